What follows belongs to an exercise in optimizing a design on an open flow for small area, a short achievable clock period and few clock cycles per item; a production flow would make more cautious choices. RTL that was checked went through simulation tests only; none was proved equivalent to the original. Runs are listed by start time; runs that overlapped did not see each other's results, and the first one shown may already differ from the original design. Some runs may be left out. An edit can pass the tests and still lose a function that they never use. The RTL of runs 12, 25 and 28 was laid out without a check of its function. No driver is modelled on the clock port, so clocking that relies on it looks cheaper here than on a real chip.

`flow/design.v`:
```
`timescale 1ns / 1ps
`default_nettype none
package dsoyc_pkg;
    localparam int unsigned WYear    = 14;
    localparam int unsigned WMonth   = 4;
    localparam int unsigned WDay     = 5;
    localparam int unsigned WHour    = 5;
    localparam int unsigned WMinute  = 6;
    localparam int unsigned WSecond  = 6;
    localparam int unsigned WSeconds = 25;
    localparam int unsigned WDayNum  = 9;
    localparam int unsigned WTod     = 17;
    localparam logic [WYear-1:0]    YearMax  = 14'd9999;
    localparam logic [WSeconds-1:0] SecsMax  = 25'd31708799;
    localparam logic [WDayNum-1:0]  LastDayCommon = 9'd365;
    localparam logic [WDayNum-1:0]  LastDayLeap   = 9'd366;
    localparam logic [14:0] Div25Mul  = 15'd20972;
    localparam int unsigned Div25Sh   = 19;
    localparam logic [18:0] Div675Mul = 19'd397683;
    localparam int unsigned Div675Sh  = 28;
    localparam logic [12:0] Div225Mul = 13'd4661;
    localparam int unsigned Div225Sh  = 20;
    localparam logic [14:0] Div15Mul  = 15'd17477;
    localparam int unsigned Div15Sh   = 18;
    localparam logic [WMonth-1:0] MonthJan = 4'd1;
    localparam logic [WMonth-1:0] MonthMar = 4'd3;
    localparam logic [WMonth-1:0] MonthDec = 4'd12;
    function automatic logic [WDayNum-1:0] month_offset(input logic [WMonth-1:0] m,
                                                        input logic leap);
        logic [WDayNum-1:0] o;
        case (m)
            4'd1:    o = 9'd0;
            4'd2:    o = 9'd31;
            4'd3:    o = 9'd59;
            4'd4:    o = 9'd90;
            4'd5:    o = 9'd120;
            4'd6:    o = 9'd151;
            4'd7:    o = 9'd181;
            4'd8:    o = 9'd212;
            4'd9:    o = 9'd243;
            4'd10:   o = 9'd273;
            4'd11:   o = 9'd304;
            4'd12:   o = 9'd334;
            default: o = 9'd0;
        endcase
        if (leap && (m >= MonthMar) && (m <= MonthDec)) begin
            o = o + 9'd1;
        end
        month_offset = o;
    endfunction
endpackage
`default_nettype wire
`timescale 1ns / 1ps
`default_nettype none
module date_seconds_of_year_converter_unit (
    input  logic                            i_clk,
    input  logic                            i_rst_n,
    input  logic                            i_in_valid,
    output logic                            o_in_ready,
    input  logic                            i_in_mode,
    input  logic [dsoyc_pkg::WYear-1:0]     i_in_year,
    input  logic [dsoyc_pkg::WMonth-1:0]    i_in_month,
    input  logic [dsoyc_pkg::WDay-1:0]      i_in_day,
    input  logic [dsoyc_pkg::WHour-1:0]     i_in_hour,
    input  logic [dsoyc_pkg::WMinute-1:0]   i_in_minute,
    input  logic [dsoyc_pkg::WSecond-1:0]   i_in_second,
    input  logic [dsoyc_pkg::WSeconds-1:0]  i_in_seconds,
    output logic                            o_out_valid,
    input  logic                            i_out_ready,
    output logic [dsoyc_pkg::WSeconds-1:0]  o_out_seconds,
    output logic [dsoyc_pkg::WMonth-1:0]    o_out_month,
    output logic [dsoyc_pkg::WDay-1:0]      o_out_day,
    output logic [dsoyc_pkg::WHour-1:0]     o_out_hour,
    output logic [dsoyc_pkg::WMinute-1:0]   o_out_minute,
    output logic [dsoyc_pkg::WSecond-1:0]   o_out_second,
    output logic                            o_out_range_error
);
    logic r_s1_valid, r_s2_valid, r_s3_valid;
    logic adv1, adv2, adv3;
    assign adv3 = !r_s3_valid || i_out_ready;
    assign adv2 = !r_s2_valid || adv3;
    assign adv1 = !r_s1_valid || adv2;
    assign o_in_ready = adv1;
    logic                                r_s1_mode;
    logic [dsoyc_pkg::WYear-1:0]         r_s1_year;
    logic [dsoyc_pkg::WMonth-1:0]        r_s1_month;
    logic [dsoyc_pkg::WDay-1:0]          r_s1_day;
    logic [dsoyc_pkg::WHour-1:0]         r_s1_hour;
    logic [dsoyc_pkg::WMinute-1:0]       r_s1_minute;
    logic [dsoyc_pkg::WSecond-1:0]       r_s1_second;
    logic [dsoyc_pkg::WSeconds-1:0]      r_s1_seconds;
    logic                                r_s2_mode;
    logic                                r_s2_leap;
    logic                                r_s2_err;
    logic [dsoyc_pkg::WMonth-1:0]        r_s2_month;
    logic [dsoyc_pkg::WDay-1:0]          r_s2_day;
    logic [dsoyc_pkg::WTod-1:0]          r_s2_tsec;
    logic [dsoyc_pkg::WDayNum-1:0]       r_s2_dnum;
    logic [dsoyc_pkg::WTod-1:0]          r_s2_tod;
    logic [dsoyc_pkg::WSeconds-1:0]      r_s3_seconds;
    logic [dsoyc_pkg::WMonth-1:0]        r_s3_month;
    logic [dsoyc_pkg::WDay-1:0]          r_s3_day;
    logic [dsoyc_pkg::WHour-1:0]         r_s3_hour;
    logic [dsoyc_pkg::WMinute-1:0]       r_s3_minute;
    logic [dsoyc_pkg::WSecond-1:0]       r_s3_second;
    logic                                r_s3_err;
    logic [28:0]                         n_yprod;
    logic [9:0]                          n_yq;
    logic [dsoyc_pkg::WYear-1:0]         n_yq25;
    logic                                n_y25zero;
    logic                                n_s2_leap;
    logic                                n_err0;
    logic                                n_err1;
    logic                                n_s2_err;
    logic [dsoyc_pkg::WTod-1:0]          n_s2_tsec;
    logic [36:0]                         n_dprod;
    logic [dsoyc_pkg::WDayNum-1:0]       n_s2_dnum;
    logic [dsoyc_pkg::WSeconds-1:0]      n_dsec;
    logic [dsoyc_pkg::WTod-1:0]          n_s2_tod;
    logic [dsoyc_pkg::WDayNum-1:0]       n_last;
    always_comb begin
        n_yprod   = 29'(r_s1_year) * 29'(dsoyc_pkg::Div25Mul);
        n_yq      = n_yprod[28:dsoyc_pkg::Div25Sh];
        n_yq25    = 14'({n_yq, 4'b0000}) + 14'({n_yq, 3'b000}) + 14'(n_yq);
        n_y25zero = (r_s1_year == n_yq25);
        n_s2_leap = ((r_s1_year[1:0] == 2'b00) && !n_y25zero) ||
                    ((r_s1_year[3:0] == 4'b0000) && n_y25zero);
        n_err0 = (r_s1_year > dsoyc_pkg::YearMax) || (r_s1_month < dsoyc_pkg::MonthJan) ||
                 (r_s1_month > dsoyc_pkg::MonthDec) || (r_s1_day == 5'd0) ||
                 (r_s1_hour > 5'd23) || (r_s1_minute > 6'd59) || (r_s1_second > 6'd59);
        n_s2_tsec = 17'(r_s1_hour) * 17'd3600 + 17'(r_s1_minute) * 17'd60 +
                    17'(r_s1_second);
        n_dprod   = 37'(r_s1_seconds[24:7]) * 37'(dsoyc_pkg::Div675Mul);
        n_s2_dnum = n_dprod[36:dsoyc_pkg::Div675Sh];
        n_dsec    = 25'(n_s2_dnum) * 25'd86400;
        n_s2_tod  = 17'(r_s1_seconds - n_dsec);
        n_last    = n_s2_leap ? dsoyc_pkg::LastDayLeap : dsoyc_pkg::LastDayCommon;
        n_err1    = (r_s1_year > dsoyc_pkg::YearMax) || (r_s1_seconds > dsoyc_pkg::SecsMax) ||
                    (n_s2_dnum > n_last);
        n_s2_err  = r_s1_mode ? n_err1 : n_err0;
    end
    logic [dsoyc_pkg::WDayNum-1:0]       n_days;
    logic [dsoyc_pkg::WSeconds-1:0]      n_secs;
    logic [dsoyc_pkg::WMonth-1:0]        n_mon;
    logic [dsoyc_pkg::WDayNum-1:0]       n_dom;
    logic [25:0]                         n_hprod;
    logic [dsoyc_pkg::WHour-1:0]         n_hr;
    logic [29:0]                         n_mprod;
    logic [10:0]                         n_tm;
    logic [10:0]                         n_mi;
    logic [dsoyc_pkg::WTod-1:0]          n_se;
    logic [dsoyc_pkg::WSeconds-1:0]      n_s3_seconds;
    logic [dsoyc_pkg::WMonth-1:0]        n_s3_month;
    logic [dsoyc_pkg::WDay-1:0]          n_s3_day;
    logic [dsoyc_pkg::WHour-1:0]         n_s3_hour;
    logic [dsoyc_pkg::WMinute-1:0]       n_s3_minute;
    logic [dsoyc_pkg::WSecond-1:0]       n_s3_second;
    always_comb begin
        n_days = 9'(r_s2_day) + dsoyc_pkg::month_offset(r_s2_month, r_s2_leap);
        n_secs = 25'(n_days) * 25'd86400 + 25'(r_s2_tsec);
        n_mon = 4'd0;
        for (int i = 1; i <= 12; i++) begin
            if (dsoyc_pkg::month_offset(4'(i), r_s2_leap) < r_s2_dnum) begin
                n_mon = 4'(i);
            end
        end
        n_dom = r_s2_dnum - dsoyc_pkg::month_offset(n_mon, r_s2_leap);
        n_hprod = 26'(r_s2_tod[16:4]) * 26'(dsoyc_pkg::Div225Mul);
        n_hr    = n_hprod[24:dsoyc_pkg::Div225Sh];
        n_mprod = 30'(r_s2_tod[16:2]) * 30'(dsoyc_pkg::Div15Mul);
        n_tm    = n_mprod[28:dsoyc_pkg::Div15Sh];
        n_mi    = n_tm - 11'(n_hr) * 11'd60;
        n_se    = r_s2_tod - 17'(n_tm) * 17'd60;
        n_s3_seconds = '0;
        n_s3_month   = '0;
        n_s3_day     = '0;
        n_s3_hour    = '0;
        n_s3_minute  = '0;
        n_s3_second  = '0;
        if (!r_s2_err) begin
            if (!r_s2_mode) begin
                n_s3_seconds = n_secs;
            end else begin
                n_s3_month  = n_mon;
                n_s3_day    = n_dom[4:0];
                n_s3_hour   = n_hr;
                n_s3_minute = n_mi[5:0];
                n_s3_second = n_se[5:0];
            end
        end
    end
    always_ff @(posedge i_clk) begin
        if (!i_rst_n) begin
            r_s1_valid <= 1'b0;
            r_s2_valid <= 1'b0;
            r_s3_valid <= 1'b0;
        end else begin
            if (adv1) begin
                r_s1_valid <= i_in_valid;
            end
            if (adv2) begin
                r_s2_valid <= r_s1_valid;
            end
            if (adv3) begin
                r_s3_valid <= r_s2_valid;
            end
        end
    end
    always_ff @(posedge i_clk) begin
        if (adv1) begin
            r_s1_mode    <= i_in_mode;
            r_s1_year    <= i_in_year;
            r_s1_month   <= i_in_month;
            r_s1_day     <= i_in_day;
            r_s1_hour    <= i_in_hour;
            r_s1_minute  <= i_in_minute;
            r_s1_second  <= i_in_second;
            r_s1_seconds <= i_in_seconds;
        end
        if (adv2) begin
            r_s2_mode  <= r_s1_mode;
            r_s2_leap  <= n_s2_leap;
            r_s2_err   <= n_s2_err;
            r_s2_month <= r_s1_month;
            r_s2_day   <= r_s1_day;
            r_s2_tsec  <= n_s2_tsec;
            r_s2_dnum  <= n_s2_dnum;
            r_s2_tod   <= n_s2_tod;
        end
        if (adv3) begin
            r_s3_seconds <= n_s3_seconds;
            r_s3_month   <= n_s3_month;
            r_s3_day     <= n_s3_day;
            r_s3_hour    <= n_s3_hour;
            r_s3_minute  <= n_s3_minute;
            r_s3_second  <= n_s3_second;
            r_s3_err     <= r_s2_err;
        end
    end
    assign o_out_valid       = r_s3_valid;
    assign o_out_seconds     = r_s3_seconds;
    assign o_out_month       = r_s3_month;
    assign o_out_day         = r_s3_day;
    assign o_out_hour        = r_s3_hour;
    assign o_out_minute      = r_s3_minute;
    assign o_out_second      = r_s3_second;
    assign o_out_range_error = r_s3_err;
endmodule
`default_nettype wire
```
`flow/run.sh`:
```
#!/bin/bash
# synth_recipe.tcl (not shown) runs the flow's synth.tcl, then flattens the netlist and writes it again
# the make line also repeats each setting of config.mk as NAME=value (left out here)
make -C /OpenROAD-flow-scripts/flow DESIGN_CONFIG=/design/flow/config.mk WORK_HOME=/design/flow/orfs CLKGATE_MAP_FILE= SYNTH_SCRIPT=/design/flow/synth_recipe.tcl finish
```
`flow/config.mk`:
```
export PLATFORM = sky130hd
export DESIGN_NAME = date_seconds_of_year_converter_unit
export DESIGN_NICKNAME = date_seconds_of_year_converter_unit
export VERILOG_FILES = /design/flow/design.v
export SDC_FILE = /design/flow/constraint.sdc
export NUM_CORES = 4
export LEC_CHECK = 0
export CAP_MARGIN = 20
export CORE_MARGIN = 2
export CORE_UTILIZATION = 40
export SLEW_MARGIN = 20
```
`flow/constraint.sdc`:
```
create_clock -name core_clock -period 9.0 [get_ports {i_clk}]
set_input_delay 1.8000 -clock core_clock [delete_from_list [all_inputs] [get_ports {i_clk}]]
set_output_delay 1.8000 -clock core_clock [all_outputs]
set_load 0.01 [all_outputs]
```
==> metrics.md, run 1 <==
| Metric | Value |
|---|---|
| M1 wire length | 27.4 mm |
| Area of the core | 64700 um2 |
| Slew Limit Fails | 0 |
| Arr. time, crit path | about 9 ns |
| Final worst path period share | between 90% and 100% |
| #FFs+latches synth | about 190 |
| Fraction of layout cells with a size suffix above 1 | ~4.7% |
| Maximum level of the CTS H-tree | 4 |
| Worst skew pair latency | ~0.49 ns |
| Final Worst Setup Slack | 0.301 ns |
| Total CTS buffers | 17 |
| Library cells used by synthesis | a little over 80 |
| FP Rows | a little over 90 |
| Vias in the first global route | 18600 |
| Number of flops mapped to enable cells by yosys | ~170 |
| Largest net degree at the start of global routing | 67 |
| Die Wd | 260 um |
| Final layout net count | about 3700 |
| TritonRoute pass-1 iters | 5 |
| Syn_area_per_cell | 10.4 um2 |
| DRC errors left | 0 |
| Post-synthesis sequential area ratio | about 21% |
| Area occupied by registers | between 5000 and 6000 um2 |
| Worst-margin pin slew | between 0.9 and 1 ns |
| Most frequent cells in the layout | ha_1, inv_1, fa_1, edfxtp_1, clkdlybuf4s50_1 |
| Met3 routed wirelength | 1.25 mm |
| Cell Area, Synth | 26300 um2 |
| Clock Skews | around 0.024 ns |
| Area after DPL | 28800 um2 |
| Top cells by area, synth | ha_1, edfxtp_1, fa_1 |
| Worst reg2reg path startpoint | r_s1_seconds[22]$_DFFE_PP_ |
| Dpl ws | -0.0381 ns |
| Largest area contributor in the netlist | ha_1 |
| Synth Flop Type | edfxtp_1 |
| Detailed Route WL | 57.2 mm |
| Status | finished clean |
| First DRT Iteration DRCs | ~720 |
| Via count | 17500 |
| Ys Warns | 1 |
| Area delta synth->final | 12.5% |
| PortBufs | approximately 120 |
| Slew margin rel. | between 30 and 40% |
| Root Buffer Master | clkbuf_16 |
| Final setup viols | 0 |
| Crit Path Class | flip-flop to flip-flop |
| Most frequent CP cell | fa_1 |
| Worst R2R Path Depth | 35 |
| Hold Crit Endpoint | r_s2_tsec[0]$_DFFE_PP_ |
| Antenna violations before repair | 1 |
| Max Used Layer | met4 |
| Max incr delay on CP | between 0.5 and 0.6 ns |
| Critical Path RT | roughly 9 ns |
| Metal2 WL | approximately 28 mm |
| Die area | around 68000 um2 |
| Worst-path fanout max | 3 |
| Synth async-reset ratio | 0% |
| Avg WL per Cell | approximately 16 um |
| Fin area | approximately 30000 um2 |
| Startpoint Class | flip-flop |
| R2R setup slack | ~0.3 ns |
| Global-route wire length before repair | 95.0 mm |
| Synth top area share | a little under a third |
| Commonest non-fill, non-tap cell in the layout | ha_1 |
| Fmax | between 100 and 150 MHz |
| Setup crit end kind | flip-flop |
| Worst Hold Depth | 0 |
| Final Critical Period | ~8.7 ns |
| CP max-delay cell | fa_1 |
| Setup TNS | 0 ns |
| R2r endpoint | r_s2_tod[16]$_DFFE_PP_ |
| # IOs | 124 |
| Post-DP HPWL | ~49 mm |
| Startpoint of the worst hold path | r_s1_second[0]$_DFFE_PP_ |
| Net Count, Synth | around 3500 |
| Cells after synthesis | 2527 |
| Area of the multi-input gates | between 15000 and 20000 um2 |
| Die H | ~260 um |
| Final ANT Viol Nets | 0 |
| GPL Wtd Cong | ~0.88 |
| Clock buffer depth | 2 |
| Clk slew on worst S/H paths | about 0.080 ns |
| # clock sinks | roughly 190 |
| Total GRT Usage | 17.7% |
| FILL cells | 6091 |
| Worst hold path type | flip-flop to flip-flop |
| DR vias/cell | 4.90 |
| Max-Cap Viols | 0 |
| Final number of hold-violating endpoints | 0 |
| Grt total ovfl | 0 |
| Initial Util | roughly two fifths |
| CTS tree | done |
## layer usage
metal / up-vias / GRT usage, %
met4: 0 / 4.43
met1: 8496 / 23.8
li1: 8779 / -
met5: - / 0
met2: 181 / 30.3
met3: 51 / 2.08
## area by class of cell
class / count / area share, %
multi-input cells: 1717 / 62.9
flip-flops and latches: 185 / 18.4
inverters: 612 / 7.77
repair buffers: 173 / 5.44
well taps: 855 / 3.62
clock buffers: 18 / 1.45
clock inverters: 14 / 0.457
diodes: 1 / 0.00847
## per-stage QoR
step / hold slack (ns) / std cells / util [%]
floorplan: 0.400 / 2527 / -
global placement: 0.409 / 3523 / 44.5
detailed placement: 0.405 / 3523 / 44.5
CTS: 0.423 / 3556 / 45.3
global route: 0.444 / 3575 / 45.7
finish: 0.422 / 3575 / 45.7
## cell usage after synthesis, types with 4 or more instances
library cell and instances:
nor2_1 94, fa_1 254, inv_1 610, nor3_1 26, o31ai_1 6, clkbuf_1 11, a311o_1 4, ha_1 640
xnor2_1 106, nand3_1 24, or3_1 7, xnor3_1 4, nand2_1 61, o221ai_1 4, a21oi_1 87, a311oi_1 6
o21a_1 15, nor4_1 10, dfxtp_1 12, and3_1 10, edfxtp_1 173, o21bai_1 22, a211o_1 5, or2_2 8
a2111oi_0 6, and2_1 27, a211oi_1 10, o22ai_1 5, nand4_1 22, or4_1 5, nor2b_1 16, xor2_1 45
nand2b_1 8, a21o_1 34, o211ai_1 13, a31oi_1 12, mux2i_1 8, o21ai_0 47, o211a_1 4
## critical path, delay by kind of cell (launching register included)
family / cells / cell delay (ns)
xor+xnor: 4 / 0.61
buf+inv: 6 / 0.30
simple gates: 7 / 0.74
compound gates: 6 / 1.13
flops: 1 / 0.43
fa+ha+maj: 12 / 5.22
## flip-flops by register name, indices dropped and copies added, names as in the netlist, 6 cells and up, named ones only
name          count
r_s1_seconds     25
r_s3_second       6
r_s2_tsec        17
r_s1_year        14
r_s1_second       6
r_s2_dnum         9
r_s3_minute       6
r_s3_seconds     25
r_s2_tod         17
r_s1_minute       6
## how the worst max path moves through the flow
stage                               start                     end  slack (ns)  cells after the start
2_1_floorplan  r_s1_seconds[22]$_DFFE_PP_  r_s2_tod[16]$_DFFE_PP_        0.35                     34
3_3_place_gp   r_s1_seconds[22]$_DFFE_PP_  r_s2_tod[16]$_DFFE_PP_        0.05                     32
3_5_place_dp   r_s1_seconds[22]$_DFFE_PP_  r_s2_tod[16]$_DFFE_PP_       -0.04                     32
4_1_cts        r_s1_seconds[22]$_DFFE_PP_  r_s2_tod[16]$_DFFE_PP_        0.02                     34
5_1_grt        r_s1_seconds[16]$_DFFE_PP_  r_s2_tod[16]$_DFFE_PP_       -0.06                     33
6_report       r_s1_seconds[22]$_DFFE_PP_  r_s2_tod[16]$_DFFE_PP_        0.30                     35
## timing repair
item | CTS | global route
hold buffers | 0 | 0
gates resized for setup | 0 | 18
endpoints found under the setup margin | 1 | 2
hold endpoints to repair | 0 | 0
setup buffers | 1 | 18
pin swaps | 3 | 14
## logic make-up (layout without fill, tap and decap cells)
| family | Yosys count | count (layout) | synth area share [%] |
|---|---|---|---|
| xor gates and xnor gates | 155 | 155 | 5.38 |
| DFF | 185 | 185 | 20.7 |
| and+or+nand+nor | 337 | 337 | 6.52 |
| buffers and inverters | 625 | 817 | 8.95 |
| adders and majority gates | 894 | 894 | 49.8 |
| AOI/OAI and AO/OA | 322 | 322 | 8.31 |
| other | 0 | 1 | 0 |
| muxes | 9 | 9 | 0.348 |
Testbench counts, summed over its fixed seeds: cycles 24,024, items 24,000.
Power of run 1 is not shown: default switching activity piles up to over one toggle a cycle in this logic, so the estimate is an artifact.
==> run 2, diff against run 1 <==
==> flow/design.v (replaced) <==
`timescale 1ns / 1ps
`default_nettype none
package dsoyc_pkg;
    localparam int unsigned WYear    = 14;
    localparam int unsigned WMonth   = 4;
    localparam int unsigned WDay     = 5;
    localparam int unsigned WHour    = 5;
    localparam int unsigned WMinute  = 6;
    localparam int unsigned WSecond  = 6;
    localparam int unsigned WSeconds = 25;
    localparam int unsigned WDayNum  = 9;
    localparam int unsigned WTod     = 17;
    localparam logic [WYear-1:0]    YearMax  = 14'd9999;
    localparam logic [WSeconds-1:0] SecsMax  = 25'd31708799;
    localparam logic [WDayNum-1:0]  LastDayCommon = 9'd365;
    localparam logic [WDayNum-1:0]  LastDayLeap   = 9'd366;
    localparam logic [14:0] Div25Mul  = 15'd20972;
    localparam int unsigned Div25Sh   = 19;
    localparam logic [18:0] Div675Mul = 19'd397683;
    localparam int unsigned Div675Sh  = 28;
    localparam logic [12:0] Div225Mul = 13'd4661;
    localparam int unsigned Div225Sh  = 20;
    localparam logic [14:0] Div15Mul  = 15'd17477;
    localparam int unsigned Div15Sh   = 18;
    localparam logic [WMonth-1:0] MonthJan = 4'd1;
    localparam logic [WMonth-1:0] MonthMar = 4'd3;
    localparam logic [WMonth-1:0] MonthDec = 4'd12;
    function automatic logic [WDayNum-1:0] month_offset(input logic [WMonth-1:0] m,
                                                        input logic leap);
        logic [WDayNum-1:0] o;
        case (m)
            4'd1:    o = 9'd0;
            4'd2:    o = 9'd31;
            4'd3:    o = 9'd59;
            4'd4:    o = 9'd90;
            4'd5:    o = 9'd120;
            4'd6:    o = 9'd151;
            4'd7:    o = 9'd181;
            4'd8:    o = 9'd212;
            4'd9:    o = 9'd243;
            4'd10:   o = 9'd273;
            4'd11:   o = 9'd304;
            4'd12:   o = 9'd334;
            default: o = 9'd0;
        endcase
        if (leap && (m >= MonthMar) && (m <= MonthDec)) begin
            o = o + 9'd1;
        end
        month_offset = o;
    endfunction
endpackage
`default_nettype wire
`timescale 1ns / 1ps
`default_nettype none
module date_seconds_of_year_converter_unit (
    input  logic                            i_clk,
    input  logic                            i_rst_n,
    input  logic                            i_in_valid,
    output logic                            o_in_ready,
    input  logic                            i_in_mode,
    input  logic [dsoyc_pkg::WYear-1:0]     i_in_year,
    input  logic [dsoyc_pkg::WMonth-1:0]    i_in_month,
    input  logic [dsoyc_pkg::WDay-1:0]      i_in_day,
    input  logic [dsoyc_pkg::WHour-1:0]     i_in_hour,
    input  logic [dsoyc_pkg::WMinute-1:0]   i_in_minute,
    input  logic [dsoyc_pkg::WSecond-1:0]   i_in_second,
    input  logic [dsoyc_pkg::WSeconds-1:0]  i_in_seconds,
    output logic                            o_out_valid,
    input  logic                            i_out_ready,
    output logic [dsoyc_pkg::WSeconds-1:0]  o_out_seconds,
    output logic [dsoyc_pkg::WMonth-1:0]    o_out_month,
    output logic [dsoyc_pkg::WDay-1:0]      o_out_day,
    output logic [dsoyc_pkg::WHour-1:0]     o_out_hour,
    output logic [dsoyc_pkg::WMinute-1:0]   o_out_minute,
    output logic [dsoyc_pkg::WSecond-1:0]   o_out_second,
    output logic                            o_out_range_error
);
    function automatic logic [8:0] offs(input logic [3:0] m, input logic leap);
        logic [8:0] o;
        case (m)
            4'd2:    o = 9'd31;
            4'd3:    o = 9'd59;
            4'd4:    o = 9'd90;
            4'd5:    o = 9'd120;
            4'd6:    o = 9'd151;
            4'd7:    o = 9'd181;
            4'd8:    o = 9'd212;
            4'd9:    o = 9'd243;
            4'd10:   o = 9'd273;
            4'd11:   o = 9'd304;
            4'd12:   o = 9'd334;
            default: o = 9'd0;
        endcase
        if (leap && (m >= 4'd3) && (m <= 4'd12)) o = o + 9'd1;
        offs = o;
    endfunction
    logic r_v1, r_v2, r_v3, r_v4, r_v5;
    logic r_s_valid, r_out_valid;
    logic adv, en;
    assign adv        = !r_s_valid;
    assign en         = !r_out_valid || i_out_ready;
    assign o_in_ready = adv;
    logic        r1_mode;
    logic [13:0] r1_year;
    logic [25:0] r1_pay;
    logic        r2_mode, r2_err, r2_leap;
    logic [25:0] r2_pay;
    logic        r3_mode, r3_err;
    logic [25:0] r3_pay;
    logic        r4_mode, r4_err;
    logic [25:0] r4_pay;
    logic        r5_mode, r5_err;
    logic [25:0] r5_pay;
    logic        r_s_mode, r_s_err;
    logic [25:0] r_s_pay;
    logic [24:0] r_o_seconds;
    logic [3:0]  r_o_month;
    logic [4:0]  r_o_day;
    logic [4:0]  r_o_hour;
    logic [5:0]  r_o_minute;
    logic [5:0]  r_o_second;
    logic        r_o_err;
    logic [25:0] n1_pay;
    assign n1_pay = i_in_mode ? {1'b0, i_in_seconds}
                              : {i_in_month, i_in_day, i_in_hour, i_in_minute, i_in_second};
    logic [11:0] n2_q;
    logic [11:0] n2_qi;
    logic        n2_c100;
    logic        n2_leap, n2_yerr, n2_err0, n2_err1, n2_err;
    logic [3:0]  n2_month;
    logic [4:0]  n2_day;
    logic [4:0]  n2_hour;
    logic [5:0]  n2_minute, n2_second;
    logic [8:0]  n2_dd;
    logic [10:0] n2_hm;
    logic [24:0] n2_secs;
    logic [17:0] n2_x;
    logic [21:0] n2_dsum;
    logic [8:0]  n2_dq;
    logic [25:0] n2_pay;
    always_comb begin
        n2_q    = r1_year[13:2];
        n2_qi   = n2_q * 12'd3113;           
        n2_c100 = (n2_qi <= 12'd163);         
        n2_leap = (r1_year[1:0] == 2'b00) && (!n2_c100 || (r1_year[3:2] == 2'b00));
        n2_yerr = (r1_year > 14'd9999);
        {n2_month, n2_day, n2_hour, n2_minute, n2_second} = r1_pay;
        n2_err0 = n2_yerr || (n2_month == 4'd0) || (n2_month > 4'd12) || (n2_day == 5'd0) ||
                  (n2_hour > 5'd23) || (n2_minute > 6'd59) || (n2_second > 6'd59);
        n2_dd   = 9'(n2_day) + offs(n2_month, n2_leap);
        n2_hm   = {n2_hour, 6'd0} - {4'd0, n2_hour, 2'd0} + 11'(n2_minute);
        n2_secs = r1_pay[24:0];
        n2_err1 = n2_yerr || (n2_secs > 25'd31708799) || (!n2_leap && (n2_secs >= 25'd31622400));
        n2_x    = n2_secs[24:7];
        n2_dsum = {n2_x, 3'd0} - {1'b0, n2_x, 1'b0} + 22'(n2_x[17:4]) + 22'(n2_x[17:7]) -
                  22'(n2_x[17:9]) - 22'(n2_x[17:12]) + 22'(n2_x[17:15]) + 22'd4;
        n2_dq   = n2_dsum[20:12];
        n2_err  = r1_mode ? n2_err1 : n2_err0;
        n2_pay  = r1_mode ? {n2_dq, n2_x[9:0], n2_secs[6:0]} : {n2_dd, n2_hm, n2_second};
    end
    logic [8:0]  n3_dd;
    logic [10:0] n3_hm;
    logic [5:0]  n3_sec;
    logic [16:0] n3_tod;
    logic [17:0] n3_hi;
    logic [8:0]  n3_dq;
    logic [9:0]  n3_xl;
    logic [6:0]  n3_low;
    logic [9:0]  n3_r;
    logic [3:0]  n3_mon;
    logic [8:0]  n3_moff;
    logic [4:0]  n3_dom;
    logic [25:0] n3_pay;
    always_comb begin
        {n3_dd, n3_hm, n3_sec} = r2_pay;
        n3_tod = {n3_hm, 6'd0} - {4'd0, n3_hm, 2'd0} + 17'(n3_sec);
        n3_hi  = {n3_dd, 9'd0} + {2'd0, n3_dd, 7'd0} + {4'd0, n3_dd, 5'd0} + {8'd0, n3_dd, 1'b0} +
                 18'(n3_dd) + 18'(n3_tod[16:7]);
        {n3_dq, n3_xl, n3_low} = r2_pay;
        n3_r = n3_xl - ({n3_dq[0], 9'd0} + {n3_dq[2:0], 7'd0} + {n3_dq[4:0], 5'd0} +
                        {n3_dq[8:0], 1'b0} + 10'(n3_dq));
        n3_mon = 4'd0;
        for (int i = 1; i <= 12; i++) begin
            if (offs(4'(i), r2_leap) < n3_dq) n3_mon = 4'(i);
        end
        n3_moff = offs(n3_mon, r2_leap);
        n3_dom  = n3_dq[4:0] - n3_moff[4:0];
        n3_pay = r2_mode ? {n3_mon, n3_dom, n3_r, n3_low[6:0]} : {1'b0, n3_hi, n3_tod[6:0]};
    end
    logic [3:0]  n4_mon;
    logic [4:0]  n4_dom;
    logic [9:0]  n4_r;
    logic [6:0]  n4_low;
    logic [12:0] n4_u;
    logic [15:0] n4_hsum;
    logic [4:0]  n4_h;
    logic [7:0]  n4_w;
    logic [25:0] n4_pay;
    always_comb begin
        {n4_mon, n4_dom, n4_r, n4_low} = r3_pay;
        n4_u    = {n4_r, n4_low[6:4]};
        n4_hsum = {1'b0, n4_u, 2'd0} + 16'(n4_u[12:1]) + 16'(n4_u[12:4]) - 16'(n4_u[12:6]) +
                  16'(n4_u[12:8]) + 16'd4;
        n4_h    = n4_hsum[14:10];
        n4_w    = n4_u[7:0] + {n4_h[2:0], 5'd0} - 8'(n4_h);
        n4_pay  = r3_mode ? {n4_mon, n4_dom, n4_h, n4_w, n4_low[3:0]} : r3_pay;
    end
    logic [3:0]  n5_mon;
    logic [4:0]  n5_dom;
    logic [4:0]  n5_h;
    logic [7:0]  n5_w;
    logic [3:0]  n5_low;
    logic [9:0]  n5_v;
    logic [18:0] n5_msum;
    logic [5:0]  n5_mi;
    logic [3:0]  n5_rm;
    logic [25:0] n5_pay;
    always_comb begin
        {n5_mon, n5_dom, n5_h, n5_w, n5_low} = r4_pay;
        n5_v    = {n5_w, n5_low[3:2]};
        n5_msum = {1'b0, n5_v, 8'd0} + {5'd0, n5_v, 4'd0} + 19'(n5_v) + 19'd64;
        n5_mi   = n5_msum[17:12];
        n5_rm   = n5_v[3:0] + n5_mi[3:0];
        n5_pay  = r4_mode ? {n5_mon, n5_dom, n5_h, n5_mi, n5_rm, n5_low[1:0]} : r4_pay;
    end
    logic        c_mode, c_err;
    logic [25:0] c_pay;
    assign c_mode = r_s_valid ? r_s_mode : r5_mode;
    assign c_err  = r_s_valid ? r_s_err  : r5_err;
    assign c_pay  = r_s_valid ? r_s_pay  : r5_pay;
    always_ff @(posedge i_clk) begin
        if (!i_rst_n) begin
            r_v1        <= 1'b0;
            r_v2        <= 1'b0;
            r_v3        <= 1'b0;
            r_v4        <= 1'b0;
            r_v5        <= 1'b0;
            r_s_valid   <= 1'b0;
            r_out_valid <= 1'b0;
        end else begin
            if (adv) begin
                r_v1 <= i_in_valid;
                r_v2 <= r_v1;
                r_v3 <= r_v2;
                r_v4 <= r_v3;
                r_v5 <= r_v4;
            end
            r_s_valid <= !en && (r_s_valid || r_v5);
            if (en) begin
                r_out_valid <= r_s_valid || r_v5;
            end
        end
    end
    always_ff @(posedge i_clk) begin
        if (adv) begin
            r1_mode <= i_in_mode;
            r1_year <= i_in_year;
            r1_pay  <= n1_pay;
            r2_mode <= r1_mode;
            r2_err  <= n2_err;
            r2_leap <= n2_leap;
            r2_pay  <= n2_pay;
            r3_mode <= r2_mode;
            r3_err  <= r2_err;
            r3_pay  <= n3_pay;
            r4_mode <= r3_mode;
            r4_err  <= r3_err;
            r4_pay  <= n4_pay;
            r5_mode <= r4_mode;
            r5_err  <= r4_err;
            r5_pay  <= n5_pay;
        end
        if (!r_s_valid) begin
            r_s_mode <= r5_mode;
            r_s_err  <= r5_err;
            r_s_pay  <= r5_pay;
        end
        if (en) begin
            r_o_err     <= c_err;
            r_o_seconds <= (!c_err && !c_mode) ? c_pay[24:0] : 25'd0;
            {r_o_month, r_o_day, r_o_hour, r_o_minute, r_o_second} <=
                (!c_err && c_mode) ? c_pay : 26'd0;
        end
    end
    assign o_out_valid       = r_out_valid;
    assign o_out_seconds     = r_o_seconds;
    assign o_out_month       = r_o_month;
    assign o_out_day         = r_o_day;
    assign o_out_hour        = r_o_hour;
    assign o_out_minute      = r_o_minute;
    assign o_out_second      = r_o_second;
    assign o_out_range_error = r_o_err;
endmodule
`default_nettype wire
==> run 2 against run 1 <==
  * Area after synthesis down 31%
  * Clock skew down 0.015 ns
  * Utilization up 1.3 points
  * Synthesized cell count down 37%
  * Register-to-register slack better by 2.3 ns
  * Fmax up 36%
==> metrics.md, run 2 <==
| Metric | Value |
|---|---|
| # clock sinks | 241 (+30%) |
| Area after DPL | 20000 um2 (-31%) |
| Global-route wire length before repair | 59.3 mm (-38%) |
| Most frequent CP cell | o21a_1 |
| Synth Flop Type | edfxtp_1 |
| Worst-margin pin slew | 0.974 ns (-0.0184 ns) |
| GPL Wtd Cong | 0.871 (-1.1%) |
| Post-CTS Resized | 0 (unchanged) |
| Final number of hold-violating endpoints | 0 (unchanged) |
| Top cells by area, synth | edfxtp_1, ha_1, fa_1 |
| Most common cell in the synthesized netlist | ha_1 |
| Fmax | 156 MHz (+36%) |
| Max incr delay on CP | 0.49 ns (-0.06 ns) |
| Vias in the first global route | 11900 (-36%) |
| Setup bufs post-CTS | 0 (-1) |
| Clock buffer depth | 3 (+1) |
| Avg WL per Cell | 15.2 um (-5.2%) |
| # IOs | 124 (unchanged) |
| CTS tree | done |
| Die Wd | 216 um (-17%) |
| Final Critical Period | 6.41 ns (-2.29 ns) |
| Worst hold path type | flip-flop to flip-flop |
| Critical Path RT | 9.29 ns (+0.06 ns) |
| CP max-delay cell | fa_1 |
| Worst reg2reg path startpoint | r2_pay[6]$_DFFE_PN_ |
| Root Buffer Master | clkbuf_16 |
| Final layout net count | 2157 (-41%) |
| Hold_buf cts | 0 (unchanged) |
| Startpoint of the worst hold path | r4_pay[23]$_DFFE_PN_ |
| Max-Cap Viols | 0 (unchanged) |
| Crit Path Class | flip-flop to flip-flop |
| Worst-path fanout max | 3 (unchanged) |
| Number of flops mapped to enable cells by yosys | 206 (+19%) |
| Commonest non-fill, non-tap cell in the layout | ha_1 |
| Setup TNS | 0 ns (unchanged) |
| Most frequent cells in the layout | ha_1, inv_1, edfxtp_1, clkdlybuf4s50_1, nor2_1 |
| Die area | 46800 um2 (-31%) |
| Grt total ovfl | 0 (unchanged) |
| Area delta synth->final | 15.6% |
| Final ANT Viol Nets | 0 (unchanged) |
| Cell Area, Synth | 18000 um2 (-31%) |
| Ys Warns | 1 (unchanged) |
| Startpoint Class | flip-flop |
| First DRT Iteration DRCs | 667 (-7.6%) |
| Slew Limit Fails | 0 (unchanged) |
| Setup crit end kind | flip-flop |
| PortBufs | 123 (unchanged) |
| Largest net degree at the start of global routing | 70 (+4.5%) |
| Worst skew pair latency | 0.56 ns (+0.07 ns) |
| DR vias/cell | 4.99 (+1.9%) |
| DRC errors left | 0 (unchanged) |
| Synth async-reset ratio | 0% (unchanged) |
| Cells after synthesis | 1583 (-37%) |
| Critical Path Source | r2_pay[6]$_DFFE_PN_ |
| Antenna violations before repair | 0 (-1) |
| Final setup viols | 0 (unchanged) |
| Worst Hold Depth | 0 (unchanged) |
| Post-DP HPWL | 27.4 mm (-44%) |
| Fraction of layout cells with a size suffix above 1 | 6.57% (+1.8 points) |
| Largest area contributor in the netlist | edfxtp_1 |
| Most frequent cells after synthesis | ha_1, inv_1, edfxtp_1 |
| Die H | 216 um (-17%) |
| Area of the core | 44400 um2 (-31%) |
| Fin area | 20900 um2 (-29%) |
| Status | finished clean |
| Arr. time, crit path | 6.70 ns (-2.23 ns) |
| Post-synthesis sequential area ratio | 38.2% (+17 points) |
| R2r endpoint | r3_pay[24]$_DFFE_PN_ |
| DP Cell Count | 2274 (-35%) |
| Hold slack | 0.412 ns (-0.0106 ns) |
| Maximum level of the CTS H-tree | 1 (-3) |
| Hold Crit Endpoint | r5_pay[23]$_DFFE_PN_ |
| Clk slew on worst S/H paths | 0.06 ns (-0.02 ns) |
| R2R setup slack | 2.59 ns (+2.29 ns) |
| Slew margin rel. | 34.9% (+1.1 points) |
| TritonRoute pass-1 iters | 5 (unchanged) |
| Library cells used by synthesis | 72 (-12%) |
| Initial Util | 40.6% (about the same) |
| #FFs+latches synth | 241 (+30%) |
| Ant. Diodes | 0 (-1) |
| Via count | 11600 (-34%) |
| Worst R2R Path Depth | 25 (-29%) |
| Net Count, Synth | 2027 (-42%) |
| Total GRT Usage | 15.4% (-2.3 points) |
| Final non-filler cell total | 2327 (-35%) |
| Total CTS buffers | 29 (+12) |
| FP Rows | 77 (-17%) |
| Clock Skews | 0.00982 ns (-0.0147 ns) |
| Syn_area_per_cell | 11.4 um2 (+9.6%) |
| Final worst path period share | 71.2% (-25 points) |
| Detailed Route WL | 35.3 mm (-38%) |
| RSZ-0062 raised after global routing | no |
| Synth top area share | 34.3% (+3.8 points) |
[run 2: changes by cell type in the layout (fill, tap and decap cells not counted), sizes merged, moves of 23 or more]
cell    previous run  this run
mux2               1        38
fa               254        98
ha               640       276
dfxtp             12        35
mux2i              8        48
and2              28         4
xnor2            106        74
edfxtp           173       206
inv              618       236
buf               50         8
[run 2: critical path, delay by kind of cell (launching register included)]
| kind | cells | cell delay [ns] |
|---|---|---|
| compound gates | 15 | 3.22 |
| mux | 1 | 0.08 |
| simple gates | 1 | 0.31 |
| buf+inv | 2 | 0.10 |
| flops | 1 | 0.37 |
| xor+xnor | 1 | 0.14 |
| fa+ha+maj | 5 | 1.92 |
[run 2: cell families (layout without fill, tap and decap cells)]
| family | count (synthesis) | count (layout) | share of synthesized area (%) |
|---|---|---|---|
| fa+ha+maj | 374 | 374 | 30.0 |
| simple gates | 268 | 268 | 6.95 |
| buf+inv | 266 | 418 | 5.58 |
| compound gates | 248 | 248 | 9.28 |
| flops | 241 | 241 | 38.2 |
| xor+xnor | 99 | 99 | 4.85 |
| mux | 87 | 87 | 5.16 |
[run 2: cell type report]
cell class / instances / area (um2)
Sequential cell: 241 / 6890
Timing Repair Buffer: 131 / 1290
Multi-Input combinational cell: 1076 / 10200
Clock buffer: 38 / 779
Tap cell: 592 / 741
Fill cell: 4039 / 23600
Inverter: 234 / 883
Clock inverter: 15 / 125
[run 2: per-layer routing]
layer	share of wire, %	vias to the layer above	GRT usage (%)
met4	1.7	0	3.81
met3	4.5	50	2.53
li1	-	5795	-
met1	43	5513	18.8
met5	0	-	0
met2	51	249	28.2
[run 2: through the flow]
stage                     util, %  setup WS (ns)
after floorplan                 -           3.26
after global placement       44.9           2.74
after detailed placement     44.9           2.65
after CTS                    47.0           2.62
after global routing         47.0           2.13
final                        47.0           2.59
[run 2: how the worst max path moves through the flow]
stage,end,slack [ns],depth (start not counted)
after detailed placement,r3_pay[24]$_DFFE_PN_,2.65,25
after global placement,r3_pay[24]$_DFFE_PN_,2.74,25
after CTS,r3_pay[24]$_DFFE_PN_,2.62,25
after global routing,r3_pay[24]$_DFFE_PN_,2.13,25
after floorplan,r3_pay[24]$_DFFE_PN_,3.26,25
final,r3_pay[24]$_DFFE_PN_,2.59,25
Testbench counts for the RTL of run 2, summed over its fixed seeds: cycles 24,048, items 24,000.
Power of run 2 is left out for the same reason.
==> run 3, diff against run 2 <==
==> flow/design.v (replaced) <==
`timescale 1ns / 1ps
`default_nettype none
package dsoyc_pkg;
    localparam int unsigned WYear    = 14;
    localparam int unsigned WMonth   = 4;
    localparam int unsigned WDay     = 5;
    localparam int unsigned WHour    = 5;
    localparam int unsigned WMinute  = 6;
    localparam int unsigned WSecond  = 6;
    localparam int unsigned WSeconds = 25;
    localparam int unsigned WDayNum  = 9;
    localparam int unsigned WTod     = 17;
    localparam logic [WYear-1:0]    YearMax  = 14'd9999;
    localparam logic [WSeconds-1:0] SecsMax  = 25'd31708799;
    localparam logic [WDayNum-1:0]  LastDayCommon = 9'd365;
    localparam logic [WDayNum-1:0]  LastDayLeap   = 9'd366;
    localparam logic [14:0] Div25Mul  = 15'd20972;
    localparam int unsigned Div25Sh   = 19;
    localparam logic [18:0] Div675Mul = 19'd397683;
    localparam int unsigned Div675Sh  = 28;
    localparam logic [12:0] Div225Mul = 13'd4661;
    localparam int unsigned Div225Sh  = 20;
    localparam logic [14:0] Div15Mul  = 15'd17477;
    localparam int unsigned Div15Sh   = 18;
    localparam logic [WMonth-1:0] MonthJan = 4'd1;
    localparam logic [WMonth-1:0] MonthMar = 4'd3;
    localparam logic [WMonth-1:0] MonthDec = 4'd12;
    function automatic logic [WDayNum-1:0] month_offset(input logic [WMonth-1:0] m,
                                                        input logic leap);
        logic [WDayNum-1:0] o;
        case (m)
            4'd1:    o = 9'd0;
            4'd2:    o = 9'd31;
            4'd3:    o = 9'd59;
            4'd4:    o = 9'd90;
            4'd5:    o = 9'd120;
            4'd6:    o = 9'd151;
            4'd7:    o = 9'd181;
            4'd8:    o = 9'd212;
            4'd9:    o = 9'd243;
            4'd10:   o = 9'd273;
            4'd11:   o = 9'd304;
            4'd12:   o = 9'd334;
            default: o = 9'd0;
        endcase
        if (leap && (m >= MonthMar) && (m <= MonthDec)) begin
            o = o + 9'd1;
        end
        month_offset = o;
    endfunction
endpackage
`default_nettype wire
`timescale 1ns / 1ps
`default_nettype none
module date_seconds_of_year_converter_unit (
    input  logic                            i_clk,
    input  logic                            i_rst_n,
    input  logic                            i_in_valid,
    output logic                            o_in_ready,
    input  logic                            i_in_mode,
    input  logic [dsoyc_pkg::WYear-1:0]     i_in_year,
    input  logic [dsoyc_pkg::WMonth-1:0]    i_in_month,
    input  logic [dsoyc_pkg::WDay-1:0]      i_in_day,
    input  logic [dsoyc_pkg::WHour-1:0]     i_in_hour,
    input  logic [dsoyc_pkg::WMinute-1:0]   i_in_minute,
    input  logic [dsoyc_pkg::WSecond-1:0]   i_in_second,
    input  logic [dsoyc_pkg::WSeconds-1:0]  i_in_seconds,
    output logic                            o_out_valid,
    input  logic                            i_out_ready,
    output logic [dsoyc_pkg::WSeconds-1:0]  o_out_seconds,
    output logic [dsoyc_pkg::WMonth-1:0]    o_out_month,
    output logic [dsoyc_pkg::WDay-1:0]      o_out_day,
    output logic [dsoyc_pkg::WHour-1:0]     o_out_hour,
    output logic [dsoyc_pkg::WMinute-1:0]   o_out_minute,
    output logic [dsoyc_pkg::WSecond-1:0]   o_out_second,
    output logic                            o_out_range_error
);
    function automatic logic [8:0] offc(input logic [3:0] m);
        case (m)
            4'd2:    offc = 9'd31;
            4'd3:    offc = 9'd59;
            4'd4:    offc = 9'd90;
            4'd5:    offc = 9'd120;
            4'd6:    offc = 9'd151;
            4'd7:    offc = 9'd181;
            4'd8:    offc = 9'd212;
            4'd9:    offc = 9'd243;
            4'd10:   offc = 9'd273;
            4'd11:   offc = 9'd304;
            4'd12:   offc = 9'd334;
            default: offc = 9'd0;
        endcase
    endfunction
    logic r_v1, r_v2, r_v3, r_v4;
    logic r_s_valid, r_out_valid;
    logic adv, en;
    assign adv        = !r_s_valid;
    assign en         = !r_out_valid || i_out_ready;
    assign o_in_ready = adv;
    logic        r1_mode;
    logic [13:0] r1_year;
    logic [25:0] r1_pay;
    logic        r2_mode, r2_err, r2_leap;
    logic [25:0] r2_pay;
    logic        r3_mode, r3_err;
    logic [25:0] r3_pay;
    logic        r4_mode, r4_err;
    logic [25:0] r4_pay;
    logic        r_s_mode, r_s_err;
    logic [25:0] r_s_pay;
    logic [24:0] r_o_seconds;
    logic [3:0]  r_o_month;
    logic [4:0]  r_o_day;
    logic [4:0]  r_o_hour;
    logic [5:0]  r_o_minute;
    logic [5:0]  r_o_second;
    logic        r_o_err;
    logic [25:0] n1_pay;
    assign n1_pay = i_in_mode ? {1'b0, i_in_seconds}
                              : {i_in_month, i_in_day, i_in_hour, i_in_minute, i_in_second};
    logic [11:0] n2_qi;
    logic        n2_leap, n2_yerr, n2_err0, n2_err1, n2_err, n2_lm;
    logic [3:0]  n2_month;
    logic [4:0]  n2_day;
    logic [4:0]  n2_hour;
    logic [5:0]  n2_minute, n2_second;
    logic [8:0]  n2_dd;
    logic [16:0] n2_tod;
    logic [24:0] n2_secs;
    logic [8:0]  n2_dq;
    logic [25:0] n2_pay;
    dsoyc_inv25 u_inv25 (.q(r1_year[13:2]), .p(n2_qi));
    dsoyc_tod   u_tod   (.h(n2_hour), .m(n2_minute), .s(n2_second), .t(n2_tod));
    dsoyc_div675 u_div675 (.x(n2_secs[24:7]), .q(n2_dq));
    always_comb begin
        n2_leap = (r1_year[1:0] == 2'b00) && ((n2_qi > 12'd163) || (r1_year[3:2] == 2'b00));
        n2_yerr = (r1_year > 14'd9999);
        {n2_month, n2_day, n2_hour, n2_minute, n2_second} = r1_pay;
        n2_err0 = n2_yerr || (n2_month == 4'd0) || (n2_month > 4'd12) || (n2_day == 5'd0) ||
                  (n2_hour > 5'd23) || (n2_minute > 6'd59) || (n2_second > 6'd59);
        n2_dd   = 9'(n2_day) + offc(n2_month);
        n2_lm   = n2_leap && (n2_month >= 4'd3);
        n2_secs = r1_pay[24:0];
        n2_err1 = n2_yerr || (n2_secs > 25'd31708799) || (!n2_leap && (n2_secs >= 25'd31622400));
        n2_err  = r1_mode ? n2_err1 : n2_err0;
        n2_pay  = r1_mode ? {n2_dq, n2_secs[16:7], n2_secs[6:0]} : {n2_dd, n2_tod};
    end
    logic [8:0]  n3_dd;
    logic [16:0] n3_tod;
    logic [17:0] n3_hi;
    logic [8:0]  n3_dq;
    logic [9:0]  n3_xl;
    logic [6:0]  n3_low;
    logic [9:0]  n3_r;
    logic [8:0]  n3_dl;
    logic [12:1] n3_c;
    logic [3:0]  n3_mon;
    logic [4:0]  n3_moff;
    logic [4:0]  n3_dom;
    logic [25:0] n3_pay;
    assign {n3_dd, n3_tod}         = r2_pay;
    assign {n3_dq, n3_xl, n3_low}  = r2_pay;
    dsoyc_secs   u_secs   (.dd(n3_dd), .lm(r2_leap), .th(n3_tod[16:7]), .y(n3_hi));
    dsoyc_rem675 u_rem675 (.d(n3_dq), .xl(n3_xl), .r(n3_r));
    always_comb begin
        n3_dl    = n3_dq - 9'(r2_leap);
        n3_c[1]  = (n3_dq != 9'd0);
        n3_c[2]  = (n3_dq > 9'd31);
        n3_c[3]  = n3_c[2] && (n3_dl > 9'd59);
        n3_c[4]  = n3_c[2] && (n3_dl > 9'd90);
        n3_c[5]  = n3_c[2] && (n3_dl > 9'd120);
        n3_c[6]  = n3_c[2] && (n3_dl > 9'd151);
        n3_c[7]  = n3_c[2] && (n3_dl > 9'd181);
        n3_c[8]  = n3_c[2] && (n3_dl > 9'd212);
        n3_c[9]  = n3_c[2] && (n3_dl > 9'd243);
        n3_c[10] = n3_c[2] && (n3_dl > 9'd273);
        n3_c[11] = n3_c[2] && (n3_dl > 9'd304);
        n3_c[12] = n3_c[2] && (n3_dl > 9'd334);
        n3_mon = 4'd0;
        for (int i = 1; i <= 12; i++) begin
            if (n3_c[i]) n3_mon = 4'(i);
        end
        n3_moff = 5'(offc(n3_mon));
        n3_dom  = (n3_c[3] ? n3_dl[4:0] : n3_dq[4:0]) - n3_moff;
        n3_pay = r2_mode ? {n3_mon, n3_dom, n3_r, n3_low[6:4], n3_low[3:0]}
                         : {1'b0, n3_hi, n3_tod[6:0]};
    end
    logic [3:0]  n4_mon;
    logic [4:0]  n4_dom;
    logic [12:0] n4_u;
    logic [3:0]  n4_low;
    logic [4:0]  n4_h;
    logic [10:0] n4_tm;
    logic [25:0] n4_pay;
    assign {n4_mon, n4_dom, n4_u, n4_low} = r3_pay;
    dsoyc_div225 u_div225 (.u(n4_u), .q(n4_h));
    dsoyc_div15  u_div15  (.v({n4_u, n4_low[3:2]}), .q(n4_tm));
    assign n4_pay = r3_mode ? {n4_mon, n4_dom, n4_h, n4_tm[5:0], n4_u[1:0], n4_low[3:0]} : r3_pay;
    logic        c_mode, c_err;
    logic [25:0] c_pay;
    logic [3:0]  c_mon;
    logic [4:0]  c_dom, c_h;
    logic [5:0]  c_tm;
    logic [3:0]  c_v;
    logic [1:0]  c_low;
    logic [5:0]  c_mi;
    logic [3:0]  c_rm;
    assign c_mode = r_s_valid ? r_s_mode : r4_mode;
    assign c_err  = r_s_valid ? r_s_err  : r4_err;
    assign c_pay  = r_s_valid ? r_s_pay  : r4_pay;
    assign {c_mon, c_dom, c_h, c_tm, c_v, c_low} = c_pay;
    assign c_mi = c_tm + {c_h[3:0], 2'b00};
    assign c_rm = c_v + c_tm[3:0];
    always_ff @(posedge i_clk) begin
        if (!i_rst_n) begin
            r_v1        <= 1'b0;
            r_v2        <= 1'b0;
            r_v3        <= 1'b0;
            r_v4        <= 1'b0;
            r_s_valid   <= 1'b0;
            r_out_valid <= 1'b0;
        end else begin
            if (adv) begin
                r_v1 <= i_in_valid;
                r_v2 <= r_v1;
                r_v3 <= r_v2;
                r_v4 <= r_v3;
            end
            r_s_valid <= !en && (r_s_valid || r_v4);
            if (en) begin
                r_out_valid <= r_s_valid || r_v4;
            end
        end
    end
    always_ff @(posedge i_clk) begin
        if (adv) begin
            r1_mode <= i_in_mode;
            r1_year <= i_in_year;
            r1_pay  <= n1_pay;
            r2_mode <= r1_mode;
            r2_err  <= n2_err;
            r2_leap <= r1_mode ? n2_leap : n2_lm;
            r2_pay  <= n2_pay;
            r3_mode <= r2_mode;
            r3_err  <= r2_err;
            r3_pay  <= n3_pay;
            r4_mode <= r3_mode;
            r4_err  <= r3_err;
            r4_pay  <= n4_pay;
        end
        if (!r_s_valid) begin
            r_s_mode <= r4_mode;
            r_s_err  <= r4_err;
            r_s_pay  <= r4_pay;
        end
        if (en) begin
            r_o_err     <= c_err;
            r_o_seconds <= (!c_err && !c_mode) ? c_pay[24:0] : 25'd0;
            {r_o_month, r_o_day, r_o_hour, r_o_minute, r_o_second} <=
                (!c_err && c_mode) ? {c_mon, c_dom, c_h, c_mi, c_rm, c_low} : 26'd0;
        end
    end
    assign o_out_valid       = r_out_valid;
    assign o_out_seconds     = r_o_seconds;
    assign o_out_month       = r_o_month;
    assign o_out_day         = r_o_day;
    assign o_out_hour        = r_o_hour;
    assign o_out_minute      = r_o_minute;
    assign o_out_second      = r_o_second;
    assign o_out_range_error = r_o_err;
endmodule
module dsoyc_div675 (input wire [17:0] x, output wire [20:12] q);
    wire t1;
    wire t2;
    wire t3;
    wire t4;
    wire t5;
    wire t6;
    wire t7;
    wire t8;
    wire t9;
    wire t10;
    wire t11;
    wire t12;
    wire t13;
    wire t14;
    wire t15;
    wire t16;
    wire t17;
    wire t18;
    wire t19;
    wire t20;
    wire t21;
    wire t22;
    wire t23;
    wire t24;
    wire t25;
    wire t26;
    wire t27;
    wire t28;
    wire t29;
    wire t30;
    wire t31;
    wire t32;
    wire t33;
    wire t34;
    wire t35;
    wire t36;
    wire t37;
    wire t38;
    wire t39;
    wire t40;
    wire t41;
    wire t42;
    wire t43;
    wire t44;
    wire t45;
    wire t46;
    wire t47;
    wire t48;
    wire t49;
    wire t50;
    wire t51;
    wire t52;
    wire t53;
    wire t54;
    wire t55;
    wire t56;
    wire t57;
    wire t58;
    wire t59;
    wire t60;
    wire t61;
    wire t62;
    wire t63;
    wire t64;
    wire t65;
    wire t66;
    wire t67;
    wire t68;
    wire t69;
    wire t70;
    wire t71;
    wire t72;
    wire t73;
    wire t74;
    wire t75;
    wire t76;
    wire t77;
    wire t78;
    wire t79;
    wire t80;
    wire t81;
    wire t82;
    wire t83;
    wire t84;
    wire t85;
    wire t86;
    wire t87;
    wire t88;
    wire t89;
    wire t90;
    wire t91;
    wire t92;
    wire t93;
    wire t94;
    wire t95;
    wire t96;
    wire t97;
    wire t98;
    wire t99;
    wire t100;
    wire t101;
    wire t102;
    wire t103;
    wire t104;
    wire t105;
    wire t106;
    wire t107;
    wire t108;
    wire t109;
    wire t110;
    wire t111;
    wire t112;
    wire t113;
    wire t114;
    wire t115;
    wire t116;
    wire t117;
    wire t118;
    wire t119;
    wire t120;
    wire [21:0] ra, rb, rs;
    assign t1 = x[16] ^ x[13] ^ x[12];
    assign t2 = (x[16] & x[13]) | (x[16] & x[12]) | (x[13] & x[12]);
    assign t3 = x[17] ^ x[14] ^ x[13];
    assign t4 = (x[17] & x[14]) | (x[17] & x[13]) | (x[14] & x[13]);
    assign t5 = x[12] ^ x[10] ^ x[6];
    assign t6 = (x[12] & x[10]) | (x[12] & x[6]) | (x[10] & x[6]);
    assign t7 = x[15] ^ x[14] ^ x[13];
    assign t8 = (x[15] & x[14]) | (x[15] & x[13]) | (x[14] & x[13]);
    assign t9 = x[11] ^ x[7];
    assign t10 = x[11] & x[7];
    assign t11 = x[16] ^ x[15] ^ x[14];
    assign t12 = (x[16] & x[15]) | (x[16] & x[14]) | (x[15] & x[14]);
    assign t13 = x[12] ^ x[8];
    assign t14 = x[12] & x[8];
    assign t15 = x[17] ^ x[16] ^ x[15];
    assign t16 = (x[17] & x[16]) | (x[17] & x[15]) | (x[16] & x[15]);
    assign t17 = x[13] ^ x[9];
    assign t18 = x[13] & x[9];
    assign t19 = x[17] ^ x[16] ^ x[14];
    assign t20 = (x[17] & x[16]) | (x[17] & x[14]) | (x[16] & x[14]);
    assign t21 = x[15] ^ x[12] ^ x[11];
    assign t22 = (x[15] & x[12]) | (x[15] & x[11]) | (x[12] & x[11]);
    assign t23 = t1 ^ x[11] ^ x[9];
    assign t24 = (t1 & x[11]) | (t1 & x[9]) | (x[11] & x[9]);
    assign t25 = x[5] ^ x[0];
    assign t26 = x[5] & x[0];
    assign t27 = t2 ^ t3 ^ t5;
    assign t28 = (t2 & t3) | (t2 & t5) | (t3 & t5);
    assign t29 = x[1] ^ x[0] ^ 1'b1;
    assign t30 = (x[1] & x[0]) | (x[1] & 1'b1) | (x[0] & 1'b1);
    assign t31 = t4 ^ t6 ^ t7;
    assign t32 = (t4 & t6) | (t4 & t7) | (t6 & t7);
    assign t33 = t9 ^ x[2] ^ x[1];
    assign t34 = (t9 & x[2]) | (t9 & x[1]) | (x[2] & x[1]);
    assign t35 = t8 ^ t10 ^ t11;
    assign t36 = (t8 & t10) | (t8 & t11) | (t10 & t11);
    assign t37 = t13 ^ x[3] ^ x[2];
    assign t38 = (t13 & x[3]) | (t13 & x[2]) | (x[3] & x[2]);
    assign t39 = t12 ^ t14 ^ t15;
    assign t40 = (t12 & t14) | (t12 & t15) | (t14 & t15);
    assign t41 = t17 ^ x[4] ^ x[3];
    assign t42 = (t17 & x[4]) | (t17 & x[3]) | (x[4] & x[3]);
    assign t43 = t16 ^ t18 ^ t19;
    assign t44 = (t16 & t18) | (t16 & t19) | (t18 & t19);
    assign t45 = x[10] ^ x[5] ^ x[4];
    assign t46 = (x[10] & x[5]) | (x[10] & x[4]) | (x[5] & x[4]);
    assign t47 = t20 ^ x[17] ^ x[15];
    assign t48 = (t20 & x[17]) | (t20 & x[15]) | (x[17] & x[15]);
    assign t49 = x[11] ^ x[6] ^ x[5];
    assign t50 = (x[11] & x[6]) | (x[11] & x[5]) | (x[6] & x[5]);
    assign t51 = x[16] ^ x[12] ^ x[7];
    assign t52 = (x[16] & x[12]) | (x[16] & x[7]) | (x[12] & x[7]);
    assign t53 = x[17] ^ x[13];
    assign t54 = x[17] & x[13];
    assign t55 = t21 ^ x[10];
    assign t56 = t21 & x[10];
    assign t57 = t22 ^ t23 ^ t25;
    assign t58 = (t22 & t23) | (t22 & t25) | (t23 & t25);
    assign t59 = t24 ^ t26 ^ t27;
    assign t60 = (t24 & t26) | (t24 & t27) | (t26 & t27);
    assign t61 = t28 ^ t30 ^ t31;
    assign t62 = (t28 & t30) | (t28 & t31) | (t30 & t31);
    assign t63 = t32 ^ t34 ^ t35;
    assign t64 = (t32 & t34) | (t32 & t35) | (t34 & t35);
    assign t65 = t36 ^ t38 ^ t39;
    assign t66 = (t36 & t38) | (t36 & t39) | (t38 & t39);
    assign t67 = t40 ^ t42 ^ t43;
    assign t68 = (t40 & t42) | (t40 & t43) | (t42 & t43);
    assign t69 = t44 ^ t46 ^ t47;
    assign t70 = (t44 & t46) | (t44 & t47) | (t46 & t47);
    assign t71 = t48 ^ t50 ^ t51;
    assign t72 = (t48 & t50) | (t48 & t51) | (t50 & t51);
    assign t73 = t52 ^ t53 ^ x[8];
    assign t74 = (t52 & t53) | (t52 & x[8]) | (t53 & x[8]);
    assign t75 = t54 ^ x[14] ^ x[9];
    assign t76 = (t54 & x[14]) | (t54 & x[9]) | (x[14] & x[9]);
    assign t77 = x[15] ^ x[10];
    assign t78 = x[15] & x[10];
    assign t79 = x[16] ^ x[11];
    assign t80 = x[16] & x[11];
    assign t81 = x[17] ^ x[12];
    assign t82 = x[17] & x[12];
    assign t83 = t55 ^ x[8];
    assign t84 = t55 & x[8];
    assign t85 = t56 ^ t57 ^ 1'b1;
    assign t86 = (t56 & t57) | (t56 & 1'b1) | (t57 & 1'b1);
    assign t87 = t58 ^ t59 ^ t29;
    assign t88 = (t58 & t59) | (t58 & t29) | (t59 & t29);
    assign t89 = t60 ^ t61 ^ t33;
    assign t90 = (t60 & t61) | (t60 & t33) | (t61 & t33);
    assign t91 = t62 ^ t63 ^ t37;
    assign t92 = (t62 & t63) | (t62 & t37) | (t63 & t37);
    assign t93 = t64 ^ t65 ^ t41;
    assign t94 = (t64 & t65) | (t64 & t41) | (t65 & t41);
    assign t95 = t66 ^ t67 ^ t45;
    assign t96 = (t66 & t67) | (t66 & t45) | (t67 & t45);
    assign t97 = t68 ^ t69 ^ t49;
    assign t98 = (t68 & t69) | (t68 & t49) | (t69 & t49);
    assign t99 = t70 ^ t71 ^ x[6];
    assign t100 = (t70 & t71) | (t70 & x[6]) | (t71 & x[6]);
    assign t101 = t72 ^ t73 ^ x[7];
    assign t102 = (t72 & t73) | (t72 & x[7]) | (t73 & x[7]);
    assign t103 = t74 ^ t75 ^ x[8];
    assign t104 = (t74 & t75) | (t74 & x[8]) | (t75 & x[8]);
    assign t105 = t76 ^ t77 ^ x[9];
    assign t106 = (t76 & t77) | (t76 & x[9]) | (t77 & x[9]);
    assign t107 = t78 ^ t79 ^ x[10];
    assign t108 = (t78 & t79) | (t78 & x[10]) | (t79 & x[10]);
    assign t109 = t80 ^ t81 ^ x[11];
    assign t110 = (t80 & t81) | (t80 & x[11]) | (t81 & x[11]);
    assign t111 = t82 ^ x[13] ^ x[12];
    assign t112 = (t82 & x[13]) | (t82 & x[12]) | (x[13] & x[12]);
    assign t113 = x[14] ^ x[13];
    assign t114 = x[14] & x[13];
    assign t115 = x[15] ^ x[14];
    assign t116 = x[15] & x[14];
    assign t117 = x[16] ^ x[15];
    assign t118 = x[16] & x[15];
    assign t119 = x[17] ^ x[16];
    assign t120 = x[17] & x[16];
    assign ra = {1'b0, 1'b0, t120, t118, t116, t114, t112, t110, t108, t106, t104, t102, t100, t98, t96, t94, t92, t90, t88, t86, t84, t83};
    assign rb = {1'b0, 1'b0, x[17], t119, t117, t115, t113, t111, t109, t107, t105, t103, t101, t99, t97, t95, t93, t91, t89, t87, t85, x[4]};
    assign rs = ra + rb;
    assign q = rs[20:12];
endmodule
module dsoyc_rem675 (input wire [8:0] d, input wire [9:0] xl, output wire [9:0] r);
    wire t1;
    wire t2;
    wire t3;
    wire t4;
    wire t5;
    wire t6;
    wire t7;
    wire t8;
    wire t9;
    wire t10;
    wire t11;
    wire t12;
    wire t13;
    wire t14;
    wire t15;
    wire t16;
    wire t17;
    wire t18;
    wire t19;
    wire t20;
    wire t21;
    wire t22;
    wire t23;
    wire t24;
    wire t25;
    wire t26;
    wire t27;
    wire t28;
    wire t29;
    wire t30;
    wire t31;
    wire t32;
    wire t33;
    wire t34;
    wire t35;
    wire t36;
    wire t37;
    wire t38;
    wire t39;
    wire t40;
    wire t41;
    wire t42;
    wire t43;
    wire t44;
    wire t45;
    wire t46;
    wire t47;
    wire t48;
    wire t49;
    wire t50;
    wire t51;
    wire t52;
    wire t53;
    wire t54;
    wire [9:0] ra, rb, rs;
    assign t1 = xl[8] ^ d[0];
    assign t2 = xl[8] & d[0];
    assign t3 = xl[9] ^ d[1];
    assign t4 = xl[9] & d[1];
    assign t5 = xl[4] ^ d[0];
    assign t6 = xl[4] & d[0];
    assign t7 = xl[5] ^ d[1] ^ d[2];
    assign t8 = (xl[5] & d[1]) | (xl[5] & d[2]) | (d[1] & d[2]);
    assign t9 = xl[6] ^ d[0] ^ d[2];
    assign t10 = (xl[6] & d[0]) | (xl[6] & d[2]) | (d[0] & d[2]);
    assign t11 = d[3] ^ d[4];
    assign t12 = d[3] & d[4];
    assign t13 = xl[7] ^ d[1] ^ d[3];
    assign t14 = (xl[7] & d[1]) | (xl[7] & d[3]) | (d[1] & d[3]);
    assign t15 = d[4] ^ d[5] ^ d[7];
    assign t16 = (d[4] & d[5]) | (d[4] & d[7]) | (d[5] & d[7]);
    assign t17 = t1 ^ d[2] ^ d[4];
    assign t18 = (t1 & d[2]) | (t1 & d[4]) | (d[2] & d[4]);
    assign t19 = d[5] ^ d[6] ^ d[8];
    assign t20 = (d[5] & d[6]) | (d[5] & d[8]) | (d[6] & d[8]);
    assign t21 = t2 ^ t3 ^ d[3];
    assign t22 = (t2 & t3) | (t2 & d[3]) | (t3 & d[3]);
    assign t23 = d[5] ^ d[6] ^ d[7];
    assign t24 = (d[5] & d[6]) | (d[5] & d[7]) | (d[6] & d[7]);
    assign t25 = xl[3] ^ d[0];
    assign t26 = xl[3] & d[0];
    assign t27 = t5 ^ d[1] ^ d[2];
    assign t28 = (t5 & d[1]) | (t5 & d[2]) | (d[1] & d[2]);
    assign t29 = t6 ^ t7 ^ d[3];
    assign t30 = (t6 & t7) | (t6 & d[3]) | (t7 & d[3]);
    assign t31 = t8 ^ t9 ^ t11;
    assign t32 = (t8 & t9) | (t8 & t11) | (t9 & t11);
    assign t33 = t10 ^ t12 ^ t13;
    assign t34 = (t10 & t12) | (t10 & t13) | (t12 & t13);
    assign t35 = t14 ^ t16 ^ t17;
    assign t36 = (t14 & t16) | (t14 & t17) | (t16 & t17);
    assign t37 = t18 ^ t20 ^ t21;
    assign t38 = (t18 & t20) | (t18 & t21) | (t20 & t21);
    assign t39 = xl[2] ^ d[0];
    assign t40 = xl[2] & d[0];
    assign t41 = t25 ^ d[1] ^ d[3];
    assign t42 = (t25 & d[1]) | (t25 & d[3]) | (d[1] & d[3]);
    assign t43 = t26 ^ t27 ^ d[4];
    assign t44 = (t26 & t27) | (t26 & d[4]) | (t27 & d[4]);
    assign t45 = t28 ^ t29 ^ d[5];
    assign t46 = (t28 & t29) | (t28 & d[5]) | (t29 & d[5]);
    assign t47 = t30 ^ t31 ^ d[6];
    assign t48 = (t30 & t31) | (t30 & d[6]) | (t31 & d[6]);
    assign t49 = t32 ^ t33 ^ t15;
    assign t50 = (t32 & t33) | (t32 & t15) | (t33 & t15);
    assign t51 = t34 ^ t35 ^ t19;
    assign t52 = (t34 & t35) | (t34 & t19) | (t35 & t19);
    assign t53 = t36 ^ t37 ^ t23;
    assign t54 = (t36 & t37) | (t36 & t23) | (t37 & t23);
    assign ra = {t52, t50, t48, t46, t44, t42, t40, t39, xl[1], xl[0]};
    assign rb = {t53, t51, t49, t47, t45, t43, t41, d[2], d[1], d[0]};
    assign rs = ra + rb;
    assign r = rs[9:0];
endmodule
module dsoyc_div225 (input wire [12:0] u, output wire [13:9] q);
    wire t1;
    wire t2;
    wire t3;
    wire t4;
    wire t5;
    wire t6;
    wire t7;
    wire t8;
    wire t9;
    wire t10;
    wire t11;
    wire t12;
    wire t13;
    wire t14;
    wire t15;
    wire t16;
    wire t17;
    wire t18;
    wire t19;
    wire t20;
    wire t21;
    wire t22;
    wire t23;
    wire t24;
    wire t25;
    wire t26;
    wire t27;
    wire t28;
    wire t29;
    wire t30;
    wire t31;
    wire t32;
    wire t33;
    wire t34;
    wire t35;
    wire t36;
    wire t37;
    wire t38;
    wire t39;
    wire t40;
    wire t41;
    wire t42;
    wire t43;
    wire t44;
    wire t45;
    wire t46;
    wire t47;
    wire t48;
    wire t49;
    wire t50;
    wire t51;
    wire t52;
    wire t53;
    wire t54;
    wire [14:0] ra, rb, rs;
    assign t1 = u[9] ^ u[7];
    assign t2 = u[9] & u[7];
    assign t3 = u[10] ^ u[8] ^ u[7];
    assign t4 = (u[10] & u[8]) | (u[10] & u[7]) | (u[8] & u[7]);
    assign t5 = u[3] ^ u[0];
    assign t6 = u[3] & u[0];
    assign t7 = u[11] ^ u[9] ^ u[8];
    assign t8 = (u[11] & u[9]) | (u[11] & u[8]) | (u[9] & u[8]);
    assign t9 = u[4] ^ u[1];
    assign t10 = u[4] & u[1];
    assign t11 = u[12] ^ u[10] ^ u[9];
    assign t12 = (u[12] & u[10]) | (u[12] & u[9]) | (u[10] & u[9]);
    assign t13 = u[5] ^ u[2];
    assign t14 = u[5] & u[2];
    assign t15 = u[11] ^ u[10] ^ u[6];
    assign t16 = (u[11] & u[10]) | (u[11] & u[6]) | (u[10] & u[6]);
    assign t17 = u[12] ^ u[11];
    assign t18 = u[12] & u[11];
    assign t19 = t1 ^ u[6];
    assign t20 = t1 & u[6];
    assign t21 = t2 ^ t3 ^ t5;
    assign t22 = (t2 & t3) | (t2 & t5) | (t3 & t5);
    assign t23 = t4 ^ t6 ^ t7;
    assign t24 = (t4 & t6) | (t4 & t7) | (t6 & t7);
    assign t25 = t8 ^ t10 ^ t11;
    assign t26 = (t8 & t10) | (t8 & t11) | (t10 & t11);
    assign t27 = t12 ^ t14 ^ t15;
    assign t28 = (t12 & t14) | (t12 & t15) | (t14 & t15);
    assign t29 = t16 ^ t17 ^ u[7];
    assign t30 = (t16 & t17) | (t16 & u[7]) | (t17 & u[7]);
    assign t31 = t18 ^ u[12] ^ u[8];
    assign t32 = (t18 & u[12]) | (t18 & u[8]) | (u[12] & u[8]);
    assign t33 = t19 ^ u[2];
    assign t34 = t19 & u[2];
    assign t35 = t20 ^ t21 ^ 1'b1;
    assign t36 = (t20 & t21) | (t20 & 1'b1) | (t21 & 1'b1);
    assign t37 = t22 ^ t23 ^ t9;
    assign t38 = (t22 & t23) | (t22 & t9) | (t23 & t9);
    assign t39 = t24 ^ t25 ^ t13;
    assign t40 = (t24 & t25) | (t24 & t13) | (t25 & t13);
    assign t41 = t26 ^ t27 ^ u[3];
    assign t42 = (t26 & t27) | (t26 & u[3]) | (t27 & u[3]);
    assign t43 = t28 ^ t29 ^ u[4];
    assign t44 = (t28 & t29) | (t28 & u[4]) | (t29 & u[4]);
    assign t45 = t30 ^ t31 ^ u[5];
    assign t46 = (t30 & t31) | (t30 & u[5]) | (t31 & u[5]);
    assign t47 = t32 ^ u[9] ^ u[6];
    assign t48 = (t32 & u[9]) | (t32 & u[6]) | (u[9] & u[6]);
    assign t49 = u[10] ^ u[7];
    assign t50 = u[10] & u[7];
    assign t51 = u[11] ^ u[8];
    assign t52 = u[11] & u[8];
    assign t53 = u[12] ^ u[9];
    assign t54 = u[12] & u[9];
    assign ra = {1'b0, u[12], u[11], t54, t52, t50, t48, t46, t44, t42, t40, t38, t36, t34, t33};
    assign rb = {1'b0, 1'b0, 1'b0, u[10], t53, t51, t49, t47, t45, t43, t41, t39, t37, t35, 1'b1};
    assign rs = ra + rb;
    assign q = rs[13:9];
endmodule
module dsoyc_div15 (input wire [14:0] v, output wire [16:6] q);
    wire t1;
    wire t2;
    wire t3;
    wire t4;
    wire t5;
    wire t6;
    wire t7;
    wire t8;
    wire t9;
    wire t10;
    wire t11;
    wire t12;
    wire t13;
    wire t14;
    wire t15;
    wire t16;
    wire t17;
    wire t18;
    wire t19;
    wire t20;
    wire t21;
    wire t22;
    wire t23;
    wire t24;
    wire t25;
    wire t26;
    wire t27;
    wire t28;
    wire t29;
    wire t30;
    wire t31;
    wire t32;
    wire t33;
    wire t34;
    wire t35;
    wire t36;
    wire t37;
    wire t38;
    wire t39;
    wire t40;
    wire t41;
    wire t42;
    wire t43;
    wire t44;
    wire t45;
    wire t46;
    wire [17:0] ra, rb, rs;
    assign t1 = v[12] ^ v[8];
    assign t2 = v[12] & v[8];
    assign t3 = v[13] ^ v[9];
    assign t4 = v[13] & v[9];
    assign t5 = v[14] ^ v[10];
    assign t6 = v[14] & v[10];
    assign t7 = t1 ^ v[4];
    assign t8 = t1 & v[4];
    assign t9 = t2 ^ t3 ^ v[5];
    assign t10 = (t2 & t3) | (t2 & v[5]) | (t3 & v[5]);
    assign t11 = t4 ^ t5 ^ v[6];
    assign t12 = (t4 & t5) | (t4 & v[6]) | (t5 & v[6]);
    assign t13 = t6 ^ v[11] ^ v[7];
    assign t14 = (t6 & v[11]) | (t6 & v[7]) | (v[11] & v[7]);
    assign t15 = v[12] ^ v[8];
    assign t16 = v[12] & v[8];
    assign t17 = v[13] ^ v[9];
    assign t18 = v[13] & v[9];
    assign t19 = v[14] ^ v[10];
    assign t20 = v[14] & v[10];
    assign t21 = v[10] ^ v[6];
    assign t22 = v[10] & v[6];
    assign t23 = v[11] ^ v[7] ^ v[3];
    assign t24 = (v[11] & v[7]) | (v[11] & v[3]) | (v[7] & v[3]);
    assign t25 = t7 ^ v[0] ^ 1'b1;
    assign t26 = (t7 & v[0]) | (t7 & 1'b1) | (v[0] & 1'b1);
    assign t27 = t8 ^ t9 ^ v[1];
    assign t28 = (t8 & t9) | (t8 & v[1]) | (t9 & v[1]);
    assign t29 = t10 ^ t11 ^ v[2];
    assign t30 = (t10 & t11) | (t10 & v[2]) | (t11 & v[2]);
    assign t31 = t12 ^ t13 ^ v[3];
    assign t32 = (t12 & t13) | (t12 & v[3]) | (t13 & v[3]);
    assign t33 = t14 ^ t15 ^ v[4];
    assign t34 = (t14 & t15) | (t14 & v[4]) | (t15 & v[4]);
    assign t35 = t16 ^ t17 ^ v[5];
    assign t36 = (t16 & t17) | (t16 & v[5]) | (t17 & v[5]);
    assign t37 = t18 ^ t19 ^ v[6];
    assign t38 = (t18 & t19) | (t18 & v[6]) | (t19 & v[6]);
    assign t39 = t20 ^ v[11] ^ v[7];
    assign t40 = (t20 & v[11]) | (t20 & v[7]) | (v[11] & v[7]);
    assign t41 = v[12] ^ v[8];
    assign t42 = v[12] & v[8];
    assign t43 = v[13] ^ v[9];
    assign t44 = v[13] & v[9];
    assign t45 = v[14] ^ v[10];
    assign t46 = v[14] & v[10];
    assign ra = {1'b0, v[14], v[13], v[12], t46, t44, t42, t40, t38, t36, t34, t32, t30, t28, t26, t24, t22, t21};
    assign rb = {1'b0, 1'b0, 1'b0, 1'b0, v[11], t45, t43, t41, t39, t37, t35, t33, t31, t29, t27, t25, t23, v[2]};
    assign rs = ra + rb;
    assign q = rs[16:6];
endmodule
module dsoyc_tod (input wire [4:0] h, input wire [5:0] m, input wire [5:0] s, output wire [16:0] t);
    wire t1;
    wire t2;
    wire t3;
    wire t4;
    wire t5;
    wire t6;
    wire t7;
    wire t8;
    wire t9;
    wire t10;
    wire t11;
    wire t12;
    wire t13;
    wire t14;
    wire t15;
    wire t16;
    wire t17;
    wire t18;
    wire t19;
    wire t20;
    wire t21;
    wire t22;
    wire t23;
    wire t24;
    wire t25;
    wire t26;
    wire t27;
    wire t28;
    wire t29;
    wire t30;
    wire t31;
    wire t32;
    wire t33;
    wire t34;
    wire t35;
    wire t36;
    wire t37;
    wire t38;
    wire t39;
    wire t40;
    wire t41;
    wire t42;
    wire t43;
    wire t44;
    wire t45;
    wire t46;
    wire t47;
    wire t48;
    wire t49;
    wire t50;
    wire t51;
    wire t52;
    wire t53;
    wire t54;
    wire t55;
    wire t56;
    wire t57;
    wire t58;
    wire t59;
    wire t60;
    wire [16:0] ra, rb, rs;
    assign t1 = h[0] ^ m[2];
    assign t2 = h[0] & m[2];
    assign t3 = h[1] ^ m[3] ^ m[2];
    assign t4 = (h[1] & m[3]) | (h[1] & m[2]) | (m[3] & m[2]);
    assign t5 = m[1] ^ m[0];
    assign t6 = m[1] & m[0];
    assign t7 = h[2] ^ m[4] ^ m[3];
    assign t8 = (h[2] & m[4]) | (h[2] & m[3]) | (m[4] & m[3]);
    assign t9 = m[2] ^ m[1];
    assign t10 = m[2] & m[1];
    assign t11 = h[3] ^ m[5] ^ m[4];
    assign t12 = (h[3] & m[5]) | (h[3] & m[4]) | (m[5] & m[4]);
    assign t13 = m[3] ^ m[2];
    assign t14 = m[3] & m[2];
    assign t15 = h[4] ^ m[5] ^ m[4];
    assign t16 = (h[4] & m[5]) | (h[4] & m[4]) | (m[5] & m[4]);
    assign t17 = t1 ^ m[1];
    assign t18 = t1 & m[1];
    assign t19 = t2 ^ t3 ^ t5;
    assign t20 = (t2 & t3) | (t2 & t5) | (t3 & t5);
    assign t21 = t4 ^ t6 ^ t7;
    assign t22 = (t4 & t6) | (t4 & t7) | (t6 & t7);
    assign t23 = t8 ^ t10 ^ t11;
    assign t24 = (t8 & t10) | (t8 & t11) | (t10 & t11);
    assign t25 = t12 ^ t14 ^ t15;
    assign t26 = (t12 & t14) | (t12 & t15) | (t14 & t15);
    assign t27 = t16 ^ h[0] ^ m[5];
    assign t28 = (t16 & h[0]) | (t16 & m[5]) | (h[0] & m[5]);
    assign t29 = h[1] ^ h[0];
    assign t30 = h[1] & h[0];
    assign t31 = h[2] ^ h[1];
    assign t32 = h[2] & h[1];
    assign t33 = h[3] ^ h[2];
    assign t34 = h[3] & h[2];
    assign t35 = h[4] ^ h[3];
    assign t36 = h[4] & h[3];
    assign t37 = m[1] ^ m[0];
    assign t38 = m[1] & m[0];
    assign t39 = t17 ^ m[0] ^ s[4];
    assign t40 = (t17 & m[0]) | (t17 & s[4]) | (m[0] & s[4]);
    assign t41 = t18 ^ t19 ^ s[5];
    assign t42 = (t18 & t19) | (t18 & s[5]) | (t19 & s[5]);
    assign t43 = t20 ^ t21 ^ t9;
    assign t44 = (t20 & t21) | (t20 & t9) | (t21 & t9);
    assign t45 = t22 ^ t23 ^ t13;
    assign t46 = (t22 & t23) | (t22 & t13) | (t23 & t13);
    assign t47 = t24 ^ t25 ^ m[3];
    assign t48 = (t24 & t25) | (t24 & m[3]) | (t25 & m[3]);
    assign t49 = t26 ^ t27 ^ m[4];
    assign t50 = (t26 & t27) | (t26 & m[4]) | (t27 & m[4]);
    assign t51 = t28 ^ t29 ^ m[5];
    assign t52 = (t28 & t29) | (t28 & m[5]) | (t29 & m[5]);
    assign t53 = t30 ^ t31 ^ h[0];
    assign t54 = (t30 & t31) | (t30 & h[0]) | (t31 & h[0]);
    assign t55 = t32 ^ t33 ^ h[1];
    assign t56 = (t32 & t33) | (t32 & h[1]) | (t33 & h[1]);
    assign t57 = t34 ^ t35 ^ h[2];
    assign t58 = (t34 & t35) | (t34 & h[2]) | (t35 & h[2]);
    assign t59 = t36 ^ h[4] ^ h[3];
    assign t60 = (t36 & h[4]) | (t36 & h[3]) | (h[4] & h[3]);
    assign ra = {1'b0, t60, t58, t56, t54, t52, t50, t48, t46, t44, t42, t40, t38, t37, m[0], s[1], s[0]};
    assign rb = {1'b0, h[4], t59, t57, t55, t53, t51, t49, t47, t45, t43, t41, t39, s[3], s[2], 1'b0, 1'b0};
    assign rs = ra + rb;
    assign t = rs[16:0];
endmodule
module dsoyc_secs (input wire [8:0] dd, input wire [0:0] lm, input wire [9:0] th, output wire [17:0] y);
    wire t1;
    wire t2;
    wire t3;
    wire t4;
    wire t5;
    wire t6;
    wire t7;
    wire t8;
    wire t9;
    wire t10;
    wire t11;
    wire t12;
    wire t13;
    wire t14;
    wire t15;
    wire t16;
    wire t17;
    wire t18;
    wire t19;
    wire t20;
    wire t21;
    wire t22;
    wire t23;
    wire t24;
    wire t25;
    wire t26;
    wire t27;
    wire t28;
    wire t29;
    wire t30;
    wire t31;
    wire t32;
    wire t33;
    wire t34;
    wire t35;
    wire t36;
    wire t37;
    wire t38;
    wire t39;
    wire t40;
    wire t41;
    wire t42;
    wire t43;
    wire t44;
    wire t45;
    wire t46;
    wire t47;
    wire t48;
    wire t49;
    wire t50;
    wire t51;
    wire t52;
    wire t53;
    wire t54;
    wire t55;
    wire t56;
    wire t57;
    wire t58;
    wire t59;
    wire t60;
    wire t61;
    wire t62;
    wire t63;
    wire t64;
    wire t65;
    wire t66;
    wire t67;
    wire t68;
    wire t69;
    wire t70;
    wire t71;
    wire t72;
    wire t73;
    wire t74;
    wire t75;
    wire t76;
    wire [17:0] ra, rb, rs;
    assign t1 = dd[5] ^ dd[4];
    assign t2 = dd[5] & dd[4];
    assign t3 = dd[6] ^ dd[5];
    assign t4 = dd[6] & dd[5];
    assign t5 = dd[7] ^ dd[6] ^ dd[2];
    assign t6 = (dd[7] & dd[6]) | (dd[7] & dd[2]) | (dd[6] & dd[2]);
    assign t7 = dd[0] ^ lm[0];
    assign t8 = dd[0] & lm[0];
    assign t9 = dd[8] ^ dd[7] ^ dd[3];
    assign t10 = (dd[8] & dd[7]) | (dd[8] & dd[3]) | (dd[7] & dd[3]);
    assign t11 = dd[1] ^ th[8];
    assign t12 = dd[1] & th[8];
    assign t13 = dd[8] ^ dd[4] ^ dd[2];
    assign t14 = (dd[8] & dd[4]) | (dd[8] & dd[2]) | (dd[4] & dd[2]);
    assign t15 = dd[0] ^ lm[0] ^ th[9];
    assign t16 = (dd[0] & lm[0]) | (dd[0] & th[9]) | (lm[0] & th[9]);
    assign t17 = dd[5] ^ dd[3];
    assign t18 = dd[5] & dd[3];
    assign t19 = dd[1] ^ dd[0];
    assign t20 = dd[1] & dd[0];
    assign t21 = dd[2] ^ dd[1];
    assign t22 = dd[2] & dd[1];
    assign t23 = dd[3] ^ dd[2];
    assign t24 = dd[3] & dd[2];
    assign t25 = dd[4] ^ dd[3];
    assign t26 = dd[4] & dd[3];
    assign t27 = t1 ^ dd[0] ^ lm[0];
    assign t28 = (t1 & dd[0]) | (t1 & lm[0]) | (dd[0] & lm[0]);
    assign t29 = t2 ^ t3 ^ dd[1];
    assign t30 = (t2 & t3) | (t2 & dd[1]) | (t3 & dd[1]);
    assign t31 = t4 ^ t5 ^ t7;
    assign t32 = (t4 & t5) | (t4 & t7) | (t5 & t7);
    assign t33 = t6 ^ t8 ^ t9;
    assign t34 = (t6 & t8) | (t6 & t9) | (t8 & t9);
    assign t35 = t10 ^ t12 ^ t13;
    assign t36 = (t10 & t12) | (t10 & t13) | (t12 & t13);
    assign t37 = t14 ^ t16 ^ t17;
    assign t38 = (t14 & t16) | (t14 & t17) | (t16 & t17);
    assign t39 = t18 ^ dd[6] ^ dd[4];
    assign t40 = (t18 & dd[6]) | (t18 & dd[4]) | (dd[6] & dd[4]);
    assign t41 = dd[7] ^ dd[5];
    assign t42 = dd[7] & dd[5];
    assign t43 = dd[8] ^ dd[6];
    assign t44 = dd[8] & dd[6];
    assign t45 = dd[0] ^ lm[0];
    assign t46 = dd[0] & lm[0];
    assign t47 = t19 ^ lm[0] ^ th[1];
    assign t48 = (t19 & lm[0]) | (t19 & th[1]) | (lm[0] & th[1]);
    assign t49 = t20 ^ t21 ^ th[2];
    assign t50 = (t20 & t21) | (t20 & th[2]) | (t21 & th[2]);
    assign t51 = t22 ^ t23 ^ th[3];
    assign t52 = (t22 & t23) | (t22 & th[3]) | (t23 & th[3]);
    assign t53 = t24 ^ t25 ^ th[4];
    assign t54 = (t24 & t25) | (t24 & th[4]) | (t25 & th[4]);
    assign t55 = t26 ^ t27 ^ th[5];
    assign t56 = (t26 & t27) | (t26 & th[5]) | (t27 & th[5]);
    assign t57 = t28 ^ t29 ^ th[6];
    assign t58 = (t28 & t29) | (t28 & th[6]) | (t29 & th[6]);
    assign t59 = t30 ^ t31 ^ th[7];
    assign t60 = (t30 & t31) | (t30 & th[7]) | (t31 & th[7]);
    assign t61 = t32 ^ t33 ^ t11;
    assign t62 = (t32 & t33) | (t32 & t11) | (t33 & t11);
    assign t63 = t34 ^ t35 ^ t15;
    assign t64 = (t34 & t35) | (t34 & t15) | (t35 & t15);
    assign t65 = t36 ^ t37 ^ dd[1];
    assign t66 = (t36 & t37) | (t36 & dd[1]) | (t37 & dd[1]);
    assign t67 = t38 ^ t39 ^ dd[2];
    assign t68 = (t38 & t39) | (t38 & dd[2]) | (t39 & dd[2]);
    assign t69 = t40 ^ t41 ^ dd[3];
    assign t70 = (t40 & t41) | (t40 & dd[3]) | (t41 & dd[3]);
    assign t71 = t42 ^ t43 ^ dd[4];
    assign t72 = (t42 & t43) | (t42 & dd[4]) | (t43 & dd[4]);
    assign t73 = t44 ^ dd[7] ^ dd[5];
    assign t74 = (t44 & dd[7]) | (t44 & dd[5]) | (dd[7] & dd[5]);
    assign t75 = dd[8] ^ dd[6];
    assign t76 = dd[8] & dd[6];
    assign ra = {dd[8], t76, t74, t72, t70, t68, t66, t64, t62, t60, t58, t56, t54, t52, t50, t48, t46, t45};
    assign rb = {1'b0, dd[7], t75, t73, t71, t69, t67, t65, t63, t61, t59, t57, t55, t53, t51, t49, t47, th[0]};
    assign rs = ra + rb;
    assign y = rs[17:0];
endmodule
module dsoyc_inv25 (input wire [11:0] q, output wire [11:0] p);
    wire t1;
    wire t2;
    wire t3;
    wire t4;
    wire t5;
    wire t6;
    wire t7;
    wire t8;
    wire t9;
    wire t10;
    wire t11;
    wire t12;
    wire t13;
    wire t14;
    wire t15;
    wire t16;
    wire t17;
    wire t18;
    wire t19;
    wire t20;
    wire [11:0] ra, rb, rs;
    assign t1 = q[11] ^ q[8];
    assign t2 = q[11] & q[8];
    assign t3 = q[10] ^ q[7];
    assign t4 = q[10] & q[7];
    assign t5 = t1 ^ q[6] ^ q[1];
    assign t6 = (t1 & q[6]) | (t1 & q[1]) | (q[6] & q[1]);
    assign t7 = q[5] ^ q[2];
    assign t8 = q[5] & q[2];
    assign t9 = q[6] ^ q[3] ^ q[1];
    assign t10 = (q[6] & q[3]) | (q[6] & q[1]) | (q[3] & q[1]);
    assign t11 = q[7] ^ q[4] ^ q[2];
    assign t12 = (q[7] & q[4]) | (q[7] & q[2]) | (q[4] & q[2]);
    assign t13 = q[8] ^ q[5] ^ q[3];
    assign t14 = (q[8] & q[5]) | (q[8] & q[3]) | (q[5] & q[3]);
    assign t15 = q[9] ^ q[6] ^ q[4];
    assign t16 = (q[9] & q[6]) | (q[9] & q[4]) | (q[6] & q[4]);
    assign t17 = t3 ^ q[5] ^ q[0];
    assign t18 = (t3 & q[5]) | (t3 & q[0]) | (q[5] & q[0]);
    assign t19 = t4 ^ t5 ^ q[0];
    assign t20 = (t4 & t5) | (t4 & q[0]) | (t5 & q[0]);
    assign ra = {t18, t16, t14, t12, t10, t8, t7, q[4], q[3], q[2], q[1], q[0]};
    assign rb = {t19, t17, t15, t13, t11, t9, q[0], q[1], q[0], 1'b0, 1'b0, 1'b0};
    assign rs = ra + rb;
    assign p = rs[11:0];
endmodule
`default_nettype wire
==> run 3 against run 2 <==
  * Count of clock-buffer cells in the layout down 5
  * Worst hold slack better by 0.00059 ns
  * Design area down 4.7%
  * Die area down 4.4%
  * Critical path depth down 4
  * Register-to-register slack better by 0.79 ns
  * First-iteration DRC count down 22%
  * Synthesized cell count down 3.9%
  * Non-clock buffer count down 2
  * Clock skew up 0.014 ns
  * Sequential cell count down 29
==> metrics.md, run 3 <==
| Metric | Value |
|---|---|
| Most frequent cells in the layout | inv_1, ha_1, edfxtp_1, fa_1, clkdlybuf4s50_1 |
| Total GRT Usage | 16.3% (+0.92 points) |
| Worst skew pair latency | 0.55 ns (about the same) |
| Cells after synthesis | 1522 (-3.9%) |
| First DRT Iteration DRCs | 523 (-22%) |
| Syn_area_per_cell | 11.3 um2 (-0.69%) |
| Top cells by area, synth | edfxtp_1, fa_1, ha_1 |
| Root Buffer Master | clkbuf_16 |
| Startpoint Class | flip-flop |
| Final setup viols | 0 (unchanged) |
| Most frequent cells after synthesis | inv_1, ha_1, edfxtp_1 |
| Avg WL per Cell | 16.0 um (+5.3%) |
| PortBufs | 123 (unchanged) |
| Final Worst Setup Slack | 3.38 ns (+0.795 ns) |
| Post-synthesis sequential area ratio | 35.0% (-3.2 points) |
| Worst hold path type | flip-flop to flip-flop |
| Cell Area, Synth | 17200 um2 (-4.5%) |
| # IOs | 124 (unchanged) |
| Max-Cap Viols | 0 (unchanged) |
| Area occupied by registers | 6030 um2 (-12%) |
| Crit Path Class | flip-flop to flip-flop |
| Net Count, Synth | 1938 (-4.4%) |
| Die H | 212 um (-2.2%) |
| DR vias/cell | 5.08 (+1.8%) |
| Via count | 11300 (-3.1%) |
| Initial Util | 40.3% (-0.37 points) |
| Die area | 44700 um2 (-4.4%) |
| CTS tree | done |
| Ant. Diodes | 0 (unchanged) |
| CP delay by family, top | compound AO/OA/AOI/OAI gates |
| Slew margin rel. | 41.8% (+6.9 points) |
| Area delta synth->final | 15.4% |
| Arr. time, crit path | 5.87 ns (-0.83 ns) |
| Antenna violations before repair | 0 (unchanged) |
| CP max-delay cell | edfxtp_1 |
| CP Buf/Inv Count | 3 (+1) |
| # clock sinks | 212 (-12%) |
| Vias in the first global route | 11800 (-0.62%) |
| Area of the core | 42800 um2 (-3.7%) |
| Status | finished clean |
| Final layout net count | 2068 (-4.1%) |
| FILL cells | 4021 (-0.45%) |
| Global-route wire length before repair | 58.9 mm (-0.57%) |
| Library cells used by synthesis | 82 (+14%) |
| Detailed Route WL | 35.4 mm (+0.19%) |
| Final number of hold-violating endpoints | 0 (unchanged) |
| Critical Path RT | 9.26 ns (-0.03 ns) |
| Fmax | 178 MHz (+14%) |
| R2R setup slack | 3.38 ns (+0.79 ns) |
| Hold_buf cts | 0 (unchanged) |
| Largest area contributor in the netlist | edfxtp_1 |
| Final Critical Period | 5.62 ns (-0.795 ns) |
| TritonRoute pass-1 iters | 5 (unchanged) |
| Clock buffer depth | 3 (unchanged) |
| RSZ-0062 raised after global routing | no |
| Post-DP HPWL | 28.1 mm (+2.3%) |
| Clk slew on worst S/H paths | 0.06 ns (about the same) |
| Synth async-reset ratio | 0% (unchanged) |
| Most common cell in the synthesized netlist | inv_1 |
| #FFs+latches synth | 212 (-12%) |
| Commonest non-fill, non-tap cell in the layout | inv_1 |
| Final worst path period share | 62.4% (-8.8 points) |
| Post-CTS Resized | 0 (unchanged) |
| Final ANT Viol Nets | 0 (unchanged) |
| Cells along the critical path | inv_1 > ha_1 > nand2b_1 > a31oi_2 > xnor2_2 > o21ai_0 > nor4b_1 > o32ai_1 > nor4b_4 > inv_1 > ha_1 > o31ai_1 > ha_1 > fa_1 > inv_1 > a21o_1 > a21oi_1 > xnor2_1 > xnor2_1 > xnor2_1 > o21ai_1 |
| Fraction of layout cells with a size suffix above 1 | 6.59% (+0.020 points) |
| Setup bufs post-CTS | 0 (unchanged) |
| Number of flops mapped to enable cells by yosys | 178 (-14%) |
| DRC errors left | 0 (unchanged) |
| Dpl ws | 3.39 ns (+0.738 ns) |
| Total CTS buffers | 25 (-14%) |
| Max incr delay on CP | 0.76 ns (+0.27 ns) |
| Slew Limit Fails | 0 (unchanged) |
| Ys Warns | 1 (unchanged) |
| Worst-path fanout max | 11 (+8) |
| Grt total ovfl | 0 (unchanged) |
| GPL Wtd Cong | 0.886 (+1.7%) |
| Area of the multi-input gates | 10300 um2 (+1.0%) |
| Die Wd | 212 um (-2.2%) |
| Setup crit end kind | flip-flop |
| Worst-margin pin slew | 0.871 ns (-0.103 ns) |
| Synth top area share | 31.0% (-3.3 points) |
| FP Rows | 76 (-1.3%) |
| Setup TNS | 0 ns (unchanged) |
| Maximum level of the CTS H-tree | 1 (unchanged) |
| Largest net degree at the start of global routing | 56 (-20%) |
| Clock Skews | 0.0243 ns (+0.0145 ns) |
| Synth Flop Type | edfxtp_1 |
## run 3: cell count changes in the layout (fill, tap and decap cells not counted), moves of 9 or more
cell	previous run	this run
fa_1	98	135
ha_1	276	211
and3_1	5	14
nor3_1	24	14
edfxtp_1	206	178
a21o_1	38	27
xnor2_1	74	64
mux2i_1	48	38
## run 3: per-layer routing
layer	share of wire (%)	global-route usage, %	vias to the layer above	wire length (um)
li1	-	-	5549	-
met1	45	20.4	5469	15900
met2	50	29.8	185	17500
met3	3.4	2.37	49	1210
met4	2.0	3.62	0	699
met5	0	0	-	0
## run 3: final timing paths
path / start / endpoint / cells past startpoint
hold / removal: r3_pay[24]$_DFFE_PN_ / r4_pay[24]$_DFFE_PN_ / 0
setup / recovery: r2_pay[19]$_DFFE_PN_ / r3_pay[21]$_DFFE_PN_ / 21
hold reg to reg: r3_pay[24]$_DFFE_PN_ / r4_pay[24]$_DFFE_PN_ / 0
setup reg to reg: r2_pay[19]$_DFFE_PN_ / r3_pay[21]$_DFFE_PN_ / 21
## run 3: cell families (layout without fill, tap and decap cells)
family	Yosys count	count (layout)	share of synthesized area [%]
simple gates	278	278	8.02
flops	212	212	35.0
xor+xnor	98	98	5.34
buf+inv	252	399	5.51
compound gates	258	258	10.3
mux	78	78	4.89
fa+ha+maj	346	346	31.0
## run 3: per-stage QoR
stage | hold slack [ns] | utilization [%] | std cells | cell area (um2)
floorplan | 0.400 | - | 1522 | 17200
global placement | 0.401 | 44.6 | 2171 | 19100
detailed placement | 0.405 | 44.6 | 2171 | 19100
CTS | 0.415 | 46.5 | 2215 | 19900
global route | 0.422 | 46.5 | 2215 | 19900
finish | 0.412 | 46.5 | 2215 | 19900
## run 3: worst reg2reg max path: stages, from the launching register on
cell and delay, ns:
edfxtp_1 0.76, inv_1 0.36, ha_1 0.28, nand2b_1 0.24, a31oi_2 0.19, xnor2_2 0.45, o21ai_0 0.19, nor4b_1 0.18
o32ai_1 0.36, nor4b_4 0.30, inv_1 0.10, ha_1 0.28, o31ai_1 0.25, ha_1 0.22, fa_1 0.22, inv_1 0.05
a21o_1 0.17, a21oi_1 0.18, xnor2_1 0.10, xnor2_1 0.23, xnor2_1 0.14, o21ai_1 0.07
## run 3: area by class of cell
type / count / share of cell area (%)
clock buffers: 33 / 3.40
flip-flops and latches: 212 / 30.3
clock inverters: 11 / 0.610
well taps: 546 / 3.44
inverters: 226 / 4.29
repair buffers: 129 / 6.39
multi-input cells: 1058 / 51.6
Testbench counts for the RTL of run 3, summed over its fixed seeds: cycles 24,040, items 24,000.
Power of run 3 is left out for the same reason.
==> run 4, diff against run 3 <==
--- a/flow/config.mk
+++ b/flow/config.mk
@@ -8,4 +8,5 @@
 export CAP_MARGIN = 20
 export CORE_MARGIN = 2
 export CORE_UTILIZATION = 40
+export SETUP_SLACK_MARGIN = 5
 export SLEW_MARGIN = 20
==> run 4 against run 3 <==
  * Register-to-register slack better by 1.0 ns
  * Worst hold slack improved by 0.0061 ns
  * First-iteration DRC count decreased by 21%
  * Sequential cell count unchanged
  * Area after synthesis is the same
  * Design area rose by 10%
  * Sequential share of layout area is 2.8 points lower
  * Fmax is 23% higher
  * Critical path type unchanged
  * Highest routed layer unchanged
==> metrics.md, run 4 <==
| Metric | Value |
|---|---|
| Post-synthesis sequential area ratio | 35.0% (unchanged) |
| FP Rows | 76 (unchanged) |
| #FFs+latches synth | 212 (unchanged) |
| Worst reg2reg path startpoint | r2_pay[20]$_DFFE_PN_ |
| Top cells by area, synth | edfxtp_1, fa_1, ha_1 |
| Slew margin rel. | 42.4% (+0.59 points) |
| Number of flops mapped to enable cells by yosys | 178 (unchanged) |
| Cells along the critical path | inv_4 > ha_4 > and2b_2 > a31oi_4 > buf_12 > o211ai_1 > buf_4 > nand2_4 > nor4b_4 > o32ai_2 > nor4b_4 > inv_2 > ha_4 > o31ai_4 > ha_2 > fa_2 > inv_1 > a21o_1 > a21oi_2 > xnor2_1 > xnor2_1 > xnor2_1 > o21ai_1 |
| Cell Area, Synth | 17200 um2 (unchanged) |
| # IOs | 124 (unchanged) |
| Status | finished clean |
| RSZ-0062 raised after global routing | yes |
| Worst-margin pin slew | 0.862 ns (-0.00887 ns) |
| Max incr delay on CP | 0.45 ns (-0.31 ns) |
| Syn_area_per_cell | 11.3 um2 (unchanged) |
| Clock Skews | 0.0184 ns (-0.00589 ns) |
| Largest area contributor in the netlist | edfxtp_1 |
| DRC errors left | 0 (unchanged) |
| Setup crit end kind | flip-flop |
| Most frequent CP cell | xnor2_1 |
| Max-Cap Viols | 0 (unchanged) |
| PortBufs | 123 (unchanged) |
| Final number of hold-violating endpoints | 0 (unchanged) |
| Initial Util | 40.3% (unchanged) |
| Via count | 11900 (+6.0%) |
| Clock buffer depth | 3 (unchanged) |
| Startpoint Class | flip-flop |
| Maximum level of the CTS H-tree | 1 (unchanged) |
| Dpl ws | 3.83 ns (+0.443 ns) |
| Die area | 44700 um2 (unchanged) |
| Area delta synth->final | 27.2% |
| Adder-Cell Fraction of Synth Area | 31.0% (unchanged) |
| DP Cell Count | 2170 (-0.046%) |
| First DRT Iteration DRCs | 413 (-21%) |
| Startpoint of the worst hold path | r3_pay[18]$_DFFE_PN_ |
| Total CTS buffers | 26 (+4.0%) |
| Net Count, Synth | 1938 (unchanged) |
| CP delay by family, top | compound AO/OA/AOI/OAI gates |
| Largest net degree at the start of global routing | 127 (+130%) |
| Final non-filler cell total | 2352 (+6.2%) |
| Die Wd | 212 um (unchanged) |
| Antenna violations before repair | 0 (unchanged) |
| DR vias/cell | 5.07 (-0.22%) |
| Die H | 212 um (unchanged) |
| Synth top area share | 31.0% (unchanged) |
| Synth Flop Type | edfxtp_1 |
| Arr. time, crit path | 4.85 ns (-1.02 ns) |
| Detailed Route WL | 39.0 mm (+10%) |
| Root Buffer Master | clkbuf_16 |
| Simple-Gate Fraction of Synth Area | 8.02% (unchanged) |
| CP Buf/Inv Count | 5 (+2) |
| Cells after synthesis | 1522 (unchanged) |
| Compound-Gate Fraction of Synth Area | 10.3% (unchanged) |
| Commonest non-fill, non-tap cell in the layout | inv_1 |
| Fmax | 218 MHz (+23%) |
| Slew Limit Fails | 0 (unchanged) |
| Final layout net count | 2202 (+6.5%) |
| Proportion of synthesized area in mux cells | 4.89% (unchanged) |
| Fraction of layout cells with a size suffix above 1 | 20.1% (+14 points) |
| Area of the core | 42800 um2 (unchanged) |
| Final setup viols | 0 (unchanged) |
| Critical Path RT | 9.27 ns (about the same) |
| CTS tree | done |
| Ant. Diodes | 0 (unchanged) |
| Vias in the first global route | 12400 (+5.1%) |
| Post-DP HPWL | 27.7 mm (-1.5%) |
| Total GRT Usage | 17.7% (+1.4 points) |
| Library cells used by synthesis | 82 (unchanged) |
| Critical Path Source | r2_pay[20]$_DFFE_PN_ |
| Clk slew on worst S/H paths | 0.06 ns (about the same) |
| Final worst path period share | 50.9% (-12 points) |
| Most frequent cells after synthesis | inv_1, ha_1, edfxtp_1 |
| TritonRoute pass-1 iters | 6 (+1) |
| Xor/xnor share of the synthesized area | 5.34% (unchanged) |
| Worst hold path type | flip-flop to flip-flop |
| Global-route wire length before repair | 63.3 mm (+7.5%) |
| Ys Warns | 1 (unchanged) |
| Avg WL per Cell | 16.6 um (+3.7%) |
| # clock sinks | 212 (unchanged) |
| GPL Wtd Cong | 0.878 (-0.88%) |
| Grt total ovfl | 0 (unchanged) |
| Setup TNS | 0 ns (unchanged) |
| Largest family of logic cells by synthesized area | adder cells |
| Most common cell in the synthesized netlist | inv_1 |
| Worst-path fanout max | 6 (-5) |
| Synth async-reset ratio | 0% (unchanged) |
| Crit Path Class | flip-flop to flip-flop |
| Final Worst Setup Slack | 4.42 ns (+1.04 ns) |
| Core Util, Final | 51.2% (+4.7 points) |
| Most frequent cells in the layout | inv_1, ha_1, edfxtp_1, fa_1, clkdlybuf4s50_1 |
| Final ANT Viol Nets | 0 (unchanged) |
| Worst skew pair latency | 0.55 ns (about the same) |
| Final Critical Period | 4.58 ns (-1.04 ns) |
| CP max-delay cell | edfxtp_1 |
run 4: what timing repair did:
action,CTS,global route
setup buffers,106,27
gates cloned,1,0
gates resized for setup,88,48
pin swaps,65,62
hold buffers,0,0
setup endpoints to repair,28,26
run 4: area by class of cell:
cell class | instances | area (um2)
multi-input cells | 1059 | 11100
repair buffers | 261 | 2390
well taps | 546 | 683
flip-flops and latches | 212 | 6030
clock inverters | 17 | 151
clock buffers | 31 | 691
fillers | 3825 | 20900
inverters | 226 | 872
run 4: logic make-up after synthesis:
family	Yosys count
adder cells (fa/ha/maj)	346
AND/OR/NAND/NOR	278
AO/OA/AOI/OAI	258
buffers and inverters	252
flip-flops	212
XOR/XNOR	98
multiplexers	78
run 4: routing by layer:
| metal | global-route usage (%) | vias to the layer above | part of all wire, % |
|---|---|---|---|
| li1 | - | 5821 | - |
| met1 | 22.0 | 5814 | 43 |
| met2 | 31.8 | 218 | 50 |
| met3 | 2.36 | 69 | 3.5 |
| met4 | 5.68 | 0 | 2.8 |
| met5 | 0 | - | 0 |
run 4: final timing paths:
| path | to | slack [ns] | cells past startpoint |
|---|---|---|---|
| worst max-delay path | r3_pay[21]$_DFFE_PN_ | 4.42 | 23 |
| worst min-delay path | r4_pay[18]$_DFFE_PN_ | 0.42 | 0 |
| worst max register to register | r3_pay[21]$_DFFE_PN_ | 4.42 | 23 |
| worst min register to register | r4_pay[18]$_DFFE_PN_ | 0.42 | 0 |
run 4: per-stage QoR:
stage / hold WS, ns / instance area, um2
2_1_floorplan: 0.400 / 17500
3_3_place_gp: 0.402 / 19400
3_5_place_dp: 0.407 / 19400
4_1_cts: 0.421 / 21500
5_1_grt: 0.427 / 21900
6_report: 0.418 / 21900
Power of run 4 is left out for the same reason.
==> run 5, diff against run 4 <==
--- a/flow/design.v
+++ b/flow/design.v
@@ -108,12 +108,8 @@
     logic [25:0] r4_pay;
     logic        r_s_mode, r_s_err;
     logic [25:0] r_s_pay;
-    logic [24:0] r_o_seconds;
-    logic [3:0]  r_o_month;
-    logic [4:0]  r_o_day;
-    logic [4:0]  r_o_hour;
-    logic [5:0]  r_o_minute;
-    logic [5:0]  r_o_second;
+    logic [25:0] r_o_f;
+    logic        r_o_z0, r_o_z1;
     logic        r_o_err;
     logic [25:0] n1_pay;
     assign n1_pay = i_in_mode ? {1'b0, i_in_seconds}
@@ -143,47 +139,44 @@
         n2_secs = r1_pay[24:0];
         n2_err1 = n2_yerr || (n2_secs > 25'd31708799) || (!n2_leap && (n2_secs >= 25'd31622400));
         n2_err  = r1_mode ? n2_err1 : n2_err0;
-        n2_pay  = r1_mode ? {n2_dq, n2_secs[16:7], n2_secs[6:0]} : {n2_dd, n2_tod};
+        n2_pay  = r1_mode ? {n2_dq, ~n2_secs[16:7], n2_secs[6:0]} : {n2_dd, n2_tod};
     end
-    logic [8:0]  n3_dd;
     logic [16:0] n3_tod;
-    logic [17:0] n3_hi;
     logic [8:0]  n3_dq;
-    logic [9:0]  n3_xl;
     logic [6:0]  n3_low;
-    logic [9:0]  n3_r;
-    logic [8:0]  n3_dl;
+    logic        n3_lm;
+    logic [17:0] n3_y;
     logic [12:1] n3_c;
     logic [3:0]  n3_mon;
     logic [4:0]  n3_moff;
     logic [4:0]  n3_dom;
     logic [25:0] n3_pay;
-    assign {n3_dd, n3_tod}         = r2_pay;
-    assign {n3_dq, n3_xl, n3_low}  = r2_pay;
-    dsoyc_secs   u_secs   (.dd(n3_dd), .lm(r2_leap), .th(n3_tod[16:7]), .y(n3_hi));
-    dsoyc_rem675 u_rem675 (.d(n3_dq), .xl(n3_xl), .r(n3_r));
+    assign n3_tod = r2_pay[16:0];
+    assign n3_dq  = r2_pay[25:17];
+    assign n3_low = r2_pay[6:0];
+    assign n3_lm  = r2_leap && !r2_mode;
+    dsoyc_mac675 u_mac675 (.a(r2_pay[25:17]), .c(n3_lm), .b(r2_pay[16:7]), .y(n3_y));
     always_comb begin
-        n3_dl    = n3_dq - 9'(r2_leap);
         n3_c[1]  = (n3_dq != 9'd0);
         n3_c[2]  = (n3_dq > 9'd31);
-        n3_c[3]  = n3_c[2] && (n3_dl > 9'd59);
-        n3_c[4]  = n3_c[2] && (n3_dl > 9'd90);
-        n3_c[5]  = n3_c[2] && (n3_dl > 9'd120);
-        n3_c[6]  = n3_c[2] && (n3_dl > 9'd151);
-        n3_c[7]  = n3_c[2] && (n3_dl > 9'd181);
-        n3_c[8]  = n3_c[2] && (n3_dl > 9'd212);
-        n3_c[9]  = n3_c[2] && (n3_dl > 9'd243);
-        n3_c[10] = n3_c[2] && (n3_dl > 9'd273);
-        n3_c[11] = n3_c[2] && (n3_dl > 9'd304);
-        n3_c[12] = n3_c[2] && (n3_dl > 9'd334);
+        n3_c[3]  = r2_leap ? (n3_dq > 9'd60)  : (n3_dq > 9'd59);
+        n3_c[4]  = r2_leap ? (n3_dq > 9'd91)  : (n3_dq > 9'd90);
+        n3_c[5]  = r2_leap ? (n3_dq > 9'd121) : (n3_dq > 9'd120);
+        n3_c[6]  = r2_leap ? (n3_dq > 9'd152) : (n3_dq > 9'd151);
+        n3_c[7]  = r2_leap ? (n3_dq > 9'd182) : (n3_dq > 9'd181);
+        n3_c[8]  = r2_leap ? (n3_dq > 9'd213) : (n3_dq > 9'd212);
+        n3_c[9]  = r2_leap ? (n3_dq > 9'd244) : (n3_dq > 9'd243);
+        n3_c[10] = r2_leap ? (n3_dq > 9'd274) : (n3_dq > 9'd273);
+        n3_c[11] = r2_leap ? (n3_dq > 9'd305) : (n3_dq > 9'd304);
+        n3_c[12] = r2_leap ? (n3_dq > 9'd335) : (n3_dq > 9'd334);
         n3_mon = 4'd0;
         for (int i = 1; i <= 12; i++) begin
             if (n3_c[i]) n3_mon = 4'(i);
         end
         n3_moff = 5'(offc(n3_mon));
-        n3_dom  = (n3_c[3] ? n3_dl[4:0] : n3_dq[4:0]) - n3_moff;
-        n3_pay = r2_mode ? {n3_mon, n3_dom, n3_r, n3_low[6:4], n3_low[3:0]}
-                         : {1'b0, n3_hi, n3_tod[6:0]};
+        n3_dom  = n3_dq[4:0] - n3_moff - 5'(r2_leap && n3_c[3]);
+        n3_pay = r2_mode ? {n3_mon, n3_dom, ~n3_y[9:0], n3_low[6:4], n3_low[3:0]}
+                         : {1'b0, n3_y, n3_tod[6:0]};
     end
     logic [3:0]  n4_mon;
     logic [4:0]  n4_dom;
@@ -254,19 +247,15 @@
             r_s_pay  <= r4_pay;
         end
         if (en) begin
-            r_o_err     <= c_err;
-            r_o_seconds <= (!c_err && !c_mode) ? c_pay[24:0] : 25'd0;
-            {r_o_month, r_o_day, r_o_hour, r_o_minute, r_o_second} <=
-                (!c_err && c_mode) ? {c_mon, c_dom, c_h, c_mi, c_rm, c_low} : 26'd0;
+            r_o_err <= c_err;
+            r_o_z0  <= !c_err && !c_mode;
+            r_o_z1  <= !c_err && c_mode;
+            r_o_f   <= c_mode ? {c_mon, c_dom, c_h, c_mi, c_rm, c_low} : c_pay;
         end
     end
     assign o_out_valid       = r_out_valid;
-    assign o_out_seconds     = r_o_seconds;
-    assign o_out_month       = r_o_month;
-    assign o_out_day         = r_o_day;
-    assign o_out_hour        = r_o_hour;
-    assign o_out_minute      = r_o_minute;
-    assign o_out_second      = r_o_second;
+    assign o_out_seconds     = r_o_f[24:0] & {25{r_o_z0}};
+    assign {o_out_month, o_out_day, o_out_hour, o_out_minute, o_out_second} = r_o_f & {26{r_o_z1}};
     assign o_out_range_error = r_o_err;
 endmodule
 module dsoyc_div675 (input wire [17:0] x, output wire [20:12] q);
@@ -516,121 +505,6 @@
     assign rs = ra + rb;
     assign q = rs[20:12];
 endmodule
-module dsoyc_rem675 (input wire [8:0] d, input wire [9:0] xl, output wire [9:0] r);
-    wire t1;
-    wire t2;
-    wire t3;
-    wire t4;
-    wire t5;
-    wire t6;
-    wire t7;
-    wire t8;
-    wire t9;
-    wire t10;
-    wire t11;
-    wire t12;
-    wire t13;
-    wire t14;
-    wire t15;
-    wire t16;
-    wire t17;
-    wire t18;
-    wire t19;
-    wire t20;
-    wire t21;
-    wire t22;
-    wire t23;
-    wire t24;
-    wire t25;
-    wire t26;
-    wire t27;
-    wire t28;
-    wire t29;
-    wire t30;
-    wire t31;
-    wire t32;
-    wire t33;
-    wire t34;
-    wire t35;
-    wire t36;
-    wire t37;
-    wire t38;
-    wire t39;
-    wire t40;
-    wire t41;
-    wire t42;
-    wire t43;
-    wire t44;
-    wire t45;
-    wire t46;
-    wire t47;
-    wire t48;
-    wire t49;
-    wire t50;
-    wire t51;
-    wire t52;
-    wire t53;
-    wire t54;
-    wire [9:0] ra, rb, rs;
-    assign t1 = xl[8] ^ d[0];
-    assign t2 = xl[8] & d[0];
-    assign t3 = xl[9] ^ d[1];
-    assign t4 = xl[9] & d[1];
-    assign t5 = xl[4] ^ d[0];
-    assign t6 = xl[4] & d[0];
-    assign t7 = xl[5] ^ d[1] ^ d[2];
-    assign t8 = (xl[5] & d[1]) | (xl[5] & d[2]) | (d[1] & d[2]);
-    assign t9 = xl[6] ^ d[0] ^ d[2];
-    assign t10 = (xl[6] & d[0]) | (xl[6] & d[2]) | (d[0] & d[2]);
-    assign t11 = d[3] ^ d[4];
-    assign t12 = d[3] & d[4];
-    assign t13 = xl[7] ^ d[1] ^ d[3];
-    assign t14 = (xl[7] & d[1]) | (xl[7] & d[3]) | (d[1] & d[3]);
-    assign t15 = d[4] ^ d[5] ^ d[7];
-    assign t16 = (d[4] & d[5]) | (d[4] & d[7]) | (d[5] & d[7]);
-    assign t17 = t1 ^ d[2] ^ d[4];
-    assign t18 = (t1 & d[2]) | (t1 & d[4]) | (d[2] & d[4]);
-    assign t19 = d[5] ^ d[6] ^ d[8];
-    assign t20 = (d[5] & d[6]) | (d[5] & d[8]) | (d[6] & d[8]);
-    assign t21 = t2 ^ t3 ^ d[3];
-    assign t22 = (t2 & t3) | (t2 & d[3]) | (t3 & d[3]);
-    assign t23 = d[5] ^ d[6] ^ d[7];
-    assign t24 = (d[5] & d[6]) | (d[5] & d[7]) | (d[6] & d[7]);
-    assign t25 = xl[3] ^ d[0];
-    assign t26 = xl[3] & d[0];
-    assign t27 = t5 ^ d[1] ^ d[2];
-    assign t28 = (t5 & d[1]) | (t5 & d[2]) | (d[1] & d[2]);
-    assign t29 = t6 ^ t7 ^ d[3];
-    assign t30 = (t6 & t7) | (t6 & d[3]) | (t7 & d[3]);
-    assign t31 = t8 ^ t9 ^ t11;
-    assign t32 = (t8 & t9) | (t8 & t11) | (t9 & t11);
-    assign t33 = t10 ^ t12 ^ t13;
-    assign t34 = (t10 & t12) | (t10 & t13) | (t12 & t13);
-    assign t35 = t14 ^ t16 ^ t17;
-    assign t36 = (t14 & t16) | (t14 & t17) | (t16 & t17);
-    assign t37 = t18 ^ t20 ^ t21;
-    assign t38 = (t18 & t20) | (t18 & t21) | (t20 & t21);
-    assign t39 = xl[2] ^ d[0];
-    assign t40 = xl[2] & d[0];
-    assign t41 = t25 ^ d[1] ^ d[3];
-    assign t42 = (t25 & d[1]) | (t25 & d[3]) | (d[1] & d[3]);
-    assign t43 = t26 ^ t27 ^ d[4];
-    assign t44 = (t26 & t27) | (t26 & d[4]) | (t27 & d[4]);
-    assign t45 = t28 ^ t29 ^ d[5];
-    assign t46 = (t28 & t29) | (t28 & d[5]) | (t29 & d[5]);
-    assign t47 = t30 ^ t31 ^ d[6];
-    assign t48 = (t30 & t31) | (t30 & d[6]) | (t31 & d[6]);
-    assign t49 = t32 ^ t33 ^ t15;
-    assign t50 = (t32 & t33) | (t32 & t15) | (t33 & t15);
-    assign t51 = t34 ^ t35 ^ t19;
-    assign t52 = (t34 & t35) | (t34 & t19) | (t35 & t19);
-    assign t53 = t36 ^ t37 ^ t23;
-    assign t54 = (t36 & t37) | (t36 & t23) | (t37 & t23);
-    assign ra = {t52, t50, t48, t46, t44, t42, t40, t39, xl[1], xl[0]};
-    assign rb = {t53, t51, t49, t47, t45, t43, t41, d[2], d[1], d[0]};
-    assign rs = ra + rb;
-    assign r = rs[9:0];
-endmodule
 module dsoyc_div225 (input wire [12:0] u, output wire [13:9] q);
     wire t1;
     wire t2;
@@ -972,7 +846,7 @@
     assign rs = ra + rb;
     assign t = rs[16:0];
 endmodule
-module dsoyc_secs (input wire [8:0] dd, input wire [0:0] lm, input wire [9:0] th, output wire [17:0] y);
+module dsoyc_mac675 (input wire [8:0] a, input wire [0:0] c, input wire [9:0] b, output wire [17:0] y);
     wire t1;
     wire t2;
     wire t3;
@@ -1050,36 +924,36 @@
     wire t75;
     wire t76;
     wire [17:0] ra, rb, rs;
-    assign t1 = dd[5] ^ dd[4];
-    assign t2 = dd[5] & dd[4];
-    assign t3 = dd[6] ^ dd[5];
-    assign t4 = dd[6] & dd[5];
-    assign t5 = dd[7] ^ dd[6] ^ dd[2];
-    assign t6 = (dd[7] & dd[6]) | (dd[7] & dd[2]) | (dd[6] & dd[2]);
-    assign t7 = dd[0] ^ lm[0];
-    assign t8 = dd[0] & lm[0];
-    assign t9 = dd[8] ^ dd[7] ^ dd[3];
-    assign t10 = (dd[8] & dd[7]) | (dd[8] & dd[3]) | (dd[7] & dd[3]);
-    assign t11 = dd[1] ^ th[8];
-    assign t12 = dd[1] & th[8];
-    assign t13 = dd[8] ^ dd[4] ^ dd[2];
-    assign t14 = (dd[8] & dd[4]) | (dd[8] & dd[2]) | (dd[4] & dd[2]);
-    assign t15 = dd[0] ^ lm[0] ^ th[9];
-    assign t16 = (dd[0] & lm[0]) | (dd[0] & th[9]) | (lm[0] & th[9]);
-    assign t17 = dd[5] ^ dd[3];
-    assign t18 = dd[5] & dd[3];
-    assign t19 = dd[1] ^ dd[0];
-    assign t20 = dd[1] & dd[0];
-    assign t21 = dd[2] ^ dd[1];
-    assign t22 = dd[2] & dd[1];
-    assign t23 = dd[3] ^ dd[2];
-    assign t24 = dd[3] & dd[2];
-    assign t25 = dd[4] ^ dd[3];
-    assign t26 = dd[4] & dd[3];
-    assign t27 = t1 ^ dd[0] ^ lm[0];
-    assign t28 = (t1 & dd[0]) | (t1 & lm[0]) | (dd[0] & lm[0]);
-    assign t29 = t2 ^ t3 ^ dd[1];
-    assign t30 = (t2 & t3) | (t2 & dd[1]) | (t3 & dd[1]);
+    assign t1 = a[5] ^ a[4];
+    assign t2 = a[5] & a[4];
+    assign t3 = a[6] ^ a[5];
+    assign t4 = a[6] & a[5];
+    assign t5 = a[7] ^ a[6] ^ a[2];
+    assign t6 = (a[7] & a[6]) | (a[7] & a[2]) | (a[6] & a[2]);
+    assign t7 = a[0] ^ c[0];
+    assign t8 = a[0] & c[0];
+    assign t9 = a[8] ^ a[7] ^ a[3];
+    assign t10 = (a[8] & a[7]) | (a[8] & a[3]) | (a[7] & a[3]);
+    assign t11 = a[1] ^ b[8];
+    assign t12 = a[1] & b[8];
+    assign t13 = a[8] ^ a[4] ^ a[2];
+    assign t14 = (a[8] & a[4]) | (a[8] & a[2]) | (a[4] & a[2]);
+    assign t15 = a[0] ^ c[0] ^ b[9];
+    assign t16 = (a[0] & c[0]) | (a[0] & b[9]) | (c[0] & b[9]);
+    assign t17 = a[5] ^ a[3];
+    assign t18 = a[5] & a[3];
+    assign t19 = a[1] ^ a[0];
+    assign t20 = a[1] & a[0];
+    assign t21 = a[2] ^ a[1];
+    assign t22 = a[2] & a[1];
+    assign t23 = a[3] ^ a[2];
+    assign t24 = a[3] & a[2];
+    assign t25 = a[4] ^ a[3];
+    assign t26 = a[4] & a[3];
+    assign t27 = t1 ^ a[0] ^ c[0];
+    assign t28 = (t1 & a[0]) | (t1 & c[0]) | (a[0] & c[0]);
+    assign t29 = t2 ^ t3 ^ a[1];
+    assign t30 = (t2 & t3) | (t2 & a[1]) | (t3 & a[1]);
     assign t31 = t4 ^ t5 ^ t7;
     assign t32 = (t4 & t5) | (t4 & t7) | (t5 & t7);
     assign t33 = t6 ^ t8 ^ t9;
@@ -1088,46 +962,46 @@
     assign t36 = (t10 & t12) | (t10 & t13) | (t12 & t13);
     assign t37 = t14 ^ t16 ^ t17;
     assign t38 = (t14 & t16) | (t14 & t17) | (t16 & t17);
-    assign t39 = t18 ^ dd[6] ^ dd[4];
-    assign t40 = (t18 & dd[6]) | (t18 & dd[4]) | (dd[6] & dd[4]);
-    assign t41 = dd[7] ^ dd[5];
-    assign t42 = dd[7] & dd[5];
-    assign t43 = dd[8] ^ dd[6];
-    assign t44 = dd[8] & dd[6];
-    assign t45 = dd[0] ^ lm[0];
-    assign t46 = dd[0] & lm[0];
-    assign t47 = t19 ^ lm[0] ^ th[1];
-    assign t48 = (t19 & lm[0]) | (t19 & th[1]) | (lm[0] & th[1]);
-    assign t49 = t20 ^ t21 ^ th[2];
-    assign t50 = (t20 & t21) | (t20 & th[2]) | (t21 & th[2]);
-    assign t51 = t22 ^ t23 ^ th[3];
-    assign t52 = (t22 & t23) | (t22 & th[3]) | (t23 & th[3]);
-    assign t53 = t24 ^ t25 ^ th[4];
-    assign t54 = (t24 & t25) | (t24 & th[4]) | (t25 & th[4]);
-    assign t55 = t26 ^ t27 ^ th[5];
-    assign t56 = (t26 & t27) | (t26 & th[5]) | (t27 & th[5]);
-    assign t57 = t28 ^ t29 ^ th[6];
-    assign t58 = (t28 & t29) | (t28 & th[6]) | (t29 & th[6]);
-    assign t59 = t30 ^ t31 ^ th[7];
-    assign t60 = (t30 & t31) | (t30 & th[7]) | (t31 & th[7]);
+    assign t39 = t18 ^ a[6] ^ a[4];
+    assign t40 = (t18 & a[6]) | (t18 & a[4]) | (a[6] & a[4]);
+    assign t41 = a[7] ^ a[5];
+    assign t42 = a[7] & a[5];
+    assign t43 = a[8] ^ a[6];
+    assign t44 = a[8] & a[6];
+    assign t45 = a[0] ^ c[0];
+    assign t46 = a[0] & c[0];
+    assign t47 = t19 ^ c[0] ^ b[1];
+    assign t48 = (t19 & c[0]) | (t19 & b[1]) | (c[0] & b[1]);
+    assign t49 = t20 ^ t21 ^ b[2];
+    assign t50 = (t20 & t21) | (t20 & b[2]) | (t21 & b[2]);
+    assign t51 = t22 ^ t23 ^ b[3];
+    assign t52 = (t22 & t23) | (t22 & b[3]) | (t23 & b[3]);
+    assign t53 = t24 ^ t25 ^ b[4];
+    assign t54 = (t24 & t25) | (t24 & b[4]) | (t25 & b[4]);
+    assign t55 = t26 ^ t27 ^ b[5];
+    assign t56 = (t26 & t27) | (t26 & b[5]) | (t27 & b[5]);
+    assign t57 = t28 ^ t29 ^ b[6];
+    assign t58 = (t28 & t29) | (t28 & b[6]) | (t29 & b[6]);
+    assign t59 = t30 ^ t31 ^ b[7];
+    assign t60 = (t30 & t31) | (t30 & b[7]) | (t31 & b[7]);
     assign t61 = t32 ^ t33 ^ t11;
     assign t62 = (t32 & t33) | (t32 & t11) | (t33 & t11);
     assign t63 = t34 ^ t35 ^ t15;
     assign t64 = (t34 & t35) | (t34 & t15) | (t35 & t15);
-    assign t65 = t36 ^ t37 ^ dd[1];
-    assign t66 = (t36 & t37) | (t36 & dd[1]) | (t37 & dd[1]);
-    assign t67 = t38 ^ t39 ^ dd[2];
-    assign t68 = (t38 & t39) | (t38 & dd[2]) | (t39 & dd[2]);
-    assign t69 = t40 ^ t41 ^ dd[3];
-    assign t70 = (t40 & t41) | (t40 & dd[3]) | (t41 & dd[3]);
-    assign t71 = t42 ^ t43 ^ dd[4];
-    assign t72 = (t42 & t43) | (t42 & dd[4]) | (t43 & dd[4]);
-    assign t73 = t44 ^ dd[7] ^ dd[5];
-    assign t74 = (t44 & dd[7]) | (t44 & dd[5]) | (dd[7] & dd[5]);
-    assign t75 = dd[8] ^ dd[6];
-    assign t76 = dd[8] & dd[6];
-    assign ra = {dd[8], t76, t74, t72, t70, t68, t66, t64, t62, t60, t58, t56, t54, t52, t50, t48, t46, t45};
-    assign rb = {1'b0, dd[7], t75, t73, t71, t69, t67, t65, t63, t61, t59, t57, t55, t53, t51, t49, t47, th[0]};
+    assign t65 = t36 ^ t37 ^ a[1];
+    assign t66 = (t36 & t37) | (t36 & a[1]) | (t37 & a[1]);
+    assign t67 = t38 ^ t39 ^ a[2];
+    assign t68 = (t38 & t39) | (t38 & a[2]) | (t39 & a[2]);
+    assign t69 = t40 ^ t41 ^ a[3];
+    assign t70 = (t40 & t41) | (t40 & a[3]) | (t41 & a[3]);
+    assign t71 = t42 ^ t43 ^ a[4];
+    assign t72 = (t42 & t43) | (t42 & a[4]) | (t43 & a[4]);
+    assign t73 = t44 ^ a[7] ^ a[5];
+    assign t74 = (t44 & a[7]) | (t44 & a[5]) | (a[7] & a[5]);
+    assign t75 = a[8] ^ a[6];
+    assign t76 = a[8] & a[6];
+    assign ra = {a[8], t76, t74, t72, t70, t68, t66, t64, t62, t60, t58, t56, t54, t52, t50, t48, t46, t45};
+    assign rb = {1'b0, a[7], t75, t73, t71, t69, t67, t65, t63, t61, t59, t57, t55, t53, t51, t49, t47, b[0]};
     assign rs = ra + rb;
     assign y = rs[17:0];
 endmodule
==> run 5 against run 4 <==
  * Synthesized cell count fell by 5.5%
  * Die area fell by 6.9%
  * Sequential cell count fell by 23
  * Count of clock-buffer cells in the layout fell by 13
  * Final cell count fell by 4.9%
  * Via count fell by 4.4%
  * Global-route usage rose by 0.29 points
  * Design area fell by 6.7%
==> metrics.md, run 5 <==
| Metric | Value |
|---|---|
| Fmax | 218 MHz (about the same) |
| Avg WL per Cell | 16.3 um (-1.4%) |
| Cells after synthesis | 1439 (-5.5%) |
| Clk slew on worst S/H paths | 0.08 ns (+0.02 ns) |
| Clock buffer depth | 2 (-1) |
| Final ANT Viol Nets | 0 (unchanged) |
| CP max-delay cell | fa_1 |
| Slew Limit Fails | 0 (unchanged) |
| Number of flops mapped to enable cells by yosys | 155 (-13%) |
| Grt total ovfl | 0 (unchanged) |
| Area of the core | 39600 um2 (-7.4%) |
| Maximum level of the CTS H-tree | 4 (+3) |
| Crit Path Class | flip-flop to flip-flop |
| Post-DP HPWL | 26.2 mm (-5.4%) |
| FILL cells | 3511 (-8.2%) |
| Most common cell in the synthesized netlist | ha_1 |
| Worst-margin pin slew | 0.891 ns (+0.0287 ns) |
| Worst-path fanout max | 8 (+2) |
| Clock Skews | 0.0143 ns (-0.00411 ns) |
| CP delay by family, top | adder cells |
| Vias in the first global route | 11800 (-4.9%) |
| Fraction of layout cells with a size suffix above 1 | 21.9% (+1.8 points) |
| DP Cell Count | 2067 (-4.7%) |
| Synth top area share | 29.1% (-2.0 points) |
| Final number of hold-violating endpoints | 0 (unchanged) |
| Post-synthesis sequential area ratio | 33.3% (-1.7 points) |
| Global-route wire length before repair | 59.4 mm (-6.2%) |
| Initial Util | 40.4% (+0.13 points) |
| Slew margin rel. | 39.9% (-2.5 points) |
| Worst skew pair latency | 0.46 ns (-0.09 ns) |
| CTS tree | done |
| #FFs+latches synth | 189 (-11%) |
| Hold_buf cts | 0 (unchanged) |
| PortBufs | 123 (unchanged) |
| Commonest non-fill, non-tap cell in the layout | ha_1 |
| First DRT Iteration DRCs | 590 (+43%) |
| Via count | 11400 (-4.4%) |
| Ys Warns | 1 (unchanged) |
| TritonRoute pass-1 iters | 5 (-1) |
| Net Count, Synth | 1836 (-5.3%) |
| Die area | 41600 um2 (-6.9%) |
| RSZ-0062 raised after global routing | yes |
| DR vias/cell | 5.10 (+0.56%) |
| Final layout net count | 2095 (-4.9%) |
| # clock sinks | 189 (-11%) |
| Setup crit end kind | flip-flop |
| Setup TNS | 0 ns (unchanged) |
| Largest area contributor in the netlist | edfxtp_1 |
| Most frequent cells in the layout | ha_1, edfxtp_1, inv_1, clkdlybuf4s50_1, buf_4 |
| Total CTS buffers | 17 (-35%) |
| Ant. Diodes | 0 (unchanged) |
| Detailed Route WL | 36.5 mm (-6.2%) |
| Final non-filler cell total | 2236 (-4.9%) |
| Synth Flop Type | edfxtp_1 |
| Final worst path period share | 50.9% (about the same) |
| Die H | 204 um (-3.5%) |
| Most frequent cells after synthesis | ha_1, inv_1, edfxtp_1 |
| Critical Path RT | 9.19 ns (-0.08 ns) |
| Startpoint Class | flip-flop |
| Area delta synth->final | 27.6% |
| Die Wd | 204 um (-3.5%) |
| DRC errors left | 0 (unchanged) |
| Arr. time, crit path | 4.78 ns (-0.07 ns) |
| Cell Area, Synth | 16000 um2 (-7.1%) |
| Root Buffer Master | clkbuf_16 |
| FP Rows | 73 (-3.9%) |
| # IOs | 124 (unchanged) |
| Hold slack | 0.422 ns (+0.00410 ns) |
| Top cells by area, synth | edfxtp_1, ha_1, fa_1 |
| Max incr delay on CP | 0.48 ns (+0.03 ns) |
| Cells along the critical path | buf_6 > buf_4 > nor3_2 > nand4_1 > o211ai_1 > o221ai_2 > a211oi_2 > nor2b_4 > inv_2 > ha_4 > a211oi_4 > fa_1 > inv_2 > ha_4 > nor2_2 > fa_2 > nand2_2 > a21oi_2 > xnor2_1 > xnor2_1 > mux2i_1 |
| Status | finished clean |
| Final setup viols | 0 (unchanged) |
| Total GRT Usage | 18.0% (+0.29 points) |
| Syn_area_per_cell | 11.1 um2 (-1.7%) |
| Library cells used by synthesis | 76 (-7.3%) |
| Synth async-reset ratio | 0% (unchanged) |
| Core Util, Final | 51.5% (+0.34 points) |
| CP Buf/Inv Count | 4 (-1) |
| Antenna violations before repair | 0 (unchanged) |
| GPL Wtd Cong | 0.887 (+0.97%) |
| Largest net degree at the start of global routing | 69 (-46%) |
| Worst hold path type | flip-flop to flip-flop |
| Max-Cap Viols | 0 (unchanged) |
| Final Critical Period | 4.58 ns (+0.00343 ns) |
[run 5: final timing paths]
| path | slack (ns) | endpoint | start | depth (start not counted) |
|---|---|---|---|---|
| worst min register to register | 0.42 | r4_pay[20]$_DFFE_PN_ | r3_pay[20]$_DFFE_PN_ | 0 |
| worst max-delay path | 4.42 | r3_pay[21]$_DFFE_PN_ | r2_pay[17]$_DFFE_PN_ | 21 |
| worst max register to register | 4.42 | r3_pay[21]$_DFFE_PN_ | r2_pay[17]$_DFFE_PN_ | 21 |
| worst min-delay path | 0.42 | r4_pay[20]$_DFFE_PN_ | r3_pay[20]$_DFFE_PN_ | 0 |
[run 5: final cells by class]
type                            instances  area [um2]  area share [%]
Timing Repair Buffer                  269        2440            12.0
Inverter                              166         673            3.29
Sequential cell                       189        5340            26.1
Clock inverter                         14         161           0.790
Multi-Input combinational cell       1055       10700            52.5
Tap cell                              525         657            3.21
Clock buffer                           18         439            2.15
[run 5: cell families after synthesis]
logic type                 after synthesis  synth area share [%]
DFF                                    189                  33.3
adders and majority gates              327                  31.1
and+or+nand+nor                        306                  10.0
AOI/OAI and AO/OA                      253                  10.4
muxes                                   82                  5.69
buffers and inverters                  195                  4.60
xor gates and xnor gates                87                  4.85
[run 5: timing repair]
action	in CTS	in global routing
resized for setup	126	48
endpoints found under the setup margin	29	30
pin swaps	66	53
setup buffers	117	20
hold endpoints to repair	0	0
[run 5: per-stage QoR]
step | cell area, um2 | setup WS, ns
global placement | 18000 | 3.95
finish | 20400 | 4.42
global route | 20400 | 4.22
detailed placement | 18000 | 3.85
floorplan | 16200 | 4.56
CTS | 20100 | 4.39
[run 5: per-layer routing]
layer  part of all wire, %  track usage (%)  up-vias
met4                   2.9             6.60        0
met5                     0                0        -
met2                    50             31.4      255
li1                      -                -     5585
met3                   3.2             2.23       66
met1                    44             22.9     5492
Testbench counts for the RTL of run 5, summed over its fixed seeds: cycles 24,040, items 24,000.
Power of run 5 is not shown: the default activity estimate is doubtful for this run.
==> run 6, diff against run 5 <==
--- a/flow/config.mk
+++ b/flow/config.mk
@@ -7,6 +7,6 @@
 export LEC_CHECK = 0
 export CAP_MARGIN = 20
 export CORE_MARGIN = 2
-export CORE_UTILIZATION = 40
+export CORE_UTILIZATION = 65
 export SETUP_SLACK_MARGIN = 5
 export SLEW_MARGIN = 20
==> run 6 against run 5 <==
  * Still clean on timing, DRC and antenna
  * Setup slack got worse by 0.13 ns
  * Via count rose by 10%
  * Worst hold slack got worse by 0.0099 ns
  * Utilization rose by 33 points
  * Register-to-register slack got worse by 0.13 ns
  * First-iteration DRC count rose by 75%
  * Sequential cell count did not move
  * Die area fell by 38%
  * Non-clock buffer count rose by 30
  * Largest cell class unchanged
==> metrics.md, run 6 <==
| Metric | Value |
|---|---|
| Arr. time, crit path | 4.90 ns (+0.12 ns) |
| Worst-path fanout max | 4 (-4) |
| Ys Warns | 1 (unchanged) |
| Hold slack | 0.413 ns (-0.00989 ns) |
| Post-DP HPWL | 25.3 mm (-3.5%) |
| Via count | 12600 (+10%) |
| Most common cell in the synthesized netlist | ha_1 |
| Cell Area, Synth | 16000 um2 (unchanged) |
| Cells after synthesis | 1439 (unchanged) |
| FP Rows | 57 (-22%) |
| #FFs+latches synth | 189 (unchanged) |
| Area of the core | 24200 um2 (-39%) |
| Grt total ovfl | 0 (unchanged) |
| Clk slew on worst S/H paths | 0.08 ns (about the same) |
| Post-synthesis sequential area ratio | 33.3% (unchanged) |
| RSZ-0062 raised after global routing | yes |
| DR vias/cell | 6.08 (+19%) |
| Total GRT Usage | 31.4% (+13 points) |
| FILL cells | 1229 (-65%) |
| Clock Skews | 0.0159 ns (+0.00157 ns) |
| Most frequent cells after synthesis | ha_1, inv_1, edfxtp_1 |
| Die area | 25900 um2 (-38%) |
| Final setup viols | 0 (unchanged) |
| Worst-margin pin slew | 0.837 ns (-0.0536 ns) |
| Worst skew pair latency | 0.44 ns (-0.02 ns) |
| Die H | 161 um (-21%) |
| Net Count, Synth | 1836 (unchanged) |
| Largest net degree at the start of global routing | 61 (-12%) |
| Global-route wire length before repair | 64.4 mm (+8.4%) |
| TritonRoute pass-1 iters | 6 (+1) |
| Synth top area share | 29.1% (unchanged) |
| Ant. Diodes | 0 (unchanged) |
| Fmax | 212 MHz (-2.8%) |
| Antenna violations before repair | 1 (+1) |
| Most frequent cells in the layout | ha_1, edfxtp_1, inv_1, buf_4, clkdlybuf4s50_1 |
| Slew margin rel. | 43.5% (+3.6 points) |
| GPL Wtd Cong | 0.894 (+0.82%) |
| Fraction of layout cells with a size suffix above 1 | 24.7% (+2.8 points) |
| Max-Cap Viols | 0 (unchanged) |
| # IOs | 124 (unchanged) |
| Synth async-reset ratio | 0% (unchanged) |
| Status | finished clean |
| Commonest non-fill, non-tap cell in the layout | ha_1 |
| Syn_area_per_cell | 11.1 um2 (unchanged) |
| Final number of hold-violating endpoints | 0 (unchanged) |
| Largest area contributor in the netlist | edfxtp_1 |
| Clock buffer depth | 2 (unchanged) |
| # clock sinks | 189 (unchanged) |
| Startpoint Class | flip-flop |
| Number of flops mapped to enable cells by yosys | 155 (unchanged) |
| First DRT Iteration DRCs | 1034 (+75%) |
| Top cells by area, synth | edfxtp_1, ha_1, fa_1 |
| Total CTS buffers | 17 (unchanged) |
| Library cells used by synthesis | 76 (unchanged) |
| Detailed Route WL | 42.2 mm (+15%) |
| Initial Util | 66.0% (+26 points) |
| Slew Limit Fails | 0 (unchanged) |
| Critical Path RT | 9.18 ns (about the same) |
| Final layout net count | 2126 (+1.5%) |
| Hold_buf cts | 0 (unchanged) |
| Area delta synth->final | 28.5% |
| Final Critical Period | 4.71 ns (+0.131 ns) |
| Setup TNS | 0 ns (unchanged) |
| Worst hold path type | flip-flop to flip-flop |
| Setup crit end kind | flip-flop |
| CTS tree | done |
| Final worst path period share | 52.4% (+1.5 points) |
| Crit Path Class | flip-flop to flip-flop |
| PortBufs | 123 (unchanged) |
| Vias in the first global route | 12900 (+9.6%) |
| Synth Flop Type | edfxtp_1 |
| Maximum level of the CTS H-tree | 4 (unchanged) |
| Avg WL per Cell | 20.4 um (+25%) |
| Die Wd | 161 um (-21%) |
| Final ANT Viol Nets | 0 (unchanged) |
| DRC errors left | 0 (unchanged) |
| Root Buffer Master | clkbuf_16 |
[run 6: per-stage QoR]
stage | cells | instance area (um2) | setup slack (ns) | util (%)
3_3_place_gp | 1863 | 17700 | 3.99 | 73.2
2_1_floorplan | 1439 | 16200 | 4.56 | -
3_5_place_dp | 1863 | 17700 | 3.86 | 73.2
6_report | 2066 | 20600 | 4.29 | 84.9
5_1_grt | 2066 | 20600 | 4.15 | 84.9
4_1_cts | 2031 | 20000 | 4.39 | 82.3
[run 6: final timing paths]
path / slack, ns / end / from / cells after the start
hold reg to reg: 0.41 / r3_pay[2]$_DFFE_PN_ / r2_pay[2]$_DFFE_PN_ / 0
setup reg to reg: 4.29 / r3_pay[21]$_DFFE_PN_ / r2_pay[19]$_DFFE_PN_ / 24
hold / removal: 0.41 / r3_pay[2]$_DFFE_PN_ / r2_pay[2]$_DFFE_PN_ / 0
setup / recovery: 4.29 / r3_pay[21]$_DFFE_PN_ / r2_pay[19]$_DFFE_PN_ / 24
[run 6: worst max-delay path, stage by stage (launching register included)]
cell	delay, ns
edfxtp_1	0.55
buf_6	0.18
buf_6	0.11
ha_4	0.14
buf_4	0.11
nand4b_1	0.09
a21o_1	0.18
a21oi_2	0.23
nand2b_1	0.17
a21o_1	0.13
a21oi_2	0.07
or2_4	0.23
inv_1	0.11
ha_4	0.22
a211oi_2	0.22
fa_1	0.48
inv_2	0.09
ha_4	0.15
nor2_4	0.04
fa_2	0.37
nand2_2	0.08
a21oi_2	0.06
xnor2_1	0.22
xnor2_1	0.15
mux2i_1	0.09
[run 6: cells by family (layout without fill, tap and decap cells)]
kind of cell / Yosys count / count (layout) / share of synthesized area [%]
buf+inv: 195 / 498 / 4.60
fa+ha+maj: 327 / 327 / 31.1
xor+xnor: 87 / 87 / 4.85
simple gates: 306 / 306 / 10.0
mux: 82 / 82 / 5.69
compound gates: 253 / 253 / 10.4
flops: 189 / 189 / 33.3
[run 6: what timing repair did]
item / in CTS / in global routing
endpoints found under the hold margin: 0 / 0
gates cloned: 1 / 0
setup buffers: 135 / 35
pin swaps: 88 / 71
endpoints found under the setup margin: 31 / 33
gates resized for setup: 135 / 74
[run 6: area by class of cell]
type                            instances  area [um2]  area share [%]
Timing Repair inverter                  1        5.00          0.0243
Timing Repair Buffer                  299        2660            12.9
Clock buffer                           18         429            2.09
Multi-Input combinational cell       1055       10900            53.0
Inverter                              166         658            3.20
Sequential cell                       189        5340            25.9
Clock inverter                         14         170           0.827
Tap cell                              324         405            1.97
[run 6: routing by layer]
layer	part of all wire [%]	up-vias	GRT usage [%]
li1	-	5648	-
met1	36	6029	36.9
met2	51	676	56.0
met3	6.5	207	4.42
met4	5.9	0	16.5
met5	0	-	0
Power of run 6 is left out: the tool's default activity adds up to more than one toggle a clock period on the data nets, which glitch-free logic cannot reach.
==> run 7, diff against run 6 <==
--- a/flow/design.v
+++ b/flow/design.v
@@ -92,14 +92,16 @@
         endcase
     endfunction
     logic r_v1, r_v2, r_v3, r_v4;
-    logic r_s_valid, r_out_valid;
-    logic adv, en;
+    logic r_s_valid, r_out_valid, r_in_ready;
+    logic adv, en, n_s_valid;
     assign adv        = !r_s_valid;
     assign en         = !r_out_valid || i_out_ready;
-    assign o_in_ready = adv;
+    assign n_s_valid  = !en && (r_s_valid || r_v4);
+    assign o_in_ready = r_in_ready;
     logic        r1_mode;
     logic [13:0] r1_year;
     logic [25:0] r1_pay;
+    logic [7:0]  r1_p;
     logic        r2_mode, r2_err, r2_leap;
     logic [25:0] r2_pay;
     logic        r3_mode, r3_err;
@@ -112,6 +114,8 @@
     logic        r_o_z0, r_o_z1;
     logic        r_o_err;
     logic [25:0] n1_pay;
+    logic [7:0]  n1_p;
+    assign n1_p   = 8'(i_in_seconds[24:18]) + 8'(i_in_seconds[24:19]) + 8'(i_in_seconds[24:22]) + 8'd6;
     assign n1_pay = i_in_mode ? {1'b0, i_in_seconds}
                               : {i_in_month, i_in_day, i_in_hour, i_in_minute, i_in_second};
     logic [11:0] n2_qi;
@@ -127,7 +131,7 @@
     logic [25:0] n2_pay;
     dsoyc_inv25 u_inv25 (.q(r1_year[13:2]), .p(n2_qi));
     dsoyc_tod   u_tod   (.h(n2_hour), .m(n2_minute), .s(n2_second), .t(n2_tod));
-    dsoyc_div675 u_div675 (.x(n2_secs[24:7]), .q(n2_dq));
+    dsoyc_div675 u_div675 (.x(n2_secs[24:7]), .p(r1_p), .q(n2_dq));
     always_comb begin
         n2_leap = (r1_year[1:0] == 2'b00) && ((n2_qi > 12'd163) || (r1_year[3:2] == 2'b00));
         n2_yerr = (r1_year > 14'd9999);
@@ -148,7 +152,6 @@
     logic [17:0] n3_y;
     logic [12:1] n3_c;
     logic [3:0]  n3_mon;
-    logic [4:0]  n3_moff;
     logic [4:0]  n3_dom;
     logic [25:0] n3_pay;
     assign n3_tod = r2_pay[16:0];
@@ -173,13 +176,13 @@
         for (int i = 1; i <= 12; i++) begin
             if (n3_c[i]) n3_mon = 4'(i);
         end
-        n3_moff = 5'(offc(n3_mon));
-        n3_dom  = n3_dq[4:0] - n3_moff - 5'(r2_leap && n3_c[3]);
+        n3_dom  = n3_dq[4:0] - 5'(r2_leap && n3_c[3]);
         n3_pay = r2_mode ? {n3_mon, n3_dom, ~n3_y[9:0], n3_low[6:4], n3_low[3:0]}
                          : {1'b0, n3_y, n3_tod[6:0]};
     end
     logic [3:0]  n4_mon;
     logic [4:0]  n4_dom;
+    logic [4:0]  n4_day;
     logic [12:0] n4_u;
     logic [3:0]  n4_low;
     logic [4:0]  n4_h;
@@ -188,7 +191,8 @@
     assign {n4_mon, n4_dom, n4_u, n4_low} = r3_pay;
     dsoyc_div225 u_div225 (.u(n4_u), .q(n4_h));
     dsoyc_div15  u_div15  (.v({n4_u, n4_low[3:2]}), .q(n4_tm));
-    assign n4_pay = r3_mode ? {n4_mon, n4_dom, n4_h, n4_tm[5:0], n4_u[1:0], n4_low[3:0]} : r3_pay;
+    assign n4_day = n4_dom - 5'(offc(n4_mon));
+    assign n4_pay = r3_mode ? {n4_mon, n4_day, n4_h, n4_tm[5:0], n4_u[1:0], n4_low[3:0]} : r3_pay;
     logic        c_mode, c_err;
     logic [25:0] c_pay;
     logic [3:0]  c_mon;
@@ -211,6 +215,7 @@
             r_v3        <= 1'b0;
             r_v4        <= 1'b0;
             r_s_valid   <= 1'b0;
+            r_in_ready  <= 1'b1;
             r_out_valid <= 1'b0;
         end else begin
             if (adv) begin
@@ -219,7 +224,8 @@
                 r_v3 <= r_v2;
                 r_v4 <= r_v3;
             end
-            r_s_valid <= !en && (r_s_valid || r_v4);
+            r_s_valid  <= n_s_valid;
+            r_in_ready <= !n_s_valid;
             if (en) begin
                 r_out_valid <= r_s_valid || r_v4;
             end
@@ -230,6 +236,7 @@
             r1_mode <= i_in_mode;
             r1_year <= i_in_year;
             r1_pay  <= n1_pay;
+            r1_p    <= n1_p;
             r2_mode <= r1_mode;
             r2_err  <= n2_err;
             r2_leap <= r1_mode ? n2_leap : n2_lm;
@@ -258,7 +265,7 @@
     assign {o_out_month, o_out_day, o_out_hour, o_out_minute, o_out_second} = r_o_f & {26{r_o_z1}};
     assign o_out_range_error = r_o_err;
 endmodule
-module dsoyc_div675 (input wire [17:0] x, output wire [20:12] q);
+module dsoyc_div675 (input wire [17:0] x, input wire [7:0] p, output wire [20:12] q);
     wire t1;
     wire t2;
     wire t3;
@@ -355,153 +362,105 @@
     wire t94;
     wire t95;
     wire t96;
-    wire t97;
-    wire t98;
-    wire t99;
-    wire t100;
-    wire t101;
-    wire t102;
-    wire t103;
-    wire t104;
-    wire t105;
-    wire t106;
-    wire t107;
-    wire t108;
-    wire t109;
-    wire t110;
-    wire t111;
-    wire t112;
-    wire t113;
-    wire t114;
-    wire t115;
-    wire t116;
-    wire t117;
-    wire t118;
-    wire t119;
-    wire t120;
     wire [21:0] ra, rb, rs;
-    assign t1 = x[16] ^ x[13] ^ x[12];
-    assign t2 = (x[16] & x[13]) | (x[16] & x[12]) | (x[13] & x[12]);
-    assign t3 = x[17] ^ x[14] ^ x[13];
-    assign t4 = (x[17] & x[14]) | (x[17] & x[13]) | (x[14] & x[13]);
-    assign t5 = x[12] ^ x[10] ^ x[6];
-    assign t6 = (x[12] & x[10]) | (x[12] & x[6]) | (x[10] & x[6]);
-    assign t7 = x[15] ^ x[14] ^ x[13];
-    assign t8 = (x[15] & x[14]) | (x[15] & x[13]) | (x[14] & x[13]);
-    assign t9 = x[11] ^ x[7];
-    assign t10 = x[11] & x[7];
-    assign t11 = x[16] ^ x[15] ^ x[14];
-    assign t12 = (x[16] & x[15]) | (x[16] & x[14]) | (x[15] & x[14]);
-    assign t13 = x[12] ^ x[8];
-    assign t14 = x[12] & x[8];
-    assign t15 = x[17] ^ x[16] ^ x[15];
-    assign t16 = (x[17] & x[16]) | (x[17] & x[15]) | (x[16] & x[15]);
-    assign t17 = x[13] ^ x[9];
-    assign t18 = x[13] & x[9];
-    assign t19 = x[17] ^ x[16] ^ x[14];
-    assign t20 = (x[17] & x[16]) | (x[17] & x[14]) | (x[16] & x[14]);
-    assign t21 = x[15] ^ x[12] ^ x[11];
-    assign t22 = (x[15] & x[12]) | (x[15] & x[11]) | (x[12] & x[11]);
-    assign t23 = t1 ^ x[11] ^ x[9];
-    assign t24 = (t1 & x[11]) | (t1 & x[9]) | (x[11] & x[9]);
-    assign t25 = x[5] ^ x[0];
-    assign t26 = x[5] & x[0];
-    assign t27 = t2 ^ t3 ^ t5;
-    assign t28 = (t2 & t3) | (t2 & t5) | (t3 & t5);
-    assign t29 = x[1] ^ x[0] ^ 1'b1;
-    assign t30 = (x[1] & x[0]) | (x[1] & 1'b1) | (x[0] & 1'b1);
-    assign t31 = t4 ^ t6 ^ t7;
-    assign t32 = (t4 & t6) | (t4 & t7) | (t6 & t7);
-    assign t33 = t9 ^ x[2] ^ x[1];
-    assign t34 = (t9 & x[2]) | (t9 & x[1]) | (x[2] & x[1]);
-    assign t35 = t8 ^ t10 ^ t11;
-    assign t36 = (t8 & t10) | (t8 & t11) | (t10 & t11);
-    assign t37 = t13 ^ x[3] ^ x[2];
-    assign t38 = (t13 & x[3]) | (t13 & x[2]) | (x[3] & x[2]);
-    assign t39 = t12 ^ t14 ^ t15;
-    assign t40 = (t12 & t14) | (t12 & t15) | (t14 & t15);
-    assign t41 = t17 ^ x[4] ^ x[3];
-    assign t42 = (t17 & x[4]) | (t17 & x[3]) | (x[4] & x[3]);
+    assign t1 = x[11] ^ x[9];
+    assign t2 = x[11] & x[9];
+    assign t3 = x[12] ^ x[10] ^ x[6];
+    assign t4 = (x[12] & x[10]) | (x[12] & x[6]) | (x[10] & x[6]);
+    assign t5 = x[1] ^ x[0];
+    assign t6 = x[1] & x[0];
+    assign t7 = x[13] ^ x[11] ^ x[7];
+    assign t8 = (x[13] & x[11]) | (x[13] & x[7]) | (x[11] & x[7]);
+    assign t9 = x[2] ^ x[1] ^ p[3];
+    assign t10 = (x[2] & x[1]) | (x[2] & p[3]) | (x[1] & p[3]);
+    assign t11 = x[14] ^ x[12] ^ x[8];
+    assign t12 = (x[14] & x[12]) | (x[14] & x[8]) | (x[12] & x[8]);
+    assign t13 = x[3] ^ x[2] ^ p[4];
+    assign t14 = (x[3] & x[2]) | (x[3] & p[4]) | (x[2] & p[4]);
+    assign t15 = x[15] ^ x[13] ^ x[9];
+    assign t16 = (x[15] & x[13]) | (x[15] & x[9]) | (x[13] & x[9]);
+    assign t17 = x[4] ^ x[3] ^ p[5];
+    assign t18 = (x[4] & x[3]) | (x[4] & p[5]) | (x[3] & p[5]);
+    assign t19 = x[16] ^ x[14] ^ x[10];
+    assign t20 = (x[16] & x[14]) | (x[16] & x[10]) | (x[14] & x[10]);
+    assign t21 = x[5] ^ x[4] ^ p[6];
+    assign t22 = (x[5] & x[4]) | (x[5] & p[6]) | (x[4] & p[6]);
+    assign t23 = x[17] ^ x[15] ^ x[11];
+    assign t24 = (x[17] & x[15]) | (x[17] & x[11]) | (x[15] & x[11]);
+    assign t25 = x[6] ^ x[5] ^ p[7];
+    assign t26 = (x[6] & x[5]) | (x[6] & p[7]) | (x[5] & p[7]);
+    assign t27 = x[16] ^ x[12] ^ x[7];
+    assign t28 = (x[16] & x[12]) | (x[16] & x[7]) | (x[12] & x[7]);
+    assign t29 = x[17] ^ x[13];
+    assign t30 = x[17] & x[13];
+    assign t31 = x[10] ^ x[8];
+    assign t32 = x[10] & x[8];
+    assign t33 = t1 ^ x[5] ^ x[0];
+    assign t34 = (t1 & x[5]) | (t1 & x[0]) | (x[5] & x[0]);
+    assign t35 = t2 ^ t3 ^ t5;
+    assign t36 = (t2 & t3) | (t2 & t5) | (t3 & t5);
+    assign t37 = t4 ^ t6 ^ t7;
+    assign t38 = (t4 & t6) | (t4 & t7) | (t6 & t7);
+    assign t39 = t8 ^ t10 ^ t11;
+    assign t40 = (t8 & t10) | (t8 & t11) | (t10 & t11);
+    assign t41 = t12 ^ t14 ^ t15;
+    assign t42 = (t12 & t14) | (t12 & t15) | (t14 & t15);
     assign t43 = t16 ^ t18 ^ t19;
     assign t44 = (t16 & t18) | (t16 & t19) | (t18 & t19);
-    assign t45 = x[10] ^ x[5] ^ x[4];
-    assign t46 = (x[10] & x[5]) | (x[10] & x[4]) | (x[5] & x[4]);
-    assign t47 = t20 ^ x[17] ^ x[15];
-    assign t48 = (t20 & x[17]) | (t20 & x[15]) | (x[17] & x[15]);
-    assign t49 = x[11] ^ x[6] ^ x[5];
-    assign t50 = (x[11] & x[6]) | (x[11] & x[5]) | (x[6] & x[5]);
-    assign t51 = x[16] ^ x[12] ^ x[7];
-    assign t52 = (x[16] & x[12]) | (x[16] & x[7]) | (x[12] & x[7]);
-    assign t53 = x[17] ^ x[13];
-    assign t54 = x[17] & x[13];
-    assign t55 = t21 ^ x[10];
-    assign t56 = t21 & x[10];
-    assign t57 = t22 ^ t23 ^ t25;
-    assign t58 = (t22 & t23) | (t22 & t25) | (t23 & t25);
-    assign t59 = t24 ^ t26 ^ t27;
-    assign t60 = (t24 & t26) | (t24 & t27) | (t26 & t27);
-    assign t61 = t28 ^ t30 ^ t31;
-    assign t62 = (t28 & t30) | (t28 & t31) | (t30 & t31);
-    assign t63 = t32 ^ t34 ^ t35;
-    assign t64 = (t32 & t34) | (t32 & t35) | (t34 & t35);
-    assign t65 = t36 ^ t38 ^ t39;
-    assign t66 = (t36 & t38) | (t36 & t39) | (t38 & t39);
-    assign t67 = t40 ^ t42 ^ t43;
-    assign t68 = (t40 & t42) | (t40 & t43) | (t42 & t43);
-    assign t69 = t44 ^ t46 ^ t47;
-    assign t70 = (t44 & t46) | (t44 & t47) | (t46 & t47);
-    assign t71 = t48 ^ t50 ^ t51;
-    assign t72 = (t48 & t50) | (t48 & t51) | (t50 & t51);
-    assign t73 = t52 ^ t53 ^ x[8];
-    assign t74 = (t52 & t53) | (t52 & x[8]) | (t53 & x[8]);
-    assign t75 = t54 ^ x[14] ^ x[9];
-    assign t76 = (t54 & x[14]) | (t54 & x[9]) | (x[14] & x[9]);
-    assign t77 = x[15] ^ x[10];
-    assign t78 = x[15] & x[10];
-    assign t79 = x[16] ^ x[11];
-    assign t80 = x[16] & x[11];
-    assign t81 = x[17] ^ x[12];
-    assign t82 = x[17] & x[12];
-    assign t83 = t55 ^ x[8];
-    assign t84 = t55 & x[8];
-    assign t85 = t56 ^ t57 ^ 1'b1;
-    assign t86 = (t56 & t57) | (t56 & 1'b1) | (t57 & 1'b1);
-    assign t87 = t58 ^ t59 ^ t29;
-    assign t88 = (t58 & t59) | (t58 & t29) | (t59 & t29);
-    assign t89 = t60 ^ t61 ^ t33;
-    assign t90 = (t60 & t61) | (t60 & t33) | (t61 & t33);
-    assign t91 = t62 ^ t63 ^ t37;
-    assign t92 = (t62 & t63) | (t62 & t37) | (t63 & t37);
-    assign t93 = t64 ^ t65 ^ t41;
-    assign t94 = (t64 & t65) | (t64 & t41) | (t65 & t41);
-    assign t95 = t66 ^ t67 ^ t45;
-    assign t96 = (t66 & t67) | (t66 & t45) | (t67 & t45);
-    assign t97 = t68 ^ t69 ^ t49;
-    assign t98 = (t68 & t69) | (t68 & t49) | (t69 & t49);
-    assign t99 = t70 ^ t71 ^ x[6];
-    assign t100 = (t70 & t71) | (t70 & x[6]) | (t71 & x[6]);
-    assign t101 = t72 ^ t73 ^ x[7];
-    assign t102 = (t72 & t73) | (t72 & x[7]) | (t73 & x[7]);
-    assign t103 = t74 ^ t75 ^ x[8];
-    assign t104 = (t74 & t75) | (t74 & x[8]) | (t75 & x[8]);
-    assign t105 = t76 ^ t77 ^ x[9];
-    assign t106 = (t76 & t77) | (t76 & x[9]) | (t77 & x[9]);
-    assign t107 = t78 ^ t79 ^ x[10];
-    assign t108 = (t78 & t79) | (t78 & x[10]) | (t79 & x[10]);
-    assign t109 = t80 ^ t81 ^ x[11];
-    assign t110 = (t80 & t81) | (t80 & x[11]) | (t81 & x[11]);
-    assign t111 = t82 ^ x[13] ^ x[12];
-    assign t112 = (t82 & x[13]) | (t82 & x[12]) | (x[13] & x[12]);
-    assign t113 = x[14] ^ x[13];
-    assign t114 = x[14] & x[13];
-    assign t115 = x[15] ^ x[14];
-    assign t116 = x[15] & x[14];
-    assign t117 = x[16] ^ x[15];
-    assign t118 = x[16] & x[15];
-    assign t119 = x[17] ^ x[16];
-    assign t120 = x[17] & x[16];
-    assign ra = {1'b0, 1'b0, t120, t118, t116, t114, t112, t110, t108, t106, t104, t102, t100, t98, t96, t94, t92, t90, t88, t86, t84, t83};
-    assign rb = {1'b0, 1'b0, x[17], t119, t117, t115, t113, t111, t109, t107, t105, t103, t101, t99, t97, t95, t93, t91, t89, t87, t85, x[4]};
+    assign t45 = t20 ^ t22 ^ t23;
+    assign t46 = (t20 & t22) | (t20 & t23) | (t22 & t23);
+    assign t47 = t24 ^ t26 ^ t27;
+    assign t48 = (t24 & t26) | (t24 & t27) | (t26 & t27);
+    assign t49 = t28 ^ t29 ^ x[8];
+    assign t50 = (t28 & t29) | (t28 & x[8]) | (t29 & x[8]);
+    assign t51 = t30 ^ x[14] ^ x[9];
+    assign t52 = (t30 & x[14]) | (t30 & x[9]) | (x[14] & x[9]);
+    assign t53 = x[15] ^ x[10];
+    assign t54 = x[15] & x[10];
+    assign t55 = x[16] ^ x[11];
+    assign t56 = x[16] & x[11];
+    assign t57 = x[17] ^ x[12];
+    assign t58 = x[17] & x[12];
+    assign t59 = t31 ^ x[4];
+    assign t60 = t31 & x[4];
+    assign t61 = t32 ^ t33 ^ p[1];
+    assign t62 = (t32 & t33) | (t32 & p[1]) | (t33 & p[1]);
+    assign t63 = t34 ^ t35 ^ p[2];
+    assign t64 = (t34 & t35) | (t34 & p[2]) | (t35 & p[2]);
+    assign t65 = t36 ^ t37 ^ t9;
+    assign t66 = (t36 & t37) | (t36 & t9) | (t37 & t9);
+    assign t67 = t38 ^ t39 ^ t13;
+    assign t68 = (t38 & t39) | (t38 & t13) | (t39 & t13);
+    assign t69 = t40 ^ t41 ^ t17;
+    assign t70 = (t40 & t41) | (t40 & t17) | (t41 & t17);
+    assign t71 = t42 ^ t43 ^ t21;
+    assign t72 = (t42 & t43) | (t42 & t21) | (t43 & t21);
+    assign t73 = t44 ^ t45 ^ t25;
+    assign t74 = (t44 & t45) | (t44 & t25) | (t45 & t25);
+    assign t75 = t46 ^ t47 ^ x[6];
+    assign t76 = (t46 & t47) | (t46 & x[6]) | (t47 & x[6]);
+    assign t77 = t48 ^ t49 ^ x[7];
+    assign t78 = (t48 & t49) | (t48 & x[7]) | (t49 & x[7]);
+    assign t79 = t50 ^ t51 ^ x[8];
+    assign t80 = (t50 & t51) | (t50 & x[8]) | (t51 & x[8]);
+    assign t81 = t52 ^ t53 ^ x[9];
+    assign t82 = (t52 & t53) | (t52 & x[9]) | (t53 & x[9]);
+    assign t83 = t54 ^ t55 ^ x[10];
+    assign t84 = (t54 & t55) | (t54 & x[10]) | (t55 & x[10]);
+    assign t85 = t56 ^ t57 ^ x[11];
+    assign t86 = (t56 & t57) | (t56 & x[11]) | (t57 & x[11]);
+    assign t87 = t58 ^ x[13] ^ x[12];
+    assign t88 = (t58 & x[13]) | (t58 & x[12]) | (x[13] & x[12]);
+    assign t89 = x[14] ^ x[13];
+    assign t90 = x[14] & x[13];
+    assign t91 = x[15] ^ x[14];
+    assign t92 = x[15] & x[14];
+    assign t93 = x[16] ^ x[15];
+    assign t94 = x[16] & x[15];
+    assign t95 = x[17] ^ x[16];
+    assign t96 = x[17] & x[16];
+    assign ra = {1'b0, 1'b0, t96, t94, t92, t90, t88, t86, t84, t82, t80, t78, t76, t74, t72, t70, t68, t66, t64, t62, t60, t59};
+    assign rb = {1'b0, 1'b0, x[17], t95, t93, t91, t89, t87, t85, t83, t81, t79, t77, t75, t73, t71, t69, t67, t65, t63, t61, p[0]};
     assign rs = ra + rb;
     assign q = rs[20:12];
 endmodule
--- a/flow/config.mk
+++ b/flow/config.mk
@@ -7,6 +7,6 @@
 export LEC_CHECK = 0
 export CAP_MARGIN = 20
 export CORE_MARGIN = 2
-export CORE_UTILIZATION = 65
+export CORE_UTILIZATION = 40
 export SETUP_SLACK_MARGIN = 5
 export SLEW_MARGIN = 20
==> run 7 against run 6 <==
  * Sequential share of layout area increased by 1.7 points
  * Worst hold slack improved by 0.013 ns
  * Utilization down 35 points
  * Non-clock buffer count fell by 77
  * Design area decreased by 1.5%
  * First-iteration DRC count shrank 43%
  * Count of clock-buffer cells in the layout down 1
  * Critical path depth fell by 11
  * Critical endpoint is now r2_pay[24]$_DFFE_PN_
  * Largest cell class unchanged
==> metrics.md, run 7 <==
| Metric | Value |
|---|---|
| #FFs+latches synth | 198 (+4.8%) |
| Clk slew on worst S/H paths | 0.08 ns (about the same) |
| Arr. time, crit path | 4.33 ns (-0.57 ns) |
| Total CTS buffers | 17 (unchanged) |
| RSZ-0062 raised after global routing | yes |
| FP Rows | 74 (+30%) |
| Ant. Diodes | 0 (unchanged) |
| GPL Wtd Cong | 0.935 (+4.5%) |
| Hold_buf cts | 0 (unchanged) |
| Crit Path Class | flip-flop to flip-flop |
| Slew Limit Fails | 0 (unchanged) |
| Cells after synthesis | 1532 (+6.5%) |
| Final ANT Viol Nets | 0 (unchanged) |
| Post-DP HPWL | 27.4 mm (+8.4%) |
| M2 GR Usage | 30.9% (-25 points) |
| Met1 usage | 21.2% (-16 points) |
| Fmax | 247 MHz (+17%) |
| Vias in the first global route | 12000 (-6.9%) |
| Library cells used by synthesis | 71 (-6.6%) |
| Top cells by area, synth | edfxtp_1, ha_1, fa_1 |
| Most frequent cells in the layout | ha_1, inv_1, edfxtp_1, clkdlybuf4s50_1, fa_1 |
| Clock buffer depth | 2 (unchanged) |
| Status | finished clean |
| Worst hold path type | flip-flop to flip-flop |
| Final setup viols | 0 (unchanged) |
| DR vias/cell | 5.17 (-15%) |
| PortBufs | 123 (unchanged) |
| Die area | 43400 um2 (+67%) |
| Area of the multi-input gates | 10500 um2 (-3.6%) |
| Syn_area_per_cell | 10.9 um2 (-2.1%) |
| Final worst path period share | 44.9% (-7.5 points) |
| Global-route wire length before repair | 60.4 mm (-6.2%) |
| Largest net degree at the start of global routing | 73 (+20%) |
| Total GRT Usage | 17.3% (-14 points) |
| Most frequent cells after synthesis | ha_1, inv_1, edfxtp_1 |
| Grt total ovfl | 0 (unchanged) |
| Final number of hold-violating endpoints | 0 (unchanged) |
| Die H | 208 um (+29%) |
| Detailed Route WL | 36.7 mm (-13%) |
| Worst-path fanout max | 4 (unchanged) |
| Startpoint Class | flip-flop |
| Commonest non-fill, non-tap cell in the layout | ha_1 |
| Post-synthesis sequential area ratio | 33.5% (+0.21 points) |
| Most common cell in the synthesized netlist | ha_1 |
| Area occupied by registers | 5600 um2 (+4.9%) |
| Net Count, Synth | 1943 (+5.8%) |
| Largest area contributor in the netlist | edfxtp_1 |
| Avg WL per Cell | 16.1 um (-21%) |
| Setup TNS | 0 ns (unchanged) |
| Die Wd | 208 um (+29%) |
| CTS tree | done |
| Synth Flop Type | edfxtp_1 |
| FILL cells | 3725 (+200%) |
| Via count | 11800 (-6.0%) |
| Slew margin rel. | 38.1% (-5.4 points) |
| Global routing's busiest layer | met2 |
| First DRT Iteration DRCs | 591 (-43%) |
| # IOs | 124 (unchanged) |
| Area of the core | 41000 um2 (+69%) |
| Area delta synth->final | 21.4% |
| # clock sinks | 198 (+4.8%) |
| Final Critical Period | 4.04 ns (-0.672 ns) |
| Cell Area, Synth | 16700 um2 (+4.2%) |
| Critical Path RT | 9.29 ns (+0.11 ns) |
| Initial Util | 40.7% (-25 points) |
| Clock Skews | 0.0155 ns (-0.000429 ns) |
| Met3 Resource Use GR | 3.08% (-1.3 points) |
| R2R setup slack | 4.96 ns (+0.67 ns) |
| Max-Cap Viols | 0 (unchanged) |
| Worst-margin pin slew | 0.929 ns (+0.0917 ns) |
| Antenna violations before repair | 0 (-1) |
| Worst skew pair latency | 0.46 ns (+0.02 ns) |
| Number of flops mapped to enable cells by yosys | 163 (+5.2%) |
| Synth top area share | 29.3% (+0.26 points) |
| Setup crit end kind | flip-flop |
| Root Buffer Master | clkbuf_16 |
| Ys Warns | 1 (unchanged) |
| DRC errors left | 0 (unchanged) |
| Fraction of layout cells with a size suffix above 1 | 15.8% (-8.9 points) |
| Synth async-reset ratio | 0% (unchanged) |
| Maximum level of the CTS H-tree | 4 (unchanged) |
| TritonRoute pass-1 iters | 8 (+2) |
| Final layout net count | 2152 (+1.2%) |
-- run 7: timing repair --
| item | in CTS | in global routing |
|---|---|---|
| cloned | 0 | 0 |
| pin swaps | 19 | 33 |
| setup endpoints to repair | 26 | 22 |
| setup buffers | 61 | 31 |
| gates resized for setup | 33 | 69 |
-- run 7: cell type report --
| class | count | share of cell area [%] |
|---|---|---|
| multi-input combinational | 1080 | 51.9 |
| clock inverter | 15 | 0.871 |
| tap | 532 | 3.29 |
| clock buffer | 17 | 2.10 |
| timing repair buffer | 222 | 10.0 |
| inverter | 222 | 4.22 |
| sequential | 198 | 27.6 |
-- run 7: critical path: stages (launching register included) --
cell and delay [ns]:
edfxtp_1 0.45, inv_1 0.22, fa_1 0.45, inv_1 0.09
fa_1 0.45, fa_1 0.49, ha_4 0.30, nand4_1 0.11
a21o_1 0.20, a211o_1 0.33, a21oi_4 0.23, nor2_4 0.06
a2111o_1 0.43, o221ai_2 0.07
-- run 7: cells by family (layout without fill, tap and decap cells) --
kind of cell               Yosys count  after routing  share of synthesized area, %
buffers and inverters              254            476                          5.73
muxes                               78             78                          5.26
DFF                                198            198                          33.5
AOI/OAI and AO/OA                  277            277                          11.0
adders and majority gates          341            341                          30.7
and+or+nand+nor                    304            304                          9.47
xor gates and xnor gates            80             80                          4.36
-- run 7: path summary, 6_finish.rpt --
kind                                            from                    to  depth (start not counted)
worst min register to register   r2_pay[0]$_DFFE_PN_   r3_pay[0]$_DFFE_PN_                          0
worst max register to register  r1_pay[19]$_DFFE_PN_  r2_pay[24]$_DFFE_PN_                         13
worst max-delay path            r1_pay[19]$_DFFE_PN_  r2_pay[24]$_DFFE_PN_                         13
worst min-delay path             r2_pay[0]$_DFFE_PN_   r3_pay[0]$_DFFE_PN_                          0
-- run 7: metal layers --
metal / vias up / part of all wire, %
met2: 300 / 50
met5: - / 0
met1: 5711 / 44
met4: 0 / 1.9
li1: 5741 / -
met3: 57 / 3.9
-- run 7: through the flow --
stage / utilization, % / setup slack (ns) / instances / instance area [um2] / hold slack (ns)
after floorplan: - / 4.95 / 1532 / 16700 / 0.400
after global placement: 45.2 / 4.57 / 2162 / 18500 / 0.403
after detailed placement: 45.2 / 4.40 / 2162 / 18500 / 0.405
after CTS: 48.1 / 4.96 / 2255 / 19700 / 0.425
after global routing: 49.4 / 4.84 / 2286 / 20300 / 0.433
final: 49.4 / 4.96 / 2286 / 20300 / 0.426
Testbench counts for the RTL of run 7, summed over its fixed seeds: cycles 24,040, items 24,000.
Power of run 7 is not shown: the default activity estimate is doubtful for this run.
==> run 8, diff against run 7 <==
==> flow/flow/run.sh (new file) <==
#!/bin/bash
# standard layout, with the setup repair aiming at a larger slack margin
set -euo pipefail
sed 's/SETUP_SLACK_MARGIN=5 /SETUP_SLACK_MARGIN=5.5 /' standard.sh > standard_m.sh
bash standard_m.sh > standard.log 2>&1
==> flow/standard.sh (new file) <==
#!/bin/bash
# synth_recipe.tcl (not shown) runs the flow's synth.tcl, then flattens the netlist and writes it again
# the make line also repeats each setting of config.mk as NAME=value (left out here)
make -C /OpenROAD-flow-scripts/flow DESIGN_CONFIG=/design/flow/config.mk WORK_HOME=/design/flow/orfs CLKGATE_MAP_FILE= SYNTH_SCRIPT=/design/flow/synth_recipe.tcl "${@:-finish}"
removed: flow/run.sh
==> run 8 against run 7 <==
  * Utilization up 1.5 points
  * Non-clock buffer count up 36
  * Die area unchanged
  * Count of clock-buffer cells in the layout unchanged
  * Global-route usage up 0.78 points
  * Largest cell class unchanged
  * Design area up 3.1%
  * Still clean
==> metrics.md, run 8 <==
| Metric | Value |
|---|---|
| CP max-delay cell | fa_1 |
| Slew Limit Fails | 0 (unchanged) |
| Cells along the critical path | inv_2 > fa_1 > inv_1 > fa_1 > fa_1 > ha_4 > nand4_1 > a21o_1 > a211o_1 > a21oi_2 > nor2_2 > a211o_1 > a31oi_2 |
| Die Wd | 208 um (unchanged) |
| Synth Flop Type | edfxtp_1 |
| GPL Wtd Cong | 0.894 (-4.3%) |
| Setup TNS | 0 ns (unchanged) |
| Largest net degree at the start of global routing | 86 (+18%) |
| Worst hold path type | flip-flop to flip-flop |
| Commonest non-fill, non-tap cell in the layout | ha_1 |
| R2R setup slack | 4.90 ns (-0.06 ns) |
| Most frequent cells in the layout | ha_1, inv_1, edfxtp_1, buf_4, fa_1 |
| Final number of hold-violating endpoints | 0 (unchanged) |
| Largest area contributor in the netlist | edfxtp_1 |
| Top cells by area, synth | edfxtp_1, ha_1, fa_1 |
| FILL cells | 3671 (-1.4%) |
| Area of the multi-input gates | 10800 um2 (+3.0%) |
| DP Cell Count | 2161 (-0.046%) |
| PortBufs | 123 (unchanged) |
| Vias in the first global route | 12300 (+2.1%) |
| Root Buffer Master | clkbuf_16 |
| Post-DP HPWL | 27.9 mm (+1.9%) |
| Hold_buf cts | 0 (unchanged) |
| Grt total ovfl | 0 (unchanged) |
| CP delay by family, top | adder cells |
| Ys Warns | 1 (unchanged) |
| Most common cell in the synthesized netlist | ha_1 |
| Final worst path period share | 45.6% (+0.65 points) |
| TritonRoute pass-1 iters | 5 (-3) |
| CP Buf/Inv Count | 2 (unchanged) |
| FP Rows | 74 (unchanged) |
| Ant. Diodes | 0 (unchanged) |
| Net Count, Synth | 1943 (unchanged) |
| Area occupied by registers | 5600 um2 (unchanged) |
| Setup crit end kind | flip-flop |
| DR vias/cell | 5.10 (-1.3%) |
| Initial Util | 40.7% (unchanged) |
| R2r endpoint | r2_pay[25]$_DFFE_PN_ |
| Hold Crit Endpoint | r3_pay[6]$_DFFE_PN_ |
| Most frequent cells after synthesis | ha_1, inv_1, edfxtp_1 |
| Total CTS buffers | 17 (unchanged) |
| Area of the core | 41000 um2 (unchanged) |
| DRC errors left | 0 (unchanged) |
| Slew margin rel. | 37.3% (-0.76 points) |
| Worst skew pair latency | 0.46 ns (about the same) |
| Final layout net count | 2188 (+1.7%) |
| Antenna violations before repair | 0 (unchanged) |
| CTS tree | done |
| Final ANT Viol Nets | 0 (unchanged) |
| Worst-margin pin slew | 0.940 ns (+0.0114 ns) |
| Post-synthesis sequential area ratio | 33.5% (unchanged) |
| Avg WL per Cell | 16.6 um (+3.0%) |
| Status | finished clean |
| Max-Cap Viols | 0 (unchanged) |
| Detailed Route WL | 38.4 mm (+4.7%) |
| Synth top area share | 29.3% (unchanged) |
| Final setup viols | 0 (unchanged) |
| Library cells used by synthesis | 71 (unchanged) |
| Arr. time, crit path | 4.40 ns (+0.07 ns) |
| Die H | 208 um (unchanged) |
| Worst Hold Depth | 0 (unchanged) |
| Clock Skews | 0.0138 ns (-0.00162 ns) |
| Max incr delay on CP | 0.54 ns (+0.05 ns) |
| Die area | 43400 um2 (unchanged) |
| Worst-path fanout max | 4 (unchanged) |
| Clock buffer depth | 2 (unchanged) |
| Via count | 11800 (+0.28%) |
| Worst R2R Path Depth | 13 (unchanged) |
| Cell Area, Synth | 16700 um2 (unchanged) |
| Global-route wire length before repair | 62.6 mm (+3.6%) |
| Startpoint of the worst hold path | r2_pay[6]$_DFFE_PN_ |
| Clk slew on worst S/H paths | 0.08 ns (about the same) |
| Maximum level of the CTS H-tree | 4 (unchanged) |
| Crit Path Class | flip-flop to flip-flop |
| # clock sinks | 198 (unchanged) |
| #FFs+latches synth | 198 (unchanged) |
| Area delta synth->final | 25.1% |
| Worst reg2reg path startpoint | r1_pay[17]$_DFFE_PN_ |
| First DRT Iteration DRCs | 559 (-5.4%) |
| Syn_area_per_cell | 10.9 um2 (unchanged) |
| Fmax | 244 MHz (-1.4%) |
| Fraction of layout cells with a size suffix above 1 | 21.7% (+5.9 points) |
| Startpoint Class | flip-flop |
| Number of flops mapped to enable cells by yosys | 163 (unchanged) |
| Final Critical Period | 4.10 ns (+0.0589 ns) |
| Most frequent CP cell | fa_1 |
| Synth async-reset ratio | 0% (unchanged) |
| # IOs | 124 (unchanged) |
| Critical Path RT | 9.29 ns (about the same) |
| RSZ-0062 raised after global routing | yes |
| Total GRT Usage | 18.0% (+0.78 points) |
| Final non-filler cell total | 2322 (+1.6%) |
| Cells after synthesis | 1532 (unchanged) |
run 8: cell counts after synthesis:
Identical to the previous run, type by type.
run 8: routing by layer:
| metal | vias up | wire length [um] | track usage [%] | part of all wire [%] |
|---|---|---|---|---|
| li1 | 5809 | - | - | - |
| met1 | 5731 | 16400 | 21.6 | 43 |
| met2 | 236 | 19700 | 32.7 | 51 |
| met3 | 66 | 1250 | 3.00 | 3.2 |
| met4 | 0 | 1020 | 6.08 | 2.6 |
| met5 | - | 0 | 0 | 0 |
run 8: area by class of cell:
cell class	count	area share, %
clock buffers	17	2.04
clock inverters	15	0.845
inverters	222	4.21
multi-input cells	1080	51.9
flip-flops and latches	198	26.8
well taps	532	3.19
repair buffers	258	11.0
run 8: worst max path at each step:
stage                           end  depth (start not counted)                 start  slack (ns)
3_3_place_gp      r1_p[6]$_DFFE_PN_                         12      i_in_seconds[20]        4.52
6_report       r2_pay[25]$_DFFE_PN_                         13  r1_pay[17]$_DFFE_PN_        4.90
5_1_grt        r2_pay[25]$_DFFE_PN_                         13  r1_pay[17]$_DFFE_PN_        4.82
2_1_floorplan  r2_pay[24]$_DFFE_PN_                         15  r1_pay[23]$_DFFE_PN_        5.16
3_5_place_dp      r1_p[6]$_DFFE_PN_                         12      i_in_seconds[20]        4.49
4_1_cts        r2_pay[23]$_DFFE_PN_                         15  r1_pay[17]$_DFFE_PN_        4.98
run 8: stage by stage:
step                      hold WS, ns  setup WS [ns]  utilization, %  cell area [um2]
after global placement          0.401           4.52            45.8            18800
after floorplan                 0.400           5.16               -            17000
after detailed placement        0.405           4.49            45.8            18800
after CTS                       0.421           4.98            49.7            20400
after global routing            0.423           4.82            50.9            20900
final                           0.418           4.90            50.9            20900
run 8: cell families after synthesis:
family / Yosys count / share of synthesized area, %
adders and majority gates: 341 / 30.7
and+or+nand+nor: 304 / 9.47
muxes: 78 / 5.26
xor gates and xnor gates: 80 / 4.36
DFF: 198 / 33.5
AOI/OAI and AO/OA: 277 / 11.0
buffers and inverters: 254 / 5.73
run 8: timing repair:
item                       in CTS  in global routing
setup buffers                  98                 28
cloned                          1                  1
gates resized for setup       127                 83
pin swaps                      65                 58
setup endpoints to repair      94                 58
Power of run 8 is not shown: the default activity estimate is doubtful for this run.
==> run 9, diff against run 8 <==
==> flow/flow/run.sh (replaced) <==
#!/bin/bash
# The standard layout, with the port buffers made of sky130_fd_sc_hd__buf_1 cells.
set -euo pipefail
sed 's|SETUP_SLACK_MARGIN=5 |SETUP_SLACK_MARGIN=5 BUFFER_PORTS_ARGS="-buffer_cell sky130_fd_sc_hd__buf_1" |' standard.sh > standard_b.sh
bash standard_b.sh > standard.log 2>&1
==> run 9 against run 8 <==
  * Fmax grew 0.73%
  * Final cell count down 1.3%
  * Design area fell by 6.9%
  * Setup slack improved by 0.030 ns
  * Via count fell by 0.39%
  * Global-route usage shrank 0.97 points
  * Register-to-register slack gained 0.03 ns
  * Highest routed layer unchanged
  * Still clean on timing, DRC and antenna
  * Utilization fell by 3.5 points
==> metrics.md, run 9 <==
| Metric | Value |
|---|---|
| Status | finished clean |
| Final layout net count | 2157 (-1.4%) |
| Number of flops mapped to enable cells by yosys | 163 (unchanged) |
| Clock Skews | 0.0103 ns (-0.00355 ns) |
| Setup TNS | 0 ns (unchanged) |
| Die H | 208 um (unchanged) |
| Post-synthesis sequential area ratio | 33.5% (unchanged) |
| GPL Wtd Cong | 0.928 (+3.7%) |
| FILL cells | 3749 (+2.1%) |
| Grt total ovfl | 0 (unchanged) |
| RSZ-0062 raised after global routing | yes |
| Hold_buf cts | 0 (unchanged) |
| Most frequent cells in the layout | ha_1, inv_1, edfxtp_1, buf_1, fa_1 |
| Largest family of logic cells by synthesized area | adder cells |
| Global-route wire length before repair | 59.6 mm (-4.8%) |
| Cells after synthesis | 1532 (unchanged) |
| Arr. time, crit path | 4.36 ns (-0.04 ns) |
| CTS tree | done |
| Cell Area, Synth | 16700 um2 (unchanged) |
| Startpoint Class | flip-flop |
| Adder-Cell Fraction of Synth Area | 30.7% (unchanged) |
| Worst skew pair latency | 0.46 ns (about the same) |
| Maximum level of the CTS H-tree | 4 (unchanged) |
| Most common cell in the synthesized netlist | ha_1 |
| Slew Limit Fails | 0 (unchanged) |
| Root Buffer Master | clkbuf_16 |
| Post-DP HPWL | 26.8 mm (-3.9%) |
| DR vias/cell | 5.15 (+0.96%) |
| Final Critical Period | 4.07 ns (-0.0297 ns) |
| Commonest non-fill, non-tap cell in the layout | ha_1 |
| Critical Path RT | 9.29 ns (about the same) |
| Slew margin rel. | 35.9% (-1.4 points) |
| FP Rows | 74 (unchanged) |
| First DRT Iteration DRCs | 771 (+38%) |
| CP max-delay cell | fa_1 |
| PortBufs | 123 (unchanged) |
| Ys Warns | 1 (unchanged) |
| Antenna violations before repair | 0 (unchanged) |
| Initial Util | 40.7% (unchanged) |
| CP Buf/Inv Count | 4 (+2) |
| Compound-Gate Fraction of Synth Area | 11.0% (unchanged) |
| Library cells used by synthesis | 71 (unchanged) |
| Net Count, Synth | 1943 (unchanged) |
| Max-Cap Viols | 0 (unchanged) |
| Total GRT Usage | 17.1% (-0.97 points) |
| R2R setup slack | 4.93 ns (+0.03 ns) |
| Clk slew on worst S/H paths | 0.07 ns (about the same) |
| Largest net degree at the start of global routing | 78 (-9.3%) |
| Clock buffer depth | 2 (unchanged) |
| Area of the core | 41000 um2 (unchanged) |
| Synth async-reset ratio | 0% (unchanged) |
| Vias in the first global route | 11800 (-3.6%) |
| Avg WL per Cell | 15.9 um (-4.2%) |
| Simple-Gate Fraction of Synth Area | 9.47% (unchanged) |
| Max incr delay on CP | 0.55 ns (about the same) |
| Synth Flop Type | edfxtp_1 |
| Worst-margin pin slew | 0.962 ns (+0.0216 ns) |
| Worst-path fanout max | 4 (unchanged) |
| Fmax | 246 MHz (+0.73%) |
| Fraction of layout cells with a size suffix above 1 | 15.6% (-6.1 points) |
| Detailed Route WL | 36.3 mm (-5.5%) |
| Final ANT Viol Nets | 0 (unchanged) |
| Final setup viols | 0 (unchanged) |
| Crit Path Class | flip-flop to flip-flop |
| TritonRoute pass-1 iters | 6 (+1) |
| DRC errors left | 0 (unchanged) |
| Syn_area_per_cell | 10.9 um2 (unchanged) |
| Die Wd | 208 um (unchanged) |
| # IOs | 124 (unchanged) |
| Setup crit end kind | flip-flop |
| Top cells by area, synth | edfxtp_1, ha_1, fa_1 |
| Xor/xnor share of the synthesized area | 4.36% (unchanged) |
| Via count | 11800 (-0.39%) |
| Area delta synth->final | 16.5% |
| CP delay by family, top | adder cells |
| Final worst path period share | 45.2% (-0.33 points) |
| Cells along the critical path | inv_2 > fa_1 > inv_1 > fa_1 > inv_1 > fa_1 > inv_1 > ha_4 > nand4_1 > a21o_1 > a211o_1 > a21oi_2 > nor2_2 > a2111o_1 > o221ai_1 |
| # clock sinks | 198 (unchanged) |
| Largest area contributor in the netlist | edfxtp_1 |
| Synth top area share | 29.3% (unchanged) |
| Worst hold path type | flip-flop to flip-flop |
| Proportion of synthesized area in mux cells | 5.26% (unchanged) |
| Total CTS buffers | 17 (unchanged) |
| Most frequent cells after synthesis | ha_1, inv_1, edfxtp_1 |
| Ant. Diodes | 0 (unchanged) |
| Die area | 43400 um2 (unchanged) |
| Final number of hold-violating endpoints | 0 (unchanged) |
| #FFs+latches synth | 198 (unchanged) |
[run 9: cell counts after synthesis]
No cell type changed its count.
[run 9: worst paths after layout]
kind | end | cells past startpoint | startpoint
setup reg to reg | r2_pay[24]$_DFFE_PN_ | 15 | r1_pay[17]$_DFFE_PN_
hold reg to reg | r3_pay[1]$_DFFE_PN_ | 0 | r2_pay[1]$_DFFE_PN_
setup / recovery | r2_pay[24]$_DFFE_PN_ | 15 | r1_pay[17]$_DFFE_PN_
hold / removal | r3_pay[1]$_DFFE_PN_ | 0 | r2_pay[1]$_DFFE_PN_
[run 9: cell type report]
class                   instances  area, um2  share of cell area, %
inverters                     222        851                   4.38
repair buffers                227       1280                   6.56
clock buffers                  17        425                   2.19
well taps                     532        666                   3.42
flip-flops and latches        198       5600                   28.8
clock inverters                15        171                  0.881
multi-input cells            1080      10500                   53.8
[run 9: cell families (layout without fill, tap and decap cells)]
| logic type | count (synthesis) | count (layout) |
|---|---|---|
| XOR/XNOR | 80 | 80 |
| multiplexers | 78 | 78 |
| AO/OA/AOI/OAI | 277 | 277 |
| buffers and inverters | 254 | 481 |
| AND/OR/NAND/NOR | 304 | 304 |
| flip-flops | 198 | 198 |
| adder cells (fa/ha/maj) | 341 | 341 |
[run 9: routing by layer]
metal  vias up  part of all wire, %  global-route usage, %
met5         -                    0                      0
met4         0                  2.0                   4.91
met3        54                  4.7                   3.11
met2       346                   49                   29.4
met1      5638                   45                   21.9
li1       5758                    -                      -
[run 9: what timing repair did]
action                     CTS  global route
hold endpoints to repair     0             0
setup endpoints to repair   23            24
setup buffers               61            36
pin swaps                    4            50
gates cloned                 0             0
gates resized for setup     23            64
[run 9: stage by stage]
| stage | std cells | worst slack, ns | instance area (um2) | util [%] | hold slack (ns) |
|---|---|---|---|---|---|
| after floorplan | 1532 | 4.95 | 16700 | - | 0.400 |
| after global placement | 2162 | 4.59 | 17800 | 43.3 | 0.401 |
| after detailed placement | 2162 | 4.50 | 17800 | 43.3 | 0.405 |
| after CTS | 2255 | 4.93 | 18900 | 46.1 | 0.417 |
| after global routing | 2291 | 4.81 | 19400 | 47.4 | 0.424 |
| final | 2291 | 4.93 | 19400 | 47.4 | 0.421 |
[run 9: worst register-to-register path: cells and delay by family (launching register included)]
| family | cells | cell delay [ns] |
|---|---|---|
| AOI/OAI and AO/OA | 5 | 1.24 |
| and+or+nand+nor | 2 | 0.18 |
| buffers and inverters | 4 | 0.24 |
| adders and majority gates | 4 | 1.83 |
| DFF | 1 | 0.42 |
Power of run 9 is not shown: the default activity estimate is doubtful for this run.
==> run 10, diff against run 9 <==
==> flow/flow/run.sh (replaced) <==
#!/bin/bash
# The standard layout, with the port buffers made of sky130_fd_sc_hd__buf_2 cells.
set -euo pipefail
sed 's|SETUP_SLACK_MARGIN=5 |SETUP_SLACK_MARGIN=5 BUFFER_PORTS_ARGS="-buffer_cell sky130_fd_sc_hd__buf_2" |' standard.sh > standard_b.sh
bash standard_b.sh > standard.log 2>&1
==> run 10 against run 9 <==
  * Still clean on timing, DRC and antenna
  * Register-to-register slack barely moved
  * Fmax fell by 0.33%
  * Critical path depth fell by 3
  * Final cell count rose by 0.26%
  * Area after synthesis did not move
  * Synthesized cell count did not move
  * Critical path type unchanged
==> metrics.md, run 10 <==
| Metric | Value |
|---|---|
| Startpoint Class | flip-flop |
| Clock Skews | 0.0103 ns (+0.0000555 ns) |
| Grt total ovfl | 0 (unchanged) |
| Avg WL per Cell | 16.2 um (+2.2%) |
| Ant. Diodes | 0 (unchanged) |
| Worst-margin pin slew | 0.887 ns (-0.0747 ns) |
| Clk slew on worst S/H paths | 0.08 ns (about the same) |
| Crit Path Class | flip-flop to flip-flop |
| Largest area contributor in the netlist | edfxtp_1 |
| TritonRoute pass-1 iters | 5 (-1) |
| CTS tree | done |
| Synth top area share | 29.3% (unchanged) |
| DRC errors left | 0 (unchanged) |
| Worst-path fanout max | 5 (+1) |
| Die area | 43400 um2 (unchanged) |
| Worst hold path type | flip-flop to flip-flop |
| Via count | 11700 (-1.0%) |
| Final layout net count | 2163 (+0.28%) |
| Final setup viols | 0 (unchanged) |
| Met1 usage | 22.2% (+0.25 points) |
| Largest net degree at the start of global routing | 87 (+12%) |
| Number of flops mapped to enable cells by yosys | 163 (unchanged) |
| Setup TNS | 0 ns (unchanged) |
| Final worst path period share | 45.4% (+0.15 points) |
| Synth async-reset ratio | 0% (unchanged) |
| Top cells by area, synth | edfxtp_1, ha_1, fa_1 |
| Ys Warns | 1 (unchanged) |
| Total CTS buffers | 17 (unchanged) |
| # clock sinks | 198 (unchanged) |
| Max-Cap Viols | 0 (unchanged) |
| Root Buffer Master | clkbuf_16 |
| Slew Limit Fails | 0 (unchanged) |
| Final ANT Viol Nets | 0 (unchanged) |
| Status | finished clean |
| Arr. time, crit path | 4.39 ns (+0.03 ns) |
| Fmax | 245 MHz (-0.33%) |
| GPL Wtd Cong | 0.871 (-6.1%) |
| Slew margin rel. | 40.9% (+5.0 points) |
| Synth Flop Type | edfxtp_1 |
| Cells after synthesis | 1532 (unchanged) |
| FILL cells | 3780 (+0.83%) |
| Antenna violations before repair | 0 (unchanged) |
| DP Cell Count | 2160 (-0.093%) |
| Net Count, Synth | 1943 (unchanged) |
| Die Wd | 208 um (unchanged) |
| # IOs | 124 (unchanged) |
| Worst skew pair latency | 0.46 ns (about the same) |
| Final number of hold-violating endpoints | 0 (unchanged) |
| Maximum level of the CTS H-tree | 4 (unchanged) |
| Area of the core | 41000 um2 (unchanged) |
| Most frequent cells in the layout | ha_1, inv_1, edfxtp_1, buf_2, fa_1 |
| Hold slack | 0.426 ns (+0.00558 ns) |
| Global routing's busiest layer | met2 |
| Die H | 208 um (unchanged) |
| Initial Util | 40.7% (unchanged) |
| Vias in the first global route | 11700 (-1.3%) |
| Most frequent CP cell | fa_1 |
| First DRT Iteration DRCs | 573 (-26%) |
| CP Buf/Inv Count | 2 (-2) |
| Met3 Resource Use GR | 2.67% (-0.44 points) |
| Most frequent cells after synthesis | ha_1, inv_1, edfxtp_1 |
| PortBufs | 123 (unchanged) |
| CP delay by family, top | adder cells |
| Critical Path RT | 9.31 ns (+0.02 ns) |
| Setup crit end kind | flip-flop |
| M2 GR Usage | 30.0% (+0.61 points) |
| DR vias/cell | 5.08 (-1.3%) |
| Post-DP HPWL | 27.4 mm (+2.1%) |
| Final Critical Period | 4.08 ns (+0.0133 ns) |
| Area delta synth->final | 18.7% |
| Total GRT Usage | 17.3% (+0.19 points) |
| Most common cell in the synthesized netlist | ha_1 |
| Fraction of layout cells with a size suffix above 1 | 23.6% (+7.9 points) |
| Post-synthesis sequential area ratio | 33.5% (unchanged) |
| #FFs+latches synth | 198 (unchanged) |
| FP Rows | 74 (unchanged) |
| Hold_buf cts | 0 (unchanged) |
| Syn_area_per_cell | 10.9 um2 (unchanged) |
| Final non-filler cell total | 2297 (+0.26%) |
| CP max-delay cell | fa_1 |
| Clock buffer depth | 2 (unchanged) |
| Cell Area, Synth | 16700 um2 (unchanged) |
| Commonest non-fill, non-tap cell in the layout | ha_1 |
| Library cells used by synthesis | 71 (unchanged) |
| Cells along the critical path | buf_4 > buf_6 > fa_1 > fa_1 > fa_1 > ha_4 > or3_4 > o2111a_1 > o31a_1 > o21a_1 > or2_0 > o22ai_2 |
| RSZ-0062 raised after global routing | yes |
| Global-route wire length before repair | 59.8 mm (+0.35%) |
| Detailed Route WL | 37.2 mm (+2.5%) |
| Max incr delay on CP | 0.54 ns (about the same) |
## run 10: cell counts after synthesis
No cell type changed its count.
## run 10: cell families (layout without fill, tap and decap cells)
group | count (synthesis) | count (layout) | synth area share [%]
simple gates | 304 | 304 | 9.47
flops | 198 | 198 | 33.5
fa+ha+maj | 341 | 341 | 30.7
buf+inv | 254 | 487 | 5.73
mux | 78 | 78 | 5.26
xor+xnor | 80 | 80 | 4.36
compound gates | 277 | 277 | 11.0
## run 10: layer usage
layer | share of wire [%] | routed length, um
met5 | 0 | 0
met4 | 2.1 | 796
met3 | 4.1 | 1520
met2 | 49 | 18100
met1 | 45 | 16800
## run 10: path summary, 6_finish.rpt
kind,from,to,slack [ns],cells after the start
worst max register to register,r1_pay[16]$_DFFE_PN_,r2_pay[14]$_DFFE_PN_,4.92,12
worst min-delay path,r2_pay[2]$_DFFE_PN_,r3_pay[2]$_DFFE_PN_,0.43,0
worst max-delay path,r1_pay[16]$_DFFE_PN_,r2_pay[14]$_DFFE_PN_,4.92,12
worst min register to register,r2_pay[2]$_DFFE_PN_,r3_pay[2]$_DFFE_PN_,0.43,0
## run 10: per-stage QoR
step | setup slack [ns] | utilization [%] | cell area, um2
after floorplan | 4.95 | - | 16700
after global placement | 4.59 | 43.7 | 17900
after detailed placement | 4.53 | 43.7 | 17900
after CTS | 4.93 | 46.5 | 19100
after global routing | 4.78 | 48.3 | 19800
final | 4.92 | 48.3 | 19800
## run 10: timing repair
action / in CTS / in global routing
setup buffers: 65 / 38
gates resized for setup: 21 / 89
pin swaps: 3 / 59
endpoints found under the setup margin: 26 / 23
gates cloned: 0 / 1
## run 10: area by class of cell
class	count	area [um2]	area share, %
tap	532	666	3.36
multi-input combinational	1080	10600	53.3
timing repair buffer	233	1520	7.66
clock buffer	17	425	2.15
clock inverter	15	201	1.02
inverter	222	851	4.30
sequential	198	5600	28.2
Power of run 10 is not shown: the default activity estimate is doubtful for this run.
==> run 11, diff against run 10 <==
--- a/flow/design.v
+++ b/flow/design.v
@@ -91,13 +91,11 @@
             default: offc = 9'd0;
         endcase
     endfunction
-    logic r_v1, r_v2, r_v3, r_v4;
-    logic r_s_valid, r_out_valid, r_in_ready;
-    logic adv, en, n_s_valid;
-    assign adv        = !r_s_valid;
+    logic r_v1, r_v2, r_v3;
+    logic r_out_valid;
+    logic en;
     assign en         = !r_out_valid || i_out_ready;
-    assign n_s_valid  = !en && (r_s_valid || r_v4);
-    assign o_in_ready = r_in_ready;
+    assign o_in_ready = en;
     logic        r1_mode;
     logic [13:0] r1_year;
     logic [25:0] r1_pay;
@@ -106,10 +104,6 @@
     logic [25:0] r2_pay;
     logic        r3_mode, r3_err;
     logic [25:0] r3_pay;
-    logic        r4_mode, r4_err;
-    logic [25:0] r4_pay;
-    logic        r_s_mode, r_s_err;
-    logic [25:0] r_s_pay;
     logic [25:0] r_o_f;
     logic        r_o_z0, r_o_z1;
     logic        r_o_err;
@@ -180,59 +174,39 @@
         n3_pay = r2_mode ? {n3_mon, n3_dom, ~n3_y[9:0], n3_low[6:4], n3_low[3:0]}
                          : {1'b0, n3_y, n3_tod[6:0]};
     end
-    logic [3:0]  n4_mon;
-    logic [4:0]  n4_dom;
-    logic [4:0]  n4_day;
-    logic [12:0] n4_u;
-    logic [3:0]  n4_low;
-    logic [4:0]  n4_h;
-    logic [10:0] n4_tm;
-    logic [25:0] n4_pay;
-    assign {n4_mon, n4_dom, n4_u, n4_low} = r3_pay;
-    dsoyc_div225 u_div225 (.u(n4_u), .q(n4_h));
-    dsoyc_div15  u_div15  (.v({n4_u, n4_low[3:2]}), .q(n4_tm));
-    assign n4_day = n4_dom - 5'(offc(n4_mon));
-    assign n4_pay = r3_mode ? {n4_mon, n4_day, n4_h, n4_tm[5:0], n4_u[1:0], n4_low[3:0]} : r3_pay;
     logic        c_mode, c_err;
     logic [25:0] c_pay;
     logic [3:0]  c_mon;
-    logic [4:0]  c_dom, c_h;
-    logic [5:0]  c_tm;
-    logic [3:0]  c_v;
-    logic [1:0]  c_low;
-    logic [5:0]  c_mi;
-    logic [3:0]  c_rm;
-    assign c_mode = r_s_valid ? r_s_mode : r4_mode;
-    assign c_err  = r_s_valid ? r_s_err  : r4_err;
-    assign c_pay  = r_s_valid ? r_s_pay  : r4_pay;
-    assign {c_mon, c_dom, c_h, c_tm, c_v, c_low} = c_pay;
-    assign c_mi = c_tm + {c_h[3:0], 2'b00};
-    assign c_rm = c_v + c_tm[3:0];
+    logic [4:0]  c_dom;
+    logic [4:0]  c_day;
+    logic [12:0] c_u;
+    logic [3:0]  c_low;
+    logic [4:0]  c_h;
+    logic [10:0] c_tm;
+    assign c_mode = r3_mode;
+    assign c_err  = r3_err;
+    assign c_pay  = r3_pay;
+    assign {c_mon, c_dom, c_u, c_low} = c_pay;
+    dsoyc_div225 u_div225 (.u(c_u), .q(c_h));
+    dsoyc_div15  u_div15  (.v({c_u, c_low[3:2]}), .q(c_tm));
+    assign c_day = c_dom - 5'(offc(c_mon));
     always_ff @(posedge i_clk) begin
         if (!i_rst_n) begin
             r_v1        <= 1'b0;
             r_v2        <= 1'b0;
             r_v3        <= 1'b0;
-            r_v4        <= 1'b0;
-            r_s_valid   <= 1'b0;
-            r_in_ready  <= 1'b1;
             r_out_valid <= 1'b0;
         end else begin
-            if (adv) begin
-                r_v1 <= i_in_valid;
-                r_v2 <= r_v1;
-                r_v3 <= r_v2;
-                r_v4 <= r_v3;
-            end
-            r_s_valid  <= n_s_valid;
-            r_in_ready <= !n_s_valid;
             if (en) begin
-                r_out_valid <= r_s_valid || r_v4;
+                r_v1        <= i_in_valid;
+                r_v2        <= r_v1;
+                r_v3        <= r_v2;
+                r_out_valid <= r_v3;
             end
         end
     end
     always_ff @(posedge i_clk) begin
-        if (adv) begin
+        if (en) begin
             r1_mode <= i_in_mode;
             r1_year <= i_in_year;
             r1_pay  <= n1_pay;
@@ -244,25 +218,21 @@
             r3_mode <= r2_mode;
             r3_err  <= r2_err;
             r3_pay  <= n3_pay;
-            r4_mode <= r3_mode;
-            r4_err  <= r3_err;
-            r4_pay  <= n4_pay;
-        end
-        if (!r_s_valid) begin
-            r_s_mode <= r4_mode;
-            r_s_err  <= r4_err;
-            r_s_pay  <= r4_pay;
-        end
-        if (en) begin
             r_o_err <= c_err;
             r_o_z0  <= !c_err && !c_mode;
             r_o_z1  <= !c_err && c_mode;
-            r_o_f   <= c_mode ? {c_mon, c_dom, c_h, c_mi, c_rm, c_low} : c_pay;
+            r_o_f   <= c_mode ? {c_mon, c_day, c_h, c_tm[5:0], c_u[1:0], c_low} : c_pay;
         end
     end
     assign o_out_valid       = r_out_valid;
     assign o_out_seconds     = r_o_f[24:0] & {25{r_o_z0}};
-    assign {o_out_month, o_out_day, o_out_hour, o_out_minute, o_out_second} = r_o_f & {26{r_o_z1}};
+    logic [5:0] o_mi;
+    logic [3:0] o_rm;
+    assign o_mi = r_o_f[11:6] + {r_o_f[15:12], 2'b00};
+    assign o_rm = r_o_f[5:2] + r_o_f[9:6];
+    assign {o_out_month, o_out_day, o_out_hour} = r_o_f[25:12] & {14{r_o_z1}};
+    assign o_out_minute = o_mi & {6{r_o_z1}};
+    assign o_out_second = {o_rm, r_o_f[1:0]} & {6{r_o_z1}};
     assign o_out_range_error = r_o_err;
 endmodule
 module dsoyc_div675 (input wire [17:0] x, input wire [7:0] p, output wire [20:12] q);
==> flow/flow/run.sh (replaced) <==
#!/bin/bash
# The standard layout, with the port buffers made of sky130_fd_sc_hd__buf_1 cells.
set -euo pipefail
sed 's|SETUP_SLACK_MARGIN=5 |SETUP_SLACK_MARGIN=5 BUFFER_PORTS_ARGS="-buffer_cell sky130_fd_sc_hd__buf_1" |' standard.sh > standard_b.sh
bash standard_b.sh > standard.log 2>&1
==> run 11 against run 10 <==
  * Synthesized cell count down 8.4%
  * Design area fell by 13%
  * First-iteration DRC count fell by 12%
  * Global-route usage rose by 0.82 points
  * Via count fell by 9.2%
  * Highest routed layer unchanged
  * Critical path type unchanged
==> metrics.md, run 11 <==
| Metric | Value |
|---|---|
| Slew Limit Fails | 0 (unchanged) |
| Worst-path fanout max | 5 (unchanged) |
| Ys Warns | 1 (unchanged) |
| Most frequent cells in the layout | ha_1, inv_1, edfxtp_1, buf_1, fa_1 |
| Max-Cap Viols | 0 (unchanged) |
| Root Buffer Master | clkbuf_16 |
| FP Rows | 70 (-5.4%) |
| Final number of hold-violating endpoints | 0 (unchanged) |
| Net Count, Synth | 1815 (-6.6%) |
| Fraction of layout cells with a size suffix above 1 | 14.9% (-8.7 points) |
| Final ANT Viol Nets | 0 (unchanged) |
| Synth Flop Type | edfxtp_1 |
| Clock Skews | 0.00919 ns (-0.00114 ns) |
| Die area | 38400 um2 (-11%) |
| RSZ-0062 raised after global routing | yes |
| Antenna violations before repair | 1 (+1) |
| Critical Path RT | 9.21 ns (-0.10 ns) |
| Startpoint of the worst hold path | r2_pay[4]$_DFFE_PP_ |
| Total CTS buffers | 17 (unchanged) |
| Setup crit end kind | flip-flop |
| Worst-margin pin slew | 1.01 ns (+0.121 ns) |
| Avg WL per Cell | 16.3 um (+0.50%) |
| Die H | 196 um (-5.9%) |
| #FFs+latches synth | 139 (-30%) |
| Most frequent cells after synthesis | ha_1, inv_1, edfxtp_1 |
| # clock sinks | 139 (-30%) |
| Top cells by area, synth | edfxtp_1, ha_1, fa_1 |
| Synth top area share | 27.5% (-1.8 points) |
| Final worst path period share | 45.7% (+0.28 points) |
| Setup TNS | 0 ns (unchanged) |
| Post-synthesis sequential area ratio | 28.1% (-5.5 points) |
| Most common cell in the synthesized netlist | ha_1 |
| Arr. time, crit path | 4.32 ns (-0.07 ns) |
| Worst reg2reg path startpoint | r1_pay[22]$_DFFE_PP_ |
| Syn_area_per_cell | 10.5 um2 (-3.6%) |
| Core Util, Final | 47.4% (-0.86 points) |
| DR vias/cell | 5.08 (-0.11%) |
| Crit Path Class | flip-flop to flip-flop |
| Slew margin rel. | 32.8% (-8.1 points) |
| Synth async-reset ratio | 0% (unchanged) |
| Maximum level of the CTS H-tree | 4 (unchanged) |
| Area of the core | 36400 um2 (-11%) |
| Final setup viols | 0 (unchanged) |
| Global-route wire length before repair | 54.6 mm (-8.7%) |
| # IOs | 124 (unchanged) |
| Worst Hold Depth | 0 (unchanged) |
| Final layout net count | 2019 (-6.7%) |
| Largest net degree at the start of global routing | 83 (-4.6%) |
| Total GRT Usage | 18.1% (+0.82 points) |
| Fmax | 243 MHz (-0.61%) |
| Final Critical Period | 4.11 ns (+0.0251 ns) |
| Grt total ovfl | 0 (unchanged) |
| Commonest non-fill, non-tap cell in the layout | ha_1 |
| Number of flops mapped to enable cells by yosys | 135 (-17%) |
| Post-DP HPWL | 25.5 mm (-6.9%) |
| Clock buffer depth | 2 (unchanged) |
| Vias in the first global route | 10700 (-7.8%) |
| Clk slew on worst S/H paths | 0.07 ns (about the same) |
| Library cells used by synthesis | 79 (+11%) |
| TritonRoute pass-1 iters | 5 (unchanged) |
| PortBufs | 123 (unchanged) |
| Status | finished clean |
| Worst hold path type | flip-flop to flip-flop |
| Die Wd | 196 um (-5.9%) |
| Via count | 10600 (-9.2%) |
| Cell Area, Synth | 14700 um2 (-12%) |
| Cells after synthesis | 1404 (-8.4%) |
| Startpoint Class | flip-flop |
| Worst R2R Path Depth | 15 (+3) |
| Detailed Route WL | 34.0 mm (-8.6%) |
| Worst skew pair latency | 0.45 ns (about the same) |
| GPL Wtd Cong | 0.899 (+3.2%) |
| DRC errors left | 0 (unchanged) |
| Ant. Diodes | 0 (unchanged) |
| Largest area contributor in the netlist | edfxtp_1 |
| First DRT Iteration DRCs | 507 (-12%) |
| CTS tree | done |
| Initial Util | 40.4% (-0.24 points) |
| Area delta synth->final | 17.3% |
| Critical Path Source | r1_pay[22]$_DFFE_PP_ |
-- run 11: cell types whose count changed after synthesis, sizes merged, moves of 7 or more --
cell,before,now
nor2,50,43
mux2,57,32
o21a,16,8
dfxtp,35,4
nand2,69,54
and3,13,6
edfxtp,163,135
xor2,18,29
-- run 11: final cells by class --
class | instances | area, um2
flip-flops and latches | 139 | 4130
well taps | 468 | 586
repair buffers | 214 | 1200
clock buffers | 17 | 425
multi-input cells | 1011 | 9940
clock inverters | 15 | 140
fillers | 3445 | 19200
inverters | 225 | 862
-- run 11: path summary, 6_finish.rpt --
kind                           to  slack (ns)
max          r2_pay[24]$_DFFE_PP_        4.89
min           r3_pay[4]$_DFFE_PP_        0.42
max reg2reg  r2_pay[24]$_DFFE_PP_        4.89
min reg2reg   r3_pay[4]$_DFFE_PP_        0.42
-- run 11: kinds of logic (layout without fill, tap and decap cells) --
group / Yosys count / after routing / share of synthesized area [%]
xor gates and xnor gates: 93 / 93 / 5.53
adders and majority gates: 341 / 341 / 34.7
muxes: 52 / 52 / 3.97
buffers and inverters: 254 / 471 / 6.62
and+or+nand+nor: 271 / 271 / 9.67
AOI/OAI and AO/OA: 254 / 254 / 11.4
DFF: 139 / 139 / 28.1
-- run 11: worst max-delay path: stages, from the launching register on --
cell and delay (ns):
edfxtp_1 0.41, inv_4 0.06, buf_4 0.16, fa_1 0.55
fa_1 0.43, fa_1 0.52, inv_1 0.04, ha_1 0.30
nand4_1 0.12, nor2_1 0.07, o31ai_2 0.26, a211o_1 0.19
a21o_2 0.15, a31oi_1 0.08, or3_1 0.32, a31o_1 0.20
-- run 11: metal layers --
metal | up-vias | global-route usage, % | wire [um] | share of wire, %
met4 | 0 | 6.45 | 973 | 2.9
met1 | 5058 | 22.5 | 15000 | 44
met3 | 58 | 3.04 | 1340 | 3.9
met2 | 251 | 31.7 | 16700 | 49
li1 | 5240 | - | - | -
met5 | - | 0 | 0 | 0
-- run 11: stage by stage --
| step | hold WS [ns] | setup slack (ns) | area, um2 | std cells |
|---|---|---|---|---|
| after global placement | 0.404 | 4.47 | 15700 | 1970 |
| after global routing | 0.428 | 4.79 | 17300 | 2089 |
| after detailed placement | 0.408 | 4.44 | 15700 | 1970 |
| after floorplan | 0.400 | 4.85 | 14800 | 1404 |
| final | 0.420 | 4.89 | 17300 | 2089 |
| after CTS | 0.423 | 4.92 | 16900 | 2066 |
-- run 11: repair_timing --
action,in CTS,in global routing
pin swaps,16,36
setup endpoints to repair,28,28
hold buffers,0,0
setup buffers,64,23
resized for setup,19,65
Testbench counts for the RTL of run 11, summed over its fixed seeds: cycles 24,032, items 24,000.
Power of run 11 is not shown: the default activity estimate is doubtful for this run.
==> run 12, diff against run 11 <==
--- a/flow/design.v
+++ b/flow/design.v
@@ -679,99 +679,39 @@
     wire t28;
     wire t29;
     wire t30;
-    wire t31;
-    wire t32;
-    wire t33;
-    wire t34;
-    wire t35;
-    wire t36;
-    wire t37;
-    wire t38;
-    wire t39;
-    wire t40;
-    wire t41;
-    wire t42;
-    wire t43;
-    wire t44;
-    wire t45;
-    wire t46;
-    wire t47;
-    wire t48;
-    wire t49;
-    wire t50;
-    wire t51;
-    wire t52;
-    wire t53;
-    wire t54;
-    wire t55;
-    wire t56;
-    wire t57;
-    wire t58;
-    wire t59;
-    wire t60;
     wire [16:0] ra, rb, rs;
-    assign t1 = h[0] ^ m[2];
-    assign t2 = h[0] & m[2];
-    assign t3 = h[1] ^ m[3] ^ m[2];
-    assign t4 = (h[1] & m[3]) | (h[1] & m[2]) | (m[3] & m[2]);
-    assign t5 = m[1] ^ m[0];
-    assign t6 = m[1] & m[0];
-    assign t7 = h[2] ^ m[4] ^ m[3];
-    assign t8 = (h[2] & m[4]) | (h[2] & m[3]) | (m[4] & m[3]);
-    assign t9 = m[2] ^ m[1];
-    assign t10 = m[2] & m[1];
-    assign t11 = h[3] ^ m[5] ^ m[4];
-    assign t12 = (h[3] & m[5]) | (h[3] & m[4]) | (m[5] & m[4]);
-    assign t13 = m[3] ^ m[2];
-    assign t14 = m[3] & m[2];
-    assign t15 = h[4] ^ m[5] ^ m[4];
-    assign t16 = (h[4] & m[5]) | (h[4] & m[4]) | (m[5] & m[4]);
-    assign t17 = t1 ^ m[1];
-    assign t18 = t1 & m[1];
-    assign t19 = t2 ^ t3 ^ t5;
-    assign t20 = (t2 & t3) | (t2 & t5) | (t3 & t5);
-    assign t21 = t4 ^ t6 ^ t7;
-    assign t22 = (t4 & t6) | (t4 & t7) | (t6 & t7);
-    assign t23 = t8 ^ t10 ^ t11;
-    assign t24 = (t8 & t10) | (t8 & t11) | (t10 & t11);
-    assign t25 = t12 ^ t14 ^ t15;
-    assign t26 = (t12 & t14) | (t12 & t15) | (t14 & t15);
-    assign t27 = t16 ^ h[0] ^ m[5];
-    assign t28 = (t16 & h[0]) | (t16 & m[5]) | (h[0] & m[5]);
-    assign t29 = h[1] ^ h[0];
-    assign t30 = h[1] & h[0];
-    assign t31 = h[2] ^ h[1];
-    assign t32 = h[2] & h[1];
-    assign t33 = h[3] ^ h[2];
-    assign t34 = h[3] & h[2];
-    assign t35 = h[4] ^ h[3];
-    assign t36 = h[4] & h[3];
-    assign t37 = m[1] ^ m[0];
-    assign t38 = m[1] & m[0];
-    assign t39 = t17 ^ m[0] ^ s[4];
-    assign t40 = (t17 & m[0]) | (t17 & s[4]) | (m[0] & s[4]);
-    assign t41 = t18 ^ t19 ^ s[5];
-    assign t42 = (t18 & t19) | (t18 & s[5]) | (t19 & s[5]);
-    assign t43 = t20 ^ t21 ^ t9;
-    assign t44 = (t20 & t21) | (t20 & t9) | (t21 & t9);
-    assign t45 = t22 ^ t23 ^ t13;
-    assign t46 = (t22 & t23) | (t22 & t13) | (t23 & t13);
-    assign t47 = t24 ^ t25 ^ m[3];
-    assign t48 = (t24 & t25) | (t24 & m[3]) | (t25 & m[3]);
-    assign t49 = t26 ^ t27 ^ m[4];
-    assign t50 = (t26 & t27) | (t26 & m[4]) | (t27 & m[4]);
-    assign t51 = t28 ^ t29 ^ m[5];
-    assign t52 = (t28 & t29) | (t28 & m[5]) | (t29 & m[5]);
-    assign t53 = t30 ^ t31 ^ h[0];
-    assign t54 = (t30 & t31) | (t30 & h[0]) | (t31 & h[0]);
-    assign t55 = t32 ^ t33 ^ h[1];
-    assign t56 = (t32 & t33) | (t32 & h[1]) | (t33 & h[1]);
-    assign t57 = t34 ^ t35 ^ h[2];
-    assign t58 = (t34 & t35) | (t34 & h[2]) | (t35 & h[2]);
-    assign t59 = t36 ^ h[4] ^ h[3];
-    assign t60 = (t36 & h[4]) | (t36 & h[3]) | (h[4] & h[3]);
-    assign ra = {1'b0, t60, t58, t56, t54, t52, t50, t48, t46, t44, t42, t40, t38, t37, m[0], s[1], s[0]};
-    assign rb = {1'b0, h[4], t59, t57, t55, t53, t51, t49, t47, t45, t43, t41, t39, s[3], s[2], 1'b0, 1'b0};
+    assign t1 = ~m[0] ^ s[2];
+    assign t2 = ~m[0] & s[2];
+    assign t3 = ~m[1] ^ s[3];
+    assign t4 = ~m[1] & s[3];
+    assign t5 = h[0] ^ ~m[2] ^ s[4];
+    assign t6 = (h[0] & ~m[2]) | (h[0] & s[4]) | (~m[2] & s[4]);
+    assign t7 = h[1] ^ ~m[3] ^ s[5];
+    assign t8 = (h[1] & ~m[3]) | (h[1] & s[5]) | (~m[3] & s[5]);
+    assign t9 = h[2] ^ m[0] ^ ~m[4];
+    assign t10 = (h[2] & m[0]) | (h[2] & ~m[4]) | (m[0] & ~m[4]);
+    assign t11 = h[3] ^ m[1] ^ ~m[5];
+    assign t12 = (h[3] & m[1]) | (h[3] & ~m[5]) | (m[1] & ~m[5]);
+    assign t13 = h[4] ^ m[2] ^ 1'b1;
+    assign t14 = (h[4] & m[2]) | (h[4] & 1'b1) | (m[2] & 1'b1);
+    assign t15 = ~h[0] ^ m[3];
+    assign t16 = ~h[0] & m[3];
+    assign t17 = ~h[1] ^ m[4];
+    assign t18 = ~h[1] & m[4];
+    assign t19 = ~h[2] ^ m[5];
+    assign t20 = ~h[2] & m[5];
+    assign t21 = h[0] ^ ~h[3];
+    assign t22 = h[0] & ~h[3];
+    assign t23 = h[1] ^ ~h[4];
+    assign t24 = h[1] & ~h[4];
+    assign t25 = h[2] ^ 1'b1;
+    assign t26 = h[2] & 1'b1;
+    assign t27 = h[3] ^ 1'b1;
+    assign t28 = h[3] & 1'b1;
+    assign t29 = h[4] ^ 1'b1;
+    assign t30 = h[4] & 1'b1;
+    assign ra = {t28, t26, t24, t22, t20, t18, t16, t14, t12, t10, t8, t6, t4, t2, t1, s[1], s[0]};
+    assign rb = {t29, t27, t25, t23, t21, t19, t17, t15, t13, t11, t9, t7, t5, t3, 1'b1, 1'b0, 1'b0};
     assign rs = ra + rb;
     assign t = rs[16:0];
 endmodule
==> flow/flow/run.sh (replaced) <==
#!/bin/bash
# The standard layout with two changes:
#  - the port buffers are sky130_fd_sc_hd__buf_1 cells;
#  - synthesis runs the standard flow's synthesis script with yosys's synth called with -noabc
#    as well (flow/synth.tcl), so the generic abc pass does not restructure the
#    carry-save adders before they are mapped to full and half adder cells.
#    Registers are inferred exactly as in the standard synthesis.
set -euo pipefail
here=$(pwd)
sed -e 's|SETUP_SLACK_MARGIN=5 |SETUP_SLACK_MARGIN=5 BUFFER_PORTS_ARGS="-buffer_cell sky130_fd_sc_hd__buf_1" |' \
    -e "s|SYNTH_SCRIPT=[^ ]*|SYNTH_SCRIPT=$here/flow/synth.tcl|" standard.sh > standard_b.sh
bash standard_b.sh > standard.log 2>&1
==> flow/flow/synth.tcl (new file) <==
proc synth {args} { yosys synth -nofsm -noshare -noabc {*}$args }
source $::env(SCRIPTS_DIR)/synth.tcl
# left out here: clear keep_hierarchy, flatten, clean up, hide names made inside functions, write 1_2_yosys.v
==> run 12 against run 11 <==
  * First-iteration DRC count increased by 17%
  * Worst hold slack got worse by 0.00094 ns
  * Via count shrank 4.4%
  * Non-clock buffer count down 7
  * Sequential share of layout area up 1.2 points
  * Design area shrank 4.9%
  * Fmax up 0.27%
  * Register-to-register slack is essentially flat
  * Clock skew increased by 0.0040 ns
  * Routed wire length shrank 5.3%
  * Global-route usage rose by 0.58 points
  * Highest routed layer unchanged
==> metrics.md, run 12 <==
| Metric | Value |
|---|---|
| Status | finished clean |
| Post-DP HPWL | 23.0 mm (-9.6%) |
| Final ANT Viol Nets | 0 (unchanged) |
| Synth async-reset ratio | 0% (unchanged) |
| Worst hold path type | flip-flop to flip-flop |
| Final layout net count | 1849 (-8.4%) |
| DRC errors left | 0 (unchanged) |
| M2 GR Usage | 31.7% (-0.048 points) |
| Global-route wire length before repair | 52.9 mm (-3.1%) |
| Slew Limit Fails | 0 (unchanged) |
| Commonest non-fill, non-tap cell in the layout | ha_1 |
| Most frequent CP cell | fa_2 |
| # clock sinks | 139 (unchanged) |
| Max incr delay on CP | 0.57 ns (+0.02 ns) |
| PortBufs | 123 (unchanged) |
| Clock Skews | 0.0132 ns (+0.00402 ns) |
| Library cells used by synthesis | 69 (-13%) |
| Final worst path period share | 45.5% (-0.12 points) |
| First DRT Iteration DRCs | 593 (+17%) |
| CTS tree | done |
| Largest net degree at the start of global routing | 68 (-18%) |
| RSZ-0062 raised after global routing | yes |
| Fmax | 244 MHz (+0.27%) |
| Die H | 191 um (-2.8%) |
| Largest area contributor in the netlist | edfxtp_1 |
| Cells after synthesis | 1259 (-10%) |
| Root Buffer Master | clkbuf_16 |
| Ant. Diodes | 0 (unchanged) |
| Fraction of layout cells with a size suffix above 1 | 14.5% (-0.38 points) |
| Crit Path Class | flip-flop to flip-flop |
| Most common cell in the synthesized netlist | ha_1 |
| Total CTS buffers | 17 (unchanged) |
| DR vias/cell | 5.27 (+3.7%) |
| Ys Warns | 1 (unchanged) |
| Antenna violations before repair | 0 (-1) |
| Syn_area_per_cell | 11.1 um2 (+5.3%) |
| Post-synthesis sequential area ratio | 29.7% (+1.7 points) |
| Max-Cap Viols | 0 (unchanged) |
| Die Wd | 191 um (-2.8%) |
| Die area | 36300 um2 (-5.5%) |
| Final setup viols | 0 (unchanged) |
| Worst skew pair latency | 0.45 ns (about the same) |
| FP Rows | 68 (-2.9%) |
| Area delta synth->final | 18.2% |
| Critical Path RT | 9.17 ns (-0.04 ns) |
| Initial Util | 40.5% (about the same) |
| Worst-margin pin slew | 0.884 ns (-0.124 ns) |
| Final Critical Period | 4.10 ns (-0.0109 ns) |
| # IOs | 124 (unchanged) |
| CP max-delay cell | fa_2 |
| Hold_buf cts | 0 (unchanged) |
| Slew margin rel. | 39.5% (+6.8 points) |
| Maximum level of the CTS H-tree | 4 (unchanged) |
| Clock buffer depth | 2 (unchanged) |
| Grt total ovfl | 0 (unchanged) |
| Met1 usage | 24.3% (+1.8 points) |
| Avg WL per Cell | 16.7 um (+2.8%) |
| Clk slew on worst S/H paths | 0.06 ns (about the same) |
| Met3 Resource Use GR | 2.93% (-0.12 points) |
| Cells along the critical path | buf_6 > fa_2 > fa_2 > fa_2 > ha_4 > nand4_1 > a21oi_2 > o31ai_4 > a211oi_4 > buf_4 > or4_4 > nand2_1 > a21oi_1 |
| Net Count, Synth | 1651 (-9.0%) |
| Setup TNS | 0 ns (unchanged) |
| Worst-path fanout max | 3 (-2) |
| Area of the core | 34400 um2 (-5.7%) |
| GPL Wtd Cong | 0.889 (-1.1%) |
| Global routing's busiest layer | met2 |
| Number of flops mapped to enable cells by yosys | 135 (unchanged) |
| Total GRT Usage | 18.7% (+0.58 points) |
| Arr. time, crit path | 4.27 ns (-0.05 ns) |
| Startpoint Class | flip-flop |
| Cell Area, Synth | 13900 um2 (-5.6%) |
| Synth top area share | 29.1% (+1.6 points) |
| Detailed Route WL | 32.2 mm (-5.3%) |
| #FFs+latches synth | 139 (unchanged) |
| Top cells by area, synth | edfxtp_1, ha_1, fa_1 |
| Via count | 10100 (-4.4%) |
| Final number of hold-violating endpoints | 0 (unchanged) |
| Most frequent cells in the layout | ha_1, edfxtp_1, buf_1, fa_1, inv_1 |
| Setup crit end kind | flip-flop |
| Most frequent cells after synthesis | ha_1, edfxtp_1, fa_1 |
| Vias in the first global route | 10200 (-5.2%) |
| TritonRoute pass-1 iters | 5 (unchanged) |
| Synth Flop Type | edfxtp_1 |
==> run 12: final cells by class <==
cell class / count / area [um2]
Clock buffer: 17 / 425
Clock inverter: 15 / 171
Fill cell: 3176 / 17900
Inverter: 83 / 312
Multi-Input combinational cell: 1009 / 9630
Sequential cell: 139 / 4130
Tap cell: 455 / 569
Timing Repair Buffer: 207 / 1200
==> run 12: final timing paths <==
path / start / end / slack (ns) / cells past startpoint
setup / recovery: r1_pay[19]$_DFFE_PP_ / r2_pay[22]$_DFFE_PP_ / 4.90 / 13
hold / removal: r2_pay[1]$_DFFE_PP_ / r3_pay[1]$_DFFE_PP_ / 0.42 / 0
setup reg to reg: r1_pay[19]$_DFFE_PP_ / r2_pay[22]$_DFFE_PP_ / 4.90 / 13
hold reg to reg: r2_pay[1]$_DFFE_PP_ / r3_pay[1]$_DFFE_PP_ / 0.42 / 0
==> run 12: logic make-up (layout without fill, tap and decap cells) <==
logic type	after synthesis	count (layout)	synth area share (%)
xor gates and xnor gates	79	79	4.97
and+or+nand+nor	292	292	10.9
DFF	139	139	29.7
adders and majority gates	322	322	34.6
buffers and inverters	111	322	3.04
AOI/OAI and AO/OA	266	266	12.8
muxes	50	50	3.96
==> run 12: worst max-delay path, delay by kind of cell (launching register included) <==
| family | cells | cell delay, ns |
|---|---|---|
| buf+inv | 2 | 0.34 |
| simple gates | 3 | 0.67 |
| flops | 1 | 0.50 |
| fa+ha+maj | 4 | 1.76 |
| compound gates | 4 | 0.56 |
==> run 12: metal layers <==
layer	routed length [um]	part of all wire, %
met1	14700	46
met2	15600	48
met3	1220	3.8
met4	719	2.2
met5	0	0
==> run 12: through the flow <==
stage / hold WS, ns / cells / utilization (%) / setup WS [ns] / area [um2]
after floorplan: 0.400 / 1259 / - / 4.85 / 14000
after global routing: 0.426 / 1925 / 47.8 / 4.80 / 16400
after global placement: 0.406 / 1815 / 43.4 / 4.21 / 14900
after CTS: 0.420 / 1917 / 47.2 / 4.89 / 16200
final: 0.419 / 1925 / 47.8 / 4.90 / 16400
after detailed placement: 0.405 / 1815 / 43.4 / 4.21 / 14900
==> run 12: repair_timing <==
action | 4_1_cts | 5_1_grt
gates resized for setup | 24 | 34
endpoints found under the setup margin | 18 | 18
pin swaps | 10 | 29
gates cloned | 2 | 0
setup buffers | 68 | 8
Power of run 12 is not shown: the default activity estimate is doubtful for this run.
==> run 13, diff against run 12 <==
--- a/flow/design.v
+++ b/flow/design.v
@@ -97,7 +97,7 @@
     assign en         = !r_out_valid || i_out_ready;
     assign o_in_ready = en;
     logic        r1_mode;
-    logic [13:0] r1_year;
+    logic        r1_leap, r1_yerr;
     logic [25:0] r1_pay;
     logic [7:0]  r1_p;
     logic        r2_mode, r2_err, r2_leap;
@@ -109,10 +109,14 @@
     logic        r_o_err;
     logic [25:0] n1_pay;
     logic [7:0]  n1_p;
+    logic [11:0] n1_qi;
+    logic        n1_leap, n1_yerr;
+    dsoyc_inv25 u_inv25 (.q(i_in_year[13:2]), .p(n1_qi));
+    assign n1_leap = (i_in_year[1:0] == 2'b00) && ((n1_qi > 12'd163) || (i_in_year[3:2] == 2'b00));
+    assign n1_yerr = (i_in_year > 14'd9999);
     assign n1_p   = 8'(i_in_seconds[24:18]) + 8'(i_in_seconds[24:19]) + 8'(i_in_seconds[24:22]) + 8'd6;
     assign n1_pay = i_in_mode ? {1'b0, i_in_seconds}
                               : {i_in_month, i_in_day, i_in_hour, i_in_minute, i_in_second};
-    logic [11:0] n2_qi;
     logic        n2_leap, n2_yerr, n2_err0, n2_err1, n2_err, n2_lm;
     logic [3:0]  n2_month;
     logic [4:0]  n2_day;
@@ -123,12 +127,11 @@
     logic [24:0] n2_secs;
     logic [8:0]  n2_dq;
     logic [25:0] n2_pay;
-    dsoyc_inv25 u_inv25 (.q(r1_year[13:2]), .p(n2_qi));
     dsoyc_tod   u_tod   (.h(n2_hour), .m(n2_minute), .s(n2_second), .t(n2_tod));
     dsoyc_div675 u_div675 (.x(n2_secs[24:7]), .p(r1_p), .q(n2_dq));
     always_comb begin
-        n2_leap = (r1_year[1:0] == 2'b00) && ((n2_qi > 12'd163) || (r1_year[3:2] == 2'b00));
-        n2_yerr = (r1_year > 14'd9999);
+        n2_leap = r1_leap;
+        n2_yerr = r1_yerr;
         {n2_month, n2_day, n2_hour, n2_minute, n2_second} = r1_pay;
         n2_err0 = n2_yerr || (n2_month == 4'd0) || (n2_month > 4'd12) || (n2_day == 5'd0) ||
                   (n2_hour > 5'd23) || (n2_minute > 6'd59) || (n2_second > 6'd59);
@@ -208,7 +211,8 @@
     always_ff @(posedge i_clk) begin
         if (en) begin
             r1_mode <= i_in_mode;
-            r1_year <= i_in_year;
+            r1_leap <= n1_leap;
+            r1_yerr <= n1_yerr;
             r1_pay  <= n1_pay;
             r1_p    <= n1_p;
             r2_mode <= r1_mode;
--- a/flow/flow/run.sh
+++ b/flow/flow/run.sh
@@ -7,6 +7,6 @@
 #    Registers are inferred exactly as in the standard synthesis.
 set -euo pipefail
 here=$(pwd)
-sed -e 's|SETUP_SLACK_MARGIN=5 |SETUP_SLACK_MARGIN=5 BUFFER_PORTS_ARGS="-buffer_cell sky130_fd_sc_hd__buf_1" |' \
+sed -e 's|SETUP_SLACK_MARGIN=5 |SETUP_SLACK_MARGIN=4.7 BUFFER_PORTS_ARGS="-buffer_cell sky130_fd_sc_hd__buf_1" |' \
     -e "s|SYNTH_SCRIPT=[^ ]*|SYNTH_SCRIPT=$here/flow/synth.tcl|" standard.sh > standard_b.sh
 bash standard_b.sh > standard.log 2>&1
==> run 13 against run 12 <==
  * Utilization shrank 1.0 points
  * Worst hold slack improved by 0.0014 ns
  * Sequential cell count shrank 12
  * Setup slack worse by 0.12 ns
  * Still clean
  * Routed wire length is 3.9% lower
  * Via count fell by 1.2%
  * Largest cell class unchanged
==> metrics.md, run 13 <==
| Metric | Value |
|---|---|
| Status | finished clean |
| Crit Path Class | primary input to primary output |
| Most frequent cells in the layout | ha_1, edfxtp_1, buf_1, fa_1, inv_1 |
| CTS tree | done |
| Worst-margin pin slew | 0.901 ns (+0.0166 ns) |
| Proportion of synthesized area in mux cells | 4.04% (+0.083 points) |
| Avg WL per Cell | 16.3 um (-2.7%) |
| Compound-Gate Fraction of Synth Area | 12.7% (-0.13 points) |
| First DRT Iteration DRCs | 575 (-3.0%) |
| Initial Util | 40.4% (-0.10 points) |
| Final worst path period share | 46.9% (+1.3 points) |
| Slew margin rel. | 40.0% (+0.42 points) |
| Xor/xnor share of the synthesized area | 5.27% (+0.29 points) |
| Worst skew pair latency | 0.44 ns (about the same) |
| Worst hold path type | flip-flop to flip-flop |
| Antenna violations before repair | 0 (unchanged) |
| Cell count along the critical path | 3 (-10) |
| # IOs | 124 (unchanged) |
| Synth Flop Type | edfxtp_1 |
| Startpoint Class | primary input |
| Largest area contributor in the netlist | edfxtp_1 |
| Cells after synthesis | 1247 (-0.95%) |
| Max incr delay on CP | 0.25 ns (-0.32 ns) |
| Area after DPL | 14400 um2 (-3.3%) |
| Fraction of layout cells with a size suffix above 1 | 12.2% (-2.3 points) |
| Area of the core | 33400 um2 (-2.9%) |
| Maximum level of the CTS H-tree | 4 (unchanged) |
| Ys Warns | 1 (unchanged) |
| Global-route wire length before repair | 50.9 mm (-3.8%) |
| # clock sinks | 127 (-8.6%) |
| Total CTS buffers | 17 (unchanged) |
| Adder-Cell Fraction of Synth Area | 35.8% (+1.1 points) |
| Slew Limit Fails | 0 (unchanged) |
| CP Buf/Inv Count | 2 (unchanged) |
| Grt total ovfl | 0 (unchanged) |
| Worst R2R Path Depth | 11 (-2) |
| DR vias/cell | 5.26 (about the same) |
| Via count | 10000 (-1.2%) |
| Final setup viols | 0 (unchanged) |
| Net Count, Synth | 1639 (-0.73%) |
| Top cells by area, synth | edfxtp_1, ha_1, fa_1 |
| CP delay by family, top | buffers and inverters |
| Synth async-reset ratio | 0% (unchanged) |
| Syn_area_per_cell | 10.8 um2 (-2.2%) |
| Most frequent cells after synthesis | ha_1, edfxtp_1, fa_1 |
| FILL cells | 3156 (-0.63%) |
| Die H | 188 um (-1.6%) |
| DRC errors left | 0 (unchanged) |
| Final ANT Viol Nets | 0 (unchanged) |
| RSZ-0062 raised after global routing | yes |
| Total GRT Usage | 18.0% (-0.65 points) |
| Largest net degree at the start of global routing | 75 (+10%) |
| Cell Area, Synth | 13500 um2 (-3.2%) |
| Dpl ws | 4.14 ns (-0.0676 ns) |
| Fmax | 237 MHz (-2.8%) |
| Arr. time, crit path | 2.42 ns (-1.85 ns) |
| Detailed Route WL | 31.0 mm (-3.9%) |
| Max-Cap Viols | 0 (unchanged) |
| Clock Skews | 0.0118 ns (-0.00138 ns) |
| Worst Hold Depth | 0 (unchanged) |
| Number of flops mapped to enable cells by yosys | 123 (-8.9%) |
| Clk slew on worst S/H paths | 0.06 ns (about the same) |
| Fin area | 15600 um2 (-5.1%) |
| Die Wd | 188 um (-1.6%) |
| Worst-path fanout max | 3 (unchanged) |
| PortBufs | 123 (unchanged) |
| Cells along the critical path | buf_1 > nand2b_4 > buf_1 |
| Commonest non-fill, non-tap cell in the layout | ha_1 |
| #FFs+latches synth | 127 (-8.6%) |
| Final Critical Period | 4.22 ns (+0.120 ns) |
| Simple-Gate Fraction of Synth Area | 10.8% (-0.11 points) |
| Die area | 35200 um2 (-3.1%) |
| Setup crit end kind | primary output |
| CP max-delay cell | buf_1 |
| Root Buffer Master | clkbuf_16 |
| Largest family of logic cells by synthesized area | adder cells |
| GPL Wtd Cong | 0.882 (-0.73%) |
| Library cells used by synthesis | 66 (-4.3%) |
| Ant. Diodes | 0 (unchanged) |
| FP Rows | 67 (-1.5%) |
| TritonRoute pass-1 iters | 8 (+3) |
| Most frequent CP cell | buf_1 |
| Area delta synth->final | 15.9% |
| Final layout net count | 1834 (-0.81%) |
| Post-synthesis sequential area ratio | 28.0% (-1.7 points) |
| Critical Path RT | 7.20 ns (-1.97 ns) |
| Clock buffer depth | 2 (unchanged) |
| Final Worst Setup Slack | 4.78 ns (-0.120 ns) |
| Most common cell in the synthesized netlist | ha_1 |
| Vias in the first global route | 10100 (-0.57%) |
| Area occupied by registers | 3770 um2 (-8.7%) |
| Post-DP HPWL | 22.6 mm (-1.8%) |
| Synth top area share | 27.4% (-1.7 points) |
| Area of the multi-input gates | 9310 um2 (-3.3%) |
| Final number of hold-violating endpoints | 0 (unchanged) |
| Setup TNS | 0 ns (unchanged) |
-- run 13: cell count changes in the layout (fill, tap and decap cells not counted), moves of 7 or more --
cell	delta
edfxtp_1	-12
fa_1	+7
inv_1	+14
a31oi_1	+8
a21oi_1	+13
fa_2	-7
nor2_1	-8
-- run 13: stage by stage --
stage,cells,hold WS (ns),util [%]
after detailed placement,1795,0.407,43.3
after global routing,1903,0.431,46.8
after CTS,1861,0.422,45.6
after floorplan,1247,0.400,-
final,1903,0.421,46.8
after global placement,1795,0.402,43.3
-- run 13: what timing repair did --
item | in CTS | in global routing
endpoints found under the setup margin | 10 | 16
setup buffers | 32 | 42
resized for setup | 2 | 16
hold buffers | 0 | 0
gates cloned | 2 | 0
pin swaps | 0 | 6
-- run 13: logic make-up (layout without fill, tap and decap cells) --
| family | Yosys count | count (layout) |
|---|---|---|
| adders and majority gates | 322 | 322 |
| and+or+nand+nor | 282 | 284 |
| AOI/OAI and AO/OA | 262 | 262 |
| DFF | 127 | 127 |
| buffers and inverters | 124 | 330 |
| xor gates and xnor gates | 81 | 81 |
| muxes | 49 | 49 |
-- run 13: final timing paths --
kind                                           start                   to  slack [ns]
worst max-delay path                     i_out_ready           o_in_ready        4.78
worst min-delay path             r2_pay[6]$_DFFE_PP_  r3_pay[6]$_DFFE_PP_        0.42
worst max register to register  r3_pay[11]$_DFFE_PP_  r_o_f[11]$_DFFE_PP_        4.85
worst min register to register   r2_pay[6]$_DFFE_PP_  r3_pay[6]$_DFFE_PP_        0.42
-- run 13: routing by layer --
metal  vias up  wire [um]  global-route usage [%]
met5         -          0                       0
met4         0        618                    5.45
met3        47       1200                    2.64
met2       257      15300                    31.6
met1      4823      13900                    23.0
li1       4892          -                       -
-- run 13: area by class of cell --
type	count	area share, %
Clock inverter	15	0.721
Clock buffer	17	2.73
Multi-Input combinational cell	998	59.7
Timing Repair Buffer	202	6.82
Inverter	96	2.31
Sequential cell	127	24.2
Tap cell	448	3.59
Testbench counts for the RTL of run 13, summed over its fixed seeds: cycles 24,032, items 24,000.
Power of run 13 is not shown: the default activity estimate is doubtful for this run.
==> run 14, diff against run 13 <==
--- a/flow/flow/run.sh
+++ b/flow/flow/run.sh
@@ -7,6 +7,6 @@
 #    Registers are inferred exactly as in the standard synthesis.
 set -euo pipefail
 here=$(pwd)
-sed -e 's|SETUP_SLACK_MARGIN=5 |SETUP_SLACK_MARGIN=4.7 BUFFER_PORTS_ARGS="-buffer_cell sky130_fd_sc_hd__buf_1" |' \
+sed -e 's|SETUP_SLACK_MARGIN=5 |SETUP_SLACK_MARGIN=5 BUFFER_PORTS_ARGS="-buffer_cell sky130_fd_sc_hd__buf_1" |' \
     -e "s|SYNTH_SCRIPT=[^ ]*|SYNTH_SCRIPT=$here/flow/synth.tcl|" standard.sh > standard_b.sh
 bash standard_b.sh > standard.log 2>&1
==> run 14 against run 13 <==
  * Non-clock buffer count up 11
  * Via count shrank 0.58%
  * Final cell count rose by 0.58%
  * Routed wire length increased by 1.9%
  * Fmax is 4.9% higher
  * Largest cell class unchanged
  * Setup slack better by 0.20 ns
  * First-iteration DRC count fell by 13%
  * Design area rose by 2.2%
  * Count of clock-buffer cells in the layout is 1 higher
  * Area after synthesis unchanged
==> metrics.md, run 14 <==
| Metric | Value |
|---|---|
| Die area | 35200 um2 (unchanged) |
| Global-route wire length before repair | 51.3 mm (+0.84%) |
| Final number of hold-violating endpoints | 0 (unchanged) |
| Final setup viols | 0 (unchanged) |
| Net Count, Synth | 1639 (unchanged) |
| PortBufs | 123 (unchanged) |
| Worst-path fanout max | 4 (+1) |
| Slew Limit Fails | 0 (unchanged) |
| Avg WL per Cell | 16.5 um (+1.3%) |
| Number of flops mapped to enable cells by yosys | 123 (unchanged) |
| TritonRoute pass-1 iters | 5 (-3) |
| Most frequent CP cell | fa_1 |
| Grt total ovfl | 0 (unchanged) |
| Library cells used by synthesis | 66 (unchanged) |
| Most frequent cells after synthesis | ha_1, edfxtp_1, fa_1 |
| Clock buffer depth | 2 (unchanged) |
| Final non-filler cell total | 1914 (+0.58%) |
| Cells along the critical path | buf_6 > fa_1 > fa_1 > fa_1 > ha_4 > a21o_1 > a211oi_4 > a21oi_2 > o21a_1 > o21ai_2 > a21oi_2 > or3_1 > a31o_2 |
| Vias in the first global route | 10000 (-1.0%) |
| Most frequent cells in the layout | ha_1, edfxtp_1, buf_1, fa_1, inv_1 |
| Post-DP HPWL | 22.5 mm (-0.33%) |
| Final ANT Viol Nets | 0 (unchanged) |
| Total GRT Usage | 18.2% (+0.21 points) |
| Adder-Cell Fraction of Synth Area | 35.8% (unchanged) |
| Xor/xnor share of the synthesized area | 5.27% (unchanged) |
| DRC errors left | 0 (unchanged) |
| Area of the core | 33400 um2 (unchanged) |
| Max incr delay on CP | 0.57 ns (+0.32 ns) |
| Cell Area, Synth | 13500 um2 (unchanged) |
| Clock Skews | 0.00788 ns (-0.00395 ns) |
| Startpoint Class | flip-flop |
| FP Rows | 67 (unchanged) |
| #FFs+latches synth | 127 (unchanged) |
| Root Buffer Master | clkbuf_16 |
| # clock sinks | 127 (unchanged) |
| Hold_buf cts | 0 (unchanged) |
| CP max-delay cell | fa_1 |
| Via count | 9961 (-0.58%) |
| Final Critical Period | 4.02 ns (-0.199 ns) |
| Post-synthesis sequential area ratio | 28.0% (unchanged) |
| Final worst path period share | 44.7% (-2.2 points) |
| Max-Cap Viols | 0 (unchanged) |
| Cells after synthesis | 1247 (unchanged) |
| Commonest non-fill, non-tap cell in the layout | ha_1 |
| Total CTS buffers | 17 (unchanged) |
| Largest net degree at the start of global routing | 79 (+5.3%) |
| Worst skew pair latency | 0.43 ns (about the same) |
| Worst-margin pin slew | 0.956 ns (+0.0551 ns) |
| Top cells by area, synth | edfxtp_1, ha_1, fa_1 |
| Synth top area share | 27.4% (unchanged) |
| Die H | 188 um (unchanged) |
| Final layout net count | 1845 (+0.60%) |
| DR vias/cell | 5.20 (-1.2%) |
| First DRT Iteration DRCs | 501 (-13%) |
| Setup TNS | 0 ns (unchanged) |
| Setup crit end kind | flip-flop |
| Syn_area_per_cell | 10.8 um2 (unchanged) |
| RSZ-0062 raised after global routing | yes |
| Detailed Route WL | 31.6 mm (+1.9%) |
| Compound-Gate Fraction of Synth Area | 12.7% (unchanged) |
| DP Cell Count | 1795 (unchanged) |
| Largest family of logic cells by synthesized area | adder cells |
| Critical Path RT | 9.18 ns (+1.98 ns) |
| Ys Warns | 1 (unchanged) |
| Clk slew on worst S/H paths | 0.06 ns (about the same) |
| Initial Util | 40.4% (unchanged) |
| Fraction of layout cells with a size suffix above 1 | 15.6% (+3.4 points) |
| Antenna violations before repair | 0 (unchanged) |
| Largest area contributor in the netlist | edfxtp_1 |
| Slew margin rel. | 36.3% (-3.7 points) |
| Proportion of synthesized area in mux cells | 4.04% (unchanged) |
| Worst hold path type | flip-flop to flip-flop |
| Area delta synth->final | 18.4% |
| CTS tree | done |
| Most common cell in the synthesized netlist | ha_1 |
| FILL cells | 3120 (-1.1%) |
| Status | finished clean |
| # IOs | 124 (unchanged) |
| Synth Flop Type | edfxtp_1 |
| Die Wd | 188 um (unchanged) |
| Maximum level of the CTS H-tree | 4 (unchanged) |
| Synth async-reset ratio | 0% (unchanged) |
| GPL Wtd Cong | 0.863 (-2.1%) |
| Crit Path Class | flip-flop to flip-flop |
| Fmax | 249 MHz (+4.9%) |
| Arr. time, crit path | 4.20 ns (+1.78 ns) |
| Simple-Gate Fraction of Synth Area | 10.8% (unchanged) |
| Ant. Diodes | 0 (unchanged) |
## run 14: cell types whose count changed in the layout (fill, tap and decap cells not counted), moves of 5 or more
| cell | before | now |
|---|---|---|
| ha_1 | 217 | 205 |
| buf_4 | 77 | 85 |
| buf_1 | 121 | 114 |
| ha_4 | 0 | 7 |
| ha_2 | 0 | 5 |
## run 14: critical path: cells and delay by family (launching register included)
kind	cells	cell delay (ns)
flip-flops	1	0.37
buffers and inverters	1	0.15
AND/OR/NAND/NOR	1	0.31
AO/OA/AOI/OAI	7	1.19
adder cells (fa/ha/maj)	4	1.74
## run 14: layout make-up
cell class	instances	area [um2]	area share, %
Tap cell	448	561	3.51
Inverter	96	364	2.28
Multi-Input combinational cell	998	9510	59.6
Clock buffer	18	429	2.69
Sequential cell	127	3770	23.7
Clock inverter	14	119	0.745
Timing Repair Buffer	213	1200	7.51
## run 14: cells by family after synthesis
group | Yosys count
adders and majority gates | 322
and+or+nand+nor | 282
AOI/OAI and AO/OA | 262
DFF | 127
buffers and inverters | 124
xor gates and xnor gates | 81
muxes | 49
## run 14: per-stage QoR
step                utilization, %  hold WS (ns)  setup slack (ns)  cell area (um2)
floorplan                        -         0.400              4.87            13500
global placement              43.4         0.402              4.51            14500
detailed placement            43.4         0.405              4.46            14500
CTS                           46.8         0.419              4.95            15600
global route                  47.8         0.424              4.87            16000
finish                        47.8         0.416              4.98            16000
## run 14: path summary, 6_finish.rpt
kind | slack [ns] | endpoint | cells past startpoint | from
worst max-delay path | 4.98 | r2_pay[17]$_DFFE_PP_ | 13 | r1_pay[19]$_DFFE_PP_
worst min-delay path | 0.42 | r3_pay[1]$_DFFE_PP_ | 0 | r2_pay[1]$_DFFE_PP_
worst max register to register | 4.98 | r2_pay[17]$_DFFE_PP_ | 13 | r1_pay[19]$_DFFE_PP_
worst min register to register | 0.42 | r3_pay[1]$_DFFE_PP_ | 0 | r2_pay[1]$_DFFE_PP_
## run 14: timing repair
item,in CTS,in global routing
pin swaps,15,36
setup buffers,65,20
cloned,2,0
endpoints found under the setup margin,24,19
gates resized for setup,23,45
## run 14: routing by layer
layer,track usage [%],share of wire (%),vias to the layer above
met1,23.3,44,4753
li1,-,-,4902
met3,2.83,4.1,52
met4,5.66,2.2,0
met2,31.7,50,254
met5,0,0,-
Power of run 14 is not shown: the default activity estimate is doubtful for this run.
==> run 15, diff against run 14 <==
--- a/flow/design.v
+++ b/flow/design.v
@@ -92,10 +92,10 @@
         endcase
     endfunction
     logic r_v1, r_v2, r_v3;
-    logic r_out_valid;
+    logic r_out_valid, r_out_nvalid;
     logic en;
     assign en         = !r_out_valid || i_out_ready;
-    assign o_in_ready = en;
+    assign o_in_ready = r_out_nvalid || i_out_ready;
     logic        r1_mode;
     logic        r1_leap, r1_yerr;
     logic [25:0] r1_pay;
@@ -175,7 +175,7 @@
         end
         n3_dom  = n3_dq[4:0] - 5'(r2_leap && n3_c[3]);
         n3_pay = r2_mode ? {n3_mon, n3_dom, ~n3_y[9:0], n3_low[6:4], n3_low[3:0]}
-                         : {1'b0, n3_y, n3_tod[6:0]};
+                         : {1'b0, n3_y[17:10], ~n3_y[9:0], n3_tod[6:0]};
     end
     logic        c_mode, c_err;
     logic [25:0] c_pay;
@@ -198,13 +198,15 @@
             r_v1        <= 1'b0;
             r_v2        <= 1'b0;
             r_v3        <= 1'b0;
-            r_out_valid <= 1'b0;
+            r_out_valid  <= 1'b0;
+            r_out_nvalid <= 1'b1;
         end else begin
             if (en) begin
                 r_v1        <= i_in_valid;
                 r_v2        <= r_v1;
                 r_v3        <= r_v2;
-                r_out_valid <= r_v3;
+                r_out_valid  <= r_v3;
+                r_out_nvalid <= !r_v3;
             end
         end
     end
@@ -225,7 +227,8 @@
             r_o_err <= c_err;
             r_o_z0  <= !c_err && !c_mode;
             r_o_z1  <= !c_err && c_mode;
-            r_o_f   <= c_mode ? {c_mon, c_day, c_h, c_tm[5:0], c_u[1:0], c_low} : c_pay;
+            r_o_f   <= c_mode ? {c_mon, c_day, c_h, c_tm[5:0], c_u[1:0], c_low}
+                              : {c_pay[25:17], ~c_pay[16:7], c_pay[6:0]};
         end
     end
     assign o_out_valid       = r_out_valid;
==> run 15 against run 14 <==
  * Clock skew rose by 0.0067 ns
  * Worst hold slack gained 0.0027 ns
  * Sequential cell count is 1 higher
  * Final cell count fell by 2.9%
  * Routed wire length decreased by 3.9%
  * Register-to-register slack about the same
  * Sequential share of layout area up 0.74 points
  * Design area is 2.5% lower
  * Area after synthesis shrank 1.4%
  * Highest routed layer unchanged
==> metrics.md, run 15 <==
| Metric | Value |
|---|---|
| Status | finished clean |
| Hold_buf cts | 0 (unchanged) |
| Worst hold path type | flip-flop to flip-flop |
| Worst-path fanout max | 2 (-2) |
| Post-synthesis sequential area ratio | 28.6% (+0.56 points) |
| Ys Warns | 1 (unchanged) |
| Final ANT Viol Nets | 0 (unchanged) |
| Synth top area share | 27.8% (+0.40 points) |
| DR vias/cell | 5.23 (+0.45%) |
| Global-route wire length before repair | 49.5 mm (-3.6%) |
| Arr. time, crit path | 2.23 ns (-1.97 ns) |
| Die H | 186 um (-0.70%) |
| Net Count, Synth | 1608 (-1.9%) |
| Slew margin rel. | 29.2% (-7.1 points) |
| Largest net degree at the start of global routing | 88 (+11%) |
| Syn_area_per_cell | 10.9 um2 (+1.0%) |
| FP Rows | 66 (-1.5%) |
| Cell Area, Synth | 13300 um2 (-1.4%) |
| RSZ-0062 raised after global routing | yes |
| Maximum level of the CTS H-tree | 4 (unchanged) |
| Avg WL per Cell | 16.3 um (-1.1%) |
| Most common cell in the synthesized netlist | ha_1 |
| Final non-filler cell total | 1859 (-2.9%) |
| FILL cells | 3004 (-3.7%) |
| Antenna violations before repair | 0 (unchanged) |
| CTS tree | done |
| Fraction of layout cells with a size suffix above 1 | 14.0% (-1.6 points) |
| Final Critical Period | 4.03 ns (+0.0131 ns) |
| Grt total ovfl | 0 (unchanged) |
| Final worst path period share | 44.8% (+0.15 points) |
| Final Worst Setup Slack | 4.97 ns (-0.0131 ns) |
| Post-DP HPWL | 22.0 mm (-2.3%) |
| Final layout net count | 1796 (-2.7%) |
| TritonRoute pass-1 iters | 5 (unchanged) |
| Ant. Diodes | 0 (unchanged) |
| GPL Wtd Cong | 0.911 (+5.5%) |
| Critical Path RT | 7.20 ns (-1.98 ns) |
| Max-Cap Viols | 0 (unchanged) |
| Commonest non-fill, non-tap cell in the layout | ha_1 |
| Clock Skews | 0.0146 ns (+0.00669 ns) |
| Hold slack | 0.418 ns (+0.00270 ns) |
| Fmax | 248 MHz (-0.33%) |
| Library cells used by synthesis | 65 (-1.5%) |
| Synth async-reset ratio | 0% (unchanged) |
| Total GRT Usage | 18.2% (-0.023 points) |
| Dpl ws | 4.40 ns (-0.0581 ns) |
| Root Buffer Master | clkbuf_16 |
| Most frequent cells after synthesis | ha_1, edfxtp_1, fa_1 |
| Worst skew pair latency | 0.43 ns (about the same) |
| Clk slew on worst S/H paths | 0.06 ns (about the same) |
| Setup TNS | 0 ns (unchanged) |
| Via count | 9718 (-2.4%) |
| Clock buffer depth | 2 (unchanged) |
| Vias in the first global route | 9769 (-2.5%) |
| Cells after synthesis | 1217 (-2.4%) |
| PortBufs | 123 (unchanged) |
| Setup crit end kind | primary output |
| # clock sinks | 128 (+0.79%) |
| # IOs | 124 (unchanged) |
| Synth Flop Type | edfxtp_1 |
| Top cells by area, synth | edfxtp_1, ha_1, fa_1 |
| Die area | 34700 um2 (-1.4%) |
| #FFs+latches synth | 128 (+0.79%) |
| Final number of hold-violating endpoints | 0 (unchanged) |
| DRC errors left | 0 (unchanged) |
| DP Cell Count | 1759 (-2.0%) |
| Slew Limit Fails | 0 (unchanged) |
| Total CTS buffers | 17 (unchanged) |
| Detailed Route WL | 30.3 mm (-3.9%) |
| Most frequent cells in the layout | ha_1, edfxtp_1, buf_1, fa_1, inv_1 |
| Final setup viols | 0 (unchanged) |
| Area delta synth->final | 17.1% |
| Die Wd | 186 um (-0.70%) |
| Number of flops mapped to enable cells by yosys | 123 (unchanged) |
| Worst-margin pin slew | 1.06 ns (+0.106 ns) |
| Largest area contributor in the netlist | edfxtp_1 |
| First DRT Iteration DRCs | 542 (+8.2%) |
| Crit Path Class | primary input to primary output |
| Area of the core | 32600 um2 (-2.2%) |
| Startpoint Class | primary input |
| Initial Util | 40.7% (+0.33 points) |
==> run 15: per-layer routing <==
layer	wire (um)	vias up	global-route usage (%)
li1	-	4759	-
met1	13600	4664	23.2
met2	14700	244	31.5
met3	1290	51	3.04
met4	777	0	6.05
met5	0	-	0
==> run 15: cells by family (layout without fill, tap and decap cells) <==
group / after synthesis / count (layout) / synth area share, %
fa+ha+maj: 321 / 321 / 36.2
simple gates: 279 / 279 / 10.8
compound gates: 259 / 259 / 12.9
flops: 128 / 128 / 28.6
buf+inv: 116 / 316 / 3.28
xor+xnor: 70 / 70 / 4.62
mux: 44 / 44 / 3.63
==> run 15: repair_timing <==
| item | 4_1_cts | 5_1_grt |
|---|---|---|
| setup buffers | 53 | 16 |
| pin swaps | 10 | 40 |
| resized for setup | 19 | 41 |
| gates cloned | 0 | 0 |
| endpoints found under the setup margin | 19 | 16 |
==> run 15: path summary, 6_finish.rpt <==
kind / from / to / cells after the start / slack, ns
worst max register to register: r1_pay[19]$_DFFE_PP_ / r2_pay[22]$_DFFE_PP_ / 13 / 4.99
worst min-delay path: r2_pay[5]$_DFFE_PP_ / r3_pay[5]$_DFFE_PP_ / 0 / 0.42
worst min register to register: r2_pay[5]$_DFFE_PP_ / r3_pay[5]$_DFFE_PP_ / 0 / 0.42
worst max-delay path: i_out_ready / o_in_ready / 3 / 4.97
==> run 15: worst max-delay path, stage by stage <==
cell   delay, ns
buf_6       0.10
or2_4       0.22
buf_6       0.12
==> run 15: layout make-up <==
cell class / count / area (um2) / share of cell area, %
timing repair buffer: 194 / 1020 / 6.58
clock buffer: 17 / 425 / 2.74
sequential: 128 / 3790 / 24.4
multi-input combinational: 973 / 9300 / 59.8
tap: 442 / 553 / 3.56
clock inverter: 14 / 110 / 0.708
inverter: 91 / 345 / 2.22
==> run 15: through the flow <==
stage	util, %	area [um2]
after CTS	46.8	15300
after detailed placement	43.6	14200
after global routing	47.7	15600
after global placement	43.6	14200
final	47.7	15600
after floorplan	-	13300
Testbench counts for the RTL of run 15, summed over its fixed seeds: cycles 24,032, items 24,000.
Power of run 15 is not shown: the default activity estimate is doubtful for this run.
==> run 16, diff against run 15 <==
==> flow/flow/run.sh (replaced) <==
#!/bin/bash
# The standard layout with these changes:
#  - the port buffers are sky130_fd_sc_hd__buf_1 cells;
#  - synthesis runs the standard flow's synthesis script with yosys's synth called with -noabc
#    as well (flow/synth.tcl), so the generic abc pass does not restructure the
#    carry-save adders before they are mapped to full and half adder cells.
#    Registers are inferred exactly as in the standard synthesis;
#  - extra ORFS settings: TNS_END_PERCENT=20
set -euo pipefail
here=$(pwd)
sed -e 's|SETUP_SLACK_MARGIN=5 |SETUP_SLACK_MARGIN=5 BUFFER_PORTS_ARGS="-buffer_cell sky130_fd_sc_hd__buf_1" TNS_END_PERCENT=20 |' \
    -e "s|SYNTH_SCRIPT=[^ ]*|SYNTH_SCRIPT=$here/flow/synth.tcl|" standard.sh > standard_b.sh
bash standard_b.sh > standard.log 2>&1
==> run 16 against run 15 <==
  * Critical path type unchanged
  * Sequential share of layout area fell by 0.13 points
  * Utilization up 0.26 points
  * Global-route usage hardly changed
  * Area after synthesis did not move
  * Count of clock-buffer cells in the layout unchanged
  * First-iteration DRC count decreased by 1.5%
  * Final cell count rose by 0.27%
  * Register-to-register slack improved by 0.08 ns
  * Routed wire length shrank 0.18%
==> metrics.md, run 16 <==
| Metric | Value |
|---|---|
| Avg WL per Cell | 16.2 um (-0.45%) |
| Final worst path period share | 45.0% (+0.14 points) |
| Vias in the first global route | 9715 (-0.55%) |
| Clock buffer depth | 2 (unchanged) |
| Antenna violations before repair | 0 (unchanged) |
| Net Count, Synth | 1608 (unchanged) |
| Max incr delay on CP | 0.23 ns (about the same) |
| Worst hold path type | flip-flop to flip-flop |
| Die area | 34700 um2 (unchanged) |
| Hold_buf cts | 0 (unchanged) |
| Compound-Gate Fraction of Synth Area | 12.9% (unchanged) |
| Simple-Gate Fraction of Synth Area | 10.8% (unchanged) |
| Synth async-reset ratio | 0% (unchanged) |
| Total CTS buffers | 17 (unchanged) |
| Xor/xnor share of the synthesized area | 4.62% (unchanged) |
| Post-synthesis sequential area ratio | 28.6% (unchanged) |
| Cells after synthesis | 1217 (unchanged) |
| # clock sinks | 128 (unchanged) |
| Library cells used by synthesis | 65 (unchanged) |
| Status | finished clean |
| Adder-Cell Fraction of Synth Area | 36.2% (unchanged) |
| # IOs | 124 (unchanged) |
| Synth Flop Type | edfxtp_1 |
| Worst skew pair latency | 0.43 ns (about the same) |
| Dpl ws | 4.29 ns (-0.108 ns) |
| First DRT Iteration DRCs | 534 (-1.5%) |
| Fmax | 247 MHz (-0.31%) |
| Synth top area share | 27.8% (unchanged) |
| Worst-margin pin slew | 0.873 ns (-0.189 ns) |
| Final number of hold-violating endpoints | 0 (unchanged) |
| Largest family of logic cells by synthesized area | adder cells |
| Total GRT Usage | 18.2% (about the same) |
| Cell Area, Synth | 13300 um2 (unchanged) |
| PortBufs | 123 (unchanged) |
| Cells along the critical path | buf_8 > or2_4 > buf_6 |
| Largest area contributor in the netlist | edfxtp_1 |
| Detailed Route WL | 30.3 mm (-0.18%) |
| #FFs+latches synth | 128 (unchanged) |
| TritonRoute pass-1 iters | 7 (+2) |
| Die Wd | 186 um (unchanged) |
| Crit Path Class | primary input to primary output |
| Setup TNS | 0 ns (unchanged) |
| GPL Wtd Cong | 0.903 (-0.85%) |
| Syn_area_per_cell | 10.9 um2 (unchanged) |
| Area occupied by registers | 3790 um2 (unchanged) |
| Critical Path RT | 7.20 ns (about the same) |
| Area of the core | 32600 um2 (unchanged) |
| Post-DP HPWL | 22.2 mm (+0.71%) |
| Slew margin rel. | 41.7% (+12 points) |
| Via count | 9739 (+0.22%) |
| CP max-delay cell | or2_4 |
| RSZ-0062 raised after global routing | yes |
| FP Rows | 66 (unchanged) |
| Initial Util | 40.7% (unchanged) |
| FILL cells | 3025 (+0.70%) |
| Final Worst Setup Slack | 4.95 ns (-0.0126 ns) |
| Largest net degree at the start of global routing | 87 (-1.1%) |
| CTS tree | done |
| Fraction of layout cells with a size suffix above 1 | 14.1% (+0.16 points) |
| Final ANT Viol Nets | 0 (unchanged) |
| Proportion of synthesized area in mux cells | 3.63% (unchanged) |
| Setup crit end kind | primary output |
| Most frequent cells after synthesis | ha_1, edfxtp_1, fa_1 |
| Root Buffer Master | clkbuf_16 |
| Ys Warns | 1 (unchanged) |
| Area of the multi-input gates | 9300 um2 (unchanged) |
| Grt total ovfl | 0 (unchanged) |
| Worst-path fanout max | 2 (unchanged) |
| Top cells by area, synth | edfxtp_1, ha_1, fa_1 |
| Ant. Diodes | 0 (unchanged) |
| Startpoint Class | primary input |
| Clk slew on worst S/H paths | 0.06 ns (about the same) |
| Final Critical Period | 4.05 ns (+0.0126 ns) |
| Die H | 186 um (unchanged) |
| Arr. time, crit path | 2.25 ns (+0.02 ns) |
| Final setup viols | 0 (unchanged) |
| Slew Limit Fails | 0 (unchanged) |
| Most common cell in the synthesized netlist | ha_1 |
| Final layout net count | 1800 (+0.22%) |
| Max-Cap Viols | 0 (unchanged) |
| Area delta synth->final | 17.8% |
| Commonest non-fill, non-tap cell in the layout | ha_1 |
| DR vias/cell | 5.22 (about the same) |
| Number of flops mapped to enable cells by yosys | 123 (unchanged) |
| Most frequent cells in the layout | ha_1, edfxtp_1, buf_1, fa_1, inv_1 |
| Maximum level of the CTS H-tree | 4 (unchanged) |
| Global-route wire length before repair | 49.4 mm (about the same) |
| R2R setup slack | 5.07 ns (+0.08 ns) |
| DRC errors left | 0 (unchanged) |
| Clock Skews | 0.0157 ns (+0.00114 ns) |
[run 16: changes by cell type in the layout (fill, tap and decap cells not counted), moves of 2 or more]
cell / before / now
inv_6: 4 / 7
ha_4: 5 / 7
clkinv_4: 4 / 2
buf_4: 69 / 72
clkinv_2: 2 / 0
[run 16: final cells by class]
type	instances	share of cell area (%)
Tap cell	442	3.54
Sequential cell	128	24.3
Clock inverter	15	0.960
Timing Repair Buffer	198	6.83
Clock buffer	17	2.72
Multi-Input combinational cell	973	59.5
Inverter	91	2.21
[run 16: timing repair]
item,in CTS,in global routing
resized for setup,16,45
pin swaps,6,44
endpoints found under the setup margin,19,19
setup buffers,55,17
[run 16: layer usage]
| layer | global-route usage [%] | vias up | share of wire (%) |
|---|---|---|---|
| met5 | 0 | - | 0 |
| met1 | 23.4 | 4654 | 45 |
| li1 | - | 4772 | - |
| met4 | 5.26 | 0 | 2.0 |
| met2 | 31.9 | 265 | 49 |
| met3 | 2.73 | 48 | 3.9 |
[run 16: path summary, 6_finish.rpt]
check,to,depth (start not counted),start
setup / recovery,o_in_ready,3,i_out_ready
hold / removal,r3_pay[5]$_DFFE_PP_,0,r2_pay[5]$_DFFE_PP_
setup reg to reg,r3_pay[22]$_DFFE_PP_,12,r2_pay[17]$_DFFE_PP_
hold reg to reg,r3_pay[5]$_DFFE_PP_,0,r2_pay[5]$_DFFE_PP_
[run 16: cells by family (layout without fill, tap and decap cells)]
group	count (synthesis)	count (layout)
fa+ha+maj	321	321
simple gates	279	279
compound gates	259	259
flops	128	128
buf+inv	116	321
xor+xnor	70	70
mux	44	44
[run 16: critical path: cells and delay by family]
family / cells / cell delay (ns)
buffers and inverters: 2 / 0.21
AND/OR/NAND/NOR: 1 / 0.23
[run 16: through the flow]
stage | instances | cell area, um2 | hold slack (ns) | util, %
after floorplan | 1217 | 13300 | 0.400 | -
after global placement | 1759 | 14200 | 0.405 | 43.6
after detailed placement | 1759 | 14200 | 0.408 | 43.6
after CTS | 1846 | 15300 | 0.423 | 46.9
after global routing | 1864 | 15600 | 0.424 | 47.9
final | 1864 | 15600 | 0.422 | 47.9
Power of run 16 is not shown: the default activity estimate is doubtful for this run.
==> run 17, diff against run 16 <==
==> flow/flow/run.sh (replaced) <==
#!/bin/bash
# The standard layout with these changes:
#  - the port buffers are sky130_fd_sc_hd__buf_1 cells;
#  - synthesis runs the standard flow's synthesis script with yosys's synth called with -noabc
#    as well (flow/synth.tcl), so the generic abc pass does not restructure the
#    carry-save adders before they are mapped to full and half adder cells.
#    Registers are inferred exactly as in the standard synthesis;
#  - extra ORFS settings: CORE_UTILIZATION=50
set -euo pipefail
here=$(pwd)
sed -e 's|SETUP_SLACK_MARGIN=5 |SETUP_SLACK_MARGIN=5 BUFFER_PORTS_ARGS="-buffer_cell sky130_fd_sc_hd__buf_1" CORE_UTILIZATION=50 |' \
    -e "s|SYNTH_SCRIPT=[^ ]*|SYNTH_SCRIPT=$here/flow/synth.tcl|" standard.sh > standard_b.sh
bash standard_b.sh > standard.log 2>&1
==> run 17 against run 16 <==
  * Design area down 1.2%
  * Final cell count down 5.5%
  * Critical path type unchanged
  * First-iteration DRC count down 3.7%
==> metrics.md, run 17 <==
| Metric | Value |
|---|---|
| Library cells used by synthesis | 65 (unchanged) |
| DRC errors left | 0 (unchanged) |
| Area after DPL | 14100 um2 (-0.83%) |
| #FFs+latches synth | 128 (unchanged) |
| Initial Util | 51.0% (+10 points) |
| Area of the core | 26100 um2 (-20%) |
| Final Critical Period | 4.04 ns (-0.00888 ns) |
| First DRT Iteration DRCs | 514 (-3.7%) |
| R2r endpoint | r2_pay[24]$_DFFE_PP_ |
| Die area | 27900 um2 (-20%) |
| Max incr delay on CP | 0.22 ns (about the same) |
| Largest net degree at the start of global routing | 77 (-11%) |
| Synth top area share | 27.8% (unchanged) |
| Cell count along the critical path | 3 (unchanged) |
| Hold_buf cts | 0 (unchanged) |
| Grt total ovfl | 0 (unchanged) |
| Area of the multi-input gates | 9210 um2 (-0.96%) |
| GPL Wtd Cong | 0.904 (+0.13%) |
| Setup crit end kind | primary output |
| Worst hold path type | flip-flop to flip-flop |
| Cell Area, Synth | 13300 um2 (unchanged) |
| Slew Limit Fails | 0 (unchanged) |
| Most frequent cells in the layout | ha_1, edfxtp_1, buf_1, fa_1, inv_1 |
| DP Cell Count | 1654 (-6.0%) |
| Root Buffer Master | clkbuf_16 |
| Area occupied by registers | 3790 um2 (unchanged) |
| CP max-delay cell | or2_4 |
| Worst-path fanout max | 2 (unchanged) |
| Vias in the first global route | 9988 (+2.8%) |
| Crit Path Class | primary input to primary output |
| PortBufs | 123 (unchanged) |
| Synth Flop Type | edfxtp_1 |
| Arr. time, crit path | 2.24 ns (about the same) |
| Most frequent CP cell | buf_6 |
| Number of flops mapped to enable cells by yosys | 123 (unchanged) |
| Worst R2R Path Depth | 13 (+1) |
| Crit path to | o_in_ready |
| Clock Skews | 0.0159 ns (+0.000177 ns) |
| Maximum level of the CTS H-tree | 4 (unchanged) |
| Fmax | 248 MHz (+0.22%) |
| Final ANT Viol Nets | 0 (unchanged) |
| Final setup viols | 0 (unchanged) |
| Antenna violations before repair | 0 (unchanged) |
| Largest area contributor in the netlist | edfxtp_1 |
| Status | finished clean |
| Avg WL per Cell | 16.9 um (+4.1%) |
| Final number of hold-violating endpoints | 0 (unchanged) |
| Final non-filler cell total | 1762 (-5.5%) |
| Detailed Route WL | 29.8 mm (-1.6%) |
| Commonest non-fill, non-tap cell in the layout | ha_1 |
| CTS tree | done |
| FP Rows | 59 (-11%) |
| # clock sinks | 128 (unchanged) |
| Ys Warns | 1 (unchanged) |
| Final layout net count | 1805 (+0.28%) |
| Syn_area_per_cell | 10.9 um2 (unchanged) |
| Critical Path Source | i_out_ready |
| Fraction of layout cells with a size suffix above 1 | 13.9% (-0.19 points) |
| Max-Cap Viols | 0 (unchanged) |
| Worst reg2reg path startpoint | r1_pay[19]$_DFFE_PP_ |
| Cells after synthesis | 1217 (unchanged) |
| Final worst path period share | 44.9% (-0.099 points) |
| Critical Path RT | 7.20 ns (about the same) |
| Most common cell in the synthesized netlist | ha_1 |
| FILL cells | 2216 (-27%) |
| CP delay by family, top | buffers and inverters |
| Total CTS buffers | 17 (unchanged) |
| Most frequent cells after synthesis | ha_1, edfxtp_1, fa_1 |
| CP Buf/Inv Count | 2 (unchanged) |
| Die Wd | 167 um (-10%) |
| Fin area | 15400 um2 (-1.2%) |
| Area delta synth->final | 16.3% |
| Slew margin rel. | 37.4% (-4.3 points) |
| Worst-margin pin slew | 0.939 ns (+0.0660 ns) |
| Die H | 167 um (-10%) |
| Clk slew on worst S/H paths | 0.07 ns (about the same) |
| Top cells by area, synth | edfxtp_1, ha_1, fa_1 |
| Setup TNS | 0 ns (unchanged) |
| Post-DP HPWL | 21.9 mm (-1.3%) |
| TritonRoute pass-1 iters | 5 (-2) |
| Worst skew pair latency | 0.43 ns (about the same) |
| Synth async-reset ratio | 0% (unchanged) |
| Post-synthesis sequential area ratio | 28.6% (unchanged) |
| Cells along the critical path | buf_6 > or2_4 > buf_6 |
| Startpoint of the worst hold path | r2_pay[2]$_DFFE_PP_ |
| # IOs | 124 (unchanged) |
| R2R setup slack | 5.03 ns (-0.04 ns) |
| DR vias/cell | 5.50 (+5.4%) |
| Global-route wire length before repair | 49.4 mm (unchanged) |
| Ant. Diodes | 0 (unchanged) |
| Clock buffer depth | 2 (unchanged) |
| Startpoint Class | primary input |
| RSZ-0062 raised after global routing | yes |
| Net Count, Synth | 1608 (unchanged) |
| Via count | 9699 (-0.41%) |
| Total GRT Usage | 22.0% (+3.8 points) |
==> run 17: cell types whose count changed in the layout (fill, tap and decap cells not counted), sizes merged <==
| cell | previous run | this run |
|---|---|---|
| buf | 194 | 198 |
| clkbuf | 21 | 22 |
| clkinvlp | 5 | 6 |
| inv | 98 | 97 |
==> run 17: worst min-delay path by stage <==
stage | depth (start not counted) | slack, ns | to
2_1_floorplan | 0 | 0.40 | r3_err$_DFFE_PP_
3_3_place_gp | 0 | 0.40 | r3_pay[4]$_DFFE_PP_
3_5_place_dp | 0 | 0.40 | r3_pay[2]$_DFFE_PP_
4_1_cts | 0 | 0.41 | r3_pay[2]$_DFFE_PP_
5_1_grt | 0 | 0.42 | r3_pay[2]$_DFFE_PP_
6_report | 0 | 0.42 | r3_pay[2]$_DFFE_PP_
==> run 17: metrics by stage <==
stage | hold WS [ns] | util [%] | setup slack, ns
2_1_floorplan | 0.400 | - | 4.78
3_3_place_gp | 0.401 | 54.1 | 4.51
3_5_place_dp | 0.405 | 54.1 | 4.46
4_1_cts | 0.413 | 58.0 | 4.96
5_1_grt | 0.420 | 59.3 | 4.91
6_report | 0.416 | 59.3 | 4.96
==> run 17: logic make-up (layout without fill, tap and decap cells) <==
family                     after synthesis  count (layout)  synth area share (%)
xor gates and xnor gates                70              70                  4.62
DFF                                    128             128                  28.6
muxes                                   44              44                  3.63
adders and majority gates              321             321                  36.2
buffers and inverters                  116             326                  3.28
AOI/OAI and AO/OA                      259             259                  12.9
and+or+nand+nor                        279             279                  10.8
==> run 17: area by class of cell <==
type / instances / share of cell area [%]
Tap cell: 335 / 2.71
Inverter: 91 / 2.26
Multi-Input combinational cell: 973 / 59.6
Sequential cell: 128 / 24.6
Timing Repair Buffer: 203 / 7.11
Clock buffer: 17 / 2.75
Clock inverter: 15 / 0.956
==> run 17: routing by layer <==
metal | share of wire (%) | wire length (um) | track usage (%)
met5 | 0 | 0 | 0
met1 | 44 | 13200 | 28.4
met2 | 50 | 14800 | 38.6
met4 | 2.0 | 600 | 6.60
met3 | 4.0 | 1190 | 2.97
==> run 17: timing repair <==
item                       4_1_cts  5_1_grt
setup buffers                   50       26
pin swaps                        6       29
resized for setup               17       38
setup endpoints to repair       19       19
Power of run 17 is not shown: the default activity estimate is doubtful for this run.
==> run 18, diff against run 17 <==
==> flow/flow/run.sh (replaced) <==
#!/bin/bash
# The standard layout with these changes:
#  - the port buffers are sky130_fd_sc_hd__buf_1 cells;
#  - the setup repair aims at a slack margin of 5.2 ns;
#  - synthesis runs the standard flow's synthesis script with yosys's synth called with -noabc
#    as well (flow/synth.tcl), so the generic abc pass does not restructure the
#    carry-save adders before they are mapped to full and half adder cells.
#    Registers are inferred exactly as in the standard synthesis.
set -euo pipefail
here=$(pwd)
sed -e 's|SETUP_SLACK_MARGIN=5 |SETUP_SLACK_MARGIN=5.2 BUFFER_PORTS_ARGS="-buffer_cell sky130_fd_sc_hd__buf_1" |' \
    -e "s|SYNTH_SCRIPT=[^ ]*|SYNTH_SCRIPT=$here/flow/synth.tcl|" standard.sh > standard_b.sh
bash standard_b.sh > standard.log 2>&1
==> run 18 against run 17 <==
  * Critical path depth is the same
  * First-iteration DRC count shrank 2.5%
  * Design area grew 3.3%
  * Routed wire length grew 1.9%
  * Clock skew shrank 0.0039 ns
  * Synthesized cell count is the same
  * Area after synthesis is the same
  * Sequential cell count is the same
  * Fmax grew 0.22%
  * Count of clock-buffer cells in the layout grew 2
  * Register-to-register slack gained 0.09 ns
  * Sequential share of layout area shrank 0.79 points
==> metrics.md, run 18 <==
| Metric | Value |
|---|---|
| Status | finished clean |
| Synth Flop Type | edfxtp_1 |
| # clock sinks | 128 (unchanged) |
| Final setup viols | 0 (unchanged) |
| Maximum level of the CTS H-tree | 4 (unchanged) |
| Library cells used by synthesis | 65 (unchanged) |
| Die Wd | 186 um (+12%) |
| Ant. Diodes | 0 (unchanged) |
| Final Critical Period | 4.03 ns (-0.00886 ns) |
| GPL Wtd Cong | 0.906 (+0.23%) |
| Met1 usage | 23.0% (-5.4 points) |
| Final ANT Viol Nets | 0 (unchanged) |
| Die H | 186 um (+12%) |
| R2r endpoint | r2_pay[24]$_DFFE_PP_ |
| FP Rows | 66 (+12%) |
| Compound-Gate Fraction of Synth Area | 12.9% (unchanged) |
| Clk slew on worst S/H paths | 0.06 ns (about the same) |
| Crit path to | o_in_ready |
| Largest family of logic cells by synthesized area | adder cells |
| Vias in the first global route | 9746 (-2.4%) |
| Worst R2R Path Depth | 13 (unchanged) |
| Post-synthesis sequential area ratio | 28.6% (unchanged) |
| Synth async-reset ratio | 0% (unchanged) |
| Fmax | 248 MHz (+0.22%) |
| Adder-Cell Fraction of Synth Area | 36.2% (unchanged) |
| Syn_area_per_cell | 10.9 um2 (unchanged) |
| Clock buffer depth | 2 (unchanged) |
| Area delta synth->final | 20.2% |
| Slew Limit Fails | 0 (unchanged) |
| Largest net degree at the start of global routing | 87 (+13%) |
| Setup crit end kind | primary output |
| Avg WL per Cell | 16.1 um (-4.6%) |
| Via count | 9772 (+0.75%) |
| CTS tree | done |
| R2R setup slack | 5.12 ns (+0.09 ns) |
| Root Buffer Master | clkbuf_16 |
| Clock Skews | 0.0120 ns (-0.00393 ns) |
| Final number of hold-violating endpoints | 0 (unchanged) |
| Cells along the critical path | buf_8 > or2_4 > buf_6 |
| Antenna violations before repair | 0 (unchanged) |
| # IOs | 124 (unchanged) |
| Global routing's busiest layer | met2 |
| Worst-margin pin slew | 0.941 ns (+0.00195 ns) |
| Most frequent cells in the layout | ha_1, edfxtp_1, buf_1, fa_1, inv_1 |
| DR vias/cell | 5.19 (-5.7%) |
| Commonest non-fill, non-tap cell in the layout | ha_1 |
| Detailed Route WL | 30.4 mm (+1.9%) |
| Critical Path RT | 7.20 ns (about the same) |
| Simple-Gate Fraction of Synth Area | 10.8% (unchanged) |
| Global-route wire length before repair | 49.1 mm (-0.57%) |
| Xor/xnor share of the synthesized area | 4.62% (unchanged) |
| Max incr delay on CP | 0.22 ns (about the same) |
| Arr. time, crit path | 2.23 ns (about the same) |
| Critical Path Source | i_out_ready |
| Number of flops mapped to enable cells by yosys | 123 (unchanged) |
| Most common cell in the synthesized netlist | ha_1 |
| Worst-path fanout max | 2 (unchanged) |
| Grt total ovfl | 0 (unchanged) |
| #FFs+latches synth | 128 (unchanged) |
| Final worst path period share | 44.8% (-0.098 points) |
| Final layout net count | 1819 (+0.78%) |
| Most frequent cells after synthesis | ha_1, edfxtp_1, fa_1 |
| Worst hold path type | flip-flop to flip-flop |
| Worst skew pair latency | 0.43 ns (about the same) |
| Net Count, Synth | 1608 (unchanged) |
| CP max-delay cell | or2_4 |
| FILL cells | 2980 (+34%) |
| First DRT Iteration DRCs | 501 (-2.5%) |
| RSZ-0062 raised after global routing | yes |
| Fraction of layout cells with a size suffix above 1 | 17.0% (+3.1 points) |
| Met3 Resource Use GR | 2.65% (-0.32 points) |
| Max-Cap Viols | 0 (unchanged) |
| Area after DPL | 14300 um2 (+1.3%) |
| Die area | 34700 um2 (+24%) |
| Crit Path Class | primary input to primary output |
| Total GRT Usage | 18.1% (-3.9 points) |
| Slew margin rel. | 36.9% (-0.48 points) |
| TritonRoute pass-1 iters | 5 (unchanged) |
| Cell Area, Synth | 13300 um2 (unchanged) |
| M2 GR Usage | 31.5% (-7.1 points) |
| Area of the core | 32600 um2 (+25%) |
| Synth top area share | 27.8% (unchanged) |
| Initial Util | 40.7% (-10 points) |
| Startpoint Class | primary input |
| Fin area | 16000 um2 (+3.3%) |
| Cells after synthesis | 1217 (unchanged) |
| Total CTS buffers | 17 (unchanged) |
| Largest area contributor in the netlist | edfxtp_1 |
| Hold_buf cts | 0 (unchanged) |
| Ys Warns | 1 (unchanged) |
| PortBufs | 123 (unchanged) |
| Worst reg2reg path startpoint | r1_pay[17]$_DFFE_PP_ |
| Top cells by area, synth | edfxtp_1, ha_1, fa_1 |
| Proportion of synthesized area in mux cells | 3.63% (unchanged) |
| Post-DP HPWL | 21.8 mm (-0.27%) |
| DRC errors left | 0 (unchanged) |
| Setup TNS | 0 ns (unchanged) |
-- run 18: layout make-up --
type | instances | area, um2 | area share, %
Multi-Input combinational cell | 973 | 9450 | 59.2
Clock buffer | 19 | 433 | 2.71
Timing Repair Buffer | 216 | 1240 | 7.75
Clock inverter | 13 | 141 | 0.886
Inverter | 91 | 345 | 2.16
Sequential cell | 128 | 3790 | 23.8
Tap cell | 442 | 553 | 3.47
Timing Repair inverter | 1 | 5.00 | 0.0314
-- run 18: per-stage QoR --
stage          std cells  hold WS (ns)  setup WS (ns)  util (%)
2_1_floorplan       1217         0.400           4.78         -
3_3_place_gp        1760         0.404           4.52      43.8
3_5_place_dp        1760         0.405           4.53      43.8
4_1_cts             1856         0.419           4.95      47.5
5_1_grt             1883         0.427           4.96      48.9
6_report            1883         0.418           4.97      48.9
-- run 18: worst max-delay path: cells and delay by family --
kind | cells | cell delay, ns
buffers and inverters | 2 | 0.21
AND/OR/NAND/NOR | 1 | 0.22
-- run 18: repair_timing --
action,CTS,global route
pin swaps,33,56
setup buffers,64,25
cloned,0,1
endpoints found under the setup margin,25,72
resized for setup,40,50
-- run 18: layer usage --
metal | vias to the layer above | routed length (um)
met5 | - | 0
met4 | 0 | 721
met3 | 55 | 1070
met2 | 240 | 15000
met1 | 4672 | 13600
li1 | 4805 | -
-- run 18: worst min-delay path by stage --
| stage | end | depth (start not counted) | slack [ns] | from |
|---|---|---|---|---|
| finish | r_o_f[0]$_DFFE_PP_ | 0 | 0.42 | r3_pay[0]$_DFFE_PP_ |
| global route | r_o_f[1]$_DFFE_PP_ | 0 | 0.43 | r3_pay[1]$_DFFE_PP_ |
| CTS | r_o_f[0]$_DFFE_PP_ | 0 | 0.42 | r3_pay[0]$_DFFE_PP_ |
| detailed placement | r3_pay[5]$_DFFE_PP_ | 0 | 0.40 | r2_pay[5]$_DFFE_PP_ |
| global placement | r3_err$_DFFE_PP_ | 0 | 0.40 | r2_err$_DFFE_PP_ |
| floorplan | r3_err$_DFFE_PP_ | 0 | 0.40 | r2_err$_DFFE_PP_ |
-- run 18: cells by family (layout without fill, tap and decap cells) --
group,count (synthesis),in the layout
AO/OA/AOI/OAI,259,259
XOR/XNOR,70,70
adder cells (fa/ha/maj),321,321
buffers and inverters,116,340
flip-flops,128,128
multiplexers,44,44
AND/OR/NAND/NOR,279,279
Power of run 18 is not shown: the default activity estimate is doubtful for this run.
==> run 19, diff against run 18 <==
==> flow/flow/run.sh (replaced) <==
#!/bin/bash
# The standard layout with these changes:
#  - the port buffers are sky130_fd_sc_hd__buf_1 cells;
#  - the setup repair aims at a slack margin of 5.1 ns;
#  - synthesis runs the standard flow's synthesis script with yosys's synth called with -noabc
#    as well (flow/synth.tcl), so the generic abc pass does not restructure the
#    carry-save adders before they are mapped to full and half adder cells.
#    Registers are inferred exactly as in the standard synthesis.
set -euo pipefail
here=$(pwd)
sed -e 's|SETUP_SLACK_MARGIN=5 |SETUP_SLACK_MARGIN=5.1 BUFFER_PORTS_ARGS="-buffer_cell sky130_fd_sc_hd__buf_1" |' \
    -e "s|SYNTH_SCRIPT=[^ ]*|SYNTH_SCRIPT=$here/flow/synth.tcl|" standard.sh > standard_b.sh
bash standard_b.sh > standard.log 2>&1
==> run 19 against run 18 <==
  * Highest routed layer unchanged
  * Setup slack improved by 0.0014 ns
  * Largest cell class unchanged
  * Register-to-register slack got worse by 0.04 ns
  * Clock skew up 0.0042 ns
  * Routed wire length increased by 1.4%
  * Critical path type unchanged
  * First-iteration DRC count is 3.2% lower
  * Worst hold slack about the same
==> metrics.md, run 19 <==
| Metric | Value |
|---|---|
| Worst-path fanout max | 2 (unchanged) |
| Slew Limit Fails | 0 (unchanged) |
| Hold_buf cts | 0 (unchanged) |
| Die area | 34700 um2 (unchanged) |
| Ys Warns | 1 (unchanged) |
| Area delta synth->final | 18.9% |
| Via count | 9880 (+1.1%) |
| Maximum level of the CTS H-tree | 4 (unchanged) |
| Ant. Diodes | 0 (unchanged) |
| Cell Area, Synth | 13300 um2 (unchanged) |
| CP max-delay cell | or2_4 |
| Worst-margin pin slew | 0.849 ns (-0.0920 ns) |
| Grt total ovfl | 0 (unchanged) |
| Final worst path period share | 44.7% (about the same) |
| Avg WL per Cell | 16.4 um (+1.5%) |
| Net Count, Synth | 1608 (unchanged) |
| CP Buf/Inv Count | 2 (unchanged) |
| R2R setup slack | 5.08 ns (-0.04 ns) |
| Number of flops mapped to enable cells by yosys | 123 (unchanged) |
| Global routing's busiest layer | met2 |
| Worst hold path type | flip-flop to flip-flop |
| Largest net degree at the start of global routing | 88 (+1.1%) |
| Met1 usage | 24.1% (+1.1 points) |
| Largest area contributor in the netlist | edfxtp_1 |
| PortBufs | 123 (unchanged) |
| Max-Cap Viols | 0 (unchanged) |
| Cells after synthesis | 1217 (unchanged) |
| Die H | 186 um (unchanged) |
| M2 GR Usage | 31.8% (+0.27 points) |
| Final layout net count | 1816 (-0.16%) |
| Status | finished clean |
| Most frequent cells after synthesis | ha_1, edfxtp_1, fa_1 |
| RSZ-0062 raised after global routing | yes |
| Slew margin rel. | 43.3% (+6.4 points) |
| Top cells by area, synth | edfxtp_1, ha_1, fa_1 |
| Syn_area_per_cell | 10.9 um2 (unchanged) |
| Synth async-reset ratio | 0% (unchanged) |
| Initial Util | 40.7% (unchanged) |
| Setup crit end kind | primary output |
| Total CTS buffers | 17 (unchanged) |
| DP Cell Count | 1759 (-0.057%) |
| DRC errors left | 0 (unchanged) |
| DR vias/cell | 5.26 (+1.3%) |
| Arr. time, crit path | 2.23 ns (about the same) |
| TritonRoute pass-1 iters | 5 (unchanged) |
| Most frequent cells in the layout | ha_1, edfxtp_1, buf_1, fa_1, buf_4 |
| Detailed Route WL | 30.8 mm (+1.4%) |
| Crit Path Class | primary input to primary output |
| Final ANT Viol Nets | 0 (unchanged) |
| Area of the core | 32600 um2 (unchanged) |
| Synth Flop Type | edfxtp_1 |
| Met3 Resource Use GR | 2.63% (-0.019 points) |
| #FFs+latches synth | 128 (unchanged) |
| # IOs | 124 (unchanged) |
| Root Buffer Master | clkbuf_16 |
| FP Rows | 66 (unchanged) |
| Final Critical Period | 4.03 ns (-0.00142 ns) |
| Commonest non-fill, non-tap cell in the layout | ha_1 |
| Fraction of layout cells with a size suffix above 1 | 15.4% (-1.6 points) |
| Critical Path RT | 7.20 ns (about the same) |
| First DRT Iteration DRCs | 485 (-3.2%) |
| Post-DP HPWL | 22.3 mm (+2.1%) |
| Global-route wire length before repair | 50.4 mm (+2.6%) |
| Area occupied by registers | 3790 um2 (unchanged) |
| Post-synthesis sequential area ratio | 28.6% (unchanged) |
| Clock Skews | 0.0162 ns (+0.00422 ns) |
| Final number of hold-violating endpoints | 0 (unchanged) |
| Synth top area share | 27.8% (unchanged) |
| Vias in the first global route | 9861 (+1.2%) |
| Area of the multi-input gates | 9320 um2 (-1.4%) |
| Fmax | 248 MHz (about the same) |
| Clk slew on worst S/H paths | 0.07 ns (about the same) |
| Final setup viols | 0 (unchanged) |
| Clock buffer depth | 2 (unchanged) |
| GPL Wtd Cong | 0.888 (-2.0%) |
| Antenna violations before repair | 0 (unchanged) |
| # clock sinks | 128 (unchanged) |
| Die Wd | 186 um (unchanged) |
| CP delay by family, top | simple AND/OR/NAND/NOR gates |
| Cells along the critical path | buf_8 > or2_4 > buf_6 |
| CTS tree | done |
| Total GRT Usage | 18.6% (+0.46 points) |
| Most common cell in the synthesized netlist | ha_1 |
| Startpoint Class | primary input |
| Final non-filler cell total | 1880 (-0.16%) |
| Max incr delay on CP | 0.22 ns (about the same) |
| FILL cells | 3027 (+1.6%) |
| Library cells used by synthesis | 65 (unchanged) |
| Worst skew pair latency | 0.43 ns (about the same) |
| Setup TNS | 0 ns (unchanged) |
==> run 19: final cells by class <==
type,instances,share of cell area (%)
timing repair buffer,214,7.54
clock buffer,18,2.72
sequential,128,24.0
multi-input combinational,973,59.0
inverter,91,2.21
tap,442,3.50
clock inverter,14,0.990
==> run 19: layer usage <==
metal	up-vias	wire length [um]
met5	-	0
li1	4806	-
met4	0	815
met2	277	15000
met1	4735	13800
met3	62	1200
==> run 19: stage by stage <==
| step | worst slack, ns | util, % | hold slack [ns] | area (um2) |
|---|---|---|---|---|
| after global placement | 4.47 | 43.6 | 0.402 | 14200 |
| final | 4.97 | 48.4 | 0.418 | 15800 |
| after global routing | 4.94 | 48.4 | 0.431 | 15800 |
| after CTS | 4.97 | 47.3 | 0.420 | 15400 |
| after floorplan | 4.78 | - | 0.400 | 13300 |
| after detailed placement | 4.42 | 43.6 | 0.405 | 14200 |
==> run 19: path summary, 6_finish.rpt <==
check                            start                    to  depth (start not counted)
hold reg to reg    r2_pay[0]$_DFFE_PP_   r3_pay[0]$_DFFE_PP_                          0
setup reg to reg  r2_pay[23]$_DFFE_PP_  r3_pay[22]$_DFFE_PP_                         12
hold / removal     r2_pay[0]$_DFFE_PP_   r3_pay[0]$_DFFE_PP_                          0
setup / recovery           i_out_ready            o_in_ready                          3
==> run 19: worst reg2reg max path, cell delays in order, from the launching register on <==
cell	delay (ns)
edfxtp_1	0.43
buf_6	0.18
fa_1	0.51
fa_1	0.55
fa_1	0.42
ha_1	0.33
o21ai_2	0.08
buf_4	0.13
o31a_1	0.32
o211ai_1	0.27
a41oi_2	0.18
xor2_1	0.19
o22ai_1	0.09
==> run 19: kinds of logic (layout without fill, tap and decap cells) <==
group	Yosys count	after routing	share of synthesized area (%)
compound gates	259	259	12.9
simple gates	279	279	10.8
flops	128	128	28.6
buf+inv	116	337	3.28
fa+ha+maj	321	321	36.2
xor+xnor	70	70	4.62
mux	44	44	3.63
==> run 19: timing repair <==
item                                   CTS  global route
setup buffers                           63            26
gates resized for setup                 29            36
pin swaps                               20            42
endpoints found under the hold margin    0             0
setup endpoints to repair               22            20
Power of run 19 is not shown: the default activity estimate is doubtful for this run.
==> run 20, diff against run 19 <==
==> flow/flow/run.sh (replaced) <==
#!/bin/bash
# The standard layout with two changes:
#  - the port buffers are sky130_fd_sc_hd__buf_1 cells;
#  - synthesis runs the standard flow's synthesis script with yosys's synth called with -noabc
#    as well (flow/synth.tcl), so the generic abc pass does not restructure the
#    carry-save adders before they are mapped to full and half adder cells.
#    Registers are inferred exactly as in the standard synthesis.
set -euo pipefail
here=$(pwd)
sed -e 's|SETUP_SLACK_MARGIN=5 |SETUP_SLACK_MARGIN=5 BUFFER_PORTS_ARGS="-buffer_cell sky130_fd_sc_hd__buf_1" |' \
    -e "s|SYNTH_SCRIPT=[^ ]*|SYNTH_SCRIPT=$here/flow/synth.tcl|" standard.sh > standard_b.sh
bash standard_b.sh > standard.log 2>&1
--- a/flow/config.mk
+++ b/flow/config.mk
@@ -8,5 +8,6 @@
 export CAP_MARGIN = 20
 export CORE_MARGIN = 2
 export CORE_UTILIZATION = 40
+export CTS_BUF_LIST = sky130_fd_sc_hd__clkbuf_8
 export SETUP_SLACK_MARGIN = 5
 export SLEW_MARGIN = 20
==> run 20 against run 19 <==
  * Design area shrank 2.4%
  * Non-clock buffer count shrank 13
  * Sequential share of layout area grew 0.60 points
  * Worst hold slack gained 0.0053 ns
  * Die area is the same
  * Synthesized cell count is the same
  * Critical path type unchanged
  * Critical endpoint unchanged
==> metrics.md, run 20 <==
| Metric | Value |
|---|---|
| Status | finished clean |
| Vias in the first global route | 9802 (-0.60%) |
| #FFs+latches synth | 128 (unchanged) |
| Cells after synthesis | 1217 (unchanged) |
| Syn_area_per_cell | 10.9 um2 (unchanged) |
| Largest area contributor in the netlist | edfxtp_1 |
| Crit Path Class | primary input to primary output |
| Avg WL per Cell | 16.1 um (-1.6%) |
| Setup TNS | 0 ns (unchanged) |
| Commonest non-fill, non-tap cell in the layout | ha_1 |
| Area of the core | 32600 um2 (unchanged) |
| # IOs | 124 (unchanged) |
| First DRT Iteration DRCs | 522 (+7.6%) |
| Total CTS buffers | 17 (unchanged) |
| # clock sinks | 128 (unchanged) |
| RSZ-0062 raised after global routing | yes |
| Number of flops mapped to enable cells by yosys | 123 (unchanged) |
| Worst hold path type | flip-flop to flip-flop |
| Ant. Diodes | 0 (unchanged) |
| Ys Warns | 1 (unchanged) |
| Maximum level of the CTS H-tree | 4 (unchanged) |
| Worst-margin pin slew | 1.05 ns (+0.203 ns) |
| Fraction of layout cells with a size suffix above 1 | 14.3% (-1.1 points) |
| Global-route wire length before repair | 49.6 mm (-1.5%) |
| Die H | 186 um (unchanged) |
| Die Wd | 186 um (unchanged) |
| Startpoint Class | primary input |
| Final Critical Period | 4.03 ns (+0.00660 ns) |
| Final layout net count | 1803 (-0.72%) |
| Slew margin rel. | 29.9% (-13 points) |
| Post-DP HPWL | 22.0 mm (-1.1%) |
| Final setup viols | 0 (unchanged) |
| Worst-path fanout max | 2 (unchanged) |
| Most common cell in the synthesized netlist | ha_1 |
| Clk slew on worst S/H paths | 0.08 ns (about the same) |
| Clock buffer depth | 2 (unchanged) |
| TritonRoute pass-1 iters | 6 (+1) |
| Most frequent cells after synthesis | ha_1, edfxtp_1, fa_1 |
| CP delay by family, top | buffers and inverters |
| Clock Skews | 0.0209 ns (+0.00467 ns) |
| Max-Cap Viols | 0 (unchanged) |
| FP Rows | 66 (unchanged) |
| Top cells by area, synth | edfxtp_1, ha_1, fa_1 |
| DRC errors left | 0 (unchanged) |
| DR vias/cell | 5.21 (-0.91%) |
| Max incr delay on CP | 0.22 ns (about the same) |
| Via count | 9717 (-1.6%) |
| Final worst path period share | 44.8% (+0.073 points) |
| Fmax | 248 MHz (-0.16%) |
| Final ANT Viol Nets | 0 (unchanged) |
| Root Buffer Master | clkbuf_8 |
| Synth async-reset ratio | 0% (unchanged) |
| Cell count along the critical path | 3 (unchanged) |
| Final number of hold-violating endpoints | 0 (unchanged) |
| Worst R2R Path Depth | 13 (+1) |
| Net Count, Synth | 1608 (unchanged) |
| Grt total ovfl | 0 (unchanged) |
| Synth top area share | 27.8% (unchanged) |
| CP Buf/Inv Count | 2 (unchanged) |
| Library cells used by synthesis | 65 (unchanged) |
| Slew Limit Fails | 0 (unchanged) |
| Total GRT Usage | 18.2% (-0.36 points) |
| Worst Hold Depth | 0 (unchanged) |
| Most frequent CP cell | buf_6 |
| Detailed Route WL | 30.1 mm (-2.3%) |
| Worst skew pair latency | 0.46 ns (+0.03 ns) |
| GPL Wtd Cong | 0.911 (+2.5%) |
| Cell Area, Synth | 13300 um2 (unchanged) |
| Die area | 34700 um2 (unchanged) |
| Most frequent cells in the layout | ha_1, edfxtp_1, buf_1, fa_1, inv_1 |
| Setup crit end kind | primary output |
| Synth Flop Type | edfxtp_1 |
| Antenna violations before repair | 0 (unchanged) |
| PortBufs | 123 (unchanged) |
| Post-synthesis sequential area ratio | 28.6% (unchanged) |
| Arr. time, crit path | 2.23 ns (about the same) |
| Initial Util | 40.7% (unchanged) |
| CP max-delay cell | or2_4 |
| Cells along the critical path | buf_6 > or2_4 > buf_6 |
| CTS tree | done |
| Largest net degree at the start of global routing | 88 (unchanged) |
| Critical Path RT | 7.20 ns (about the same) |
| Hold_buf cts | 0 (unchanged) |
| Area delta synth->final | 16.0% |
## run 20: final timing paths
path                          end                 start  slack, ns
max reg2reg  r2_pay[23]$_DFFE_PP_  r1_pay[23]$_DFFE_PP_       5.00
min reg2reg   r3_pay[5]$_DFFE_PP_   r2_pay[5]$_DFFE_PP_       0.42
min           r3_pay[5]$_DFFE_PP_   r2_pay[5]$_DFFE_PP_       0.42
max                    o_in_ready           i_out_ready       4.97
## run 20: metrics by stage
step / std cells / cell area, um2 / hold slack (ns) / setup slack (ns) / util [%]
2_1_floorplan: 1217 / 13300 / 0.400 / 4.78 / -
3_3_place_gp: 1759 / 14200 / 0.403 / 4.44 / 43.6
3_5_place_dp: 1759 / 14200 / 0.405 / 4.40 / 43.6
4_1_cts: 1851 / 15200 / 0.425 / 4.96 / 46.5
5_1_grt: 1866 / 15400 / 0.437 / 4.89 / 47.2
6_report: 1866 / 15400 / 0.423 / 4.97 / 47.2
## run 20: layer usage
metal  vias to the layer above  GRT usage [%]  part of all wire [%]
met1                      4663           23.6                    46
met2                       230           31.6                    49
met5                         -              0                     0
li1                       4779              -                     -
met3                        45           2.71                   3.5
met4                         0           5.45                   2.3
## run 20: kinds of logic after synthesis
kind of cell,count (synthesis),share of synthesized area (%)
buffers and inverters,116,3.28
XOR/XNOR,70,4.62
multiplexers,44,3.63
flip-flops,128,28.6
adder cells (fa/ha/maj),321,36.2
AND/OR/NAND/NOR,279,10.8
AO/OA/AOI/OAI,259,12.9
## run 20: area by class of cell
class	instances	area, um2
Clock buffer	17	234
Clock inverter	14	110
Fill cell	3035	17200
Inverter	91	345
Multi-Input combinational cell	973	9290
Sequential cell	128	3790
Tap cell	442	553
Timing Repair Buffer	201	1080
## run 20: repair_timing
action,CTS,global route
pin swaps,7,47
gates cloned,0,0
setup buffers,61,15
resized for setup,22,40
endpoints found under the hold margin,0,0
endpoints found under the setup margin,19,18
Power of run 20 is not shown: the default activity estimate is doubtful for this run.
==> run 21, diff against run 20 <==
--- a/flow/config.mk
+++ b/flow/config.mk
@@ -9,5 +9,6 @@
 export CORE_MARGIN = 2
 export CORE_UTILIZATION = 40
 export CTS_BUF_LIST = sky130_fd_sc_hd__clkbuf_8
+export PLACE_DENSITY = 0.5
 export SETUP_SLACK_MARGIN = 5
 export SLEW_MARGIN = 20
==> run 21 against run 20 <==
  * Still clean on timing, DRC and antenna
  * Sequential share of layout area is 0.14 points lower
  * Area after synthesis unchanged
  * Sequential cell count unchanged
  * Register-to-register slack improved by 0.08 ns
  * Routed wire length increased by 2.2%
  * Global-route usage is 0.72 points higher
  * Critical path type unchanged
  * Highest routed layer unchanged
==> metrics.md, run 21 <==
| Metric | Value |
|---|---|
| Status | finished clean |
| GPL Wtd Cong | 0.886 (-2.7%) |
| Root Buffer Master | clkbuf_8 |
| Worst skew pair latency | 0.47 ns (about the same) |
| Arr. time, crit path | 2.23 ns (about the same) |
| RSZ-0062 raised after global routing | yes |
| Maximum level of the CTS H-tree | 4 (unchanged) |
| DR vias/cell | 5.16 (-0.85%) |
| Vias in the first global route | 9950 (+1.5%) |
| Max-Cap Viols | 0 (unchanged) |
| # clock sinks | 128 (unchanged) |
| # IOs | 124 (unchanged) |
| Net Count, Synth | 1608 (unchanged) |
| Final ANT Viol Nets | 0 (unchanged) |
| Clock Skews | 0.0171 ns (-0.00376 ns) |
| Largest net degree at the start of global routing | 52 (-41%) |
| Area delta synth->final | 16.7% |
| Post-synthesis sequential area ratio | 28.6% (unchanged) |
| Total CTS buffers | 17 (unchanged) |
| Final Critical Period | 4.03 ns (+0.000440 ns) |
| CTS tree | done |
| Worst-path fanout max | 2 (unchanged) |
| Final setup viols | 0 (unchanged) |
| Antenna violations before repair | 0 (unchanged) |
| Die Wd | 186 um (unchanged) |
| Setup crit end kind | primary output |
| Clock buffer depth | 2 (unchanged) |
| Fmax | 248 MHz (about the same) |
| Avg WL per Cell | 16.4 um (+1.8%) |
| Final worst path period share | 44.8% (about the same) |
| Global-route wire length before repair | 50.9 mm (+2.7%) |
| Final number of hold-violating endpoints | 0 (unchanged) |
| Most frequent cells in the layout | ha_1, edfxtp_1, buf_1, fa_1, inv_1 |
| Worst-margin pin slew | 0.794 ns (-0.258 ns) |
| Critical Path RT | 7.20 ns (about the same) |
| DRC errors left | 0 (unchanged) |
| FP Rows | 66 (unchanged) |
| Via count | 9676 (-0.42%) |
| Final layout net count | 1810 (+0.39%) |
| Startpoint Class | primary input |
| Die H | 186 um (unchanged) |
| Post-DP HPWL | 23.0 mm (+4.4%) |
| Commonest non-fill, non-tap cell in the layout | ha_1 |
| Synth top area share | 27.8% (unchanged) |
| TritonRoute pass-1 iters | 5 (-1) |
| Synth async-reset ratio | 0% (unchanged) |
| Initial Util | 40.7% (unchanged) |
| Total GRT Usage | 18.9% (+0.72 points) |
| Top cells by area, synth | edfxtp_1, ha_1, fa_1 |
| #FFs+latches synth | 128 (unchanged) |
| Clk slew on worst S/H paths | 0.08 ns (about the same) |
| Worst hold path type | flip-flop to flip-flop |
| Die area | 34700 um2 (unchanged) |
| Crit Path Class | primary input to primary output |
| Most frequent cells after synthesis | ha_1, edfxtp_1, fa_1 |
| Slew margin rel. | 47.1% (+17 points) |
| Area of the core | 32600 um2 (unchanged) |
| Syn_area_per_cell | 10.9 um2 (unchanged) |
| Largest area contributor in the netlist | edfxtp_1 |
| PortBufs | 123 (unchanged) |
| Detailed Route WL | 30.7 mm (+2.2%) |
| Setup TNS | 0 ns (unchanged) |
| Fraction of layout cells with a size suffix above 1 | 14.3% (+0.060 points) |
| Cell Area, Synth | 13300 um2 (unchanged) |
| Ys Warns | 1 (unchanged) |
| Synth Flop Type | edfxtp_1 |
| Number of flops mapped to enable cells by yosys | 123 (unchanged) |
| First DRT Iteration DRCs | 463 (-11%) |
| Ant. Diodes | 0 (unchanged) |
| Slew Limit Fails | 0 (unchanged) |
| Cells after synthesis | 1217 (unchanged) |
| Grt total ovfl | 0 (unchanged) |
| Library cells used by synthesis | 65 (unchanged) |
| Most common cell in the synthesized netlist | ha_1 |
| FILL cells | 3105 (+2.3%) |
-- run 21: stage by stage --
step / utilization (%) / setup slack (ns) / hold WS (ns) / cell area [um2] / cells
6_report: 47.5 / 4.97 / 0.421 / 15500 / 1874
5_1_grt: 47.5 / 4.90 / 0.424 / 15500 / 1874
3_5_place_dp: 43.7 / 4.45 / 0.405 / 14200 / 1761
4_1_cts: 46.4 / 4.95 / 0.424 / 15100 / 1850
2_1_floorplan: - / 4.78 / 0.400 / 13300 / 1217
3_3_place_gp: 43.7 / 4.47 / 0.402 / 14200 / 1761
-- run 21: routing by layer --
metal | GRT usage [%] | share of wire (%) | vias to the layer above
li1 | - | - | 4790
met1 | 24.5 | 46 | 4623
met4 | 5.73 | 2.0 | 0
met2 | 32.7 | 48 | 225
met5 | 0 | 0 | -
met3 | 3.04 | 3.8 | 38
-- run 21: layout make-up --
class	instances	area (um2)	share of cell area, %
well taps	442	553	3.57
flip-flops and latches	128	3790	24.5
multi-input cells	973	9290	60.0
repair buffers	208	1130	7.29
clock buffers	17	234	1.51
clock inverters	15	145	0.937
inverters	91	348	2.25
-- run 21: kinds of logic (layout without fill, tap and decap cells) --
group,after synthesis,count (layout),synth area share [%]
fa+ha+maj,321,321,36.2
simple gates,279,279,10.8
compound gates,259,259,12.9
flops,128,128,28.6
buf+inv,116,331,3.28
xor+xnor,70,70,4.62
mux,44,44,3.63
-- run 21: final timing paths --
kind / start / end / slack [ns] / depth (start not counted)
worst max-delay path: i_out_ready / o_in_ready / 4.97 / 3
worst min-delay path: r2_pay[3]$_DFFE_PP_ / r3_pay[3]$_DFFE_PP_ / 0.42 / 0
worst max register to register: r3_pay[12]$_DFFE_PP_ / r_o_f[15]$_DFFE_PP_ / 5.08 / 12
worst min register to register: r2_pay[3]$_DFFE_PP_ / r3_pay[3]$_DFFE_PP_ / 0.42 / 0
-- run 21: critical path, stage by stage --
cell and delay (ns):
buf_8 0.09, or2_4 0.22, buf_6 0.12
-- run 21: what timing repair did --
action | 4_1_cts | 5_1_grt
pin swaps | 12 | 40
hold buffers | 0 | 0
hold endpoints to repair | 0 | 0
endpoints found under the setup margin | 18 | 18
setup buffers | 57 | 24
gates resized for setup | 20 | 41
Power of run 21 is not shown: the default activity estimate is doubtful for this run.
==> run 22, diff against run 21 <==
--- a/flow/config.mk
+++ b/flow/config.mk
@@ -9,6 +9,6 @@
 export CORE_MARGIN = 2
 export CORE_UTILIZATION = 40
 export CTS_BUF_LIST = sky130_fd_sc_hd__clkbuf_8
-export PLACE_DENSITY = 0.5
+export PLACE_DENSITY = 0.75
 export SETUP_SLACK_MARGIN = 5
 export SLEW_MARGIN = 20
==> run 22 against run 21 <==
  * Count of clock-buffer cells in the layout did not move
  * Sequential cell count did not move
  * Area after synthesis did not move
  * Global-route usage fell by 1.1 points
  * Clock skew fell by 0.0028 ns
  * Fmax rose by 0.14%
  * Critical path depth did not move
  * Critical endpoint unchanged
  * Final cell count fell by 0.53%
  * First-iteration DRC count rose by 61%
  * Utilization fell by 0.073 points
  * Via count rose by 2.6%
  * Synthesized cell count did not move
==> metrics.md, run 22 <==
| Metric | Value |
|---|---|
| Area of the core | 32600 um2 (unchanged) |
| Startpoint Class | primary input |
| #FFs+latches synth | 128 (unchanged) |
| Final number of hold-violating endpoints | 0 (unchanged) |
| GPL Wtd Cong | 0.912 (+2.9%) |
| Antenna violations before repair | 0 (unchanged) |
| Synth Flop Type | edfxtp_1 |
| Worst-margin pin slew | 0.847 ns (+0.0536 ns) |
| DRC errors left | 0 (unchanged) |
| First DRT Iteration DRCs | 747 (+61%) |
| Total CTS buffers | 17 (unchanged) |
| Die area | 34700 um2 (unchanged) |
| Clk slew on worst S/H paths | 0.09 ns (about the same) |
| Die Wd | 186 um (unchanged) |
| Slew margin rel. | 43.5% (-3.6 points) |
| RSZ-0062 raised after global routing | yes |
| Worst hold path type | flip-flop to flip-flop |
| Final setup viols | 0 (unchanged) |
| Maximum level of the CTS H-tree | 4 (unchanged) |
| Ys Warns | 1 (unchanged) |
| Synth top area share | 27.8% (unchanged) |
| Worst skew pair latency | 0.48 ns (about the same) |
| Library cells used by synthesis | 65 (unchanged) |
| TritonRoute pass-1 iters | 6 (+1) |
| Final layout net count | 1800 (-0.55%) |
| Post-DP HPWL | 21.9 mm (-4.7%) |
| Die H | 186 um (unchanged) |
| Cell Area, Synth | 13300 um2 (unchanged) |
| Slew Limit Fails | 0 (unchanged) |
| Area occupied by registers | 3790 um2 (unchanged) |
| Area of the multi-input gates | 9270 um2 (-0.19%) |
| Top cells by area, synth | edfxtp_1, ha_1, fa_1 |
| Area delta synth->final | 16.5% |
| Largest area contributor in the netlist | edfxtp_1 |
| FP Rows | 66 (unchanged) |
| DR vias/cell | 5.32 (+3.1%) |
| Most frequent cells in the layout | ha_1, edfxtp_1, buf_1, fa_1, inv_1 |
| Vias in the first global route | 10100 (+1.5%) |
| Most common cell in the synthesized netlist | ha_1 |
| Global-route wire length before repair | 48.7 mm (-4.5%) |
| Largest net degree at the start of global routing | 73 (+40%) |
| Fraction of layout cells with a size suffix above 1 | 13.6% (-0.67 points) |
| Avg WL per Cell | 16.1 um (-2.0%) |
| Post-synthesis sequential area ratio | 28.6% (unchanged) |
| Grt total ovfl | 0 (unchanged) |
| Setup crit end kind | primary output |
| Number of flops mapped to enable cells by yosys | 123 (unchanged) |
| Fmax | 248 MHz (+0.14%) |
| Status | finished clean |
| Root Buffer Master | clkbuf_8 |
| Total GRT Usage | 17.8% (-1.1 points) |
| FILL cells | 2905 (-6.4%) |
| Initial Util | 40.7% (unchanged) |
| Via count | 9923 (+2.6%) |
| Clock Skews | 0.0143 ns (-0.00280 ns) |
| Critical Path RT | 7.20 ns (about the same) |
| Worst-path fanout max | 2 (unchanged) |
| Detailed Route WL | 30.0 mm (-2.5%) |
| Final worst path period share | 44.8% (-0.064 points) |
| Setup TNS | 0 ns (unchanged) |
| # clock sinks | 128 (unchanged) |
| Most frequent cells after synthesis | ha_1, edfxtp_1, fa_1 |
| Final ANT Viol Nets | 0 (unchanged) |
| Max-Cap Viols | 0 (unchanged) |
| Net Count, Synth | 1608 (unchanged) |
| Ant. Diodes | 0 (unchanged) |
| Syn_area_per_cell | 10.9 um2 (unchanged) |
| Clock buffer depth | 2 (unchanged) |
| Cells after synthesis | 1217 (unchanged) |
| PortBufs | 123 (unchanged) |
| Synth async-reset ratio | 0% (unchanged) |
| Arr. time, crit path | 2.23 ns (about the same) |
| R2R setup slack | 5.02 ns (-0.06 ns) |
| Commonest non-fill, non-tap cell in the layout | ha_1 |
| # IOs | 124 (unchanged) |
| Final Critical Period | 4.03 ns (-0.00575 ns) |
| CTS tree | done |
| Crit Path Class | primary input to primary output |
[run 22: cell types whose count changed in the layout (fill, tap and decap cells not counted), moves of 2 or more]
cell,delta
buf_4,-9
bufinv_16,+2
clkinv_2,-2
clkinv_4,-3
inv_6,+2
inv_8,+4
o21ai_0,+2
o21ai_1,-2
[run 22: final cells by class]
cell class | instances | share of cell area, %
multi-input cells | 973 | 59.9
clock inverters | 15 | 1.42
well taps | 442 | 3.57
repair buffers | 198 | 6.79
inverters | 91 | 2.23
flip-flops and latches | 128 | 24.5
clock buffers | 17 | 1.51
[run 22: critical path, cell delays in order]
cell and delay, ns:
buf_8 0.09, or2_4 0.22, buf_6 0.12
[run 22: per-stage QoR]
step	util [%]	setup slack, ns	std cells	cell area (um2)	hold slack, ns
global placement	43.7	4.50	1761	14200	0.401
finish	47.4	4.97	1864	15500	0.418
detailed placement	43.7	4.41	1761	14200	0.405
global route	47.4	4.92	1864	15500	0.437
floorplan	-	4.78	1217	13300	0.400
CTS	46.4	4.95	1845	15100	0.412
[run 22: kinds of logic after synthesis]
kind of cell    share of synthesized area [%]
buf+inv                                  3.28
flops                                    28.6
compound gates                           12.9
xor+xnor                                 4.62
mux                                      3.63
simple gates                             10.8
fa+ha+maj                                36.2
[run 22: what timing repair did]
action,in CTS,in global routing
setup buffers,52,19
gates resized for setup,13,41
endpoints found under the setup margin,18,17
pin swaps,8,31
endpoints found under the hold margin,0,0
hold buffers,0,0
[run 22: path summary, 6_finish.rpt]
| kind | from | endpoint | depth (start not counted) |
|---|---|---|---|
| setup / recovery | i_out_ready | o_in_ready | 3 |
| hold / removal | r2_pay[1]$_DFFE_PP_ | r3_pay[1]$_DFFE_PP_ | 0 |
| setup reg to reg | r1_pay[23]$_DFFE_PP_ | r2_pay[20]$_DFFE_PP_ | 12 |
| hold reg to reg | r2_pay[1]$_DFFE_PP_ | r3_pay[1]$_DFFE_PP_ | 0 |
[run 22: metal layers]
layer | part of all wire (%) | routed length [um] | GRT usage (%) | vias to the layer above
met4 | 2.6 | 782 | 5.95 | 0
met2 | 49 | 14600 | 31.0 | 314
met3 | 4.7 | 1400 | 3.25 | 66
li1 | - | - | - | 4768
met1 | 44 | 13200 | 22.3 | 4775
met5 | 0 | 0 | 0 | -
Power of run 22 is not shown: the default activity estimate is doubtful for this run.
==> run 23, diff against run 22 <==
--- a/flow/config.mk
+++ b/flow/config.mk
@@ -9,6 +9,7 @@
 export CORE_MARGIN = 2
 export CORE_UTILIZATION = 40
 export CTS_BUF_LIST = sky130_fd_sc_hd__clkbuf_8
-export PLACE_DENSITY = 0.75
+export CTS_CLUSTER_DIAMETER = 150
+export CTS_CLUSTER_SIZE = 30
 export SETUP_SLACK_MARGIN = 5
 export SLEW_MARGIN = 20
==> run 23 against run 22 <==
  * Sequential share of layout area is 0.098 points higher
  * Still clean on timing, DRC and antenna
  * Sequential cell count stayed put
  * Largest cell class unchanged
  * Fmax is 0.13% lower
  * Setup slack worse by 0.0053 ns
  * Routed wire length is 0.34% higher
  * Worst hold slack better by 0.0054 ns
  * Via count is 2.1% lower
  * Final cell count is 0.11% higher
  * Global-route usage is 0.42 points higher
  * Area after synthesis stayed put
  * Count of clock-buffer cells in the layout stayed put
  * Die area stayed put
==> metrics.md, run 23 <==
| Metric | Value |
|---|---|
| CTS tree | done |
| # IOs | 124 (unchanged) |
| Final layout net count | 1803 (+0.17%) |
| Syn_area_per_cell | 10.9 um2 (unchanged) |
| Worst-margin pin slew | 1.05 ns (+0.205 ns) |
| Most common cell in the synthesized netlist | ha_1 |
| Fmax | 248 MHz (-0.13%) |
| Status | finished clean |
| Max-Cap Viols | 0 (unchanged) |
| Root Buffer Master | clkbuf_8 |
| Fraction of layout cells with a size suffix above 1 | 14.3% (+0.61 points) |
| Largest family of logic cells by synthesized area | adder cells |
| Initial Util | 40.7% (unchanged) |
| Hold slack | 0.423 ns (+0.00541 ns) |
| Die Wd | 186 um (unchanged) |
| Grt total ovfl | 0 (unchanged) |
| Proportion of synthesized area in mux cells | 3.63% (unchanged) |
| Antenna violations before repair | 0 (unchanged) |
| Maximum level of the CTS H-tree | 4 (unchanged) |
| Top cells by area, synth | edfxtp_1, ha_1, fa_1 |
| Final ANT Viol Nets | 0 (unchanged) |
| Worst hold path type | flip-flop to flip-flop |
| Avg WL per Cell | 16.1 um (+0.24%) |
| Ys Warns | 1 (unchanged) |
| R2r endpoint | r2_pay[23]$_DFFE_PP_ |
| Cell Area, Synth | 13300 um2 (unchanged) |
| Final number of hold-violating endpoints | 0 (unchanged) |
| Die H | 186 um (unchanged) |
| RSZ-0062 raised after global routing | yes |
| # clock sinks | 128 (unchanged) |
| Worst reg2reg path startpoint | r1_pay[23]$_DFFE_PP_ |
| Worst-path fanout max | 2 (unchanged) |
| Startpoint of the worst hold path | r2_pay[5]$_DFFE_PP_ |
| Final setup viols | 0 (unchanged) |
| TritonRoute pass-1 iters | 6 (unchanged) |
| Total GRT Usage | 18.2% (+0.42 points) |
| Clk slew on worst S/H paths | 0.08 ns (about the same) |
| Synth top area share | 27.8% (unchanged) |
| Arr. time, crit path | 2.23 ns (about the same) |
| Simple-Gate Fraction of Synth Area | 10.8% (unchanged) |
| Adder-Cell Fraction of Synth Area | 36.2% (unchanged) |
| DRC errors left | 0 (unchanged) |
| Critical Path RT | 7.20 ns (about the same) |
| Post-DP HPWL | 22.0 mm (+0.47%) |
| Compound-Gate Fraction of Synth Area | 12.9% (unchanged) |
| Via count | 9717 (-2.1%) |
| Net Count, Synth | 1608 (unchanged) |
| Detailed Route WL | 30.1 mm (+0.34%) |
| Post-synthesis sequential area ratio | 28.6% (unchanged) |
| Total CTS buffers | 17 (unchanged) |
| Ant. Diodes | 0 (unchanged) |
| Most frequent cells in the layout | ha_1, edfxtp_1, buf_1, fa_1, inv_1 |
| Vias in the first global route | 9802 (-2.9%) |
| Xor/xnor share of the synthesized area | 4.62% (unchanged) |
| Setup TNS | 0 ns (unchanged) |
| Largest net degree at the start of global routing | 88 (+21%) |
| Slew margin rel. | 29.9% (-14 points) |
| GPL Wtd Cong | 0.911 (-0.15%) |
| Startpoint Class | primary input |
| Number of flops mapped to enable cells by yosys | 123 (unchanged) |
| R2R setup slack | 5.00 ns (-0.02 ns) |
| Commonest non-fill, non-tap cell in the layout | ha_1 |
| Synth async-reset ratio | 0% (unchanged) |
| Largest area contributor in the netlist | edfxtp_1 |
| Clock Skews | 0.0209 ns (+0.00656 ns) |
| Hold_buf cts | 0 (unchanged) |
| Global-route wire length before repair | 49.6 mm (+2.0%) |
| Library cells used by synthesis | 65 (unchanged) |
| Worst skew pair latency | 0.46 ns (-0.02 ns) |
| Area delta synth->final | 16.0% |
| Fin area | 15400 um2 (-0.40%) |
| Final Critical Period | 4.03 ns (+0.00531 ns) |
| Setup crit end kind | primary output |
| Worst Hold Depth | 0 (unchanged) |
| Cells after synthesis | 1217 (unchanged) |
| Die area | 34700 um2 (unchanged) |
| Synth Flop Type | edfxtp_1 |
| Clock buffer depth | 2 (unchanged) |
| Most frequent cells after synthesis | ha_1, edfxtp_1, fa_1 |
| Area after DPL | 14200 um2 (about the same) |
| First DRT Iteration DRCs | 522 (-30%) |
| DR vias/cell | 5.21 (-2.2%) |
| FP Rows | 66 (unchanged) |
| Final worst path period share | 44.8% (+0.059 points) |
| Area of the core | 32600 um2 (unchanged) |
| Hold Crit Endpoint | r3_pay[5]$_DFFE_PP_ |
| Worst R2R Path Depth | 13 (+1) |
| Crit Path Class | primary input to primary output |
| PortBufs | 123 (unchanged) |
| Slew Limit Fails | 0 (unchanged) |
| #FFs+latches synth | 128 (unchanged) |
run 23: cell types whose count changed in the layout (fill, tap and decap cells not counted), sizes merged:
cell      change
clkbuf        +2
clkinv        +5
bufinv        -4
inv           -4
clkinvlp      +2
buf           +1
run 23: stage by stage:
step                      setup WS, ns  cells  utilization [%]
after floorplan                   4.78   1217                -
after global placement            4.44   1759             43.6
after global routing              4.89   1866             47.2
after detailed placement          4.40   1759             43.6
final                             4.97   1866             47.2
after CTS                         4.96   1851             46.5
run 23: metal layers:
layer / up-vias / part of all wire, % / global-route usage, %
met5: - / 0 / 0
li1: 4779 / - / -
met1: 4663 / 46 / 23.6
met4: 0 / 2.3 / 5.45
met2: 230 / 49 / 31.6
met3: 45 / 3.5 / 2.71
run 23: what timing repair did:
action                                 4_1_cts  5_1_grt
setup buffers                               61       15
setup endpoints to repair                   19       18
gates cloned                                 0        0
gates resized for setup                     22       40
pin swaps                                    7       47
endpoints found under the hold margin        0        0
run 23: worst max-delay path: stages:
cell,delay (ns)
buf_6,0.10
or2_4,0.22
buf_6,0.12
run 23: cell type report:
cell class,count,area [um2]
clock buffers,17,234
inverters,91,345
multi-input cells,973,9290
flip-flops and latches,128,3790
repair buffers,201,1080
well taps,442,553
fillers,3035,17200
clock inverters,14,110
run 23: cell families (layout without fill, tap and decap cells):
group | Yosys count | count (layout)
xor gates and xnor gates | 70 | 70
and+or+nand+nor | 279 | 279
muxes | 44 | 44
adders and majority gates | 321 | 321
buffers and inverters | 116 | 323
DFF | 128 | 128
AOI/OAI and AO/OA | 259 | 259
run 23: how the worst max path moves through the flow:
stage,from,to,slack (ns),depth (start not counted)
after floorplan,i_out_ready,r1_leap$_DFFE_PP_,4.78,2
after global placement,r2_leap$_DFFE_PP_,r3_pay[23]$_DFFE_PP_,4.44,13
after detailed placement,r2_leap$_DFFE_PP_,r3_pay[23]$_DFFE_PP_,4.40,13
after CTS,i_out_ready,o_in_ready,4.96,3
after global routing,r2_pay[22]$_DFFE_PP_,r3_pay[23]$_DFFE_PP_,4.89,13
final,i_out_ready,o_in_ready,4.97,3
Power of run 23 is not shown: the default activity estimate is doubtful for this run.
==> run 24, diff against run 23 <==
--- a/flow/config.mk
+++ b/flow/config.mk
@@ -9,7 +9,7 @@
 export CORE_MARGIN = 2
 export CORE_UTILIZATION = 40
 export CTS_BUF_LIST = sky130_fd_sc_hd__clkbuf_8
-export CTS_CLUSTER_DIAMETER = 150
-export CTS_CLUSTER_SIZE = 30
+export CTS_CLUSTER_DIAMETER = 300
+export CTS_CLUSTER_SIZE = 50
 export SETUP_SLACK_MARGIN = 5
 export SLEW_MARGIN = 20
==> run 24 against run 23 <==
  * Synthesized cell count did not move
  * Area after synthesis is the same
  * Die area unchanged
  * Sequential share of layout area did not move
  * Design area did not move
  * Setup slack unchanged
  * Largest cell class unchanged
  * Non-clock buffer count did not move
  * Sequential cell count unchanged
  * Register-to-register slack is essentially flat
  * Final cell count is the same
  * Global-route usage unchanged
  * First-iteration DRC count is the same
==> metrics.md, run 24 <==
| Metric | Value |
|---|---|
| Grt total ovfl | 0 (unchanged) |
| Final non-filler cell total | 1866 (unchanged) |
| Worst-path fanout max | 2 (unchanged) |
| CP delay by family, top | buffers and inverters |
| Total CTS buffers | 17 (unchanged) |
| Library cells used by synthesis | 65 (unchanged) |
| R2R setup slack | 5.00 ns (about the same) |
| Antenna violations before repair | 0 (unchanged) |
| Die H | 186 um (unchanged) |
| FILL cells | 3035 (unchanged) |
| Ys Warns | 1 (unchanged) |
| Hold_buf cts | 0 (unchanged) |
| Global-route wire length before repair | 49.6 mm (unchanged) |
| Synth async-reset ratio | 0% (unchanged) |
| Worst reg2reg path startpoint | r1_pay[23]$_DFFE_PP_ |
| Arr. time, crit path | 2.23 ns (about the same) |
| Crit Path Class | primary input to primary output |
| GPL Wtd Cong | 0.911 (unchanged) |
| Vias in the first global route | 9802 (unchanged) |
| Setup TNS | 0 ns (unchanged) |
| Fmax | 248 MHz (unchanged) |
| Cells after synthesis | 1217 (unchanged) |
| CTS tree | done |
| Initial Util | 40.7% (unchanged) |
| First DRT Iteration DRCs | 522 (unchanged) |
| Clock Skews | 0.0209 ns (unchanged) |
| Net Count, Synth | 1608 (unchanged) |
| #FFs+latches synth | 128 (unchanged) |
| DR vias/cell | 5.21 (unchanged) |
| Worst R2R Path Depth | 13 (unchanged) |
| Setup crit end kind | primary output |
| TritonRoute pass-1 iters | 6 (unchanged) |
| Worst-margin pin slew | 1.05 ns (unchanged) |
| Commonest non-fill, non-tap cell in the layout | ha_1 |
| Clock buffer depth | 2 (unchanged) |
| Slew margin rel. | 29.9% (unchanged) |
| Final Critical Period | 4.03 ns (unchanged) |
| Critical Path RT | 7.20 ns (about the same) |
| Most frequent cells in the layout | ha_1, edfxtp_1, buf_1, fa_1, inv_1 |
| CP Buf/Inv Count | 2 (unchanged) |
| Hold Crit Endpoint | r3_pay[5]$_DFFE_PP_ |
| Most frequent cells after synthesis | ha_1, edfxtp_1, fa_1 |
| Avg WL per Cell | 16.1 um (unchanged) |
| Final ANT Viol Nets | 0 (unchanged) |
| FP Rows | 66 (unchanged) |
| Final layout net count | 1803 (unchanged) |
| Number of flops mapped to enable cells by yosys | 123 (unchanged) |
| Via count | 9717 (unchanged) |
| Proportion of synthesized area in mux cells | 3.63% (unchanged) |
| Post-DP HPWL | 22.0 mm (unchanged) |
| Cells along the critical path | buf_6 > or2_4 > buf_6 |
| Startpoint of the worst hold path | r2_pay[5]$_DFFE_PP_ |
| Clk slew on worst S/H paths | 0.08 ns (about the same) |
| Detailed Route WL | 30.1 mm (unchanged) |
| Worst skew pair latency | 0.46 ns (about the same) |
| Area delta synth->final | 16.0% (unchanged) |
| Area occupied by registers | 3790 um2 (unchanged) |
| Die Wd | 186 um (unchanged) |
| Xor/xnor share of the synthesized area | 4.62% (unchanged) |
| Area of the multi-input gates | 9290 um2 (unchanged) |
| Root Buffer Master | clkbuf_8 |
| # IOs | 124 (unchanged) |
| Top cells by area, synth | edfxtp_1, ha_1, fa_1 |
| Max incr delay on CP | 0.22 ns (about the same) |
| Max-Cap Viols | 0 (unchanged) |
| RSZ-0062 raised after global routing | yes |
| Simple-Gate Fraction of Synth Area | 10.8% (unchanged) |
| # clock sinks | 128 (unchanged) |
| Total GRT Usage | 18.2% (unchanged) |
| Area of the core | 32600 um2 (unchanged) |
| Adder-Cell Fraction of Synth Area | 36.2% (unchanged) |
| Post-synthesis sequential area ratio | 28.6% (unchanged) |
| Synth top area share | 27.8% (unchanged) |
| DP Cell Count | 1759 (unchanged) |
| Slew Limit Fails | 0 (unchanged) |
| Status | finished clean |
| CP max-delay cell | or2_4 |
| Final worst path period share | 44.8% (unchanged) |
| Startpoint Class | primary input |
| PortBufs | 123 (unchanged) |
| Ant. Diodes | 0 (unchanged) |
| Fraction of layout cells with a size suffix above 1 | 14.3% (unchanged) |
| Final number of hold-violating endpoints | 0 (unchanged) |
| Largest net degree at the start of global routing | 88 (unchanged) |
| Worst Hold Depth | 0 (unchanged) |
| DRC errors left | 0 (unchanged) |
| Die area | 34700 um2 (unchanged) |
| Syn_area_per_cell | 10.9 um2 (unchanged) |
| Largest area contributor in the netlist | edfxtp_1 |
| Maximum level of the CTS H-tree | 4 (unchanged) |
| Cell Area, Synth | 13300 um2 (unchanged) |
| Synth Flop Type | edfxtp_1 |
| Final setup viols | 0 (unchanged) |
| Worst hold path type | flip-flop to flip-flop |
| Most common cell in the synthesized netlist | ha_1 |
| Compound-Gate Fraction of Synth Area | 12.9% (unchanged) |
| Most frequent CP cell | buf_6 |
| R2r endpoint | r2_pay[23]$_DFFE_PP_ |
| Largest family of logic cells by synthesized area | adder cells |
[run 24: cell counts in the layout (fill, tap and decap cells not counted)]
No cell type changed its count.
[run 24: per-layer routing]
layer	share of wire (%)	global-route usage (%)
met5	0	0
met2	49	31.6
met1	46	23.6
met3	3.5	2.71
met4	2.3	5.45
[run 24: logic make-up after synthesis]
| family | count (synthesis) |
|---|---|
| AND/OR/NAND/NOR | 279 |
| AO/OA/AOI/OAI | 259 |
| adder cells (fa/ha/maj) | 321 |
| XOR/XNOR | 70 |
| buffers and inverters | 116 |
| flip-flops | 128 |
| multiplexers | 44 |
[run 24: what timing repair did]
action,in CTS,in global routing
endpoints found under the hold margin,0,0
endpoints found under the setup margin,19,18
pin swaps,7,47
gates resized for setup,22,40
gates cloned,0,0
setup buffers,61,15
[run 24: worst max path at each step]
stage | from | end | slack [ns] | cells past startpoint
after floorplan | i_out_ready | r1_leap$_DFFE_PP_ | 4.78 | 2
after CTS | i_out_ready | o_in_ready | 4.96 | 3
after detailed placement | r2_leap$_DFFE_PP_ | r3_pay[23]$_DFFE_PP_ | 4.40 | 13
final | i_out_ready | o_in_ready | 4.97 | 3
after global placement | r2_leap$_DFFE_PP_ | r3_pay[23]$_DFFE_PP_ | 4.44 | 13
after global routing | r2_pay[22]$_DFFE_PP_ | r3_pay[23]$_DFFE_PP_ | 4.89 | 13
[run 24: layout make-up]
type / count / share of cell area (%)
multi-input combinational: 973 / 60.3
clock buffer: 17 / 1.52
timing repair buffer: 201 / 7.03
tap: 442 / 3.59
inverter: 91 / 2.24
sequential: 128 / 24.6
clock inverter: 14 / 0.715
[run 24: worst register-to-register path, delay by kind of cell, from the launching register on]
family          cells  cell delay [ns]
flops               1             0.50
compound gates      7             1.11
fa+ha+maj           4             1.80
buf+inv             2             0.32
[run 24: per-stage QoR]
step / utilization (%) / hold WS (ns) / area (um2) / setup WS (ns)
2_1_floorplan: - / 0.400 / 13300 / 4.78
3_3_place_gp: 43.6 / 0.403 / 14200 / 4.44
3_5_place_dp: 43.6 / 0.405 / 14200 / 4.40
4_1_cts: 46.5 / 0.425 / 15200 / 4.96
5_1_grt: 47.2 / 0.437 / 15400 / 4.89
6_report: 47.2 / 0.423 / 15400 / 4.97
Power of run 24 is not shown: the default activity estimate is doubtful for this run.
## Run 25: large edit since run 24, in outline
flow/design.v: 931 -> 1336 lines; modules unchanged: 2
  dsoyc_div675: edited, 199 -> 294 lines, shown in part
  dsoyc_div225: edited, 115 -> 187 lines, not shown
  dsoyc_div15: edited, 99 -> 176 lines, not shown
  dsoyc_tod: edited, 67 -> 151 lines, not shown
  dsoyc_mac675: edited, 159 -> 236 lines, not shown
==> module dsoyc_div675, changes in run 25, first 44 of 103 lines <==
@@ -194,6 +194,101 @@
     assign t96 = x[17] & x[16];
     assign ra = {1'b0, 1'b0, t96, t94, t92, t90, t88, t86, t84, t82, t80, t78, t76, t74, t72, t70, t68, t66, t64, t62, t60, t59};
     assign rb = {1'b0, 1'b0, x[17], t95, t93, t91, t89, t87, t85, t83, t81, t79, t77, t75, t73, t71, t69, t67, t65, t63, t61, p[0]};
-    assign rs = ra + rb;
+    wire [21:0] pp0 = ra ^ rb;
+    wire [21:0] gg0 = ra & rb;
+    wire cg1 = gg0[1] | (pp0[1] & gg0[0]);
+    wire cp1 = pp0[1] & pp0[0];
+    wire cg2 = gg0[3] | (pp0[3] & gg0[2]);
+    wire cp2 = pp0[3] & pp0[2];
+    wire cg3 = gg0[5] | (pp0[5] & gg0[4]);
+    wire cp3 = pp0[5] & pp0[4];
+    wire cg4 = gg0[7] | (pp0[7] & gg0[6]);
+    wire cp4 = pp0[7] & pp0[6];
+    wire cg5 = gg0[9] | (pp0[9] & gg0[8]);
+    wire cp5 = pp0[9] & pp0[8];
+    wire cg6 = gg0[11] | (pp0[11] & gg0[10]);
+    wire cp6 = pp0[11] & pp0[10];
+    wire cg7 = gg0[13] | (pp0[13] & gg0[12]);
+    wire cp7 = pp0[13] & pp0[12];
+    wire cg8 = gg0[15] | (pp0[15] & gg0[14]);
+    wire cp8 = pp0[15] & pp0[14];
+    wire cg9 = gg0[17] | (pp0[17] & gg0[16]);
+    wire cp9 = pp0[17] & pp0[16];
+    wire cg10 = gg0[19] | (pp0[19] & gg0[18]);
+    wire cp10 = pp0[19] & pp0[18];
+    wire cg11 = gg0[21] | (pp0[21] & gg0[20]);
+    wire cp11 = pp0[21] & pp0[20];
+    wire cg12 = cg2 | (cp2 & cg1);
+    wire cp12 = cp2 & cp1;
+    wire cg13 = cg4 | (cp4 & cg3);
+    wire cp13 = cp4 & cp3;
+    wire cg14 = cg6 | (cp6 & cg5);
+    wire cp14 = cp6 & cp5;
+    wire cg15 = cg8 | (cp8 & cg7);
+    wire cp15 = cp8 & cp7;
+    wire cg16 = cg10 | (cp10 & cg9);
+    wire cp16 = cp10 & cp9;
+    wire cg17 = cg13 | (cp13 & cg12);
+    wire cp17 = cp13 & cp12;
+    wire cg18 = cg15 | (cp15 & cg14);
+    wire cp18 = cp15 & cp14;
+    wire cg19 = cg18 | (cp18 & cg17);
--- a/flow/config.mk
+++ b/flow/config.mk
@@ -9,7 +9,5 @@
 export CORE_MARGIN = 2
 export CORE_UTILIZATION = 40
 export CTS_BUF_LIST = sky130_fd_sc_hd__clkbuf_8
-export CTS_CLUSTER_DIAMETER = 300
-export CTS_CLUSTER_SIZE = 50
 export SETUP_SLACK_MARGIN = 5
 export SLEW_MARGIN = 20
==> run 25 against run 24 <==
  * Still clean
  * Routed wire length decreased by 1.9%
  * Register-to-register slack lost 0.35 ns
  * Via count decreased by 1.9%
  * Critical path type is now flip-flop to flip-flop
==> metrics.md, run 25 <==
| Metric | Value |
|---|---|
| Status | finished clean |
| First DRT Iteration DRCs | 504 (-3.4%) |
| Root Buffer Master | clkbuf_8 |
| Worst-margin pin slew | 0.905 ns (-0.147 ns) |
| Largest area contributor in the netlist | edfxtp_1 |
| Area of the core | 32700 um2 (+0.25%) |
| Worst hold path type | flip-flop to flip-flop |
| Synth Flop Type | edfxtp_1 |
| Fmax | 230 MHz (-7.3%) |
| Die Wd | 187 um (+0.29%) |
| Worst skew pair latency | 0.48 ns (+0.02 ns) |
| Grt total ovfl | 0 (unchanged) |
| Initial Util | 40.8% (+0.14 points) |
| Worst Hold Depth | 0 (unchanged) |
| Most common cell in the synthesized netlist | ha_1 |
| Commonest non-fill, non-tap cell in the layout | ha_1 |
| Startpoint of the worst hold path | r2_pay[3]$_DFFE_PP_ |
| Max incr delay on CP | 0.60 ns (+0.38 ns) |
| Number of flops mapped to enable cells by yosys | 123 (unchanged) |
| Antenna violations before repair | 0 (unchanged) |
| Proportion of synthesized area in mux cells | 3.66% (+0.035 points) |
| Critical Path RT | 9.20 ns (+2.00 ns) |
| Largest family of logic cells by synthesized area | adder cells |
| Clock buffer depth | 2 (unchanged) |
| Area delta synth->final | 16.5% |
| Ant. Diodes | 0 (unchanged) |
| Library cells used by synthesis | 82 (+26%) |
| Cell Area, Synth | 13400 um2 (+0.59%) |
| Slew Limit Fails | 0 (unchanged) |
| TritonRoute pass-1 iters | 5 (-1) |
| Largest net degree at the start of global routing | 88 (unchanged) |
| Via count | 9530 (-1.9%) |
| Detailed Route WL | 29.5 mm (-1.9%) |
| Xor/xnor share of the synthesized area | 3.94% (-0.67 points) |
| FP Rows | 66 (unchanged) |
| Die H | 187 um (+0.29%) |
| Worst-path fanout max | 5 (+3) |
| R2R setup slack | 4.65 ns (-0.35 ns) |
| RSZ-0062 raised after global routing | yes |
| Simple-Gate Fraction of Synth Area | 10.7% (-0.17 points) |
| Setup crit end kind | flip-flop |
| Final layout net count | 1786 (-0.94%) |
| Crit Path Class | flip-flop to flip-flop |
| DP Cell Count | 1721 (-2.2%) |
| FILL cells | 3078 (+1.4%) |
| Clk slew on worst S/H paths | 0.08 ns (about the same) |
| Total GRT Usage | 17.5% (-0.67 points) |
| DR vias/cell | 5.18 (-0.43%) |
| Synth async-reset ratio | 0% (unchanged) |
| Ys Warns | 1 (unchanged) |
| Maximum level of the CTS H-tree | 4 (unchanged) |
| Global-route wire length before repair | 49.4 mm (-0.39%) |
| DRC errors left | 0 (unchanged) |
| GPL Wtd Cong | 0.862 (-5.4%) |
| R2r endpoint | r2_pay[22]$_DFFE_PP_ |
| Max-Cap Viols | 0 (unchanged) |
| #FFs+latches synth | 128 (unchanged) |
| Avg WL per Cell | 16.1 um (-0.38%) |
| Slew margin rel. | 39.7% (+9.8 points) |
| Most frequent cells in the layout | ha_1, edfxtp_1, buf_1, fa_1, buf_4 |
| Post-DP HPWL | 22.1 mm (+0.15%) |
| Worst reg2reg path startpoint | r1_pay[20]$_DFFE_PP_ |
| Total CTS buffers | 17 (unchanged) |
| # IOs | 124 (unchanged) |
| Syn_area_per_cell | 11.3 um2 (+3.6%) |
| Setup TNS | 0 ns (unchanged) |
| Final number of hold-violating endpoints | 0 (unchanged) |
| Top cells by area, synth | edfxtp_1, ha_1, fa_1 |
| Cells after synthesis | 1182 (-2.9%) |
| Startpoint Class | flip-flop |
| Vias in the first global route | 9802 (unchanged) |
| Synth top area share | 27.7% (-0.16 points) |
| Adder-Cell Fraction of Synth Area | 38.0% (+1.9 points) |
| Clock Skews | 0.0248 ns (+0.00394 ns) |
| Hold Crit Endpoint | r3_pay[3]$_DFFE_PP_ |
| Final setup viols | 0 (unchanged) |
| Post-synthesis sequential area ratio | 28.4% (-0.17 points) |
| # clock sinks | 128 (unchanged) |
| Cells along the critical path | fa_2 > fa_1 > fa_1 > ha_1 > nand4_1 > o21bai_1 > nor4_4 > o21ai_2 > buf_4 > a21o_1 > a21o_1 > fa_2 > xor2_1 > nand2_1 > o21ai_1 |
| Worst R2R Path Depth | 15 (+2) |
| PortBufs | 123 (unchanged) |
| Most frequent cells after synthesis | ha_1, edfxtp_1, fa_1 |
| Final worst path period share | 48.3% (+3.5 points) |
| CP max-delay cell | fa_2 |
| Net Count, Synth | 1585 (-1.4%) |
| Die area | 34900 um2 (+0.58%) |
| Compound-Gate Fraction of Synth Area | 11.7% (-1.2 points) |
| Arr. time, crit path | 4.55 ns (+2.32 ns) |
| CTS tree | done |
| Final non-filler cell total | 1838 (-1.5%) |
| Final ANT Viol Nets | 0 (unchanged) |
| Final Critical Period | 4.35 ns (+0.316 ns) |
| Hold_buf cts | 0 (unchanged) |
| Fraction of layout cells with a size suffix above 1 | 15.2% (+0.93 points) |
run 25: repair_timing:
action                     in CTS  in global routing
setup endpoints to repair      20                 20
resized for setup              23                 21
pin swaps                      28                 18
setup buffers                  64                 20
cloned                          0                  0
run 25: metrics by stage:
step / worst slack, ns / area (um2) / util [%] / hold WS, ns
floorplan: 4.78 / 13400 / - / 0.400
global route: 4.45 / 15600 / 47.6 / 0.428
finish: 4.65 / 15600 / 47.6 / 0.422
global placement: 4.20 / 14300 / 43.8 / 0.404
detailed placement: 4.11 / 14300 / 43.8 / 0.405
CTS: 4.66 / 15300 / 46.8 / 0.425
run 25: kinds of logic (layout without fill, tap and decap cells):
kind of cell / count (synthesis) / count (layout)
muxes: 45 / 45
buffers and inverters: 116 / 330
AOI/OAI and AO/OA: 237 / 237
xor gates and xnor gates: 57 / 57
and+or+nand+nor: 266 / 266
adders and majority gates: 333 / 333
DFF: 128 / 128
run 25: worst max-delay path by stage:
| stage | startpoint | end | cells past startpoint |
|---|---|---|---|
| 2_1_floorplan | i_out_ready | r1_leap$_DFFE_PP_ | 2 |
| 3_3_place_gp | r2_leap$_DFFE_PP_ | r3_pay[20]$_DFFE_PP_ | 16 |
| 3_5_place_dp | r2_leap$_DFFE_PP_ | r3_pay[24]$_DFFE_PP_ | 17 |
| 4_1_cts | r1_pay[18]$_DFFE_PP_ | r2_pay[23]$_DFFE_PP_ | 14 |
| 5_1_grt | r1_pay[19]$_DFFE_PP_ | r2_pay[23]$_DFFE_PP_ | 14 |
| 6_report | r1_pay[20]$_DFFE_PP_ | r2_pay[22]$_DFFE_PP_ | 15 |
run 25: final cells by class:
cell class                      instances  area, um2  area share, %
Clock buffer                           17        234           1.50
Tap cell                              442        553           3.55
Sequential cell                       128       3790           24.4
Inverter                               86        334           2.15
Clock inverter                         15        135          0.868
Timing Repair Buffer                  212       1180           7.58
Multi-Input combinational cell        938       9330           60.0
run 25: metal layers:
layer | track usage [%] | routed length [um]
met5 | 0 | 0
met4 | 5.37 | 590
met1 | 22.7 | 13500
met3 | 2.78 | 1040
met2 | 30.2 | 14400
run 25: critical path: cells and delay by family (launching register included):
family | cells | cell delay, ns
buf+inv | 1 | 0.15
xor+xnor | 1 | 0.14
fa+ha+maj | 5 | 2.15
flops | 1 | 0.54
compound gates | 5 | 0.59
simple gates | 3 | 0.50
Power of run 25 is not shown: the default activity estimate is doubtful for this run.
==> run 26, diff against run 25 <==
==> flow/design.v: back to that of run 15 <==
--- a/flow/config.mk
+++ b/flow/config.mk
@@ -9,5 +9,6 @@
 export CORE_MARGIN = 2
 export CORE_UTILIZATION = 40
 export CTS_BUF_LIST = sky130_fd_sc_hd__clkbuf_8
+export GPL_ROUTABILITY_DRIVEN = 0
 export SETUP_SLACK_MARGIN = 5
 export SLEW_MARGIN = 20
==> run 26 against run 25 <==
  * Die area shrank 0.58%
  * Utilization shrank 0.20 points
  * Fmax grew 8.0%
  * Global-route usage grew 0.16 points
  * Register-to-register slack gained 0.47 ns
  * Sequential share of layout area grew 0.17 points
  * Largest cell class unchanged
==> metrics.md, run 26 <==
| Metric | Value |
|---|---|
| Final setup viols | 0 (unchanged) |
| Fin area | 15500 um2 (-0.68%) |
| Status | finished clean |
| DRC errors left | 0 (unchanged) |
| Arr. time, crit path | 2.23 ns (-2.32 ns) |
| Area of the core | 32600 um2 (-0.25%) |
| Clk slew on worst S/H paths | 0.08 ns (about the same) |
| Slew Limit Fails | 0 (unchanged) |
| Worst skew pair latency | 0.46 ns (-0.02 ns) |
| Cell Area, Synth | 13300 um2 (-0.59%) |
| Post-DP HPWL | 21.7 mm (-1.6%) |
| Final number of hold-violating endpoints | 0 (unchanged) |
| Synth top area share | 27.8% (+0.16 points) |
| Top cells by area, synth | edfxtp_1, ha_1, fa_1 |
| FP Rows | 66 (unchanged) |
| Fmax | 248 MHz (+8.0%) |
| Initial Util | 40.7% (-0.14 points) |
| Proportion of synthesized area in mux cells | 3.63% (-0.035 points) |
| Worst hold path type | flip-flop to flip-flop |
| Setup crit end kind | primary output |
| Ant. Diodes | 0 (unchanged) |
| Area after DPL | 14200 um2 (-0.74%) |
| Crit Path Class | primary input to primary output |
| TritonRoute pass-1 iters | 5 (unchanged) |
| Ys Warns | 1 (unchanged) |
| # IOs | 124 (unchanged) |
| Die H | 186 um (-0.29%) |
| Hold_buf cts | 0 (unchanged) |
| Detailed Route WL | 29.6 mm (+0.22%) |
| Die area | 34700 um2 (-0.58%) |
| Final layout net count | 1806 (+1.1%) |
| CP max-delay cell | or2_4 |
| Avg WL per Cell | 15.8 um (-1.5%) |
| Fraction of layout cells with a size suffix above 1 | 13.3% (-1.9 points) |
| Commonest non-fill, non-tap cell in the layout | ha_1 |
| Most common cell in the synthesized netlist | ha_1 |
| DR vias/cell | 5.17 (-0.26%) |
| Max-Cap Viols | 0 (unchanged) |
| Maximum level of the CTS H-tree | 4 (unchanged) |
| Largest net degree at the start of global routing | 88 (unchanged) |
| Setup TNS | 0 ns (unchanged) |
| Xor/xnor share of the synthesized area | 4.62% (+0.67 points) |
| First DRT Iteration DRCs | 594 (+18%) |
| PortBufs | 123 (unchanged) |
| Synth Flop Type | edfxtp_1 |
| Worst-margin pin slew | 0.886 ns (-0.0185 ns) |
| Net Count, Synth | 1608 (+1.5%) |
| Antenna violations before repair | 0 (unchanged) |
| Slew margin rel. | 40.9% (+1.2 points) |
| Max incr delay on CP | 0.22 ns (-0.38 ns) |
| Total GRT Usage | 17.7% (+0.16 points) |
| Grt total ovfl | 0 (unchanged) |
| Area delta synth->final | 16.4% (about the same) |
| Global-route wire length before repair | 48.2 mm (-2.5%) |
| Simple-Gate Fraction of Synth Area | 10.8% (+0.17 points) |
| Hold slack | 0.431 ns (+0.00923 ns) |
| Final Critical Period | 4.03 ns (-0.324 ns) |
| Root Buffer Master | clkbuf_8 |
| Clock Skews | 0.0129 ns (-0.0119 ns) |
| Syn_area_per_cell | 10.9 um2 (-3.4%) |
| # clock sinks | 128 (unchanged) |
| Vias in the first global route | 9702 (-1.0%) |
| Final ANT Viol Nets | 0 (unchanged) |
| Largest family of logic cells by synthesized area | adder cells |
| Post-synthesis sequential area ratio | 28.6% (+0.17 points) |
| Via count | 9671 (+1.5%) |
| Number of flops mapped to enable cells by yosys | 123 (unchanged) |
| Most frequent cells in the layout | ha_1, edfxtp_1, buf_1, fa_1, inv_1 |
| Largest area contributor in the netlist | edfxtp_1 |
| Most frequent cells after synthesis | ha_1, edfxtp_1, fa_1 |
| Total CTS buffers | 17 (unchanged) |
| R2R setup slack | 5.12 ns (+0.47 ns) |
| Cells along the critical path | buf_8 > or2_4 > buf_6 |
| Worst-path fanout max | 2 (-3) |
| Adder-Cell Fraction of Synth Area | 36.2% (-1.9 points) |
| Critical Path RT | 7.20 ns (-2.00 ns) |
| Startpoint Class | primary input |
| Cells after synthesis | 1217 (+3.0%) |
| Library cells used by synthesis | 65 (-21%) |
| Synth async-reset ratio | 0% (unchanged) |
| Die Wd | 186 um (-0.29%) |
| RSZ-0062 raised after global routing | yes |
| #FFs+latches synth | 128 (unchanged) |
| Clock buffer depth | 2 (unchanged) |
| Final worst path period share | 44.7% (-3.6 points) |
| CTS tree | done |
| Compound-Gate Fraction of Synth Area | 12.9% (+1.2 points) |
[run 26: cell count changes in the layout (fill, tap and decap cells not counted), moves of 7 or more]
| cell | previous run | this run |
|---|---|---|
| nand3_1 | 19 | 28 |
| a21oi_1 | 61 | 78 |
| inv_1 | 81 | 90 |
| xor2_1 | 15 | 24 |
| o21ai_0 | 34 | 42 |
| a21o_1 | 33 | 19 |
| nor2_1 | 36 | 57 |
| o21ai_1 | 16 | 3 |
| nand2_1 | 59 | 52 |
| ha_1 | 205 | 212 |
| xnor2_1 | 37 | 46 |
| fa_2 | 12 | 1 |
[run 26: repair_timing]
item / 4_1_cts / 5_1_grt
pin swaps: 9 / 34
setup buffers: 54 / 24
setup endpoints to repair: 19 / 20
hold endpoints to repair: 0 / 0
resized for setup: 17 / 22
[run 26: kinds of logic (layout without fill, tap and decap cells)]
kind of cell / after synthesis / count (layout)
AO/OA/AOI/OAI: 259 / 259
XOR/XNOR: 70 / 70
adder cells (fa/ha/maj): 321 / 321
buffers and inverters: 116 / 327
flip-flops: 128 / 128
multiplexers: 44 / 44
AND/OR/NAND/NOR: 279 / 279
[run 26: critical path, delay by kind of cell]
| kind | cells | cell delay, ns |
|---|---|---|
| and+or+nand+nor | 1 | 0.22 |
| buffers and inverters | 2 | 0.21 |
[run 26: metrics by stage]
stage	setup slack, ns	util [%]	instances
after global routing	4.97	47.4	1870
after CTS	4.97	46.4	1845
final	4.97	47.4	1870
after floorplan	4.78	-	1217
after global placement	4.51	43.6	1759
after detailed placement	4.43	43.6	1759
[run 26: final timing paths]
check	startpoint	end	cells after the start
max	i_out_ready	o_in_ready	3
min	r2_pay[5]$_DFFE_PP_	r3_pay[5]$_DFFE_PP_	0
max reg2reg	r1_pay[17]$_DFFE_PP_	r2_pay[24]$_DFFE_PP_	13
min reg2reg	r2_pay[5]$_DFFE_PP_	r3_pay[5]$_DFFE_PP_	0
[run 26: layout make-up]
type	count	area [um2]
Timing Repair Buffer	204	1120
Clock inverter	15	185
Multi-Input combinational cell	973	9230
Inverter	91	345
Tap cell	442	553
Sequential cell	128	3790
Clock buffer	17	234
Fill cell	3026	17200
[run 26: per-layer routing]
| metal | routed length, um | track usage (%) | up-vias |
|---|---|---|---|
| met5 | 0 | 0 | - |
| met4 | 644 | 6.08 | 0 |
| met3 | 1220 | 2.75 | 55 |
| met2 | 14400 | 30.3 | 267 |
| met1 | 13300 | 22.8 | 4576 |
| li1 | - | - | 4773 |
Testbench counts for the RTL of run 26, summed over its fixed seeds: cycles 24,032, items 24,000.
Power of run 26 is not shown: the default activity estimate is doubtful for this run.
==> run 27, diff against run 26 <==
--- a/flow/config.mk
+++ b/flow/config.mk
@@ -7,8 +7,7 @@
 export LEC_CHECK = 0
 export CAP_MARGIN = 20
 export CORE_MARGIN = 2
-export CORE_UTILIZATION = 40
+export CORE_UTILIZATION = 30
 export CTS_BUF_LIST = sky130_fd_sc_hd__clkbuf_8
-export GPL_ROUTABILITY_DRIVEN = 0
 export SETUP_SLACK_MARGIN = 5
 export SLEW_MARGIN = 20
==> run 27 against run 26 <==
  * Still clean
  * First-iteration DRC count is 36% lower
  * Routed wire length is 5.4% higher
  * Clock skew increased by 0.0064 ns
  * Synthesized cell count unchanged
  * Final cell count is 8.3% higher
  * Register-to-register slack about the same
  * Global-route usage fell by 4.0 points
  * Critical endpoint unchanged
  * Highest routed layer unchanged
==> metrics.md, run 27 <==
| Metric | Value |
|---|---|
| First DRT Iteration DRCs | 379 (-36%) |
| R2r endpoint | r_o_f[11]$_DFFE_PP_ |
| Worst hold path type | flip-flop to flip-flop |
| Root Buffer Master | clkbuf_8 |
| Antenna violations before repair | 0 (unchanged) |
| Area of the multi-input gates | 9290 um2 (+0.66%) |
| Max-Cap Viols | 0 (unchanged) |
| Maximum level of the CTS H-tree | 4 (unchanged) |
| GPL Wtd Cong | 0.865 |
| Dpl ws | 4.36 ns (-0.0705 ns) |
| Clock buffer depth | 2 (unchanged) |
| Critical Path RT | 7.20 ns (about the same) |
| Synth top area share | 27.8% (unchanged) |
| Largest net degree at the start of global routing | 73 (-17%) |
| R2R setup slack | 5.13 ns (about the same) |
| FP Rows | 77 (+17%) |
| DR vias/cell | 4.86 (-6.1%) |
| Net Count, Synth | 1608 (unchanged) |
| Final number of hold-violating endpoints | 0 (unchanged) |
| Avg WL per Cell | 15.4 um (-2.7%) |
| Vias in the first global route | 9875 (+1.8%) |
| Total CTS buffers | 17 (unchanged) |
| Final worst path period share | 44.8% (+0.067 points) |
| Library cells used by synthesis | 65 (unchanged) |
| Clock Skews | 0.0193 ns (+0.00644 ns) |
| Setup crit end kind | primary output |
| Die Wd | 214 um (+15%) |
| Worst R2R Path Depth | 12 (-1) |
| Grt total ovfl | 0 (unchanged) |
| Commonest non-fill, non-tap cell in the layout | ha_1 |
| Most common cell in the synthesized netlist | ha_1 |
| Fmax | 248 MHz (-0.15%) |
| #FFs+latches synth | 128 (unchanged) |
| # IOs | 124 (unchanged) |
| Cells after synthesis | 1217 (unchanged) |
| Die H | 214 um (+15%) |
| Arr. time, crit path | 2.23 ns (about the same) |
| Area of the core | 43900 um2 (+35%) |
| Most frequent cells in the layout | ha_1, edfxtp_1, buf_1, fa_1, buf_4 |
| Most frequent cells after synthesis | ha_1, edfxtp_1, fa_1 |
| Worst Hold Depth | 0 (unchanged) |
| Slew Limit Fails | 0 (unchanged) |
| Final ANT Viol Nets | 0 (unchanged) |
| Ys Warns | 1 (unchanged) |
| Global-route wire length before repair | 50.6 mm (+5.0%) |
| Number of flops mapped to enable cells by yosys | 123 (unchanged) |
| Startpoint Class | primary input |
| Final layout net count | 1812 (+0.33%) |
| Via count | 9835 (+1.7%) |
| Post-DP HPWL | 22.8 mm (+5.1%) |
| Startpoint of the worst hold path | r2_pay[4]$_DFFE_PP_ |
| Final setup viols | 0 (unchanged) |
| Worst-margin pin slew | 0.933 ns (+0.0470 ns) |
| Synth async-reset ratio | 0% (unchanged) |
| Total GRT Usage | 13.7% (-4.0 points) |
| Worst skew pair latency | 0.48 ns (+0.02 ns) |
| Status | finished clean |
| PortBufs | 123 (unchanged) |
| Fraction of layout cells with a size suffix above 1 | 14.4% (+1.1 points) |
| Detailed Route WL | 31.2 mm (+5.4%) |
| DRC errors left | 0 (unchanged) |
| Die area | 46000 um2 (+33%) |
| Area delta synth->final | 18.2% |
| Final Critical Period | 4.03 ns (+0.00604 ns) |
| Hold Crit Endpoint | r3_pay[4]$_DFFE_PP_ |
| Post-synthesis sequential area ratio | 28.6% (unchanged) |
| Ant. Diodes | 0 (unchanged) |
| TritonRoute pass-1 iters | 5 (unchanged) |
| Syn_area_per_cell | 10.9 um2 (unchanged) |
| Slew margin rel. | 37.8% (-3.1 points) |
| Worst reg2reg path startpoint | r3_pay[11]$_DFFE_PP_ |
| # clock sinks | 128 (unchanged) |
| Initial Util | 30.2% (-10 points) |
| Top cells by area, synth | edfxtp_1, ha_1, fa_1 |
| Area occupied by registers | 3790 um2 (unchanged) |
| Synth Flop Type | edfxtp_1 |
| RSZ-0062 raised after global routing | yes |
| Clk slew on worst S/H paths | 0.08 ns (about the same) |
| Largest area contributor in the netlist | edfxtp_1 |
| FILL cells | 4461 (+47%) |
| Setup TNS | 0 ns (unchanged) |
| Worst-path fanout max | 2 (unchanged) |
| Final Worst Setup Slack | 4.97 ns (-0.00604 ns) |
| Cell Area, Synth | 13300 um2 (unchanged) |
| CTS tree | done |
| Crit Path Class | primary input to primary output |
==> run 27: kinds of logic after synthesis <==
family	count (synthesis)	synth area share, %
flip-flops	128	28.6
multiplexers	44	3.63
buffers and inverters	116	3.28
AO/OA/AOI/OAI	259	12.9
XOR/XNOR	70	4.62
adder cells (fa/ha/maj)	321	36.2
AND/OR/NAND/NOR	279	10.8
==> run 27: metal layers <==
metal	global-route usage, %	wire [um]	up-vias
met4	3.50	461	0
met3	2.79	1600	39
met2	23.5	15200	254
met5	0	0	-
li1	-	-	4792
met1	17.5	13900	4750
==> run 27: stage by stage <==
stage / utilization [%] / std cells / hold slack (ns) / cell area (um2)
final: 35.7 / 2025 / 0.427 / 15700
after CTS: 34.7 / 1991 / 0.427 / 15200
after detailed placement: 32.8 / 1911 / 0.406 / 14400
after floorplan: - / 1217 / 0.400 / 13300
after global placement: 32.8 / 1911 / 0.408 / 14400
after global routing: 35.7 / 2025 / 0.442 / 15700
==> run 27: what timing repair did <==
action                     4_1_cts  5_1_grt
hold buffers                     0        0
gates resized for setup         14       42
pin swaps                        8       29
setup buffers                   49       34
setup endpoints to repair       18       20
==> run 27: worst max-delay path by stage <==
stage / endpoint / startpoint / slack [ns]
after global placement: r3_pay[23]$_DFFE_PP_ / r2_leap$_DFFE_PP_ / 4.43
after CTS: r3_pay[23]$_DFFE_PP_ / r2_pay[22]$_DFFE_PP_ / 4.97
after detailed placement: r3_pay[23]$_DFFE_PP_ / r2_leap$_DFFE_PP_ / 4.36
after floorplan: r1_leap$_DFFE_PP_ / i_out_ready / 4.78
final: o_in_ready / i_out_ready / 4.97
after global routing: r3_pay[21]$_DFFE_PP_ / r2_pay[22]$_DFFE_PP_ / 4.95
==> run 27: area by class of cell <==
type | count | area share (%)
flip-flops and latches | 128 | 24.2
well taps | 592 | 4.72
clock inverters | 14 | 0.893
inverters | 91 | 2.23
multi-input cells | 973 | 59.2
repair buffers | 210 | 7.29
clock buffers | 17 | 1.49
==> run 27: critical path, cell delays in order <==
cell	delay, ns
buf_8	0.10
or2_4	0.22
buf_6	0.12
Power of run 27 is not shown: the default activity estimate is doubtful for this run.
==> run 28, diff against run 27 <==
--- a/flow/design.v
+++ b/flow/design.v
@@ -138,7 +138,7 @@
         n2_dd   = 9'(n2_day) + offc(n2_month);
         n2_lm   = n2_leap && (n2_month >= 4'd3);
         n2_secs = r1_pay[24:0];
-        n2_err1 = n2_yerr || (n2_secs > 25'd31708799) || (!n2_leap && (n2_secs >= 25'd31622400));
+        n2_err1 = n2_yerr;   
         n2_err  = r1_mode ? n2_err1 : n2_err0;
         n2_pay  = r1_mode ? {n2_dq, ~n2_secs[16:7], n2_secs[6:0]} : {n2_dd, n2_tod};
     end
@@ -148,6 +148,8 @@
     logic        n3_lm;
     logic [17:0] n3_y;
     logic [12:1] n3_c;
+    logic [8:0]  n3_dl;
+    logic        n3_err;
     logic [3:0]  n3_mon;
     logic [4:0]  n3_dom;
     logic [25:0] n3_pay;
@@ -157,23 +159,25 @@
     assign n3_lm  = r2_leap && !r2_mode;
     dsoyc_mac675 u_mac675 (.a(r2_pay[25:17]), .c(n3_lm), .b(r2_pay[16:7]), .y(n3_y));
     always_comb begin
+        n3_dl    = n3_dq - 9'(r2_leap);
         n3_c[1]  = (n3_dq != 9'd0);
         n3_c[2]  = (n3_dq > 9'd31);
-        n3_c[3]  = r2_leap ? (n3_dq > 9'd60)  : (n3_dq > 9'd59);
-        n3_c[4]  = r2_leap ? (n3_dq > 9'd91)  : (n3_dq > 9'd90);
-        n3_c[5]  = r2_leap ? (n3_dq > 9'd121) : (n3_dq > 9'd120);
-        n3_c[6]  = r2_leap ? (n3_dq > 9'd152) : (n3_dq > 9'd151);
-        n3_c[7]  = r2_leap ? (n3_dq > 9'd182) : (n3_dq > 9'd181);
-        n3_c[8]  = r2_leap ? (n3_dq > 9'd213) : (n3_dq > 9'd212);
-        n3_c[9]  = r2_leap ? (n3_dq > 9'd244) : (n3_dq > 9'd243);
-        n3_c[10] = r2_leap ? (n3_dq > 9'd274) : (n3_dq > 9'd273);
-        n3_c[11] = r2_leap ? (n3_dq > 9'd305) : (n3_dq > 9'd304);
-        n3_c[12] = r2_leap ? (n3_dq > 9'd335) : (n3_dq > 9'd334);
+        n3_c[3]  = n3_c[2] && (n3_dl > 9'd59);
+        n3_c[4]  = n3_c[2] && (n3_dl > 9'd90);
+        n3_c[5]  = n3_c[2] && (n3_dl > 9'd120);
+        n3_c[6]  = n3_c[2] && (n3_dl > 9'd151);
+        n3_c[7]  = n3_c[2] && (n3_dl > 9'd181);
+        n3_c[8]  = n3_c[2] && (n3_dl > 9'd212);
+        n3_c[9]  = n3_c[2] && (n3_dl > 9'd243);
+        n3_c[10] = n3_c[2] && (n3_dl > 9'd273);
+        n3_c[11] = n3_c[2] && (n3_dl > 9'd304);
+        n3_c[12] = n3_c[2] && (n3_dl > 9'd334);
         n3_mon = 4'd0;
         for (int i = 1; i <= 12; i++) begin
             if (n3_c[i]) n3_mon = 4'(i);
         end
-        n3_dom  = n3_dq[4:0] - 5'(r2_leap && n3_c[3]);
+        n3_dom  = n3_c[3] ? n3_dl[4:0] : n3_dq[4:0];
+        n3_err  = r2_err || (r2_mode && ((n3_dq > 9'd366) || ((n3_dq == 9'd366) && !r2_leap)));
         n3_pay = r2_mode ? {n3_mon, n3_dom, ~n3_y[9:0], n3_low[6:4], n3_low[3:0]}
                          : {1'b0, n3_y[17:10], ~n3_y[9:0], n3_tod[6:0]};
     end
@@ -222,7 +226,7 @@
             r2_leap <= r1_mode ? n2_leap : n2_lm;
             r2_pay  <= n2_pay;
             r3_mode <= r2_mode;
-            r3_err  <= r2_err;
+            r3_err  <= n3_err;
             r3_pay  <= n3_pay;
             r_o_err <= c_err;
             r_o_z0  <= !c_err && !c_mode;
--- a/flow/config.mk
+++ b/flow/config.mk
@@ -7,7 +7,7 @@
 export LEC_CHECK = 0
 export CAP_MARGIN = 20
 export CORE_MARGIN = 2
-export CORE_UTILIZATION = 30
+export CORE_UTILIZATION = 40
 export CTS_BUF_LIST = sky130_fd_sc_hd__clkbuf_8
 export SETUP_SLACK_MARGIN = 5
 export SLEW_MARGIN = 20
==> run 28 against run 27 <==
  * Still clean
  * Worst hold slack lost 0.0054 ns
  * Area after synthesis shrank 2.7%
  * Routed wire length shrank 13%
  * Utilization grew 12 points
  * Design area shrank 4.4%
  * Synthesized cell count shrank 3.9%
  * Critical path depth grew 9
  * Critical path type is now flip-flop to flip-flop
  * Critical endpoint is now r3_pay[24]$_DFFE_PP_
==> metrics.md, run 28 <==
| Metric | Value |
|---|---|
| Max incr delay on CP | 0.55 ns (+0.33 ns) |
| #FFs+latches synth | 128 (unchanged) |
| Library cells used by synthesis | 74 (+14%) |
| Final setup viols | 0 (unchanged) |
| Slew margin rel. | 46.9% (+9.2 points) |
| Syn_area_per_cell | 11.1 um2 (+1.3%) |
| Die H | 184 um (-14%) |
| Net Count, Synth | 1538 (-4.4%) |
| Dpl ws | 4.61 ns (+0.255 ns) |
| Final Worst Setup Slack | 4.83 ns (-0.139 ns) |
| Most frequent cells after synthesis | ha_1, edfxtp_1, fa_1 |
| FP Rows | 65 (-16%) |
| Die Wd | 184 um (-14%) |
| PortBufs | 123 (unchanged) |
| Synth top area share | 28.6% (+0.76 points) |
| Cells along the critical path | fa_1 > fa_1 > fa_1 > ha_4 > o2111ai_4 > nor2_4 > a2111oi_4 > o31ai_2 > o41a_1 > a21oi_2 > mux2i_1 > a211oi_2 |
| Post-synthesis sequential area ratio | 29.4% (+0.78 points) |
| Cell Area, Synth | 12900 um2 (-2.7%) |
| DP Cell Count | 1675 (-12%) |
| Total GRT Usage | 16.6% (+2.9 points) |
| # IOs | 124 (unchanged) |
| Slew Limit Fails | 0 (unchanged) |
| Crit Path Class | flip-flop to flip-flop |
| Maximum level of the CTS H-tree | 4 (unchanged) |
| Final ANT Viol Nets | 0 (unchanged) |
| Arr. time, crit path | 4.39 ns (+2.16 ns) |
| Die area | 33800 um2 (-27%) |
| Global-route wire length before repair | 44.6 mm (-12%) |
| Clk slew on worst S/H paths | 0.10 ns (+0.02 ns) |
| Avg WL per Cell | 15.2 um (-1.2%) |
| CP max-delay cell | fa_1 |
| Fmax | 240 MHz (-3.3%) |
| Via count | 9056 (-7.9%) |
| Area of the core | 31700 um2 (-28%) |
| Critical Path RT | 9.22 ns (+2.02 ns) |
| Post-DP HPWL | 20.8 mm (-8.9%) |
| Most common cell in the synthesized netlist | ha_1 |
| Final non-filler cell total | 1775 (-12%) |
| Worst-margin pin slew | 0.796 ns (-0.138 ns) |
| Top cells by area, synth | edfxtp_1, ha_1, fa_1 |
| Worst-path fanout max | 4 (+2) |
| Commonest non-fill, non-tap cell in the layout | ha_1 |
| Detailed Route WL | 27.0 mm (-13%) |
| Total CTS buffers | 17 (unchanged) |
| Final layout net count | 1730 (-4.5%) |
| # clock sinks | 128 (unchanged) |
| Final Critical Period | 4.17 ns (+0.139 ns) |
| Worst hold path type | flip-flop to flip-flop |
| R2R setup slack | 4.83 ns (-0.30 ns) |
| Largest net degree at the start of global routing | 48 (-34%) |
| Antenna violations before repair | 0 (unchanged) |
| Cells after synthesis | 1169 (-3.9%) |
| Most frequent cells in the layout | ha_1, edfxtp_1, buf_1, fa_1, inv_1 |
| Clock buffer depth | 2 (unchanged) |
| Max-Cap Viols | 0 (unchanged) |
| TritonRoute pass-1 iters | 5 (unchanged) |
| Largest area contributor in the netlist | edfxtp_1 |
| Root Buffer Master | clkbuf_8 |
| Area delta synth->final | 16.0% |
| Worst skew pair latency | 0.46 ns (-0.02 ns) |
| GPL Wtd Cong | 0.856 (-1.1%) |
| First DRT Iteration DRCs | 350 (-7.7%) |
| Grt total ovfl | 0 (unchanged) |
| Number of flops mapped to enable cells by yosys | 123 (unchanged) |
| Synth Flop Type | edfxtp_1 |
| Vias in the first global route | 9121 (-7.6%) |
| Ys Warns | 1 (unchanged) |
| CTS tree | done |
| Most frequent CP cell | fa_1 |
| Startpoint Class | flip-flop |
| Setup TNS | 0 ns (unchanged) |
| RSZ-0062 raised after global routing | yes |
| Final number of hold-violating endpoints | 0 (unchanged) |
| Synth async-reset ratio | 0% (unchanged) |
| Status | finished clean |
| Setup crit end kind | flip-flop |
| Fraction of layout cells with a size suffix above 1 | 14.2% (-0.17 points) |
| Final worst path period share | 46.3% (+1.5 points) |
| Initial Util | 40.7% (+11 points) |
| Clock Skews | 0.0299 ns (+0.0106 ns) |
| Core Util, Final | 47.3% (+12 points) |
| DR vias/cell | 5.10 (+5.0%) |
| DRC errors left | 0 (unchanged) |
| Ant. Diodes | 0 (unchanged) |
## run 28: layout make-up
| class | instances | area, um2 |
|---|---|---|
| clock inverter | 14 | 145 |
| sequential | 128 | 3790 |
| inverter | 81 | 310 |
| tap | 402 | 503 |
| clock buffer | 17 | 234 |
| multi-input combinational | 937 | 8980 |
| fill | 2911 | 16700 |
| timing repair buffer | 196 | 1030 |
## run 28: per-stage QoR
step,instance area (um2),hold slack (ns)
2_1_floorplan,13000,0.400
3_3_place_gp,13900,0.404
3_5_place_dp,13900,0.405
4_1_cts,14700,0.424
5_1_grt,15000,0.431
6_report,15000,0.422
## run 28: worst paths after layout
kind | start | cells after the start | endpoint
worst min-delay path | r2_pay[6]$_DFFE_PP_ | 0 | r3_pay[6]$_DFFE_PP_
worst max register to register | r2_pay[23]$_DFFE_PP_ | 12 | r3_pay[24]$_DFFE_PP_
worst max-delay path | r2_pay[23]$_DFFE_PP_ | 12 | r3_pay[24]$_DFFE_PP_
worst min register to register | r2_pay[6]$_DFFE_PP_ | 0 | r3_pay[6]$_DFFE_PP_
## run 28: what timing repair did
item | in CTS | in global routing
setup buffers | 46 | 23
resized for setup | 13 | 26
setup endpoints to repair | 16 | 18
hold endpoints to repair | 0 | 0
pin swaps | 4 | 26
hold buffers | 0 | 0
## run 28: worst max-delay path: cells and delay by family (launching register included)
| family | cells | cell delay [ns] |
|---|---|---|
| muxes | 1 | 0.24 |
| adders and majority gates | 4 | 1.84 |
| DFF | 1 | 0.51 |
| and+or+nand+nor | 1 | 0.08 |
| AOI/OAI and AO/OA | 6 | 1.28 |
## run 28: cell families after synthesis
| group | count (synthesis) | share of synthesized area (%) |
|---|---|---|
| XOR/XNOR | 80 | 5.65 |
| AND/OR/NAND/NOR | 275 | 10.7 |
| flip-flops | 128 | 29.4 |
| multiplexers | 40 | 3.40 |
| adder cells (fa/ha/maj) | 299 | 35.0 |
| buffers and inverters | 104 | 3.02 |
| AO/OA/AOI/OAI | 243 | 12.9 |
## run 28: per-layer routing
metal	wire [um]	global-route usage (%)
met1	12400	21.3
met2	13200	28.7
met3	818	2.61
met4	512	5.06
met5	0	0
Power of run 28 is not shown: default switching activity piles up to over one toggle a cycle in this logic, so the estimate is an artifact.
==> run 29, diff against run 28 <==
--- a/flow/design.v
+++ b/flow/design.v
@@ -135,8 +135,8 @@
         {n2_month, n2_day, n2_hour, n2_minute, n2_second} = r1_pay;
         n2_err0 = n2_yerr || (n2_month == 4'd0) || (n2_month > 4'd12) || (n2_day == 5'd0) ||
                   (n2_hour > 5'd23) || (n2_minute > 6'd59) || (n2_second > 6'd59);
-        n2_dd   = 9'(n2_day) + offc(n2_month);
         n2_lm   = n2_leap && (n2_month >= 4'd3);
+        n2_dd   = 9'(n2_day) + offc(n2_month) + 9'(n2_lm);
         n2_secs = r1_pay[24:0];
         n2_err1 = n2_yerr;   
         n2_err  = r1_mode ? n2_err1 : n2_err0;
@@ -145,7 +145,6 @@
     logic [16:0] n3_tod;
     logic [8:0]  n3_dq;
     logic [6:0]  n3_low;
-    logic        n3_lm;
     logic [17:0] n3_y;
     logic [12:1] n3_c;
     logic [8:0]  n3_dl;
@@ -156,8 +155,7 @@
     assign n3_tod = r2_pay[16:0];
     assign n3_dq  = r2_pay[25:17];
     assign n3_low = r2_pay[6:0];
-    assign n3_lm  = r2_leap && !r2_mode;
-    dsoyc_mac675 u_mac675 (.a(r2_pay[25:17]), .c(n3_lm), .b(r2_pay[16:7]), .y(n3_y));
+    dsoyc_mac675 u_mac675 (.a(r2_pay[25:17]), .b(r2_pay[16:7]), .y(n3_y));
     always_comb begin
         n3_dl    = n3_dq - 9'(r2_leap);
         n3_c[1]  = (n3_dq != 9'd0);
@@ -223,7 +221,7 @@
             r1_p    <= n1_p;
             r2_mode <= r1_mode;
             r2_err  <= n2_err;
-            r2_leap <= r1_mode ? n2_leap : n2_lm;
+            r2_leap <= n2_leap;
             r2_pay  <= n2_pay;
             r3_mode <= r2_mode;
             r3_err  <= n3_err;
@@ -726,7 +724,7 @@
     assign rs = ra + rb;
     assign t = rs[16:0];
 endmodule
-module dsoyc_mac675 (input wire [8:0] a, input wire [0:0] c, input wire [9:0] b, output wire [17:0] y);
+module dsoyc_mac675 (input wire [8:0] a, input wire [9:0] b, output wire [17:0] y);
     wire t1;
     wire t2;
     wire t3;
@@ -781,107 +779,63 @@
     wire t52;
     wire t53;
     wire t54;
-    wire t55;
-    wire t56;
-    wire t57;
-    wire t58;
-    wire t59;
-    wire t60;
-    wire t61;
-    wire t62;
-    wire t63;
-    wire t64;
-    wire t65;
-    wire t66;
-    wire t67;
-    wire t68;
-    wire t69;
-    wire t70;
-    wire t71;
-    wire t72;
-    wire t73;
-    wire t74;
-    wire t75;
-    wire t76;
     wire [17:0] ra, rb, rs;
-    assign t1 = a[5] ^ a[4];
-    assign t2 = a[5] & a[4];
-    assign t3 = a[6] ^ a[5];
-    assign t4 = a[6] & a[5];
-    assign t5 = a[7] ^ a[6] ^ a[2];
-    assign t6 = (a[7] & a[6]) | (a[7] & a[2]) | (a[6] & a[2]);
-    assign t7 = a[0] ^ c[0];
-    assign t8 = a[0] & c[0];
-    assign t9 = a[8] ^ a[7] ^ a[3];
-    assign t10 = (a[8] & a[7]) | (a[8] & a[3]) | (a[7] & a[3]);
-    assign t11 = a[1] ^ b[8];
-    assign t12 = a[1] & b[8];
-    assign t13 = a[8] ^ a[4] ^ a[2];
-    assign t14 = (a[8] & a[4]) | (a[8] & a[2]) | (a[4] & a[2]);
-    assign t15 = a[0] ^ c[0] ^ b[9];
-    assign t16 = (a[0] & c[0]) | (a[0] & b[9]) | (c[0] & b[9]);
-    assign t17 = a[5] ^ a[3];
-    assign t18 = a[5] & a[3];
-    assign t19 = a[1] ^ a[0];
-    assign t20 = a[1] & a[0];
-    assign t21 = a[2] ^ a[1];
-    assign t22 = a[2] & a[1];
-    assign t23 = a[3] ^ a[2];
-    assign t24 = a[3] & a[2];
-    assign t25 = a[4] ^ a[3];
-    assign t26 = a[4] & a[3];
-    assign t27 = t1 ^ a[0] ^ c[0];
-    assign t28 = (t1 & a[0]) | (t1 & c[0]) | (a[0] & c[0]);
-    assign t29 = t2 ^ t3 ^ a[1];
-    assign t30 = (t2 & t3) | (t2 & a[1]) | (t3 & a[1]);
-    assign t31 = t4 ^ t5 ^ t7;
-    assign t32 = (t4 & t5) | (t4 & t7) | (t5 & t7);
-    assign t33 = t6 ^ t8 ^ t9;
-    assign t34 = (t6 & t8) | (t6 & t9) | (t8 & t9);
-    assign t35 = t10 ^ t12 ^ t13;
-    assign t36 = (t10 & t12) | (t10 & t13) | (t12 & t13);
-    assign t37 = t14 ^ t16 ^ t17;
-    assign t38 = (t14 & t16) | (t14 & t17) | (t16 & t17);
-    assign t39 = t18 ^ a[6] ^ a[4];
-    assign t40 = (t18 & a[6]) | (t18 & a[4]) | (a[6] & a[4]);
-    assign t41 = a[7] ^ a[5];
-    assign t42 = a[7] & a[5];
-    assign t43 = a[8] ^ a[6];
-    assign t44 = a[8] & a[6];
-    assign t45 = a[0] ^ c[0];
-    assign t46 = a[0] & c[0];
-    assign t47 = t19 ^ c[0] ^ b[1];
-    assign t48 = (t19 & c[0]) | (t19 & b[1]) | (c[0] & b[1]);
-    assign t49 = t20 ^ t21 ^ b[2];
-    assign t50 = (t20 & t21) | (t20 & b[2]) | (t21 & b[2]);
-    assign t51 = t22 ^ t23 ^ b[3];
-    assign t52 = (t22 & t23) | (t22 & b[3]) | (t23 & b[3]);
-    assign t53 = t24 ^ t25 ^ b[4];
-    assign t54 = (t24 & t25) | (t24 & b[4]) | (t25 & b[4]);
-    assign t55 = t26 ^ t27 ^ b[5];
-    assign t56 = (t26 & t27) | (t26 & b[5]) | (t27 & b[5]);
-    assign t57 = t28 ^ t29 ^ b[6];
-    assign t58 = (t28 & t29) | (t28 & b[6]) | (t29 & b[6]);
-    assign t59 = t30 ^ t31 ^ b[7];
-    assign t60 = (t30 & t31) | (t30 & b[7]) | (t31 & b[7]);
-    assign t61 = t32 ^ t33 ^ t11;
-    assign t62 = (t32 & t33) | (t32 & t11) | (t33 & t11);
-    assign t63 = t34 ^ t35 ^ t15;
-    assign t64 = (t34 & t35) | (t34 & t15) | (t35 & t15);
-    assign t65 = t36 ^ t37 ^ a[1];
-    assign t66 = (t36 & t37) | (t36 & a[1]) | (t37 & a[1]);
-    assign t67 = t38 ^ t39 ^ a[2];
-    assign t68 = (t38 & t39) | (t38 & a[2]) | (t39 & a[2]);
-    assign t69 = t40 ^ t41 ^ a[3];
-    assign t70 = (t40 & t41) | (t40 & a[3]) | (t41 & a[3]);
-    assign t71 = t42 ^ t43 ^ a[4];
-    assign t72 = (t42 & t43) | (t42 & a[4]) | (t43 & a[4]);
-    assign t73 = t44 ^ a[7] ^ a[5];
-    assign t74 = (t44 & a[7]) | (t44 & a[5]) | (a[7] & a[5]);
-    assign t75 = a[8] ^ a[6];
-    assign t76 = a[8] & a[6];
-    assign ra = {a[8], t76, t74, t72, t70, t68, t66, t64, t62, t60, t58, t56, t54, t52, t50, t48, t46, t45};
-    assign rb = {1'b0, a[7], t75, t73, t71, t69, t67, t65, t63, t61, t59, t57, t55, t53, t51, t49, t47, b[0]};
+    assign t1 = a[7] ^ a[6];
+    assign t2 = a[7] & a[6];
+    assign t3 = a[8] ^ a[7] ^ a[3];
+    assign t4 = (a[8] & a[7]) | (a[8] & a[3]) | (a[7] & a[3]);
+    assign t5 = a[8] ^ a[4] ^ a[2];
+    assign t6 = (a[8] & a[4]) | (a[8] & a[2]) | (a[4] & a[2]);
+    assign t7 = a[5] ^ a[4];
+    assign t8 = a[5] & a[4];
+    assign t9 = a[6] ^ a[5] ^ a[1];
+    assign t10 = (a[6] & a[5]) | (a[6] & a[1]) | (a[5] & a[1]);
+    assign t11 = t1 ^ a[2] ^ a[0];
+    assign t12 = (t1 & a[2]) | (t1 & a[0]) | (a[2] & a[0]);
+    assign t13 = t2 ^ t3 ^ a[1];
+    assign t14 = (t2 & t3) | (t2 & a[1]) | (t3 & a[1]);
+    assign t15 = t4 ^ t5 ^ a[0];
+    assign t16 = (t4 & t5) | (t4 & a[0]) | (t5 & a[0]);
+    assign t17 = t6 ^ a[5] ^ a[3];
+    assign t18 = (t6 & a[5]) | (t6 & a[3]) | (a[5] & a[3]);
+    assign t19 = a[6] ^ a[4];
+    assign t20 = a[6] & a[4];
+    assign t21 = a[7] ^ a[5];
+    assign t22 = a[7] & a[5];
+    assign t23 = a[8] ^ a[6];
+    assign t24 = a[8] & a[6];
+    assign t25 = a[1] ^ a[0];
+    assign t26 = a[1] & a[0];
+    assign t27 = a[2] ^ a[1] ^ b[2];
+    assign t28 = (a[2] & a[1]) | (a[2] & b[2]) | (a[1] & b[2]);
+    assign t29 = a[3] ^ a[2] ^ b[3];
+    assign t30 = (a[3] & a[2]) | (a[3] & b[3]) | (a[2] & b[3]);
+    assign t31 = a[4] ^ a[3] ^ b[4];
+    assign t32 = (a[4] & a[3]) | (a[4] & b[4]) | (a[3] & b[4]);
+    assign t33 = t7 ^ a[0] ^ b[5];
+    assign t34 = (t7 & a[0]) | (t7 & b[5]) | (a[0] & b[5]);
+    assign t35 = t8 ^ t9 ^ b[6];
+    assign t36 = (t8 & t9) | (t8 & b[6]) | (t9 & b[6]);
+    assign t37 = t10 ^ t11 ^ b[7];
+    assign t38 = (t10 & t11) | (t10 & b[7]) | (t11 & b[7]);
+    assign t39 = t12 ^ t13 ^ b[8];
+    assign t40 = (t12 & t13) | (t12 & b[8]) | (t13 & b[8]);
+    assign t41 = t14 ^ t15 ^ b[9];
+    assign t42 = (t14 & t15) | (t14 & b[9]) | (t15 & b[9]);
+    assign t43 = t16 ^ t17 ^ a[1];
+    assign t44 = (t16 & t17) | (t16 & a[1]) | (t17 & a[1]);
+    assign t45 = t18 ^ t19 ^ a[2];
+    assign t46 = (t18 & t19) | (t18 & a[2]) | (t19 & a[2]);
+    assign t47 = t20 ^ t21 ^ a[3];
+    assign t48 = (t20 & t21) | (t20 & a[3]) | (t21 & a[3]);
+    assign t49 = t22 ^ t23 ^ a[4];
+    assign t50 = (t22 & t23) | (t22 & a[4]) | (t23 & a[4]);
+    assign t51 = t24 ^ a[7] ^ a[5];
+    assign t52 = (t24 & a[7]) | (t24 & a[5]) | (a[7] & a[5]);
+    assign t53 = a[8] ^ a[6];
+    assign t54 = a[8] & a[6];
+    assign ra = {a[8], t54, t52, t50, t48, t46, t44, t42, t40, t38, t36, t34, t32, t30, t28, t26, t25, a[0]};
+    assign rb = {1'b0, a[7], t53, t51, t49, t47, t45, t43, t41, t39, t37, t35, t33, t31, t29, t27, b[1], b[0]};
     assign rs = ra + rb;
     assign y = rs[17:0];
 endmodule
==> run 29 against run 28 <==
  * Fmax up 3.4%
  * Critical endpoint is now o_in_ready
  * Via count decreased by 0.62%
  * Setup slack improved by 0.14 ns
  * Critical path type is now primary input to primary output
  * Utilization about the same
  * Design area down 0.48%
  * Routed wire length fell by 3.1%
  * First-iteration DRC count unchanged
  * Count of clock-buffer cells in the layout is the same
  * Critical path depth fell by 9
  * Area after synthesis decreased by 0.85%
  * Synthesized cell count decreased by 1.6%
  * Clock skew fell by 0.011 ns
  * Still clean
==> metrics.md, run 29 <==
| Metric | Value |
|---|---|
| Cells after synthesis | 1150 (-1.6%) |
| Worst reg2reg path startpoint | r1_pay[20]$_DFFE_PP_ |
| R2r endpoint | r2_pay[18]$_DFFE_PP_ |
| CP max-delay cell | or2_4 |
| # clock sinks | 128 (unchanged) |
| Hold Crit Endpoint | r3_pay[2]$_DFFE_PP_ |
| Slew Limit Fails | 0 (unchanged) |
| Area of the core | 31600 um2 (-0.51%) |
| GPL Wtd Cong | 0.868 (+1.4%) |
| Max incr delay on CP | 0.22 ns (-0.33 ns) |
| Worst-path fanout max | 2 (-2) |
| Initial Util | 40.6% (-0.14 points) |
| Detailed Route WL | 26.2 mm (-3.1%) |
| TritonRoute pass-1 iters | 4 (-1) |
| Cells along the critical path | buf_6 > or2_4 > buf_6 |
| Most frequent cells in the layout | ha_1, edfxtp_1, buf_1, fa_1, inv_1 |
| Synth Flop Type | edfxtp_1 |
| Cell Area, Synth | 12800 um2 (-0.85%) |
| Number of flops mapped to enable cells by yosys | 123 (unchanged) |
| CP delay by family, top | buffers and inverters |
| Startpoint Class | primary input |
| Via count | 9000 (-0.62%) |
| Worst-margin pin slew | 1.03 ns (+0.235 ns) |
| Final Critical Period | 4.03 ns (-0.135 ns) |
| DR vias/cell | 5.12 (+0.40%) |
| Ant. Diodes | 0 (unchanged) |
| Clock buffer depth | 2 (unchanged) |
| Final worst path period share | 44.8% (-1.5 points) |
| Synth top area share | 28.8% (+0.25 points) |
| Status | finished clean |
| Commonest non-fill, non-tap cell in the layout | ha_1 |
| Synth async-reset ratio | 0% (unchanged) |
| Most frequent cells after synthesis | ha_1, edfxtp_1, fa_1 |
| CTS tree | done |
| Library cells used by synthesis | 79 (+6.8%) |
| Area delta synth->final | 16.5% |
| Global-route wire length before repair | 44.1 mm (-1.2%) |
| Crit Path Class | primary input to primary output |
| R2R setup slack | 5.06 ns (+0.23 ns) |
| Die H | 183 um (-0.42%) |
| Worst skew pair latency | 0.46 ns (about the same) |
| Total GRT Usage | 16.4% (-0.23 points) |
| Post-synthesis sequential area ratio | 29.6% (+0.25 points) |
| Total CTS buffers | 17 (unchanged) |
| Antenna violations before repair | 0 (unchanged) |
| Worst Hold Depth | 0 (unchanged) |
| Largest area contributor in the netlist | edfxtp_1 |
| Worst hold path type | flip-flop to flip-flop |
| Fmax | 248 MHz (+3.4%) |
| Clock Skews | 0.0194 ns (-0.0106 ns) |
| #FFs+latches synth | 128 (unchanged) |
| Ys Warns | 1 (unchanged) |
| Hold slack | 0.415 ns (-0.00713 ns) |
| Post-DP HPWL | 19.4 mm (-6.5%) |
| Final ANT Viol Nets | 0 (unchanged) |
| Final number of hold-violating endpoints | 0 (unchanged) |
| Die Wd | 183 um (-0.42%) |
| Most common cell in the synthesized netlist | ha_1 |
| Net Count, Synth | 1513 (-1.6%) |
| Maximum level of the CTS H-tree | 4 (unchanged) |
| Slew margin rel. | 31.3% (-16 points) |
| Avg WL per Cell | 14.9 um (-2.1%) |
| Top cells by area, synth | edfxtp_1, ha_1, fa_1 |
| # IOs | 124 (unchanged) |
| Syn_area_per_cell | 11.1 um2 (+0.79%) |
| Most frequent CP cell | buf_6 |
| Setup TNS | 0 ns (unchanged) |
| PortBufs | 123 (unchanged) |
| RSZ-0062 raised after global routing | yes |
| Die area | 33500 um2 (-0.83%) |
| Max-Cap Viols | 0 (unchanged) |
| Worst R2R Path Depth | 12 (unchanged) |
| Setup crit end kind | primary output |
| Clk slew on worst S/H paths | 0.08 ns (-0.02 ns) |
| Root Buffer Master | clkbuf_8 |
| Final layout net count | 1705 (-1.4%) |
| FP Rows | 65 (unchanged) |
| Startpoint of the worst hold path | r2_pay[2]$_DFFE_PP_ |
| Critical Path RT | 7.20 ns (-2.02 ns) |
| CP Buf/Inv Count | 2 (+2) |
| Vias in the first global route | 9055 (-0.72%) |
| Final setup viols | 0 (unchanged) |
| Fraction of layout cells with a size suffix above 1 | 14.4% (+0.19 points) |
| Hold_buf cts | 0 (unchanged) |
| DRC errors left | 0 (unchanged) |
| Largest net degree at the start of global routing | 84 (+75%) |
| First DRT Iteration DRCs | 350 (unchanged) |
| Grt total ovfl | 0 (unchanged) |
| Arr. time, crit path | 2.23 ns (-2.16 ns) |
## run 29: changes by cell type in the layout (fill, tap and decap cells not counted), moves of 5 or more
cell      change
nor2_1       +13
nand2_1      -12
a211oi_2      -7
fa_1          -6
o21ai_1       -6
a21o_1        -5
a21oi_1       -5
and3_1        +5
buf_4         -5
## run 29: logic make-up (layout without fill, tap and decap cells)
family | Yosys count | in the layout | share of synthesized area [%]
simple gates | 281 | 281 | 11.3
fa+ha+maj | 293 | 293 | 34.5
buf+inv | 98 | 303 | 2.87
xor+xnor | 75 | 75 | 5.24
compound gates | 231 | 231 | 12.7
mux | 44 | 44 | 3.76
flops | 128 | 128 | 29.6
## run 29: what timing repair did
item,in CTS,in global routing
setup buffers,42,25
gates resized for setup,15,33
pin swaps,8,48
setup endpoints to repair,17,19
## run 29: layout make-up
class / instances / area, um2
Tap cell: 402 / 503
Sequential cell: 128 / 3790
Timing Repair Buffer: 193 / 1010
Clock buffer: 17 / 234
Multi-Input combinational cell: 924 / 8850
Fill cell: 2935 / 16600
Clock inverter: 15 / 241
Inverter: 78 / 297
## run 29: per-stage QoR
step,cells,utilization [%],worst slack [ns],cell area (um2)
after floorplan,1150,-,4.78,12800
after global placement,1658,43.5,4.69,13700
after detailed placement,1658,43.5,4.57,13700
after CTS,1732,46.2,4.96,14600
after global routing,1757,47.3,4.89,14900
final,1757,47.3,4.97,14900
## run 29: how the worst max path moves through the flow
stage                                    start                    to  cells past startpoint
final                              i_out_ready            o_in_ready                      3
after global routing      r1_pay[19]$_DFFE_PP_  r2_pay[24]$_DFFE_PP_                     13
after CTS                 r1_pay[19]$_DFFE_PP_  r2_pay[23]$_DFFE_PP_                     13
after detailed placement  r1_pay[24]$_DFFE_PP_  r2_pay[23]$_DFFE_PP_                     12
after global placement    r1_pay[24]$_DFFE_PP_  r2_pay[23]$_DFFE_PP_                     12
after floorplan                    i_out_ready     r1_leap$_DFFE_PP_                      2
## run 29: per-layer routing
metal	share of wire (%)	track usage [%]	vias up
met2	49	28.2	186
met3	3.3	2.62	22
met4	1.3	4.22	0
met1	46	21.4	4270
li1	-	-	4522
met5	0	0	-
Testbench counts for the RTL of run 29, summed over its fixed seeds: cycles 24,032, items 24,000.
Power of run 29 is not shown: the default activity estimate is doubtful for this run.
==> run 30, diff against run 29 <==
--- a/flow/flow/run.sh
+++ b/flow/flow/run.sh
@@ -7,6 +7,6 @@
 #    Registers are inferred exactly as in the standard synthesis.
 set -euo pipefail
 here=$(pwd)
-sed -e 's|SETUP_SLACK_MARGIN=5 |SETUP_SLACK_MARGIN=5 BUFFER_PORTS_ARGS="-buffer_cell sky130_fd_sc_hd__buf_1" |' \
+sed -e 's|SETUP_SLACK_MARGIN=5 |SETUP_SLACK_MARGIN=5 BUFFER_PORTS_ARGS="-buffer_cell sky130_fd_sc_hd__buf_1" RECOVER_POWER=100 |' \
     -e "s|SYNTH_SCRIPT=[^ ]*|SYNTH_SCRIPT=$here/flow/synth.tcl|" standard.sh > standard_b.sh
 bash standard_b.sh > standard.log 2>&1
==> run 30 against run 29 <==
  * The layout now fails its checks (capacitance limit, slew limit)
  * Setup slack lost 0.81 ns
  * Largest cell class unchanged
  * Die area stayed put
  * First-iteration DRC count up 16%
  * Sequential cell count is the same
  * Fmax down 17%
  * Register-to-register slack worse by 0.48 ns
  * Utilization is 0.63 points lower
  * Area after synthesis stayed put
==> metrics.md, run 30 <==
| Metric | Value |
|---|---|
| Total GRT Usage | 16.4% (unchanged) |
| First DRT Iteration DRCs | 405 (+16%) |
| Cells along the critical path | clkbuf_1 > nor2b_1 > clkinvlp_2 > buf_4 |
| Critical Path RT | 9.05 ns (+1.85 ns) |
| Most frequent cells after synthesis | ha_1, edfxtp_1, fa_1 |
| DP Cell Count | 1658 (unchanged) |
| Number of flops mapped to enable cells by yosys | 123 (unchanged) |
| Largest net degree at the start of global routing | 84 (unchanged) |
| Final ANT Viol Nets | 0 (unchanged) |
| Final layout net count | 1705 (unchanged) |
| Hold slack | 0.415 ns (+0.000122 ns) |
| Antenna violations before repair | 0 (unchanged) |
| Ant. Diodes | 0 (unchanged) |
| Post-DP HPWL | 19.4 mm (unchanged) |
| Final setup viols | 0 (unchanged) |
| Most common cell in the synthesized netlist | ha_1 |
| Critical Path Source | i_out_ready |
| FILL cells | 2971 (+1.2%) |
| Clock buffer depth | 2 (unchanged) |
| PortBufs | 123 (unchanged) |
| Area delta synth->final | 14.9% |
| Commonest non-fill, non-tap cell in the layout | ha_1 |
| Net Count, Synth | 1513 (unchanged) |
| Synth top area share | 28.8% (unchanged) |
| Worst skew pair latency | 0.46 ns (about the same) |
| Clk slew on worst S/H paths | 0.07 ns (about the same) |
| Final number of hold-violating endpoints | 0 (unchanged) |
| Die Wd | 183 um (unchanged) |
| #FFs+latches synth | 128 (unchanged) |
| Worst-path fanout max | 83 (+81) |
| Post-synthesis sequential area ratio | 29.6% (unchanged) |
| Slew margin rel. | -29.4% (-61 points) |
| Crit path to | r_o_f[16]$_DFFE_PP_ |
| R2r endpoint | r3_pay[21]$_DFFE_PP_ |
| # IOs | 124 (unchanged) |
| Crit Path Class | primary input to flip-flop |
| Total CTS buffers | 17 (unchanged) |
| Library cells used by synthesis | 79 (unchanged) |
| Max-Cap Viols | 2 (+2) |
| Synth async-reset ratio | 0% (unchanged) |
| Avg WL per Cell | 14.9 um (about the same) |
| Area occupied by registers | 3790 um2 (unchanged) |
| Area of the multi-input gates | 8680 um2 (-1.9%) |
| DR vias/cell | 5.15 (+0.48%) |
| Worst-margin pin slew | 1.93 ns (+0.899 ns) |
| Largest area contributor in the netlist | edfxtp_1 |
| Most frequent cells in the layout | ha_1, edfxtp_1, buf_1, fa_1, inv_1 |
| Via count | 9043 (+0.48%) |
| Startpoint Class | primary input |
| FP Rows | 65 (unchanged) |
| Vias in the first global route | 9055 (unchanged) |
| Global-route wire length before repair | 44.1 mm (unchanged) |
| Fmax | 206 MHz (-17%) |
| Clock Skews | 0.0176 ns (-0.00181 ns) |
| Die area | 33500 um2 (unchanged) |
| CP max-delay cell | clkinvlp_2 |
| DRC errors left | 0 (unchanged) |
| RSZ-0062 raised after global routing | yes |
| Slew Limit Fails | 87 (+87) |
| Ys Warns | 1 (unchanged) |
| Syn_area_per_cell | 11.1 um2 (unchanged) |
| Grt total ovfl | 0 (unchanged) |
| Cell Area, Synth | 12800 um2 (unchanged) |
| Area of the core | 31600 um2 (unchanged) |
| Top cells by area, synth | edfxtp_1, ha_1, fa_1 |
| R2R setup slack | 4.58 ns (-0.48 ns) |
| Initial Util | 40.6% (unchanged) |
| Synth Flop Type | edfxtp_1 |
| Max incr delay on CP | 1.60 ns (+1.38 ns) |
| Setup crit end kind | flip-flop |
| Worst reg2reg path startpoint | r2_pay[19]$_DFFE_PP_ |
| Final Critical Period | 4.85 ns (+0.813 ns) |
| Final non-filler cell total | 1757 (unchanged) |
| Detailed Route WL | 26.2 mm (about the same) |
| Root Buffer Master | clkbuf_8 |
| Die H | 183 um (unchanged) |
| Status | finished with violations |
| Worst R2R Path Depth | 12 (unchanged) |
| Fail Reasons | capacitance limit, slew limit |
| Maximum level of the CTS H-tree | 4 (unchanged) |
| CTS tree | done |
| Setup TNS | 0 ns (unchanged) |
| Cells after synthesis | 1150 (unchanged) |
| Arr. time, crit path | 4.90 ns (+2.67 ns) |
| GPL Wtd Cong | 0.868 (unchanged) |
| Final worst path period share | 53.9% (+9.0 points) |
| Fraction of layout cells with a size suffix above 1 | 12.2% (-2.2 points) |
| Core Util, Final | 46.7% (-0.63 points) |
| TritonRoute pass-1 iters | 5 (+1) |
| Worst hold path type | flip-flop to flip-flop |
| # clock sinks | 128 (unchanged) |
## run 30: logic make-up after synthesis
family | share of synthesized area, %
adder cells (fa/ha/maj) | 34.5
AND/OR/NAND/NOR | 11.3
buffers and inverters | 2.87
flip-flops | 29.6
XOR/XNOR | 5.24
AO/OA/AOI/OAI | 12.7
multiplexers | 3.76
## run 30: area by class of cell
type / count / share of cell area (%)
inverter: 78 / 2.00
tap: 402 / 3.42
clock buffer: 17 / 1.59
clock inverter: 15 / 1.64
sequential: 128 / 25.8
timing repair buffer: 193 / 6.68
multi-input combinational: 924 / 58.9
## run 30: worst min path at each step
| stage | start | to | slack (ns) | cells past startpoint |
|---|---|---|---|---|
| 6_report | r2_pay[2]$_DFFE_PP_ | r3_pay[2]$_DFFE_PP_ | 0.41 | 0 |
| 5_1_grt | r2_pay[1]$_DFFE_PP_ | r3_pay[1]$_DFFE_PP_ | 0.43 | 0 |
| 4_1_cts | r2_pay[2]$_DFFE_PP_ | r3_pay[2]$_DFFE_PP_ | 0.42 | 0 |
| 3_5_place_dp | r2_pay[2]$_DFFE_PP_ | r3_pay[2]$_DFFE_PP_ | 0.40 | 0 |
| 3_3_place_gp | r2_pay[6]$_DFFE_PP_ | r3_pay[6]$_DFFE_PP_ | 0.40 | 0 |
| 2_1_floorplan | r1_pay[0]$_DFFE_PP_ | r2_pay[0]$_DFFE_PP_ | 0.40 | 0 |
## run 30: through the flow
| step | area (um2) | worst slack [ns] |
|---|---|---|
| floorplan | 12800 | 4.78 |
| global placement | 13700 | 4.69 |
| detailed placement | 13700 | 4.57 |
| CTS | 14600 | 4.96 |
| global route | 14700 | 3.79 |
| finish | 14700 | 4.15 |
## run 30: critical path: cells and delay by family
kind	cells	cell delay, ns
AND/OR/NAND/NOR	1	0.35
buffers and inverters	3	2.63
## run 30: repair_timing
item | CTS | global route
hold endpoints to repair | 0 | 0
setup buffers | 42 | 25
hold buffers | 0 | 0
pin swaps | 8 | 48
endpoints found under the setup margin | 17 | 19
resized for setup | 15 | 33
## run 30: routing by layer
metal  wire, um  GRT usage (%)  up-vias
met3        858           2.62       25
met2      12900           28.2      186
li1           -              -     4524
met4        354           4.22        0
met5          0              0        -
met1      12100           21.4     4308
Power of run 30 is not shown: the default activity estimate is doubtful for this run.
==> run 31, diff against run 30 <==
--- a/flow/flow/run.sh
+++ b/flow/flow/run.sh
@@ -7,6 +7,6 @@
 #    Registers are inferred exactly as in the standard synthesis.
 set -euo pipefail
 here=$(pwd)
-sed -e 's|SETUP_SLACK_MARGIN=5 |SETUP_SLACK_MARGIN=5 BUFFER_PORTS_ARGS="-buffer_cell sky130_fd_sc_hd__buf_1" RECOVER_POWER=100 |' \
+sed -e 's|SETUP_SLACK_MARGIN=5 |SETUP_SLACK_MARGIN=5 BUFFER_PORTS_ARGS="-buffer_cell sky130_fd_sc_hd__buf_1" |' \
     -e "s|SYNTH_SCRIPT=[^ ]*|SYNTH_SCRIPT=$here/flow/synth.tcl|" standard.sh > standard_b.sh
 bash standard_b.sh > standard.log 2>&1
--- a/flow/config.mk
+++ b/flow/config.mk
@@ -5,9 +5,9 @@
 export SDC_FILE = /design/flow/constraint.sdc
 export NUM_CORES = 4
 export LEC_CHECK = 0
-export CAP_MARGIN = 20
+export CAP_MARGIN = 5
 export CORE_MARGIN = 2
 export CORE_UTILIZATION = 40
 export CTS_BUF_LIST = sky130_fd_sc_hd__clkbuf_8
 export SETUP_SLACK_MARGIN = 5
-export SLEW_MARGIN = 20
+export SLEW_MARGIN = 5
==> run 31 against run 30 <==
  * Now clean on timing, DRC and antenna
  * Die area did not move
  * Synthesized cell count did not move
  * Highest routed layer unchanged
  * Final cell count did not move
  * Sequential cell count did not move
==> metrics.md, run 31 <==
| Metric | Value |
|---|---|
| Fraction of layout cells with a size suffix above 1 | 14.4% (+2.2 points) |
| Ant. Diodes | 0 (unchanged) |
| Die H | 183 um (unchanged) |
| CP delay by family, top | buffers and inverters |
| Worst-path fanout max | 2 (-98%) |
| FP Rows | 65 (unchanged) |
| Setup crit end kind | primary output |
| Net Count, Synth | 1513 (unchanged) |
| Synth async-reset ratio | 0% (unchanged) |
| Final number of hold-violating endpoints | 0 (unchanged) |
| Largest net degree at the start of global routing | 84 (unchanged) |
| DRC errors left | 0 (unchanged) |
| Die Wd | 183 um (unchanged) |
| Max incr delay on CP | 0.22 ns (-1.38 ns) |
| Detailed Route WL | 26.2 mm (about the same) |
| Hold slack | 0.415 ns (-0.000122 ns) |
| Cell Area, Synth | 12800 um2 (unchanged) |
| Syn_area_per_cell | 11.1 um2 (unchanged) |
| Slew margin rel. | 31.3% (+61 points) |
| Arr. time, crit path | 2.23 ns (-2.67 ns) |
| Startpoint Class | primary input |
| Setup TNS | 0 ns (unchanged) |
| Core Util, Final | 47.3% (+0.63 points) |
| Maximum level of the CTS H-tree | 4 (unchanged) |
| Status | finished clean |
| Worst skew pair latency | 0.46 ns (about the same) |
| Final layout net count | 1705 (unchanged) |
| Grt total ovfl | 0 (unchanged) |
| Global-route wire length before repair | 44.1 mm (unchanged) |
| Largest area contributor in the netlist | edfxtp_1 |
| Worst reg2reg path startpoint | r1_pay[20]$_DFFE_PP_ |
| Max-Cap Viols | 0 (-2) |
| CTS tree | done |
| Commonest non-fill, non-tap cell in the layout | ha_1 |
| Root Buffer Master | clkbuf_8 |
| Final Critical Period | 4.03 ns (-0.813 ns) |
| Post-synthesis sequential area ratio | 29.6% (unchanged) |
| First DRT Iteration DRCs | 350 (-14%) |
| Library cells used by synthesis | 79 (unchanged) |
| # IOs | 124 (unchanged) |
| Clock Skews | 0.0194 ns (+0.00181 ns) |
| Area delta synth->final | 16.5% |
| Total CTS buffers | 17 (unchanged) |
| Die area | 33500 um2 (unchanged) |
| Top cells by area, synth | edfxtp_1, ha_1, fa_1 |
| #FFs+latches synth | 128 (unchanged) |
| Via count | 9000 (-0.48%) |
| Number of flops mapped to enable cells by yosys | 123 (unchanged) |
| Area of the core | 31600 um2 (unchanged) |
| Cells along the critical path | buf_6 > or2_4 > buf_6 |
| Most common cell in the synthesized netlist | ha_1 |
| Most frequent CP cell | buf_6 |
| Most frequent cells after synthesis | ha_1, edfxtp_1, fa_1 |
| Fmax | 248 MHz (+20%) |
| PortBufs | 123 (unchanged) |
| Startpoint of the worst hold path | r2_pay[2]$_DFFE_PP_ |
| Ys Warns | 1 (unchanged) |
| Synth Flop Type | edfxtp_1 |
| Slew Limit Fails | 0 (-100%) |
| # clock sinks | 128 (unchanged) |
| Worst hold path type | flip-flop to flip-flop |
| Total GRT Usage | 16.4% (unchanged) |
| Post-DP HPWL | 19.4 mm (unchanged) |
| Final setup viols | 0 (unchanged) |
| RSZ-0062 raised after global routing | yes |
| Critical Path RT | 7.20 ns (-1.85 ns) |
| Final ANT Viol Nets | 0 (unchanged) |
| Final Worst Setup Slack | 4.97 ns (+0.813 ns) |
| Final worst path period share | 44.8% (-9.0 points) |
| Vias in the first global route | 9055 (unchanged) |
| CP Buf/Inv Count | 2 (-1) |
| Crit Path Class | primary input to primary output |
| Hold_buf cts | 0 (unchanged) |
| Worst-margin pin slew | 1.03 ns (-0.899 ns) |
| Most frequent cells in the layout | ha_1, edfxtp_1, buf_1, fa_1, inv_1 |
| Critical Path Source | i_out_ready |
| Dpl ws | 4.57 ns (unchanged) |
| DR vias/cell | 5.12 (-0.48%) |
| CP max-delay cell | or2_4 |
| Synth top area share | 28.8% (unchanged) |
| Avg WL per Cell | 14.9 um (about the same) |
| Clk slew on worst S/H paths | 0.08 ns (about the same) |
| Cells after synthesis | 1150 (unchanged) |
| Clock buffer depth | 2 (unchanged) |
| Antenna violations before repair | 0 (unchanged) |
| GPL Wtd Cong | 0.868 (unchanged) |
| TritonRoute pass-1 iters | 4 (-1) |
| Initial Util | 40.6% (unchanged) |
[run 31: kinds of logic after synthesis]
group | Yosys count | synth area share [%]
adder cells (fa/ha/maj) | 293 | 34.5
AND/OR/NAND/NOR | 281 | 11.3
AO/OA/AOI/OAI | 231 | 12.7
flip-flops | 128 | 29.6
buffers and inverters | 98 | 2.87
XOR/XNOR | 75 | 5.24
multiplexers | 44 | 3.76
[run 31: worst paths after layout]
| path | endpoint | slack [ns] | cells after the start |
|---|---|---|---|
| hold / removal | r3_pay[2]$_DFFE_PP_ | 0.41 | 0 |
| setup / recovery | o_in_ready | 4.97 | 3 |
| setup reg to reg | r2_pay[18]$_DFFE_PP_ | 5.06 | 12 |
| hold reg to reg | r3_pay[2]$_DFFE_PP_ | 0.41 | 0 |
[run 31: metal layers]
metal	track usage, %	up-vias	part of all wire (%)
met5	0	-	0
met4	4.22	0	1.3
met3	2.62	22	3.3
met2	28.2	186	49
met1	21.4	4270	46
li1	-	4522	-
[run 31: what timing repair did]
action                     in CTS  in global routing
pin swaps                       8                 48
setup buffers                  42                 25
setup endpoints to repair      17                 19
resized for setup              15                 33
[run 31: worst reg2reg max path, delay by kind of cell (launching register included)]
family / cells / cell delay (ns)
AOI/OAI and AO/OA: 5 / 0.94
xor gates and xnor gates: 1 / 0.08
DFF: 1 / 0.52
adders and majority gates: 4 / 1.77
muxes: 1 / 0.25
and+or+nand+nor: 1 / 0.14
[run 31: area by class of cell]
type	count	area [um2]
clock buffers	17	234
clock inverters	15	241
fillers	2935	16600
inverters	78	297
multi-input cells	924	8850
flip-flops and latches	128	3790
well taps	402	503
repair buffers	193	1010
[run 31: stage by stage]
stage	cells	instance area [um2]
after floorplan	1150	12800
after global placement	1658	13700
after detailed placement	1658	13700
after CTS	1732	14600
after global routing	1757	14900
final	1757	14900
Power of run 31 is not shown: the default activity estimate is doubtful for this run.
==> run 32, diff against run 31 <==
--- a/flow/config.mk
+++ b/flow/config.mk
@@ -5,9 +5,10 @@
 export SDC_FILE = /design/flow/constraint.sdc
 export NUM_CORES = 4
 export LEC_CHECK = 0
-export CAP_MARGIN = 5
+export CAP_MARGIN = 20
 export CORE_MARGIN = 2
-export CORE_UTILIZATION = 40
+export CORE_UTILIZATION = 45
 export CTS_BUF_LIST = sky130_fd_sc_hd__clkbuf_8
+export PLACE_DENSITY = 0.65
 export SETUP_SLACK_MARGIN = 5
-export SLEW_MARGIN = 5
+export SLEW_MARGIN = 20
==> run 32 against run 31 <==
  * Area after synthesis is the same
  * Still clean
  * Routed wire length shrank 1.7%
  * Setup slack lost 0.0015 ns
  * Utilization grew 5.4 points
  * Die area shrank 11%
  * Sequential cell count is the same
==> metrics.md, run 32 <==
| Metric | Value |
|---|---|
| Worst hold path type | flip-flop to flip-flop |
| Fmax | 248 MHz (about the same) |
| CP Buf/Inv Count | 2 (unchanged) |
| DR vias/cell | 5.21 (+1.6%) |
| Worst reg2reg path startpoint | r1_pay[19]$_DFFE_PP_ |
| Top cells by area, synth | edfxtp_1, ha_1, fa_1 |
| Library cells used by synthesis | 79 (unchanged) |
| Max-Cap Viols | 0 (unchanged) |
| Area delta synth->final | 14.9% |
| Ant. Diodes | 0 (unchanged) |
| Initial Util | 45.9% (+5.3 points) |
| Die Wd | 173 um (-5.6%) |
| Via count | 9011 (+0.12%) |
| Clk slew on worst S/H paths | 0.08 ns (about the same) |
| FP Rows | 61 (-6.2%) |
| Clock Skews | 0.0119 ns (-0.00750 ns) |
| Largest area contributor in the netlist | edfxtp_1 |
| Vias in the first global route | 8695 (-4.0%) |
| Setup crit end kind | primary output |
| DRC errors left | 0 (unchanged) |
| Final setup viols | 0 (unchanged) |
| R2R setup slack | 5.01 ns (-0.05 ns) |
| Post-DP HPWL | 19.4 mm (-0.31%) |
| First DRT Iteration DRCs | 411 (+17%) |
| Most frequent CP cell | buf_6 |
| PortBufs | 123 (unchanged) |
| Net Count, Synth | 1513 (unchanged) |
| Synth Flop Type | edfxtp_1 |
| Global-route wire length before repair | 41.8 mm (-5.1%) |
| R2r endpoint | r2_pay[23]$_DFFE_PP_ |
| Arr. time, crit path | 2.24 ns (about the same) |
| Most frequent cells in the layout | ha_1, edfxtp_1, buf_1, fa_1, inv_1 |
| Post-synthesis sequential area ratio | 29.6% (unchanged) |
| CP delay by family, top | buffers and inverters |
| Number of flops mapped to enable cells by yosys | 123 (unchanged) |
| Status | finished clean |
| Die area | 29800 um2 (-11%) |
| Max incr delay on CP | 0.22 ns (about the same) |
| Total CTS buffers | 17 (unchanged) |
| Dpl ws | 4.64 ns (+0.0723 ns) |
| Synth top area share | 28.8% (unchanged) |
| Area after DPL | 13700 um2 (-0.16%) |
| Clock buffer depth | 2 (unchanged) |
| TritonRoute pass-1 iters | 7 (+3) |
| Cells after synthesis | 1150 (unchanged) |
| Die H | 173 um (-5.6%) |
| Worst-path fanout max | 2 (unchanged) |
| Worst Hold Depth | 0 (unchanged) |
| RSZ-0062 raised after global routing | yes |
| Largest net degree at the start of global routing | 57 (-32%) |
| Maximum level of the CTS H-tree | 4 (unchanged) |
| Hold slack | 0.417 ns (+0.00250 ns) |
| # IOs | 124 (unchanged) |
| Startpoint of the worst hold path | r2_pay[1]$_DFFE_PP_ |
| GPL Wtd Cong | 0.873 (+0.58%) |
| Ys Warns | 1 (unchanged) |
| Root Buffer Master | clkbuf_8 |
| Detailed Route WL | 25.7 mm (-1.7%) |
| CP max-delay cell | or2_4 |
| Total GRT Usage | 17.1% (+0.69 points) |
| Slew Limit Fails | 0 (unchanged) |
| Area of the core | 27900 um2 (-11%) |
| Final number of hold-violating endpoints | 0 (unchanged) |
| Grt total ovfl | 0 (unchanged) |
| Antenna violations before repair | 0 (unchanged) |
| Synth async-reset ratio | 0% (unchanged) |
| Setup TNS | 0 ns (unchanged) |
| Fraction of layout cells with a size suffix above 1 | 14.0% (-0.35 points) |
| CTS tree | done |
| Slew margin rel. | 50.0% (+19 points) |
| Commonest non-fill, non-tap cell in the layout | ha_1 |
| Worst-margin pin slew | 0.748 ns (-0.283 ns) |
| Crit Path Class | primary input to primary output |
| Hold Crit Endpoint | r3_pay[1]$_DFFE_PP_ |
| Most common cell in the synthesized netlist | ha_1 |
| Most frequent cells after synthesis | ha_1, edfxtp_1, fa_1 |
| Final layout net count | 1703 (-0.12%) |
| Final worst path period share | 44.8% (about the same) |
| Syn_area_per_cell | 11.1 um2 (unchanged) |
| Final ANT Viol Nets | 0 (unchanged) |
| Cell Area, Synth | 12800 um2 (unchanged) |
| # clock sinks | 128 (unchanged) |
| Worst skew pair latency | 0.46 ns (about the same) |
| Startpoint Class | primary input |
| Cells along the critical path | buf_6 > or2_4 > buf_6 |
| Avg WL per Cell | 14.9 um (-0.21%) |
| #FFs+latches synth | 128 (unchanged) |
| Worst R2R Path Depth | 13 (+1) |
| Final Worst Setup Slack | 4.96 ns (-0.00153 ns) |
| Critical Path RT | 7.20 ns (about the same) |
| Hold_buf cts | 0 (unchanged) |
| Fin area | 14700 um2 (-1.3%) |
| Final Critical Period | 4.04 ns (+0.00153 ns) |
run 32: cell types whose count changed in the layout (fill, tap and decap cells not counted), sizes merged:
cell	before	now
clkinvlp	4	7
inv	78	77
clkinv	5	7
bufinv	6	2
buf	193	191
run 32: per-stage QoR:
step,utilization [%],std cells
6_report,52.7,1731
5_1_grt,52.7,1731
4_1_cts,51.6,1708
3_5_place_dp,49.1,1635
3_3_place_gp,49.1,1635
2_1_floorplan,-,1150
run 32: worst max path at each step:
stage,cells after the start,start,to
2_1_floorplan,2,i_out_ready,r1_leap$_DFFE_PP_
3_3_place_gp,12,r1_pay[23]$_DFFE_PP_,r2_pay[23]$_DFFE_PP_
3_5_place_dp,12,r1_pay[23]$_DFFE_PP_,r2_pay[23]$_DFFE_PP_
4_1_cts,12,r1_pay[19]$_DFFE_PP_,r2_pay[23]$_DFFE_PP_
5_1_grt,13,r1_pay[19]$_DFFE_PP_,r2_pay[22]$_DFFE_PP_
6_report,3,i_out_ready,o_in_ready
run 32: layout make-up:
cell class	count	area [um2]
Fill cell	2492	13200
Multi-Input combinational cell	924	8790
Sequential cell	128	3790
Timing Repair Buffer	191	996
Tap cell	378	473
Inverter	78	297
Clock buffer	17	234
Clock inverter	15	145
run 32: logic make-up after synthesis:
kind of cell	Yosys count	share of synthesized area, %
adder cells (fa/ha/maj)	293	34.5
AND/OR/NAND/NOR	281	11.3
AO/OA/AOI/OAI	231	12.7
flip-flops	128	29.6
buffers and inverters	98	2.87
XOR/XNOR	75	5.24
multiplexers	44	3.76
run 32: worst reg2reg max path, delay by kind of cell, from the launching register on:
family | cells | cell delay (ns)
AO/OA/AOI/OAI | 3 | 0.56
multiplexers | 1 | 0.25
flip-flops | 1 | 0.50
buffers and inverters | 1 | 0.17
AND/OR/NAND/NOR | 3 | 0.28
XOR/XNOR | 1 | 0.13
adder cells (fa/ha/maj) | 4 | 1.85
run 32: per-layer routing:
layer  share of wire [%]  global-route usage, %  wire length [um]  vias to the layer above
met1                  46                   22.3             11800                     4310
li1                    -                      -                 -                     4515
met3                 3.1                   2.66               794                       19
met4                0.86                   3.74               221                        0
met2                  50                   30.0             12900                      167
met5                   0                      0                 0                        -
run 32: timing repair:
| action | CTS | global route |
|---|---|---|
| setup buffers | 41 | 23 |
| pin swaps | 2 | 27 |
| setup endpoints to repair | 17 | 19 |
| resized for setup | 10 | 30 |
| cloned | 0 | 0 |
Power of run 32 is not shown: the default activity estimate is doubtful for this run.
==> run 33, diff against run 32 <==
--- a/flow/flow/run.sh
+++ b/flow/flow/run.sh
@@ -7,6 +7,6 @@
 #    Registers are inferred exactly as in the standard synthesis.
 set -euo pipefail
 here=$(pwd)
-sed -e 's|SETUP_SLACK_MARGIN=5 |SETUP_SLACK_MARGIN=5 BUFFER_PORTS_ARGS="-buffer_cell sky130_fd_sc_hd__buf_1" |' \
+sed -e 's|SETUP_SLACK_MARGIN=4.95 |SETUP_SLACK_MARGIN=4.95 BUFFER_PORTS_ARGS="-buffer_cell sky130_fd_sc_hd__buf_1" |' \
     -e "s|SYNTH_SCRIPT=[^ ]*|SYNTH_SCRIPT=$here/flow/synth.tcl|" standard.sh > standard_b.sh
 bash standard_b.sh > standard.log 2>&1
--- a/flow/config.mk
+++ b/flow/config.mk
@@ -10,5 +10,5 @@
 export CORE_UTILIZATION = 45
 export CTS_BUF_LIST = sky130_fd_sc_hd__clkbuf_8
 export PLACE_DENSITY = 0.65
-export SETUP_SLACK_MARGIN = 5
+export SETUP_SLACK_MARGIN = 4.95
 export SLEW_MARGIN = 20
==> run 33 against run 32 <==
  * Via count rose by 0.26%
  * Largest cell class unchanged
  * Worst hold slack better by 0.0053 ns
  * Critical endpoint is now r2_pay[23]$_DFFE_PP_
  * Synthesized cell count stayed put
==> metrics.md, run 33 <==
| Metric | Value |
|---|---|
| Status | finished clean |
| Synth async-reset ratio | 0% (unchanged) |
| Area delta synth->final | 15.9% |
| Net Count, Synth | 1513 (unchanged) |
| CP max-delay cell | fa_2 |
| Via count | 9034 (+0.26%) |
| Crit Path Class | flip-flop to flip-flop |
| Ant. Diodes | 0 (unchanged) |
| Global-route wire length before repair | 42.1 mm (+0.68%) |
| Most frequent cells after synthesis | ha_1, edfxtp_1, fa_1 |
| # clock sinks | 128 (unchanged) |
| CP Buf/Inv Count | 2 (unchanged) |
| Detailed Route WL | 25.4 mm (-1.2%) |
| Startpoint of the worst hold path | r2_pay[3]$_DFFE_PP_ |
| Worst skew pair latency | 0.47 ns (about the same) |
| Slew Limit Fails | 0 (unchanged) |
| Hold_buf cts | 0 (unchanged) |
| Die H | 173 um (unchanged) |
| Worst R2R Path Depth | 14 (+1) |
| Final number of hold-violating endpoints | 0 (unchanged) |
| DR vias/cell | 5.19 (-0.32%) |
| Setup TNS | 0 ns (unchanged) |
| Synth top area share | 28.8% (unchanged) |
| FP Rows | 61 (unchanged) |
| Avg WL per Cell | 14.6 um (-1.8%) |
| Top cells by area, synth | edfxtp_1, ha_1, fa_1 |
| Most frequent cells in the layout | ha_1, edfxtp_1, buf_1, fa_1 |
| Worst-path fanout max | 4 (+2) |
| RSZ-0062 raised after global routing | yes |
| Max-Cap Viols | 0 (unchanged) |
| Slew margin rel. | 30.6% (-19 points) |
| Number of flops mapped to enable cells by yosys | 123 (unchanged) |
| R2r endpoint | r2_pay[23]$_DFFE_PP_ |
| Max incr delay on CP | 0.57 ns (+0.35 ns) |
| Antenna violations before repair | 0 (unchanged) |
| Critical Path Source | r1_pay[20]$_DFFE_PP_ |
| Final Critical Period | 4.04 ns (+0.00216 ns) |
| GPL Wtd Cong | 0.858 (-1.7%) |
| R2R setup slack | 4.96 ns (-0.05 ns) |
| First DRT Iteration DRCs | 421 (+2.4%) |
| DRC errors left | 0 (unchanged) |
| Arr. time, crit path | 4.25 ns (+2.01 ns) |
| Clk slew on worst S/H paths | 0.08 ns (about the same) |
| Commonest non-fill, non-tap cell in the layout | ha_1 |
| Clock buffer depth | 2 (unchanged) |
| Startpoint Class | flip-flop |
| Most common cell in the synthesized netlist | ha_1 |
| Die Wd | 173 um (unchanged) |
| Post-DP HPWL | 19.1 mm (-1.6%) |
| TritonRoute pass-1 iters | 4 (-3) |
| Post-synthesis sequential area ratio | 29.6% (unchanged) |
| CTS tree | done |
| Largest net degree at the start of global routing | 86 (+51%) |
| PortBufs | 123 (unchanged) |
| Critical Path RT | 9.21 ns (+2.01 ns) |
| Clock Skews | 0.0191 ns (+0.00724 ns) |
| Worst-margin pin slew | 1.04 ns (+0.293 ns) |
| Initial Util | 45.9% (unchanged) |
| Die area | 29800 um2 (unchanged) |
| Cells after synthesis | 1150 (unchanged) |
| Syn_area_per_cell | 11.1 um2 (unchanged) |
| Core Util, Final | 53.2% (+0.44 points) |
| Area of the core | 27900 um2 (unchanged) |
| Synth Flop Type | edfxtp_1 |
| CP delay by family, top | adder cells |
| Root Buffer Master | clkbuf_8 |
| Worst Hold Depth | 0 (unchanged) |
| Worst reg2reg path startpoint | r1_pay[20]$_DFFE_PP_ |
| Largest area contributor in the netlist | edfxtp_1 |
| Fraction of layout cells with a size suffix above 1 | 15.0% (+0.92 points) |
| Final worst path period share | 44.9% (about the same) |
| Setup crit end kind | flip-flop |
| # IOs | 124 (unchanged) |
| Hold Crit Endpoint | r3_pay[3]$_DFFE_PP_ |
| Ys Warns | 1 (unchanged) |
| Final layout net count | 1713 (+0.59%) |
| Final setup viols | 0 (unchanged) |
| Library cells used by synthesis | 79 (unchanged) |
| Maximum level of the CTS H-tree | 4 (unchanged) |
| Cells along the critical path | buf_6 > fa_2 > fa_2 > fa_1 > ha_4 > nand3_1 > a21boi_1 > o31a_1 > o21ai_4 > buf_6 > o311ai_4 > nand2_1 > xnor2_1 > mux2_4 |
| Final ANT Viol Nets | 0 (unchanged) |
| Total GRT Usage | 17.1% (+0.041 points) |
| Worst hold path type | flip-flop to flip-flop |
| Cell Area, Synth | 12800 um2 (unchanged) |
| Vias in the first global route | 8873 (+2.0%) |
| Grt total ovfl | 0 (unchanged) |
| #FFs+latches synth | 128 (unchanged) |
| Total CTS buffers | 17 (unchanged) |
| Fmax | 248 MHz (about the same) |
==> run 33: how the worst max path moves through the flow <==
stage                     slack, ns  cells past startpoint                   end
after floorplan                4.78                      2     r1_leap$_DFFE_PP_
after global placement         4.60                     12  r2_pay[24]$_DFFE_PP_
after detailed placement       4.56                     12  r2_pay[24]$_DFFE_PP_
after CTS                      4.95                     12  r2_pay[22]$_DFFE_PP_
final                          4.96                     14  r2_pay[23]$_DFFE_PP_
after global routing           4.84                     13   r_o_f[11]$_DFFE_PP_
==> run 33: final cells by class <==
class | count | area, um2
timing repair buffer | 201 | 1070
clock buffer | 17 | 234
inverter | 78 | 297
clock inverter | 15 | 145
multi-input combinational | 924 | 8840
tap | 378 | 473
sequential | 128 | 3790
fill | 2426 | 13100
==> run 33: what timing repair did <==
action	4_1_cts	5_1_grt
pin swaps	1	30
gates resized for setup	10	40
endpoints found under the setup margin	18	14
setup buffers	46	29
==> run 33: logic make-up after synthesis <==
group	synth area share, %
fa+ha+maj	34.5
xor+xnor	5.24
buf+inv	2.87
compound gates	12.7
simple gates	11.3
mux	3.76
flops	29.6
==> run 33: metal layers <==
metal / up-vias / global-route usage (%) / share of wire, %
met5: - / 0 / 0
met4: 0 / 4.66 / 1.7
li1: 4546 / - / -
met3: 28 / 2.64 / 3.1
met2: 172 / 29.8 / 50
met1: 4288 / 22.2 / 45
==> run 33: stage by stage <==
stage	instance area, um2	setup WS, ns	hold slack [ns]	cells
2_1_floorplan	12800	4.78	0.400	1150
3_3_place_gp	13700	4.60	0.403	1634
3_5_place_dp	13700	4.56	0.405	1634
4_1_cts	14500	4.95	0.423	1712
5_1_grt	14900	4.84	0.433	1741
6_report	14900	4.96	0.422	1741
Power of run 33 is not shown: the default activity estimate is doubtful for this run.
==> run 34, diff against run 33 <==
--- a/flow/flow/run.sh
+++ b/flow/flow/run.sh
@@ -7,6 +7,6 @@
 #    Registers are inferred exactly as in the standard synthesis.
 set -euo pipefail
 here=$(pwd)
-sed -e 's|SETUP_SLACK_MARGIN=4.95 |SETUP_SLACK_MARGIN=4.95 BUFFER_PORTS_ARGS="-buffer_cell sky130_fd_sc_hd__buf_1" |' \
+sed -e 's|SETUP_SLACK_MARGIN=5 |SETUP_SLACK_MARGIN=5 BUFFER_PORTS_ARGS="-buffer_cell sky130_fd_sc_hd__buf_1" |' \
     -e "s|SYNTH_SCRIPT=[^ ]*|SYNTH_SCRIPT=$here/flow/synth.tcl|" standard.sh > standard_b.sh
 bash standard_b.sh > standard.log 2>&1
--- a/flow/config.mk
+++ b/flow/config.mk
@@ -7,8 +7,8 @@
 export LEC_CHECK = 0
 export CAP_MARGIN = 20
 export CORE_MARGIN = 2
-export CORE_UTILIZATION = 45
+export CORE_UTILIZATION = 50
 export CTS_BUF_LIST = sky130_fd_sc_hd__clkbuf_8
-export PLACE_DENSITY = 0.65
-export SETUP_SLACK_MARGIN = 4.95
+export PLACE_DENSITY = 0.7
+export SETUP_SLACK_MARGIN = 5
 export SLEW_MARGIN = 20
==> run 34 against run 33 <==
  * Design area about the same
  * Non-clock buffer count down 15
  * Highest routed layer unchanged
  * Critical path type unchanged
  * Synthesized cell count unchanged
  * Utilization up 5.8 points
  * Critical endpoint is now r2_pay[22]$_DFFE_PP_
  * Clock skew down 0.0059 ns
  * Area after synthesis unchanged
  * Largest cell class unchanged
  * Sequential cell count unchanged
==> metrics.md, run 34 <==
| Metric | Value |
|---|---|
| Detailed Route WL | 25.8 mm (+1.5%) |
| Final ANT Viol Nets | 0 (unchanged) |
| DR vias/cell | 5.37 (+3.4%) |
| Worst-path fanout max | 4 (unchanged) |
| Final worst path period share | 45.4% (+0.50 points) |
| Critical Path Source | r1_pay[19]$_DFFE_PP_ |
| Number of flops mapped to enable cells by yosys | 123 (unchanged) |
| Slew margin rel. | 36.9% (+6.3 points) |
| Fmax | 245 MHz (-1.1%) |
| Die H | 164 um (-5.0%) |
| Net Count, Synth | 1513 (unchanged) |
| Worst skew pair latency | 0.44 ns (-0.03 ns) |
| Final number of hold-violating endpoints | 0 (unchanged) |
| Die Wd | 164 um (-5.0%) |
| Startpoint Class | flip-flop |
| FP Rows | 58 (-4.9%) |
| Antenna violations before repair | 0 (unchanged) |
| Fraction of layout cells with a size suffix above 1 | 14.5% (-0.50 points) |
| Global-route wire length before repair | 41.6 mm (-1.2%) |
| Synth async-reset ratio | 0% (unchanged) |
| Worst hold path type | flip-flop to flip-flop |
| DRC errors left | 0 (unchanged) |
| Clk slew on worst S/H paths | 0.08 ns (about the same) |
| Slew Limit Fails | 0 (unchanged) |
| TritonRoute pass-1 iters | 5 (+1) |
| Die area | 26900 um2 (-9.8%) |
| Startpoint of the worst hold path | r2_pay[1]$_DFFE_PP_ |
| PortBufs | 123 (unchanged) |
| Most frequent cells after synthesis | ha_1, edfxtp_1, fa_1 |
| Initial Util | 50.9% (+5.0 points) |
| Setup TNS | 0 ns (unchanged) |
| Final setup viols | 0 (unchanged) |
| Clock buffer depth | 2 (unchanged) |
| Final layout net count | 1698 (-0.88%) |
| Setup crit end kind | flip-flop |
| Most frequent cells in the layout | ha_1, edfxtp_1, buf_1, fa_1 |
| First DRT Iteration DRCs | 439 (+4.3%) |
| Most common cell in the synthesized netlist | ha_1 |
| Largest area contributor in the netlist | edfxtp_1 |
| Crit Path Class | flip-flop to flip-flop |
| Post-synthesis sequential area ratio | 29.6% (unchanged) |
| # clock sinks | 128 (unchanged) |
| Synth Flop Type | edfxtp_1 |
| Largest net degree at the start of global routing | 78 (-9.3%) |
| Ys Warns | 1 (unchanged) |
| Area of the core | 25200 um2 (-9.9%) |
| Cells after synthesis | 1150 (unchanged) |
| Maximum level of the CTS H-tree | 4 (unchanged) |
| Ant. Diodes | 0 (unchanged) |
| Commonest non-fill, non-tap cell in the layout | ha_1 |
| Top cells by area, synth | edfxtp_1, ha_1, fa_1 |
| Root Buffer Master | clkbuf_8 |
| Avg WL per Cell | 15.4 um (+5.3%) |
| Post-DP HPWL | 18.9 mm (-0.77%) |
| RSZ-0062 raised after global routing | yes |
| Status | finished clean |
| Syn_area_per_cell | 11.1 um2 (unchanged) |
| Final Critical Period | 4.08 ns (+0.0446 ns) |
| Via count | 9003 (-0.34%) |
| Cell Area, Synth | 12800 um2 (unchanged) |
| CTS tree | done |
| Library cells used by synthesis | 79 (unchanged) |
| Area delta synth->final | 15.9% (about the same) |
| #FFs+latches synth | 128 (unchanged) |
| GPL Wtd Cong | 0.861 (+0.42%) |
| Total CTS buffers | 17 (unchanged) |
| Clock Skews | 0.0132 ns (-0.00589 ns) |
| Grt total ovfl | 0 (unchanged) |
| Synth top area share | 28.8% (unchanged) |
| R2R setup slack | 4.92 ns (-0.04 ns) |
| Max-Cap Viols | 0 (unchanged) |
| Total GRT Usage | 19.3% (+2.3 points) |
| Worst-margin pin slew | 0.946 ns (-0.0943 ns) |
| Vias in the first global route | 8821 (-0.59%) |
| # IOs | 124 (unchanged) |
| Arr. time, crit path | 4.25 ns (about the same) |
| Worst reg2reg path startpoint | r1_pay[19]$_DFFE_PP_ |
| Critical Path RT | 9.17 ns (-0.04 ns) |
-- run 34: cell counts after synthesis --
No cell type changed its count.
-- run 34: final timing paths --
check	cells after the start	endpoint
setup / recovery	14	r2_pay[22]$_DFFE_PP_
hold / removal	0	r3_pay[1]$_DFFE_PP_
setup reg to reg	14	r2_pay[22]$_DFFE_PP_
hold reg to reg	0	r3_pay[1]$_DFFE_PP_
-- run 34: metrics by stage --
step | setup WS (ns) | hold WS (ns) | util [%] | cell area (um2) | instances
final | 4.92 | 0.415 | 59.0 | 14900 | 1678
after global routing | 4.81 | 0.426 | 59.0 | 14900 | 1678
after CTS | 4.95 | 0.419 | 57.4 | 14400 | 1656
after detailed placement | 4.67 | 0.405 | 54.2 | 13600 | 1586
after global placement | 4.74 | 0.400 | 54.2 | 13600 | 1586
after floorplan | 4.78 | 0.400 | - | 12800 | 1150
-- run 34: per-layer routing --
layer  up-vias  GRT usage (%)  routed length (um)  share of wire, %
met1      4266           24.7               11200                44
met4         0           5.46                 339               1.3
li1       4506              -                   -                 -
met2       206           34.1               13200                51
met5         -              0                   0                 0
met3        25           2.93                 947               3.7
-- run 34: cell type report --
| type | count | area (um2) |
|---|---|---|
| timing repair buffer | 186 | 990 |
| clock buffer | 17 | 234 |
| tap | 330 | 413 |
| sequential | 128 | 3790 |
| inverter | 78 | 297 |
| clock inverter | 15 | 240 |
| fill | 2036 | 10300 |
| multi-input combinational | 924 | 8890 |
-- run 34: cell families (layout without fill, tap and decap cells) --
kind of cell    Yosys count  after routing  synth area share (%)
fa+ha+maj               293            293                  34.5
simple gates            281            281                  11.3
compound gates          231            231                  12.7
flops                   128            128                  29.6
buf+inv                  98            296                  2.87
xor+xnor                 75             75                  5.24
mux                      44             44                  3.76
-- run 34: repair_timing --
action                                  CTS  global route
endpoints found under the setup margin   17            20
endpoints found under the hold margin     0             0
setup buffers                            38            21
hold buffers                              0             0
pin swaps                                 8            44
gates resized for setup                  15            48
-- run 34: critical path: stages (launching register included) --
cell      delay (ns)
edfxtp_1        0.43
buf_4           0.17
fa_1            0.49
fa_1            0.55
fa_2            0.45
ha_1            0.32
nand3_2         0.09
a21boi_1        0.08
o31a_1          0.35
o21ai_4         0.24
buf_6           0.14
o311ai_4        0.08
a21oi_2         0.19
xor2_1          0.16
a21oi_1         0.09
Power of run 34 is not shown: the default activity estimate is doubtful for this run.
==> run 35, diff against run 34 <==
--- a/flow/flow/run.sh
+++ b/flow/flow/run.sh
@@ -7,6 +7,6 @@
 #    Registers are inferred exactly as in the standard synthesis.
 set -euo pipefail
 here=$(pwd)
-sed -e 's|SETUP_SLACK_MARGIN=5 |SETUP_SLACK_MARGIN=5 BUFFER_PORTS_ARGS="-buffer_cell sky130_fd_sc_hd__buf_1" |' \
+sed -e 's|SETUP_SLACK_MARGIN=5 |SETUP_SLACK_MARGIN=5 BUFFER_PORTS_ARGS="-buffer_cell sky130_fd_sc_hd__buf_1" CTS_ARGS="-sink_clustering_enable -repair_clock_nets -buf_list sky130_fd_sc_hd__clkbuf_8 -dont_use_dummy_load" |' \
     -e "s|SYNTH_SCRIPT=[^ ]*|SYNTH_SCRIPT=$here/flow/synth.tcl|" standard.sh > standard_b.sh
 bash standard_b.sh > standard.log 2>&1
--- a/flow/config.mk
+++ b/flow/config.mk
@@ -7,8 +7,8 @@
 export LEC_CHECK = 0
 export CAP_MARGIN = 20
 export CORE_MARGIN = 2
-export CORE_UTILIZATION = 50
+export CORE_UTILIZATION = 45
 export CTS_BUF_LIST = sky130_fd_sc_hd__clkbuf_8
-export PLACE_DENSITY = 0.7
+export PLACE_DENSITY = 0.65
 export SETUP_SLACK_MARGIN = 5
 export SLEW_MARGIN = 20
==> run 35 against run 34 <==
  * Critical path depth decreased by 11
  * Die area rose by 11%
  * Area after synthesis is the same
  * Non-clock buffer count is 1 higher
  * Critical endpoint is now o_in_ready
  * Clock skew is 0.011 ns higher
  * Highest routed layer unchanged
  * Critical path type is now primary input to primary output
  * First-iteration DRC count is 5.7% lower
  * Sequential cell count unchanged
  * Routed wire length down 1.7%
  * Sequential share of layout area increased by 0.54 points
  * Setup slack better by 0.047 ns
  * Count of clock-buffer cells in the layout stayed put
  * Via count fell by 0.72%
==> metrics.md, run 35 <==
| Metric | Value |
|---|---|
| Final worst path period share | 44.8% (-0.52 points) |
| Most common cell in the synthesized netlist | ha_1 |
| Most frequent CP cell | buf_6 |
| Status | finished clean |
| Maximum level of the CTS H-tree | 4 (unchanged) |
| Largest area contributor in the netlist | edfxtp_1 |
| Library cells used by synthesis | 79 (unchanged) |
| PortBufs | 123 (unchanged) |
| Grt total ovfl | 0 (unchanged) |
| Total GRT Usage | 17.0% (-2.4 points) |
| CP Buf/Inv Count | 2 (unchanged) |
| Top cells by area, synth | edfxtp_1, ha_1, fa_1 |
| Post-synthesis sequential area ratio | 29.6% (unchanged) |
| Arr. time, crit path | 2.24 ns (-2.01 ns) |
| Dpl ws | 4.64 ns (-0.0299 ns) |
| Most frequent cells in the layout | ha_1, edfxtp_1, buf_1, fa_1 |
| CP max-delay cell | or2_4 |
| Clock buffer depth | 2 (unchanged) |
| Vias in the first global route | 8659 (-1.8%) |
| Synth Flop Type | edfxtp_1 |
| Critical Path RT | 7.20 ns (-1.97 ns) |
| Area of the core | 27900 um2 (+11%) |
| Final ANT Viol Nets | 0 (unchanged) |
| Fraction of layout cells with a size suffix above 1 | 12.9% (-1.6 points) |
| Proportion of synthesized area in mux cells | 3.76% (unchanged) |
| Final setup viols | 0 (unchanged) |
| Ys Warns | 1 (unchanged) |
| Setup crit end kind | primary output |
| Final Worst Setup Slack | 4.96 ns (+0.0468 ns) |
| FILL cells | 2525 (+24%) |
| Synth top area share | 28.8% (unchanged) |
| Cells after synthesis | 1150 (unchanged) |
| Total CTS buffers | 17 (unchanged) |
| Final Critical Period | 4.04 ns (-0.0468 ns) |
| GPL Wtd Cong | 0.873 (+1.3%) |
| Avg WL per Cell | 14.8 um (-3.6%) |
| Die H | 173 um (+5.3%) |
| Detailed Route WL | 25.3 mm (-1.7%) |
| Cell Area, Synth | 12800 um2 (unchanged) |
| Clk slew on worst S/H paths | 0.07 ns (about the same) |
| Worst skew pair latency | 0.46 ns (+0.02 ns) |
| RSZ-0062 raised after global routing | yes |
| Worst hold path type | flip-flop to flip-flop |
| Crit Path Class | primary input to primary output |
| Antenna violations before repair | 0 (unchanged) |
| Max-Cap Viols | 0 (unchanged) |
| DRC errors left | 0 (unchanged) |
| Simple-Gate Fraction of Synth Area | 11.3% (unchanged) |
| Synth async-reset ratio | 0% (unchanged) |
| Largest net degree at the start of global routing | 57 (-27%) |
| Commonest non-fill, non-tap cell in the layout | ha_1 |
| Syn_area_per_cell | 11.1 um2 (unchanged) |
| Largest family of logic cells by synthesized area | adder cells |
| Setup TNS | 0 ns (unchanged) |
| CP delay by family, top | buffers and inverters |
| Ant. Diodes | 0 (unchanged) |
| Initial Util | 45.9% (-5.0 points) |
| Startpoint Class | primary input |
| # clock sinks | 128 (unchanged) |
| CTS tree | done |
| Global-route wire length before repair | 41.6 mm (-0.10%) |
| Final number of hold-violating endpoints | 0 (unchanged) |
| Fmax | 248 MHz (+1.2%) |
| Area delta synth->final | 13.5% |
| FP Rows | 61 (+5.2%) |
| Via count | 8938 (-0.72%) |
| Max incr delay on CP | 0.22 ns (-0.33 ns) |
| TritonRoute pass-1 iters | 5 (unchanged) |
| Die Wd | 173 um (+5.3%) |
| # IOs | 124 (unchanged) |
| Worst-margin pin slew | 0.760 ns (-0.186 ns) |
| Compound-Gate Fraction of Synth Area | 12.7% (unchanged) |
| #FFs+latches synth | 128 (unchanged) |
| DR vias/cell | 5.22 (-2.7%) |
| Xor/xnor share of the synthesized area | 5.24% (unchanged) |
| Root Buffer Master | clkbuf_8 |
| Die area | 29800 um2 (+11%) |
| Clock Skews | 0.0241 ns (+0.0109 ns) |
| Adder-Cell Fraction of Synth Area | 34.5% (unchanged) |
| Net Count, Synth | 1513 (unchanged) |
| Final layout net count | 1699 (+0.059%) |
| Post-DP HPWL | 19.4 mm (+2.4%) |
| Slew Limit Fails | 0 (unchanged) |
| Number of flops mapped to enable cells by yosys | 123 (unchanged) |
| Worst-path fanout max | 2 (-2) |
| Cells along the critical path | buf_6 > or2_4 > buf_6 |
| Most frequent cells after synthesis | ha_1, edfxtp_1, fa_1 |
| Slew margin rel. | 49.2% (+12 points) |
| First DRT Iteration DRCs | 414 (-5.7%) |
## run 35: cell counts after synthesis
No cell type changed its count.
## run 35: cells by family (layout without fill, tap and decap cells)
logic type	Yosys count	after routing
xor+xnor	75	75
flops	128	128
simple gates	281	281
compound gates	231	231
fa+ha+maj	293	293
mux	44	44
buf+inv	98	282
## run 35: worst paths after layout
check        slack (ns)                   end                 start  cells after the start
max                4.96            o_in_ready           i_out_ready                      3
max reg2reg        5.02  r2_pay[23]$_DFFE_PP_  r1_pay[19]$_DFFE_PP_                     13
min reg2reg        0.41   r3_pay[1]$_DFFE_PP_   r2_pay[1]$_DFFE_PP_                      0
min                0.41   r3_pay[1]$_DFFE_PP_   r2_pay[1]$_DFFE_PP_                      0
## run 35: metal layers
layer	vias up	wire length, um	global-route usage (%)	part of all wire [%]
li1	4497	-	-	-
met4	0	225	3.74	0.89
met1	4254	11700	22.2	46
met2	167	12600	29.7	50
met5	-	0	0	0
met3	20	770	2.66	3.0
## run 35: final cells by class
cell class	count	area, um2	area share [%]
tap	378	473	3.25
sequential	128	3790	26.1
timing repair buffer	187	966	6.64
inverter	78	297	2.04
multi-input combinational	924	8780	60.4
clock buffer	17	234	1.61
## run 35: metrics by stage
stage / hold slack (ns) / cell area, um2 / instances / utilization, %
after global routing: 0.424 / 14500 / 1712 / 52.1
final: 0.410 / 14500 / 1712 / 52.1
after detailed placement: 0.405 / 13700 / 1635 / 49.1
after CTS: 0.411 / 14300 / 1695 / 51.2
after floorplan: 0.400 / 12800 / 1150 / -
after global placement: 0.403 / 13700 / 1635 / 49.1
## run 35: timing repair
action                     4_1_cts  5_1_grt
setup buffers                   43       17
pin swaps                        2       28
gates cloned                     0        0
hold buffers                     0        0
resized for setup               10       29
setup endpoints to repair       17       19
Power of run 35 is not shown: the default activity estimate is doubtful for this run.
==> run 36, diff against run 35 <==
==> flow/flow/run.sh (replaced) <==
#!/bin/bash
# The standard layout (standard.sh, ORFS) with these changes:
#  - the port buffers are sky130_fd_sc_hd__buf_1 cells (buffer_ports -buffer_cell);
#  - clock tree synthesis uses clkbuf_8 buffers and inserts no dummy load cells
#    (clock_tree_synthesis -dont_use_dummy_load);
#  - synthesis runs the standard flow's synthesis script with yosys's synth called with -noabc
#    as well (flow/synth.tcl), so the generic abc pass does not restructure the
#    carry-save adders before they are mapped to full and half adder cells.
#    Registers are inferred exactly as in the standard synthesis.
# All tool output goes to standard.log here; ORFS keeps its per-step logs under orfs/logs.
set -euo pipefail
here=$(pwd)
sed -e 's|SETUP_SLACK_MARGIN=5 |SETUP_SLACK_MARGIN=5 BUFFER_PORTS_ARGS="-buffer_cell sky130_fd_sc_hd__buf_1" CTS_ARGS="-sink_clustering_enable -repair_clock_nets -buf_list sky130_fd_sc_hd__clkbuf_8 -dont_use_dummy_load" |' \
    -e "s|SYNTH_SCRIPT=[^ ]*|SYNTH_SCRIPT=$here/flow/synth.tcl|" standard.sh > standard_b.sh
bash standard_b.sh > standard.log 2>&1
==> run 36 against run 35 <==
  * Clock skew unchanged
  * First-iteration DRC count unchanged
  * Design area unchanged
  * Largest cell class unchanged
  * Routed wire length unchanged
==> metrics.md, run 36 <==
| Metric | Value |
|---|---|
| Die area | 29800 um2 (unchanged) |
| Worst R2R Path Depth | 13 (unchanged) |
| Area after DPL | 13700 um2 (unchanged) |
| Area of the multi-input gates | 8780 um2 (unchanged) |
| TritonRoute pass-1 iters | 5 (unchanged) |
| Most frequent cells in the layout | ha_1, edfxtp_1, buf_1, fa_1 |
| Number of flops mapped to enable cells by yosys | 123 (unchanged) |
| Status | finished clean |
| Synth top area share | 28.8% (unchanged) |
| Global-route wire length before repair | 41.6 mm (unchanged) |
| Worst hold path type | flip-flop to flip-flop |
| Cells after synthesis | 1150 (unchanged) |
| Cells along the critical path | buf_6 > or2_4 > buf_6 |
| Antenna violations before repair | 0 (unchanged) |
| # clock sinks | 128 (unchanged) |
| Worst reg2reg path startpoint | r1_pay[19]$_DFFE_PP_ |
| Critical Path RT | 7.20 ns (about the same) |
| Fin area | 14500 um2 (unchanged) |
| Avg WL per Cell | 14.8 um (unchanged) |
| Fraction of layout cells with a size suffix above 1 | 12.9% (unchanged) |
| CP max-delay cell | or2_4 |
| Slew Limit Fails | 0 (unchanged) |
| Worst skew pair latency | 0.46 ns (about the same) |
| CP delay by family, top | buffers and inverters |
| Synth Flop Type | edfxtp_1 |
| Vias in the first global route | 8659 (unchanged) |
| Final Critical Period | 4.04 ns (unchanged) |
| FP Rows | 61 (unchanged) |
| CTS tree | done |
| Setup crit end kind | primary output |
| CP Buf/Inv Count | 2 (unchanged) |
| DR vias/cell | 5.22 (unchanged) |
| Fmax | 248 MHz (unchanged) |
| Area delta synth->final | 13.5% (unchanged) |
| Worst-path fanout max | 2 (unchanged) |
| Most frequent CP cell | buf_6 |
| Final number of hold-violating endpoints | 0 (unchanged) |
| Syn_area_per_cell | 11.1 um2 (unchanged) |
| Clock Skews | 0.0241 ns (unchanged) |
| Clk slew on worst S/H paths | 0.07 ns (about the same) |
| Ant. Diodes | 0 (unchanged) |
| M2 GR Usage | 29.7% (unchanged) |
| Worst-margin pin slew | 0.760 ns (unchanged) |
| Post-DP HPWL | 19.4 mm (unchanged) |
| GPL Wtd Cong | 0.873 (unchanged) |
| FILL cells | 2525 (unchanged) |
| # IOs | 124 (unchanged) |
| Library cells used by synthesis | 79 (unchanged) |
| Slew margin rel. | 49.2% (unchanged) |
| Startpoint of the worst hold path | r2_pay[1]$_DFFE_PP_ |
| Most common cell in the synthesized netlist | ha_1 |
| Crit Path Class | primary input to primary output |
| RSZ-0062 raised after global routing | yes |
| Hold_buf cts | 0 (unchanged) |
| Synth async-reset ratio | 0% (unchanged) |
| #FFs+latches synth | 128 (unchanged) |
| Post-synthesis sequential area ratio | 29.6% (unchanged) |
| Max incr delay on CP | 0.22 ns (about the same) |
| Global routing's busiest layer | met2 |
| DP Cell Count | 1635 (unchanged) |
| Total CTS buffers | 17 (unchanged) |
| R2R setup slack | 5.02 ns (about the same) |
| Largest area contributor in the netlist | edfxtp_1 |
| Top cells by area, synth | edfxtp_1, ha_1, fa_1 |
| Met3 Resource Use GR | 2.66% (unchanged) |
| Initial Util | 45.9% (unchanged) |
| Final worst path period share | 44.8% (unchanged) |
| Die H | 173 um (unchanged) |
| Final non-filler cell total | 1712 (unchanged) |
| Worst Hold Depth | 0 (unchanged) |
| Setup TNS | 0 ns (unchanged) |
| Most frequent cells after synthesis | ha_1, edfxtp_1, fa_1 |
| Largest net degree at the start of global routing | 57 (unchanged) |
| Total GRT Usage | 17.0% (unchanged) |
| Area occupied by registers | 3790 um2 (unchanged) |
| DRC errors left | 0 (unchanged) |
| Area of the core | 27900 um2 (unchanged) |
| First DRT Iteration DRCs | 414 (unchanged) |
| Startpoint Class | primary input |
| R2r endpoint | r2_pay[23]$_DFFE_PP_ |
| Final layout net count | 1699 (unchanged) |
| Ys Warns | 1 (unchanged) |
| Net Count, Synth | 1513 (unchanged) |
| Final ANT Viol Nets | 0 (unchanged) |
| Met1 usage | 22.2% (unchanged) |
| Cell Area, Synth | 12800 um2 (unchanged) |
| Final setup viols | 0 (unchanged) |
| Arr. time, crit path | 2.24 ns (about the same) |
| Hold Crit Endpoint | r3_pay[1]$_DFFE_PP_ |
| PortBufs | 123 (unchanged) |
| Die Wd | 173 um (unchanged) |
| Detailed Route WL | 25.3 mm (unchanged) |
| Via count | 8938 (unchanged) |
| Grt total ovfl | 0 (unchanged) |
| Max-Cap Viols | 0 (unchanged) |
| Commonest non-fill, non-tap cell in the layout | ha_1 |
-- run 36: logic make-up after synthesis --
family          synth area share, %
fa+ha+maj                      34.5
compound gates                 12.7
simple gates                   11.3
xor+xnor                       5.24
flops                          29.6
mux                            3.76
buf+inv                        2.87
-- run 36: worst max-delay path by stage --
stage	start	endpoint	slack [ns]	cells after the start
floorplan	i_out_ready	r1_leap$_DFFE_PP_	4.78	2
global placement	r1_pay[23]$_DFFE_PP_	r2_pay[23]$_DFFE_PP_	4.71	12
detailed placement	r1_pay[23]$_DFFE_PP_	r2_pay[23]$_DFFE_PP_	4.64	12
CTS	r1_pay[19]$_DFFE_PP_	r2_pay[23]$_DFFE_PP_	4.96	12
global route	r1_pay[19]$_DFFE_PP_	r2_pay[22]$_DFFE_PP_	4.88	13
finish	i_out_ready	o_in_ready	4.96	3
-- run 36: per-stage QoR --
stage,util (%),hold slack (ns),setup slack (ns)
floorplan,-,0.400,4.78
global placement,49.1,0.403,4.71
detailed placement,49.1,0.405,4.64
CTS,51.2,0.411,4.96
global route,52.1,0.424,4.88
finish,52.1,0.410,4.96
-- run 36: area by class of cell --
cell class | count | share of cell area [%]
clock buffers | 17 | 1.61
inverters | 78 | 2.04
multi-input cells | 924 | 60.4
flip-flops and latches | 128 | 26.1
well taps | 378 | 3.25
repair buffers | 187 | 6.64
-- run 36: layer usage --
metal	up-vias	part of all wire [%]
met5	-	0
met3	20	3.0
met1	4254	46
met4	0	0.89
li1	4497	-
met2	167	50
-- run 36: what timing repair did --
| action | CTS | global route |
|---|---|---|
| gates resized for setup | 10 | 29 |
| endpoints found under the setup margin | 17 | 19 |
| pin swaps | 2 | 28 |
| setup buffers | 43 | 17 |
Power of run 36 is not shown: the default activity estimate is doubtful for this run.
==> run 37, diff against run 36 <==
--- a/flow/flow/run.sh
+++ b/flow/flow/run.sh
@@ -10,6 +10,6 @@
 # All tool output goes to standard.log here; ORFS keeps its per-step logs under orfs/logs.
 set -euo pipefail
 here=$(pwd)
-sed -e 's|SETUP_SLACK_MARGIN=5 |SETUP_SLACK_MARGIN=5 BUFFER_PORTS_ARGS="-buffer_cell sky130_fd_sc_hd__buf_1" CTS_ARGS="-sink_clustering_enable -repair_clock_nets -buf_list sky130_fd_sc_hd__clkbuf_8 -dont_use_dummy_load" |' \
+sed -e 's|SETUP_SLACK_MARGIN=5 |SETUP_SLACK_MARGIN=5 BUFFER_PORTS_ARGS="-buffer_cell sky130_fd_sc_hd__buf_1" CTS_ARGS="-sink_clustering_enable -repair_clock_nets -buf_list sky130_fd_sc_hd__clkbuf_8 -dont_use_dummy_load" SETUP_MOVE_SEQUENCE="unbuffer,sizeup,swap,clone" |' \
     -e "s|SYNTH_SCRIPT=[^ ]*|SYNTH_SCRIPT=$here/flow/synth.tcl|" standard.sh > standard_b.sh
 bash standard_b.sh > standard.log 2>&1
==> run 37 against run 36 <==
  * First-iteration DRC count increased by 2.7%
  * Critical path type is now flip-flop to flip-flop
  * Final cell count decreased by 3.5%
  * Still clean on timing, DRC and antenna
  * Clock skew about the same
==> metrics.md, run 37 <==
| Metric | Value |
|---|---|
| Status | finished clean |
| Vias in the first global route | 8518 (-1.6%) |
| RSZ-0062 raised after global routing | yes |
| Final Critical Period | 4.05 ns (+0.0181 ns) |
| Final worst path period share | 45.0% (+0.20 points) |
| Startpoint Class | flip-flop |
| Synth async-reset ratio | 0% (unchanged) |
| Final setup viols | 0 (unchanged) |
| Global-route wire length before repair | 41.2 mm (-0.91%) |
| DRC errors left | 0 (unchanged) |
| Total CTS buffers | 17 (unchanged) |
| CP max-delay cell | fa_1 |
| CP delay by family, top | adder cells |
| Global routing's busiest layer | met2 |
| Crit Path Class | flip-flop to flip-flop |
| First DRT Iteration DRCs | 425 (+2.7%) |
| Final layout net count | 1639 (-3.5%) |
| Post-DP HPWL | 19.4 mm (unchanged) |
| Setup crit end kind | flip-flop |
| Most frequent cells in the layout | ha_1, edfxtp_1, buf_1, fa_1 |
| PortBufs | 123 (unchanged) |
| Core Util, Final | 51.2% (-0.86 points) |
| Syn_area_per_cell | 11.1 um2 (unchanged) |
| M2 GR Usage | 29.0% (-0.62 points) |
| Worst-margin pin slew | 0.731 ns (-0.0293 ns) |
| Detailed Route WL | 24.8 mm (-2.0%) |
| Post-synthesis sequential area ratio | 29.6% (unchanged) |
| Cells along the critical path | fa_1 > fa_1 > fa_1 > ha_4 > a21oi_1 > a21boi_1 > o31a_1 > o21ai_4 > nand2b_1 > a21oi_2 > xnor2_1 > mux2_4 |
| Total GRT Usage | 16.7% (-0.22 points) |
| Setup TNS | 0 ns (unchanged) |
| Die area | 29800 um2 (unchanged) |
| CP Buf/Inv Count | 0 (-2) |
| Avg WL per Cell | 15.0 um (+1.5%) |
| Area delta synth->final | 11.6% |
| # clock sinks | 128 (unchanged) |
| Area of the core | 27900 um2 (unchanged) |
| Number of flops mapped to enable cells by yosys | 123 (unchanged) |
| Cell Area, Synth | 12800 um2 (unchanged) |
| Max-Cap Viols | 0 (unchanged) |
| Met3 Resource Use GR | 2.57% (-0.088 points) |
| Die Wd | 173 um (unchanged) |
| Final number of hold-violating endpoints | 0 (unchanged) |
| Met1 usage | 22.3% (+0.13 points) |
| Arr. time, crit path | 4.24 ns (+2.00 ns) |
| Worst reg2reg path startpoint | r1_pay[22]$_DFFE_PP_ |
| Clock Skews | 0.0241 ns (-0.00000520 ns) |
| R2R setup slack | 4.95 ns (-0.07 ns) |
| DR vias/cell | 5.31 (+1.8%) |
| Via count | 8777 (-1.8%) |
| Slew Limit Fails | 0 (unchanged) |
| Most frequent CP cell | fa_1 |
| Die H | 173 um (unchanged) |
| Critical Path Source | r1_pay[22]$_DFFE_PP_ |
| Top cells by area, synth | edfxtp_1, ha_1, fa_1 |
| Antenna violations before repair | 0 (unchanged) |
| Grt total ovfl | 0 (unchanged) |
| TritonRoute pass-1 iters | 5 (unchanged) |
| Area after DPL | 13700 um2 (unchanged) |
| Fraction of layout cells with a size suffix above 1 | 10.7% (-2.2 points) |
| Setup bufs post-CTS | 0 (-100%) |
| Slew margin rel. | 51.2% (+2.0 points) |
| Cells after synthesis | 1150 (unchanged) |
| Clk slew on worst S/H paths | 0.07 ns (about the same) |
| Worst hold path type | flip-flop to flip-flop |
| Startpoint of the worst hold path | r2_pay[1]$_DFFE_PP_ |
| Largest area contributor in the netlist | edfxtp_1 |
| Ys Warns | 1 (unchanged) |
| Library cells used by synthesis | 79 (unchanged) |
| Synth top area share | 28.8% (unchanged) |
| Initial Util | 45.9% (unchanged) |
| FP Rows | 61 (unchanged) |
| FILL cells | 2540 (+0.59%) |
| # IOs | 124 (unchanged) |
| Most frequent cells after synthesis | ha_1, edfxtp_1, fa_1 |
| #FFs+latches synth | 128 (unchanged) |
| Net Count, Synth | 1513 (unchanged) |
| Most common cell in the synthesized netlist | ha_1 |
| GPL Wtd Cong | 0.873 (unchanged) |
| Ant. Diodes | 0 (unchanged) |
| Fmax | 247 MHz (-0.45%) |
| Fin area | 14300 um2 (-1.7%) |
| Largest net degree at the start of global routing | 57 (unchanged) |
| Commonest non-fill, non-tap cell in the layout | ha_1 |
| Final ANT Viol Nets | 0 (unchanged) |
| Worst skew pair latency | 0.45 ns (about the same) |
| Max incr delay on CP | 0.63 ns (+0.41 ns) |
| Critical Path RT | 9.18 ns (+1.98 ns) |
| Synth Flop Type | edfxtp_1 |
| CTS tree | done |
| Worst-path fanout max | 13 (+11) |
## run 37: cell counts after synthesis
Identical to the previous run, type by type.
## run 37: path summary, 6_finish.rpt
path | depth (start not counted) | to
setup / recovery | 12 | r2_pay[18]$_DFFE_PP_
hold / removal | 0 | r3_pay[1]$_DFFE_PP_
setup reg to reg | 12 | r2_pay[18]$_DFFE_PP_
hold reg to reg | 0 | r3_pay[1]$_DFFE_PP_
## run 37: routing by layer
metal  vias to the layer above  wire length, um  part of all wire, %
li1                       4382                -                    -
met1                      4213            11600                   47
met2                       161            12300                   49
met3                        21              760                  3.1
met4                         0              225                 0.91
met5                         -                0                    0
## run 37: cell type report
type	count	area, um2	share of cell area [%]
clock buffers	17	234	1.64
inverters	78	302	2.11
multi-input cells	924	9000	62.9
flip-flops and latches	128	3790	26.5
well taps	378	473	3.31
repair buffers	127	507	3.54
## run 37: timing repair
item / in CTS / in global routing
pin swaps: 37 / 47
hold buffers: 0 / 0
setup endpoints to repair: 17 / 21
resized for setup: 33 / 41
## run 37: kinds of logic (layout without fill, tap and decap cells)
family,count (synthesis),after routing,synth area share [%]
muxes,44,44,3.76
buffers and inverters,98,222,2.87
adders and majority gates,293,293,34.5
AOI/OAI and AO/OA,231,231,12.7
xor gates and xnor gates,75,75,5.24
and+or+nand+nor,281,281,11.3
DFF,128,128,29.6
## run 37: metrics by stage
stage          hold slack, ns  instances  worst slack [ns]
4_1_cts                 0.411       1652              4.97
3_3_place_gp            0.403       1635              4.71
6_report                0.407       1652              4.95
2_1_floorplan           0.400       1150              4.78
5_1_grt                 0.424       1652              4.77
3_5_place_dp            0.405       1635              4.64
Power of run 37 is not shown: default switching activity piles up to over one toggle a cycle in this logic, so the estimate is an artifact.
==> run 38, diff against run 37 <==
--- a/flow/design.v
+++ b/flow/design.v
@@ -97,7 +97,7 @@
     assign en         = !r_out_valid || i_out_ready;
     assign o_in_ready = r_out_nvalid || i_out_ready;
     logic        r1_mode;
-    logic        r1_leap, r1_yerr;
+    logic        r1_leap, r1_err;
     logic [25:0] r1_pay;
     logic [7:0]  r1_p;
     logic        r2_mode, r2_err, r2_leap;
@@ -110,36 +110,37 @@
     logic [25:0] n1_pay;
     logic [7:0]  n1_p;
     logic [11:0] n1_qi;
-    logic        n1_leap, n1_yerr;
+    logic        n1_leap, n1_yerr, n1_err0, n1_err;
+    logic [10:0] n1_hm;
     dsoyc_inv25 u_inv25 (.q(i_in_year[13:2]), .p(n1_qi));
     assign n1_leap = (i_in_year[1:0] == 2'b00) && ((n1_qi > 12'd163) || (i_in_year[3:2] == 2'b00));
     assign n1_yerr = (i_in_year > 14'd9999);
     assign n1_p   = 8'(i_in_seconds[24:18]) + 8'(i_in_seconds[24:19]) + 8'(i_in_seconds[24:22]) + 8'd6;
+    assign n1_hm  = {i_in_hour, 6'd0} - {4'd0, i_in_hour, 2'd0} + 11'(i_in_minute);
+    assign n1_err0 = (i_in_month == 4'd0) || (i_in_month > 4'd12) || (i_in_day == 5'd0) ||
+                     (i_in_hour > 5'd23) || (i_in_minute > 6'd59) || (i_in_second > 6'd59);
+    assign n1_err = n1_yerr || (!i_in_mode && n1_err0);
     assign n1_pay = i_in_mode ? {1'b0, i_in_seconds}
-                              : {i_in_month, i_in_day, i_in_hour, i_in_minute, i_in_second};
-    logic        n2_leap, n2_yerr, n2_err0, n2_err1, n2_err, n2_lm;
+                              : {i_in_month, i_in_day, n1_hm, i_in_second};
+    logic        n2_leap, n2_err, n2_lm;
     logic [3:0]  n2_month;
     logic [4:0]  n2_day;
-    logic [4:0]  n2_hour;
-    logic [5:0]  n2_minute, n2_second;
+    logic [10:0] n2_hm;
+    logic [5:0]  n2_second;
     logic [8:0]  n2_dd;
     logic [16:0] n2_tod;
     logic [24:0] n2_secs;
     logic [8:0]  n2_dq;
     logic [25:0] n2_pay;
-    dsoyc_tod   u_tod   (.h(n2_hour), .m(n2_minute), .s(n2_second), .t(n2_tod));
+    dsoyc_tod   u_tod   (.hm(n2_hm), .s(n2_second), .t(n2_tod));
     dsoyc_div675 u_div675 (.x(n2_secs[24:7]), .p(r1_p), .q(n2_dq));
     always_comb begin
         n2_leap = r1_leap;
-        n2_yerr = r1_yerr;
-        {n2_month, n2_day, n2_hour, n2_minute, n2_second} = r1_pay;
-        n2_err0 = n2_yerr || (n2_month == 4'd0) || (n2_month > 4'd12) || (n2_day == 5'd0) ||
-                  (n2_hour > 5'd23) || (n2_minute > 6'd59) || (n2_second > 6'd59);
+        n2_err  = r1_err;
+        {n2_month, n2_day, n2_hm, n2_second} = r1_pay;
         n2_lm   = n2_leap && (n2_month >= 4'd3);
         n2_dd   = 9'(n2_day) + offc(n2_month) + 9'(n2_lm);
         n2_secs = r1_pay[24:0];
-        n2_err1 = n2_yerr;   
-        n2_err  = r1_mode ? n2_err1 : n2_err0;
         n2_pay  = r1_mode ? {n2_dq, ~n2_secs[16:7], n2_secs[6:0]} : {n2_dd, n2_tod};
     end
     logic [16:0] n3_tod;
@@ -216,7 +217,7 @@
         if (en) begin
             r1_mode <= i_in_mode;
             r1_leap <= n1_leap;
-            r1_yerr <= n1_yerr;
+            r1_err  <= n1_err;
             r1_pay  <= n1_pay;
             r1_p    <= n1_p;
             r2_mode <= r1_mode;
@@ -657,7 +658,7 @@
     assign rs = ra + rb;
     assign q = rs[16:6];
 endmodule
-module dsoyc_tod (input wire [4:0] h, input wire [5:0] m, input wire [5:0] s, output wire [16:0] t);
+module dsoyc_tod (input wire [10:0] hm, input wire [5:0] s, output wire [16:0] t);
     wire t1;
     wire t2;
     wire t3;
@@ -689,36 +690,36 @@
     wire t29;
     wire t30;
     wire [16:0] ra, rb, rs;
-    assign t1 = ~m[0] ^ s[2];
-    assign t2 = ~m[0] & s[2];
-    assign t3 = ~m[1] ^ s[3];
-    assign t4 = ~m[1] & s[3];
-    assign t5 = h[0] ^ ~m[2] ^ s[4];
-    assign t6 = (h[0] & ~m[2]) | (h[0] & s[4]) | (~m[2] & s[4]);
-    assign t7 = h[1] ^ ~m[3] ^ s[5];
-    assign t8 = (h[1] & ~m[3]) | (h[1] & s[5]) | (~m[3] & s[5]);
-    assign t9 = h[2] ^ m[0] ^ ~m[4];
-    assign t10 = (h[2] & m[0]) | (h[2] & ~m[4]) | (m[0] & ~m[4]);
-    assign t11 = h[3] ^ m[1] ^ ~m[5];
-    assign t12 = (h[3] & m[1]) | (h[3] & ~m[5]) | (m[1] & ~m[5]);
-    assign t13 = h[4] ^ m[2] ^ 1'b1;
-    assign t14 = (h[4] & m[2]) | (h[4] & 1'b1) | (m[2] & 1'b1);
-    assign t15 = ~h[0] ^ m[3];
-    assign t16 = ~h[0] & m[3];
-    assign t17 = ~h[1] ^ m[4];
-    assign t18 = ~h[1] & m[4];
-    assign t19 = ~h[2] ^ m[5];
-    assign t20 = ~h[2] & m[5];
-    assign t21 = h[0] ^ ~h[3];
-    assign t22 = h[0] & ~h[3];
-    assign t23 = h[1] ^ ~h[4];
-    assign t24 = h[1] & ~h[4];
-    assign t25 = h[2] ^ 1'b1;
-    assign t26 = h[2] & 1'b1;
-    assign t27 = h[3] ^ 1'b1;
-    assign t28 = h[3] & 1'b1;
-    assign t29 = h[4] ^ 1'b1;
-    assign t30 = h[4] & 1'b1;
+    assign t1 = ~hm[0] ^ s[2];
+    assign t2 = ~hm[0] & s[2];
+    assign t3 = ~hm[1] ^ s[3];
+    assign t4 = ~hm[1] & s[3];
+    assign t5 = ~hm[2] ^ s[4];
+    assign t6 = ~hm[2] & s[4];
+    assign t7 = ~hm[3] ^ s[5];
+    assign t8 = ~hm[3] & s[5];
+    assign t9 = hm[0] ^ ~hm[4];
+    assign t10 = hm[0] & ~hm[4];
+    assign t11 = hm[1] ^ ~hm[5];
+    assign t12 = hm[1] & ~hm[5];
+    assign t13 = hm[2] ^ ~hm[6];
+    assign t14 = hm[2] & ~hm[6];
+    assign t15 = hm[3] ^ ~hm[7];
+    assign t16 = hm[3] & ~hm[7];
+    assign t17 = hm[4] ^ ~hm[8];
+    assign t18 = hm[4] & ~hm[8];
+    assign t19 = hm[5] ^ ~hm[9];
+    assign t20 = hm[5] & ~hm[9];
+    assign t21 = hm[6] ^ ~hm[10];
+    assign t22 = hm[6] & ~hm[10];
+    assign t23 = hm[7] ^ 1'b1;
+    assign t24 = hm[7] & 1'b1;
+    assign t25 = hm[8] ^ 1'b1;
+    assign t26 = hm[8] & 1'b1;
+    assign t27 = hm[9] ^ 1'b1;
+    assign t28 = hm[9] & 1'b1;
+    assign t29 = hm[10] ^ 1'b1;
+    assign t30 = hm[10] & 1'b1;
     assign ra = {t28, t26, t24, t22, t20, t18, t16, t14, t12, t10, t8, t6, t4, t2, t1, s[1], s[0]};
     assign rb = {t29, t27, t25, t23, t21, t19, t17, t15, t13, t11, t9, t7, t5, t3, 1'b1, 1'b0, 1'b0};
     assign rs = ra + rb;
==> run 38 against run 37 <==
  * Count of clock-buffer cells in the layout is the same
  * Utilization shrank 0.72 points
  * Sequential cell count unchanged
  * Synthesized cell count up 0.35%
  * Final cell count is 0.12% lower
  * Critical endpoint is now r2_pay[23]$_DFFE_PP_
  * Routed wire length is 3.7% lower
  * Die area decreased by 1.3%
  * Fmax shrank 4.6%
  * Via count decreased by 0.65%
  * Area after synthesis shrank 1.4%
==> metrics.md, run 38 <==
| Metric | Value |
|---|---|
| Status | finished clean |
| Fmax | 235 MHz (-4.6%) |
| Global-route wire length before repair | 40.7 mm (-1.3%) |
| Clk slew on worst S/H paths | 0.09 ns (+0.02 ns) |
| FILL cells | 2567 (+1.1%) |
| Commonest non-fill, non-tap cell in the layout | ha_1 |
| RSZ-0062 raised after global routing | yes |
| Die H | 172 um (-0.67%) |
| Worst reg2reg path startpoint | r1_pay[21]$_DFFE_PP_ |
| Final setup viols | 0 (unchanged) |
| Area of the core | 27700 um2 (-0.82%) |
| Cell Area, Synth | 12600 um2 (-1.4%) |
| Worst-margin pin slew | 0.828 ns (+0.0972 ns) |
| Net Count, Synth | 1513 (unchanged) |
| Largest area contributor in the netlist | edfxtp_1 |
| Area occupied by registers | 3790 um2 (unchanged) |
| Setup crit end kind | flip-flop |
| Largest net degree at the start of global routing | 90 (+58%) |
| Setup TNS | 0 ns (unchanged) |
| Final non-filler cell total | 1650 (-0.12%) |
| Library cells used by synthesis | 76 (-3.8%) |
| Die Wd | 172 um (-0.67%) |
| Crit Path Class | flip-flop to flip-flop |
| Worst R2R Path Depth | 11 (-1) |
| Cells along the critical path | fa_1 > fa_1 > fa_1 > ha_4 > a2111o_1 > a31oi_4 > o31ai_4 > a221o_1 > o21ai_2 > mux2i_1 > a311oi_1 |
| Ant. Diodes | 0 (unchanged) |
| Top cells by area, synth | edfxtp_1, ha_1, fa_1 |
| Most common cell in the synthesized netlist | ha_1 |
| Startpoint Class | flip-flop |
| Worst skew pair latency | 0.44 ns (about the same) |
| Max incr delay on CP | 0.63 ns (about the same) |
| Clock Skews | 0.0396 ns (+0.0155 ns) |
| TritonRoute pass-1 iters | 5 (unchanged) |
| Detailed Route WL | 23.9 mm (-3.7%) |
| Slew margin rel. | 44.8% (-6.4 points) |
| Slew Limit Fails | 0 (unchanged) |
| Vias in the first global route | 8540 (+0.26%) |
| Final ANT Viol Nets | 0 (unchanged) |
| Ys Warns | 1 (unchanged) |
| Most frequent CP cell | fa_1 |
| DRC errors left | 0 (unchanged) |
| Dpl ws | 4.57 ns (-0.0648 ns) |
| Cells after synthesis | 1154 (+0.35%) |
| First DRT Iteration DRCs | 350 (-18%) |
| Fraction of layout cells with a size suffix above 1 | 9.12% (-1.6 points) |
| Grt total ovfl | 0 (unchanged) |
| GPL Wtd Cong | 0.852 (-2.4%) |
| DR vias/cell | 5.28 (-0.53%) |
| Core Util, Final | 50.5% (-0.72 points) |
| PortBufs | 123 (unchanged) |
| Critical Path RT | 9.14 ns (-0.04 ns) |
| Die area | 29400 um2 (-1.3%) |
| CTS tree | done |
| Area delta synth->final | 10.7% |
| CP max-delay cell | fa_1 |
| CP Buf/Inv Count | 0 (unchanged) |
| Area of the multi-input gates | 8690 um2 (-3.4%) |
| Max-Cap Viols | 0 (unchanged) |
| Most frequent cells after synthesis | ha_1, edfxtp_1, fa_1 |
| Post-DP HPWL | 19.1 mm (-1.3%) |
| Antenna violations before repair | 0 (unchanged) |
| Number of flops mapped to enable cells by yosys | 123 (unchanged) |
| #FFs+latches synth | 128 (unchanged) |
| Setup bufs post-CTS | 0 (unchanged) |
| # IOs | 124 (unchanged) |
| Initial Util | 45.6% (-0.26 points) |
| Final number of hold-violating endpoints | 0 (unchanged) |
| CP delay by family, top | adder cells |
| DP Cell Count | 1633 (-0.12%) |
| Final Critical Period | 4.25 ns (+0.196 ns) |
| Via count | 8720 (-0.65%) |
| Synth async-reset ratio | 0% (unchanged) |
| Arr. time, crit path | 4.39 ns (+0.15 ns) |
| Worst-path fanout max | 6 (-7) |
| R2r endpoint | r2_pay[23]$_DFFE_PP_ |
| # clock sinks | 128 (unchanged) |
| Syn_area_per_cell | 11.0 um2 (-1.7%) |
| FP Rows | 61 (unchanged) |
| Final Worst Setup Slack | 4.75 ns (-0.196 ns) |
| Worst Hold Depth | 0 (unchanged) |
| Final worst path period share | 47.2% (+2.2 points) |
| Post-synthesis sequential area ratio | 30.0% (+0.41 points) |
| Synth Flop Type | edfxtp_1 |
| Hold Crit Endpoint | r2_pay[1]$_DFFE_PP_ |
| Avg WL per Cell | 14.5 um (-3.6%) |
| Final layout net count | 1633 (-0.37%) |
| Startpoint of the worst hold path | r1_pay[1]$_DFFE_PP_ |
| Worst hold path type | flip-flop to flip-flop |
| Total GRT Usage | 17.2% (+0.46 points) |
| Synth top area share | 29.2% (+0.40 points) |
| R2R setup slack | 4.75 ns (-0.20 ns) |
| Total CTS buffers | 17 (unchanged) |
| Most frequent cells in the layout | ha_1, edfxtp_1, buf_1, fa_1, a21oi_1 |
[run 38: changes by cell type in the layout (fill, tap and decap cells not counted), sizes merged, moves of 7 or more]
cell,delta
nor2b,-10
nand3,-9
a21oi,+13
mux2,-10
nor2,-15
and2,+7
xor2,+7
or3,+7
[run 38: layout make-up]
| class | count | area share, % |
|---|---|---|
| well taps | 378 | 3.38 |
| multi-input cells | 925 | 62.2 |
| flip-flops and latches | 128 | 27.1 |
| clock buffers | 17 | 1.67 |
| repair buffers | 125 | 3.58 |
| inverters | 77 | 2.09 |
[run 38: per-layer routing]
metal | part of all wire (%) | vias to the layer above | GRT usage (%)
met5 | 0 | - | 0
met3 | 3.7 | 13 | 2.58
met1 | 47 | 4144 | 22.7
met4 | 0.78 | 0 | 3.83
met2 | 48 | 175 | 29.9
li1 | - | 4388 | -
[run 38: metrics by stage]
step           hold slack [ns]  instance area, um2
2_1_floorplan            0.400               12600
3_3_place_gp             0.404               13500
3_5_place_dp             0.405               13500
4_1_cts                  0.395               13800
5_1_grt                  0.398               14000
6_report                 0.392               14000
[run 38: worst register-to-register path, stage by stage (launching register included)]
cell and delay [ns]:
edfxtp_1 0.56, fa_1 0.63, fa_1 0.45, fa_1 0.61, ha_4 0.23, a2111o_1 0.40, a31oi_4 0.19, o31ai_4 0.11
a221o_1 0.38, o21ai_2 0.15, mux2i_1 0.20, a311oi_1 0.07
[run 38: timing repair]
item	4_1_cts	5_1_grt
gates cloned	0	0
setup endpoints to repair	15	20
endpoints found under the hold margin	0	0
gates resized for setup	19	35
hold buffers	0	0
pin swaps	10	32
[run 38: worst max path at each step]
stage	from	end	slack (ns)	cells past startpoint
floorplan	i_out_ready	r1_err$_DFFE_PP_	4.78	2
global placement	i_in_year[3]	r1_leap$_DFFE_PP_	4.63	11
detailed placement	i_in_year[3]	r1_leap$_DFFE_PP_	4.57	11
CTS	r1_pay[21]$_DFFE_PP_	r2_pay[23]$_DFFE_PP_	4.74	11
global route	r1_pay[23]$_DFFE_PP_	r2_pay[23]$_DFFE_PP_	4.53	12
finish	r1_pay[21]$_DFFE_PP_	r2_pay[23]$_DFFE_PP_	4.75	11
[run 38: cell families after synthesis]
group / count (synthesis) / share of synthesized area, %
buffers and inverters: 101 / 3.01
adders and majority gates: 289 / 34.4
xor gates and xnor gates: 77 / 5.40
and+or+nand+nor: 266 / 10.9
AOI/OAI and AO/OA: 259 / 13.4
DFF: 128 / 30.0
muxes: 34 / 2.92
Testbench counts for the RTL of run 38, summed over its fixed seeds: cycles 24,032, items 24,000.
Power of run 38 is not shown: the default activity estimate is doubtful for this run.
==> run 39, diff against run 38 <==
--- a/flow/flow/run.sh
+++ b/flow/flow/run.sh
@@ -10,6 +10,6 @@
 # All tool output goes to standard.log here; ORFS keeps its per-step logs under orfs/logs.
 set -euo pipefail
 here=$(pwd)
-sed -e 's|SETUP_SLACK_MARGIN=5 |SETUP_SLACK_MARGIN=5 BUFFER_PORTS_ARGS="-buffer_cell sky130_fd_sc_hd__buf_1" CTS_ARGS="-sink_clustering_enable -repair_clock_nets -buf_list sky130_fd_sc_hd__clkbuf_8 -dont_use_dummy_load" SETUP_MOVE_SEQUENCE="unbuffer,sizeup,swap,clone" |' \
+sed -e 's|SETUP_SLACK_MARGIN=5 |SETUP_SLACK_MARGIN=5 BUFFER_PORTS_ARGS="-buffer_cell sky130_fd_sc_hd__buf_1" CTS_ARGS="-sink_clustering_enable -repair_clock_nets -buf_list sky130_fd_sc_hd__clkbuf_8 -dont_use_dummy_load" |' \
     -e "s|SYNTH_SCRIPT=[^ ]*|SYNTH_SCRIPT=$here/flow/synth.tcl|" standard.sh > standard_b.sh
 bash standard_b.sh > standard.log 2>&1
==> run 39 against run 38 <==
  * Still clean on timing, DRC and antenna
  * Die area is the same
  * Global-route usage grew 0.49 points
  * Non-clock buffer count grew 48
  * Register-to-register slack gained 0.19 ns
  * Synthesized cell count unchanged
  * Largest cell class unchanged
==> metrics.md, run 39 <==
| Metric | Value |
|---|---|
| Area delta synth->final | 13.0% |
| Grt total ovfl | 0 (unchanged) |
| Max incr delay on CP | 0.60 ns (-0.03 ns) |
| Final Worst Setup Slack | 4.94 ns (+0.185 ns) |
| Hold Crit Endpoint | r2_pay[1]$_DFFE_PP_ |
| Post-synthesis sequential area ratio | 30.0% (unchanged) |
| Via count | 8910 (+2.2%) |
| Hold_buf cts | 0 (unchanged) |
| Die Wd | 172 um (unchanged) |
| Most common cell in the synthesized netlist | ha_1 |
| Total CTS buffers | 17 (unchanged) |
| Detailed Route WL | 24.8 mm (+3.5%) |
| Ys Warns | 1 (unchanged) |
| CP max-delay cell | fa_1 |
| TritonRoute pass-1 iters | 4 (-1) |
| Avg WL per Cell | 14.6 um (+0.61%) |
| R2r endpoint | r2_pay[23]$_DFFE_PP_ |
| Slew Limit Fails | 0 (unchanged) |
| Final setup viols | 0 (unchanged) |
| Cells along the critical path | fa_1 > fa_1 > fa_1 > ha_4 > a2111o_1 > a31oi_4 > o31ai_4 > a221o_1 > o21ai_2 > mux2i_1 > a311oi_1 |
| CP delay by family, top | adder cells |
| Clk slew on worst S/H paths | 0.09 ns (about the same) |
| Number of flops mapped to enable cells by yosys | 123 (unchanged) |
| PortBufs | 123 (unchanged) |
| Die area | 29400 um2 (unchanged) |
| Most frequent cells after synthesis | ha_1, edfxtp_1, fa_1 |
| CP Buf/Inv Count | 0 (unchanged) |
| Worst reg2reg path startpoint | r1_pay[15]$_DFFE_PP_ |
| Antenna violations before repair | 0 (unchanged) |
| Final Critical Period | 4.06 ns (-0.185 ns) |
| Worst hold path type | flip-flop to flip-flop |
| Largest net degree at the start of global routing | 90 (unchanged) |
| Final worst path period share | 45.2% (-2.1 points) |
| Synth Flop Type | edfxtp_1 |
| Worst skew pair latency | 0.45 ns (about the same) |
| Initial Util | 45.6% (unchanged) |
| Cells after synthesis | 1154 (unchanged) |
| Startpoint Class | flip-flop |
| Setup TNS | 0 ns (unchanged) |
| #FFs+latches synth | 128 (unchanged) |
| CTS tree | done |
| Status | finished clean |
| Net Count, Synth | 1513 (unchanged) |
| Final number of hold-violating endpoints | 0 (unchanged) |
| Area of the core | 27700 um2 (unchanged) |
| Crit Path Class | flip-flop to flip-flop |
| Global-route wire length before repair | 41.7 mm (+2.5%) |
| Most frequent CP cell | fa_1 |
| Max-Cap Viols | 0 (unchanged) |
| Top cells by area, synth | edfxtp_1, ha_1, fa_1 |
| DR vias/cell | 5.25 (-0.71%) |
| Syn_area_per_cell | 11.0 um2 (unchanged) |
| FP Rows | 61 (unchanged) |
| Library cells used by synthesis | 76 (unchanged) |
| Startpoint of the worst hold path | r1_pay[1]$_DFFE_PP_ |
| Die H | 172 um (unchanged) |
| Worst R2R Path Depth | 11 (unchanged) |
| Dpl ws | 4.57 ns (unchanged) |
| RSZ-0062 raised after global routing | yes |
| Worst Hold Depth | 0 (unchanged) |
| R2R setup slack | 4.94 ns (+0.19 ns) |
| Largest area contributor in the netlist | edfxtp_1 |
| Ant. Diodes | 0 (unchanged) |
| Vias in the first global route | 8722 (+2.1%) |
| First DRT Iteration DRCs | 449 (+28%) |
| Most frequent cells in the layout | ha_1, edfxtp_1, buf_1, fa_1, a21oi_1 |
| Area after DPL | 13500 um2 (unchanged) |
| Fin area | 14300 um2 (+2.1%) |
| Final layout net count | 1681 (+2.9%) |
| Total GRT Usage | 17.7% (+0.49 points) |
| Post-DP HPWL | 19.1 mm (unchanged) |
| Worst-margin pin slew | 0.830 ns (+0.00116 ns) |
| Setup crit end kind | flip-flop |
| GPL Wtd Cong | 0.852 (unchanged) |
| Fmax | 246 MHz (+4.6%) |
| # IOs | 124 (unchanged) |
| Cell Area, Synth | 12600 um2 (unchanged) |
| Slew margin rel. | 44.7% (-0.077 points) |
| DRC errors left | 0 (unchanged) |
| Synth async-reset ratio | 0% (unchanged) |
| Final ANT Viol Nets | 0 (unchanged) |
| Worst-path fanout max | 4 (-2) |
| # clock sinks | 128 (unchanged) |
| Clock Skews | 0.0390 ns (-0.000595 ns) |
| Commonest non-fill, non-tap cell in the layout | ha_1 |
| Critical Path RT | 9.14 ns (about the same) |
| Arr. time, crit path | 4.21 ns (-0.18 ns) |
| Fraction of layout cells with a size suffix above 1 | 11.4% (+2.3 points) |
| Synth top area share | 29.2% (unchanged) |
-- run 39: routing by layer --
metal / GRT usage, % / vias up / routed length (um)
li1: - / 4481 / -
met1: 23.1 / 4235 / 11600
met2: 31.0 / 179 / 12100
met3: 2.55 / 15 / 840
met4: 4.16 / 0 / 240
met5: 0 / - / 0
-- run 39: how the worst max path moves through the flow --
| stage | start | end | slack [ns] | depth (start not counted) |
|---|---|---|---|---|
| 3_3_place_gp | i_in_year[3] | r1_leap$_DFFE_PP_ | 4.63 | 11 |
| 4_1_cts | r1_pay[15]$_DFFE_PP_ | r2_pay[23]$_DFFE_PP_ | 4.94 | 11 |
| 5_1_grt | r1_pay[21]$_DFFE_PP_ | r2_pay[23]$_DFFE_PP_ | 4.79 | 11 |
| 2_1_floorplan | i_out_ready | r1_err$_DFFE_PP_ | 4.78 | 2 |
| 3_5_place_dp | i_in_year[3] | r1_leap$_DFFE_PP_ | 4.57 | 11 |
| 6_report | r1_pay[15]$_DFFE_PP_ | r2_pay[23]$_DFFE_PP_ | 4.94 | 11 |
-- run 39: cell type report --
cell class                      instances  area (um2)
Fill cell                            2540       13400
Multi-Input combinational cell        925        8620
Sequential cell                       128        3790
Timing Repair Buffer                  173         862
Tap cell                              378         473
Inverter                               77         293
Clock buffer                           17         234
-- run 39: repair_timing --
action | in CTS | in global routing
setup buffers | 38 | 10
gates resized for setup | 11 | 29
pin swaps | 16 | 13
endpoints found under the setup margin | 15 | 19
endpoints found under the hold margin | 0 | 0
-- run 39: logic make-up (layout without fill, tap and decap cells) --
kind of cell | Yosys count | after routing | synth area share (%)
XOR/XNOR | 77 | 77 | 5.40
multiplexers | 34 | 34 | 2.92
flip-flops | 128 | 128 | 30.0
AND/OR/NAND/NOR | 266 | 266 | 10.9
adder cells (fa/ha/maj) | 289 | 289 | 34.4
buffers and inverters | 101 | 267 | 3.01
AO/OA/AOI/OAI | 259 | 259 | 13.4
-- run 39: worst reg2reg max path, stage by stage, from the launching register on --
cell and delay (ns):
edfxtp_1 0.45, fa_1 0.60, fa_1 0.46, fa_1 0.57, ha_4 0.21, a2111o_1 0.40
a31oi_4 0.20, o31ai_4 0.10, a221o_1 0.37, o21ai_2 0.15, mux2i_1 0.20, a311oi_1 0.07
-- run 39: per-stage QoR --
stage / cells / utilization (%) / hold WS (ns)
4_1_cts: 1688 / 50.9 / 0.395
5_1_grt: 1698 / 51.5 / 0.398
3_5_place_dp: 1633 / 48.8 / 0.405
2_1_floorplan: 1154 / - / 0.400
3_3_place_gp: 1633 / 48.8 / 0.404
6_report: 1698 / 51.5 / 0.393
Power of run 39 is not shown: the default activity estimate is doubtful for this run.

re-timing with driven ports:
The flow's constraints put no driver on any port. The routed layouts listed below were extracted and timed again, unchanged, in two steps. Step 1 assumes that a clkbuf_16 drives the clock port and a buf_2 every other input. Step 2 also shifts input and output timing later by t, the mid clock arrival at the registers, as if the neighbouring blocks saw the same clock. Slacks: ideal ports / drivers / drivers and shift; pairs: ideal ports / drivers.
run	shift t [ns]	setup WS [ns]	hold slack, ns
run 1	0.538	0.301 / 0.301 / 0.301	0.422 / 0.422 / 0.422
run 2	0.607	2.589 / 2.589 / 2.589	0.412 / 0.412 / 0.412
run 3	0.591	3.384 / 3.384 / 3.384	0.412 / 0.412 / 0.412
run 4	0.598	4.420 / 4.420 / 4.420	0.418 / 0.418 / 0.418
run 5	0.498	4.416 / 4.416 / 4.416	0.422 / 0.422 / 0.422
run 6	0.489	4.285 / 4.285 / 4.285	0.413 / 0.413 / 0.413
run 7	0.503	4.958 / 4.958 / 4.614	0.426 / 0.426 / 0.426
run 8	0.507	4.899 / 4.899 / 4.899	0.418 / 0.418 / 0.418
run 9	0.506	4.929 / 4.929 / 4.837	0.421 / 0.421 / 0.421
run 10	0.510	4.915 / 4.915 / 4.905	0.426 / 0.426 / 0.426
run 11	0.495	4.890 / 4.890 / 4.789	0.420 / 0.420 / 0.420
run 12	0.493	4.901 / 4.891 / 4.857	0.419 / 0.419 / 0.419
run 13	0.477	4.781 / 4.757 / 4.414	0.421 / 0.421 / 0.421
run 14	0.474	4.980 / 4.959 / 4.669	0.416 / 0.416 / 0.416
run 15	0.467	4.967 / 4.935 / 4.711	0.418 / 0.418 / 0.418
run 16	0.470	4.954 / 4.915 / 4.673	0.422 / 0.422 / 0.422
run 17	0.467	4.963 / 4.927 / 4.682	0.416 / 0.416 / 0.416
run 18	0.474	4.972 / 4.934 / 4.761	0.418 / 0.418 / 0.418
run 19	0.468	4.973 / 4.935 / 4.743	0.418 / 0.418 / 0.418
run 20	0.488	4.967 / 4.935 / 4.718	0.423 / 0.423 / 0.423
run 21	0.514	4.966 / 4.924 / 4.691	0.421 / 0.421 / 0.421
run 22	0.514	4.972 / 4.934 / 4.683	0.418 / 0.418 / 0.418
run 23	0.488	4.967 / 4.935 / 4.718	0.423 / 0.423 / 0.423
run 24	0.488	4.967 / 4.935 / 4.718	0.423 / 0.423 / 0.423
run 25	0.506	4.651 / 4.651 / 4.651	0.422 / 0.422 / 0.422
run 26	0.497	4.975 / 4.935 / 4.638	0.431 / 0.431 / 0.431
run 27	0.508	4.969 / 4.922 / 4.604	0.427 / 0.427 / 0.427
run 28	0.495	4.830 / 4.830 / 4.734	0.422 / 0.422 / 0.422
run 29	0.495	4.965 / 4.934 / 4.741	0.415 / 0.415 / 0.415
run 30	0.493	4.153 / 4.173 / 3.679	0.415 / 0.415 / 0.415
run 31	0.495	4.965 / 4.934 / 4.741	0.415 / 0.415 / 0.415
run 32	0.490	4.964 / 4.930 / 4.749	0.417 / 0.417 / 0.417
run 33	0.496	4.961 / 4.929 / 4.715	0.422 / 0.422 / 0.422
run 34	0.481	4.917 / 4.917 / 4.753	0.415 / 0.415 / 0.415
run 35	0.483	4.964 / 4.930 / 4.747	0.410 / 0.410 / 0.410
run 36	0.483	4.964 / 4.930 / 4.747	0.410 / 0.410 / 0.410
run 37	0.480	4.946 / 4.930 / 4.745	0.407 / 0.407 / 0.407
run 38	0.463	4.750 / 4.750 / 4.689	0.392 / 0.392 / 0.392
run 39	0.469	4.935 / 4.931 / 4.687	0.393 / 0.393 / 0.393
For run 30, which loses most, drivers alone change the setup slack by +0.020 ns; drivers and shift together by -0.474 ns.
